Context: an optimization exercise on an open-source flow, tuned for small area, a short achievable clock period and few clock cycles per item. The choices shown serve that exercise and are no tape-out recipe. Where RTL was checked, it was by simulation tests only, not by an equivalence proof against the original. Runs are listed by start time; runs that overlapped did not see each other's results, and the first one shown may already differ from the original design. Not every run is shown, and edits may drop behaviour that the tests do not exercise. The RTL of runs 2, 3, 5, 6, 10 to 12, 14, 17, 18, 22, 24, 26 and 28 was laid out without a check of its function.

===== design/flow/config.mk =====
export PLATFORM = sky130hd
export DESIGN_NAME = poly_horner_seq
export DESIGN_NICKNAME = poly_horner_seq
export VERILOG_FILES = /design/flow/design.v
export SDC_FILE = /design/flow/constraint.sdc
export NUM_CORES = 4
export LEC_CHECK = 0
export CAP_MARGIN = 20
export CORE_MARGIN = 2
export CORE_UTILIZATION = 40
export SLEW_MARGIN = 20

===== design/flow/constraint.sdc =====
create_clock -name core_clock -period 9.0 [get_ports {clk}]
set_input_delay 1.8000 -clock core_clock [delete_from_list [all_inputs] [get_ports {clk}]]
set_output_delay 1.8000 -clock core_clock [all_outputs]
set_load 0.01 [all_outputs]

===== design/flow/design.v =====
`default_nettype none
module poly_horner_seq #(
    parameter int DEGREE = 10,
    parameter int XW     = 16,
    parameter int CW     = 16,
    parameter int SW     = 32,
    parameter int AW     = 4
) (
    input  logic                 clk,
    input  logic                 rst,
    input  logic                 coeff_we,
    input  logic [AW-1:0]        coeff_addr,
    input  logic signed [CW-1:0] coeff_wdata,
    input  logic signed [XW-1:0] x,
    input  logic                 start,
    output logic                 busy,
    output logic                 done,
    output logic signed [SW-1:0] sum,
    output logic                 ovf
);
    localparam logic [1:0] c_st_idle = 2'd0;
    localparam logic [1:0] c_st_run  = 2'd1;
    localparam logic [1:0] c_st_done = 2'd2;
    localparam logic [AW-1:0] c_deg_addr = AW'(DEGREE);
    localparam logic [AW-1:0] c_idx_init = (DEGREE > 0) ? AW'(DEGREE - 1) : '0;
    logic [1:0]            r_state;
    logic [1:0]            w_state_nxt;
    logic signed [CW-1:0]  r_coeff [0:DEGREE];
    logic signed [XW-1:0]  r_x;
    logic signed [SW-1:0]  r_acc;
    logic [AW-1:0]         r_idx;
    logic signed [SW-1:0]  r_sum;
    logic                  r_ovf;
    logic                  r_ovf_run;
    logic signed [SW+XW-1:0] w_prod_full;
    logic signed [SW-1:0]    w_prod;
    logic                    w_prod_ovf;
    logic signed [CW-1:0]    w_coef;
    logic signed [SW-1:0]    w_coef_ext;
    logic signed [SW-1:0]    w_top_ext;
    logic signed [SW-1:0]    w_mac;
    logic                    w_add_ovf;
    logic                    w_last;
    logic                    w_wr_ok;
    assign w_prod_full = r_acc * r_x;
    assign w_prod      = w_prod_full[SW-1:0];
    assign w_prod_ovf  = (w_prod_full != {{XW{w_prod[SW-1]}}, w_prod});
    assign w_coef      = r_coeff[r_idx];
    assign w_coef_ext  = {{(SW-CW){w_coef[CW-1]}}, w_coef};
    assign w_top_ext   = {{(SW-CW){r_coeff[DEGREE][CW-1]}}, r_coeff[DEGREE]};
    assign w_mac       = w_prod + w_coef_ext;
    assign w_add_ovf   = (w_prod[SW-1] == w_coef_ext[SW-1]) &&
                         (w_mac[SW-1] != w_prod[SW-1]);
    assign w_last      = (r_idx == '0);
    assign w_wr_ok     = coeff_we && (coeff_addr <= c_deg_addr);
    always_ff @(posedge clk or posedge rst) begin
        if (rst) begin
            r_state <= c_st_idle;
        end else begin
            r_state <= w_state_nxt;
        end
    end
    always_comb begin
        w_state_nxt = r_state;
        busy        = 1'b1;
        done        = 1'b0;
        case (r_state)
            c_st_idle: begin
                busy = 1'b0;
                if (start) begin
                    w_state_nxt = (DEGREE == 0) ? c_st_done : c_st_run;
                end
            end
            c_st_run: begin
                if (w_last) begin
                    w_state_nxt = c_st_done;
                end
            end
            c_st_done: begin
                done        = 1'b1;
                w_state_nxt = c_st_idle;
            end
            default: begin
                busy        = 1'b0;
                w_state_nxt = c_st_idle;
            end
        endcase
    end
    always_ff @(posedge clk or posedge rst) begin
        if (rst) begin
            for (int i = 0; i <= DEGREE; i++) begin
                r_coeff[i] <= '0;
            end
            r_x       <= '0;
            r_acc     <= '0;
            r_idx     <= '0;
            r_sum     <= '0;
            r_ovf     <= 1'b0;
            r_ovf_run <= 1'b0;
        end else begin
            case (r_state)
                c_st_idle: begin
                    if (start) begin
                        r_x       <= x;
                        r_acc     <= w_top_ext;
                        r_idx     <= c_idx_init;
                        r_ovf_run <= 1'b0;
                        if (DEGREE == 0) begin
                            r_sum <= w_top_ext;
                            r_ovf <= 1'b0;
                        end
                    end else if (w_wr_ok) begin
                        r_coeff[coeff_addr] <= coeff_wdata;
                    end
                end
                c_st_run: begin
                    r_acc     <= w_mac;
                    r_ovf_run <= r_ovf_run | w_prod_ovf | w_add_ovf;
                    if (w_last) begin
                        r_sum <= w_mac;
                        r_ovf <= r_ovf_run | w_prod_ovf | w_add_ovf;
                    end else begin
                        r_idx <= r_idx - 1'b1;
                    end
                end
                default: begin
                end
            endcase
        end
    end
    assign sum = r_sum;
    assign ovf = r_ovf;
endmodule
`default_nettype wire

===== design/flow/run.sh =====
#!/bin/bash
# synth_recipe.tcl (not shown) runs the flow's synth.tcl, then flattens the netlist and writes it again
# the make line also repeats each setting of config.mk as NAME=value (left out here)
make -C /OpenROAD-flow-scripts/flow DESIGN_CONFIG=/design/flow/config.mk WORK_HOME=/design/flow/orfs CLKGATE_MAP_FILE= SYNTH_SCRIPT=/design/flow/synth_recipe.tcl finish

==> impl_results.md, run 1 <==
* H-tree Lvls at 1
* Post-synthesis simple-gate area fraction at 0.136
* Initial antenna violation count at 1
* # hold bufs at CTS at 0
* Final #Nets at 3910
* Clk sinks at 264
* Total gr overflow at 0
* CTS Buffer Depth at 3
* Placeable Area at 77500 sq um
* Vias in the first global route at 23846
* Setup crit end: r_acc[30]
* Synth Flop Type: dfrtp_1
* Crit path largest cell delay at 610 ps
* Final core occ at 0.442
* Clock latency on the worst-skew pair at about 600 ps
* Layout Area Growth over Synthesis at 9.33%
* Most common cell after layout, fill and taps aside: inv_1
* Top cells by area, synth: fa_1 31%, dfrtp_1 21%, mux2_2 7.5%
* DR vias at roughly 22000
* Fmax at around 120 MHz
* Starting density of the core at 0.404
* Reg2reg end: r_acc[30]
* Worst r2r src: r_x[1]
* Dpl hpwl at around 64000 um
* Top-area cell type share of the netlist area at 0.312
* Post-route ant nets at 0
* Critical Path Most Common Cell: fa_1
* Largest family of logic cells by synthesized area: adder cells
* Die area at 80500 sq um
* Share of cells above drive strength 1 at 0.103
* Tot GR Track Use at 0.216
* XOR/XNOR Fraction of Synth Area at 0.0193
* WS Path Type: reg -> reg
* Fin. Hold Viols at 0
* Via density at 5.24
* Post-synth EDFFs at 0
* MaxCap Viol Count at 0
* I/O Pins at 75
* Worst min-delay path class: reg -> reg
* Status: finished clean
* R2r setup slk at 570 ps
* Yosys warning count at 2
* Adder-cell share of the synthesized area at 0.372
* Worst Path Required at 9440 ps
* Average size of a mapped cell at roughly 9.7 sq um
* CTS root buf: clkbuf_16
* Critical-path top delay cell: dfrtp_1
* Pin count of the biggest net entering global routing at 144
* Synth cell types at slightly below 80
* Sum Neg Setup Slack at 0 ps
* Hold path depth at 2
* Post-synthesis async set-or-reset flop share at 1.00
* Fin Clk Skew at ~23 ps
* Row count at 102
* Worst-Margin Slew at roughly 1100 ps
* Port Buffers at 74
* Post-CTS Setup Repair Bufs at 0
* Seq/Total Area, Yosys at 0.211
* Max_slew headroom at 0.241
* Crit end category: flop
* Slew Limit Fails at 0
* Drt drc at 0
* Multiplexer area fraction after synthesis at 0.0803
* Inserted Clock Buffers at 30
* CTS tree: built
* Syn Inst Count at 3231
* Yosys reg bits at about 260
* DR iter-0 viols at ~1400
* Critical Path AT at 8870 ps
* Setup violators final at 0
* Post-synthesis compound-gate area fraction at 0.0898
* RSZ-0062 raised after global routing: no
* Worst-path clk slew at 70 ps
* GP Congestion at 0.893
* DR WL/cell at 19.7 um
* Most frequent cells in the layout: 591 x inv_1, 487 x fa_1, 379 x nand2_1, 264 x dfrtp_1, 256 x and2_1
* Die Wd at 284 um
* Startpoint types: flop
* Syn nets at approximately 3900
* First-pass detailed-route iteration total at 7
* Post-CTS sizing at 0
* Minimum clock period after layout at around 8400 ps
* Tcrit/Tclk final at 0.937
* CP Max Fanout at 16
* Area leader, netlist: fa_1
* Syn Std Cell Area at 31300 sq um
* First-pass GRT wire length at 138000 um
* Final WL at 84800 um
* Die extent in y at between 200 and 300 um
* Setup crit start: r_x[1]
* Reg2reg path depth at 30
-- cells by family after synthesis --
group           after synthesis
fa+ha+maj                   639
xor+xnor                     69
flops                       264
mux                         225
compound gates              424
buf+inv                     750
simple gates                860
-- synthesized netlist by cell type (all sizes together) (4+ instances only) --
library cell	number
nand2	379
o21a	10
a21oi	105
mux2i	17
o21ai	106
inv	592
and2	256
a21o	26
nor3	23
a22o	18
o211ai	4
a21boi	4
buf	14
xnor2	45
fa	487
nand4	25
or2	7
a211oi	13
nor2b	20
nor2	74
a22oi	39
and3	12
o21bai	11
dfrtp	264
mux2	208
nand3	19
xor2	24
a31oi	13
nand2b	18
o2111ai	4
a211o	11
a221oi	29
ha	152
or3	6
o31ai	5
nor3b	6
clkbuf	144
-- layer usage --
metal / up-vias / routed length, um / global-route usage
li1: 10212 / - / -
met4: 2 / 1550 / 0.0435
met3: 99 / 4870 / 0.0348
met2: 568 / 38900 / 0.342
met5: - / 15 / 0
met1: 11613 / 39500 / 0.315
-- worst min-delay path by stage --
stage	from	to	slack, ps
6_report	r_sum[20]	r_sum[20]	480
5_1_grt	r_sum[20]	r_sum[20]	500
4_1_cts	r_sum[20]	r_sum[20]	490
3_5_place_dp	r_sum[20]	r_sum[20]	470
3_3_place_gp	r_sum[26]	r_sum[26]	470
2_1_floorplan	r_coeff[4][15]	r_coeff[4][15]	480
-- metrics by stage --
stage / setup slack, ps / cell area (sq um) / hold WS, ps / instances
after global placement: 701 / 33100 / 466 / 4239
final: 571 / 34200 / 485 / 4295
after CTS: 551 / 34200 / 489 / 4294
after global routing: 50.3 / 34200 / 504 / 4294
after detailed placement: 642 / 33100 / 474 / 4239
after floorplan: 1710 / 31300 / 479 / 3231
-- layout make-up --
cell class | count | area, sq um
fillers | 7465 | 43300
multi-input cells | 2217 | 21900
flip-flops and latches | 264 | 6610
inverters | 592 | 2230
well taps | 1040 | 1300
repair buffers | 126 | 1140
clock buffers | 42 | 846
clock inverters | 13 | 209
diodes | 1 | 2.50
-- flip-flops by register name, indices dropped and copies added, names as in the netlist --
name and flops:
r_acc 32, r_ovf 1, r_coeff 176, r_x 16, r_state 2, r_sum 32
r_ovf_run 1, r_idx 4
-- worst max-delay path: cells and delay by family, from the launching register on --
family | cells | cell delay (ps)
compound gates | 10 | 2240
xor+xnor | 2 | 460
fa+ha+maj | 8 | 3780
buf+inv | 4 | 490
flops | 1 | 610
simple gates | 6 | 710
Testbench counts, summed over its fixed seeds: cycles 15,712, evals 1,280.
Power of run 1 is left out: the tool's default activity adds up to more than one toggle a clock period on the data nets, which glitch-free logic cannot reach.
==> inputs of run 2 (changes only) <==
==> design/flow/design.v (replaced) <==
`default_nettype none
module poly_horner_seq (
    input  logic               clk,
    input  logic               rst,
    input  logic               coeff_we,
    input  logic [3:0]         coeff_addr,
    input  logic signed [15:0] coeff_wdata,
    input  logic signed [15:0] x,
    input  logic               start,
    output logic               busy,
    output logic               done,
    output logic signed [31:0] sum,
    output logic               ovf
);
    logic signed [15:0] r_coeff [0:10];
    logic [10:0]        r_cval;
    logic signed [15:0] r_x;
    logic signed [31:0] r_acc;
    logic signed [15:0] r_cprev;
    logic [3:0]         r_idx;
    logic               r_busy, r_done, r_ovf;
    logic signed [15:0] w_c;
    logic [7:0]         bneg, bone, btwo;
    logic [47:0]        w_ra, w_rb;
    logic [31:0]        w_s, w_g0, w_p0;
    logic               w_c31, w_hi_one, w_hi_zero;
    logic               w_sovf, w_chi, w_clo, w_acc_st, w_last, w_wr;
    assign w_acc_st = start & ~r_busy;
    assign w_last   = r_busy & (r_idx == 4'd0);
    assign w_wr     = coeff_we & ~r_busy & ~start & (coeff_addr <= 4'd10);
    assign w_c      = r_cval[r_idx] ? r_coeff[r_idx] : 16'sd0;
    logic pp1;
    logic pp2;
    logic pp3;
    logic pp4;
    logic pp5;
    logic pp6;
    logic pp7;
    logic pp8;
    logic pp9;
    logic pp10;
    logic pp11;
    logic pp12;
    logic pp13;
    logic pp14;
    logic pp15;
    logic pp16;
    logic pp17;
    logic pp18;
    logic pp19;
    logic pp20;
    logic pp21;
    logic pp22;
    logic pp23;
    logic pp24;
    logic pp25;
    logic pp26;
    logic pp27;
    logic pp28;
    logic pp29;
    logic pp30;
    logic pp31;
    logic pp32;
    logic pp33;
    logic pp34;
    logic pp35;
    logic pp36;
    logic pp37;
    logic pp38;
    logic pp39;
    logic pp40;
    logic pp41;
    logic pp42;
    logic pp43;
    logic pp44;
    logic pp45;
    logic pp46;
    logic pp47;
    logic pp48;
    logic pp49;
    logic pp50;
    logic pp51;
    logic pp52;
    logic pp53;
    logic pp54;
    logic pp55;
    logic pp56;
    logic pp57;
    logic pp58;
    logic pp59;
    logic pp60;
    logic pp61;
    logic pp62;
    logic pp63;
    logic pp64;
    logic pp65;
    logic pp66;
    logic pp67;
    logic pp68;
    logic pp69;
    logic pp70;
    logic pp71;
    logic pp72;
    logic pp73;
    logic pp74;
    logic pp75;
    logic pp76;
    logic pp77;
    logic pp78;
    logic pp79;
    logic pp80;
    logic pp81;
    logic pp82;
    logic pp83;
    logic pp84;
    logic pp85;
    logic pp86;
    logic pp87;
    logic pp88;
    logic pp89;
    logic pp90;
    logic pp91;
    logic pp92;
    logic pp93;
    logic pp94;
    logic pp95;
    logic pp96;
    logic pp97;
    logic pp98;
    logic pp99;
    logic pp100;
    logic pp101;
    logic pp102;
    logic pp103;
    logic pp104;
    logic pp105;
    logic pp106;
    logic pp107;
    logic pp108;
    logic pp109;
    logic pp110;
    logic pp111;
    logic pp112;
    logic pp113;
    logic pp114;
    logic pp115;
    logic pp116;
    logic pp117;
    logic pp118;
    logic pp119;
    logic pp120;
    logic pp121;
    logic pp122;
    logic pp123;
    logic pp124;
    logic pp125;
    logic pp126;
    logic pp127;
    logic pp128;
    logic pp129;
    logic pp130;
    logic pp131;
    logic pp132;
    logic pp133;
    logic pp134;
    logic pp135;
    logic pp136;
    logic pp137;
    logic pp138;
    logic pp139;
    logic pp140;
    logic pp141;
    logic pp142;
    logic pp143;
    logic pp144;
    logic pp145;
    logic pp146;
    logic pp147;
    logic pp148;
    logic pp149;
    logic pp150;
    logic pp151;
    logic pp152;
    logic pp153;
    logic pp154;
    logic pp155;
    logic pp156;
    logic pp157;
    logic pp158;
    logic pp159;
    logic pp160;
    logic pp161;
    logic pp162;
    logic pp163;
    logic pp164;
    logic pp165;
    logic pp166;
    logic pp167;
    logic pp168;
    logic pp169;
    logic pp170;
    logic pp171;
    logic pp172;
    logic pp173;
    logic pp174;
    logic pp175;
    logic pp176;
    logic pp177;
    logic pp178;
    logic pp179;
    logic pp180;
    logic pp181;
    logic pp182;
    logic pp183;
    logic pp184;
    logic pp185;
    logic pp186;
    logic pp187;
    logic pp188;
    logic pp189;
    logic pp190;
    logic pp191;
    logic pp192;
    logic pp193;
    logic pp194;
    logic pp195;
    logic pp196;
    logic pp197;
    logic pp198;
    logic pp199;
    logic pp200;
    logic pp201;
    logic pp202;
    logic pp203;
    logic pp204;
    logic pp205;
    logic pp206;
    logic pp207;
    logic pp208;
    logic pp209;
    logic pp210;
    logic pp211;
    logic pp212;
    logic pp213;
    logic pp214;
    logic pp215;
    logic pp216;
    logic pp217;
    logic pp218;
    logic pp219;
    logic pp220;
    logic pp221;
    logic pp222;
    logic pp223;
    logic pp224;
    logic pp225;
    logic pp226;
    logic pp227;
    logic pp228;
    logic pp229;
    logic pp230;
    logic pp231;
    logic pp232;
    logic pp233;
    logic pp234;
    logic pp235;
    logic pp236;
    logic pp237;
    logic pp238;
    logic pp239;
    logic pp240;
    logic pp241;
    logic pp242;
    logic pp243;
    logic pp244;
    logic pp245;
    logic pp246;
    logic pp247;
    logic pp248;
    logic pp249;
    logic pp250;
    logic pp251;
    logic pp252;
    logic pp253;
    logic pp254;
    logic pp255;
    logic pp256;
    logic pp257;
    logic pp258;
    logic pp259;
    logic pp260;
    logic pp261;
    logic pp262;
    logic pp263;
    logic pp264;
    logic cn265;
    logic hs266;
    logic hc267;
    logic hs268;
    logic hc269;
    logic fs270;
    logic fc271;
    logic hs272;
    logic hc273;
    logic fs274;
    logic fc275;
    logic hs276;
    logic hc277;
    logic fs278;
    logic fc279;
    logic fs280;
    logic fc281;
    logic hs282;
    logic hc283;
    logic fs284;
    logic fc285;
    logic fs286;
    logic fc287;
    logic hs288;
    logic hc289;
    logic fs290;
    logic fc291;
    logic fs292;
    logic fc293;
    logic fs294;
    logic fc295;
    logic hs296;
    logic hc297;
    logic fs298;
    logic fc299;
    logic fs300;
    logic fc301;
    logic fs302;
    logic fc303;
    logic hs304;
    logic hc305;
    logic fs306;
    logic fc307;
    logic fs308;
    logic fc309;
    logic fs310;
    logic fc311;
    logic fs312;
    logic fc313;
    logic hs314;
    logic hc315;
    logic fs316;
    logic fc317;
    logic fs318;
    logic fc319;
    logic fs320;
    logic fc321;
    logic fs322;
    logic fc323;
    logic hs324;
    logic hc325;
    logic fs326;
    logic fc327;
    logic fs328;
    logic fc329;
    logic fs330;
    logic fc331;
    logic fs332;
    logic fc333;
    logic fs334;
    logic fc335;
    logic hs336;
    logic hc337;
    logic fs338;
    logic fc339;
    logic fs340;
    logic fc341;
    logic fs342;
    logic fc343;
    logic fs344;
    logic fc345;
    logic fs346;
    logic fc347;
    logic hs348;
    logic hc349;
    logic fs350;
    logic fc351;
    logic fs352;
    logic fc353;
    logic fs354;
    logic fc355;
    logic fs356;
    logic fc357;
    logic fs358;
    logic fc359;
    logic fs360;
    logic fc361;
    logic hs362;
    logic hc363;
    logic fs364;
    logic fc365;
    logic fs366;
    logic fc367;
    logic fs368;
    logic fc369;
    logic fs370;
    logic fc371;
    logic fs372;
    logic fc373;
    logic fs374;
    logic fc375;
    logic hs376;
    logic hc377;
    logic fs378;
    logic fc379;
    logic fs380;
    logic fc381;
    logic fs382;
    logic fc383;
    logic fs384;
    logic fc385;
    logic fs386;
    logic fc387;
    logic fs388;
    logic fc389;
    logic fs390;
    logic fc391;
    logic hs392;
    logic hc393;
    logic fs394;
    logic fc395;
    logic fs396;
    logic fc397;
    logic fs398;
    logic fc399;
    logic fs400;
    logic fc401;
    logic fs402;
    logic fc403;
    logic fs404;
    logic fc405;
    logic fs406;
    logic fc407;
    logic fs408;
    logic fc409;
    logic fs410;
    logic fc411;
    logic fs412;
    logic fc413;
    logic fs414;
    logic fc415;
    logic fs416;
    logic fc417;
    logic fs418;
    logic fc419;
    logic fs420;
    logic fc421;
    logic fs422;
    logic fc423;
    logic hs424;
    logic hc425;
    logic fs426;
    logic fc427;
    logic fs428;
    logic fc429;
    logic fs430;
    logic fc431;
    logic fs432;
    logic fc433;
    logic fs434;
    logic fc435;
    logic fs436;
    logic fc437;
    logic fs438;
    logic fc439;
    logic hs440;
    logic hc441;
    logic fs442;
    logic fc443;
    logic fs444;
    logic fc445;
    logic fs446;
    logic fc447;
    logic fs448;
    logic fc449;
    logic fs450;
    logic fc451;
    logic fs452;
    logic fc453;
    logic fs454;
    logic fc455;
    logic hs456;
    logic hc457;
    logic fs458;
    logic fc459;
    logic fs460;
    logic fc461;
    logic fs462;
    logic fc463;
    logic fs464;
    logic fc465;
    logic fs466;
    logic fc467;
    logic fs468;
    logic fc469;
    logic fs470;
    logic fc471;
    logic hs472;
    logic hc473;
    logic fs474;
    logic fc475;
    logic fs476;
    logic fc477;
    logic fs478;
    logic fc479;
    logic fs480;
    logic fc481;
    logic fs482;
    logic fc483;
    logic fs484;
    logic fc485;
    logic fs486;
    logic fc487;
    logic hs488;
    logic hc489;
    logic fs490;
    logic fc491;
    logic fs492;
    logic fc493;
    logic fs494;
    logic fc495;
    logic fs496;
    logic fc497;
    logic fs498;
    logic fc499;
    logic fs500;
    logic fc501;
    logic fs502;
    logic fc503;
    logic hs504;
    logic hc505;
    logic fs506;
    logic fc507;
    logic fs508;
    logic fc509;
    logic fs510;
    logic fc511;
    logic fs512;
    logic fc513;
    logic fs514;
    logic fc515;
    logic fs516;
    logic fc517;
    logic fs518;
    logic fc519;
    logic hs520;
    logic hc521;
    logic fs522;
    logic fc523;
    logic fs524;
    logic fc525;
    logic fs526;
    logic fc527;
    logic fs528;
    logic fc529;
    logic fs530;
    logic fc531;
    logic fs532;
    logic fc533;
    logic fs534;
    logic fc535;
    logic hs536;
    logic hc537;
    logic fs538;
    logic fc539;
    logic fs540;
    logic fc541;
    logic fs542;
    logic fc543;
    logic fs544;
    logic fc545;
    logic fs546;
    logic fc547;
    logic fs548;
    logic fc549;
    logic fs550;
    logic fc551;
    logic hs552;
    logic hc553;
    logic fs554;
    logic fc555;
    logic fs556;
    logic fc557;
    logic fs558;
    logic fc559;
    logic fs560;
    logic fc561;
    logic fs562;
    logic fc563;
    logic fs564;
    logic fc565;
    logic fs566;
    logic fc567;
    logic hs568;
    logic hc569;
    logic fs570;
    logic fc571;
    logic fs572;
    logic fc573;
    logic fs574;
    logic fc575;
    logic fs576;
    logic fc577;
    logic fs578;
    logic fc579;
    logic fs580;
    logic fc581;
    logic fs582;
    logic fc583;
    logic hs584;
    logic hc585;
    logic fs586;
    logic fc587;
    logic fs588;
    logic fc589;
    logic fs590;
    logic fc591;
    logic fs592;
    logic fc593;
    logic fs594;
    logic fc595;
    logic fs596;
    logic fc597;
    logic fs598;
    logic fc599;
    logic hs600;
    logic hc601;
    logic fs602;
    logic fc603;
    logic fs604;
    logic fc605;
    logic fs606;
    logic fc607;
    logic fs608;
    logic fc609;
    logic fs610;
    logic fc611;
    logic fs612;
    logic fc613;
    logic fs614;
    logic fc615;
    logic hs616;
    logic hc617;
    logic fs618;
    logic fc619;
    logic fs620;
    logic fc621;
    logic fs622;
    logic fc623;
    logic fs624;
    logic fc625;
    logic fs626;
    logic fc627;
    logic fs628;
    logic fc629;
    logic fs630;
    logic fc631;
    logic hs632;
    logic hc633;
    logic fs634;
    logic fc635;
    logic fs636;
    logic fc637;
    logic fs638;
    logic fc639;
    logic fs640;
    logic fc641;
    logic fs642;
    logic fc643;
    logic fs644;
    logic fc645;
    logic fs646;
    logic fc647;
    logic hs648;
    logic hc649;
    logic fs650;
    logic fc651;
    logic fs652;
    logic fc653;
    logic fs654;
    logic fc655;
    logic fs656;
    logic fc657;
    logic fs658;
    logic fc659;
    logic fs660;
    logic fc661;
    logic fs662;
    logic fc663;
    logic hs664;
    logic hc665;
    logic fs666;
    logic fc667;
    logic fs668;
    logic fc669;
    logic fs670;
    logic fc671;
    logic fs672;
    logic fc673;
    logic fs674;
    logic fc675;
    logic fs676;
    logic fc677;
    logic fs678;
    logic fc679;
    logic fs680;
    logic fc681;
    logic fs682;
    logic fc683;
    logic fs684;
    logic fc685;
    logic fs686;
    logic fc687;
    logic fs688;
    logic fc689;
    logic fs690;
    logic fc691;
    logic hs692;
    logic hc693;
    logic fs694;
    logic fc695;
    logic fs696;
    logic fc697;
    logic fs698;
    logic fc699;
    logic fs700;
    logic fc701;
    logic fs702;
    logic fc703;
    logic fs704;
    logic fc705;
    logic fs706;
    logic fc707;
    logic fs708;
    logic fc709;
    logic fs710;
    logic fc711;
    logic fs712;
    logic fc713;
    logic fs714;
    logic fc715;
    logic hs716;
    logic hc717;
    logic fs718;
    logic fc719;
    logic fs720;
    logic fc721;
    logic fs722;
    logic fc723;
    logic fs724;
    logic fc725;
    logic fs726;
    logic fc727;
    logic fs728;
    logic fc729;
    logic fs730;
    logic fc731;
    logic fs732;
    logic fc733;
    logic fs734;
    logic fc735;
    logic hs736;
    logic hc737;
    logic fs738;
    logic fc739;
    logic fs740;
    logic fc741;
    logic fs742;
    logic fc743;
    logic fs744;
    logic fc745;
    logic fs746;
    logic fc747;
    logic fs748;
    logic fc749;
    logic fs750;
    logic fc751;
    logic hs752;
    logic hc753;
    logic fs754;
    logic fc755;
    logic fs756;
    logic fc757;
    logic fs758;
    logic fc759;
    logic fs760;
    logic fc761;
    logic fs762;
    logic fc763;
    logic hs764;
    logic hc765;
    logic fs766;
    logic fc767;
    logic fs768;
    logic fc769;
    logic fs770;
    logic fc771;
    logic hs772;
    logic hc773;
    logic fs774;
    logic fc775;
    logic hs776;
    logic hc777;
    logic pg778;
    logic pp_779;
    logic pg780;
    logic pp_781;
    logic pg782;
    logic pp_783;
    logic pg784;
    logic pp_785;
    logic pg786;
    logic pp_787;
    logic pg788;
    logic pp_789;
    logic pg790;
    logic pp_791;
    logic pg792;
    logic pp_793;
    logic pg794;
    logic pp_795;
    logic pg796;
    logic pp_797;
    logic pg798;
    logic pp_799;
    logic pg800;
    logic pp_801;
    logic pg802;
    logic pp_803;
    logic pg804;
    logic pp_805;
    logic pg806;
    logic pp_807;
    logic pg808;
    logic pp_809;
    logic pg810;
    logic pp_811;
    logic pg812;
    logic pp_813;
    logic pg814;
    logic pp_815;
    logic pg816;
    logic pp_817;
    logic pg818;
    logic pp_819;
    logic pg820;
    logic pp_821;
    logic pg822;
    logic pp_823;
    logic pg824;
    logic pp_825;
    logic pg826;
    logic pp_827;
    logic pg828;
    logic pp_829;
    logic pg830;
    logic pp_831;
    logic pg832;
    logic pp_833;
    logic pg834;
    logic pp_835;
    logic pg836;
    logic pp_837;
    logic pg838;
    logic pp_839;
    logic pg840;
    logic pp_841;
    logic pg842;
    logic pp_843;
    logic pg844;
    logic pp_845;
    logic pg846;
    logic pp_847;
    logic pg848;
    logic pp_849;
    logic pg850;
    logic pp_851;
    logic pg852;
    logic pp_853;
    logic pg854;
    logic pp_855;
    logic pg856;
    logic pp_857;
    logic pg858;
    logic pp_859;
    logic pg860;
    logic pp_861;
    logic pg862;
    logic pp_863;
    logic pg864;
    logic pp_865;
    logic pg866;
    logic pp_867;
    logic pg868;
    logic pp_869;
    logic pg870;
    logic pp_871;
    logic pg872;
    logic pp_873;
    logic pg874;
    logic pp_875;
    logic pg876;
    logic pp_877;
    logic pg878;
    logic pp_879;
    logic pg880;
    logic pp_881;
    logic pg882;
    logic pp_883;
    logic pg884;
    logic pp_885;
    logic pg886;
    logic pp_887;
    logic pg888;
    logic pp_889;
    logic pg890;
    logic pp_891;
    logic pg892;
    logic pp_893;
    logic pg894;
    logic pp_895;
    logic pg896;
    logic pp_897;
    logic pg898;
    logic pp_899;
    logic pg900;
    logic pp_901;
    logic pg902;
    logic pp_903;
    logic pg904;
    logic pp_905;
    logic pg906;
    logic pp_907;
    logic pg908;
    logic pp_909;
    logic pg910;
    logic pp_911;
    logic pg912;
    logic pp_913;
    logic pg914;
    logic pp_915;
    logic pg916;
    logic pp_917;
    logic pg918;
    logic pp_919;
    logic pg920;
    logic pp_921;
    logic pg922;
    logic pp_923;
    logic pg924;
    logic pp_925;
    logic pg926;
    logic pp_927;
    logic pg928;
    logic pp_929;
    logic pg930;
    logic pp_931;
    logic pg932;
    logic pp_933;
    logic pg934;
    logic pp_935;
    logic pg936;
    logic pp_937;
    assign bneg[0] = r_x[1];
    assign bone[0] = r_x[0] ^ 1'b0;
    assign btwo[0] = (r_x[1] & ~r_x[0] & ~1'b0) | (~r_x[1] & r_x[0] & 1'b0);
    assign pp1 = (bone[0] & r_acc[0]) ^ bneg[0];
    assign pp2 = ((bone[0] & r_acc[1]) | (btwo[0] & r_acc[0])) ^ bneg[0];
    assign pp3 = ((bone[0] & r_acc[2]) | (btwo[0] & r_acc[1])) ^ bneg[0];
    assign pp4 = ((bone[0] & r_acc[3]) | (btwo[0] & r_acc[2])) ^ bneg[0];
    assign pp5 = ((bone[0] & r_acc[4]) | (btwo[0] & r_acc[3])) ^ bneg[0];
    assign pp6 = ((bone[0] & r_acc[5]) | (btwo[0] & r_acc[4])) ^ bneg[0];
    assign pp7 = ((bone[0] & r_acc[6]) | (btwo[0] & r_acc[5])) ^ bneg[0];
    assign pp8 = ((bone[0] & r_acc[7]) | (btwo[0] & r_acc[6])) ^ bneg[0];
    assign pp9 = ((bone[0] & r_acc[8]) | (btwo[0] & r_acc[7])) ^ bneg[0];
    assign pp10 = ((bone[0] & r_acc[9]) | (btwo[0] & r_acc[8])) ^ bneg[0];
    assign pp11 = ((bone[0] & r_acc[10]) | (btwo[0] & r_acc[9])) ^ bneg[0];
    assign pp12 = ((bone[0] & r_acc[11]) | (btwo[0] & r_acc[10])) ^ bneg[0];
    assign pp13 = ((bone[0] & r_acc[12]) | (btwo[0] & r_acc[11])) ^ bneg[0];
    assign pp14 = ((bone[0] & r_acc[13]) | (btwo[0] & r_acc[12])) ^ bneg[0];
    assign pp15 = ((bone[0] & r_acc[14]) | (btwo[0] & r_acc[13])) ^ bneg[0];
    assign pp16 = ((bone[0] & r_acc[15]) | (btwo[0] & r_acc[14])) ^ bneg[0];
    assign pp17 = ((bone[0] & r_acc[16]) | (btwo[0] & r_acc[15])) ^ bneg[0];
    assign pp18 = ((bone[0] & r_acc[17]) | (btwo[0] & r_acc[16])) ^ bneg[0];
    assign pp19 = ((bone[0] & r_acc[18]) | (btwo[0] & r_acc[17])) ^ bneg[0];
    assign pp20 = ((bone[0] & r_acc[19]) | (btwo[0] & r_acc[18])) ^ bneg[0];
    assign pp21 = ((bone[0] & r_acc[20]) | (btwo[0] & r_acc[19])) ^ bneg[0];
    assign pp22 = ((bone[0] & r_acc[21]) | (btwo[0] & r_acc[20])) ^ bneg[0];
    assign pp23 = ((bone[0] & r_acc[22]) | (btwo[0] & r_acc[21])) ^ bneg[0];
    assign pp24 = ((bone[0] & r_acc[23]) | (btwo[0] & r_acc[22])) ^ bneg[0];
    assign pp25 = ((bone[0] & r_acc[24]) | (btwo[0] & r_acc[23])) ^ bneg[0];
    assign pp26 = ((bone[0] & r_acc[25]) | (btwo[0] & r_acc[24])) ^ bneg[0];
    assign pp27 = ((bone[0] & r_acc[26]) | (btwo[0] & r_acc[25])) ^ bneg[0];
    assign pp28 = ((bone[0] & r_acc[27]) | (btwo[0] & r_acc[26])) ^ bneg[0];
    assign pp29 = ((bone[0] & r_acc[28]) | (btwo[0] & r_acc[27])) ^ bneg[0];
    assign pp30 = ((bone[0] & r_acc[29]) | (btwo[0] & r_acc[28])) ^ bneg[0];
    assign pp31 = ((bone[0] & r_acc[30]) | (btwo[0] & r_acc[29])) ^ bneg[0];
    assign pp32 = ((bone[0] & r_acc[31]) | (btwo[0] & r_acc[30])) ^ bneg[0];
    assign pp33 = ~(((bone[0] & r_acc[31]) | (btwo[0] & r_acc[31])) ^ bneg[0]);
    assign bneg[1] = r_x[3];
    assign bone[1] = r_x[2] ^ r_x[1];
    assign btwo[1] = (r_x[3] & ~r_x[2] & ~r_x[1]) | (~r_x[3] & r_x[2] & r_x[1]);
    assign pp34 = (bone[1] & r_acc[0]) ^ bneg[1];
    assign pp35 = ((bone[1] & r_acc[1]) | (btwo[1] & r_acc[0])) ^ bneg[1];
    assign pp36 = ((bone[1] & r_acc[2]) | (btwo[1] & r_acc[1])) ^ bneg[1];
    assign pp37 = ((bone[1] & r_acc[3]) | (btwo[1] & r_acc[2])) ^ bneg[1];
    assign pp38 = ((bone[1] & r_acc[4]) | (btwo[1] & r_acc[3])) ^ bneg[1];
    assign pp39 = ((bone[1] & r_acc[5]) | (btwo[1] & r_acc[4])) ^ bneg[1];
    assign pp40 = ((bone[1] & r_acc[6]) | (btwo[1] & r_acc[5])) ^ bneg[1];
    assign pp41 = ((bone[1] & r_acc[7]) | (btwo[1] & r_acc[6])) ^ bneg[1];
    assign pp42 = ((bone[1] & r_acc[8]) | (btwo[1] & r_acc[7])) ^ bneg[1];
    assign pp43 = ((bone[1] & r_acc[9]) | (btwo[1] & r_acc[8])) ^ bneg[1];
    assign pp44 = ((bone[1] & r_acc[10]) | (btwo[1] & r_acc[9])) ^ bneg[1];
    assign pp45 = ((bone[1] & r_acc[11]) | (btwo[1] & r_acc[10])) ^ bneg[1];
    assign pp46 = ((bone[1] & r_acc[12]) | (btwo[1] & r_acc[11])) ^ bneg[1];
    assign pp47 = ((bone[1] & r_acc[13]) | (btwo[1] & r_acc[12])) ^ bneg[1];
    assign pp48 = ((bone[1] & r_acc[14]) | (btwo[1] & r_acc[13])) ^ bneg[1];
    assign pp49 = ((bone[1] & r_acc[15]) | (btwo[1] & r_acc[14])) ^ bneg[1];
    assign pp50 = ((bone[1] & r_acc[16]) | (btwo[1] & r_acc[15])) ^ bneg[1];
    assign pp51 = ((bone[1] & r_acc[17]) | (btwo[1] & r_acc[16])) ^ bneg[1];
    assign pp52 = ((bone[1] & r_acc[18]) | (btwo[1] & r_acc[17])) ^ bneg[1];
    assign pp53 = ((bone[1] & r_acc[19]) | (btwo[1] & r_acc[18])) ^ bneg[1];
    assign pp54 = ((bone[1] & r_acc[20]) | (btwo[1] & r_acc[19])) ^ bneg[1];
    assign pp55 = ((bone[1] & r_acc[21]) | (btwo[1] & r_acc[20])) ^ bneg[1];
    assign pp56 = ((bone[1] & r_acc[22]) | (btwo[1] & r_acc[21])) ^ bneg[1];
    assign pp57 = ((bone[1] & r_acc[23]) | (btwo[1] & r_acc[22])) ^ bneg[1];
    assign pp58 = ((bone[1] & r_acc[24]) | (btwo[1] & r_acc[23])) ^ bneg[1];
    assign pp59 = ((bone[1] & r_acc[25]) | (btwo[1] & r_acc[24])) ^ bneg[1];
    assign pp60 = ((bone[1] & r_acc[26]) | (btwo[1] & r_acc[25])) ^ bneg[1];
    assign pp61 = ((bone[1] & r_acc[27]) | (btwo[1] & r_acc[26])) ^ bneg[1];
    assign pp62 = ((bone[1] & r_acc[28]) | (btwo[1] & r_acc[27])) ^ bneg[1];
    assign pp63 = ((bone[1] & r_acc[29]) | (btwo[1] & r_acc[28])) ^ bneg[1];
    assign pp64 = ((bone[1] & r_acc[30]) | (btwo[1] & r_acc[29])) ^ bneg[1];
    assign pp65 = ((bone[1] & r_acc[31]) | (btwo[1] & r_acc[30])) ^ bneg[1];
    assign pp66 = ~(((bone[1] & r_acc[31]) | (btwo[1] & r_acc[31])) ^ bneg[1]);
    assign bneg[2] = r_x[5];
    assign bone[2] = r_x[4] ^ r_x[3];
    assign btwo[2] = (r_x[5] & ~r_x[4] & ~r_x[3]) | (~r_x[5] & r_x[4] & r_x[3]);
    assign pp67 = (bone[2] & r_acc[0]) ^ bneg[2];
    assign pp68 = ((bone[2] & r_acc[1]) | (btwo[2] & r_acc[0])) ^ bneg[2];
    assign pp69 = ((bone[2] & r_acc[2]) | (btwo[2] & r_acc[1])) ^ bneg[2];
    assign pp70 = ((bone[2] & r_acc[3]) | (btwo[2] & r_acc[2])) ^ bneg[2];
    assign pp71 = ((bone[2] & r_acc[4]) | (btwo[2] & r_acc[3])) ^ bneg[2];
    assign pp72 = ((bone[2] & r_acc[5]) | (btwo[2] & r_acc[4])) ^ bneg[2];
    assign pp73 = ((bone[2] & r_acc[6]) | (btwo[2] & r_acc[5])) ^ bneg[2];
    assign pp74 = ((bone[2] & r_acc[7]) | (btwo[2] & r_acc[6])) ^ bneg[2];
    assign pp75 = ((bone[2] & r_acc[8]) | (btwo[2] & r_acc[7])) ^ bneg[2];
    assign pp76 = ((bone[2] & r_acc[9]) | (btwo[2] & r_acc[8])) ^ bneg[2];
    assign pp77 = ((bone[2] & r_acc[10]) | (btwo[2] & r_acc[9])) ^ bneg[2];
    assign pp78 = ((bone[2] & r_acc[11]) | (btwo[2] & r_acc[10])) ^ bneg[2];
    assign pp79 = ((bone[2] & r_acc[12]) | (btwo[2] & r_acc[11])) ^ bneg[2];
    assign pp80 = ((bone[2] & r_acc[13]) | (btwo[2] & r_acc[12])) ^ bneg[2];
    assign pp81 = ((bone[2] & r_acc[14]) | (btwo[2] & r_acc[13])) ^ bneg[2];
    assign pp82 = ((bone[2] & r_acc[15]) | (btwo[2] & r_acc[14])) ^ bneg[2];
    assign pp83 = ((bone[2] & r_acc[16]) | (btwo[2] & r_acc[15])) ^ bneg[2];
    assign pp84 = ((bone[2] & r_acc[17]) | (btwo[2] & r_acc[16])) ^ bneg[2];
    assign pp85 = ((bone[2] & r_acc[18]) | (btwo[2] & r_acc[17])) ^ bneg[2];
    assign pp86 = ((bone[2] & r_acc[19]) | (btwo[2] & r_acc[18])) ^ bneg[2];
    assign pp87 = ((bone[2] & r_acc[20]) | (btwo[2] & r_acc[19])) ^ bneg[2];
    assign pp88 = ((bone[2] & r_acc[21]) | (btwo[2] & r_acc[20])) ^ bneg[2];
    assign pp89 = ((bone[2] & r_acc[22]) | (btwo[2] & r_acc[21])) ^ bneg[2];
    assign pp90 = ((bone[2] & r_acc[23]) | (btwo[2] & r_acc[22])) ^ bneg[2];
    assign pp91 = ((bone[2] & r_acc[24]) | (btwo[2] & r_acc[23])) ^ bneg[2];
    assign pp92 = ((bone[2] & r_acc[25]) | (btwo[2] & r_acc[24])) ^ bneg[2];
    assign pp93 = ((bone[2] & r_acc[26]) | (btwo[2] & r_acc[25])) ^ bneg[2];
    assign pp94 = ((bone[2] & r_acc[27]) | (btwo[2] & r_acc[26])) ^ bneg[2];
    assign pp95 = ((bone[2] & r_acc[28]) | (btwo[2] & r_acc[27])) ^ bneg[2];
    assign pp96 = ((bone[2] & r_acc[29]) | (btwo[2] & r_acc[28])) ^ bneg[2];
    assign pp97 = ((bone[2] & r_acc[30]) | (btwo[2] & r_acc[29])) ^ bneg[2];
    assign pp98 = ((bone[2] & r_acc[31]) | (btwo[2] & r_acc[30])) ^ bneg[2];
    assign pp99 = ~(((bone[2] & r_acc[31]) | (btwo[2] & r_acc[31])) ^ bneg[2]);
    assign bneg[3] = r_x[7];
    assign bone[3] = r_x[6] ^ r_x[5];
    assign btwo[3] = (r_x[7] & ~r_x[6] & ~r_x[5]) | (~r_x[7] & r_x[6] & r_x[5]);
    assign pp100 = (bone[3] & r_acc[0]) ^ bneg[3];
    assign pp101 = ((bone[3] & r_acc[1]) | (btwo[3] & r_acc[0])) ^ bneg[3];
    assign pp102 = ((bone[3] & r_acc[2]) | (btwo[3] & r_acc[1])) ^ bneg[3];
    assign pp103 = ((bone[3] & r_acc[3]) | (btwo[3] & r_acc[2])) ^ bneg[3];
    assign pp104 = ((bone[3] & r_acc[4]) | (btwo[3] & r_acc[3])) ^ bneg[3];
    assign pp105 = ((bone[3] & r_acc[5]) | (btwo[3] & r_acc[4])) ^ bneg[3];
    assign pp106 = ((bone[3] & r_acc[6]) | (btwo[3] & r_acc[5])) ^ bneg[3];
    assign pp107 = ((bone[3] & r_acc[7]) | (btwo[3] & r_acc[6])) ^ bneg[3];
    assign pp108 = ((bone[3] & r_acc[8]) | (btwo[3] & r_acc[7])) ^ bneg[3];
    assign pp109 = ((bone[3] & r_acc[9]) | (btwo[3] & r_acc[8])) ^ bneg[3];
    assign pp110 = ((bone[3] & r_acc[10]) | (btwo[3] & r_acc[9])) ^ bneg[3];
    assign pp111 = ((bone[3] & r_acc[11]) | (btwo[3] & r_acc[10])) ^ bneg[3];
    assign pp112 = ((bone[3] & r_acc[12]) | (btwo[3] & r_acc[11])) ^ bneg[3];
    assign pp113 = ((bone[3] & r_acc[13]) | (btwo[3] & r_acc[12])) ^ bneg[3];
    assign pp114 = ((bone[3] & r_acc[14]) | (btwo[3] & r_acc[13])) ^ bneg[3];
    assign pp115 = ((bone[3] & r_acc[15]) | (btwo[3] & r_acc[14])) ^ bneg[3];
    assign pp116 = ((bone[3] & r_acc[16]) | (btwo[3] & r_acc[15])) ^ bneg[3];
    assign pp117 = ((bone[3] & r_acc[17]) | (btwo[3] & r_acc[16])) ^ bneg[3];
    assign pp118 = ((bone[3] & r_acc[18]) | (btwo[3] & r_acc[17])) ^ bneg[3];
    assign pp119 = ((bone[3] & r_acc[19]) | (btwo[3] & r_acc[18])) ^ bneg[3];
    assign pp120 = ((bone[3] & r_acc[20]) | (btwo[3] & r_acc[19])) ^ bneg[3];
    assign pp121 = ((bone[3] & r_acc[21]) | (btwo[3] & r_acc[20])) ^ bneg[3];
    assign pp122 = ((bone[3] & r_acc[22]) | (btwo[3] & r_acc[21])) ^ bneg[3];
    assign pp123 = ((bone[3] & r_acc[23]) | (btwo[3] & r_acc[22])) ^ bneg[3];
    assign pp124 = ((bone[3] & r_acc[24]) | (btwo[3] & r_acc[23])) ^ bneg[3];
    assign pp125 = ((bone[3] & r_acc[25]) | (btwo[3] & r_acc[24])) ^ bneg[3];
    assign pp126 = ((bone[3] & r_acc[26]) | (btwo[3] & r_acc[25])) ^ bneg[3];
    assign pp127 = ((bone[3] & r_acc[27]) | (btwo[3] & r_acc[26])) ^ bneg[3];
    assign pp128 = ((bone[3] & r_acc[28]) | (btwo[3] & r_acc[27])) ^ bneg[3];
    assign pp129 = ((bone[3] & r_acc[29]) | (btwo[3] & r_acc[28])) ^ bneg[3];
    assign pp130 = ((bone[3] & r_acc[30]) | (btwo[3] & r_acc[29])) ^ bneg[3];
    assign pp131 = ((bone[3] & r_acc[31]) | (btwo[3] & r_acc[30])) ^ bneg[3];
    assign pp132 = ~(((bone[3] & r_acc[31]) | (btwo[3] & r_acc[31])) ^ bneg[3]);
    assign bneg[4] = r_x[9];
    assign bone[4] = r_x[8] ^ r_x[7];
    assign btwo[4] = (r_x[9] & ~r_x[8] & ~r_x[7]) | (~r_x[9] & r_x[8] & r_x[7]);
    assign pp133 = (bone[4] & r_acc[0]) ^ bneg[4];
    assign pp134 = ((bone[4] & r_acc[1]) | (btwo[4] & r_acc[0])) ^ bneg[4];
    assign pp135 = ((bone[4] & r_acc[2]) | (btwo[4] & r_acc[1])) ^ bneg[4];
    assign pp136 = ((bone[4] & r_acc[3]) | (btwo[4] & r_acc[2])) ^ bneg[4];
    assign pp137 = ((bone[4] & r_acc[4]) | (btwo[4] & r_acc[3])) ^ bneg[4];
    assign pp138 = ((bone[4] & r_acc[5]) | (btwo[4] & r_acc[4])) ^ bneg[4];
    assign pp139 = ((bone[4] & r_acc[6]) | (btwo[4] & r_acc[5])) ^ bneg[4];
    assign pp140 = ((bone[4] & r_acc[7]) | (btwo[4] & r_acc[6])) ^ bneg[4];
    assign pp141 = ((bone[4] & r_acc[8]) | (btwo[4] & r_acc[7])) ^ bneg[4];
    assign pp142 = ((bone[4] & r_acc[9]) | (btwo[4] & r_acc[8])) ^ bneg[4];
    assign pp143 = ((bone[4] & r_acc[10]) | (btwo[4] & r_acc[9])) ^ bneg[4];
    assign pp144 = ((bone[4] & r_acc[11]) | (btwo[4] & r_acc[10])) ^ bneg[4];
    assign pp145 = ((bone[4] & r_acc[12]) | (btwo[4] & r_acc[11])) ^ bneg[4];
    assign pp146 = ((bone[4] & r_acc[13]) | (btwo[4] & r_acc[12])) ^ bneg[4];
    assign pp147 = ((bone[4] & r_acc[14]) | (btwo[4] & r_acc[13])) ^ bneg[4];
    assign pp148 = ((bone[4] & r_acc[15]) | (btwo[4] & r_acc[14])) ^ bneg[4];
    assign pp149 = ((bone[4] & r_acc[16]) | (btwo[4] & r_acc[15])) ^ bneg[4];
    assign pp150 = ((bone[4] & r_acc[17]) | (btwo[4] & r_acc[16])) ^ bneg[4];
    assign pp151 = ((bone[4] & r_acc[18]) | (btwo[4] & r_acc[17])) ^ bneg[4];
    assign pp152 = ((bone[4] & r_acc[19]) | (btwo[4] & r_acc[18])) ^ bneg[4];
    assign pp153 = ((bone[4] & r_acc[20]) | (btwo[4] & r_acc[19])) ^ bneg[4];
    assign pp154 = ((bone[4] & r_acc[21]) | (btwo[4] & r_acc[20])) ^ bneg[4];
    assign pp155 = ((bone[4] & r_acc[22]) | (btwo[4] & r_acc[21])) ^ bneg[4];
    assign pp156 = ((bone[4] & r_acc[23]) | (btwo[4] & r_acc[22])) ^ bneg[4];
    assign pp157 = ((bone[4] & r_acc[24]) | (btwo[4] & r_acc[23])) ^ bneg[4];
    assign pp158 = ((bone[4] & r_acc[25]) | (btwo[4] & r_acc[24])) ^ bneg[4];
    assign pp159 = ((bone[4] & r_acc[26]) | (btwo[4] & r_acc[25])) ^ bneg[4];
    assign pp160 = ((bone[4] & r_acc[27]) | (btwo[4] & r_acc[26])) ^ bneg[4];
    assign pp161 = ((bone[4] & r_acc[28]) | (btwo[4] & r_acc[27])) ^ bneg[4];
    assign pp162 = ((bone[4] & r_acc[29]) | (btwo[4] & r_acc[28])) ^ bneg[4];
    assign pp163 = ((bone[4] & r_acc[30]) | (btwo[4] & r_acc[29])) ^ bneg[4];
    assign pp164 = ((bone[4] & r_acc[31]) | (btwo[4] & r_acc[30])) ^ bneg[4];
    assign pp165 = ~(((bone[4] & r_acc[31]) | (btwo[4] & r_acc[31])) ^ bneg[4]);
    assign bneg[5] = r_x[11];
    assign bone[5] = r_x[10] ^ r_x[9];
    assign btwo[5] = (r_x[11] & ~r_x[10] & ~r_x[9]) | (~r_x[11] & r_x[10] & r_x[9]);
    assign pp166 = (bone[5] & r_acc[0]) ^ bneg[5];
    assign pp167 = ((bone[5] & r_acc[1]) | (btwo[5] & r_acc[0])) ^ bneg[5];
    assign pp168 = ((bone[5] & r_acc[2]) | (btwo[5] & r_acc[1])) ^ bneg[5];
    assign pp169 = ((bone[5] & r_acc[3]) | (btwo[5] & r_acc[2])) ^ bneg[5];
    assign pp170 = ((bone[5] & r_acc[4]) | (btwo[5] & r_acc[3])) ^ bneg[5];
    assign pp171 = ((bone[5] & r_acc[5]) | (btwo[5] & r_acc[4])) ^ bneg[5];
    assign pp172 = ((bone[5] & r_acc[6]) | (btwo[5] & r_acc[5])) ^ bneg[5];
    assign pp173 = ((bone[5] & r_acc[7]) | (btwo[5] & r_acc[6])) ^ bneg[5];
    assign pp174 = ((bone[5] & r_acc[8]) | (btwo[5] & r_acc[7])) ^ bneg[5];
    assign pp175 = ((bone[5] & r_acc[9]) | (btwo[5] & r_acc[8])) ^ bneg[5];
    assign pp176 = ((bone[5] & r_acc[10]) | (btwo[5] & r_acc[9])) ^ bneg[5];
    assign pp177 = ((bone[5] & r_acc[11]) | (btwo[5] & r_acc[10])) ^ bneg[5];
    assign pp178 = ((bone[5] & r_acc[12]) | (btwo[5] & r_acc[11])) ^ bneg[5];
    assign pp179 = ((bone[5] & r_acc[13]) | (btwo[5] & r_acc[12])) ^ bneg[5];
    assign pp180 = ((bone[5] & r_acc[14]) | (btwo[5] & r_acc[13])) ^ bneg[5];
    assign pp181 = ((bone[5] & r_acc[15]) | (btwo[5] & r_acc[14])) ^ bneg[5];
    assign pp182 = ((bone[5] & r_acc[16]) | (btwo[5] & r_acc[15])) ^ bneg[5];
    assign pp183 = ((bone[5] & r_acc[17]) | (btwo[5] & r_acc[16])) ^ bneg[5];
    assign pp184 = ((bone[5] & r_acc[18]) | (btwo[5] & r_acc[17])) ^ bneg[5];
    assign pp185 = ((bone[5] & r_acc[19]) | (btwo[5] & r_acc[18])) ^ bneg[5];
    assign pp186 = ((bone[5] & r_acc[20]) | (btwo[5] & r_acc[19])) ^ bneg[5];
    assign pp187 = ((bone[5] & r_acc[21]) | (btwo[5] & r_acc[20])) ^ bneg[5];
    assign pp188 = ((bone[5] & r_acc[22]) | (btwo[5] & r_acc[21])) ^ bneg[5];
    assign pp189 = ((bone[5] & r_acc[23]) | (btwo[5] & r_acc[22])) ^ bneg[5];
    assign pp190 = ((bone[5] & r_acc[24]) | (btwo[5] & r_acc[23])) ^ bneg[5];
    assign pp191 = ((bone[5] & r_acc[25]) | (btwo[5] & r_acc[24])) ^ bneg[5];
    assign pp192 = ((bone[5] & r_acc[26]) | (btwo[5] & r_acc[25])) ^ bneg[5];
    assign pp193 = ((bone[5] & r_acc[27]) | (btwo[5] & r_acc[26])) ^ bneg[5];
    assign pp194 = ((bone[5] & r_acc[28]) | (btwo[5] & r_acc[27])) ^ bneg[5];
    assign pp195 = ((bone[5] & r_acc[29]) | (btwo[5] & r_acc[28])) ^ bneg[5];
    assign pp196 = ((bone[5] & r_acc[30]) | (btwo[5] & r_acc[29])) ^ bneg[5];
    assign pp197 = ((bone[5] & r_acc[31]) | (btwo[5] & r_acc[30])) ^ bneg[5];
    assign pp198 = ~(((bone[5] & r_acc[31]) | (btwo[5] & r_acc[31])) ^ bneg[5]);
    assign bneg[6] = r_x[13];
    assign bone[6] = r_x[12] ^ r_x[11];
    assign btwo[6] = (r_x[13] & ~r_x[12] & ~r_x[11]) | (~r_x[13] & r_x[12] & r_x[11]);
    assign pp199 = (bone[6] & r_acc[0]) ^ bneg[6];
    assign pp200 = ((bone[6] & r_acc[1]) | (btwo[6] & r_acc[0])) ^ bneg[6];
    assign pp201 = ((bone[6] & r_acc[2]) | (btwo[6] & r_acc[1])) ^ bneg[6];
    assign pp202 = ((bone[6] & r_acc[3]) | (btwo[6] & r_acc[2])) ^ bneg[6];
    assign pp203 = ((bone[6] & r_acc[4]) | (btwo[6] & r_acc[3])) ^ bneg[6];
    assign pp204 = ((bone[6] & r_acc[5]) | (btwo[6] & r_acc[4])) ^ bneg[6];
    assign pp205 = ((bone[6] & r_acc[6]) | (btwo[6] & r_acc[5])) ^ bneg[6];
    assign pp206 = ((bone[6] & r_acc[7]) | (btwo[6] & r_acc[6])) ^ bneg[6];
    assign pp207 = ((bone[6] & r_acc[8]) | (btwo[6] & r_acc[7])) ^ bneg[6];
    assign pp208 = ((bone[6] & r_acc[9]) | (btwo[6] & r_acc[8])) ^ bneg[6];
    assign pp209 = ((bone[6] & r_acc[10]) | (btwo[6] & r_acc[9])) ^ bneg[6];
    assign pp210 = ((bone[6] & r_acc[11]) | (btwo[6] & r_acc[10])) ^ bneg[6];
    assign pp211 = ((bone[6] & r_acc[12]) | (btwo[6] & r_acc[11])) ^ bneg[6];
    assign pp212 = ((bone[6] & r_acc[13]) | (btwo[6] & r_acc[12])) ^ bneg[6];
    assign pp213 = ((bone[6] & r_acc[14]) | (btwo[6] & r_acc[13])) ^ bneg[6];
    assign pp214 = ((bone[6] & r_acc[15]) | (btwo[6] & r_acc[14])) ^ bneg[6];
    assign pp215 = ((bone[6] & r_acc[16]) | (btwo[6] & r_acc[15])) ^ bneg[6];
    assign pp216 = ((bone[6] & r_acc[17]) | (btwo[6] & r_acc[16])) ^ bneg[6];
    assign pp217 = ((bone[6] & r_acc[18]) | (btwo[6] & r_acc[17])) ^ bneg[6];
    assign pp218 = ((bone[6] & r_acc[19]) | (btwo[6] & r_acc[18])) ^ bneg[6];
    assign pp219 = ((bone[6] & r_acc[20]) | (btwo[6] & r_acc[19])) ^ bneg[6];
    assign pp220 = ((bone[6] & r_acc[21]) | (btwo[6] & r_acc[20])) ^ bneg[6];
    assign pp221 = ((bone[6] & r_acc[22]) | (btwo[6] & r_acc[21])) ^ bneg[6];
    assign pp222 = ((bone[6] & r_acc[23]) | (btwo[6] & r_acc[22])) ^ bneg[6];
    assign pp223 = ((bone[6] & r_acc[24]) | (btwo[6] & r_acc[23])) ^ bneg[6];
    assign pp224 = ((bone[6] & r_acc[25]) | (btwo[6] & r_acc[24])) ^ bneg[6];
    assign pp225 = ((bone[6] & r_acc[26]) | (btwo[6] & r_acc[25])) ^ bneg[6];
    assign pp226 = ((bone[6] & r_acc[27]) | (btwo[6] & r_acc[26])) ^ bneg[6];
    assign pp227 = ((bone[6] & r_acc[28]) | (btwo[6] & r_acc[27])) ^ bneg[6];
    assign pp228 = ((bone[6] & r_acc[29]) | (btwo[6] & r_acc[28])) ^ bneg[6];
    assign pp229 = ((bone[6] & r_acc[30]) | (btwo[6] & r_acc[29])) ^ bneg[6];
    assign pp230 = ((bone[6] & r_acc[31]) | (btwo[6] & r_acc[30])) ^ bneg[6];
    assign pp231 = ~(((bone[6] & r_acc[31]) | (btwo[6] & r_acc[31])) ^ bneg[6]);
    assign bneg[7] = r_x[15];
    assign bone[7] = r_x[14] ^ r_x[13];
    assign btwo[7] = (r_x[15] & ~r_x[14] & ~r_x[13]) | (~r_x[15] & r_x[14] & r_x[13]);
    assign pp232 = (bone[7] & r_acc[0]) ^ bneg[7];
    assign pp233 = ((bone[7] & r_acc[1]) | (btwo[7] & r_acc[0])) ^ bneg[7];
    assign pp234 = ((bone[7] & r_acc[2]) | (btwo[7] & r_acc[1])) ^ bneg[7];
    assign pp235 = ((bone[7] & r_acc[3]) | (btwo[7] & r_acc[2])) ^ bneg[7];
    assign pp236 = ((bone[7] & r_acc[4]) | (btwo[7] & r_acc[3])) ^ bneg[7];
    assign pp237 = ((bone[7] & r_acc[5]) | (btwo[7] & r_acc[4])) ^ bneg[7];
    assign pp238 = ((bone[7] & r_acc[6]) | (btwo[7] & r_acc[5])) ^ bneg[7];
    assign pp239 = ((bone[7] & r_acc[7]) | (btwo[7] & r_acc[6])) ^ bneg[7];
    assign pp240 = ((bone[7] & r_acc[8]) | (btwo[7] & r_acc[7])) ^ bneg[7];
    assign pp241 = ((bone[7] & r_acc[9]) | (btwo[7] & r_acc[8])) ^ bneg[7];
    assign pp242 = ((bone[7] & r_acc[10]) | (btwo[7] & r_acc[9])) ^ bneg[7];
    assign pp243 = ((bone[7] & r_acc[11]) | (btwo[7] & r_acc[10])) ^ bneg[7];
    assign pp244 = ((bone[7] & r_acc[12]) | (btwo[7] & r_acc[11])) ^ bneg[7];
    assign pp245 = ((bone[7] & r_acc[13]) | (btwo[7] & r_acc[12])) ^ bneg[7];
    assign pp246 = ((bone[7] & r_acc[14]) | (btwo[7] & r_acc[13])) ^ bneg[7];
    assign pp247 = ((bone[7] & r_acc[15]) | (btwo[7] & r_acc[14])) ^ bneg[7];
    assign pp248 = ((bone[7] & r_acc[16]) | (btwo[7] & r_acc[15])) ^ bneg[7];
    assign pp249 = ((bone[7] & r_acc[17]) | (btwo[7] & r_acc[16])) ^ bneg[7];
    assign pp250 = ((bone[7] & r_acc[18]) | (btwo[7] & r_acc[17])) ^ bneg[7];
    assign pp251 = ((bone[7] & r_acc[19]) | (btwo[7] & r_acc[18])) ^ bneg[7];
    assign pp252 = ((bone[7] & r_acc[20]) | (btwo[7] & r_acc[19])) ^ bneg[7];
    assign pp253 = ((bone[7] & r_acc[21]) | (btwo[7] & r_acc[20])) ^ bneg[7];
    assign pp254 = ((bone[7] & r_acc[22]) | (btwo[7] & r_acc[21])) ^ bneg[7];
    assign pp255 = ((bone[7] & r_acc[23]) | (btwo[7] & r_acc[22])) ^ bneg[7];
    assign pp256 = ((bone[7] & r_acc[24]) | (btwo[7] & r_acc[23])) ^ bneg[7];
    assign pp257 = ((bone[7] & r_acc[25]) | (btwo[7] & r_acc[24])) ^ bneg[7];
    assign pp258 = ((bone[7] & r_acc[26]) | (btwo[7] & r_acc[25])) ^ bneg[7];
    assign pp259 = ((bone[7] & r_acc[27]) | (btwo[7] & r_acc[26])) ^ bneg[7];
    assign pp260 = ((bone[7] & r_acc[28]) | (btwo[7] & r_acc[27])) ^ bneg[7];
    assign pp261 = ((bone[7] & r_acc[29]) | (btwo[7] & r_acc[28])) ^ bneg[7];
    assign pp262 = ((bone[7] & r_acc[30]) | (btwo[7] & r_acc[29])) ^ bneg[7];
    assign pp263 = ((bone[7] & r_acc[31]) | (btwo[7] & r_acc[30])) ^ bneg[7];
    assign pp264 = ~(((bone[7] & r_acc[31]) | (btwo[7] & r_acc[31])) ^ bneg[7]);
    assign cn265 = ~w_c[15];
    assign hs266 = bneg[0] ^ pp1;
    assign hc267 = bneg[0] & pp1;
    assign hs268 = pp2 ^ w_c[1];
    assign hc269 = pp2 & w_c[1];
    phs_fa u_fs270 (.a(bneg[1]), .b(pp3), .c(pp34), .s(fs270), .co(fc271));
    assign hs272 = w_c[2] ^ hc269;
    assign hc273 = w_c[2] & hc269;
    phs_fa u_fs274 (.a(pp4), .b(pp35), .c(w_c[3]), .s(fs274), .co(fc275));
    assign hs276 = fc271 ^ hc273;
    assign hc277 = fc271 & hc273;
    phs_fa u_fs278 (.a(bneg[2]), .b(pp5), .c(pp36), .s(fs278), .co(fc279));
    phs_fa u_fs280 (.a(pp67), .b(w_c[4]), .c(fc275), .s(fs280), .co(fc281));
    assign hs282 = fs278 ^ hc277;
    assign hc283 = fs278 & hc277;
    phs_fa u_fs284 (.a(pp6), .b(pp37), .c(pp68), .s(fs284), .co(fc285));
    phs_fa u_fs286 (.a(w_c[5]), .b(fc279), .c(fs284), .s(fs286), .co(fc287));
    assign hs288 = fc281 ^ hc283;
    assign hc289 = fc281 & hc283;
    phs_fa u_fs290 (.a(bneg[3]), .b(pp7), .c(pp38), .s(fs290), .co(fc291));
    phs_fa u_fs292 (.a(pp69), .b(pp100), .c(w_c[6]), .s(fs292), .co(fc293));
    phs_fa u_fs294 (.a(fc285), .b(fs290), .c(fs292), .s(fs294), .co(fc295));
    assign hs296 = fc287 ^ fs294;
    assign hc297 = fc287 & fs294;
    phs_fa u_fs298 (.a(pp8), .b(pp39), .c(pp70), .s(fs298), .co(fc299));
    phs_fa u_fs300 (.a(pp101), .b(w_c[7]), .c(fc291), .s(fs300), .co(fc301));
    phs_fa u_fs302 (.a(fc293), .b(fs298), .c(fs300), .s(fs302), .co(fc303));
    assign hs304 = fc295 ^ hc297;
    assign hc305 = fc295 & hc297;
    phs_fa u_fs306 (.a(bneg[4]), .b(pp9), .c(pp40), .s(fs306), .co(fc307));
    phs_fa u_fs308 (.a(pp71), .b(pp102), .c(pp133), .s(fs308), .co(fc309));
    phs_fa u_fs310 (.a(w_c[8]), .b(fc299), .c(fs306), .s(fs310), .co(fc311));
    phs_fa u_fs312 (.a(fs308), .b(fc301), .c(fs310), .s(fs312), .co(fc313));
    assign hs314 = fc303 ^ fs312;
    assign hc315 = fc303 & fs312;
    phs_fa u_fs316 (.a(pp10), .b(pp41), .c(pp72), .s(fs316), .co(fc317));
    phs_fa u_fs318 (.a(pp103), .b(pp134), .c(w_c[9]), .s(fs318), .co(fc319));
    phs_fa u_fs320 (.a(fc307), .b(fc309), .c(fs316), .s(fs320), .co(fc321));
    phs_fa u_fs322 (.a(fs318), .b(fc311), .c(fs320), .s(fs322), .co(fc323));
    assign hs324 = fc313 ^ fs322;
    assign hc325 = fc313 & fs322;
    phs_fa u_fs326 (.a(bneg[5]), .b(pp11), .c(pp42), .s(fs326), .co(fc327));
    phs_fa u_fs328 (.a(pp73), .b(pp104), .c(pp135), .s(fs328), .co(fc329));
    phs_fa u_fs330 (.a(pp166), .b(w_c[10]), .c(fc317), .s(fs330), .co(fc331));
    phs_fa u_fs332 (.a(fc319), .b(fs326), .c(fs328), .s(fs332), .co(fc333));
    phs_fa u_fs334 (.a(fc321), .b(fs330), .c(fs332), .s(fs334), .co(fc335));
    assign hs336 = fc323 ^ fs334;
    assign hc337 = fc323 & fs334;
    phs_fa u_fs338 (.a(pp12), .b(pp43), .c(pp74), .s(fs338), .co(fc339));
    phs_fa u_fs340 (.a(pp105), .b(pp136), .c(pp167), .s(fs340), .co(fc341));
    phs_fa u_fs342 (.a(w_c[11]), .b(fc327), .c(fc329), .s(fs342), .co(fc343));
    phs_fa u_fs344 (.a(fs338), .b(fs340), .c(fc331), .s(fs344), .co(fc345));
    phs_fa u_fs346 (.a(fc333), .b(fs342), .c(fs344), .s(fs346), .co(fc347));
    assign hs348 = fc335 ^ hc337;
    assign hc349 = fc335 & hc337;
    phs_fa u_fs350 (.a(bneg[6]), .b(pp13), .c(pp44), .s(fs350), .co(fc351));
    phs_fa u_fs352 (.a(pp75), .b(pp106), .c(pp137), .s(fs352), .co(fc353));
    phs_fa u_fs354 (.a(pp168), .b(pp199), .c(w_c[12]), .s(fs354), .co(fc355));
    phs_fa u_fs356 (.a(fc339), .b(fc341), .c(fs350), .s(fs356), .co(fc357));
    phs_fa u_fs358 (.a(fs352), .b(fs354), .c(fc343), .s(fs358), .co(fc359));
    phs_fa u_fs360 (.a(fs356), .b(fc345), .c(fs358), .s(fs360), .co(fc361));
    assign hs362 = fc347 ^ fs360;
    assign hc363 = fc347 & fs360;
    phs_fa u_fs364 (.a(pp14), .b(pp45), .c(pp76), .s(fs364), .co(fc365));
    phs_fa u_fs366 (.a(pp107), .b(pp138), .c(pp169), .s(fs366), .co(fc367));
    phs_fa u_fs368 (.a(pp200), .b(w_c[13]), .c(fc351), .s(fs368), .co(fc369));
    phs_fa u_fs370 (.a(fc353), .b(fc355), .c(fs364), .s(fs370), .co(fc371));
    phs_fa u_fs372 (.a(fs366), .b(fc357), .c(fs368), .s(fs372), .co(fc373));
    phs_fa u_fs374 (.a(fs370), .b(fc359), .c(fs372), .s(fs374), .co(fc375));
    assign hs376 = fc361 ^ fs374;
    assign hc377 = fc361 & fs374;
    phs_fa u_fs378 (.a(bneg[7]), .b(pp15), .c(pp46), .s(fs378), .co(fc379));
    phs_fa u_fs380 (.a(pp77), .b(pp108), .c(pp139), .s(fs380), .co(fc381));
    phs_fa u_fs382 (.a(pp170), .b(pp201), .c(pp232), .s(fs382), .co(fc383));
    phs_fa u_fs384 (.a(w_c[14]), .b(fc365), .c(fc367), .s(fs384), .co(fc385));
    phs_fa u_fs386 (.a(fs378), .b(fs380), .c(fs382), .s(fs386), .co(fc387));
    phs_fa u_fs388 (.a(fc369), .b(fc371), .c(fs384), .s(fs388), .co(fc389));
    phs_fa u_fs390 (.a(fs386), .b(fc373), .c(fs388), .s(fs390), .co(fc391));
    assign hs392 = fc375 ^ fs390;
    assign hc393 = fc375 & fs390;
    assign fs394 = ~(pp16 ^ pp47);
    assign fc395 = pp16 | pp47;
    phs_fa u_fs396 (.a(pp78), .b(pp109), .c(pp140), .s(fs396), .co(fc397));
    phs_fa u_fs398 (.a(pp171), .b(pp202), .c(pp233), .s(fs398), .co(fc399));
    phs_fa u_fs400 (.a(cn265), .b(fc379), .c(fc381), .s(fs400), .co(fc401));
    phs_fa u_fs402 (.a(fc383), .b(fs394), .c(fs396), .s(fs402), .co(fc403));
    phs_fa u_fs404 (.a(fs398), .b(fc385), .c(fc387), .s(fs404), .co(fc405));
    phs_fa u_fs406 (.a(fs400), .b(fs402), .c(fc389), .s(fs406), .co(fc407));
    phs_fa u_fs408 (.a(fs404), .b(fc391), .c(fs406), .s(fs408), .co(fc409));
    assign fs410 = ~(pp17 ^ pp48);
    assign fc411 = pp17 | pp48;
    phs_fa u_fs412 (.a(pp79), .b(pp110), .c(pp141), .s(fs412), .co(fc413));
    phs_fa u_fs414 (.a(pp172), .b(pp203), .c(pp234), .s(fs414), .co(fc415));
    phs_fa u_fs416 (.a(fc395), .b(fc397), .c(fc399), .s(fs416), .co(fc417));
    phs_fa u_fs418 (.a(fs410), .b(fs412), .c(fs414), .s(fs418), .co(fc419));
    phs_fa u_fs420 (.a(fc401), .b(fc403), .c(fs416), .s(fs420), .co(fc421));
    phs_fa u_fs422 (.a(fs418), .b(fc405), .c(fs420), .s(fs422), .co(fc423));
    assign hs424 = fc407 ^ fs422;
    assign hc425 = fc407 & fs422;
    assign fs426 = ~(pp18 ^ pp49);
    assign fc427 = pp18 | pp49;
    phs_fa u_fs428 (.a(pp80), .b(pp111), .c(pp142), .s(fs428), .co(fc429));
    phs_fa u_fs430 (.a(pp173), .b(pp204), .c(pp235), .s(fs430), .co(fc431));
    phs_fa u_fs432 (.a(fc411), .b(fc413), .c(fc415), .s(fs432), .co(fc433));
    phs_fa u_fs434 (.a(fs426), .b(fs428), .c(fs430), .s(fs434), .co(fc435));
    phs_fa u_fs436 (.a(fc417), .b(fc419), .c(fs432), .s(fs436), .co(fc437));
    phs_fa u_fs438 (.a(fs434), .b(fc421), .c(fs436), .s(fs438), .co(fc439));
    assign hs440 = fc423 ^ fs438;
    assign hc441 = fc423 & fs438;
    assign fs442 = ~(pp19 ^ pp50);
    assign fc443 = pp19 | pp50;
    phs_fa u_fs444 (.a(pp81), .b(pp112), .c(pp143), .s(fs444), .co(fc445));
    phs_fa u_fs446 (.a(pp174), .b(pp205), .c(pp236), .s(fs446), .co(fc447));
    phs_fa u_fs448 (.a(fc427), .b(fc429), .c(fc431), .s(fs448), .co(fc449));
    phs_fa u_fs450 (.a(fs442), .b(fs444), .c(fs446), .s(fs450), .co(fc451));
    phs_fa u_fs452 (.a(fc433), .b(fc435), .c(fs448), .s(fs452), .co(fc453));
    phs_fa u_fs454 (.a(fs450), .b(fc437), .c(fs452), .s(fs454), .co(fc455));
    assign hs456 = fc439 ^ fs454;
    assign hc457 = fc439 & fs454;
    assign fs458 = ~(pp20 ^ pp51);
    assign fc459 = pp20 | pp51;
    phs_fa u_fs460 (.a(pp82), .b(pp113), .c(pp144), .s(fs460), .co(fc461));
    phs_fa u_fs462 (.a(pp175), .b(pp206), .c(pp237), .s(fs462), .co(fc463));
    phs_fa u_fs464 (.a(fc443), .b(fc445), .c(fc447), .s(fs464), .co(fc465));
    phs_fa u_fs466 (.a(fs458), .b(fs460), .c(fs462), .s(fs466), .co(fc467));
    phs_fa u_fs468 (.a(fc449), .b(fc451), .c(fs464), .s(fs468), .co(fc469));
    phs_fa u_fs470 (.a(fs466), .b(fc453), .c(fs468), .s(fs470), .co(fc471));
    assign hs472 = fc455 ^ fs470;
    assign hc473 = fc455 & fs470;
    assign fs474 = ~(pp21 ^ pp52);
    assign fc475 = pp21 | pp52;
    phs_fa u_fs476 (.a(pp83), .b(pp114), .c(pp145), .s(fs476), .co(fc477));
    phs_fa u_fs478 (.a(pp176), .b(pp207), .c(pp238), .s(fs478), .co(fc479));
    phs_fa u_fs480 (.a(fc459), .b(fc461), .c(fc463), .s(fs480), .co(fc481));
    phs_fa u_fs482 (.a(fs474), .b(fs476), .c(fs478), .s(fs482), .co(fc483));
    phs_fa u_fs484 (.a(fc465), .b(fc467), .c(fs480), .s(fs484), .co(fc485));
    phs_fa u_fs486 (.a(fs482), .b(fc469), .c(fs484), .s(fs486), .co(fc487));
    assign hs488 = fc471 ^ fs486;
    assign hc489 = fc471 & fs486;
    assign fs490 = ~(pp22 ^ pp53);
    assign fc491 = pp22 | pp53;
    phs_fa u_fs492 (.a(pp84), .b(pp115), .c(pp146), .s(fs492), .co(fc493));
    phs_fa u_fs494 (.a(pp177), .b(pp208), .c(pp239), .s(fs494), .co(fc495));
    phs_fa u_fs496 (.a(fc475), .b(fc477), .c(fc479), .s(fs496), .co(fc497));
    phs_fa u_fs498 (.a(fs490), .b(fs492), .c(fs494), .s(fs498), .co(fc499));
    phs_fa u_fs500 (.a(fc481), .b(fc483), .c(fs496), .s(fs500), .co(fc501));
    phs_fa u_fs502 (.a(fs498), .b(fc485), .c(fs500), .s(fs502), .co(fc503));
    assign hs504 = fc487 ^ fs502;
    assign hc505 = fc487 & fs502;
    assign fs506 = ~(pp23 ^ pp54);
    assign fc507 = pp23 | pp54;
    phs_fa u_fs508 (.a(pp85), .b(pp116), .c(pp147), .s(fs508), .co(fc509));
    phs_fa u_fs510 (.a(pp178), .b(pp209), .c(pp240), .s(fs510), .co(fc511));
    phs_fa u_fs512 (.a(fc491), .b(fc493), .c(fc495), .s(fs512), .co(fc513));
    phs_fa u_fs514 (.a(fs506), .b(fs508), .c(fs510), .s(fs514), .co(fc515));
    phs_fa u_fs516 (.a(fc497), .b(fc499), .c(fs512), .s(fs516), .co(fc517));
    phs_fa u_fs518 (.a(fs514), .b(fc501), .c(fs516), .s(fs518), .co(fc519));
    assign hs520 = fc503 ^ fs518;
    assign hc521 = fc503 & fs518;
    assign fs522 = ~(pp24 ^ pp55);
    assign fc523 = pp24 | pp55;
    phs_fa u_fs524 (.a(pp86), .b(pp117), .c(pp148), .s(fs524), .co(fc525));
    phs_fa u_fs526 (.a(pp179), .b(pp210), .c(pp241), .s(fs526), .co(fc527));
    phs_fa u_fs528 (.a(fc507), .b(fc509), .c(fc511), .s(fs528), .co(fc529));
    phs_fa u_fs530 (.a(fs522), .b(fs524), .c(fs526), .s(fs530), .co(fc531));
    phs_fa u_fs532 (.a(fc513), .b(fc515), .c(fs528), .s(fs532), .co(fc533));
    phs_fa u_fs534 (.a(fs530), .b(fc517), .c(fs532), .s(fs534), .co(fc535));
    assign hs536 = fc519 ^ fs534;
    assign hc537 = fc519 & fs534;
    assign fs538 = ~(pp25 ^ pp56);
    assign fc539 = pp25 | pp56;
    phs_fa u_fs540 (.a(pp87), .b(pp118), .c(pp149), .s(fs540), .co(fc541));
    phs_fa u_fs542 (.a(pp180), .b(pp211), .c(pp242), .s(fs542), .co(fc543));
    phs_fa u_fs544 (.a(fc523), .b(fc525), .c(fc527), .s(fs544), .co(fc545));
    phs_fa u_fs546 (.a(fs538), .b(fs540), .c(fs542), .s(fs546), .co(fc547));
    phs_fa u_fs548 (.a(fc529), .b(fc531), .c(fs544), .s(fs548), .co(fc549));
    phs_fa u_fs550 (.a(fs546), .b(fc533), .c(fs548), .s(fs550), .co(fc551));
    assign hs552 = fc535 ^ fs550;
    assign hc553 = fc535 & fs550;
    assign fs554 = ~(pp26 ^ pp57);
    assign fc555 = pp26 | pp57;
    phs_fa u_fs556 (.a(pp88), .b(pp119), .c(pp150), .s(fs556), .co(fc557));
    phs_fa u_fs558 (.a(pp181), .b(pp212), .c(pp243), .s(fs558), .co(fc559));
    phs_fa u_fs560 (.a(fc539), .b(fc541), .c(fc543), .s(fs560), .co(fc561));
    phs_fa u_fs562 (.a(fs554), .b(fs556), .c(fs558), .s(fs562), .co(fc563));
    phs_fa u_fs564 (.a(fc545), .b(fc547), .c(fs560), .s(fs564), .co(fc565));
    phs_fa u_fs566 (.a(fs562), .b(fc549), .c(fs564), .s(fs566), .co(fc567));
    assign hs568 = fc551 ^ fs566;
    assign hc569 = fc551 & fs566;
    assign fs570 = ~(pp27 ^ pp58);
    assign fc571 = pp27 | pp58;
    phs_fa u_fs572 (.a(pp89), .b(pp120), .c(pp151), .s(fs572), .co(fc573));
    phs_fa u_fs574 (.a(pp182), .b(pp213), .c(pp244), .s(fs574), .co(fc575));
    phs_fa u_fs576 (.a(fc555), .b(fc557), .c(fc559), .s(fs576), .co(fc577));
    phs_fa u_fs578 (.a(fs570), .b(fs572), .c(fs574), .s(fs578), .co(fc579));
    phs_fa u_fs580 (.a(fc561), .b(fc563), .c(fs576), .s(fs580), .co(fc581));
    phs_fa u_fs582 (.a(fs578), .b(fc565), .c(fs580), .s(fs582), .co(fc583));
    assign hs584 = fc567 ^ fs582;
    assign hc585 = fc567 & fs582;
    assign fs586 = ~(pp28 ^ pp59);
    assign fc587 = pp28 | pp59;
    phs_fa u_fs588 (.a(pp90), .b(pp121), .c(pp152), .s(fs588), .co(fc589));
    phs_fa u_fs590 (.a(pp183), .b(pp214), .c(pp245), .s(fs590), .co(fc591));
    phs_fa u_fs592 (.a(fc571), .b(fc573), .c(fc575), .s(fs592), .co(fc593));
    phs_fa u_fs594 (.a(fs586), .b(fs588), .c(fs590), .s(fs594), .co(fc595));
    phs_fa u_fs596 (.a(fc577), .b(fc579), .c(fs592), .s(fs596), .co(fc597));
    phs_fa u_fs598 (.a(fs594), .b(fc581), .c(fs596), .s(fs598), .co(fc599));
    assign hs600 = fc583 ^ fs598;
    assign hc601 = fc583 & fs598;
    assign fs602 = ~(pp29 ^ pp60);
    assign fc603 = pp29 | pp60;
    phs_fa u_fs604 (.a(pp91), .b(pp122), .c(pp153), .s(fs604), .co(fc605));
    phs_fa u_fs606 (.a(pp184), .b(pp215), .c(pp246), .s(fs606), .co(fc607));
    phs_fa u_fs608 (.a(fc587), .b(fc589), .c(fc591), .s(fs608), .co(fc609));
    phs_fa u_fs610 (.a(fs602), .b(fs604), .c(fs606), .s(fs610), .co(fc611));
    phs_fa u_fs612 (.a(fc593), .b(fc595), .c(fs608), .s(fs612), .co(fc613));
    phs_fa u_fs614 (.a(fs610), .b(fc597), .c(fs612), .s(fs614), .co(fc615));
    assign hs616 = fc599 ^ fs614;
    assign hc617 = fc599 & fs614;
    assign fs618 = ~(pp30 ^ pp61);
    assign fc619 = pp30 | pp61;
    phs_fa u_fs620 (.a(pp92), .b(pp123), .c(pp154), .s(fs620), .co(fc621));
    phs_fa u_fs622 (.a(pp185), .b(pp216), .c(pp247), .s(fs622), .co(fc623));
    phs_fa u_fs624 (.a(fc603), .b(fc605), .c(fc607), .s(fs624), .co(fc625));
    phs_fa u_fs626 (.a(fs618), .b(fs620), .c(fs622), .s(fs626), .co(fc627));
    phs_fa u_fs628 (.a(fc609), .b(fc611), .c(fs624), .s(fs628), .co(fc629));
    phs_fa u_fs630 (.a(fs626), .b(fc613), .c(fs628), .s(fs630), .co(fc631));
    assign hs632 = fc615 ^ fs630;
    assign hc633 = fc615 & fs630;
    assign fs634 = ~(pp31 ^ pp62);
    assign fc635 = pp31 | pp62;
    phs_fa u_fs636 (.a(pp93), .b(pp124), .c(pp155), .s(fs636), .co(fc637));
    phs_fa u_fs638 (.a(pp186), .b(pp217), .c(pp248), .s(fs638), .co(fc639));
    phs_fa u_fs640 (.a(fc619), .b(fc621), .c(fc623), .s(fs640), .co(fc641));
    phs_fa u_fs642 (.a(fs634), .b(fs636), .c(fs638), .s(fs642), .co(fc643));
    phs_fa u_fs644 (.a(fc625), .b(fc627), .c(fs640), .s(fs644), .co(fc645));
    phs_fa u_fs646 (.a(fs642), .b(fc629), .c(fs644), .s(fs646), .co(fc647));
    assign hs648 = fc631 ^ fs646;
    assign hc649 = fc631 & fs646;
    assign fs650 = ~(pp32 ^ pp63);
    assign fc651 = pp32 | pp63;
    phs_fa u_fs652 (.a(pp94), .b(pp125), .c(pp156), .s(fs652), .co(fc653));
    phs_fa u_fs654 (.a(pp187), .b(pp218), .c(pp249), .s(fs654), .co(fc655));
    phs_fa u_fs656 (.a(fc635), .b(fc637), .c(fc639), .s(fs656), .co(fc657));
    phs_fa u_fs658 (.a(fs650), .b(fs652), .c(fs654), .s(fs658), .co(fc659));
    phs_fa u_fs660 (.a(fc641), .b(fc643), .c(fs656), .s(fs660), .co(fc661));
    phs_fa u_fs662 (.a(fs658), .b(fc645), .c(fs660), .s(fs662), .co(fc663));
    assign hs664 = fc647 ^ fs662;
    assign hc665 = fc647 & fs662;
    phs_fa u_fs666 (.a(pp33), .b(pp64), .c(pp95), .s(fs666), .co(fc667));
    phs_fa u_fs668 (.a(pp126), .b(pp157), .c(pp188), .s(fs668), .co(fc669));
    phs_fa u_fs670 (.a(pp219), .b(pp250), .c(fc651), .s(fs670), .co(fc671));
    phs_fa u_fs672 (.a(fc653), .b(fc655), .c(fs666), .s(fs672), .co(fc673));
    phs_fa u_fs674 (.a(fs668), .b(fc657), .c(fc659), .s(fs674), .co(fc675));
    phs_fa u_fs676 (.a(fs670), .b(fs672), .c(fc661), .s(fs676), .co(fc677));
    phs_fa u_fs678 (.a(fs674), .b(fc663), .c(fs676), .s(fs678), .co(fc679));
    assign fs680 = ~(pp65 ^ pp96);
    assign fc681 = pp65 | pp96;
    phs_fa u_fs682 (.a(pp127), .b(pp158), .c(pp189), .s(fs682), .co(fc683));
    phs_fa u_fs684 (.a(pp220), .b(pp251), .c(fc667), .s(fs684), .co(fc685));
    phs_fa u_fs686 (.a(fc669), .b(fs680), .c(fs682), .s(fs686), .co(fc687));
    phs_fa u_fs688 (.a(fc671), .b(fc673), .c(fs684), .s(fs688), .co(fc689));
    phs_fa u_fs690 (.a(fs686), .b(fc675), .c(fs688), .s(fs690), .co(fc691));
    assign hs692 = fc677 ^ fs690;
    assign hc693 = fc677 & fs690;
    phs_fa u_fs694 (.a(pp66), .b(pp97), .c(pp128), .s(fs694), .co(fc695));
    phs_fa u_fs696 (.a(pp159), .b(pp190), .c(pp221), .s(fs696), .co(fc697));
    phs_fa u_fs698 (.a(pp252), .b(fc681), .c(fc683), .s(fs698), .co(fc699));
    phs_fa u_fs700 (.a(fs694), .b(fs696), .c(fc685), .s(fs700), .co(fc701));
    phs_fa u_fs702 (.a(fc687), .b(fs698), .c(fc689), .s(fs702), .co(fc703));
    phs_fa u_fs704 (.a(fs700), .b(fc691), .c(fs702), .s(fs704), .co(fc705));
    assign fs706 = ~(pp98 ^ pp129);
    assign fc707 = pp98 | pp129;
    phs_fa u_fs708 (.a(pp160), .b(pp191), .c(pp222), .s(fs708), .co(fc709));
    phs_fa u_fs710 (.a(pp253), .b(fc695), .c(fc697), .s(fs710), .co(fc711));
    phs_fa u_fs712 (.a(fs706), .b(fs708), .c(fc699), .s(fs712), .co(fc713));
    phs_fa u_fs714 (.a(fs710), .b(fc701), .c(fs712), .s(fs714), .co(fc715));
    assign hs716 = fc703 ^ fs714;
    assign hc717 = fc703 & fs714;
    phs_fa u_fs718 (.a(pp99), .b(pp130), .c(pp161), .s(fs718), .co(fc719));
    phs_fa u_fs720 (.a(pp192), .b(pp223), .c(pp254), .s(fs720), .co(fc721));
    phs_fa u_fs722 (.a(fc707), .b(fc709), .c(fs718), .s(fs722), .co(fc723));
    phs_fa u_fs724 (.a(fs720), .b(fc711), .c(fs722), .s(fs724), .co(fc725));
    phs_fa u_fs726 (.a(fc713), .b(fs724), .c(fc715), .s(fs726), .co(fc727));
    assign fs728 = ~(pp131 ^ pp162);
    assign fc729 = pp131 | pp162;
    phs_fa u_fs730 (.a(pp193), .b(pp224), .c(pp255), .s(fs730), .co(fc731));
    phs_fa u_fs732 (.a(fc719), .b(fc721), .c(fs728), .s(fs732), .co(fc733));
    phs_fa u_fs734 (.a(fs730), .b(fc723), .c(fs732), .s(fs734), .co(fc735));
    assign hs736 = fc725 ^ fs734;
    assign hc737 = fc725 & fs734;
    phs_fa u_fs738 (.a(pp132), .b(pp163), .c(pp194), .s(fs738), .co(fc739));
    phs_fa u_fs740 (.a(pp225), .b(pp256), .c(fc729), .s(fs740), .co(fc741));
    phs_fa u_fs742 (.a(fc731), .b(fs738), .c(fc733), .s(fs742), .co(fc743));
    phs_fa u_fs744 (.a(fs740), .b(fc735), .c(fs742), .s(fs744), .co(fc745));
    assign fs746 = ~(pp164 ^ pp195);
    assign fc747 = pp164 | pp195;
    phs_fa u_fs748 (.a(pp226), .b(pp257), .c(fc739), .s(fs748), .co(fc749));
    phs_fa u_fs750 (.a(fs746), .b(fc741), .c(fs748), .s(fs750), .co(fc751));
    assign hs752 = fc743 ^ fs750;
    assign hc753 = fc743 & fs750;
    phs_fa u_fs754 (.a(pp165), .b(pp196), .c(pp227), .s(fs754), .co(fc755));
    phs_fa u_fs756 (.a(pp258), .b(fc747), .c(fs754), .s(fs756), .co(fc757));
    phs_fa u_fs758 (.a(fc749), .b(fs756), .c(fc751), .s(fs758), .co(fc759));
    assign fs760 = ~(pp197 ^ pp228);
    assign fc761 = pp197 | pp228;
    phs_fa u_fs762 (.a(pp259), .b(fc755), .c(fs760), .s(fs762), .co(fc763));
    assign hs764 = fc757 ^ fs762;
    assign hc765 = fc757 & fs762;
    phs_fa u_fs766 (.a(pp198), .b(pp229), .c(pp260), .s(fs766), .co(fc767));
    phs_fa u_fs768 (.a(fc761), .b(fs766), .c(fc763), .s(fs768), .co(fc769));
    assign fs770 = ~(pp230 ^ pp261);
    assign fc771 = pp230 | pp261;
    assign hs772 = fc767 ^ fs770;
    assign hc773 = fc767 & fs770;
    phs_fa u_fs774 (.a(pp231), .b(pp262), .c(fc771), .s(fs774), .co(fc775));
    assign hs776 = ~pp263;
    assign hc777 = pp263;
    assign w_ra[0] = w_c[0];
    assign w_rb[0] = hs266;
    assign w_ra[1] = hc267;
    assign w_rb[1] = hs268;
    assign w_ra[2] = fs270;
    assign w_rb[2] = hs272;
    assign w_ra[3] = fs274;
    assign w_rb[3] = hs276;
    assign w_ra[4] = fs280;
    assign w_rb[4] = hs282;
    assign w_ra[5] = fs286;
    assign w_rb[5] = hs288;
    assign w_ra[6] = hc289;
    assign w_rb[6] = hs296;
    assign w_ra[7] = fs302;
    assign w_rb[7] = hs304;
    assign w_ra[8] = hc305;
    assign w_rb[8] = hs314;
    assign w_ra[9] = hc315;
    assign w_rb[9] = hs324;
    assign w_ra[10] = hc325;
    assign w_rb[10] = hs336;
    assign w_ra[11] = fs346;
    assign w_rb[11] = hs348;
    assign w_ra[12] = hc349;
    assign w_rb[12] = hs362;
    assign w_ra[13] = hc363;
    assign w_rb[13] = hs376;
    assign w_ra[14] = hc377;
    assign w_rb[14] = hs392;
    assign w_ra[15] = hc393;
    assign w_rb[15] = fs408;
    assign w_ra[16] = fc409;
    assign w_rb[16] = hs424;
    assign w_ra[17] = hc425;
    assign w_rb[17] = hs440;
    assign w_ra[18] = hc441;
    assign w_rb[18] = hs456;
    assign w_ra[19] = hc457;
    assign w_rb[19] = hs472;
    assign w_ra[20] = hc473;
    assign w_rb[20] = hs488;
    assign w_ra[21] = hc489;
    assign w_rb[21] = hs504;
    assign w_ra[22] = hc505;
    assign w_rb[22] = hs520;
    assign w_ra[23] = hc521;
    assign w_rb[23] = hs536;
    assign w_ra[24] = hc537;
    assign w_rb[24] = hs552;
    assign w_ra[25] = hc553;
    assign w_rb[25] = hs568;
    assign w_ra[26] = hc569;
    assign w_rb[26] = hs584;
    assign w_ra[27] = hc585;
    assign w_rb[27] = hs600;
    assign w_ra[28] = hc601;
    assign w_rb[28] = hs616;
    assign w_ra[29] = hc617;
    assign w_rb[29] = hs632;
    assign w_ra[30] = hc633;
    assign w_rb[30] = hs648;
    assign w_ra[31] = hc649;
    assign w_rb[31] = hs664;
    assign w_ra[32] = hc665;
    assign w_rb[32] = fs678;
    assign w_ra[33] = fc679;
    assign w_rb[33] = hs692;
    assign w_ra[34] = hc693;
    assign w_rb[34] = fs704;
    assign w_ra[35] = fc705;
    assign w_rb[35] = hs716;
    assign w_ra[36] = hc717;
    assign w_rb[36] = fs726;
    assign w_ra[37] = fc727;
    assign w_rb[37] = hs736;
    assign w_ra[38] = hc737;
    assign w_rb[38] = fs744;
    assign w_ra[39] = fc745;
    assign w_rb[39] = hs752;
    assign w_ra[40] = hc753;
    assign w_rb[40] = fs758;
    assign w_ra[41] = fc759;
    assign w_rb[41] = hs764;
    assign w_ra[42] = hc765;
    assign w_rb[42] = fs768;
    assign w_ra[43] = fc769;
    assign w_rb[43] = hs772;
    assign w_ra[44] = hc773;
    assign w_rb[44] = fs774;
    assign w_ra[45] = fc775;
    assign w_rb[45] = hs776;
    assign w_ra[46] = pp264;
    assign w_rb[46] = hc777;
    assign w_ra[47] = 1'b1;
    assign w_rb[47] = 1'b0;
    assign w_g0 = w_ra[31:0] & w_rb[31:0];
    assign w_p0 = w_ra[31:0] ^ w_rb[31:0];
    assign pg778 = w_g0[1] | (w_p0[1] & w_g0[0]);
    assign pp_779 = w_p0[1] & w_p0[0];
    assign pg780 = w_g0[3] | (w_p0[3] & w_g0[2]);
    assign pp_781 = w_p0[3] & w_p0[2];
    assign pg782 = w_g0[5] | (w_p0[5] & w_g0[4]);
    assign pp_783 = w_p0[5] & w_p0[4];
    assign pg784 = w_g0[7] | (w_p0[7] & w_g0[6]);
    assign pp_785 = w_p0[7] & w_p0[6];
    assign pg786 = w_g0[9] | (w_p0[9] & w_g0[8]);
    assign pp_787 = w_p0[9] & w_p0[8];
    assign pg788 = w_g0[11] | (w_p0[11] & w_g0[10]);
    assign pp_789 = w_p0[11] & w_p0[10];
    assign pg790 = w_g0[13] | (w_p0[13] & w_g0[12]);
    assign pp_791 = w_p0[13] & w_p0[12];
    assign pg792 = w_g0[15] | (w_p0[15] & w_g0[14]);
    assign pp_793 = w_p0[15] & w_p0[14];
    assign pg794 = w_g0[17] | (w_p0[17] & w_g0[16]);
    assign pp_795 = w_p0[17] & w_p0[16];
    assign pg796 = w_g0[19] | (w_p0[19] & w_g0[18]);
    assign pp_797 = w_p0[19] & w_p0[18];
    assign pg798 = w_g0[21] | (w_p0[21] & w_g0[20]);
    assign pp_799 = w_p0[21] & w_p0[20];
    assign pg800 = w_g0[23] | (w_p0[23] & w_g0[22]);
    assign pp_801 = w_p0[23] & w_p0[22];
    assign pg802 = w_g0[25] | (w_p0[25] & w_g0[24]);
    assign pp_803 = w_p0[25] & w_p0[24];
    assign pg804 = w_g0[27] | (w_p0[27] & w_g0[26]);
    assign pp_805 = w_p0[27] & w_p0[26];
    assign pg806 = w_g0[29] | (w_p0[29] & w_g0[28]);
    assign pp_807 = w_p0[29] & w_p0[28];
    assign pg808 = w_g0[31] | (w_p0[31] & w_g0[30]);
    assign pp_809 = w_p0[31] & w_p0[30];
    assign pg810 = w_g0[2] | (w_p0[2] & pg778);
    assign pp_811 = w_p0[2] & pp_779;
    assign pg812 = pg780 | (pp_781 & pg778);
    assign pp_813 = pp_781 & pp_779;
    assign pg814 = w_g0[6] | (w_p0[6] & pg782);
    assign pp_815 = w_p0[6] & pp_783;
    assign pg816 = pg784 | (pp_785 & pg782);
    assign pp_817 = pp_785 & pp_783;
    assign pg818 = w_g0[10] | (w_p0[10] & pg786);
    assign pp_819 = w_p0[10] & pp_787;
    assign pg820 = pg788 | (pp_789 & pg786);
    assign pp_821 = pp_789 & pp_787;
    assign pg822 = w_g0[14] | (w_p0[14] & pg790);
    assign pp_823 = w_p0[14] & pp_791;
    assign pg824 = pg792 | (pp_793 & pg790);
    assign pp_825 = pp_793 & pp_791;
    assign pg826 = w_g0[18] | (w_p0[18] & pg794);
    assign pp_827 = w_p0[18] & pp_795;
    assign pg828 = pg796 | (pp_797 & pg794);
    assign pp_829 = pp_797 & pp_795;
    assign pg830 = w_g0[22] | (w_p0[22] & pg798);
    assign pp_831 = w_p0[22] & pp_799;
    assign pg832 = pg800 | (pp_801 & pg798);
    assign pp_833 = pp_801 & pp_799;
    assign pg834 = w_g0[26] | (w_p0[26] & pg802);
    assign pp_835 = w_p0[26] & pp_803;
    assign pg836 = pg804 | (pp_805 & pg802);
    assign pp_837 = pp_805 & pp_803;
    assign pg838 = w_g0[30] | (w_p0[30] & pg806);
    assign pp_839 = w_p0[30] & pp_807;
    assign pg840 = pg808 | (pp_809 & pg806);
    assign pp_841 = pp_809 & pp_807;
    assign pg842 = w_g0[4] | (w_p0[4] & pg812);
    assign pp_843 = w_p0[4] & pp_813;
    assign pg844 = pg782 | (pp_783 & pg812);
    assign pp_845 = pp_783 & pp_813;
    assign pg846 = pg814 | (pp_815 & pg812);
    assign pp_847 = pp_815 & pp_813;
    assign pg848 = pg816 | (pp_817 & pg812);
    assign pp_849 = pp_817 & pp_813;
    assign pg850 = w_g0[12] | (w_p0[12] & pg820);
    assign pp_851 = w_p0[12] & pp_821;
    assign pg852 = pg790 | (pp_791 & pg820);
    assign pp_853 = pp_791 & pp_821;
    assign pg854 = pg822 | (pp_823 & pg820);
    assign pp_855 = pp_823 & pp_821;
    assign pg856 = pg824 | (pp_825 & pg820);
    assign pp_857 = pp_825 & pp_821;
    assign pg858 = w_g0[20] | (w_p0[20] & pg828);
    assign pp_859 = w_p0[20] & pp_829;
    assign pg860 = pg798 | (pp_799 & pg828);
    assign pp_861 = pp_799 & pp_829;
    assign pg862 = pg830 | (pp_831 & pg828);
    assign pp_863 = pp_831 & pp_829;
    assign pg864 = pg832 | (pp_833 & pg828);
    assign pp_865 = pp_833 & pp_829;
    assign pg866 = w_g0[28] | (w_p0[28] & pg836);
    assign pp_867 = w_p0[28] & pp_837;
    assign pg868 = pg806 | (pp_807 & pg836);
    assign pp_869 = pp_807 & pp_837;
    assign pg870 = pg838 | (pp_839 & pg836);
    assign pp_871 = pp_839 & pp_837;
    assign pg872 = pg840 | (pp_841 & pg836);
    assign pp_873 = pp_841 & pp_837;
    assign pg874 = w_g0[8] | (w_p0[8] & pg848);
    assign pp_875 = w_p0[8] & pp_849;
    assign pg876 = pg786 | (pp_787 & pg848);
    assign pp_877 = pp_787 & pp_849;
    assign pg878 = pg818 | (pp_819 & pg848);
    assign pp_879 = pp_819 & pp_849;
    assign pg880 = pg820 | (pp_821 & pg848);
    assign pp_881 = pp_821 & pp_849;
    assign pg882 = pg850 | (pp_851 & pg848);
    assign pp_883 = pp_851 & pp_849;
    assign pg884 = pg852 | (pp_853 & pg848);
    assign pp_885 = pp_853 & pp_849;
    assign pg886 = pg854 | (pp_855 & pg848);
    assign pp_887 = pp_855 & pp_849;
    assign pg888 = pg856 | (pp_857 & pg848);
    assign pp_889 = pp_857 & pp_849;
    assign pg890 = w_g0[24] | (w_p0[24] & pg864);
    assign pp_891 = w_p0[24] & pp_865;
    assign pg892 = pg802 | (pp_803 & pg864);
    assign pp_893 = pp_803 & pp_865;
    assign pg894 = pg834 | (pp_835 & pg864);
    assign pp_895 = pp_835 & pp_865;
    assign pg896 = pg836 | (pp_837 & pg864);
    assign pp_897 = pp_837 & pp_865;
    assign pg898 = pg866 | (pp_867 & pg864);
    assign pp_899 = pp_867 & pp_865;
    assign pg900 = pg868 | (pp_869 & pg864);
    assign pp_901 = pp_869 & pp_865;
    assign pg902 = pg870 | (pp_871 & pg864);
    assign pp_903 = pp_871 & pp_865;
    assign pg904 = pg872 | (pp_873 & pg864);
    assign pp_905 = pp_873 & pp_865;
    assign pg906 = w_g0[16] | (w_p0[16] & pg888);
    assign pp_907 = w_p0[16] & pp_889;
    assign pg908 = pg794 | (pp_795 & pg888);
    assign pp_909 = pp_795 & pp_889;
    assign pg910 = pg826 | (pp_827 & pg888);
    assign pp_911 = pp_827 & pp_889;
    assign pg912 = pg828 | (pp_829 & pg888);
    assign pp_913 = pp_829 & pp_889;
    assign pg914 = pg858 | (pp_859 & pg888);
    assign pp_915 = pp_859 & pp_889;
    assign pg916 = pg860 | (pp_861 & pg888);
    assign pp_917 = pp_861 & pp_889;
    assign pg918 = pg862 | (pp_863 & pg888);
    assign pp_919 = pp_863 & pp_889;
    assign pg920 = pg864 | (pp_865 & pg888);
    assign pp_921 = pp_865 & pp_889;
    assign pg922 = pg890 | (pp_891 & pg888);
    assign pp_923 = pp_891 & pp_889;
    assign pg924 = pg892 | (pp_893 & pg888);
    assign pp_925 = pp_893 & pp_889;
    assign pg926 = pg894 | (pp_895 & pg888);
    assign pp_927 = pp_895 & pp_889;
    assign pg928 = pg896 | (pp_897 & pg888);
    assign pp_929 = pp_897 & pp_889;
    assign pg930 = pg898 | (pp_899 & pg888);
    assign pp_931 = pp_899 & pp_889;
    assign pg932 = pg900 | (pp_901 & pg888);
    assign pp_933 = pp_901 & pp_889;
    assign pg934 = pg902 | (pp_903 & pg888);
    assign pp_935 = pp_903 & pp_889;
    assign pg936 = pg904 | (pp_905 & pg888);
    assign pp_937 = pp_905 & pp_889;
    assign w_s[0] = w_p0[0] ^ 1'b0;
    assign w_s[1] = w_p0[1] ^ w_g0[0];
    assign w_s[2] = w_p0[2] ^ pg778;
    assign w_s[3] = w_p0[3] ^ pg810;
    assign w_s[4] = w_p0[4] ^ pg812;
    assign w_s[5] = w_p0[5] ^ pg842;
    assign w_s[6] = w_p0[6] ^ pg844;
    assign w_s[7] = w_p0[7] ^ pg846;
    assign w_s[8] = w_p0[8] ^ pg848;
    assign w_s[9] = w_p0[9] ^ pg874;
    assign w_s[10] = w_p0[10] ^ pg876;
    assign w_s[11] = w_p0[11] ^ pg878;
    assign w_s[12] = w_p0[12] ^ pg880;
    assign w_s[13] = w_p0[13] ^ pg882;
    assign w_s[14] = w_p0[14] ^ pg884;
    assign w_s[15] = w_p0[15] ^ pg886;
    assign w_s[16] = w_p0[16] ^ pg888;
    assign w_s[17] = w_p0[17] ^ pg906;
    assign w_s[18] = w_p0[18] ^ pg908;
    assign w_s[19] = w_p0[19] ^ pg910;
    assign w_s[20] = w_p0[20] ^ pg912;
    assign w_s[21] = w_p0[21] ^ pg914;
    assign w_s[22] = w_p0[22] ^ pg916;
    assign w_s[23] = w_p0[23] ^ pg918;
    assign w_s[24] = w_p0[24] ^ pg920;
    assign w_s[25] = w_p0[25] ^ pg922;
    assign w_s[26] = w_p0[26] ^ pg924;
    assign w_s[27] = w_p0[27] ^ pg926;
    assign w_s[28] = w_p0[28] ^ pg928;
    assign w_s[29] = w_p0[29] ^ pg930;
    assign w_s[30] = w_p0[30] ^ pg932;
    assign w_s[31] = w_p0[31] ^ pg934;
    assign w_c31 = pg934;
    assign w_hi_one = ((w_ra[32] ^ w_rb[32]) ^ (w_ra[31] & w_rb[31])) & ((w_ra[33] ^ w_rb[33]) ^ (w_ra[32] & w_rb[32])) & ((w_ra[34] ^ w_rb[34]) ^ (w_ra[33] & w_rb[33])) & ((w_ra[35] ^ w_rb[35]) ^ (w_ra[34] & w_rb[34])) & ((w_ra[36] ^ w_rb[36]) ^ (w_ra[35] & w_rb[35])) & ((w_ra[37] ^ w_rb[37]) ^ (w_ra[36] & w_rb[36])) & ((w_ra[38] ^ w_rb[38]) ^ (w_ra[37] & w_rb[37])) & ((w_ra[39] ^ w_rb[39]) ^ (w_ra[38] & w_rb[38])) & ((w_ra[40] ^ w_rb[40]) ^ (w_ra[39] & w_rb[39])) & ((w_ra[41] ^ w_rb[41]) ^ (w_ra[40] & w_rb[40])) & ((w_ra[42] ^ w_rb[42]) ^ (w_ra[41] & w_rb[41])) & ((w_ra[43] ^ w_rb[43]) ^ (w_ra[42] & w_rb[42])) & ((w_ra[44] ^ w_rb[44]) ^ (w_ra[43] & w_rb[43])) & ((w_ra[45] ^ w_rb[45]) ^ (w_ra[44] & w_rb[44])) & ((w_ra[46] ^ w_rb[46]) ^ (w_ra[45] & w_rb[45])) & ((w_ra[47] ^ w_rb[47]) ^ (w_ra[46] & w_rb[46]));
    assign w_hi_zero = ~((w_ra[32] ^ w_rb[32]) ^ (w_ra[31] | w_rb[31])) & ~((w_ra[33] ^ w_rb[33]) ^ (w_ra[32] | w_rb[32])) & ~((w_ra[34] ^ w_rb[34]) ^ (w_ra[33] | w_rb[33])) & ~((w_ra[35] ^ w_rb[35]) ^ (w_ra[34] | w_rb[34])) & ~((w_ra[36] ^ w_rb[36]) ^ (w_ra[35] | w_rb[35])) & ~((w_ra[37] ^ w_rb[37]) ^ (w_ra[36] | w_rb[36])) & ~((w_ra[38] ^ w_rb[38]) ^ (w_ra[37] | w_rb[37])) & ~((w_ra[39] ^ w_rb[39]) ^ (w_ra[38] | w_rb[38])) & ~((w_ra[40] ^ w_rb[40]) ^ (w_ra[39] | w_rb[39])) & ~((w_ra[41] ^ w_rb[41]) ^ (w_ra[40] | w_rb[40])) & ~((w_ra[42] ^ w_rb[42]) ^ (w_ra[41] | w_rb[41])) & ~((w_ra[43] ^ w_rb[43]) ^ (w_ra[42] | w_rb[42])) & ~((w_ra[44] ^ w_rb[44]) ^ (w_ra[43] | w_rb[43])) & ~((w_ra[45] ^ w_rb[45]) ^ (w_ra[44] | w_rb[44])) & ~((w_ra[46] ^ w_rb[46]) ^ (w_ra[45] | w_rb[45])) & ~((w_ra[47] ^ w_rb[47]) ^ (w_ra[46] | w_rb[46]));
    assign w_sovf = ~((w_hi_one & w_s[31]) | (w_hi_zero & ~w_s[31]));
    assign w_chi  = ~r_acc[31] & (&r_acc[30:15]) &
                    ($signed({1'b1, r_acc[14:0]}) >= r_cprev);
    assign w_clo  = r_acc[31] & ~(|r_acc[30:15]) &
                    ($signed({1'b0, r_acc[14:0]}) < r_cprev);
    always_ff @(posedge clk or posedge rst) begin
        if (rst) begin
            r_busy <= 1'b0;
            r_done <= 1'b0;
            r_idx  <= 4'd10;
            r_x    <= '0;
            r_cval <= '0;
        end else begin
            r_done <= w_last;
            if (w_wr) r_cval[coeff_addr] <= 1'b1;
            if (w_acc_st) begin
                r_busy <= 1'b1;
                r_idx  <= 4'd9;
                r_x    <= x;
            end else if (r_busy) begin
                if (w_last) begin
                    r_busy <= 1'b0;
                    r_idx  <= 4'd10;
                    r_x    <= '0;
                end else begin
                    r_idx  <= r_idx - 4'd1;
                end
            end
        end
    end
    always_ff @(posedge clk) begin
        if (w_wr) r_coeff[coeff_addr] <= coeff_wdata;
    end
    always_ff @(posedge clk) begin
        r_cprev <= w_c;
        if (w_acc_st | r_busy) begin
            r_acc <= w_s;
        end
        if (w_acc_st) begin
            r_ovf <= 1'b0;
        end else if (r_busy | r_done) begin
            r_ovf <= r_ovf | (r_busy & w_sovf) | w_chi | w_clo;
        end
    end
    assign busy = r_busy;
    assign done = r_done;
    assign sum  = r_acc;
    assign ovf  = r_ovf | (r_done & (w_chi | w_clo));
endmodule
`default_nettype wire
module phs_fa (input logic a, input logic b, input logic c,
               output logic s, output logic co);
    assign s  = a ^ b ^ c;
    assign co = (a & b) | (a & c) | (b & c);
endmodule
--- a/design/flow/config.mk
+++ b/design/flow/config.mk
@@ -11 +11,3 @@
 export SLEW_MARGIN = 20
+export SYNTH_HIERARCHICAL = 1
+export SYNTH_MINIMUM_KEEP_SIZE = 0
==> run 2 against run 1 <==
Against the previous run:
- still clean on timing, DRC and antenna
- core utilization decreased by 0.91 points
- synthesized area decreased by 5.8%
- critical path depth decreased by 13
- flip-flop and latch count decreased by 6
- design area decreased by 7.8%
- first-iteration DRC count increased by 35%
- register-to-register slack improved by 1700 ps
==> impl_results.md, run 2 <==
* Status: finished clean
* CTS tree: built
* Hold path depth at 1 (-1)
* Share of cells above drive strength 1 at 0.0605 (-0.0427)
* Ant. Diodes at 0 (-1)
* Top-area cell type share of the netlist area at 0.212 (-0.0997)
* Post-route ant nets at 0 (unchanged)
* Fin. Hold Viols at 0 (unchanged)
* Synth cell types at 65 (-16%)
* CTS root buf: clkbuf_16
* Vias in the first global route at 22568 (-5.4%)
* Crit end category: flop
* Setup violators final at 0 (unchanged)
* Inserted Clock Buffers at 28 (-6.7%)
* Total gr overflow at 0 (unchanged)
* RSZ-0062 raised after global routing: no
* Starting density of the core at 0.404 (about the same)
* # hold bufs at CTS at 0 (unchanged)
* H-tree Lvls at 1 (unchanged)
* Fin Clk Skew at 28.9 ps (+5.91 ps)
* Critical Path AT at 7040 ps (-1830 ps)
* Slew Limit Fails at 0 (unchanged)
* Layout Area Growth over Synthesis at 7.04%
* Die extent in y at 275 um (-2.9%)
* Synth Flop Type: edfxtp_1
* DR WL/cell at 19.1 um (-3.0%)
* Biggest register: r_coeff
* Post-synthesis async set-or-reset flop share at 0.128 (-0.872)
* Clk sinks at 258 (-2.3%)
* Post-CTS Setup Repair Bufs at 0 (unchanged)
* Top post-synthesis cells by count: 527 x nand2_1, 344 x o21ai_0, 343 x clkbuf_1
* Startpoint types: flop
* Final WL at 81900 um (-3.4%)
* Most common cell in the synthesized netlist: nand2_1
* Worst-path clk slew at 60 ps (about the same)
* First-pass GRT wire length at 130000 um (-5.5%)
* Seq/Total Area, Yosys at 0.252 (+0.0404)
* Average size of a mapped cell at 8.34 sq um (-14%)
* Most common cell after layout, fill and taps aside: nand2_1
* Minimum clock period after layout at 6740 ps (-1690 ps)
* Pin count of the biggest net entering global routing at 108 (-25%)
* Row count at 99 (-2.9%)
* Fmax at 148 MHz (+25%)
* Max FFs per register at 176 (unchanged)
* I/O Pins at 75 (unchanged)
* Worst min-delay path class: reg -> reg
* Top cells by area, synth: edfxtp_1 21%, fa_1 14%, nand2_1 6.7%
* Post-synth EDFFs at 208 (+208)
* Largest regs: r_coeff (176), r_acc (32)
* Most frequent cells in the layout: 527 x nand2_1, 344 x o21ai_0, 263 x a21oi_1, 242 x nor2_1, 208 x edfxtp_1
* Syn nets at 3918 (+0.20%)
* Yosys warning count at 7 (+5)
* Area leader, netlist: edfxtp_1
* Clock latency on the worst-skew pair at 550 ps (-50 ps)
* Final #Nets at 3682 (-5.8%)
* WS Path Type: reg -> reg
* Syn Inst Count at 3535 (+9.4%)
* Placeable Area at 73000 sq um (-5.8%)
* CP Max Fanout at 69 (+53)
* Via density at 5.71 (+9.0%)
* Die area at 75900 sq um (-5.7%)
* Drt drc at 0 (unchanged)
* Tot GR Track Use at 0.216 (-0.000667)
* Worst Path Required at 9300 ps (-140 ps)
* Post-CTS sizing at 0 (unchanged)
* Sum Neg Setup Slack at 0 ps (unchanged)
* GP Congestion at 0.873 (-2.3%)
* Worst-Margin Slew at 922 ps (-213 ps)
* Die Wd at 275 um (-2.9%)
* Reg2reg path depth at 17 (-43%)
* Dpl hpwl at 55900 um (-13%)
* Syn Std Cell Area at 29500 sq um (-5.8%)
* Tcrit/Tclk final at 0.749 (-0.188)
* First-pass detailed-route iteration total at 6 (-1)
* DR iter-0 viols at 1924 (+35%)
* MaxCap Viol Count at 0 (unchanged)
* Yosys reg bits at 258 (-2.3%)
* CTS Buffer Depth at 3 (unchanged)
* Initial antenna violation count at 0 (-1)
* Max_slew headroom at 0.385 (+0.144)
* Port Buffers at 74 (unchanged)
* DR vias at 24429 (+8.6%)
run 2: cell types whose count changed after synthesis, moves of 186 or more:
cell      previous run  this run
inv_1              592       121
o22ai_1              1       187
maj3_1               0       196
clkbuf_1           144       343
mux2_2             208         0
and2_1             256         2
fa_1               487       200
dfrtp_1            264        31
o21ai_0             91       344
edfxtp_1             0       208
run 2: per-layer routing:
metal,part of all wire,GRT usage
met1,0.45,0.297
met5,0,0
met3,0.049,0.0244
met2,0.48,0.365
met4,0.019,0.0474
run 2: path summary, 6_finish.rpt:
kind	startpoint	to	slack, ps
max	r_x[1]	r_acc[24]	2260
min	r_cval[5]	r_cval[5]	480
max reg2reg	r_x[1]	r_acc[24]	2260
min reg2reg	r_cval[5]	r_cval[5]	480
max in group asynchronous	rst	r_x[5]	6980
min in group asynchronous	rst	r_x[0]	1680
run 2: cell families (layout without fill, tap and decap cells):
group	after synthesis	count (layout)	share of synthesized area
XOR/XNOR	103	103	0.0306
buffers and inverters	548	334	0.0701
adder cells (fa/ha/maj)	539	539	0.263
AND/OR/NAND/NOR	943	943	0.134
AO/OA/AOI/OAI	1086	1086	0.216
flip-flops	258	258	0.252
multiplexers	58	58	0.0347
run 2: stage by stage:
| stage | instance area (sq um) | util | instances | worst slack (ps) | hold slack, ps |
|---|---|---|---|---|---|
| floorplan | 29500 | - | 3535 | 3060 | 436 |
| global placement | 30600 | 0.419 | 4228 | 2300 | 461 |
| detailed placement | 30600 | 0.419 | 4228 | 2240 | 462 |
| CTS | 31600 | 0.432 | 4280 | 2220 | 482 |
| global route | 31600 | 0.432 | 4280 | 1840 | 491 |
| finish | 31600 | 0.432 | 4280 | 2260 | 477 |
run 2: worst max-delay path: stages, from the launching register on:
cell and delay, ps:
dfrtp_4 950, clkinv_1 640, buf_4 430, o31ai_1 340, fa_1 490, fa_1 530
fa_1 410, ha_1 190, ha_1 280, ha_1 330, nand2_1 80, a21oi_1 40
a211oi_1 600, nand2_1 220, a21o_1 240, a21oi_1 370, o21ai_0 190, xor2_1 160
run 2: cell type report:
type | count | area, sq um
repair buffers | 159 | 1420
clock buffers | 32 | 737
fillers | 7101 | 41400
well taps | 959 | 1200
flip-flops and latches | 258 | 7470
inverters | 123 | 462
multi-input cells | 2729 | 20000
clock inverters | 20 | 235
run 2: per-module statistics from Yosys, one instance, submodules excluded:
module           area (sq um)  cells  flip-flops and latches
poly_horner_seq         25600   3340                     258
phs_fa                   20.0      1                       0
Power of run 2 is left out for the same reason.
==> inputs of run 3 (changes only) <==
--- a/design/flow/config.mk
+++ b/design/flow/config.mk
@@ -7,2 +7,3 @@
 export LEC_CHECK = 0
+export ABC_AREA = 1
 export CAP_MARGIN = 20
==> run 3 against run 2 <==
Against the previous run:
- sequential share of layout area increased by 6.9 points
- critical endpoint is now r_ovf
- global-route usage increased by 0.34 points
- via count decreased by 33%
- highest routed layer is now met5
- non-clock buffer count decreased by 41
==> impl_results.md, run 3 <==
* Layout Area Growth over Synthesis at 10.7%
* Post-CTS sizing at 0 (unchanged)
* Critical-path top delay cell: dfrtp_2
* Pin count of the biggest net entering global routing at 49 (-55%)
* Vias in the first global route at 16722 (-26%)
* Fillers at 5011 (-29%)
* Yosys reg bits at 258 (unchanged)
* Most common cell after layout, fill and taps aside: xor2_1
* Cell family with most CP delay: adder cells
* Placeable Area at 54000 sq um (-26%)
* DR iter-0 viols at 1270 (-34%)
* Port Buffers at 74 (unchanged)
* Via density at 5.69 (-0.30%)
* Initial antenna violation count at 1 (+1)
* MaxCap Viol Count at 0 (unchanged)
* Largest regs: r_coeff (176), r_acc (32)
* Top post-synthesis cells by count: 285 x xor2_1, 264 x o22ai_1, 215 x nand2_1
* Multiplexer area fraction after synthesis at 0 (-0.0347)
* Final WL at 62100 um (-24%)
* WS Path Type: reg -> reg
* Yosys warning count at 7 (unchanged)
* H-tree Lvls at 1 (unchanged)
* Most common cell in the synthesized netlist: xor2_1
* Syn Inst Count at 2134 (-40%)
* Minimum clock period after layout at 6900 ps (+160 ps)
* CP Max Fanout at 19 (-72%)
* Syn nets at 2517 (-36%)
* Most frequent cells in the layout: 285 x xor2_1, 264 x o22ai_1, 215 x nand2_1, 208 x edfxtp_1, 206 x inv_1
* Worst r2r src: r_x[9]
* Drt drc at 0 (unchanged)
* Worst Path Required at 9440 ps (+140 ps)
* Largest family of logic cells by synthesized area: adder cells
* Synth Flop Type: edfxtp_1
* Status: finished clean
* Synth cell types at 50 (-23%)
* Post-synth EDFFs at 208 (unchanged)
* DR vias at 16253 (-33%)
* Hold path depth at 2 (+1)
* Total gr overflow at 0 (unchanged)
* Seq/Total Area, Yosys at 0.338 (+0.0861)
* HP Start: r_cval[5]
* Worst-Margin Slew at 1150 ps (+228 ps)
* Critical Path Most Common Cell: nand2_1
* Reg2reg path depth at 24 (+7)
* GP Congestion at 0.859 (-1.6%)
* Tot GR Track Use at 0.219 (+0.00337)
* RSZ-0062 raised after global routing: no
* Ant. Diodes at 0 (unchanged)
* Worst-path clk slew at 70 ps (about the same)
* Max FFs per register at 176 (unchanged)
* Critical path buffers and inverters at 3 (+1)
* CTS root buf: clkbuf_16
* I/O Pins at 75 (unchanged)
* Top cells by area, synth: edfxtp_1 28%, fa_1 18%, xor2_1 11%
* Critical path depth at 24 (+7)
* Syn Std Cell Area at 22000 sq um (-26%)
* Setup violators final at 0 (unchanged)
* First-pass GRT wire length at 97000 um (-25%)
* Critical-path cell list: buf_4 > nor2_1 > o21ai_2 > buf_4 > o22ai_1 > xor2_1 > fa_1 > fa_1 > fa_1 > fa_1 > ha_1 > ha_1 > nand2_1 > inv_1 > a21oi_1 > nand2_1 > a21oi_2 > nand2_2 > nand2_1 > nand3_1 > nand3_1 > nand2_1 > nand2_1 > a21oi_2
* Area leader, netlist: edfxtp_1
* Fmax at 145 MHz (-2.3%)
* Biggest register: r_coeff
* Post-CTS Setup Repair Bufs at 0 (unchanged)
* XOR/XNOR Fraction of Synth Area at 0.118 (+0.0875)
* Row count at 85 (-14%)
* Average size of a mapped cell at 10.3 sq um (+23%)
* Post-synthesis simple-gate area fraction at 0.0704 (-0.0637)
* Startpoint types: flop
* Adder-cell share of the synthesized area at 0.264 (+0.000745)
* CTS tree: built
* Critical Path AT at 7340 ps (+300 ps)
* Crit path largest cell delay at 700 ps (-250 ps)
* Post-synthesis async set-or-reset flop share at 0.128 (unchanged)
* Crit end category: flop
* First-pass detailed-route iteration total at 5 (-1)
* Dpl hpwl at 43200 um (-23%)
* Tcrit/Tclk final at 0.767 (+0.0177)
* Final #Nets at 2520 (-32%)
* Post-route ant nets at 0 (unchanged)
* Sum Neg Setup Slack at 0 ps (unchanged)
* Setup crit start: r_x[9]
* Die Wd at 238 um (-13%)
* Inserted Clock Buffers at 29 (+3.6%)
* Clock latency on the worst-skew pair at 590 ps (+40 ps)
* CTS Buffer Depth at 3 (unchanged)
* Fin. Hold Viols at 0 (unchanged)
* Die area at 56800 sq um (-25%)
* Top-area cell type share of the netlist area at 0.284 (+0.0726)
* Worst min-delay path class: reg -> reg
* Clk sinks at 258 (unchanged)
* Starting density of the core at 0.406 (+0.00240)
* Max_slew headroom at 0.233 (-0.152)
* Post-synthesis compound-gate area fraction at 0.143 (-0.0726)
* # hold bufs at CTS at 0 (unchanged)
* DR WL/cell at 21.7 um (+14%)
* Fin Clk Skew at 27.6 ps (-1.38 ps)
* Share of cells above drive strength 1 at 0.0653 (+0.00475)
* Die extent in y at 238 um (-13%)
* Slew Limit Fails at 0 (unchanged)
[run 3: cell types whose count changed in the layout (fill, tap and decap cells not counted), moves of 166 or more]
cell / before / now
a21oi_1: 263 / 76
maj3_1: 196 / 0
nand2_1: 527 / 215
nor2_1: 242 / 76
o21ai_0: 344 / 49
xor2_1: 50 / 285
[run 3: kinds of logic (layout without fill, tap and decap cells)]
group / Yosys count / count (layout)
AO/OA/AOI/OAI: 494 / 494
adder cells (fa/ha/maj): 343 / 343
XOR/XNOR: 296 / 296
flip-flops: 258 / 258
AND/OR/NAND/NOR: 371 / 371
buffers and inverters: 372 / 398
[run 3: layout make-up]
type,count,area (sq um),share of cell area
multi-input combinational,1504,13100,0.540
sequential,258,7420,0.305
timing repair buffer,118,1100,0.0452
tap,696,871,0.0358
inverter,226,848,0.0349
clock buffer,36,752,0.0309
clock inverter,18,179,0.00736
[run 3: worst paths after layout]
check,slack [ps],endpoint
setup / recovery,2100,r_ovf
hold / removal,460,r_cval[5]
setup reg to reg,2100,r_ovf
hold reg to reg,460,r_cval[5]
max in group asynchronous,7040,r_idx[1]
min in group asynchronous,1610,r_x[12]
[run 3: tightest hold or removal path, cell delays in order, from the launching register on]
cell	delay (ps)
dfrtp_1	320
inv_1	50
o21ai_0	60
[run 3: metal layers]
metal / routed length [um] / global-route usage
met1: 26700 / 0.303
met2: 29200 / 0.360
met3: 4380 / 0.0311
met4: 1840 / 0.0636
met5: 12 / 0
[run 3: metrics by stage]
step / instance area [sq um] / util / worst slack (ps) / hold WS (ps) / cells
after floorplan: 22000 / - / 3720 / 424 / 2134
after global placement: 23300 / 0.432 / 2240 / 453 / 2800
after detailed placement: 23300 / 0.432 / 2130 / 448 / 2801
after CTS: 24300 / 0.449 / 2140 / 462 / 2855
after global routing: 24300 / 0.450 / 1690 / 485 / 2856
final: 24300 / 0.450 / 2100 / 459 / 2856
[run 3: per-module statistics from Yosys, one instance, submodules excluded]
module / cells / times used / cell area [sq um] / flops+latches
phs_fa: 1 / 195 / 20.0 / 0
poly_horner_seq: 1939 / 1 / 18100 / 258
Power of run 3 is left out for the same reason.
==> inputs of run 4 (changes only) <==
--- a/design/flow/design.v
+++ b/design/flow/design.v
@@ -21,3 +21,3 @@
     logic               r_busy, r_done, r_ovf;
-    logic signed [15:0] w_c;
+    logic signed [15:0] w_c, w_hlim, w_llim;
     logic [7:0]         bneg, bone, btwo;
@@ -1868,6 +1868,6 @@
     assign w_sovf = ~((w_hi_one & w_s[31]) | (w_hi_zero & ~w_s[31]));
-    assign w_chi  = ~r_acc[31] & (&r_acc[30:15]) &
-                    ($signed({1'b1, r_acc[14:0]}) >= r_cprev);
-    assign w_clo  = r_acc[31] & ~(|r_acc[30:15]) &
-                    ($signed({1'b0, r_acc[14:0]}) < r_cprev);
+    assign w_hlim = {1'b1, r_acc[14:0]};
+    assign w_llim = {1'b0, r_acc[14:0]};
+    assign w_chi  = ~r_acc[31] & (&r_acc[30:15]) & (w_hlim >= r_cprev);
+    assign w_clo  = r_acc[31] & ~(|r_acc[30:15]) & (w_llim < r_cprev);
     always_ff @(posedge clk or posedge rst) begin
==> run 4 against run 3 <==
Against the previous run:
- wire length unchanged
- cell count unchanged
- critical endpoint unchanged
- maximum frequency unchanged
- highest routed layer unchanged
- via count unchanged
- sequential share of layout area unchanged
- non-clock buffer count unchanged
- flip-flop and latch count unchanged
==> impl_results.md, run 4 <==
* Max_slew headroom at 0.233 (unchanged)
* Slew Limit Fails at 0 (unchanged)
* Dpl hpwl at 43200 um (unchanged)
* Max FFs per register at 176 (unchanged)
* Placeable Area at 54000 sq um (unchanged)
* Final #Nets at 2520 (unchanged)
* First-pass GRT wire length at 97000 um (unchanged)
* Post-synthesis async set-or-reset flop share at 0.128 (unchanged)
* Die Wd at 238 um (unchanged)
* Layout Area Growth over Synthesis at 10.7% (unchanged)
* Vias in the first global route at 16722 (unchanged)
* Yosys warning count at 7 (unchanged)
* MaxCap Viol Count at 0 (unchanged)
* Syn Std Cell Area at 22000 sq um (unchanged)
* Via density at 5.69 (unchanged)
* RSZ-0062 raised after global routing: no
* Top post-synthesis cells by count: 285 x xor2_1, 264 x o22ai_1, 215 x nand2_1
* Worst-path clk slew at 70 ps (about the same)
* Top cells by area, synth: edfxtp_1 28%, fa_1 18%, xor2_1 11%
* Initial antenna violation count at 1 (unchanged)
* CTS tree: built
* Post-CTS Setup Repair Bufs at 0 (unchanged)
* Fmax at 145 MHz (unchanged)
* Worst Path Required at 9440 ps (about the same)
* Critical path buffers and inverters at 3 (unchanged)
* Inserted Clock Buffers at 29 (unchanged)
* CTS root buf: clkbuf_16
* Top-area cell type share of the netlist area at 0.284 (unchanged)
* Fillers at 5011 (unchanged)
* Synth cell types at 50 (unchanged)
* DR iter-0 viols at 1270 (unchanged)
* Syn Inst Count at 2134 (unchanged)
* Most common cell in the synthesized netlist: xor2_1
* H-tree Lvls at 1 (unchanged)
* Fin Clk Skew at 27.6 ps (unchanged)
* Crit path largest cell delay at 700 ps (about the same)
* Critical Path Most Common Cell: nand2_1
* FF+latch area at 7420 sq um (unchanged)
* Post-synth EDFFs at 208 (unchanged)
* Post-CTS sizing at 0 (unchanged)
* Biggest register: r_coeff
* Critical-path top delay cell: dfrtp_2
* Total gr overflow at 0 (unchanged)
* Syn nets at 2517 (unchanged)
* Startpoint types: flop
* CP Max Fanout at 19 (unchanged)
* Status: finished clean
* Sum Neg Setup Slack at 0 ps (unchanged)
* Synth Flop Type: edfxtp_1
* Ant. Diodes at 0 (unchanged)
* WS Path Type: reg -> reg
* Die area at 56800 sq um (unchanged)
* Row count at 85 (unchanged)
* Worst-Margin Slew at 1150 ps (unchanged)
* Worst min-delay path class: reg -> reg
* Area leader, netlist: edfxtp_1
* GP Congestion at 0.859 (unchanged)
* Average size of a mapped cell at 10.3 sq um (unchanged)
* Port Buffers at 74 (unchanged)
* I/O Pins at 75 (unchanged)
* # hold bufs at CTS at 0 (unchanged)
* Fin. Hold Viols at 0 (unchanged)
* Setup violators final at 0 (unchanged)
* Pin count of the biggest net entering global routing at 49 (unchanged)
* Seq/Total Area, Yosys at 0.338 (unchanged)
* CTS Buffer Depth at 3 (unchanged)
* Tcrit/Tclk final at 0.767 (unchanged)
* Die extent in y at 238 um (unchanged)
* Clock latency on the worst-skew pair at 590 ps (about the same)
* Starting density of the core at 0.406 (unchanged)
* Final WL at 62100 um (unchanged)
* Largest regs: r_coeff (176), r_acc (32)
* Critical Path AT at 7340 ps (about the same)
* Area of the multi-input gates at 13100 sq um (unchanged)
* DR WL/cell at 21.7 um (unchanged)
* Most frequent cells in the layout: 285 x xor2_1, 264 x o22ai_1, 215 x nand2_1, 208 x edfxtp_1, 206 x inv_1
* Share of cells above drive strength 1 at 0.0653 (unchanged)
* Minimum clock period after layout at 6900 ps (unchanged)
* Crit end category: flop
* DR vias at 16253 (unchanged)
* Tot GR Track Use at 0.219 (unchanged)
* Cell family with most CP delay: adder cells
* First-pass detailed-route iteration total at 5 (unchanged)
* Post-route ant nets at 0 (unchanged)
* Drt drc at 0 (unchanged)
* Most common cell after layout, fill and taps aside: xor2_1
* Yosys reg bits at 258 (unchanged)
* Clk sinks at 258 (unchanged)
* Critical-path cell list: buf_4 > nor2_1 > o21ai_2 > buf_4 > o22ai_1 > xor2_1 > fa_1 > fa_1 > fa_1 > fa_1 > ha_1 > ha_1 > nand2_1 > inv_1 > a21oi_1 > nand2_1 > a21oi_2 > nand2_2 > nand2_1 > nand3_1 > nand3_1 > nand2_1 > nand2_1 > a21oi_2
run 4: cell counts after synthesis:
Identical to the previous run, type by type.
run 4: cells by family (layout without fill, tap and decap cells):
group | after synthesis | after routing | share of synthesized area
adders and majority gates | 343 | 343 | 0.264
xor gates and xnor gates | 296 | 296 | 0.118
AOI/OAI and AO/OA | 494 | 494 | 0.143
DFF | 258 | 258 | 0.338
buffers and inverters | 372 | 398 | 0.0667
and+or+nand+nor | 371 | 371 | 0.0704
run 4: worst paths after layout:
check / slack, ps / to / cells past startpoint / startpoint
min in group asynchronous: 1610 / r_x[12] / 3 / rst
max in group asynchronous: 7040 / r_idx[1] / 3 / rst
max: 2100 / r_ovf / 24 / r_x[9]
min: 460 / r_cval[5] / 2 / r_cval[5]
max reg2reg: 2100 / r_ovf / 24 / r_x[9]
min reg2reg: 460 / r_cval[5] / 2 / r_cval[5]
run 4: worst register-to-register path, stage by stage, from the launching register on:
cell,delay [ps]
dfrtp_2,700
buf_4,430
nor2_1,150
o21ai_2,700
buf_4,370
o22ai_1,110
xor2_1,200
fa_1,580
fa_1,440
fa_1,540
fa_1,430
ha_1,300
ha_1,350
nand2_1,110
inv_1,40
a21oi_1,160
nand2_1,220
a21oi_2,360
nand2_2,100
nand2_1,90
nand3_1,70
nand3_1,90
nand2_1,80
nand2_1,110
a21oi_2,50
run 4: cell type report:
cell class	instances	share of cell area
well taps	696	0.0358
flip-flops and latches	258	0.305
clock buffers	36	0.0309
multi-input cells	1504	0.540
repair buffers	118	0.0452
clock inverters	18	0.00736
inverters	226	0.0349
run 4: modules after synthesis (local to each module, per instance):
module	cells	times used
phs_fa	1	195
poly_horner_seq	1939	1
run 4: through the flow:
step	cells	setup slack (ps)	utilization	area, sq um	hold slack (ps)
2_1_floorplan	2134	3720	-	22000	424
3_3_place_gp	2800	2240	0.432	23300	453
3_5_place_dp	2801	2130	0.432	23300	448
4_1_cts	2855	2140	0.449	24300	462
5_1_grt	2856	1690	0.450	24300	485
6_report	2856	2100	0.450	24300	459
run 4: metal layers:
metal  part of all wire  up-vias  wire length, um  track usage
met1               0.43     8009            26700        0.303
met3              0.070      123             4380       0.0311
met4              0.030        2             1840       0.0636
li1                   -     7416                -            -
met2               0.47      703            29200        0.360
met5            0.00019        -               12            0
Testbench counts for the RTL of run 4, summed over its fixed seeds: cycles 14,440, evals 1,280.
Power of run 4 is left out for the same reason.
--- run 5: outline of the changes from run 4 ---
design/flow/design.v: 1922 -> 1915 lines; modules unchanged: 1
  poly_horner_seq: edited, 1915 -> 1908 lines, shown in part
==> module poly_horner_seq, changes in run 5, first 40 of 750 lines <==
@@ -15,3 +15,3 @@
     logic [10:0]        r_cval;
-    logic signed [15:0] r_x;
+    logic [7:0]         r_bone, r_btwo, r_bneg;
     logic signed [31:0] r_acc;
@@ -21,3 +21,3 @@
     logic signed [15:0] w_c, w_hlim, w_llim;
-    logic [7:0]         bneg, bone, btwo;
+    logic [7:0]         w_xone, w_xtwo, w_xneg;
     logic [47:0]        w_ra, w_rb;
@@ -30,2 +30,13 @@
     assign w_c      = r_cval[r_idx] ? r_coeff[r_idx] : 16'sd0;
+    always_comb begin
+        for (int k = 0; k < 8; k++) begin
+            logic m, l, lo;
+            m  = x[2*k+1];
+            l  = x[2*k];
+            lo = (k == 0) ? 1'b0 : x[2*k-1];
+            w_xneg[k] = m;
+            w_xone[k] = l ^ lo;
+            w_xtwo[k] = (m & ~l & ~lo) | (~m & l & lo);
+        end
+    end
     logic pp1;
@@ -967,322 +978,298 @@
     logic pp_937;
-    assign bneg[0] = r_x[1];
-    assign bone[0] = r_x[0] ^ 1'b0;
-    assign btwo[0] = (r_x[1] & ~r_x[0] & ~1'b0) | (~r_x[1] & r_x[0] & 1'b0);
-    assign pp1 = (bone[0] & r_acc[0]) ^ bneg[0];
-    assign pp2 = ((bone[0] & r_acc[1]) | (btwo[0] & r_acc[0])) ^ bneg[0];
-    assign pp3 = ((bone[0] & r_acc[2]) | (btwo[0] & r_acc[1])) ^ bneg[0];
-    assign pp4 = ((bone[0] & r_acc[3]) | (btwo[0] & r_acc[2])) ^ bneg[0];
-    assign pp5 = ((bone[0] & r_acc[4]) | (btwo[0] & r_acc[3])) ^ bneg[0];
-    assign pp6 = ((bone[0] & r_acc[5]) | (btwo[0] & r_acc[4])) ^ bneg[0];
-    assign pp7 = ((bone[0] & r_acc[6]) | (btwo[0] & r_acc[5])) ^ bneg[0];
-    assign pp8 = ((bone[0] & r_acc[7]) | (btwo[0] & r_acc[6])) ^ bneg[0];
-    assign pp9 = ((bone[0] & r_acc[8]) | (btwo[0] & r_acc[7])) ^ bneg[0];
-    assign pp10 = ((bone[0] & r_acc[9]) | (btwo[0] & r_acc[8])) ^ bneg[0];
-    assign pp11 = ((bone[0] & r_acc[10]) | (btwo[0] & r_acc[9])) ^ bneg[0];
==> run 5 against run 4 <==
Against the previous run:
- maximum frequency rose by 12%
- worst hold slack improved by 12 ps
- sequential share of layout area rose by 0.39 points
- via count rose by 1.5%
- register-to-register slack improved by 720 ps
- global-route usage rose by 0.92 points
- core utilization fell by 0.16 points
- largest cell class unchanged
- cell count rose by 1.3%
- synthesized cell count fell by 0.52%
==> impl_results.md, run 5 <==
* CTS tree: built
* Crit path largest cell delay at 510 ps (-190 ps)
* Most common cell after layout, fill and taps aside: xor2_1
* Critical-path cell list: buf_4 > nor2_4 > inv_2 > buf_4 > nor2_1 > a2111oi_2 > o21ai_1 > nand2_2 > o311ai_1 > inv_1 > fa_1 > fa_1 > fa_1 > fa_1 > ha_1 > a21oi_1 > nand2_1 > nor2_1 > nand2_4 > a31oi_4 > o21ai_2 > nand2_1 > nand2_1 > xor2_1
* Syn Inst Count at 2123 (-0.52%)
* Setup violators final at 0 (unchanged)
* Worst-path clk slew at 60 ps (about the same)
* Final #Nets at 2505 (-0.60%)
* Worst-Margin Slew at 1090 ps (-65.3 ps)
* Area leader, netlist: edfxtp_1
* GP Congestion at 0.857 (-0.22%)
* Syn Std Cell Area at 22200 sq um (+1.1%)
* Cell family with most CP delay: adder cells
* Minimum clock period after layout at 6180 ps (-720 ps)
* Final WL at 64800 um (+4.4%)
* Row count at 86 (+1.2%)
* Clk sinks at 266 (+3.1%)
* DR vias at 16496 (+1.5%)
* Fmax at 162 MHz (+12%)
* DR WL/cell at 22.4 um (+3.0%)
* Critical path depth at 24 (unchanged)
* RSZ-0062 raised after global routing: no
* WS Path Type: reg -> reg
* Worst Path Required at 9350 ps (-90 ps)
* Dpl hpwl at 44500 um (+3.0%)
* Crit end category: flop
* Layout Area Growth over Synthesis at 11.0%
* Drt drc at 0 (unchanged)
* Critical-path top delay cell: dfstp_2
* Die extent in y at 240 um (+0.55%)
* Yosys warning count at 7 (unchanged)
* Via density at 5.70 (+0.16%)
* Post-route ant nets at 0 (unchanged)
* Post-synth EDFFs at 208 (unchanged)
* Worst min-delay path class: reg -> reg
* Port Buffers at 74 (unchanged)
* I/O Pins at 75 (unchanged)
* Clock latency on the worst-skew pair at 600 ps (about the same)
* DR iter-0 viols at 1352 (+6.5%)
* Max_slew headroom at 0.276 (+0.0435)
* Top-area cell type share of the netlist area at 0.281 (-0.00316)
* Critical Path Most Common Cell: fa_1
* Die Wd at 240 um (+0.55%)
* Tot GR Track Use at 0.228 (+0.00924)
* Fin. Hold Viols at 0 (unchanged)
* Most frequent cells in the layout: 287 x xor2_1, 280 x o22ai_1, 213 x inv_1, 208 x edfxtp_1, 200 x fa_1
* Reg2reg path depth at 24 (unchanged)
* Top post-synthesis cells by count: 287 x xor2_1, 280 x o22ai_1, 216 x inv_1
* Sum Neg Setup Slack at 0 ps (unchanged)
* Critical Path AT at 6530 ps (-810 ps)
* Fin Clk Skew at 36.2 ps (+8.65 ps)
* First-pass GRT wire length at 101000 um (+4.4%)
* Average size of a mapped cell at 10.5 sq um (+1.6%)
* Vias in the first global route at 17412 (+4.1%)
* Post-CTS sizing at 0 (unchanged)
* Initial antenna violation count at 0 (-1)
* MaxCap Viol Count at 0 (unchanged)
* Synth cell types at 56 (+12%)
* Tcrit/Tclk final at 0.687 (-0.0800)
* Slew Limit Fails at 0 (unchanged)
* H-tree Lvls at 1 (unchanged)
* CTS root buf: clkbuf_16
* Synth Flop Type: edfxtp_1
* CTS Buffer Depth at 3 (unchanged)
* Pin count of the biggest net entering global routing at 50 (+2.0%)
* Ant. Diodes at 0 (unchanged)
* First-pass detailed-route iteration total at 5 (unchanged)
* CP Max Fanout at 49 (+30)
* Most common cell in the synthesized netlist: xor2_1
* Largest regs: r_coeff (176), r_acc (32), r_cprev (16)
* Total gr overflow at 0 (unchanged)
* Max FFs per register at 176 (unchanged)
* Top cells by area, synth: edfxtp_1 28%, fa_1 18%, xor2_1 11%
* # hold bufs at CTS at 0 (unchanged)
* Hold path depth at 1 (-1)
* Yosys reg bits at 266 (+3.1%)
* Syn nets at 2506 (-0.44%)
* Post-synthesis async set-or-reset flop share at 0.154 (+0.0262)
* Status: finished clean
* Post-CTS Setup Repair Bufs at 0 (unchanged)
* Share of cells above drive strength 1 at 0.0680 (+0.00276)
* Biggest register: r_coeff
* Placeable Area at 55000 sq um (+1.8%)
* Starting density of the core at 0.404 (-0.00260)
* Startpoint types: flop
* Die area at 57400 sq um (+1.1%)
* Seq/Total Area, Yosys at 0.343 (+0.00527)
* Critical path buffers and inverters at 4 (+1)
* Inserted Clock Buffers at 30 (+3.4%)
## run 5: cell types whose count changed in the layout (fill, tap and decap cells not counted), sizes merged, moves of 8 or more
cell,change
a31oi,+33
a21oi,-32
nand2,-24
nand3,-16
o221ai,-16
o22ai,+16
o311ai,+15
inv,+13
nor2,-12
dfrtp,+8
## run 5: area by class of cell
type                            instances  area, sq um
Sequential cell                       266         7620
Tap cell                              748          936
Clock buffer                           40          828
Timing Repair Buffer                  111         1020
Inverter                              239          900
Clock inverter                         16          206
Fill cell                            5130        30300
Multi-Input combinational cell       1474        13100
## run 5: worst paths after layout
check                                 end  slack, ps  startpoint
worst max-delay path            r_acc[30]       2820    r_idx[1]
worst min-delay path            r_cval[0]        470   r_cval[0]
worst max register to register  r_acc[30]       2820    r_idx[1]
worst min register to register  r_cval[0]        470   r_cval[0]
max in group asynchronous       r_bneg[4]       6660         rst
min in group asynchronous       r_bneg[7]       1730         rst
## run 5: per-module statistics from Yosys (local to each module, per instance)
module           copies in the design  flops+latches
phs_fa                            195              0
poly_horner_seq                     1            266
## run 5: logic make-up (layout without fill, tap and decap cells)
| kind of cell | Yosys count | after routing | share of synthesized area |
|---|---|---|---|
| buffers and inverters | 383 | 406 | 0.0672 |
| adder cells (fa/ha/maj) | 343 | 343 | 0.261 |
| AO/OA/AOI/OAI | 502 | 502 | 0.147 |
| XOR/XNOR | 305 | 305 | 0.120 |
| AND/OR/NAND/NOR | 324 | 324 | 0.0620 |
| flip-flops | 266 | 266 | 0.343 |
## run 5: stage by stage
| step | utilization | worst slack [ps] | cell area (sq um) | hold slack [ps] | std cells |
|---|---|---|---|---|---|
| finish | 0.448 | 2820 | 24600 | 471 | 2894 |
| detailed placement | 0.429 | 2760 | 23600 | 457 | 2838 |
| global placement | 0.429 | 2810 | 23600 | 458 | 2838 |
| floorplan | - | 3910 | 22200 | 422 | 2123 |
| global route | 0.448 | 2370 | 24600 | 491 | 2894 |
| CTS | 0.448 | 2780 | 24600 | 470 | 2894 |
## run 5: per-layer routing
metal	vias up	track usage	wire, um
li1	7389	-	-
met1	8256	0.295	26300
met2	705	0.383	31200
met3	146	0.0360	4690
met4	0	0.0924	2590
met5	-	0	0
Power of run 5 is left out for the same reason.
==> inputs of run 6 (changes only) <==
--- a/design/flow/config.mk
+++ b/design/flow/config.mk
@@ -10,3 +10,4 @@
 export CORE_MARGIN = 2
-export CORE_UTILIZATION = 40
+export CORE_UTILIZATION = 65
+export PLACE_DENSITY = 0.75
 export SLEW_MARGIN = 20
==> run 6 against run 5 <==
Against the previous run:
- still clean on timing, DRC and antenna
- core utilization rose by 27 points
- global-route usage rose by 13 points
- maximum frequency fell by 6.7%
- synthesized cell count did not move
- clock skew fell by 6.0 ps
- register-to-register slack got worse by 440 ps
- synthesized area did not move
- highest routed layer unchanged
- wire length fell by 3.5%
==> impl_results.md, run 6 <==
* I/O Pins at 75 (unchanged)
* Post-synth EDFFs at 208 (unchanged)
* CP Max Fanout at 49 (unchanged)
* First-pass GRT wire length at 98100 um (-3.1%)
* Die Wd at 189 um (-21%)
* Die extent in y at 189 um (-21%)
* Tot GR Track Use at 0.358 (+0.129)
* Minimum clock period after layout at 6630 ps (+444 ps)
* CTS tree: built
* Syn Std Cell Area at 22200 sq um (unchanged)
* Syn Inst Count at 2123 (unchanged)
* Top cells by area, synth: edfxtp_1 28%, fa_1 18%, xor2_1 11%
* Placed instance area at 23200 sq um (-1.7%)
* Synth cell types at 56 (unchanged)
* H-tree Lvls at 1 (unchanged)
* RSZ-0062 raised after global routing: no
* # hold bufs at CTS at 0 (unchanged)
* Final #Nets at 2502 (-0.12%)
* Drt drc at 0 (unchanged)
* Share of cells above drive strength 1 at 0.0621 (-0.00591)
* Final core occ at 0.717 (+0.269)
* Yosys warning count at 7 (unchanged)
* Status: finished clean
* Design area at 24100 sq um (-2.2%)
* Crit end category: flop
* GP Congestion at 0.980 (+14%)
* DR iter-0 viols at 1939 (+43%)
* Row count at 67 (-22%)
* Worst-path clk slew at 60 ps (about the same)
* Post-CTS Setup Repair Bufs at 0 (unchanged)
* CTS Buffer Depth at 3 (unchanged)
* DR vias at 17065 (+3.4%)
* Top-area cell type share of the netlist area at 0.281 (unchanged)
* Ant. Diodes at 0 (unchanged)
* Slew Limit Fails at 0 (unchanged)
* Post-route ant nets at 0 (unchanged)
* Fin. Hold Viols at 0 (unchanged)
* Dpl hpwl at 41300 um (-7.2%)
* Most frequent cells in the layout: 287 x xor2_1, 280 x o22ai_1, 213 x inv_1, 208 x edfxtp_1, 200 x fa_1
* Clock latency on the worst-skew pair at 590 ps (about the same)
* Fmax at 151 MHz (-6.7%)
* Yosys reg bits at 266 (unchanged)
* Post-synthesis async set-or-reset flop share at 0.154 (unchanged)
* Worst min-delay path class: reg -> reg
* Placeable Area at 33600 sq um (-39%)
* DR WL/cell at 24.2 um (+7.8%)
* Biggest register: r_coeff
* Average size of a mapped cell at 10.5 sq um (unchanged)
* Seq/Total Area, Yosys at 0.343 (unchanged)
* Layout Area Growth over Synthesis at 8.59%
* Critical Path AT at 6950 ps (+420 ps)
* Die area at 35700 sq um (-38%)
* Worst r2r src: r_idx[0]
* CTS root buf: clkbuf_16
* Final WL at 62600 um (-3.5%)
* Area leader, netlist: edfxtp_1
* Setup violators final at 0 (unchanged)
* Initial antenna violation count at 0 (unchanged)
* Worst Path Required at 9320 ps (-30 ps)
* Via density at 6.59 (+16%)
* Starting density of the core at 0.661 (+0.257)
* First-pass detailed-route iteration total at 5 (unchanged)
* Top post-synthesis cells by count: 287 x xor2_1, 280 x o22ai_1, 216 x inv_1
* Max FFs per register at 176 (unchanged)
* Setup crit start: r_idx[0]
* Total gr overflow at 0 (unchanged)
* Most common cell in the synthesized netlist: xor2_1
* Clk sinks at 266 (unchanged)
* Vias in the first global route at 17764 (+2.0%)
* Synth Flop Type: edfxtp_1
* Largest regs: r_coeff (176), r_acc (32), r_cprev (16)
* Worst-Margin Slew at 1160 ps (+76.3 ps)
* Max_slew headroom at 0.221 (-0.0557)
* Syn nets at 2506 (unchanged)
* Port Buffers at 74 (unchanged)
* Startpoint types: flop
* Fin Clk Skew at 30.2 ps (-6.05 ps)
* Tcrit/Tclk final at 0.736 (+0.0494)
* Post-CTS sizing at 0 (unchanged)
* HP Start: r_cval[1]
* WS Path Type: reg -> reg
* MaxCap Viol Count at 0 (unchanged)
* Sum Neg Setup Slack at 0 ps (unchanged)
* Most common cell after layout, fill and taps aside: xor2_1
* Inserted Clock Buffers at 29 (-3.3%)
* Pin count of the biggest net entering global routing at 50 (unchanged)
## run 6: critical path: stages (launching register included)
cell and delay [ps]:
dfrtp_1 590, buf_4 440, nor2_4 80, inv_2 660, nor2_1 120, a2111oi_2 250, o21ai_1 130, nand2_2 340
o311ai_1 180, inv_1 150, fa_1 440, fa_1 460, fa_1 400, fa_1 470, ha_1 360, a21oi_1 170
nand2_1 70, nor2_1 210, nand2_4 130, a31oi_4 300, o21bai_2 120, nand2_1 70, nand2_1 60, xor2_1 140
## run 6: Yosys stat by module (local to each module, per instance)
| module | cells inside | copies in the design | flops+latches |
|---|---|---|---|
| phs_fa | 1 | 195 | 0 |
| poly_horner_seq | 1928 | 1 | 266 |
## run 6: per-stage QoR
stage	setup slack, ps	hold slack, ps	std cells
3_5_place_dp	2420	457	2536
6_report	2370	467	2589
4_1_cts	2380	470	2589
2_1_floorplan	3910	422	2123
5_1_grt	1900	489	2589
3_3_place_gp	2580	451	2536
## run 6: area by class of cell
class | instances | area, sq um
multi-input cells | 1474 | 13100
clock buffers | 40 | 791
fillers | 2435 | 9500
well taps | 448 | 561
repair buffers | 109 | 1000
inverters | 239 | 900
flip-flops and latches | 266 | 7620
clock inverters | 13 | 106
## run 6: worst paths after layout
check | cells past startpoint | slack [ps] | to
min in group asynchronous | 3 | 1660 | r_bone[6]
max | 23 | 2370 | r_acc[26]
max reg2reg | 23 | 2370 | r_acc[26]
min reg2reg | 2 | 470 | r_cval[1]
min | 2 | 470 | r_cval[1]
max in group asynchronous | 3 | 6950 | r_bneg[3]
## run 6: cell families after synthesis
logic type	synth area share
and+or+nand+nor	0.0620
xor gates and xnor gates	0.120
adders and majority gates	0.261
buffers and inverters	0.0672
AOI/OAI and AO/OA	0.147
DFF	0.343
## run 6: metal layers
layer / global-route usage / up-vias / part of all wire
li1: - / 7384 / -
met1: 0.446 / 8315 / 0.36
met2: 0.587 / 1083 / 0.47
met3: 0.0777 / 283 / 0.10
met4: 0.192 / 0 / 0.058
met5: 0 / - / 0
Power of run 6 is left out for the same reason.
==> inputs of run 7 (changes only) <==
--- a/design/flow/design.v
+++ b/design/flow/design.v
@@ -18,4 +18,4 @@
     logic signed [31:0] r_acc;
-    logic signed [15:0] r_cprev;
-    logic [3:0]         r_idx;
+    logic signed [15:0] r_c, r_cprev;
+    logic [3:0]         r_idx, w_idx_n;
     logic               r_busy, r_done, r_ovf;
@@ -30,3 +30,10 @@
     assign w_wr     = coeff_we & ~r_busy & ~start & (coeff_addr <= 4'd10);
-    assign w_c      = r_cval[r_idx] ? r_coeff[r_idx] : 16'sd0;
+    always_comb begin
+        if (w_acc_st)          w_idx_n = 4'd9;
+        else if (w_last)       w_idx_n = 4'd10;
+        else if (r_busy)       w_idx_n = r_idx - 4'd1;
+        else                   w_idx_n = r_idx;
+    end
+    assign w_c = (w_wr & (coeff_addr == 4'd10)) ? coeff_wdata :
+                 r_cval[w_idx_n] ? r_coeff[w_idx_n] : 16'sd0;
     always_comb begin
@@ -1243,62 +1250,62 @@
     assign pp264 = ~(((r_bone[7] & r_acc[31]) | (r_btwo[7] & r_acc[31])) ^ r_bneg[7]);
-    assign cn265 = ~w_c[15];
-    assign hs266 = r_bneg[0] ^ pp1;
-    assign hc267 = r_bneg[0] & pp1;
-    assign hs268 = pp2 ^ hc267;
-    assign hc269 = pp2 & hc267;
-    phs_fa u_fs270 (.a(r_bneg[1]), .b(pp3), .c(pp34), .s(fs270), .co(fc271));
-    assign hs272 = w_c[2] ^ hc269;
-    assign hc273 = w_c[2] & hc269;
-    phs_fa u_fs274 (.a(pp4), .b(pp35), .c(fc271), .s(fs274), .co(fc275));
-    assign hs276 = w_c[3] ^ hc273;
-    assign hc277 = w_c[3] & hc273;
-    phs_fa u_fs278 (.a(r_bneg[2]), .b(pp5), .c(pp36), .s(fs278), .co(fc279));
-    phs_fa u_fs280 (.a(pp67), .b(w_c[4]), .c(fs278), .s(fs280), .co(fc281));
-    assign hs282 = fc275 ^ hc277;
-    assign hc283 = fc275 & hc277;
-    phs_fa u_fs284 (.a(pp6), .b(pp37), .c(pp68), .s(fs284), .co(fc285));
-    phs_fa u_fs286 (.a(fc279), .b(w_c[5]), .c(fs284), .s(fs286), .co(fc287));
-    assign hs288 = fc281 ^ fs286;
-    assign hc289 = fc281 & fs286;
-    phs_fa u_fs290 (.a(r_bneg[3]), .b(pp7), .c(pp38), .s(fs290), .co(fc291));
-    phs_fa u_fs292 (.a(pp69), .b(pp100), .c(fc285), .s(fs292), .co(fc293));
-    phs_fa u_fs294 (.a(w_c[6]), .b(fs290), .c(fc287), .s(fs294), .co(fc295));
-    assign hs296 = fs292 ^ hc289;
-    assign hc297 = fs292 & hc289;
-    phs_fa u_fs298 (.a(pp8), .b(pp39), .c(pp70), .s(fs298), .co(fc299));
-    phs_fa u_fs300 (.a(pp101), .b(fc291), .c(w_c[7]), .s(fs300), .co(fc301));
-    phs_fa u_fs302 (.a(fs298), .b(fc293), .c(fs300), .s(fs302), .co(fc303));
-    assign hs304 = fc295 ^ fs302;
-    assign hc305 = fc295 & fs302;
-    phs_fa u_fs306 (.a(r_bneg[4]), .b(pp9), .c(pp40), .s(fs306), .co(fc307));
-    phs_fa u_fs308 (.a(pp71), .b(pp102), .c(pp133), .s(fs308), .co(fc309));
-    phs_fa u_fs310 (.a(fc299), .b(w_c[8]), .c(fs306), .s(fs310), .co(fc311));
+    assign cn265 = ~r_c[15];
+    assign hs266 = r_bneg[0] ^ r_c[0];
+    assign hc267 = r_bneg[0] & r_c[0];
+    assign hs268 = r_c[1] ^ hc267;
+    assign hc269 = r_c[1] & hc267;
+    phs_fa u_fs270 (.a(r_bneg[1]), .b(r_c[2]), .c(pp3), .s(fs270), .co(fc271));
+    assign hs272 = pp34 ^ hc269;
+    assign hc273 = pp34 & hc269;
+    phs_fa u_fs274 (.a(r_c[3]), .b(pp4), .c(pp35), .s(fs274), .co(fc275));
+    assign hs276 = hc273 ^ fc271;
+    assign hc277 = hc273 & fc271;
+    phs_fa u_fs278 (.a(r_bneg[2]), .b(r_c[4]), .c(pp5), .s(fs278), .co(fc279));
+    phs_fa u_fs280 (.a(pp36), .b(pp67), .c(fc275), .s(fs280), .co(fc281));
+    assign hs282 = fs278 ^ hc277;
+    assign hc283 = fs278 & hc277;
+    phs_fa u_fs284 (.a(r_c[5]), .b(pp6), .c(pp37), .s(fs284), .co(fc285));
+    phs_fa u_fs286 (.a(pp68), .b(fc279), .c(fs284), .s(fs286), .co(fc287));
+    assign hs288 = fc281 ^ hc283;
+    assign hc289 = fc281 & hc283;
+    phs_fa u_fs290 (.a(r_bneg[3]), .b(r_c[6]), .c(pp7), .s(fs290), .co(fc291));
+    phs_fa u_fs292 (.a(pp38), .b(pp69), .c(pp100), .s(fs292), .co(fc293));
+    phs_fa u_fs294 (.a(fc285), .b(fs290), .c(fs292), .s(fs294), .co(fc295));
+    assign hs296 = fc287 ^ fs294;
+    assign hc297 = fc287 & fs294;
+    phs_fa u_fs298 (.a(r_c[7]), .b(pp8), .c(pp39), .s(fs298), .co(fc299));
+    phs_fa u_fs300 (.a(pp70), .b(pp101), .c(fc291), .s(fs300), .co(fc301));
+    phs_fa u_fs302 (.a(fc293), .b(fs298), .c(fc295), .s(fs302), .co(fc303));
+    assign hs304 = fs300 ^ hc297;
+    assign hc305 = fs300 & hc297;
+    phs_fa u_fs306 (.a(r_bneg[4]), .b(r_c[8]), .c(pp9), .s(fs306), .co(fc307));
+    phs_fa u_fs308 (.a(pp40), .b(pp71), .c(pp102), .s(fs308), .co(fc309));
+    phs_fa u_fs310 (.a(pp133), .b(fc299), .c(fs306), .s(fs310), .co(fc311));
     phs_fa u_fs312 (.a(fs308), .b(fc301), .c(fs310), .s(fs312), .co(fc313));
-    assign hs314 = fc303 ^ fs312;
-    assign hc315 = fc303 & fs312;
-    phs_fa u_fs316 (.a(pp10), .b(pp41), .c(pp72), .s(fs316), .co(fc317));
-    phs_fa u_fs318 (.a(pp103), .b(pp134), .c(fc307), .s(fs318), .co(fc319));
-    phs_fa u_fs320 (.a(fc309), .b(w_c[9]), .c(fs316), .s(fs320), .co(fc321));
-    phs_fa u_fs322 (.a(fc311), .b(fs318), .c(fs320), .s(fs322), .co(fc323));
+    assign hs314 = fc303 ^ hc305;
+    assign hc315 = fc303 & hc305;
+    phs_fa u_fs316 (.a(r_c[9]), .b(pp10), .c(pp41), .s(fs316), .co(fc317));
+    phs_fa u_fs318 (.a(pp72), .b(pp103), .c(pp134), .s(fs318), .co(fc319));
+    phs_fa u_fs320 (.a(fc307), .b(fc309), .c(fs316), .s(fs320), .co(fc321));
+    phs_fa u_fs322 (.a(fs318), .b(fc311), .c(fs320), .s(fs322), .co(fc323));
     assign hs324 = fc313 ^ fs322;
     assign hc325 = fc313 & fs322;
-    phs_fa u_fs326 (.a(r_bneg[5]), .b(pp11), .c(pp42), .s(fs326), .co(fc327));
-    phs_fa u_fs328 (.a(pp73), .b(pp104), .c(pp135), .s(fs328), .co(fc329));
-    phs_fa u_fs330 (.a(pp166), .b(fc317), .c(w_c[10]), .s(fs330), .co(fc331));
-    phs_fa u_fs332 (.a(fs326), .b(fs328), .c(fc319), .s(fs332), .co(fc333));
+    phs_fa u_fs326 (.a(r_bneg[5]), .b(r_c[10]), .c(pp11), .s(fs326), .co(fc327));
+    phs_fa u_fs328 (.a(pp42), .b(pp73), .c(pp104), .s(fs328), .co(fc329));
+    phs_fa u_fs330 (.a(pp135), .b(pp166), .c(fc317), .s(fs330), .co(fc331));
+    phs_fa u_fs332 (.a(fc319), .b(fs326), .c(fs328), .s(fs332), .co(fc333));
     phs_fa u_fs334 (.a(fc321), .b(fs330), .c(fs332), .s(fs334), .co(fc335));
-    assign hs336 = fc323 ^ hc325;
-    assign hc337 = fc323 & hc325;
-    phs_fa u_fs338 (.a(pp12), .b(pp43), .c(pp74), .s(fs338), .co(fc339));
-    phs_fa u_fs340 (.a(pp105), .b(pp136), .c(pp167), .s(fs340), .co(fc341));
-    phs_fa u_fs342 (.a(fc327), .b(fc329), .c(w_c[11]), .s(fs342), .co(fc343));
+    assign hs336 = fc323 ^ fs334;
+    assign hc337 = fc323 & fs334;
+    phs_fa u_fs338 (.a(r_c[11]), .b(pp12), .c(pp43), .s(fs338), .co(fc339));
+    phs_fa u_fs340 (.a(pp74), .b(pp105), .c(pp136), .s(fs340), .co(fc341));
+    phs_fa u_fs342 (.a(pp167), .b(fc327), .c(fc329), .s(fs342), .co(fc343));
     phs_fa u_fs344 (.a(fs338), .b(fs340), .c(fc331), .s(fs344), .co(fc345));
-    phs_fa u_fs346 (.a(fs342), .b(fc333), .c(fs344), .s(fs346), .co(fc347));
-    assign hs348 = fc335 ^ fs346;
-    assign hc349 = fc335 & fs346;
-    phs_fa u_fs350 (.a(r_bneg[6]), .b(pp13), .c(pp44), .s(fs350), .co(fc351));
-    phs_fa u_fs352 (.a(pp75), .b(pp106), .c(pp137), .s(fs352), .co(fc353));
-    phs_fa u_fs354 (.a(pp168), .b(pp199), .c(fc339), .s(fs354), .co(fc355));
-    phs_fa u_fs356 (.a(fc341), .b(w_c[12]), .c(fs350), .s(fs356), .co(fc357));
-    phs_fa u_fs358 (.a(fs352), .b(fc343), .c(fs354), .s(fs358), .co(fc359));
+    phs_fa u_fs346 (.a(fc333), .b(fs342), .c(fs344), .s(fs346), .co(fc347));
+    assign hs348 = fc335 ^ hc337;
+    assign hc349 = fc335 & hc337;
+    phs_fa u_fs350 (.a(r_bneg[6]), .b(r_c[12]), .c(pp13), .s(fs350), .co(fc351));
+    phs_fa u_fs352 (.a(pp44), .b(pp75), .c(pp106), .s(fs352), .co(fc353));
+    phs_fa u_fs354 (.a(pp137), .b(pp168), .c(pp199), .s(fs354), .co(fc355));
+    phs_fa u_fs356 (.a(fc339), .b(fc341), .c(fs350), .s(fs356), .co(fc357));
+    phs_fa u_fs358 (.a(fs352), .b(fs354), .c(fc343), .s(fs358), .co(fc359));
     phs_fa u_fs360 (.a(fs356), .b(fc345), .c(fs358), .s(fs360), .co(fc361));
@@ -1306,7 +1313,7 @@
     assign hc363 = fc347 & fs360;
-    phs_fa u_fs364 (.a(pp14), .b(pp45), .c(pp76), .s(fs364), .co(fc365));
-    phs_fa u_fs366 (.a(pp107), .b(pp138), .c(pp169), .s(fs366), .co(fc367));
-    phs_fa u_fs368 (.a(pp200), .b(fc351), .c(fc353), .s(fs368), .co(fc369));
-    phs_fa u_fs370 (.a(w_c[13]), .b(fs364), .c(fs366), .s(fs370), .co(fc371));
-    phs_fa u_fs372 (.a(fc355), .b(fc357), .c(fs368), .s(fs372), .co(fc373));
+    phs_fa u_fs364 (.a(r_c[13]), .b(pp14), .c(pp45), .s(fs364), .co(fc365));
+    phs_fa u_fs366 (.a(pp76), .b(pp107), .c(pp138), .s(fs366), .co(fc367));
+    phs_fa u_fs368 (.a(pp169), .b(pp200), .c(fc351), .s(fs368), .co(fc369));
+    phs_fa u_fs370 (.a(fc353), .b(fc355), .c(fs364), .s(fs370), .co(fc371));
+    phs_fa u_fs372 (.a(fs366), .b(fc357), .c(fs368), .s(fs372), .co(fc373));
     phs_fa u_fs374 (.a(fs370), .b(fc359), .c(fs372), .s(fs374), .co(fc375));
@@ -1314,6 +1321,6 @@
     assign hc377 = fc361 & fs374;
-    phs_fa u_fs378 (.a(r_bneg[7]), .b(pp15), .c(pp46), .s(fs378), .co(fc379));
-    phs_fa u_fs380 (.a(pp77), .b(pp108), .c(pp139), .s(fs380), .co(fc381));
-    phs_fa u_fs382 (.a(pp170), .b(pp201), .c(pp232), .s(fs382), .co(fc383));
-    phs_fa u_fs384 (.a(fc365), .b(fc367), .c(w_c[14]), .s(fs384), .co(fc385));
+    phs_fa u_fs378 (.a(r_bneg[7]), .b(r_c[14]), .c(pp15), .s(fs378), .co(fc379));
+    phs_fa u_fs380 (.a(pp46), .b(pp77), .c(pp108), .s(fs380), .co(fc381));
+    phs_fa u_fs382 (.a(pp139), .b(pp170), .c(pp201), .s(fs382), .co(fc383));
+    phs_fa u_fs384 (.a(pp232), .b(fc365), .c(fc367), .s(fs384), .co(fc385));
     phs_fa u_fs386 (.a(fs378), .b(fs380), .c(fs382), .s(fs386), .co(fc387));
@@ -1323,8 +1330,8 @@
     assign hc393 = fc375 & fs390;
-    assign fs394 = ~(pp16 ^ pp47);
-    assign fc395 = pp16 | pp47;
-    phs_fa u_fs396 (.a(pp78), .b(pp109), .c(pp140), .s(fs396), .co(fc397));
-    phs_fa u_fs398 (.a(pp171), .b(pp202), .c(pp233), .s(fs398), .co(fc399));
-    phs_fa u_fs400 (.a(fc379), .b(fc381), .c(fc383), .s(fs400), .co(fc401));
-    phs_fa u_fs402 (.a(cn265), .b(fs394), .c(fs396), .s(fs402), .co(fc403));
+    assign fs394 = ~(cn265 ^ pp16);
+    assign fc395 = cn265 | pp16;
+    phs_fa u_fs396 (.a(pp47), .b(pp78), .c(pp109), .s(fs396), .co(fc397));
+    phs_fa u_fs398 (.a(pp140), .b(pp171), .c(pp202), .s(fs398), .co(fc399));
+    phs_fa u_fs400 (.a(pp233), .b(fc379), .c(fc381), .s(fs400), .co(fc401));
+    phs_fa u_fs402 (.a(fc383), .b(fs394), .c(fs396), .s(fs402), .co(fc403));
     phs_fa u_fs404 (.a(fs398), .b(fc385), .c(fc387), .s(fs404), .co(fc405));
@@ -1561,5 +1568,5 @@
     assign hc777 = pp263;
-    assign w_ra[0] = w_c[0];
+    assign w_ra[0] = pp1;
     assign w_rb[0] = hs266;
-    assign w_ra[1] = w_c[1];
+    assign w_ra[1] = pp2;
     assign w_rb[1] = hs268;
@@ -1571,9 +1578,9 @@
     assign w_rb[4] = hs282;
-    assign w_ra[5] = hc283;
+    assign w_ra[5] = fs286;
     assign w_rb[5] = hs288;
-    assign w_ra[6] = fs294;
+    assign w_ra[6] = hc289;
     assign w_rb[6] = hs296;
-    assign w_ra[7] = hc297;
+    assign w_ra[7] = fs302;
     assign w_rb[7] = hs304;
-    assign w_ra[8] = hc305;
+    assign w_ra[8] = fs312;
     assign w_rb[8] = hs314;
@@ -1581,5 +1588,5 @@
     assign w_rb[9] = hs324;
-    assign w_ra[10] = fs334;
+    assign w_ra[10] = hc325;
     assign w_rb[10] = hs336;
-    assign w_ra[11] = hc337;
+    assign w_ra[11] = fs346;
     assign w_rb[11] = hs348;
@@ -1871,5 +1878,5 @@
             if (w_wr) r_cval[coeff_addr] <= 1'b1;
+            r_idx <= w_idx_n;
             if (w_acc_st) begin
                 r_busy <= 1'b1;
-                r_idx  <= 4'd9;
                 r_bone <= w_xone;
@@ -1880,3 +1887,2 @@
                     r_busy <= 1'b0;
-                    r_idx  <= 4'd10;
                     r_bone <= '0;
@@ -1884,4 +1890,2 @@
                     r_bneg <= '0;
-                end else begin
-                    r_idx  <= r_idx - 4'd1;
                 end
@@ -1894,3 +1898,4 @@
     always_ff @(posedge clk) begin
-        r_cprev <= w_c;
+        r_c     <= w_c;
+        r_cprev <= r_c;
         if (w_acc_st | r_busy) begin
--- a/design/flow/config.mk
+++ b/design/flow/config.mk
@@ -10,4 +10,4 @@
 export CORE_MARGIN = 2
-export CORE_UTILIZATION = 65
-export PLACE_DENSITY = 0.75
+export CORE_UTILIZATION = 40
+export SETUP_SLACK_MARGIN = 4
 export SLEW_MARGIN = 20
==> run 7 against run 6 <==
Against the previous run:
- still clean
- register-to-register slack improved by 1400 ps
- cell count rose by 26%
- synthesized cell count rose by 9.0%
- non-clock buffer count rose by 169
- clock-buffer cell count rose by 6
- critical path type unchanged
==> impl_results.md, run 7 <==
* # hold bufs at CTS at 0 (unchanged)
* Port Buffers at 74 (unchanged)
* WS Path Type: reg -> reg
* Syn Std Cell Area at 23000 sq um (+3.7%)
* Layout Area Growth over Synthesis at 23.7%
* CTS tree: built
* Synth cell types at 46 (-18%)
* Critical-path top delay cell: fa_1
* Max_slew headroom at 0.327 (+0.107)
* Die Wd at 244 um (+29%)
* Max FFs per register at 176 (unchanged)
* Tcrit/Tclk final at 0.578 (-0.159)
* Initial antenna violation count at 3 (+3)
* Slew Limit Fails at 0 (unchanged)
* Via density at 5.71 (-13%)
* R2r setup slk at 3800 ps (+1430 ps)
* Placeable Area at 56700 sq um (+69%)
* Worst Path Required at 9300 ps (-20 ps)
* Total gr overflow at 0 (unchanged)
* Setup crit start: r_acc[12]
* Grt met1 use at 0.319 (-0.128)
* XOR/XNOR Fraction of Synth Area at 0.117 (-0.00358)
* Yosys warning count at 7 (unchanged)
* Syn Inst Count at 2315 (+9.0%)
* Post-route ant nets at 0 (unchanged)
* CTS root buf: clkbuf_16
* GR peak layer: met2
* Final #Nets at 2875 (+15%)
* Clk sinks at 282 (+6.0%)
* Drt drc at 0 (unchanged)
* Largest family of logic cells by synthesized area: adder cells
* Fillers at 4985 (+100%)
* Most common cell after layout, fill and taps aside: nand2_1
* Clock latency on the worst-skew pair at 560 ps (-30 ps)
* Worst r2r src: r_acc[12]
* Inserted Clock Buffers at 34 (+17%)
* DR WL/cell at 22.9 um (-5.2%)
* DR vias at 18681 (+9.5%)
* Die area at 59500 sq um (+67%)
* Fin. Hold Viols at 0 (unchanged)
* Top-area cell type share of the netlist area at 0.271 (-0.0102)
* Dpl hpwl at 46300 um (+12%)
* CP Max Fanout at 5 (-90%)
* Most frequent cells in the layout: 306 x nand2_1, 280 x xor2_1, 244 x o22ai_1, 208 x edfxtp_1, 182 x inv_1
* Minimum clock period after layout at 5200 ps (-1430 ps)
* Syn nets at 2699 (+7.7%)
* Fmax at 192 MHz (+27%)
* Vias in the first global route at 18440 (+3.8%)
* Biggest register: r_coeff
* Worst-Margin Slew at 1010 ps (-153 ps)
* Status: finished clean
* Setup crit end: r_acc[25]
* Share of cells above drive strength 1 at 0.210 (+0.148)
* CTS Buffer Depth at 3 (unchanged)
* RSZ-0062 raised after global routing: yes
* Area leader, netlist: edfxtp_1
* Critical Path AT at 5500 ps (-1450 ps)
* Multiplexer area fraction after synthesis at 0 (unchanged)
* Pin count of the biggest net entering global routing at 81 (+62%)
* Average size of a mapped cell at 9.95 sq um (-4.9%)
* First-pass GRT wire length at 112000 um (+14%)
* MaxCap Viol Count at 0 (unchanged)
* Crit end category: flop
* Reg2reg path depth at 20 (-13%)
* Critical Path Most Common Cell: nand2_1
* Largest regs: r_coeff (176), r_acc (32)
* Met3 usage at 0.0558 (-0.0219)
* Fin Clk Skew at 22.3 ps (-7.84 ps)
* Synth Flop Type: edfxtp_1
* Final WL at 75000 um (+20%)
* Seq/Total Area, Yosys at 0.344 (+0.00152)
* Top post-synthesis cells by count: 320 x nand2_1, 291 x xor2_1, 264 x o22ai_1
* Met2 GRT Util at 0.393 (-0.194)
* Top cells by area, synth: edfxtp_1 27%, fa_1 17%, xor2_1 11%
* Starting density of the core at 0.406 (-0.254)
* Setup violators final at 0 (unchanged)
* Post-synthesis compound-gate area fraction at 0.112 (-0.0347)
* Worst-path clk slew at 60 ps (about the same)
* DR iter-0 viols at 2047 (+5.6%)
* Die extent in y at 244 um (+29%)
* Post-synth EDFFs at 208 (unchanged)
* H-tree Lvls at 2 (+1)
* Adder-cell share of the synthesized area at 0.252 (-0.00888)
* First-pass detailed-route iteration total at 7 (+2)
* Post-synthesis async set-or-reset flop share at 0.145 (-0.00875)
* Critical-path cell list: clkinvlp_4 > buf_6 > o22ai_2 > xor2_2 > fa_2 > fa_1 > fa_1 > fa_1 > ha_4 > ha_4 > nand2_1 > nand2_1 > nand2_1 > nand2_1 > nand2_2 > nand2_4 > a21oi_4 > o21bai_2 > buf_4 > xor2_2
* Tot GR Track Use at 0.246 (-0.112)
* Row count at 87 (+30%)
* Crit path largest cell delay at 650 ps (about the same)
* Most common cell in the synthesized netlist: nand2_1
* Hold slack at 383 ps (-84.1 ps)
* GP Congestion at 0.895 (-8.6%)
* I/O Pins at 75 (unchanged)
* Startpoint types: flop
* Post-synthesis simple-gate area fraction at 0.108 (+0.0459)
* Worst min-delay path class: reg -> reg
* Yosys reg bits at 282 (+6.0%)
* Reg2reg end: r_acc[25]
* Sum Neg Setup Slack at 0 ps (unchanged)
run 7: worst min-delay path by stage:
stage,start,end,slack [ps],depth (start not counted)
after floorplan,r_c[0],r_cprev[0],330,0
after global placement,r_c[15],r_cprev[15],380,0
after detailed placement,r_c[15],r_cprev[15],370,0
after CTS,r_c[3],r_cprev[3],380,0
after global routing,r_c[3],r_cprev[3],370,0
final,r_c[1],r_cprev[1],380,0
run 7: repair_timing:
item,CTS,global route
gates resized for setup,173,122
pin swaps,39,58
gates cloned,12,1
setup buffers,132,38
setup endpoints to repair,21,20
run 7: through the flow:
step,worst slack (ps),instances,util,cell area [sq um]
after floorplan,4010,2315,-,23000
after global placement,3250,3028,0.429,24300
after detailed placement,3180,3028,0.429,24300
after CTS,3910,3233,0.486,27600
after global routing,3700,3274,0.503,28500
final,3800,3274,0.503,28500
run 7: routing by layer:
layer,share of wire,up-vias
met4,0.053,2
li1,-,8225
met2,0.46,998
met5,0.00016,-
met3,0.097,249
met1,0.39,9207
run 7: logic make-up after synthesis:
family | after synthesis
AO/OA/AOI/OAI | 414
XOR/XNOR | 307
adder cells (fa/ha/maj) | 344
buffers and inverters | 385
flip-flops | 282
AND/OR/NAND/NOR | 583
run 7: final cells by class:
class	count	area [sq um]	share of cell area
multi-input combinational	1648	14600	0.513
sequential	282	7960	0.279
timing repair buffer	278	2760	0.0967
inverter	239	1040	0.0366
tap	756	946	0.0332
clock buffer	46	917	0.0322
clock inverter	15	193	0.00676
timing repair inverter	8	60.1	0.00211
antenna	2	5.00	0.000176
run 7: critical path: cells and delay by family, from the launching register on:
family / cells / cell delay [ps]
adder cells (fa/ha/maj): 6 / 2500
buffers and inverters: 3 / 680
flip-flops: 1 / 500
AO/OA/AOI/OAI: 3 / 460
AND/OR/NAND/NOR: 6 / 450
XOR/XNOR: 2 / 350
run 7: modules after synthesis, one instance, submodules excluded:
module,area (sq um),cells
phs_fa,20.0,1
poly_horner_seq,19100,2120
Testbench counts for the RTL of run 7, summed over its fixed seeds: cycles 14,440, evals 1,280.
Power of run 7 is left out for the same reason.
==> inputs of run 8 (changes only) <==
--- a/design/flow/config.mk
+++ b/design/flow/config.mk
@@ -11,3 +11,3 @@
 export CORE_UTILIZATION = 40
-export SETUP_SLACK_MARGIN = 4
+export SETUP_SLACK_MARGIN = 3
 export SLEW_MARGIN = 20
==> run 8 against run 7 <==
Against the previous run:
- still clean on timing, DRC and antenna
- critical path depth increased by 1
- setup slack got worse by 550 ps
- cell count shrank 5.4%
- non-clock buffer count shrank 170
- maximum frequency decreased by 9.6%
- synthesized area unchanged
- wire length shrank 9.4%
- via count is 6.1% lower
- flip-flop and latch count unchanged
- design area down 10%
- clock-buffer cell count is 6 higher
- critical endpoint is now r_ovf
==> impl_results.md, run 8 <==
* Area leader, netlist: edfxtp_1
* Total gr overflow at 0 (unchanged)
* Critical Path AT at 6190 ps (+690 ps)
* Max FFs per register at 176 (unchanged)
* Vias in the first global route at 17805 (-3.4%)
* MaxCap Viol Count at 0 (unchanged)
* Seq/Total Area, Yosys at 0.344 (unchanged)
* I/O Pins at 75 (unchanged)
* Share of cells above drive strength 1 at 0.0603 (-0.150)
* CP Max Fanout at 17 (+12)
* Worst-path clk slew at 70 ps (about the same)
* Post-route ant nets at 0 (unchanged)
* Fmax at 174 MHz (-9.6%)
* GR peak layer: met2
* Worst-Margin Slew at 1090 ps (+85.1 ps)
* Initial antenna violation count at 2 (-1)
* Fin. Hold Viols at 0 (unchanged)
* Final #Nets at 2697 (-6.2%)
* Pin count of the biggest net entering global routing at 49 (-40%)
* Clock latency on the worst-skew pair at 570 ps (about the same)
* Via density at 5.66 (-0.72%)
* Grt met1 use at 0.297 (-0.0215)
* H-tree Lvls at 2 (unchanged)
* Met3 usage at 0.0404 (-0.0154)
* Worst min-delay path class: reg -> reg
* Syn Std Cell Area at 23000 sq um (unchanged)
* Most common cell in the synthesized netlist: nand2_1
* Post-CTS Setup Repair Bufs at 0 (-100%)
* Placeable Area at 56700 sq um (unchanged)
* R2r setup slk at 3250 ps (-550 ps)
* Die extent in y at 244 um (unchanged)
* # hold bufs at CTS at 0 (unchanged)
* Die Wd at 244 um (unchanged)
* Yosys reg bits at 282 (unchanged)
* Tcrit/Tclk final at 0.639 (+0.0616)
* Syn nets at 2699 (unchanged)
* WS Path Type: reg -> reg
* Clk sinks at 282 (unchanged)
* Startpoint types: flop
* Hold path depth at 0 (unchanged)
* Sum Neg Setup Slack at 0 ps (unchanged)
* Row count at 87 (unchanged)
* Port Buffers at 74 (unchanged)
* Inserted Clock Buffers at 34 (unchanged)
* Max_slew headroom at 0.270 (-0.0575)
* Post-synthesis async set-or-reset flop share at 0.145 (unchanged)
* DR WL/cell at 21.9 um (-4.2%)
* First-pass detailed-route iteration total at 5 (-2)
* Final WL at 67900 um (-9.4%)
* DR iter-0 viols at 1872 (-8.5%)
* Average size of a mapped cell at 9.95 sq um (unchanged)
* Hold Path End: r_cprev[15]
* Synth Flop Type: edfxtp_1
* Slew Limit Fails at 0 (unchanged)
* Yosys warning count at 7 (unchanged)
* Top-area cell type share of the netlist area at 0.271 (unchanged)
* Dpl hpwl at 46500 um (+0.50%)
* Most common cell after layout, fill and taps aside: nand2_1
* RSZ-0062 raised after global routing: no
* Drt drc at 0 (unchanged)
* Worst r2r src: r_acc[15]
* Synth cell types at 46 (unchanged)
* First-pass GRT wire length at 105000 um (-6.1%)
* Reg2reg path depth at 21 (+5.0%)
* Post-synth EDFFs at 208 (unchanged)
* CTS root buf: clkbuf_16
* Die area at 59500 sq um (unchanged)
* Biggest register: r_coeff
* Worst Path Required at 9430 ps (+130 ps)
* Tot GR Track Use at 0.228 (-0.0181)
* GP Congestion at 0.934 (+4.3%)
* Largest regs: r_coeff (176), r_acc (32)
* HP Start: r_c[15]
* Met2 GRT Util at 0.373 (-0.0195)
* Top post-synthesis cells by count: 320 x nand2_1, 291 x xor2_1, 264 x o22ai_1
* Reg2reg end: r_ovf
* Starting density of the core at 0.406 (unchanged)
* Fin Clk Skew at 27.1 ps (+4.75 ps)
* Minimum clock period after layout at 5750 ps (+555 ps)
* CTS tree: built
* Layout Area Growth over Synthesis at 10.8%
* CTS Buffer Depth at 3 (unchanged)
* Setup violators final at 0 (unchanged)
* Syn Inst Count at 2315 (unchanged)
* Crit end category: flop
* DR vias at 17538 (-6.1%)
* Top cells by area, synth: edfxtp_1 27%, fa_1 17%, xor2_1 11%
* Status: finished clean
* Most frequent cells in the layout: 320 x nand2_1, 291 x xor2_1, 264 x o22ai_1, 210 x inv_1, 208 x edfxtp_1
-- run 8: final cells by class --
type | count | area (sq um)
diodes | 1 | 2.50
inverters | 239 | 910
clock inverters | 10 | 149
flip-flops and latches | 282 | 7940
fillers | 5298 | 31200
clock buffers | 52 | 990
multi-input cells | 1648 | 13600
repair buffers | 108 | 1000
well taps | 756 | 946
-- run 8: worst max-delay path by stage --
stage,cells after the start,startpoint,to,slack [ps]
5_1_grt,20,r_bone[1],r_acc[30],3010
2_1_floorplan,21,r_acc[9],r_acc[22],3950
6_report,21,r_acc[15],r_ovf,3250
3_3_place_gp,20,r_bone[4],r_acc[22],3340
3_5_place_dp,20,r_bone[4],r_acc[22],3250
4_1_cts,20,r_bone[4],r_acc[22],3220
-- run 8: cell families (layout without fill, tap and decap cells) --
| family | Yosys count | count (layout) | share of synthesized area |
|---|---|---|---|
| other | 0 | 1 | 0 |
| AOI/OAI and AO/OA | 414 | 414 | 0.112 |
| and+or+nand+nor | 583 | 583 | 0.108 |
| buffers and inverters | 385 | 409 | 0.0669 |
| DFF | 282 | 282 | 0.344 |
| xor gates and xnor gates | 307 | 307 | 0.117 |
| adders and majority gates | 344 | 344 | 0.252 |
-- run 8: metal layers --
| layer | share of wire | vias to the layer above |
|---|---|---|
| met4 | 0.044 | 2 |
| met3 | 0.084 | 170 |
| met2 | 0.47 | 835 |
| met5 | 0.00024 | - |
| met1 | 0.40 | 8668 |
| li1 | - | 7863 |
-- run 8: per-stage QoR --
| stage | utilization | instance area (sq um) | hold WS (ps) | instances | worst slack, ps |
|---|---|---|---|---|---|
| 5_1_grt | 0.450 | 25500 | 373 | 3096 | 3010 |
| 3_5_place_dp | 0.430 | 24400 | 366 | 3032 | 3250 |
| 6_report | 0.450 | 25500 | 368 | 3096 | 3250 |
| 3_3_place_gp | 0.430 | 24400 | 365 | 3032 | 3340 |
| 2_1_floorplan | - | 23000 | 334 | 2315 | 3950 |
| 4_1_cts | 0.450 | 25500 | 366 | 3094 | 3220 |
-- run 8: modules after synthesis, one instance, submodules excluded --
module / copies in the design / cells inside
phs_fa: 195 / 1
poly_horner_seq: 1 / 2120
-- run 8: what timing repair did --
action	4_1_cts	5_1_grt
resized for setup	0	3
hold endpoints to repair	0	0
endpoints found under the setup margin	0	5
-- run 8: worst max-delay path: stages (launching register included) --
cell	delay, ps
edfxtp_1	470
clkinv_1	590
o22ai_1	410
xor2_1	320
fa_1	510
fa_1	430
fa_1	550
fa_1	430
ha_1	290
ha_1	340
nand2_1	100
inv_1	50
a21oi_1	150
nand2_1	130
a21oi_1	310
nand2_1	120
nand2_1	70
nand3_1	70
nand3_1	110
nand2_1	60
nand2_1	50
a21oi_1	50
Power of run 8 is left out for the same reason.
==> inputs of run 9 (changes only) <==
--- a/design/flow/config.mk
+++ b/design/flow/config.mk
@@ -11,3 +11,2 @@
 export CORE_UTILIZATION = 40
-export SETUP_SLACK_MARGIN = 3
 export SLEW_MARGIN = 20
==> run 9 against run 8 <==
Against the previous run:
- still clean on timing, DRC and antenna
- wire length is essentially flat
- synthesized cell count stayed put
- maximum frequency decreased by 0.75%
- core utilization about the same
- design area hardly changed
- non-clock buffer count unchanged
- critical path type unchanged
==> impl_results.md, run 9 <==
* Most common cell in the synthesized netlist: nand2_1
* Top routing layer used: met5
* Clk sinks at 282 (unchanged)
* Final #Nets at 2697 (unchanged)
* Post-route ant nets at 0 (unchanged)
* Cell family with most CP delay: adder cells
* Pin count of the biggest net entering global routing at 49 (unchanged)
* Largest regs: r_coeff (176), r_acc (32)
* Post-synth EDFFs at 208 (unchanged)
* Worst min-delay path class: reg -> reg
* Share of cells above drive strength 1 at 0.0590 (-0.00128)
* Dpl hpwl at 46500 um (unchanged)
* Max_slew headroom at 0.255 (-0.0144)
* DR vias at 17607 (+0.39%)
* Multiplexer area fraction after synthesis at 0 (unchanged)
* Fin. Hold Viols at 0 (unchanged)
* Minimum clock period after layout at 5800 ps (+43.7 ps)
* Syn nets at 2699 (unchanged)
* CTS Buffer Depth at 3 (unchanged)
* Initial antenna violation count at 2 (unchanged)
* Largest family of logic cells by synthesized area: adder cells
* Synth Flop Type: edfxtp_1
* Post-synthesis async set-or-reset flop share at 0.145 (unchanged)
* I/O Pins at 75 (unchanged)
* Startpoint types: flop
* Post-synthesis compound-gate area fraction at 0.112 (unchanged)
* Post-CTS sizing at 0 (unchanged)
* Critical-path top delay cell: inv_1
* Crit path largest cell delay at 770 ps (+180 ps)
* MaxCap Viol Count at 0 (unchanged)
* CP Max Fanout at 32 (+15)
* Clock latency on the worst-skew pair at 570 ps (about the same)
* Starting density of the core at 0.406 (unchanged)
* Max FFs per register at 176 (unchanged)
* Die area at 59500 sq um (unchanged)
* CTS root buf: clkbuf_16
* GP Congestion at 0.934 (unchanged)
* Tcrit/Tclk final at 0.644 (+0.00486)
* Crit end category: flop
* DR iter-0 viols at 1905 (+1.8%)
* Final WL at 67900 um (about the same)
* Yosys reg bits at 282 (unchanged)
* Syn Inst Count at 2315 (unchanged)
* Met2 routed WL at 31900 um (-0.25%)
* Adder-cell share of the synthesized area at 0.252 (unchanged)
* Critical Path Most Common Cell: fa_1
* Most common cell after layout, fill and taps aside: nand2_1
* Top cells by area, synth: edfxtp_1 27%, fa_1 17%, xor2_1 11%
* Fin Clk Skew at 26.9 ps (-0.131 ps)
* Worst-Margin Slew at 1120 ps (+21.5 ps)
* XOR/XNOR Fraction of Synth Area at 0.117 (unchanged)
* First-pass GRT wire length at 105000 um (unchanged)
* Total gr overflow at 0 (unchanged)
* Tot GR Track Use at 0.228 (unchanged)
* Fmax at 172 MHz (-0.75%)
* Syn Std Cell Area at 23000 sq um (unchanged)
* Via density at 5.69 (+0.39%)
* H-tree Lvls at 2 (unchanged)
* Inserted Clock Buffers at 34 (unchanged)
* Sum Neg Setup Slack at 0 ps (unchanged)
* Average size of a mapped cell at 9.95 sq um (unchanged)
* Worst-path clk slew at 70 ps (about the same)
* Post-CTS Setup Repair Bufs at 0 (unchanged)
* Critical path buffers and inverters at 2 (unchanged)
* Synth cell types at 46 (unchanged)
* Top-area cell type share of the netlist area at 0.271 (unchanged)
* Row count at 87 (unchanged)
* Most frequent cells in the layout: 320 x nand2_1, 291 x xor2_1, 264 x o22ai_1, 213 x inv_1, 208 x edfxtp_1
* Status: finished clean
* DR WL/cell at 21.9 um (about the same)
* # hold bufs at CTS at 0 (unchanged)
* Placeable Area at 56700 sq um (unchanged)
* Post-synthesis simple-gate area fraction at 0.108 (unchanged)
* Hold slack at 371 ps (+3.01 ps)
* First-pass detailed-route iteration total at 5 (unchanged)
* WS Path Type: reg -> reg
* Setup violators final at 0 (unchanged)
* Biggest register: r_coeff
* Area leader, netlist: edfxtp_1
* CTS tree: built
* Met3 wire len at 5370 um (-5.3%)
* Die extent in y at 244 um (unchanged)
* RSZ-0062 raised after global routing: no
* Critical Path AT at 6090 ps (-100 ps)
* Worst Path Required at 9300 ps (-130 ps)
* M1 WL at 27500 um (+1.0%)
* Vias in the first global route at 17805 (unchanged)
* Slew Limit Fails at 0 (unchanged)
* Die Wd at 244 um (unchanged)
* Port Buffers at 74 (unchanged)
* Drt drc at 0 (unchanged)
* Layout Area Growth over Synthesis at 10.8% (about the same)
* Yosys warning count at 7 (unchanged)
* Seq/Total Area, Yosys at 0.344 (unchanged)
* Critical-path cell list: inv_1 > o22ai_1 > xor2_1 > fa_1 > fa_1 > fa_1 > fa_1 > fa_1 > ha_1 > nand2_1 > inv_1 > nand2_1 > nand2_1 > a21oi_1 > nand2_2 > nand2_1 > nand3_1 > a21oi_1 > o21ai_1 > xor2_1
* Top post-synthesis cells by count: 320 x nand2_1, 291 x xor2_1, 264 x o22ai_1
## run 9: cell counts after synthesis
Identical to the previous run, type by type.
## run 9: Yosys stat by module, one instance, submodules excluded
module | copies in the design | area [sq um]
poly_horner_seq | 1 | 19100
phs_fa | 195 | 20.0
## run 9: worst register-to-register path: stages, from the launching register on
cell and delay (ps):
dfrtp_1 390, inv_1 770, o22ai_1 230, xor2_1 220, fa_1 480, fa_1 430, fa_1 480, fa_1 400
fa_1 480, ha_1 350, nand2_1 100, inv_1 50, nand2_1 60, nand2_1 50, a21oi_1 160, nand2_2 190
nand2_1 100, nand3_1 120, a21oi_1 230, o21ai_1 100, xor2_1 140
## run 9: logic make-up after synthesis
group / Yosys count
AND/OR/NAND/NOR: 583
AO/OA/AOI/OAI: 414
buffers and inverters: 385
adder cells (fa/ha/maj): 344
XOR/XNOR: 307
flip-flops: 282
## run 9: final cells by class
class,instances,area (sq um)
fillers,5301,31200
repair buffers,108,1000
inverters,239,898
well taps,756,946
clock buffers,52,990
diodes,1,2.50
multi-input cells,1648,13600
clock inverters,10,149
flip-flops and latches,282,7940
## run 9: final timing paths
| kind | start | to | slack (ps) | depth (start not counted) |
|---|---|---|---|---|
| max in group asynchronous | rst | r_bneg[4] | 6520 | 2 |
| min | r_c[15] | r_cprev[15] | 370 | 0 |
| min in group asynchronous | rst | r_cval[2] | 1790 | 2 |
| min reg2reg | r_c[15] | r_cprev[15] | 370 | 0 |
| max reg2reg | r_bone[4] | r_acc[22] | 3200 | 20 |
| max | r_bone[4] | r_acc[22] | 3200 | 20 |
## run 9: through the flow
stage	instance area, sq um	setup WS [ps]	util	cells
2_1_floorplan	23000	3950	-	2315
3_3_place_gp	24400	3340	0.430	3032
3_5_place_dp	24400	3250	0.430	3032
4_1_cts	25500	3220	0.450	3094
5_1_grt	25500	2860	0.450	3096
6_report	25500	3200	0.450	3096
## run 9: routing by layer
metal | global-route usage | up-vias
met5 | 0 | -
met2 | 0.373 | 815
li1 | - | 7866
met1 | 0.297 | 8742
met4 | 0.0990 | 2
met3 | 0.0404 | 182
Power of run 9 is left out for the same reason.
==> run 10: too many edits to list; what changed since run 9 <==
design/flow/design.v: 1920 -> 1836 lines; modules unchanged: 1
  poly_horner_seq: edited, 1913 -> 1829 lines, shown in part
==> module poly_horner_seq, changes in run 10, first 81 of 1526 lines <==
@@ -17,3 +17,6 @@
     logic signed [31:0] r_acc;
-    logic signed [15:0] r_c, r_cprev;
+    logic signed [16:0] r_c, w_cn, w_n7;
+    logic signed [15:0] r_cprev;
+    logic signed [16:0] w_craw;
+    logic               w_n7n;
     logic [3:0]         r_idx, w_idx_n;
@@ -37,2 +40,6 @@
                  r_cval[w_idx_n] ? r_coeff[w_idx_n] : 16'sd0;
+    assign w_n7n  = w_acc_st ? x[15] : (r_bneg[7] & ~w_last);
+    assign w_n7   = {2'b00, w_n7n, 14'd0};
+    assign w_cn   = {w_c[15], w_c} + w_n7;
+    assign w_craw = r_c - {2'b00, r_bneg[7], 14'd0};
     always_comb begin
@@ -343,4 +350,4 @@
     logic fc295;
-    logic hs296;
-    logic hc297;
+    logic fs296;
+    logic fc297;
     logic fs298;
@@ -351,4 +358,4 @@
     logic fc303;
-    logic hs304;
-    logic hc305;
+    logic fs304;
+    logic fc305;
     logic fs306;
@@ -361,4 +368,4 @@
     logic fc313;
-    logic hs314;
-    logic hc315;
+    logic fs314;
+    logic fc315;
     logic fs316;
@@ -371,4 +378,4 @@
     logic fc323;
-    logic hs324;
-    logic hc325;
+    logic fs324;
+    logic fc325;
     logic fs326;
@@ -383,4 +390,4 @@
     logic fc335;
-    logic hs336;
-    logic hc337;
+    logic fs336;
+    logic fc337;
     logic fs338;
@@ -395,4 +402,4 @@
     logic fc347;
-    logic hs348;
-    logic hc349;
+    logic fs348;
+    logic fc349;
     logic fs350;
@@ -409,4 +416,4 @@
     logic fc361;
-    logic hs362;
-    logic hc363;
+    logic fs362;
+    logic fc363;
     logic fs364;
@@ -423,4 +430,4 @@
     logic fc375;
-    logic hs376;
-    logic hc377;
+    logic fs376;
+    logic fc377;
     logic fs378;
@@ -439,4 +446,4 @@
     logic fc391;
-    logic hs392;
-    logic hc393;
+    logic fs392;
+    logic fc393;
     logic fs394;
@@ -455,4 +462,4 @@
     logic fc407;
-    logic fs408;
==> run 10 against run 9 <==
Against the previous run:
- critical path depth decreased by 6
- wire length down 3.3%
- maximum frequency shrank 2.6%
- setup slack lost 150 ps
- via count fell by 1.5%
- worst hold slack better by 12 ps
- synthesized area is 1.3% lower
- first-iteration DRC count decreased by 22%
- non-clock buffer count rose by 2
==> impl_results.md, run 10 <==
* Worst Path Required at 7200 ps (-2100 ps)
* Average size of a mapped cell at 10.1 sq um (+1.1%)
* WS Path Type: reg -> out
* Fmax at 168 MHz (-2.6%)
* H-tree Lvls at 1 (-1)
* MaxCap Viol Count at 0 (unchanged)
* Startpoint types: flop
* HP Start: r_c[0]
* Clock latency on the worst-skew pair at 600 ps (+30 ps)
* Max_slew headroom at 0.212 (-0.0434)
* Minimum clock period after layout at 5950 ps (+152 ps)
* Synth cell types at 48 (+4.3%)
* Cell family with most CP delay: buffers and inverters
* Post-synth EDFFs at 208 (unchanged)
* CTS tree: built
* Initial antenna violation count at 1 (-1)
* DR vias at 17350 (-1.5%)
* First-pass detailed-route iteration total at 6 (+1)
* Fillers at 5333 (+0.60%)
* DR iter-0 viols at 1485 (-22%)
* Critical path buffers and inverters at 4 (+2)
* Pin count of the biggest net entering global routing at 92 (+88%)
* Die area at 58800 sq um (-1.3%)
* Tcrit/Tclk final at 0.661 (+0.0169)
* CP Max Fanout at 10 (-69%)
* Critical Path AT at 4150 ps (-1940 ps)
* Post-route ant nets at 0 (unchanged)
* Critical Path Most Common Cell: nand2_1
* Fin Clk Skew at 20.7 ps (-6.28 ps)
* Die extent in y at 242 um (-0.63%)
* Die Wd at 242 um (-0.63%)
* Most frequent cells in the layout: 350 x nand2_1, 292 x xor2_1, 265 x o22ai_1, 219 x fa_1, 208 x edfxtp_1
* Crit end category: output port
* Port Buffers at 74 (unchanged)
* Top-area cell type share of the netlist area at 0.275 (+0.00352)
* Post-synthesis simple-gate area fraction at 0.104 (-0.00382)
* Hold Path End: r_cprev[0]
* DR WL/cell at 21.7 um (-1.2%)
* Yosys reg bits at 283 (+0.35%)
* Worst-path clk slew at 60 ps (about the same)
* Worst min-delay path class: reg -> reg
* Area leader, netlist: edfxtp_1
* Largest family of logic cells by synthesized area: adder cells
* Max FFs per register at 176 (unchanged)
* Fin. Hold Viols at 0 (unchanged)
* CTS Buffer Depth at 3 (unchanged)
* Hold path depth at 0 (unchanged)
* Post-synthesis compound-gate area fraction at 0.117 (+0.00481)
* Layout Area Growth over Synthesis at 10.6%
* Setup violators final at 0 (unchanged)
* Critical-path cell list: clkinv_1 > ha_1 > inv_1 > nand3_1 > a21oi_1 > o21ai_0 > nand2_1 > nand2_1 > nand2_1 > nand2_1 > nand2_1 > inv_1 > o21ai_0 > clkdlybuf4s50_1
* GP Congestion at 0.913 (-2.2%)
* Syn Inst Count at 2260 (-2.4%)
* Worst r2r src: r_acc[15]
* Inserted Clock Buffers at 31 (-8.8%)
* Crit path largest cell delay at 670 ps (-100 ps)
* Share of cells above drive strength 1 at 0.0545 (-0.00449)
* Total gr overflow at 0 (unchanged)
* Reg2reg end: r_ovf
* Drt drc at 0 (unchanged)
* R2r setup slk at 3350 ps (+150 ps)
* Final WL at 65600 um (-3.3%)
* Dpl hpwl at 45500 um (-2.3%)
* First-pass GRT wire length at 103000 um (-2.2%)
* Via density at 5.72 (+0.65%)
* Clk sinks at 283 (+0.35%)
* Worst-Margin Slew at 1180 ps (+66.4 ps)
* RSZ-0062 raised after global routing: no
* Ant. Diodes at 0 (-1)
* Final #Nets at 2618 (-2.9%)
* Most common cell after layout, fill and taps aside: nand2_1
* Syn nets at 2627 (-2.7%)
* CTS root buf: clkbuf_16
* Largest regs: r_coeff (176), r_acc (32), r_c (17)
* Sum Neg Setup Slack at 0 ps (unchanged)
* # hold bufs at CTS at 0 (unchanged)
* Row count at 87 (unchanged)
* Multiplexer area fraction after synthesis at 0 (unchanged)
* Seq/Total Area, Yosys at 0.350 (+0.00535)
* Critical-path top delay cell: clkdlybuf4s50_1
* Top cells by area, synth: edfxtp_1 27%, fa_1 19%, xor2_1 11%
* XOR/XNOR Fraction of Synth Area at 0.119 (+0.00190)
* Vias in the first global route at 17727 (-0.44%)
* Post-CTS sizing at 0 (unchanged)
* Biggest register: r_coeff
* Post-synthesis async set-or-reset flop share at 0.145 (-0.000514)
* Final core occ at 0.447 (-0.00299)
* Tot GR Track Use at 0.222 (-0.00622)
* Placeable Area at 56300 sq um (-0.77%)
* I/O Pins at 75 (unchanged)
* Status: finished clean
* Post-CTS Setup Repair Bufs at 0 (unchanged)
* Adder-cell share of the synthesized area at 0.252 (about the same)
* Reg2reg path depth at 18 (-10%)
* Most common cell in the synthesized netlist: nand2_1
* Yosys warning count at 7 (unchanged)
* Syn Std Cell Area at 22700 sq um (-1.3%)
* Slew Limit Fails at 0 (unchanged)
* Synth Flop Type: edfxtp_1
* Starting density of the core at 0.404 (-0.00210)
* Top post-synthesis cells by count: 350 x nand2_1, 292 x xor2_1, 265 x o22ai_1
[run 10: changes by cell type in the layout (fill, tap and decap cells not counted), sizes merged, moves of 18 or more]
| cell | delta |
|---|---|
| inv | -42 |
| nor2 | -38 |
| ha | -36 |
| nand2 | +25 |
| fa | +19 |
| a21oi | +18 |
[run 10: worst register-to-register path, stage by stage (launching register included)]
cell,delay (ps)
edfxtp_1,460
clkinv_1,580
o22ai_1,470
xor2_1,140
fa_1,460
fa_1,460
fa_1,610
fa_1,460
ha_1,350
a21oi_1,160
a21boi_0,180
nand2_1,100
a21oi_1,450
nand3_1,200
nand3_1,150
nand3_1,90
nand2_1,100
nand2_1,50
a21oi_1,120
[run 10: logic make-up after synthesis]
family | after synthesis
flip-flops | 283
AO/OA/AOI/OAI | 433
adder cells (fa/ha/maj) | 327
AND/OR/NAND/NOR | 565
buffers and inverters | 344
XOR/XNOR | 308
[run 10: per-stage QoR]
step	hold slack (ps)	instance area [sq um]	instances	worst slack, ps
final	382	25200	3031	3050
after global routing	390	25200	3031	2870
after CTS	382	25200	3031	3140
after detailed placement	372	24100	2974	2720
after global placement	380	24100	2974	2810
after floorplan	334	22700	2260	4190
[run 10: how the worst max path moves through the flow]
stage	depth (start not counted)	slack [ps]	to	startpoint
floorplan	19	4190	r_acc[28]	r_bneg[0]
CTS	14	3140	ovf	r_acc[0]
finish	14	3050	ovf	r_acc[0]
detailed placement	15	2720	r_c[15]	start
global placement	15	2810	r_c[15]	start
global route	14	2870	ovf	r_acc[0]
[run 10: Yosys stat by module (local to each module, per instance)]
module           flip-flops and latches  cells  times used
poly_horner_seq                     283   2046           1
phs_fa                                0      1         214
[run 10: area by class of cell]
type	instances	area, sq um	share of cell area
multi-input combinational	1633	13500	0.537
sequential	283	7960	0.317
timing repair buffer	110	1010	0.0402
tap	756	946	0.0376
clock buffer	39	826	0.0328
inverter	192	721	0.0286
clock inverter	18	185	0.00736
[run 10: layer usage]
metal	GRT usage	wire length, um	vias up
met4	0.0808	2050	2
met1	0.288	26300	8545
met2	0.357	30800	918
met3	0.0573	6500	175
li1	-	-	7710
met5	0	16	-
Power of run 10 is left out for the same reason.
==> inputs of run 11 (changes only) <==
--- a/design/flow/design.v
+++ b/design/flow/design.v
@@ -957,2 +957,100 @@
     logic pp_901;
+    logic pg902;
+    logic pp_903;
+    logic pg904;
+    logic pp_905;
+    logic pg906;
+    logic pp_907;
+    logic pg908;
+    logic pp_909;
+    logic pg910;
+    logic pp_911;
+    logic pg912;
+    logic pp_913;
+    logic pg914;
+    logic pp_915;
+    logic pg916;
+    logic pp_917;
+    logic pg918;
+    logic pp_919;
+    logic pg920;
+    logic pp_921;
+    logic pg922;
+    logic pp_923;
+    logic pg924;
+    logic pp_925;
+    logic pg926;
+    logic pp_927;
+    logic pg928;
+    logic pp_929;
+    logic pg930;
+    logic pp_931;
+    logic pg932;
+    logic pp_933;
+    logic pg934;
+    logic pp_935;
+    logic pg936;
+    logic pp_937;
+    logic pg938;
+    logic pp_939;
+    logic pg940;
+    logic pp_941;
+    logic pg942;
+    logic pp_943;
+    logic pg944;
+    logic pp_945;
+    logic pg946;
+    logic pp_947;
+    logic pg948;
+    logic pp_949;
+    logic pg950;
+    logic pp_951;
+    logic pg952;
+    logic pp_953;
+    logic pg954;
+    logic pp_955;
+    logic pg956;
+    logic pp_957;
+    logic pg958;
+    logic pp_959;
+    logic pg960;
+    logic pp_961;
+    logic pg962;
+    logic pp_963;
+    logic pg964;
+    logic pp_965;
+    logic pg966;
+    logic pp_967;
+    logic pg968;
+    logic pp_969;
+    logic pg970;
+    logic pp_971;
+    logic pg972;
+    logic pp_973;
+    logic pg974;
+    logic pp_975;
+    logic pg976;
+    logic pp_977;
+    logic pg978;
+    logic pp_979;
+    logic pg980;
+    logic pp_981;
+    logic pg982;
+    logic pp_983;
+    logic pg984;
+    logic pp_985;
+    logic pg986;
+    logic pp_987;
+    logic pg988;
+    logic pp_989;
+    logic pg990;
+    logic pp_991;
+    logic pg992;
+    logic pp_993;
+    logic pg994;
+    logic pp_995;
+    logic pg996;
+    logic pp_997;
+    logic pg998;
+    logic pp_999;
     assign pp1 = (r_bone[0] & r_acc[0]) ^ r_bneg[0];
@@ -1584,160 +1682,258 @@
     assign pp_743 = w_p0[1] & w_p0[0];
-    assign pg744 = w_g0[3] | (w_p0[3] & w_g0[2]);
-    assign pp_745 = w_p0[3] & w_p0[2];
-    assign pg746 = w_g0[5] | (w_p0[5] & w_g0[4]);
-    assign pp_747 = w_p0[5] & w_p0[4];
-    assign pg748 = w_g0[7] | (w_p0[7] & w_g0[6]);
-    assign pp_749 = w_p0[7] & w_p0[6];
-    assign pg750 = w_g0[9] | (w_p0[9] & w_g0[8]);
-    assign pp_751 = w_p0[9] & w_p0[8];
-    assign pg752 = w_g0[11] | (w_p0[11] & w_g0[10]);
-    assign pp_753 = w_p0[11] & w_p0[10];
-    assign pg754 = w_g0[13] | (w_p0[13] & w_g0[12]);
-    assign pp_755 = w_p0[13] & w_p0[12];
-    assign pg756 = w_g0[15] | (w_p0[15] & w_g0[14]);
-    assign pp_757 = w_p0[15] & w_p0[14];
-    assign pg758 = w_g0[17] | (w_p0[17] & w_g0[16]);
-    assign pp_759 = w_p0[17] & w_p0[16];
-    assign pg760 = w_g0[19] | (w_p0[19] & w_g0[18]);
-    assign pp_761 = w_p0[19] & w_p0[18];
-    assign pg762 = w_g0[21] | (w_p0[21] & w_g0[20]);
-    assign pp_763 = w_p0[21] & w_p0[20];
-    assign pg764 = w_g0[23] | (w_p0[23] & w_g0[22]);
-    assign pp_765 = w_p0[23] & w_p0[22];
-    assign pg766 = w_g0[25] | (w_p0[25] & w_g0[24]);
-    assign pp_767 = w_p0[25] & w_p0[24];
-    assign pg768 = w_g0[27] | (w_p0[27] & w_g0[26]);
-    assign pp_769 = w_p0[27] & w_p0[26];
-    assign pg770 = w_g0[29] | (w_p0[29] & w_g0[28]);
-    assign pp_771 = w_p0[29] & w_p0[28];
-    assign pg772 = w_g0[31] | (w_p0[31] & w_g0[30]);
-    assign pp_773 = w_p0[31] & w_p0[30];
-    assign pg774 = w_g0[2] | (w_p0[2] & pg742);
-    assign pp_775 = w_p0[2] & pp_743;
-    assign pg776 = pg744 | (pp_745 & pg742);
-    assign pp_777 = pp_745 & pp_743;
-    assign pg778 = w_g0[6] | (w_p0[6] & pg746);
-    assign pp_779 = w_p0[6] & pp_747;
-    assign pg780 = pg748 | (pp_749 & pg746);
-    assign pp_781 = pp_749 & pp_747;
-    assign pg782 = w_g0[10] | (w_p0[10] & pg750);
-    assign pp_783 = w_p0[10] & pp_751;
-    assign pg784 = pg752 | (pp_753 & pg750);
-    assign pp_785 = pp_753 & pp_751;
-    assign pg786 = w_g0[14] | (w_p0[14] & pg754);
-    assign pp_787 = w_p0[14] & pp_755;
-    assign pg788 = pg756 | (pp_757 & pg754);
-    assign pp_789 = pp_757 & pp_755;
-    assign pg790 = w_g0[18] | (w_p0[18] & pg758);
-    assign pp_791 = w_p0[18] & pp_759;
-    assign pg792 = pg760 | (pp_761 & pg758);
-    assign pp_793 = pp_761 & pp_759;
-    assign pg794 = w_g0[22] | (w_p0[22] & pg762);
-    assign pp_795 = w_p0[22] & pp_763;
-    assign pg796 = pg764 | (pp_765 & pg762);
-    assign pp_797 = pp_765 & pp_763;
-    assign pg798 = w_g0[26] | (w_p0[26] & pg766);
-    assign pp_799 = w_p0[26] & pp_767;
-    assign pg800 = pg768 | (pp_769 & pg766);
-    assign pp_801 = pp_769 & pp_767;
-    assign pg802 = w_g0[30] | (w_p0[30] & pg770);
-    assign pp_803 = w_p0[30] & pp_771;
-    assign pg804 = pg772 | (pp_773 & pg770);
-    assign pp_805 = pp_773 & pp_771;
-    assign pg806 = w_g0[4] | (w_p0[4] & pg776);
-    assign pp_807 = w_p0[4] & pp_777;
-    assign pg808 = pg746 | (pp_747 & pg776);
-    assign pp_809 = pp_747 & pp_777;
-    assign pg810 = pg778 | (pp_779 & pg776);
-    assign pp_811 = pp_779 & pp_777;
-    assign pg812 = pg780 | (pp_781 & pg776);
-    assign pp_813 = pp_781 & pp_777;
-    assign pg814 = w_g0[12] | (w_p0[12] & pg784);
-    assign pp_815 = w_p0[12] & pp_785;
-    assign pg816 = pg754 | (pp_755 & pg784);
-    assign pp_817 = pp_755 & pp_785;
-    assign pg818 = pg786 | (pp_787 & pg784);
-    assign pp_819 = pp_787 & pp_785;
-    assign pg820 = pg788 | (pp_789 & pg784);
-    assign pp_821 = pp_789 & pp_785;
-    assign pg822 = w_g0[20] | (w_p0[20] & pg792);
-    assign pp_823 = w_p0[20] & pp_793;
-    assign pg824 = pg762 | (pp_763 & pg792);
-    assign pp_825 = pp_763 & pp_793;
-    assign pg826 = pg794 | (pp_795 & pg792);
-    assign pp_827 = pp_795 & pp_793;
-    assign pg828 = pg796 | (pp_797 & pg792);
-    assign pp_829 = pp_797 & pp_793;
-    assign pg830 = w_g0[28] | (w_p0[28] & pg800);
-    assign pp_831 = w_p0[28] & pp_801;
-    assign pg832 = pg770 | (pp_771 & pg800);
-    assign pp_833 = pp_771 & pp_801;
-    assign pg834 = pg802 | (pp_803 & pg800);
-    assign pp_835 = pp_803 & pp_801;
-    assign pg836 = pg804 | (pp_805 & pg800);
-    assign pp_837 = pp_805 & pp_801;
-    assign pg838 = w_g0[8] | (w_p0[8] & pg812);
-    assign pp_839 = w_p0[8] & pp_813;
-    assign pg840 = pg750 | (pp_751 & pg812);
-    assign pp_841 = pp_751 & pp_813;
-    assign pg842 = pg782 | (pp_783 & pg812);
-    assign pp_843 = pp_783 & pp_813;
-    assign pg844 = pg784 | (pp_785 & pg812);
-    assign pp_845 = pp_785 & pp_813;
-    assign pg846 = pg814 | (pp_815 & pg812);
-    assign pp_847 = pp_815 & pp_813;
-    assign pg848 = pg816 | (pp_817 & pg812);
-    assign pp_849 = pp_817 & pp_813;
-    assign pg850 = pg818 | (pp_819 & pg812);
-    assign pp_851 = pp_819 & pp_813;
-    assign pg852 = pg820 | (pp_821 & pg812);
-    assign pp_853 = pp_821 & pp_813;
-    assign pg854 = w_g0[24] | (w_p0[24] & pg828);
-    assign pp_855 = w_p0[24] & pp_829;
-    assign pg856 = pg766 | (pp_767 & pg828);
-    assign pp_857 = pp_767 & pp_829;
-    assign pg858 = pg798 | (pp_799 & pg828);
-    assign pp_859 = pp_799 & pp_829;
-    assign pg860 = pg800 | (pp_801 & pg828);
-    assign pp_861 = pp_801 & pp_829;
-    assign pg862 = pg830 | (pp_831 & pg828);
-    assign pp_863 = pp_831 & pp_829;
-    assign pg864 = pg832 | (pp_833 & pg828);
-    assign pp_865 = pp_833 & pp_829;
-    assign pg866 = pg834 | (pp_835 & pg828);
-    assign pp_867 = pp_835 & pp_829;
-    assign pg868 = pg836 | (pp_837 & pg828);
-    assign pp_869 = pp_837 & pp_829;
-    assign pg870 = w_g0[16] | (w_p0[16] & pg852);
-    assign pp_871 = w_p0[16] & pp_853;
-    assign pg872 = pg758 | (pp_759 & pg852);
-    assign pp_873 = pp_759 & pp_853;
-    assign pg874 = pg790 | (pp_791 & pg852);
-    assign pp_875 = pp_791 & pp_853;
-    assign pg876 = pg792 | (pp_793 & pg852);
-    assign pp_877 = pp_793 & pp_853;
-    assign pg878 = pg822 | (pp_823 & pg852);
-    assign pp_879 = pp_823 & pp_853;
-    assign pg880 = pg824 | (pp_825 & pg852);
-    assign pp_881 = pp_825 & pp_853;
-    assign pg882 = pg826 | (pp_827 & pg852);
-    assign pp_883 = pp_827 & pp_853;
-    assign pg884 = pg828 | (pp_829 & pg852);
-    assign pp_885 = pp_829 & pp_853;
-    assign pg886 = pg854 | (pp_855 & pg852);
-    assign pp_887 = pp_855 & pp_853;
-    assign pg888 = pg856 | (pp_857 & pg852);
-    assign pp_889 = pp_857 & pp_853;
-    assign pg890 = pg858 | (pp_859 & pg852);
-    assign pp_891 = pp_859 & pp_853;
-    assign pg892 = pg860 | (pp_861 & pg852);
-    assign pp_893 = pp_861 & pp_853;
-    assign pg894 = pg862 | (pp_863 & pg852);
-    assign pp_895 = pp_863 & pp_853;
-    assign pg896 = pg864 | (pp_865 & pg852);
-    assign pp_897 = pp_865 & pp_853;
-    assign pg898 = pg866 | (pp_867 & pg852);
-    assign pp_899 = pp_867 & pp_853;
-    assign pg900 = pg868 | (pp_869 & pg852);
-    assign pp_901 = pp_869 & pp_853;
+    assign pg744 = w_g0[2] | (w_p0[2] & w_g0[1]);
+    assign pp_745 = w_p0[2] & w_p0[1];
+    assign pg746 = w_g0[3] | (w_p0[3] & w_g0[2]);
+    assign pp_747 = w_p0[3] & w_p0[2];
+    assign pg748 = w_g0[4] | (w_p0[4] & w_g0[3]);
+    assign pp_749 = w_p0[4] & w_p0[3];
+    assign pg750 = w_g0[5] | (w_p0[5] & w_g0[4]);
+    assign pp_751 = w_p0[5] & w_p0[4];
+    assign pg752 = w_g0[6] | (w_p0[6] & w_g0[5]);
+    assign pp_753 = w_p0[6] & w_p0[5];
+    assign pg754 = w_g0[7] | (w_p0[7] & w_g0[6]);
+    assign pp_755 = w_p0[7] & w_p0[6];
+    assign pg756 = w_g0[8] | (w_p0[8] & w_g0[7]);
+    assign pp_757 = w_p0[8] & w_p0[7];
+    assign pg758 = w_g0[9] | (w_p0[9] & w_g0[8]);
+    assign pp_759 = w_p0[9] & w_p0[8];
+    assign pg760 = w_g0[10] | (w_p0[10] & w_g0[9]);
+    assign pp_761 = w_p0[10] & w_p0[9];
+    assign pg762 = w_g0[11] | (w_p0[11] & w_g0[10]);
+    assign pp_763 = w_p0[11] & w_p0[10];
+    assign pg764 = w_g0[12] | (w_p0[12] & w_g0[11]);
+    assign pp_765 = w_p0[12] & w_p0[11];
+    assign pg766 = w_g0[13] | (w_p0[13] & w_g0[12]);
+    assign pp_767 = w_p0[13] & w_p0[12];
+    assign pg768 = w_g0[14] | (w_p0[14] & w_g0[13]);
+    assign pp_769 = w_p0[14] & w_p0[13];
+    assign pg770 = w_g0[15] | (w_p0[15] & w_g0[14]);
+    assign pp_771 = w_p0[15] & w_p0[14];
+    assign pg772 = w_g0[16] | (w_p0[16] & w_g0[15]);
+    assign pp_773 = w_p0[16] & w_p0[15];
+    assign pg774 = w_g0[17] | (w_p0[17] & w_g0[16]);
+    assign pp_775 = w_p0[17] & w_p0[16];
+    assign pg776 = w_g0[18] | (w_p0[18] & w_g0[17]);
+    assign pp_777 = w_p0[18] & w_p0[17];
+    assign pg778 = w_g0[19] | (w_p0[19] & w_g0[18]);
+    assign pp_779 = w_p0[19] & w_p0[18];
+    assign pg780 = w_g0[20] | (w_p0[20] & w_g0[19]);
+    assign pp_781 = w_p0[20] & w_p0[19];
+    assign pg782 = w_g0[21] | (w_p0[21] & w_g0[20]);
+    assign pp_783 = w_p0[21] & w_p0[20];
+    assign pg784 = w_g0[22] | (w_p0[22] & w_g0[21]);
+    assign pp_785 = w_p0[22] & w_p0[21];
+    assign pg786 = w_g0[23] | (w_p0[23] & w_g0[22]);
+    assign pp_787 = w_p0[23] & w_p0[22];
+    assign pg788 = w_g0[24] | (w_p0[24] & w_g0[23]);
+    assign pp_789 = w_p0[24] & w_p0[23];
+    assign pg790 = w_g0[25] | (w_p0[25] & w_g0[24]);
+    assign pp_791 = w_p0[25] & w_p0[24];
+    assign pg792 = w_g0[26] | (w_p0[26] & w_g0[25]);
+    assign pp_793 = w_p0[26] & w_p0[25];
+    assign pg794 = w_g0[27] | (w_p0[27] & w_g0[26]);
+    assign pp_795 = w_p0[27] & w_p0[26];
+    assign pg796 = w_g0[28] | (w_p0[28] & w_g0[27]);
+    assign pp_797 = w_p0[28] & w_p0[27];
+    assign pg798 = w_g0[29] | (w_p0[29] & w_g0[28]);
+    assign pp_799 = w_p0[29] & w_p0[28];
+    assign pg800 = w_g0[30] | (w_p0[30] & w_g0[29]);
+    assign pp_801 = w_p0[30] & w_p0[29];
+    assign pg802 = w_g0[31] | (w_p0[31] & w_g0[30]);
+    assign pp_803 = w_p0[31] & w_p0[30];
+    assign pg804 = pg744 | (pp_745 & w_g0[0]);
+    assign pp_805 = pp_745 & w_p0[0];
+    assign pg806 = pg746 | (pp_747 & pg742);
+    assign pp_807 = pp_747 & pp_743;
+    assign pg808 = pg748 | (pp_749 & pg744);
+    assign pp_809 = pp_749 & pp_745;
+    assign pg810 = pg750 | (pp_751 & pg746);
+    assign pp_811 = pp_751 & pp_747;
+    assign pg812 = pg752 | (pp_753 & pg748);
+    assign pp_813 = pp_753 & pp_749;
+    assign pg814 = pg754 | (pp_755 & pg750);
+    assign pp_815 = pp_755 & pp_751;
+    assign pg816 = pg756 | (pp_757 & pg752);
+    assign pp_817 = pp_757 & pp_753;
+    assign pg818 = pg758 | (pp_759 & pg754);
+    assign pp_819 = pp_759 & pp_755;
+    assign pg820 = pg760 | (pp_761 & pg756);
+    assign pp_821 = pp_761 & pp_757;
+    assign pg822 = pg762 | (pp_763 & pg758);
+    assign pp_823 = pp_763 & pp_759;
+    assign pg824 = pg764 | (pp_765 & pg760);
+    assign pp_825 = pp_765 & pp_761;
+    assign pg826 = pg766 | (pp_767 & pg762);
+    assign pp_827 = pp_767 & pp_763;
+    assign pg828 = pg768 | (pp_769 & pg764);
+    assign pp_829 = pp_769 & pp_765;
+    assign pg830 = pg770 | (pp_771 & pg766);
+    assign pp_831 = pp_771 & pp_767;
+    assign pg832 = pg772 | (pp_773 & pg768);
+    assign pp_833 = pp_773 & pp_769;
+    assign pg834 = pg774 | (pp_775 & pg770);
+    assign pp_835 = pp_775 & pp_771;
+    assign pg836 = pg776 | (pp_777 & pg772);
+    assign pp_837 = pp_777 & pp_773;
+    assign pg838 = pg778 | (pp_779 & pg774);
+    assign pp_839 = pp_779 & pp_775;
+    assign pg840 = pg780 | (pp_781 & pg776);
+    assign pp_841 = pp_781 & pp_777;
+    assign pg842 = pg782 | (pp_783 & pg778);
+    assign pp_843 = pp_783 & pp_779;
+    assign pg844 = pg784 | (pp_785 & pg780);
+    assign pp_845 = pp_785 & pp_781;
+    assign pg846 = pg786 | (pp_787 & pg782);
+    assign pp_847 = pp_787 & pp_783;
+    assign pg848 = pg788 | (pp_789 & pg784);
+    assign pp_849 = pp_789 & pp_785;
+    assign pg850 = pg790 | (pp_791 & pg786);
+    assign pp_851 = pp_791 & pp_787;
+    assign pg852 = pg792 | (pp_793 & pg788);
+    assign pp_853 = pp_793 & pp_789;
+    assign pg854 = pg794 | (pp_795 & pg790);
+    assign pp_855 = pp_795 & pp_791;
+    assign pg856 = pg796 | (pp_797 & pg792);
+    assign pp_857 = pp_797 & pp_793;
+    assign pg858 = pg798 | (pp_799 & pg794);
+    assign pp_859 = pp_799 & pp_795;
+    assign pg860 = pg800 | (pp_801 & pg796);
+    assign pp_861 = pp_801 & pp_797;
+    assign pg862 = pg802 | (pp_803 & pg798);
+    assign pp_863 = pp_803 & pp_799;
+    assign pg864 = pg808 | (pp_809 & w_g0[0]);
+    assign pp_865 = pp_809 & w_p0[0];
+    assign pg866 = pg810 | (pp_811 & pg742);
+    assign pp_867 = pp_811 & pp_743;
+    assign pg868 = pg812 | (pp_813 & pg804);
+    assign pp_869 = pp_813 & pp_805;
+    assign pg870 = pg814 | (pp_815 & pg806);
+    assign pp_871 = pp_815 & pp_807;
+    assign pg872 = pg816 | (pp_817 & pg808);
+    assign pp_873 = pp_817 & pp_809;
+    assign pg874 = pg818 | (pp_819 & pg810);
+    assign pp_875 = pp_819 & pp_811;
+    assign pg876 = pg820 | (pp_821 & pg812);
+    assign pp_877 = pp_821 & pp_813;
+    assign pg878 = pg822 | (pp_823 & pg814);
+    assign pp_879 = pp_823 & pp_815;
+    assign pg880 = pg824 | (pp_825 & pg816);
+    assign pp_881 = pp_825 & pp_817;
+    assign pg882 = pg826 | (pp_827 & pg818);
+    assign pp_883 = pp_827 & pp_819;
+    assign pg884 = pg828 | (pp_829 & pg820);
+    assign pp_885 = pp_829 & pp_821;
+    assign pg886 = pg830 | (pp_831 & pg822);
+    assign pp_887 = pp_831 & pp_823;
+    assign pg888 = pg832 | (pp_833 & pg824);
+    assign pp_889 = pp_833 & pp_825;
+    assign pg890 = pg834 | (pp_835 & pg826);
+    assign pp_891 = pp_835 & pp_827;
+    assign pg892 = pg836 | (pp_837 & pg828);
+    assign pp_893 = pp_837 & pp_829;
+    assign pg894 = pg838 | (pp_839 & pg830);
+    assign pp_895 = pp_839 & pp_831;
+    assign pg896 = pg840 | (pp_841 & pg832);
+    assign pp_897 = pp_841 & pp_833;
+    assign pg898 = pg842 | (pp_843 & pg834);
+    assign pp_899 = pp_843 & pp_835;
+    assign pg900 = pg844 | (pp_845 & pg836);
+    assign pp_901 = pp_845 & pp_837;
+    assign pg902 = pg846 | (pp_847 & pg838);
+    assign pp_903 = pp_847 & pp_839;
+    assign pg904 = pg848 | (pp_849 & pg840);
+    assign pp_905 = pp_849 & pp_841;
+    assign pg906 = pg850 | (pp_851 & pg842);
+    assign pp_907 = pp_851 & pp_843;
+    assign pg908 = pg852 | (pp_853 & pg844);
+    assign pp_909 = pp_853 & pp_845;
+    assign pg910 = pg854 | (pp_855 & pg846);
+    assign pp_911 = pp_855 & pp_847;
+    assign pg912 = pg856 | (pp_857 & pg848);
+    assign pp_913 = pp_857 & pp_849;
+    assign pg914 = pg858 | (pp_859 & pg850);
+    assign pp_915 = pp_859 & pp_851;
+    assign pg916 = pg860 | (pp_861 & pg852);
+    assign pp_917 = pp_861 & pp_853;
+    assign pg918 = pg862 | (pp_863 & pg854);
+    assign pp_919 = pp_863 & pp_855;
+    assign pg920 = pg872 | (pp_873 & w_g0[0]);
+    assign pp_921 = pp_873 & w_p0[0];
+    assign pg922 = pg874 | (pp_875 & pg742);
+    assign pp_923 = pp_875 & pp_743;
+    assign pg924 = pg876 | (pp_877 & pg804);
+    assign pp_925 = pp_877 & pp_805;
+    assign pg926 = pg878 | (pp_879 & pg806);
+    assign pp_927 = pp_879 & pp_807;
+    assign pg928 = pg880 | (pp_881 & pg864);
+    assign pp_929 = pp_881 & pp_865;
+    assign pg930 = pg882 | (pp_883 & pg866);
+    assign pp_931 = pp_883 & pp_867;
+    assign pg932 = pg884 | (pp_885 & pg868);
+    assign pp_933 = pp_885 & pp_869;
+    assign pg934 = pg886 | (pp_887 & pg870);
+    assign pp_935 = pp_887 & pp_871;
+    assign pg936 = pg888 | (pp_889 & pg872);
+    assign pp_937 = pp_889 & pp_873;
+    assign pg938 = pg890 | (pp_891 & pg874);
+    assign pp_939 = pp_891 & pp_875;
+    assign pg940 = pg892 | (pp_893 & pg876);
+    assign pp_941 = pp_893 & pp_877;
+    assign pg942 = pg894 | (pp_895 & pg878);
+    assign pp_943 = pp_895 & pp_879;
+    assign pg944 = pg896 | (pp_897 & pg880);
+    assign pp_945 = pp_897 & pp_881;
+    assign pg946 = pg898 | (pp_899 & pg882);
+    assign pp_947 = pp_899 & pp_883;
+    assign pg948 = pg900 | (pp_901 & pg884);
+    assign pp_949 = pp_901 & pp_885;
+    assign pg950 = pg902 | (pp_903 & pg886);
+    assign pp_951 = pp_903 & pp_887;
+    assign pg952 = pg904 | (pp_905 & pg888);
+    assign pp_953 = pp_905 & pp_889;
+    assign pg954 = pg906 | (pp_907 & pg890);
+    assign pp_955 = pp_907 & pp_891;
+    assign pg956 = pg908 | (pp_909 & pg892);
+    assign pp_957 = pp_909 & pp_893;
+    assign pg958 = pg910 | (pp_911 & pg894);
+    assign pp_959 = pp_911 & pp_895;
+    assign pg960 = pg912 | (pp_913 & pg896);
+    assign pp_961 = pp_913 & pp_897;
+    assign pg962 = pg914 | (pp_915 & pg898);
+    assign pp_963 = pp_915 & pp_899;
+    assign pg964 = pg916 | (pp_917 & pg900);
+    assign pp_965 = pp_917 & pp_901;
+    assign pg966 = pg918 | (pp_919 & pg902);
+    assign pp_967 = pp_919 & pp_903;
+    assign pg968 = pg936 | (pp_937 & w_g0[0]);
+    assign pp_969 = pp_937 & w_p0[0];
+    assign pg970 = pg938 | (pp_939 & pg742);
+    assign pp_971 = pp_939 & pp_743;
+    assign pg972 = pg940 | (pp_941 & pg804);
+    assign pp_973 = pp_941 & pp_805;
+    assign pg974 = pg942 | (pp_943 & pg806);
+    assign pp_975 = pp_943 & pp_807;
+    assign pg976 = pg944 | (pp_945 & pg864);
+    assign pp_977 = pp_945 & pp_865;
+    assign pg978 = pg946 | (pp_947 & pg866);
+    assign pp_979 = pp_947 & pp_867;
+    assign pg980 = pg948 | (pp_949 & pg868);
+    assign pp_981 = pp_949 & pp_869;
+    assign pg982 = pg950 | (pp_951 & pg870);
+    assign pp_983 = pp_951 & pp_871;
+    assign pg984 = pg952 | (pp_953 & pg920);
+    assign pp_985 = pp_953 & pp_921;
+    assign pg986 = pg954 | (pp_955 & pg922);
+    assign pp_987 = pp_955 & pp_923;
+    assign pg988 = pg956 | (pp_957 & pg924);
+    assign pp_989 = pp_957 & pp_925;
+    assign pg990 = pg958 | (pp_959 & pg926);
+    assign pp_991 = pp_959 & pp_927;
+    assign pg992 = pg960 | (pp_961 & pg928);
+    assign pp_993 = pp_961 & pp_929;
+    assign pg994 = pg962 | (pp_963 & pg930);
+    assign pp_995 = pp_963 & pp_931;
+    assign pg996 = pg964 | (pp_965 & pg932);
+    assign pp_997 = pp_965 & pp_933;
+    assign pg998 = pg966 | (pp_967 & pg934);
+    assign pp_999 = pp_967 & pp_935;
     assign w_s[0] = w_p0[0] ^ 1'b0;
@@ -1745,32 +1941,32 @@
     assign w_s[2] = w_p0[2] ^ pg742;
-    assign w_s[3] = w_p0[3] ^ pg774;
-    assign w_s[4] = w_p0[4] ^ pg776;
-    assign w_s[5] = w_p0[5] ^ pg806;
-    assign w_s[6] = w_p0[6] ^ pg808;
-    assign w_s[7] = w_p0[7] ^ pg810;
-    assign w_s[8] = w_p0[8] ^ pg812;
-    assign w_s[9] = w_p0[9] ^ pg838;
-    assign w_s[10] = w_p0[10] ^ pg840;
-    assign w_s[11] = w_p0[11] ^ pg842;
-    assign w_s[12] = w_p0[12] ^ pg844;
-    assign w_s[13] = w_p0[13] ^ pg846;
-    assign w_s[14] = w_p0[14] ^ pg848;
-    assign w_s[15] = w_p0[15] ^ pg850;
-    assign w_s[16] = w_p0[16] ^ pg852;
-    assign w_s[17] = w_p0[17] ^ pg870;
-    assign w_s[18] = w_p0[18] ^ pg872;
-    assign w_s[19] = w_p0[19] ^ pg874;
-    assign w_s[20] = w_p0[20] ^ pg876;
-    assign w_s[21] = w_p0[21] ^ pg878;
-    assign w_s[22] = w_p0[22] ^ pg880;
-    assign w_s[23] = w_p0[23] ^ pg882;
-    assign w_s[24] = w_p0[24] ^ pg884;
-    assign w_s[25] = w_p0[25] ^ pg886;
-    assign w_s[26] = w_p0[26] ^ pg888;
-    assign w_s[27] = w_p0[27] ^ pg890;
-    assign w_s[28] = w_p0[28] ^ pg892;
-    assign w_s[29] = w_p0[29] ^ pg894;
-    assign w_s[30] = w_p0[30] ^ pg896;
-    assign w_s[31] = w_p0[31] ^ pg898;
-    assign w_c31 = pg898;
+    assign w_s[3] = w_p0[3] ^ pg804;
+    assign w_s[4] = w_p0[4] ^ pg806;
+    assign w_s[5] = w_p0[5] ^ pg864;
+    assign w_s[6] = w_p0[6] ^ pg866;
+    assign w_s[7] = w_p0[7] ^ pg868;
+    assign w_s[8] = w_p0[8] ^ pg870;
+    assign w_s[9] = w_p0[9] ^ pg920;
+    assign w_s[10] = w_p0[10] ^ pg922;
+    assign w_s[11] = w_p0[11] ^ pg924;
+    assign w_s[12] = w_p0[12] ^ pg926;
+    assign w_s[13] = w_p0[13] ^ pg928;
+    assign w_s[14] = w_p0[14] ^ pg930;
+    assign w_s[15] = w_p0[15] ^ pg932;
+    assign w_s[16] = w_p0[16] ^ pg934;
+    assign w_s[17] = w_p0[17] ^ pg968;
+    assign w_s[18] = w_p0[18] ^ pg970;
+    assign w_s[19] = w_p0[19] ^ pg972;
+    assign w_s[20] = w_p0[20] ^ pg974;
+    assign w_s[21] = w_p0[21] ^ pg976;
+    assign w_s[22] = w_p0[22] ^ pg978;
+    assign w_s[23] = w_p0[23] ^ pg980;
+    assign w_s[24] = w_p0[24] ^ pg982;
+    assign w_s[25] = w_p0[25] ^ pg984;
+    assign w_s[26] = w_p0[26] ^ pg986;
+    assign w_s[27] = w_p0[27] ^ pg988;
+    assign w_s[28] = w_p0[28] ^ pg990;
+    assign w_s[29] = w_p0[29] ^ pg992;
+    assign w_s[30] = w_p0[30] ^ pg994;
+    assign w_s[31] = w_p0[31] ^ pg996;
+    assign w_c31 = pg996;
     assign w_hi_one = ((w_ra[32] ^ w_rb[32]) ^ (w_ra[31] & w_rb[31])) & ((w_ra[33] ^ w_rb[33]) ^ (w_ra[32] & w_rb[32])) & ((w_ra[34] ^ w_rb[34]) ^ (w_ra[33] & w_rb[33])) & ((w_ra[35] ^ w_rb[35]) ^ (w_ra[34] & w_rb[34])) & ((w_ra[36] ^ w_rb[36]) ^ (w_ra[35] & w_rb[35])) & ((w_ra[37] ^ w_rb[37]) ^ (w_ra[36] & w_rb[36])) & ((w_ra[38] ^ w_rb[38]) ^ (w_ra[37] & w_rb[37])) & ((w_ra[39] ^ w_rb[39]) ^ (w_ra[38] & w_rb[38])) & ((w_ra[40] ^ w_rb[40]) ^ (w_ra[39] & w_rb[39])) & ((w_ra[41] ^ w_rb[41]) ^ (w_ra[40] & w_rb[40])) & ((w_ra[42] ^ w_rb[42]) ^ (w_ra[41] & w_rb[41])) & ((w_ra[43] ^ w_rb[43]) ^ (w_ra[42] & w_rb[42])) & ((w_ra[44] ^ w_rb[44]) ^ (w_ra[43] & w_rb[43])) & ((w_ra[45] ^ w_rb[45]) ^ (w_ra[44] & w_rb[44])) & ((w_ra[46] ^ w_rb[46]) ^ (w_ra[45] & w_rb[45])) & ((w_ra[47] ^ w_rb[47]) ^ (w_ra[46] & w_rb[46]));
==> run 11 against run 10 <==
Against the previous run:
- first-iteration DRC count down 0.94%
- design area increased by 1.5%
- core utilization fell by 0.27 points
- sequential share of layout area fell by 0.45 points
- non-clock buffer count decreased by 2
- setup slack better by 40 ps
- critical path type is now reg -> reg
==> impl_results.md, run 11 <==
* Status: finished clean
* Post-route ant nets at 0 (unchanged)
* Minimum clock period after layout at 5910 ps (-40.5 ps)
* Placeable Area at 57500 sq um (+2.1%)
* Syn nets at 2716 (+3.4%)
* Post-synth EDFFs at 208 (unchanged)
* First-pass detailed-route iteration total at 5 (-1)
* CTS root buf: clkbuf_16
* Syn Inst Count at 2352 (+4.1%)
* Slew Limit Fails at 0 (unchanged)
* Max_slew headroom at 0.287 (+0.0752)
* Initial antenna violation count at 2 (+1)
* CTS tree: built
* Clock latency on the worst-skew pair at 600 ps (about the same)
* Syn Std Cell Area at 23200 sq um (+1.9%)
* Biggest register: r_coeff
* Final WL at 70000 um (+6.6%)
* Tot GR Track Use at 0.232 (+0.0106)
* Setup violators final at 0 (unchanged)
* Pin count of the biggest net entering global routing at 65 (-29%)
* Startpoint types: flop
* Yosys warning count at 7 (unchanged)
* Worst-path clk slew at 70 ps (about the same)
* Top-area cell type share of the netlist area at 0.270 (-0.00507)
* DR iter-0 viols at 1471 (-0.94%)
* Clk sinks at 283 (unchanged)
* Drt drc at 0 (unchanged)
* Vias in the first global route at 18162 (+2.5%)
* Sum Neg Setup Slack at 0 ps (unchanged)
* Die extent in y at 245 um (+0.92%)
* Worst min-delay path class: reg -> reg
* Largest family of logic cells by synthesized area: adder cells
* Post-synthesis simple-gate area fraction at 0.110 (+0.00634)
* MaxCap Viol Count at 0 (unchanged)
* Most common cell in the synthesized netlist: nand2_1
* Most frequent cells in the layout: 350 x nand2_1, 289 x xor2_1, 264 x o22ai_1, 215 x fa_1, 208 x edfxtp_1
* Crit end category: flop
* Seq/Total Area, Yosys at 0.343 (-0.00646)
* Post-synthesis async set-or-reset flop share at 0.145 (unchanged)
* RSZ-0062 raised after global routing: no
* Inserted Clock Buffers at 29 (-6.5%)
* DR vias at 17828 (+2.8%)
* Setup crit start: r_acc[23]
* Fmax at 169 MHz (+0.68%)
* XOR/XNOR Fraction of Synth Area at 0.117 (-0.00181)
* Synth Flop Type: edfxtp_1
* WS Path Type: reg -> reg
* Port Buffers at 74 (unchanged)
* Post-CTS sizing at 0 (unchanged)
* Placed insts at 3075 (+3.4%)
* Critical Path AT at 6400 ps (+2250 ps)
* H-tree Lvls at 1 (unchanged)
* HP Start: r_c[5]
* Fin. Hold Viols at 0 (unchanged)
* Die area at 59900 sq um (+1.9%)
* GP Congestion at 0.913 (about the same)
* Layout Area Growth over Synthesis at 10.2%
* Area leader, netlist: edfxtp_1
* Multiplexer area fraction after synthesis at 0 (unchanged)
* Post-synthesis compound-gate area fraction at 0.125 (+0.00800)
* Fin Clk Skew at 46.5 ps (+25.9 ps)
* Starting density of the core at 0.403 (-0.000974)
* Post-Layout Cell Count at 3130 (+3.3%)
* Final #Nets at 2705 (+3.3%)
* Die Wd at 245 um (+0.92%)
* Average size of a mapped cell at 9.85 sq um (-2.1%)
* Most common cell after layout, fill and taps aside: nand2_1
* CP Max Fanout at 17 (+7)
* Largest regs: r_coeff (176), r_acc (32), r_c (17)
* Top cells by area, synth: edfxtp_1 27%, fa_1 19%, xor2_1 11%
* Via density at 5.70 (-0.50%)
* CTS Buffer Depth at 3 (unchanged)
* Share of cells above drive strength 1 at 0.0558 (+0.00133)
* I/O Pins at 75 (unchanged)
* Worst r2r src: r_acc[23]
* Total gr overflow at 0 (unchanged)
* Final core occ at 0.444 (-0.00274)
* Row count at 88 (+1.1%)
* Worst Path Required at 9490 ps (+2290 ps)
* Yosys reg bits at 283 (unchanged)
* Worst-Margin Slew at 1070 ps (-113 ps)
* Tcrit/Tclk final at 0.657 (-0.00450)
* First-pass GRT wire length at 108000 um (+5.1%)
* Max FFs per register at 176 (unchanged)
* Top post-synthesis cells by count: 350 x nand2_1, 289 x xor2_1, 264 x o22ai_1
* Adder-cell share of the synthesized area at 0.245 (-0.00757)
* # hold bufs at CTS at 0 (unchanged)
* DR WL/cell at 22.4 um (+3.3%)
* Synth cell types at 51 (+6.3%)
* Dpl hpwl at 48100 um (+5.8%)
* Post-CTS Setup Repair Bufs at 0 (unchanged)
-- run 11: final cells by class --
class                      count  area (sq um)
fill                        5511         31900
clock inverter                11           111
inverter                     205           769
timing repair buffer         108           996
sequential                   283          7970
antenna                        1          2.50
tap                          765           957
multi-input combinational   1714         13900
clock buffer                  43           862
-- run 11: kinds of logic after synthesis --
logic type | Yosys count
AND/OR/NAND/NOR | 605
XOR/XNOR | 309
AO/OA/AOI/OAI | 476
buffers and inverters | 355
flip-flops | 283
adder cells (fa/ha/maj) | 324
-- run 11: final timing paths --
check,endpoint,slack (ps),depth (start not counted)
max,r_ovf,3090,19
min,r_cprev[5],370,0
max reg2reg,r_ovf,3090,19
min reg2reg,r_cprev[5],370,0
max in group asynchronous,r_bneg[0],6500,2
min in group asynchronous,r_cval[7],1730,2
-- run 11: metal layers --
layer  global-route usage  share of wire  up-vias
li1                     -              -     8026
met1                0.292           0.39     8855
met3               0.0355          0.071      168
met2                0.398           0.49      777
met5                    0        0.00019        -
met4               0.0990          0.046        2
-- run 11: per-module statistics from Yosys (local to each module, per instance) --
module	cells inside	cell area (sq um)
poly_horner_seq	2138	18900
phs_fa	1	20.0
-- run 11: worst max-delay path: stages (launching register included) --
cell      delay, ps
edfxtp_1        400
clkinv_1        580
o22ai_1         460
xor2_1          250
fa_1            490
fa_1            450
fa_1            520
fa_1            420
ha_1            370
a21oi_1         300
nand2_1          90
nand2_1          60
nand2_1          60
a21oi_1         530
nand3_1         190
nand3_1         140
nand3_1         180
nand2_1         110
nand2_1          50
a21oi_1         120
-- run 11: per-stage QoR --
stage | hold slack, ps | cell area (sq um) | setup WS (ps)
final | 370 | 25500 | 3090
after global routing | 380 | 25500 | 2850
after CTS | 374 | 25500 | 3060
after detailed placement | 363 | 24600 | 2860
after global placement | 350 | 24600 | 2900
after floorplan | 334 | 23200 | 4250
Power of run 11 is left out for the same reason.
==> run 12: too many edits to list; what changed since run 11 <==
design/flow/design.v: 2032 -> 1850 lines; modules unchanged: 1
  poly_horner_seq: edited, 2025 -> 1843 lines, shown in part
==> module poly_horner_seq, changes in run 12, first 54 of 1203 lines <==
@@ -15,11 +15,13 @@
     logic [10:0]        r_cval;
-    logic [7:0]         r_bone, r_btwo, r_bneg;
-    logic signed [31:0] r_acc;
+    logic [7:0]         r_bonen, r_btwon, r_bneg, w_bone, w_btwo;
+    logic [31:0]        r_accn;
+    logic signed [31:0] w_acc;
     logic signed [16:0] r_c, w_cn, w_n7;
-    logic signed [15:0] r_cprev;
+    logic               r_ge, r_cneg, w_ge, w_cy15;
+    logic [16:0]        w_y;
     logic signed [16:0] w_craw;
     logic               w_n7n;
-    logic [3:0]         r_idx, w_idx_n;
+    logic [3:0]         r_idx, w_idx_n, w_idx_r;
     logic               r_busy, r_done, r_ovf;
-    logic signed [15:0] w_c, w_hlim, w_llim;
+    logic signed [15:0] w_c, w_crd, w_c9;
     logic [7:0]         w_xone, w_xtwo, w_xneg;
@@ -38,4 +40,10 @@
     end
-    assign w_c = (w_wr & (coeff_addr == 4'd10)) ? coeff_wdata :
-                 r_cval[w_idx_n] ? r_coeff[w_idx_n] : 16'sd0;
+    always_comb begin
+        if (~r_busy | w_last)  w_idx_r = 4'd10;
+        else                   w_idx_r = r_idx - 4'd1;
+    end
+    assign w_crd = r_cval[w_idx_r] ? r_coeff[w_idx_r] : 16'sd0;
+    assign w_c9  = r_cval[9] ? r_coeff[9] : 16'sd0;
+    assign w_c   = w_acc_st ? w_c9 :
+                   (w_wr & (coeff_addr == 4'd10)) ? coeff_wdata : w_crd;
     assign w_n7n  = w_acc_st ? x[15] : (r_bneg[7] & ~w_last);
@@ -55,2 +63,5 @@
     end
+    assign w_acc  = ~r_accn;
+    assign w_bone = ~r_bonen;
+    assign w_btwo = ~r_btwon;
     logic pp1;
@@ -956,364 +967,266 @@
     logic pp_901;
-    logic pg902;
-    logic pp_903;
-    logic pg904;
-    logic pp_905;
-    logic pg906;
-    logic pp_907;
-    logic pg908;
-    logic pp_909;
-    logic pg910;
-    logic pp_911;
-    logic pg912;
-    logic pp_913;
-    logic pg914;
-    logic pp_915;
==> run 12 against run 11 <==
Against the previous run:
- critical path depth rose by 2
- non-clock buffer count fell by 13
- core utilization fell by 0.40 points
- first-iteration DRC count rose by 12%
- die area rose by 0.38%
- flip-flop and latch count fell by 14
- largest cell class unchanged
==> impl_results.md, run 12 <==
* Most frequent cells in the layout: 347 x nand2_1, 284 x xor2_1, 257 x o22ai_1, 232 x fa_1, 208 x edfxtp_1
* Post-synth EDFFs at 208 (unchanged)
* WS Path Type: reg -> reg
* GP Congestion at 0.887 (-2.9%)
* Setup violators final at 0 (unchanged)
* CTS Buffer Depth at 3 (unchanged)
* Crit end category: flop
* Max FFs per register at 176 (unchanged)
* Synth Flop Type: edfxtp_1
* First-pass GRT wire length at 105000 um (-2.5%)
* Final WL at 67400 um (-3.7%)
* Sum Neg Setup Slack at 0 ps (unchanged)
* H-tree Lvls at 1 (unchanged)
* Reg2reg end: r_ovf
* CTS root buf: clkbuf_16
* DR WL/cell at 21.9 um (-1.9%)
* Final core occ at 0.440 (-0.00398)
* Post-route ant nets at 0 (unchanged)
* Dpl hpwl at 44800 um (-6.8%)
* Port Buffers at 74 (unchanged)
* Syn Std Cell Area at 23300 sq um (+0.39%)
* Area leader, netlist: edfxtp_1
* Inserted Clock Buffers at 30 (+3.4%)
* Fin. Hold Viols at 0 (unchanged)
* # hold bufs at CTS at 0 (unchanged)
* Row count at 88 (unchanged)
* Top post-synthesis cells by count: 347 x nand2_1, 284 x xor2_1, 257 x o22ai_1
* Seq/Total Area, Yosys at 0.331 (-0.0125)
* Placeable Area at 57600 sq um (+0.19%)
* Design area at 25400 sq um (-0.71%)
* Yosys reg bits at 269 (-4.9%)
* First-pass detailed-route iteration total at 5 (unchanged)
* Reg2reg path depth at 21 (+2)
* Fmax at 177 MHz (+4.6%)
* Post-CTS sizing at 0 (unchanged)
* Pin count of the biggest net entering global routing at 90 (+38%)
* Most common cell in the synthesized netlist: nand2_1
* Setup crit start: r_bonen[0]
* Worst r2r src: r_bonen[0]
* Layout Area Growth over Synthesis at 9.01%
* Share of cells above drive strength 1 at 0.0581 (+0.00227)
* Starting density of the core at 0.404 (+0.000794)
* Clock latency on the worst-skew pair at 610 ps (about the same)
* I/O Pins at 75 (unchanged)
* Worst min-delay path class: reg -> reg
* Syn Inst Count at 2360 (+0.34%)
* Fin Clk Skew at 40.3 ps (-6.26 ps)
* Most common cell after layout, fill and taps aside: nand2_1
* Hold Path End: r_cval[5]
* Average size of a mapped cell at 9.86 sq um (about the same)
* Syn nets at 2741 (+0.92%)
* Critical Path AT at 6060 ps (-340 ps)
* Slew Limit Fails at 0 (unchanged)
* Worst Path Required at 9410 ps (-80 ps)
* Synth cell types at 55 (+7.8%)
* Vias in the first global route at 18080 (-0.45%)
* Fillers at 5466 (-0.82%)
* Startpoint types: flop
* CTS tree: built
* Final #Nets at 2666 (-1.4%)
* CP Max Fanout at 34 (+17)
* Placed instance area at 24300 sq um (-0.87%)
* Biggest register: r_coeff
* Clk sinks at 269 (-4.9%)
* Tot GR Track Use at 0.226 (-0.00676)
* Hold slack at 464 ps (+93.4 ps)
* Yosys warning count at 7 (unchanged)
* RSZ-0062 raised after global routing: no
* Die extent in y at 245 um (+0.19%)
* Post-CTS Setup Repair Bufs at 0 (unchanged)
* Worst-path clk slew at 70 ps (about the same)
* DR vias at 17349 (-2.7%)
* HP Start: r_cval[5]
* Die Wd at 245 um (+0.19%)
* Ant. Diodes at 0 (-1)
* Status: finished clean
* Post-synthesis async set-or-reset flop share at 0.152 (+0.00754)
* Largest regs: r_coeff (176), r_accn (32), r_c (17)
* Die area at 60100 sq um (+0.38%)
* DR iter-0 viols at 1650 (+12%)
* Drt drc at 0 (unchanged)
* MaxCap Viol Count at 0 (unchanged)
* Initial antenna violation count at 2 (unchanged)
* Worst-Margin Slew at 1100 ps (+33.1 ps)
* Top-area cell type share of the netlist area at 0.269 (-0.00104)
* Via density at 5.65 (-0.82%)
* R2r setup slk at 3350 ps (+260 ps)
* Hold path depth at 2 (+2)
* Total gr overflow at 0 (unchanged)
* Minimum clock period after layout at 5650 ps (-258 ps)
* Tcrit/Tclk final at 0.628 (-0.0286)
* Top cells by area, synth: edfxtp_1 27%, fa_1 20%, xor2_1 11%
* Max_slew headroom at 0.262 (-0.0248)
## run 12: cell types whose count changed after synthesis, sizes merged, moves of 14 or more
cell,delta
dfxtp,-14
o21ai,-29
a31oi,-14
dfrtp,-16
clkbuf,+55
dfstp,+16
fa,+17
nand3,+28
## run 12: cell type report
cell class,count,area (sq um),share of cell area
clock buffer,35,801,0.0316
multi-input combinational,1684,14000,0.552
inverter,205,781,0.0308
tap,765,957,0.0377
sequential,269,7700,0.304
timing repair buffer,95,898,0.0354
clock inverter,18,208,0.00819
## run 12: cell families after synthesis
| group | Yosys count | synth area share |
|---|---|---|
| AO/OA/AOI/OAI | 417 | 0.109 |
| XOR/XNOR | 308 | 0.116 |
| adder cells (fa/ha/maj) | 341 | 0.258 |
| buffers and inverters | 407 | 0.0695 |
| flip-flops | 269 | 0.331 |
| AND/OR/NAND/NOR | 618 | 0.116 |
## run 12: worst max-delay path by stage
| stage | to | depth (start not counted) |
|---|---|---|
| 6_report | r_ovf | 21 |
| 5_1_grt | r_ovf | 21 |
| 4_1_cts | r_ovf | 21 |
| 3_5_place_dp | r_ovf | 21 |
| 3_3_place_gp | r_accn[23] | 22 |
| 2_1_floorplan | r_ge | 17 |
## run 12: metrics by stage
step,std cells,worst slack [ps]
final,3071,3350
after detailed placement,3018,3520
after CTS,3071,3500
after global routing,3071,3020
after floorplan,2360,4160
after global placement,3018,3570
## run 12: per-module statistics from Yosys, one instance, submodules excluded
module	cells	cell area [sq um]	flops+latches
phs_fa	1	20.0	0
poly_horner_seq	2146	19000	269
## run 12: worst max-delay path, cell delays in order (launching register included)
cell,delay (ps)
dfstp_2,1200
o22ai_1,240
xor2_1,230
fa_1,470
fa_1,510
fa_1,540
fa_1,440
ha_1,390
nand2_1,90
nand2_1,90
nand2_1,80
nand2_1,80
nand2_1,70
nand2_1,60
a21oi_1,400
nand2_1,130
nand2_1,100
nand3_1,70
nand3_1,100
nand2_1,50
nand2_1,60
a21oi_1,50
## run 12: routing by layer
metal / track usage / wire (um) / share of wire / vias to the layer above
met5: 0 / 29 / 0.00043 / -
met4: 0.0732 / 1970 / 0.029 / 4
met3: 0.0522 / 5840 / 0.087 / 112
met2: 0.371 / 32300 / 0.48 / 726
met1: 0.293 / 27300 / 0.40 / 8708
li1: - / - / - / 7799
Power of run 12 is left out for the same reason.
==> inputs of run 13 (changes only) <==
--- a/design/flow/design.v
+++ b/design/flow/design.v
@@ -16,5 +16,4 @@
     logic [10:0]        r_cval;
-    logic [7:0]         r_bonen, r_btwon, r_bneg, w_bone, w_btwo;
-    logic [31:0]        r_accn;
-    logic signed [31:0] w_acc;
+    logic [7:0]         r_bone, r_btwo, r_bneg;
+    logic signed [31:0] r_acc;
     logic signed [16:0] r_c, w_cn, w_n7;
@@ -64,5 +63,2 @@
     end
-    assign w_acc  = ~r_accn;
-    assign w_bone = ~r_bonen;
-    assign w_btwo = ~r_btwon;
     logic pp1;
@@ -968,266 +964,266 @@
     logic pp_901;
-    assign pp1 = (w_bone[0] & w_acc[0]) ^ r_bneg[0];
-    assign pp2 = ((w_bone[0] & w_acc[1]) | (w_btwo[0] & w_acc[0])) ^ r_bneg[0];
-    assign pp3 = ((w_bone[0] & w_acc[2]) | (w_btwo[0] & w_acc[1])) ^ r_bneg[0];
-    assign pp4 = ((w_bone[0] & w_acc[3]) | (w_btwo[0] & w_acc[2])) ^ r_bneg[0];
-    assign pp5 = ((w_bone[0] & w_acc[4]) | (w_btwo[0] & w_acc[3])) ^ r_bneg[0];
-    assign pp6 = ((w_bone[0] & w_acc[5]) | (w_btwo[0] & w_acc[4])) ^ r_bneg[0];
-    assign pp7 = ((w_bone[0] & w_acc[6]) | (w_btwo[0] & w_acc[5])) ^ r_bneg[0];
-    assign pp8 = ((w_bone[0] & w_acc[7]) | (w_btwo[0] & w_acc[6])) ^ r_bneg[0];
-    assign pp9 = ((w_bone[0] & w_acc[8]) | (w_btwo[0] & w_acc[7])) ^ r_bneg[0];
-    assign pp10 = ((w_bone[0] & w_acc[9]) | (w_btwo[0] & w_acc[8])) ^ r_bneg[0];
-    assign pp11 = ((w_bone[0] & w_acc[10]) | (w_btwo[0] & w_acc[9])) ^ r_bneg[0];
-    assign pp12 = ((w_bone[0] & w_acc[11]) | (w_btwo[0] & w_acc[10])) ^ r_bneg[0];
-    assign pp13 = ((w_bone[0] & w_acc[12]) | (w_btwo[0] & w_acc[11])) ^ r_bneg[0];
-    assign pp14 = ((w_bone[0] & w_acc[13]) | (w_btwo[0] & w_acc[12])) ^ r_bneg[0];
-    assign pp15 = ((w_bone[0] & w_acc[14]) | (w_btwo[0] & w_acc[13])) ^ r_bneg[0];
-    assign pp16 = ((w_bone[0] & w_acc[15]) | (w_btwo[0] & w_acc[14])) ^ r_bneg[0];
-    assign pp17 = ((w_bone[0] & w_acc[16]) | (w_btwo[0] & w_acc[15])) ^ r_bneg[0];
-    assign pp18 = ((w_bone[0] & w_acc[17]) | (w_btwo[0] & w_acc[16])) ^ r_bneg[0];
-    assign pp19 = ((w_bone[0] & w_acc[18]) | (w_btwo[0] & w_acc[17])) ^ r_bneg[0];
-    assign pp20 = ((w_bone[0] & w_acc[19]) | (w_btwo[0] & w_acc[18])) ^ r_bneg[0];
-    assign pp21 = ((w_bone[0] & w_acc[20]) | (w_btwo[0] & w_acc[19])) ^ r_bneg[0];
-    assign pp22 = ((w_bone[0] & w_acc[21]) | (w_btwo[0] & w_acc[20])) ^ r_bneg[0];
-    assign pp23 = ((w_bone[0] & w_acc[22]) | (w_btwo[0] & w_acc[21])) ^ r_bneg[0];
-    assign pp24 = ((w_bone[0] & w_acc[23]) | (w_btwo[0] & w_acc[22])) ^ r_bneg[0];
-    assign pp25 = ((w_bone[0] & w_acc[24]) | (w_btwo[0] & w_acc[23])) ^ r_bneg[0];
-    assign pp26 = ((w_bone[0] & w_acc[25]) | (w_btwo[0] & w_acc[24])) ^ r_bneg[0];
-    assign pp27 = ((w_bone[0] & w_acc[26]) | (w_btwo[0] & w_acc[25])) ^ r_bneg[0];
-    assign pp28 = ((w_bone[0] & w_acc[27]) | (w_btwo[0] & w_acc[26])) ^ r_bneg[0];
-    assign pp29 = ((w_bone[0] & w_acc[28]) | (w_btwo[0] & w_acc[27])) ^ r_bneg[0];
-    assign pp30 = ((w_bone[0] & w_acc[29]) | (w_btwo[0] & w_acc[28])) ^ r_bneg[0];
-    assign pp31 = ((w_bone[0] & w_acc[30]) | (w_btwo[0] & w_acc[29])) ^ r_bneg[0];
-    assign pp32 = ((w_bone[0] & w_acc[31]) | (w_btwo[0] & w_acc[30])) ^ r_bneg[0];
-    assign pp33 = ~(((w_bone[0] & w_acc[31]) | (w_btwo[0] & w_acc[31])) ^ r_bneg[0]);
-    assign pp34 = (w_bone[1] & w_acc[0]) ^ r_bneg[1];
-    assign pp35 = ((w_bone[1] & w_acc[1]) | (w_btwo[1] & w_acc[0])) ^ r_bneg[1];
-    assign pp36 = ((w_bone[1] & w_acc[2]) | (w_btwo[1] & w_acc[1])) ^ r_bneg[1];
-    assign pp37 = ((w_bone[1] & w_acc[3]) | (w_btwo[1] & w_acc[2])) ^ r_bneg[1];
-    assign pp38 = ((w_bone[1] & w_acc[4]) | (w_btwo[1] & w_acc[3])) ^ r_bneg[1];
-    assign pp39 = ((w_bone[1] & w_acc[5]) | (w_btwo[1] & w_acc[4])) ^ r_bneg[1];
-    assign pp40 = ((w_bone[1] & w_acc[6]) | (w_btwo[1] & w_acc[5])) ^ r_bneg[1];
-    assign pp41 = ((w_bone[1] & w_acc[7]) | (w_btwo[1] & w_acc[6])) ^ r_bneg[1];
-    assign pp42 = ((w_bone[1] & w_acc[8]) | (w_btwo[1] & w_acc[7])) ^ r_bneg[1];
-    assign pp43 = ((w_bone[1] & w_acc[9]) | (w_btwo[1] & w_acc[8])) ^ r_bneg[1];
-    assign pp44 = ((w_bone[1] & w_acc[10]) | (w_btwo[1] & w_acc[9])) ^ r_bneg[1];
-    assign pp45 = ((w_bone[1] & w_acc[11]) | (w_btwo[1] & w_acc[10])) ^ r_bneg[1];
-    assign pp46 = ((w_bone[1] & w_acc[12]) | (w_btwo[1] & w_acc[11])) ^ r_bneg[1];
-    assign pp47 = ((w_bone[1] & w_acc[13]) | (w_btwo[1] & w_acc[12])) ^ r_bneg[1];
-    assign pp48 = ((w_bone[1] & w_acc[14]) | (w_btwo[1] & w_acc[13])) ^ r_bneg[1];
-    assign pp49 = ((w_bone[1] & w_acc[15]) | (w_btwo[1] & w_acc[14])) ^ r_bneg[1];
-    assign pp50 = ((w_bone[1] & w_acc[16]) | (w_btwo[1] & w_acc[15])) ^ r_bneg[1];
-    assign pp51 = ((w_bone[1] & w_acc[17]) | (w_btwo[1] & w_acc[16])) ^ r_bneg[1];
-    assign pp52 = ((w_bone[1] & w_acc[18]) | (w_btwo[1] & w_acc[17])) ^ r_bneg[1];
-    assign pp53 = ((w_bone[1] & w_acc[19]) | (w_btwo[1] & w_acc[18])) ^ r_bneg[1];
-    assign pp54 = ((w_bone[1] & w_acc[20]) | (w_btwo[1] & w_acc[19])) ^ r_bneg[1];
-    assign pp55 = ((w_bone[1] & w_acc[21]) | (w_btwo[1] & w_acc[20])) ^ r_bneg[1];
-    assign pp56 = ((w_bone[1] & w_acc[22]) | (w_btwo[1] & w_acc[21])) ^ r_bneg[1];
-    assign pp57 = ((w_bone[1] & w_acc[23]) | (w_btwo[1] & w_acc[22])) ^ r_bneg[1];
-    assign pp58 = ((w_bone[1] & w_acc[24]) | (w_btwo[1] & w_acc[23])) ^ r_bneg[1];
-    assign pp59 = ((w_bone[1] & w_acc[25]) | (w_btwo[1] & w_acc[24])) ^ r_bneg[1];
-    assign pp60 = ((w_bone[1] & w_acc[26]) | (w_btwo[1] & w_acc[25])) ^ r_bneg[1];
-    assign pp61 = ((w_bone[1] & w_acc[27]) | (w_btwo[1] & w_acc[26])) ^ r_bneg[1];
-    assign pp62 = ((w_bone[1] & w_acc[28]) | (w_btwo[1] & w_acc[27])) ^ r_bneg[1];
-    assign pp63 = ((w_bone[1] & w_acc[29]) | (w_btwo[1] & w_acc[28])) ^ r_bneg[1];
-    assign pp64 = ((w_bone[1] & w_acc[30]) | (w_btwo[1] & w_acc[29])) ^ r_bneg[1];
-    assign pp65 = ((w_bone[1] & w_acc[31]) | (w_btwo[1] & w_acc[30])) ^ r_bneg[1];
-    assign pp66 = ~(((w_bone[1] & w_acc[31]) | (w_btwo[1] & w_acc[31])) ^ r_bneg[1]);
-    assign pp67 = (w_bone[2] & w_acc[0]) ^ r_bneg[2];
-    assign pp68 = ((w_bone[2] & w_acc[1]) | (w_btwo[2] & w_acc[0])) ^ r_bneg[2];
-    assign pp69 = ((w_bone[2] & w_acc[2]) | (w_btwo[2] & w_acc[1])) ^ r_bneg[2];
-    assign pp70 = ((w_bone[2] & w_acc[3]) | (w_btwo[2] & w_acc[2])) ^ r_bneg[2];
-    assign pp71 = ((w_bone[2] & w_acc[4]) | (w_btwo[2] & w_acc[3])) ^ r_bneg[2];
-    assign pp72 = ((w_bone[2] & w_acc[5]) | (w_btwo[2] & w_acc[4])) ^ r_bneg[2];
-    assign pp73 = ((w_bone[2] & w_acc[6]) | (w_btwo[2] & w_acc[5])) ^ r_bneg[2];
-    assign pp74 = ((w_bone[2] & w_acc[7]) | (w_btwo[2] & w_acc[6])) ^ r_bneg[2];
-    assign pp75 = ((w_bone[2] & w_acc[8]) | (w_btwo[2] & w_acc[7])) ^ r_bneg[2];
-    assign pp76 = ((w_bone[2] & w_acc[9]) | (w_btwo[2] & w_acc[8])) ^ r_bneg[2];
-    assign pp77 = ((w_bone[2] & w_acc[10]) | (w_btwo[2] & w_acc[9])) ^ r_bneg[2];
-    assign pp78 = ((w_bone[2] & w_acc[11]) | (w_btwo[2] & w_acc[10])) ^ r_bneg[2];
-    assign pp79 = ((w_bone[2] & w_acc[12]) | (w_btwo[2] & w_acc[11])) ^ r_bneg[2];
-    assign pp80 = ((w_bone[2] & w_acc[13]) | (w_btwo[2] & w_acc[12])) ^ r_bneg[2];
-    assign pp81 = ((w_bone[2] & w_acc[14]) | (w_btwo[2] & w_acc[13])) ^ r_bneg[2];
-    assign pp82 = ((w_bone[2] & w_acc[15]) | (w_btwo[2] & w_acc[14])) ^ r_bneg[2];
-    assign pp83 = ((w_bone[2] & w_acc[16]) | (w_btwo[2] & w_acc[15])) ^ r_bneg[2];
-    assign pp84 = ((w_bone[2] & w_acc[17]) | (w_btwo[2] & w_acc[16])) ^ r_bneg[2];
-    assign pp85 = ((w_bone[2] & w_acc[18]) | (w_btwo[2] & w_acc[17])) ^ r_bneg[2];
-    assign pp86 = ((w_bone[2] & w_acc[19]) | (w_btwo[2] & w_acc[18])) ^ r_bneg[2];
-    assign pp87 = ((w_bone[2] & w_acc[20]) | (w_btwo[2] & w_acc[19])) ^ r_bneg[2];
-    assign pp88 = ((w_bone[2] & w_acc[21]) | (w_btwo[2] & w_acc[20])) ^ r_bneg[2];
-    assign pp89 = ((w_bone[2] & w_acc[22]) | (w_btwo[2] & w_acc[21])) ^ r_bneg[2];
-    assign pp90 = ((w_bone[2] & w_acc[23]) | (w_btwo[2] & w_acc[22])) ^ r_bneg[2];
-    assign pp91 = ((w_bone[2] & w_acc[24]) | (w_btwo[2] & w_acc[23])) ^ r_bneg[2];
-    assign pp92 = ((w_bone[2] & w_acc[25]) | (w_btwo[2] & w_acc[24])) ^ r_bneg[2];
-    assign pp93 = ((w_bone[2] & w_acc[26]) | (w_btwo[2] & w_acc[25])) ^ r_bneg[2];
-    assign pp94 = ((w_bone[2] & w_acc[27]) | (w_btwo[2] & w_acc[26])) ^ r_bneg[2];
-    assign pp95 = ((w_bone[2] & w_acc[28]) | (w_btwo[2] & w_acc[27])) ^ r_bneg[2];
-    assign pp96 = ((w_bone[2] & w_acc[29]) | (w_btwo[2] & w_acc[28])) ^ r_bneg[2];
-    assign pp97 = ((w_bone[2] & w_acc[30]) | (w_btwo[2] & w_acc[29])) ^ r_bneg[2];
-    assign pp98 = ((w_bone[2] & w_acc[31]) | (w_btwo[2] & w_acc[30])) ^ r_bneg[2];
-    assign pp99 = ~(((w_bone[2] & w_acc[31]) | (w_btwo[2] & w_acc[31])) ^ r_bneg[2]);
-    assign pp100 = (w_bone[3] & w_acc[0]) ^ r_bneg[3];
-    assign pp101 = ((w_bone[3] & w_acc[1]) | (w_btwo[3] & w_acc[0])) ^ r_bneg[3];
-    assign pp102 = ((w_bone[3] & w_acc[2]) | (w_btwo[3] & w_acc[1])) ^ r_bneg[3];
-    assign pp103 = ((w_bone[3] & w_acc[3]) | (w_btwo[3] & w_acc[2])) ^ r_bneg[3];
-    assign pp104 = ((w_bone[3] & w_acc[4]) | (w_btwo[3] & w_acc[3])) ^ r_bneg[3];
-    assign pp105 = ((w_bone[3] & w_acc[5]) | (w_btwo[3] & w_acc[4])) ^ r_bneg[3];
-    assign pp106 = ((w_bone[3] & w_acc[6]) | (w_btwo[3] & w_acc[5])) ^ r_bneg[3];
-    assign pp107 = ((w_bone[3] & w_acc[7]) | (w_btwo[3] & w_acc[6])) ^ r_bneg[3];
-    assign pp108 = ((w_bone[3] & w_acc[8]) | (w_btwo[3] & w_acc[7])) ^ r_bneg[3];
-    assign pp109 = ((w_bone[3] & w_acc[9]) | (w_btwo[3] & w_acc[8])) ^ r_bneg[3];
-    assign pp110 = ((w_bone[3] & w_acc[10]) | (w_btwo[3] & w_acc[9])) ^ r_bneg[3];
-    assign pp111 = ((w_bone[3] & w_acc[11]) | (w_btwo[3] & w_acc[10])) ^ r_bneg[3];
-    assign pp112 = ((w_bone[3] & w_acc[12]) | (w_btwo[3] & w_acc[11])) ^ r_bneg[3];
-    assign pp113 = ((w_bone[3] & w_acc[13]) | (w_btwo[3] & w_acc[12])) ^ r_bneg[3];
-    assign pp114 = ((w_bone[3] & w_acc[14]) | (w_btwo[3] & w_acc[13])) ^ r_bneg[3];
-    assign pp115 = ((w_bone[3] & w_acc[15]) | (w_btwo[3] & w_acc[14])) ^ r_bneg[3];
-    assign pp116 = ((w_bone[3] & w_acc[16]) | (w_btwo[3] & w_acc[15])) ^ r_bneg[3];
-    assign pp117 = ((w_bone[3] & w_acc[17]) | (w_btwo[3] & w_acc[16])) ^ r_bneg[3];
-    assign pp118 = ((w_bone[3] & w_acc[18]) | (w_btwo[3] & w_acc[17])) ^ r_bneg[3];
-    assign pp119 = ((w_bone[3] & w_acc[19]) | (w_btwo[3] & w_acc[18])) ^ r_bneg[3];
-    assign pp120 = ((w_bone[3] & w_acc[20]) | (w_btwo[3] & w_acc[19])) ^ r_bneg[3];
-    assign pp121 = ((w_bone[3] & w_acc[21]) | (w_btwo[3] & w_acc[20])) ^ r_bneg[3];
-    assign pp122 = ((w_bone[3] & w_acc[22]) | (w_btwo[3] & w_acc[21])) ^ r_bneg[3];
-    assign pp123 = ((w_bone[3] & w_acc[23]) | (w_btwo[3] & w_acc[22])) ^ r_bneg[3];
-    assign pp124 = ((w_bone[3] & w_acc[24]) | (w_btwo[3] & w_acc[23])) ^ r_bneg[3];
-    assign pp125 = ((w_bone[3] & w_acc[25]) | (w_btwo[3] & w_acc[24])) ^ r_bneg[3];
-    assign pp126 = ((w_bone[3] & w_acc[26]) | (w_btwo[3] & w_acc[25])) ^ r_bneg[3];
-    assign pp127 = ((w_bone[3] & w_acc[27]) | (w_btwo[3] & w_acc[26])) ^ r_bneg[3];
-    assign pp128 = ((w_bone[3] & w_acc[28]) | (w_btwo[3] & w_acc[27])) ^ r_bneg[3];
-    assign pp129 = ((w_bone[3] & w_acc[29]) | (w_btwo[3] & w_acc[28])) ^ r_bneg[3];
-    assign pp130 = ((w_bone[3] & w_acc[30]) | (w_btwo[3] & w_acc[29])) ^ r_bneg[3];
-    assign pp131 = ((w_bone[3] & w_acc[31]) | (w_btwo[3] & w_acc[30])) ^ r_bneg[3];
-    assign pp132 = ~(((w_bone[3] & w_acc[31]) | (w_btwo[3] & w_acc[31])) ^ r_bneg[3]);
-    assign pp133 = (w_bone[4] & w_acc[0]) ^ r_bneg[4];
-    assign pp134 = ((w_bone[4] & w_acc[1]) | (w_btwo[4] & w_acc[0])) ^ r_bneg[4];
-    assign pp135 = ((w_bone[4] & w_acc[2]) | (w_btwo[4] & w_acc[1])) ^ r_bneg[4];
-    assign pp136 = ((w_bone[4] & w_acc[3]) | (w_btwo[4] & w_acc[2])) ^ r_bneg[4];
-    assign pp137 = ((w_bone[4] & w_acc[4]) | (w_btwo[4] & w_acc[3])) ^ r_bneg[4];
-    assign pp138 = ((w_bone[4] & w_acc[5]) | (w_btwo[4] & w_acc[4])) ^ r_bneg[4];
-    assign pp139 = ((w_bone[4] & w_acc[6]) | (w_btwo[4] & w_acc[5])) ^ r_bneg[4];
-    assign pp140 = ((w_bone[4] & w_acc[7]) | (w_btwo[4] & w_acc[6])) ^ r_bneg[4];
-    assign pp141 = ((w_bone[4] & w_acc[8]) | (w_btwo[4] & w_acc[7])) ^ r_bneg[4];
-    assign pp142 = ((w_bone[4] & w_acc[9]) | (w_btwo[4] & w_acc[8])) ^ r_bneg[4];
-    assign pp143 = ((w_bone[4] & w_acc[10]) | (w_btwo[4] & w_acc[9])) ^ r_bneg[4];
-    assign pp144 = ((w_bone[4] & w_acc[11]) | (w_btwo[4] & w_acc[10])) ^ r_bneg[4];
-    assign pp145 = ((w_bone[4] & w_acc[12]) | (w_btwo[4] & w_acc[11])) ^ r_bneg[4];
-    assign pp146 = ((w_bone[4] & w_acc[13]) | (w_btwo[4] & w_acc[12])) ^ r_bneg[4];
-    assign pp147 = ((w_bone[4] & w_acc[14]) | (w_btwo[4] & w_acc[13])) ^ r_bneg[4];
-    assign pp148 = ((w_bone[4] & w_acc[15]) | (w_btwo[4] & w_acc[14])) ^ r_bneg[4];
-    assign pp149 = ((w_bone[4] & w_acc[16]) | (w_btwo[4] & w_acc[15])) ^ r_bneg[4];
-    assign pp150 = ((w_bone[4] & w_acc[17]) | (w_btwo[4] & w_acc[16])) ^ r_bneg[4];
-    assign pp151 = ((w_bone[4] & w_acc[18]) | (w_btwo[4] & w_acc[17])) ^ r_bneg[4];
-    assign pp152 = ((w_bone[4] & w_acc[19]) | (w_btwo[4] & w_acc[18])) ^ r_bneg[4];
-    assign pp153 = ((w_bone[4] & w_acc[20]) | (w_btwo[4] & w_acc[19])) ^ r_bneg[4];
-    assign pp154 = ((w_bone[4] & w_acc[21]) | (w_btwo[4] & w_acc[20])) ^ r_bneg[4];
-    assign pp155 = ((w_bone[4] & w_acc[22]) | (w_btwo[4] & w_acc[21])) ^ r_bneg[4];
-    assign pp156 = ((w_bone[4] & w_acc[23]) | (w_btwo[4] & w_acc[22])) ^ r_bneg[4];
-    assign pp157 = ((w_bone[4] & w_acc[24]) | (w_btwo[4] & w_acc[23])) ^ r_bneg[4];
-    assign pp158 = ((w_bone[4] & w_acc[25]) | (w_btwo[4] & w_acc[24])) ^ r_bneg[4];
-    assign pp159 = ((w_bone[4] & w_acc[26]) | (w_btwo[4] & w_acc[25])) ^ r_bneg[4];
-    assign pp160 = ((w_bone[4] & w_acc[27]) | (w_btwo[4] & w_acc[26])) ^ r_bneg[4];
-    assign pp161 = ((w_bone[4] & w_acc[28]) | (w_btwo[4] & w_acc[27])) ^ r_bneg[4];
-    assign pp162 = ((w_bone[4] & w_acc[29]) | (w_btwo[4] & w_acc[28])) ^ r_bneg[4];
-    assign pp163 = ((w_bone[4] & w_acc[30]) | (w_btwo[4] & w_acc[29])) ^ r_bneg[4];
-    assign pp164 = ((w_bone[4] & w_acc[31]) | (w_btwo[4] & w_acc[30])) ^ r_bneg[4];
-    assign pp165 = ~(((w_bone[4] & w_acc[31]) | (w_btwo[4] & w_acc[31])) ^ r_bneg[4]);
-    assign pp166 = (w_bone[5] & w_acc[0]) ^ r_bneg[5];
-    assign pp167 = ((w_bone[5] & w_acc[1]) | (w_btwo[5] & w_acc[0])) ^ r_bneg[5];
-    assign pp168 = ((w_bone[5] & w_acc[2]) | (w_btwo[5] & w_acc[1])) ^ r_bneg[5];
-    assign pp169 = ((w_bone[5] & w_acc[3]) | (w_btwo[5] & w_acc[2])) ^ r_bneg[5];
-    assign pp170 = ((w_bone[5] & w_acc[4]) | (w_btwo[5] & w_acc[3])) ^ r_bneg[5];
-    assign pp171 = ((w_bone[5] & w_acc[5]) | (w_btwo[5] & w_acc[4])) ^ r_bneg[5];
-    assign pp172 = ((w_bone[5] & w_acc[6]) | (w_btwo[5] & w_acc[5])) ^ r_bneg[5];
-    assign pp173 = ((w_bone[5] & w_acc[7]) | (w_btwo[5] & w_acc[6])) ^ r_bneg[5];
-    assign pp174 = ((w_bone[5] & w_acc[8]) | (w_btwo[5] & w_acc[7])) ^ r_bneg[5];
-    assign pp175 = ((w_bone[5] & w_acc[9]) | (w_btwo[5] & w_acc[8])) ^ r_bneg[5];
-    assign pp176 = ((w_bone[5] & w_acc[10]) | (w_btwo[5] & w_acc[9])) ^ r_bneg[5];
-    assign pp177 = ((w_bone[5] & w_acc[11]) | (w_btwo[5] & w_acc[10])) ^ r_bneg[5];
-    assign pp178 = ((w_bone[5] & w_acc[12]) | (w_btwo[5] & w_acc[11])) ^ r_bneg[5];
-    assign pp179 = ((w_bone[5] & w_acc[13]) | (w_btwo[5] & w_acc[12])) ^ r_bneg[5];
-    assign pp180 = ((w_bone[5] & w_acc[14]) | (w_btwo[5] & w_acc[13])) ^ r_bneg[5];
-    assign pp181 = ((w_bone[5] & w_acc[15]) | (w_btwo[5] & w_acc[14])) ^ r_bneg[5];
-    assign pp182 = ((w_bone[5] & w_acc[16]) | (w_btwo[5] & w_acc[15])) ^ r_bneg[5];
-    assign pp183 = ((w_bone[5] & w_acc[17]) | (w_btwo[5] & w_acc[16])) ^ r_bneg[5];
-    assign pp184 = ((w_bone[5] & w_acc[18]) | (w_btwo[5] & w_acc[17])) ^ r_bneg[5];
-    assign pp185 = ((w_bone[5] & w_acc[19]) | (w_btwo[5] & w_acc[18])) ^ r_bneg[5];
-    assign pp186 = ((w_bone[5] & w_acc[20]) | (w_btwo[5] & w_acc[19])) ^ r_bneg[5];
-    assign pp187 = ((w_bone[5] & w_acc[21]) | (w_btwo[5] & w_acc[20])) ^ r_bneg[5];
-    assign pp188 = ((w_bone[5] & w_acc[22]) | (w_btwo[5] & w_acc[21])) ^ r_bneg[5];
-    assign pp189 = ((w_bone[5] & w_acc[23]) | (w_btwo[5] & w_acc[22])) ^ r_bneg[5];
-    assign pp190 = ((w_bone[5] & w_acc[24]) | (w_btwo[5] & w_acc[23])) ^ r_bneg[5];
-    assign pp191 = ((w_bone[5] & w_acc[25]) | (w_btwo[5] & w_acc[24])) ^ r_bneg[5];
-    assign pp192 = ((w_bone[5] & w_acc[26]) | (w_btwo[5] & w_acc[25])) ^ r_bneg[5];
-    assign pp193 = ((w_bone[5] & w_acc[27]) | (w_btwo[5] & w_acc[26])) ^ r_bneg[5];
-    assign pp194 = ((w_bone[5] & w_acc[28]) | (w_btwo[5] & w_acc[27])) ^ r_bneg[5];
-    assign pp195 = ((w_bone[5] & w_acc[29]) | (w_btwo[5] & w_acc[28])) ^ r_bneg[5];
-    assign pp196 = ((w_bone[5] & w_acc[30]) | (w_btwo[5] & w_acc[29])) ^ r_bneg[5];
-    assign pp197 = ((w_bone[5] & w_acc[31]) | (w_btwo[5] & w_acc[30])) ^ r_bneg[5];
-    assign pp198 = ~(((w_bone[5] & w_acc[31]) | (w_btwo[5] & w_acc[31])) ^ r_bneg[5]);
-    assign pp199 = (w_bone[6] & w_acc[0]) ^ r_bneg[6];
-    assign pp200 = ((w_bone[6] & w_acc[1]) | (w_btwo[6] & w_acc[0])) ^ r_bneg[6];
-    assign pp201 = ((w_bone[6] & w_acc[2]) | (w_btwo[6] & w_acc[1])) ^ r_bneg[6];
-    assign pp202 = ((w_bone[6] & w_acc[3]) | (w_btwo[6] & w_acc[2])) ^ r_bneg[6];
-    assign pp203 = ((w_bone[6] & w_acc[4]) | (w_btwo[6] & w_acc[3])) ^ r_bneg[6];
-    assign pp204 = ((w_bone[6] & w_acc[5]) | (w_btwo[6] & w_acc[4])) ^ r_bneg[6];
-    assign pp205 = ((w_bone[6] & w_acc[6]) | (w_btwo[6] & w_acc[5])) ^ r_bneg[6];
-    assign pp206 = ((w_bone[6] & w_acc[7]) | (w_btwo[6] & w_acc[6])) ^ r_bneg[6];
-    assign pp207 = ((w_bone[6] & w_acc[8]) | (w_btwo[6] & w_acc[7])) ^ r_bneg[6];
-    assign pp208 = ((w_bone[6] & w_acc[9]) | (w_btwo[6] & w_acc[8])) ^ r_bneg[6];
-    assign pp209 = ((w_bone[6] & w_acc[10]) | (w_btwo[6] & w_acc[9])) ^ r_bneg[6];
-    assign pp210 = ((w_bone[6] & w_acc[11]) | (w_btwo[6] & w_acc[10])) ^ r_bneg[6];
-    assign pp211 = ((w_bone[6] & w_acc[12]) | (w_btwo[6] & w_acc[11])) ^ r_bneg[6];
-    assign pp212 = ((w_bone[6] & w_acc[13]) | (w_btwo[6] & w_acc[12])) ^ r_bneg[6];
-    assign pp213 = ((w_bone[6] & w_acc[14]) | (w_btwo[6] & w_acc[13])) ^ r_bneg[6];
-    assign pp214 = ((w_bone[6] & w_acc[15]) | (w_btwo[6] & w_acc[14])) ^ r_bneg[6];
-    assign pp215 = ((w_bone[6] & w_acc[16]) | (w_btwo[6] & w_acc[15])) ^ r_bneg[6];
-    assign pp216 = ((w_bone[6] & w_acc[17]) | (w_btwo[6] & w_acc[16])) ^ r_bneg[6];
-    assign pp217 = ((w_bone[6] & w_acc[18]) | (w_btwo[6] & w_acc[17])) ^ r_bneg[6];
-    assign pp218 = ((w_bone[6] & w_acc[19]) | (w_btwo[6] & w_acc[18])) ^ r_bneg[6];
-    assign pp219 = ((w_bone[6] & w_acc[20]) | (w_btwo[6] & w_acc[19])) ^ r_bneg[6];
-    assign pp220 = ((w_bone[6] & w_acc[21]) | (w_btwo[6] & w_acc[20])) ^ r_bneg[6];
-    assign pp221 = ((w_bone[6] & w_acc[22]) | (w_btwo[6] & w_acc[21])) ^ r_bneg[6];
-    assign pp222 = ((w_bone[6] & w_acc[23]) | (w_btwo[6] & w_acc[22])) ^ r_bneg[6];
-    assign pp223 = ((w_bone[6] & w_acc[24]) | (w_btwo[6] & w_acc[23])) ^ r_bneg[6];
-    assign pp224 = ((w_bone[6] & w_acc[25]) | (w_btwo[6] & w_acc[24])) ^ r_bneg[6];
-    assign pp225 = ((w_bone[6] & w_acc[26]) | (w_btwo[6] & w_acc[25])) ^ r_bneg[6];
-    assign pp226 = ((w_bone[6] & w_acc[27]) | (w_btwo[6] & w_acc[26])) ^ r_bneg[6];
-    assign pp227 = ((w_bone[6] & w_acc[28]) | (w_btwo[6] & w_acc[27])) ^ r_bneg[6];
-    assign pp228 = ((w_bone[6] & w_acc[29]) | (w_btwo[6] & w_acc[28])) ^ r_bneg[6];
-    assign pp229 = ((w_bone[6] & w_acc[30]) | (w_btwo[6] & w_acc[29])) ^ r_bneg[6];
-    assign pp230 = ((w_bone[6] & w_acc[31]) | (w_btwo[6] & w_acc[30])) ^ r_bneg[6];
-    assign pp231 = ~(((w_bone[6] & w_acc[31]) | (w_btwo[6] & w_acc[31])) ^ r_bneg[6]);
-    assign pp232 = (w_bone[7] & w_acc[0]) ^ r_bneg[7];
-    assign pp233 = ((w_bone[7] & w_acc[1]) | (w_btwo[7] & w_acc[0])) ^ r_bneg[7];
-    assign pp234 = ((w_bone[7] & w_acc[2]) | (w_btwo[7] & w_acc[1])) ^ r_bneg[7];
-    assign pp235 = ((w_bone[7] & w_acc[3]) | (w_btwo[7] & w_acc[2])) ^ r_bneg[7];
-    assign pp236 = ((w_bone[7] & w_acc[4]) | (w_btwo[7] & w_acc[3])) ^ r_bneg[7];
-    assign pp237 = ((w_bone[7] & w_acc[5]) | (w_btwo[7] & w_acc[4])) ^ r_bneg[7];
-    assign pp238 = ((w_bone[7] & w_acc[6]) | (w_btwo[7] & w_acc[5])) ^ r_bneg[7];
-    assign pp239 = ((w_bone[7] & w_acc[7]) | (w_btwo[7] & w_acc[6])) ^ r_bneg[7];
-    assign pp240 = ((w_bone[7] & w_acc[8]) | (w_btwo[7] & w_acc[7])) ^ r_bneg[7];
-    assign pp241 = ((w_bone[7] & w_acc[9]) | (w_btwo[7] & w_acc[8])) ^ r_bneg[7];
-    assign pp242 = ((w_bone[7] & w_acc[10]) | (w_btwo[7] & w_acc[9])) ^ r_bneg[7];
-    assign pp243 = ((w_bone[7] & w_acc[11]) | (w_btwo[7] & w_acc[10])) ^ r_bneg[7];
-    assign pp244 = ((w_bone[7] & w_acc[12]) | (w_btwo[7] & w_acc[11])) ^ r_bneg[7];
-    assign pp245 = ((w_bone[7] & w_acc[13]) | (w_btwo[7] & w_acc[12])) ^ r_bneg[7];
-    assign pp246 = ((w_bone[7] & w_acc[14]) | (w_btwo[7] & w_acc[13])) ^ r_bneg[7];
-    assign pp247 = ((w_bone[7] & w_acc[15]) | (w_btwo[7] & w_acc[14])) ^ r_bneg[7];
-    assign pp248 = ((w_bone[7] & w_acc[16]) | (w_btwo[7] & w_acc[15])) ^ r_bneg[7];
-    assign pp249 = ((w_bone[7] & w_acc[17]) | (w_btwo[7] & w_acc[16])) ^ r_bneg[7];
-    assign pp250 = ((w_bone[7] & w_acc[18]) | (w_btwo[7] & w_acc[17])) ^ r_bneg[7];
-    assign pp251 = ((w_bone[7] & w_acc[19]) | (w_btwo[7] & w_acc[18])) ^ r_bneg[7];
-    assign pp252 = ((w_bone[7] & w_acc[20]) | (w_btwo[7] & w_acc[19])) ^ r_bneg[7];
-    assign pp253 = ((w_bone[7] & w_acc[21]) | (w_btwo[7] & w_acc[20])) ^ r_bneg[7];
-    assign pp254 = ((w_bone[7] & w_acc[22]) | (w_btwo[7] & w_acc[21])) ^ r_bneg[7];
-    assign pp255 = ((w_bone[7] & w_acc[23]) | (w_btwo[7] & w_acc[22])) ^ r_bneg[7];
-    assign pp256 = ((w_bone[7] & w_acc[24]) | (w_btwo[7] & w_acc[23])) ^ r_bneg[7];
-    assign pp257 = ((w_bone[7] & w_acc[25]) | (w_btwo[7] & w_acc[24])) ^ r_bneg[7];
-    assign pp258 = ((w_bone[7] & w_acc[26]) | (w_btwo[7] & w_acc[25])) ^ r_bneg[7];
-    assign pp259 = ((w_bone[7] & w_acc[27]) | (w_btwo[7] & w_acc[26])) ^ r_bneg[7];
-    assign pp260 = ((w_bone[7] & w_acc[28]) | (w_btwo[7] & w_acc[27])) ^ r_bneg[7];
-    assign pp261 = ((w_bone[7] & w_acc[29]) | (w_btwo[7] & w_acc[28])) ^ r_bneg[7];
-    assign pp262 = ((w_bone[7] & w_acc[30]) | (w_btwo[7] & w_acc[29])) ^ r_bneg[7];
-    assign pp263 = ((w_bone[7] & w_acc[31]) | (w_btwo[7] & w_acc[30])) ^ r_bneg[7];
-    assign pp264 = ~(((w_bone[7] & w_acc[31]) | (w_btwo[7] & w_acc[31])) ^ r_bneg[7]);
+    assign pp1 = (r_bone[0] & r_acc[0]) ^ r_bneg[0];
+    assign pp2 = ((r_bone[0] & r_acc[1]) | (r_btwo[0] & r_acc[0])) ^ r_bneg[0];
+    assign pp3 = ((r_bone[0] & r_acc[2]) | (r_btwo[0] & r_acc[1])) ^ r_bneg[0];
+    assign pp4 = ((r_bone[0] & r_acc[3]) | (r_btwo[0] & r_acc[2])) ^ r_bneg[0];
+    assign pp5 = ((r_bone[0] & r_acc[4]) | (r_btwo[0] & r_acc[3])) ^ r_bneg[0];
+    assign pp6 = ((r_bone[0] & r_acc[5]) | (r_btwo[0] & r_acc[4])) ^ r_bneg[0];
+    assign pp7 = ((r_bone[0] & r_acc[6]) | (r_btwo[0] & r_acc[5])) ^ r_bneg[0];
+    assign pp8 = ((r_bone[0] & r_acc[7]) | (r_btwo[0] & r_acc[6])) ^ r_bneg[0];
+    assign pp9 = ((r_bone[0] & r_acc[8]) | (r_btwo[0] & r_acc[7])) ^ r_bneg[0];
+    assign pp10 = ((r_bone[0] & r_acc[9]) | (r_btwo[0] & r_acc[8])) ^ r_bneg[0];
+    assign pp11 = ((r_bone[0] & r_acc[10]) | (r_btwo[0] & r_acc[9])) ^ r_bneg[0];
+    assign pp12 = ((r_bone[0] & r_acc[11]) | (r_btwo[0] & r_acc[10])) ^ r_bneg[0];
+    assign pp13 = ((r_bone[0] & r_acc[12]) | (r_btwo[0] & r_acc[11])) ^ r_bneg[0];
+    assign pp14 = ((r_bone[0] & r_acc[13]) | (r_btwo[0] & r_acc[12])) ^ r_bneg[0];
+    assign pp15 = ((r_bone[0] & r_acc[14]) | (r_btwo[0] & r_acc[13])) ^ r_bneg[0];
+    assign pp16 = ((r_bone[0] & r_acc[15]) | (r_btwo[0] & r_acc[14])) ^ r_bneg[0];
+    assign pp17 = ((r_bone[0] & r_acc[16]) | (r_btwo[0] & r_acc[15])) ^ r_bneg[0];
+    assign pp18 = ((r_bone[0] & r_acc[17]) | (r_btwo[0] & r_acc[16])) ^ r_bneg[0];
+    assign pp19 = ((r_bone[0] & r_acc[18]) | (r_btwo[0] & r_acc[17])) ^ r_bneg[0];
+    assign pp20 = ((r_bone[0] & r_acc[19]) | (r_btwo[0] & r_acc[18])) ^ r_bneg[0];
+    assign pp21 = ((r_bone[0] & r_acc[20]) | (r_btwo[0] & r_acc[19])) ^ r_bneg[0];
+    assign pp22 = ((r_bone[0] & r_acc[21]) | (r_btwo[0] & r_acc[20])) ^ r_bneg[0];
+    assign pp23 = ((r_bone[0] & r_acc[22]) | (r_btwo[0] & r_acc[21])) ^ r_bneg[0];
+    assign pp24 = ((r_bone[0] & r_acc[23]) | (r_btwo[0] & r_acc[22])) ^ r_bneg[0];
+    assign pp25 = ((r_bone[0] & r_acc[24]) | (r_btwo[0] & r_acc[23])) ^ r_bneg[0];
+    assign pp26 = ((r_bone[0] & r_acc[25]) | (r_btwo[0] & r_acc[24])) ^ r_bneg[0];
+    assign pp27 = ((r_bone[0] & r_acc[26]) | (r_btwo[0] & r_acc[25])) ^ r_bneg[0];
+    assign pp28 = ((r_bone[0] & r_acc[27]) | (r_btwo[0] & r_acc[26])) ^ r_bneg[0];
+    assign pp29 = ((r_bone[0] & r_acc[28]) | (r_btwo[0] & r_acc[27])) ^ r_bneg[0];
+    assign pp30 = ((r_bone[0] & r_acc[29]) | (r_btwo[0] & r_acc[28])) ^ r_bneg[0];
+    assign pp31 = ((r_bone[0] & r_acc[30]) | (r_btwo[0] & r_acc[29])) ^ r_bneg[0];
+    assign pp32 = ((r_bone[0] & r_acc[31]) | (r_btwo[0] & r_acc[30])) ^ r_bneg[0];
+    assign pp33 = ~(((r_bone[0] & r_acc[31]) | (r_btwo[0] & r_acc[31])) ^ r_bneg[0]);
+    assign pp34 = (r_bone[1] & r_acc[0]) ^ r_bneg[1];
+    assign pp35 = ((r_bone[1] & r_acc[1]) | (r_btwo[1] & r_acc[0])) ^ r_bneg[1];
+    assign pp36 = ((r_bone[1] & r_acc[2]) | (r_btwo[1] & r_acc[1])) ^ r_bneg[1];
+    assign pp37 = ((r_bone[1] & r_acc[3]) | (r_btwo[1] & r_acc[2])) ^ r_bneg[1];
+    assign pp38 = ((r_bone[1] & r_acc[4]) | (r_btwo[1] & r_acc[3])) ^ r_bneg[1];
+    assign pp39 = ((r_bone[1] & r_acc[5]) | (r_btwo[1] & r_acc[4])) ^ r_bneg[1];
+    assign pp40 = ((r_bone[1] & r_acc[6]) | (r_btwo[1] & r_acc[5])) ^ r_bneg[1];
+    assign pp41 = ((r_bone[1] & r_acc[7]) | (r_btwo[1] & r_acc[6])) ^ r_bneg[1];
+    assign pp42 = ((r_bone[1] & r_acc[8]) | (r_btwo[1] & r_acc[7])) ^ r_bneg[1];
+    assign pp43 = ((r_bone[1] & r_acc[9]) | (r_btwo[1] & r_acc[8])) ^ r_bneg[1];
+    assign pp44 = ((r_bone[1] & r_acc[10]) | (r_btwo[1] & r_acc[9])) ^ r_bneg[1];
+    assign pp45 = ((r_bone[1] & r_acc[11]) | (r_btwo[1] & r_acc[10])) ^ r_bneg[1];
+    assign pp46 = ((r_bone[1] & r_acc[12]) | (r_btwo[1] & r_acc[11])) ^ r_bneg[1];
+    assign pp47 = ((r_bone[1] & r_acc[13]) | (r_btwo[1] & r_acc[12])) ^ r_bneg[1];
+    assign pp48 = ((r_bone[1] & r_acc[14]) | (r_btwo[1] & r_acc[13])) ^ r_bneg[1];
+    assign pp49 = ((r_bone[1] & r_acc[15]) | (r_btwo[1] & r_acc[14])) ^ r_bneg[1];
+    assign pp50 = ((r_bone[1] & r_acc[16]) | (r_btwo[1] & r_acc[15])) ^ r_bneg[1];
+    assign pp51 = ((r_bone[1] & r_acc[17]) | (r_btwo[1] & r_acc[16])) ^ r_bneg[1];
+    assign pp52 = ((r_bone[1] & r_acc[18]) | (r_btwo[1] & r_acc[17])) ^ r_bneg[1];
+    assign pp53 = ((r_bone[1] & r_acc[19]) | (r_btwo[1] & r_acc[18])) ^ r_bneg[1];
+    assign pp54 = ((r_bone[1] & r_acc[20]) | (r_btwo[1] & r_acc[19])) ^ r_bneg[1];
+    assign pp55 = ((r_bone[1] & r_acc[21]) | (r_btwo[1] & r_acc[20])) ^ r_bneg[1];
+    assign pp56 = ((r_bone[1] & r_acc[22]) | (r_btwo[1] & r_acc[21])) ^ r_bneg[1];
+    assign pp57 = ((r_bone[1] & r_acc[23]) | (r_btwo[1] & r_acc[22])) ^ r_bneg[1];
+    assign pp58 = ((r_bone[1] & r_acc[24]) | (r_btwo[1] & r_acc[23])) ^ r_bneg[1];
+    assign pp59 = ((r_bone[1] & r_acc[25]) | (r_btwo[1] & r_acc[24])) ^ r_bneg[1];
+    assign pp60 = ((r_bone[1] & r_acc[26]) | (r_btwo[1] & r_acc[25])) ^ r_bneg[1];
+    assign pp61 = ((r_bone[1] & r_acc[27]) | (r_btwo[1] & r_acc[26])) ^ r_bneg[1];
+    assign pp62 = ((r_bone[1] & r_acc[28]) | (r_btwo[1] & r_acc[27])) ^ r_bneg[1];
+    assign pp63 = ((r_bone[1] & r_acc[29]) | (r_btwo[1] & r_acc[28])) ^ r_bneg[1];
+    assign pp64 = ((r_bone[1] & r_acc[30]) | (r_btwo[1] & r_acc[29])) ^ r_bneg[1];
+    assign pp65 = ((r_bone[1] & r_acc[31]) | (r_btwo[1] & r_acc[30])) ^ r_bneg[1];
+    assign pp66 = ~(((r_bone[1] & r_acc[31]) | (r_btwo[1] & r_acc[31])) ^ r_bneg[1]);
+    assign pp67 = (r_bone[2] & r_acc[0]) ^ r_bneg[2];
+    assign pp68 = ((r_bone[2] & r_acc[1]) | (r_btwo[2] & r_acc[0])) ^ r_bneg[2];
+    assign pp69 = ((r_bone[2] & r_acc[2]) | (r_btwo[2] & r_acc[1])) ^ r_bneg[2];
+    assign pp70 = ((r_bone[2] & r_acc[3]) | (r_btwo[2] & r_acc[2])) ^ r_bneg[2];
+    assign pp71 = ((r_bone[2] & r_acc[4]) | (r_btwo[2] & r_acc[3])) ^ r_bneg[2];
+    assign pp72 = ((r_bone[2] & r_acc[5]) | (r_btwo[2] & r_acc[4])) ^ r_bneg[2];
+    assign pp73 = ((r_bone[2] & r_acc[6]) | (r_btwo[2] & r_acc[5])) ^ r_bneg[2];
+    assign pp74 = ((r_bone[2] & r_acc[7]) | (r_btwo[2] & r_acc[6])) ^ r_bneg[2];
+    assign pp75 = ((r_bone[2] & r_acc[8]) | (r_btwo[2] & r_acc[7])) ^ r_bneg[2];
+    assign pp76 = ((r_bone[2] & r_acc[9]) | (r_btwo[2] & r_acc[8])) ^ r_bneg[2];
+    assign pp77 = ((r_bone[2] & r_acc[10]) | (r_btwo[2] & r_acc[9])) ^ r_bneg[2];
+    assign pp78 = ((r_bone[2] & r_acc[11]) | (r_btwo[2] & r_acc[10])) ^ r_bneg[2];
+    assign pp79 = ((r_bone[2] & r_acc[12]) | (r_btwo[2] & r_acc[11])) ^ r_bneg[2];
+    assign pp80 = ((r_bone[2] & r_acc[13]) | (r_btwo[2] & r_acc[12])) ^ r_bneg[2];
+    assign pp81 = ((r_bone[2] & r_acc[14]) | (r_btwo[2] & r_acc[13])) ^ r_bneg[2];
+    assign pp82 = ((r_bone[2] & r_acc[15]) | (r_btwo[2] & r_acc[14])) ^ r_bneg[2];
+    assign pp83 = ((r_bone[2] & r_acc[16]) | (r_btwo[2] & r_acc[15])) ^ r_bneg[2];
+    assign pp84 = ((r_bone[2] & r_acc[17]) | (r_btwo[2] & r_acc[16])) ^ r_bneg[2];
+    assign pp85 = ((r_bone[2] & r_acc[18]) | (r_btwo[2] & r_acc[17])) ^ r_bneg[2];
+    assign pp86 = ((r_bone[2] & r_acc[19]) | (r_btwo[2] & r_acc[18])) ^ r_bneg[2];
+    assign pp87 = ((r_bone[2] & r_acc[20]) | (r_btwo[2] & r_acc[19])) ^ r_bneg[2];
+    assign pp88 = ((r_bone[2] & r_acc[21]) | (r_btwo[2] & r_acc[20])) ^ r_bneg[2];
+    assign pp89 = ((r_bone[2] & r_acc[22]) | (r_btwo[2] & r_acc[21])) ^ r_bneg[2];
+    assign pp90 = ((r_bone[2] & r_acc[23]) | (r_btwo[2] & r_acc[22])) ^ r_bneg[2];
+    assign pp91 = ((r_bone[2] & r_acc[24]) | (r_btwo[2] & r_acc[23])) ^ r_bneg[2];
+    assign pp92 = ((r_bone[2] & r_acc[25]) | (r_btwo[2] & r_acc[24])) ^ r_bneg[2];
+    assign pp93 = ((r_bone[2] & r_acc[26]) | (r_btwo[2] & r_acc[25])) ^ r_bneg[2];
+    assign pp94 = ((r_bone[2] & r_acc[27]) | (r_btwo[2] & r_acc[26])) ^ r_bneg[2];
+    assign pp95 = ((r_bone[2] & r_acc[28]) | (r_btwo[2] & r_acc[27])) ^ r_bneg[2];
+    assign pp96 = ((r_bone[2] & r_acc[29]) | (r_btwo[2] & r_acc[28])) ^ r_bneg[2];
+    assign pp97 = ((r_bone[2] & r_acc[30]) | (r_btwo[2] & r_acc[29])) ^ r_bneg[2];
+    assign pp98 = ((r_bone[2] & r_acc[31]) | (r_btwo[2] & r_acc[30])) ^ r_bneg[2];
+    assign pp99 = ~(((r_bone[2] & r_acc[31]) | (r_btwo[2] & r_acc[31])) ^ r_bneg[2]);
+    assign pp100 = (r_bone[3] & r_acc[0]) ^ r_bneg[3];
+    assign pp101 = ((r_bone[3] & r_acc[1]) | (r_btwo[3] & r_acc[0])) ^ r_bneg[3];
+    assign pp102 = ((r_bone[3] & r_acc[2]) | (r_btwo[3] & r_acc[1])) ^ r_bneg[3];
+    assign pp103 = ((r_bone[3] & r_acc[3]) | (r_btwo[3] & r_acc[2])) ^ r_bneg[3];
+    assign pp104 = ((r_bone[3] & r_acc[4]) | (r_btwo[3] & r_acc[3])) ^ r_bneg[3];
+    assign pp105 = ((r_bone[3] & r_acc[5]) | (r_btwo[3] & r_acc[4])) ^ r_bneg[3];
+    assign pp106 = ((r_bone[3] & r_acc[6]) | (r_btwo[3] & r_acc[5])) ^ r_bneg[3];
+    assign pp107 = ((r_bone[3] & r_acc[7]) | (r_btwo[3] & r_acc[6])) ^ r_bneg[3];
+    assign pp108 = ((r_bone[3] & r_acc[8]) | (r_btwo[3] & r_acc[7])) ^ r_bneg[3];
+    assign pp109 = ((r_bone[3] & r_acc[9]) | (r_btwo[3] & r_acc[8])) ^ r_bneg[3];
+    assign pp110 = ((r_bone[3] & r_acc[10]) | (r_btwo[3] & r_acc[9])) ^ r_bneg[3];
+    assign pp111 = ((r_bone[3] & r_acc[11]) | (r_btwo[3] & r_acc[10])) ^ r_bneg[3];
+    assign pp112 = ((r_bone[3] & r_acc[12]) | (r_btwo[3] & r_acc[11])) ^ r_bneg[3];
+    assign pp113 = ((r_bone[3] & r_acc[13]) | (r_btwo[3] & r_acc[12])) ^ r_bneg[3];
+    assign pp114 = ((r_bone[3] & r_acc[14]) | (r_btwo[3] & r_acc[13])) ^ r_bneg[3];
+    assign pp115 = ((r_bone[3] & r_acc[15]) | (r_btwo[3] & r_acc[14])) ^ r_bneg[3];
+    assign pp116 = ((r_bone[3] & r_acc[16]) | (r_btwo[3] & r_acc[15])) ^ r_bneg[3];
+    assign pp117 = ((r_bone[3] & r_acc[17]) | (r_btwo[3] & r_acc[16])) ^ r_bneg[3];
+    assign pp118 = ((r_bone[3] & r_acc[18]) | (r_btwo[3] & r_acc[17])) ^ r_bneg[3];
+    assign pp119 = ((r_bone[3] & r_acc[19]) | (r_btwo[3] & r_acc[18])) ^ r_bneg[3];
+    assign pp120 = ((r_bone[3] & r_acc[20]) | (r_btwo[3] & r_acc[19])) ^ r_bneg[3];
+    assign pp121 = ((r_bone[3] & r_acc[21]) | (r_btwo[3] & r_acc[20])) ^ r_bneg[3];
+    assign pp122 = ((r_bone[3] & r_acc[22]) | (r_btwo[3] & r_acc[21])) ^ r_bneg[3];
+    assign pp123 = ((r_bone[3] & r_acc[23]) | (r_btwo[3] & r_acc[22])) ^ r_bneg[3];
+    assign pp124 = ((r_bone[3] & r_acc[24]) | (r_btwo[3] & r_acc[23])) ^ r_bneg[3];
+    assign pp125 = ((r_bone[3] & r_acc[25]) | (r_btwo[3] & r_acc[24])) ^ r_bneg[3];
+    assign pp126 = ((r_bone[3] & r_acc[26]) | (r_btwo[3] & r_acc[25])) ^ r_bneg[3];
+    assign pp127 = ((r_bone[3] & r_acc[27]) | (r_btwo[3] & r_acc[26])) ^ r_bneg[3];
+    assign pp128 = ((r_bone[3] & r_acc[28]) | (r_btwo[3] & r_acc[27])) ^ r_bneg[3];
+    assign pp129 = ((r_bone[3] & r_acc[29]) | (r_btwo[3] & r_acc[28])) ^ r_bneg[3];
+    assign pp130 = ((r_bone[3] & r_acc[30]) | (r_btwo[3] & r_acc[29])) ^ r_bneg[3];
+    assign pp131 = ((r_bone[3] & r_acc[31]) | (r_btwo[3] & r_acc[30])) ^ r_bneg[3];
+    assign pp132 = ~(((r_bone[3] & r_acc[31]) | (r_btwo[3] & r_acc[31])) ^ r_bneg[3]);
+    assign pp133 = (r_bone[4] & r_acc[0]) ^ r_bneg[4];
+    assign pp134 = ((r_bone[4] & r_acc[1]) | (r_btwo[4] & r_acc[0])) ^ r_bneg[4];
+    assign pp135 = ((r_bone[4] & r_acc[2]) | (r_btwo[4] & r_acc[1])) ^ r_bneg[4];
+    assign pp136 = ((r_bone[4] & r_acc[3]) | (r_btwo[4] & r_acc[2])) ^ r_bneg[4];
+    assign pp137 = ((r_bone[4] & r_acc[4]) | (r_btwo[4] & r_acc[3])) ^ r_bneg[4];
+    assign pp138 = ((r_bone[4] & r_acc[5]) | (r_btwo[4] & r_acc[4])) ^ r_bneg[4];
+    assign pp139 = ((r_bone[4] & r_acc[6]) | (r_btwo[4] & r_acc[5])) ^ r_bneg[4];
+    assign pp140 = ((r_bone[4] & r_acc[7]) | (r_btwo[4] & r_acc[6])) ^ r_bneg[4];
+    assign pp141 = ((r_bone[4] & r_acc[8]) | (r_btwo[4] & r_acc[7])) ^ r_bneg[4];
+    assign pp142 = ((r_bone[4] & r_acc[9]) | (r_btwo[4] & r_acc[8])) ^ r_bneg[4];
+    assign pp143 = ((r_bone[4] & r_acc[10]) | (r_btwo[4] & r_acc[9])) ^ r_bneg[4];
+    assign pp144 = ((r_bone[4] & r_acc[11]) | (r_btwo[4] & r_acc[10])) ^ r_bneg[4];
+    assign pp145 = ((r_bone[4] & r_acc[12]) | (r_btwo[4] & r_acc[11])) ^ r_bneg[4];
+    assign pp146 = ((r_bone[4] & r_acc[13]) | (r_btwo[4] & r_acc[12])) ^ r_bneg[4];
+    assign pp147 = ((r_bone[4] & r_acc[14]) | (r_btwo[4] & r_acc[13])) ^ r_bneg[4];
+    assign pp148 = ((r_bone[4] & r_acc[15]) | (r_btwo[4] & r_acc[14])) ^ r_bneg[4];
+    assign pp149 = ((r_bone[4] & r_acc[16]) | (r_btwo[4] & r_acc[15])) ^ r_bneg[4];
+    assign pp150 = ((r_bone[4] & r_acc[17]) | (r_btwo[4] & r_acc[16])) ^ r_bneg[4];
+    assign pp151 = ((r_bone[4] & r_acc[18]) | (r_btwo[4] & r_acc[17])) ^ r_bneg[4];
+    assign pp152 = ((r_bone[4] & r_acc[19]) | (r_btwo[4] & r_acc[18])) ^ r_bneg[4];
+    assign pp153 = ((r_bone[4] & r_acc[20]) | (r_btwo[4] & r_acc[19])) ^ r_bneg[4];
+    assign pp154 = ((r_bone[4] & r_acc[21]) | (r_btwo[4] & r_acc[20])) ^ r_bneg[4];
+    assign pp155 = ((r_bone[4] & r_acc[22]) | (r_btwo[4] & r_acc[21])) ^ r_bneg[4];
+    assign pp156 = ((r_bone[4] & r_acc[23]) | (r_btwo[4] & r_acc[22])) ^ r_bneg[4];
+    assign pp157 = ((r_bone[4] & r_acc[24]) | (r_btwo[4] & r_acc[23])) ^ r_bneg[4];
+    assign pp158 = ((r_bone[4] & r_acc[25]) | (r_btwo[4] & r_acc[24])) ^ r_bneg[4];
+    assign pp159 = ((r_bone[4] & r_acc[26]) | (r_btwo[4] & r_acc[25])) ^ r_bneg[4];
+    assign pp160 = ((r_bone[4] & r_acc[27]) | (r_btwo[4] & r_acc[26])) ^ r_bneg[4];
+    assign pp161 = ((r_bone[4] & r_acc[28]) | (r_btwo[4] & r_acc[27])) ^ r_bneg[4];
+    assign pp162 = ((r_bone[4] & r_acc[29]) | (r_btwo[4] & r_acc[28])) ^ r_bneg[4];
+    assign pp163 = ((r_bone[4] & r_acc[30]) | (r_btwo[4] & r_acc[29])) ^ r_bneg[4];
+    assign pp164 = ((r_bone[4] & r_acc[31]) | (r_btwo[4] & r_acc[30])) ^ r_bneg[4];
+    assign pp165 = ~(((r_bone[4] & r_acc[31]) | (r_btwo[4] & r_acc[31])) ^ r_bneg[4]);
+    assign pp166 = (r_bone[5] & r_acc[0]) ^ r_bneg[5];
+    assign pp167 = ((r_bone[5] & r_acc[1]) | (r_btwo[5] & r_acc[0])) ^ r_bneg[5];
+    assign pp168 = ((r_bone[5] & r_acc[2]) | (r_btwo[5] & r_acc[1])) ^ r_bneg[5];
+    assign pp169 = ((r_bone[5] & r_acc[3]) | (r_btwo[5] & r_acc[2])) ^ r_bneg[5];
+    assign pp170 = ((r_bone[5] & r_acc[4]) | (r_btwo[5] & r_acc[3])) ^ r_bneg[5];
+    assign pp171 = ((r_bone[5] & r_acc[5]) | (r_btwo[5] & r_acc[4])) ^ r_bneg[5];
+    assign pp172 = ((r_bone[5] & r_acc[6]) | (r_btwo[5] & r_acc[5])) ^ r_bneg[5];
+    assign pp173 = ((r_bone[5] & r_acc[7]) | (r_btwo[5] & r_acc[6])) ^ r_bneg[5];
+    assign pp174 = ((r_bone[5] & r_acc[8]) | (r_btwo[5] & r_acc[7])) ^ r_bneg[5];
+    assign pp175 = ((r_bone[5] & r_acc[9]) | (r_btwo[5] & r_acc[8])) ^ r_bneg[5];
+    assign pp176 = ((r_bone[5] & r_acc[10]) | (r_btwo[5] & r_acc[9])) ^ r_bneg[5];
+    assign pp177 = ((r_bone[5] & r_acc[11]) | (r_btwo[5] & r_acc[10])) ^ r_bneg[5];
+    assign pp178 = ((r_bone[5] & r_acc[12]) | (r_btwo[5] & r_acc[11])) ^ r_bneg[5];
+    assign pp179 = ((r_bone[5] & r_acc[13]) | (r_btwo[5] & r_acc[12])) ^ r_bneg[5];
+    assign pp180 = ((r_bone[5] & r_acc[14]) | (r_btwo[5] & r_acc[13])) ^ r_bneg[5];
+    assign pp181 = ((r_bone[5] & r_acc[15]) | (r_btwo[5] & r_acc[14])) ^ r_bneg[5];
+    assign pp182 = ((r_bone[5] & r_acc[16]) | (r_btwo[5] & r_acc[15])) ^ r_bneg[5];
+    assign pp183 = ((r_bone[5] & r_acc[17]) | (r_btwo[5] & r_acc[16])) ^ r_bneg[5];
+    assign pp184 = ((r_bone[5] & r_acc[18]) | (r_btwo[5] & r_acc[17])) ^ r_bneg[5];
+    assign pp185 = ((r_bone[5] & r_acc[19]) | (r_btwo[5] & r_acc[18])) ^ r_bneg[5];
+    assign pp186 = ((r_bone[5] & r_acc[20]) | (r_btwo[5] & r_acc[19])) ^ r_bneg[5];
+    assign pp187 = ((r_bone[5] & r_acc[21]) | (r_btwo[5] & r_acc[20])) ^ r_bneg[5];
+    assign pp188 = ((r_bone[5] & r_acc[22]) | (r_btwo[5] & r_acc[21])) ^ r_bneg[5];
+    assign pp189 = ((r_bone[5] & r_acc[23]) | (r_btwo[5] & r_acc[22])) ^ r_bneg[5];
+    assign pp190 = ((r_bone[5] & r_acc[24]) | (r_btwo[5] & r_acc[23])) ^ r_bneg[5];
+    assign pp191 = ((r_bone[5] & r_acc[25]) | (r_btwo[5] & r_acc[24])) ^ r_bneg[5];
+    assign pp192 = ((r_bone[5] & r_acc[26]) | (r_btwo[5] & r_acc[25])) ^ r_bneg[5];
+    assign pp193 = ((r_bone[5] & r_acc[27]) | (r_btwo[5] & r_acc[26])) ^ r_bneg[5];
+    assign pp194 = ((r_bone[5] & r_acc[28]) | (r_btwo[5] & r_acc[27])) ^ r_bneg[5];
+    assign pp195 = ((r_bone[5] & r_acc[29]) | (r_btwo[5] & r_acc[28])) ^ r_bneg[5];
+    assign pp196 = ((r_bone[5] & r_acc[30]) | (r_btwo[5] & r_acc[29])) ^ r_bneg[5];
+    assign pp197 = ((r_bone[5] & r_acc[31]) | (r_btwo[5] & r_acc[30])) ^ r_bneg[5];
+    assign pp198 = ~(((r_bone[5] & r_acc[31]) | (r_btwo[5] & r_acc[31])) ^ r_bneg[5]);
+    assign pp199 = (r_bone[6] & r_acc[0]) ^ r_bneg[6];
+    assign pp200 = ((r_bone[6] & r_acc[1]) | (r_btwo[6] & r_acc[0])) ^ r_bneg[6];
+    assign pp201 = ((r_bone[6] & r_acc[2]) | (r_btwo[6] & r_acc[1])) ^ r_bneg[6];
+    assign pp202 = ((r_bone[6] & r_acc[3]) | (r_btwo[6] & r_acc[2])) ^ r_bneg[6];
+    assign pp203 = ((r_bone[6] & r_acc[4]) | (r_btwo[6] & r_acc[3])) ^ r_bneg[6];
+    assign pp204 = ((r_bone[6] & r_acc[5]) | (r_btwo[6] & r_acc[4])) ^ r_bneg[6];
+    assign pp205 = ((r_bone[6] & r_acc[6]) | (r_btwo[6] & r_acc[5])) ^ r_bneg[6];
+    assign pp206 = ((r_bone[6] & r_acc[7]) | (r_btwo[6] & r_acc[6])) ^ r_bneg[6];
+    assign pp207 = ((r_bone[6] & r_acc[8]) | (r_btwo[6] & r_acc[7])) ^ r_bneg[6];
+    assign pp208 = ((r_bone[6] & r_acc[9]) | (r_btwo[6] & r_acc[8])) ^ r_bneg[6];
+    assign pp209 = ((r_bone[6] & r_acc[10]) | (r_btwo[6] & r_acc[9])) ^ r_bneg[6];
+    assign pp210 = ((r_bone[6] & r_acc[11]) | (r_btwo[6] & r_acc[10])) ^ r_bneg[6];
+    assign pp211 = ((r_bone[6] & r_acc[12]) | (r_btwo[6] & r_acc[11])) ^ r_bneg[6];
+    assign pp212 = ((r_bone[6] & r_acc[13]) | (r_btwo[6] & r_acc[12])) ^ r_bneg[6];
+    assign pp213 = ((r_bone[6] & r_acc[14]) | (r_btwo[6] & r_acc[13])) ^ r_bneg[6];
+    assign pp214 = ((r_bone[6] & r_acc[15]) | (r_btwo[6] & r_acc[14])) ^ r_bneg[6];
+    assign pp215 = ((r_bone[6] & r_acc[16]) | (r_btwo[6] & r_acc[15])) ^ r_bneg[6];
+    assign pp216 = ((r_bone[6] & r_acc[17]) | (r_btwo[6] & r_acc[16])) ^ r_bneg[6];
+    assign pp217 = ((r_bone[6] & r_acc[18]) | (r_btwo[6] & r_acc[17])) ^ r_bneg[6];
+    assign pp218 = ((r_bone[6] & r_acc[19]) | (r_btwo[6] & r_acc[18])) ^ r_bneg[6];
+    assign pp219 = ((r_bone[6] & r_acc[20]) | (r_btwo[6] & r_acc[19])) ^ r_bneg[6];
+    assign pp220 = ((r_bone[6] & r_acc[21]) | (r_btwo[6] & r_acc[20])) ^ r_bneg[6];
+    assign pp221 = ((r_bone[6] & r_acc[22]) | (r_btwo[6] & r_acc[21])) ^ r_bneg[6];
+    assign pp222 = ((r_bone[6] & r_acc[23]) | (r_btwo[6] & r_acc[22])) ^ r_bneg[6];
+    assign pp223 = ((r_bone[6] & r_acc[24]) | (r_btwo[6] & r_acc[23])) ^ r_bneg[6];
+    assign pp224 = ((r_bone[6] & r_acc[25]) | (r_btwo[6] & r_acc[24])) ^ r_bneg[6];
+    assign pp225 = ((r_bone[6] & r_acc[26]) | (r_btwo[6] & r_acc[25])) ^ r_bneg[6];
+    assign pp226 = ((r_bone[6] & r_acc[27]) | (r_btwo[6] & r_acc[26])) ^ r_bneg[6];
+    assign pp227 = ((r_bone[6] & r_acc[28]) | (r_btwo[6] & r_acc[27])) ^ r_bneg[6];
+    assign pp228 = ((r_bone[6] & r_acc[29]) | (r_btwo[6] & r_acc[28])) ^ r_bneg[6];
+    assign pp229 = ((r_bone[6] & r_acc[30]) | (r_btwo[6] & r_acc[29])) ^ r_bneg[6];
+    assign pp230 = ((r_bone[6] & r_acc[31]) | (r_btwo[6] & r_acc[30])) ^ r_bneg[6];
+    assign pp231 = ~(((r_bone[6] & r_acc[31]) | (r_btwo[6] & r_acc[31])) ^ r_bneg[6]);
+    assign pp232 = (r_bone[7] & r_acc[0]) ^ r_bneg[7];
+    assign pp233 = ((r_bone[7] & r_acc[1]) | (r_btwo[7] & r_acc[0])) ^ r_bneg[7];
+    assign pp234 = ((r_bone[7] & r_acc[2]) | (r_btwo[7] & r_acc[1])) ^ r_bneg[7];
+    assign pp235 = ((r_bone[7] & r_acc[3]) | (r_btwo[7] & r_acc[2])) ^ r_bneg[7];
+    assign pp236 = ((r_bone[7] & r_acc[4]) | (r_btwo[7] & r_acc[3])) ^ r_bneg[7];
+    assign pp237 = ((r_bone[7] & r_acc[5]) | (r_btwo[7] & r_acc[4])) ^ r_bneg[7];
+    assign pp238 = ((r_bone[7] & r_acc[6]) | (r_btwo[7] & r_acc[5])) ^ r_bneg[7];
+    assign pp239 = ((r_bone[7] & r_acc[7]) | (r_btwo[7] & r_acc[6])) ^ r_bneg[7];
+    assign pp240 = ((r_bone[7] & r_acc[8]) | (r_btwo[7] & r_acc[7])) ^ r_bneg[7];
+    assign pp241 = ((r_bone[7] & r_acc[9]) | (r_btwo[7] & r_acc[8])) ^ r_bneg[7];
+    assign pp242 = ((r_bone[7] & r_acc[10]) | (r_btwo[7] & r_acc[9])) ^ r_bneg[7];
+    assign pp243 = ((r_bone[7] & r_acc[11]) | (r_btwo[7] & r_acc[10])) ^ r_bneg[7];
+    assign pp244 = ((r_bone[7] & r_acc[12]) | (r_btwo[7] & r_acc[11])) ^ r_bneg[7];
+    assign pp245 = ((r_bone[7] & r_acc[13]) | (r_btwo[7] & r_acc[12])) ^ r_bneg[7];
+    assign pp246 = ((r_bone[7] & r_acc[14]) | (r_btwo[7] & r_acc[13])) ^ r_bneg[7];
+    assign pp247 = ((r_bone[7] & r_acc[15]) | (r_btwo[7] & r_acc[14])) ^ r_bneg[7];
+    assign pp248 = ((r_bone[7] & r_acc[16]) | (r_btwo[7] & r_acc[15])) ^ r_bneg[7];
+    assign pp249 = ((r_bone[7] & r_acc[17]) | (r_btwo[7] & r_acc[16])) ^ r_bneg[7];
+    assign pp250 = ((r_bone[7] & r_acc[18]) | (r_btwo[7] & r_acc[17])) ^ r_bneg[7];
+    assign pp251 = ((r_bone[7] & r_acc[19]) | (r_btwo[7] & r_acc[18])) ^ r_bneg[7];
+    assign pp252 = ((r_bone[7] & r_acc[20]) | (r_btwo[7] & r_acc[19])) ^ r_bneg[7];
+    assign pp253 = ((r_bone[7] & r_acc[21]) | (r_btwo[7] & r_acc[20])) ^ r_bneg[7];
+    assign pp254 = ((r_bone[7] & r_acc[22]) | (r_btwo[7] & r_acc[21])) ^ r_bneg[7];
+    assign pp255 = ((r_bone[7] & r_acc[23]) | (r_btwo[7] & r_acc[22])) ^ r_bneg[7];
+    assign pp256 = ((r_bone[7] & r_acc[24]) | (r_btwo[7] & r_acc[23])) ^ r_bneg[7];
+    assign pp257 = ((r_bone[7] & r_acc[25]) | (r_btwo[7] & r_acc[24])) ^ r_bneg[7];
+    assign pp258 = ((r_bone[7] & r_acc[26]) | (r_btwo[7] & r_acc[25])) ^ r_bneg[7];
+    assign pp259 = ((r_bone[7] & r_acc[27]) | (r_btwo[7] & r_acc[26])) ^ r_bneg[7];
+    assign pp260 = ((r_bone[7] & r_acc[28]) | (r_btwo[7] & r_acc[27])) ^ r_bneg[7];
+    assign pp261 = ((r_bone[7] & r_acc[29]) | (r_btwo[7] & r_acc[28])) ^ r_bneg[7];
+    assign pp262 = ((r_bone[7] & r_acc[30]) | (r_btwo[7] & r_acc[29])) ^ r_bneg[7];
+    assign pp263 = ((r_bone[7] & r_acc[31]) | (r_btwo[7] & r_acc[30])) ^ r_bneg[7];
+    assign pp264 = ~(((r_bone[7] & r_acc[31]) | (r_btwo[7] & r_acc[31])) ^ r_bneg[7]);
     assign cn265 = ~r_c[16];
@@ -1793,4 +1789,4 @@
     assign w_ge   = w_cy15 ? w_y[16] : (w_y[16] | w_y[15]);
-    assign w_chi  = ~w_acc[31] & (&w_acc[30:15]) & r_cneg & r_ge;
-    assign w_clo  = w_acc[31] & ~(|w_acc[30:15]) & ~r_cneg & ~r_ge;
+    assign w_chi  = ~r_acc[31] & (&r_acc[30:15]) & r_cneg & r_ge;
+    assign w_clo  = r_acc[31] & ~(|r_acc[30:15]) & ~r_cneg & ~r_ge;
     always_ff @(posedge clk or posedge rst) begin
@@ -1800,6 +1796,6 @@
             r_idx  <= 4'd10;
-            r_bonen <= '1;
-            r_btwon <= '1;
-            r_bneg  <= '0;
-            r_cval  <= '0;
+            r_bone <= '0;
+            r_btwo <= '0;
+            r_bneg <= '0;
+            r_cval <= '0;
         end else begin
@@ -1810,5 +1806,5 @@
                 r_busy <= 1'b1;
-                r_bonen <= ~w_xone;
-                r_btwon <= ~w_xtwo;
-                r_bneg  <= w_xneg;
+                r_bone <= w_xone;
+                r_btwo <= w_xtwo;
+                r_bneg <= w_xneg;
             end else if (r_busy) begin
@@ -1816,5 +1812,5 @@
                     r_busy <= 1'b0;
-                    r_bonen <= '1;
-                    r_btwon <= '1;
-                    r_bneg  <= '0;
+                    r_bone <= '0;
+                    r_btwo <= '0;
+                    r_bneg <= '0;
                 end
@@ -1831,3 +1827,3 @@
         if (w_acc_st | r_busy) begin
-            r_accn <= ~w_s;
+            r_acc <= w_s;
         end
@@ -1841,3 +1837,3 @@
     assign done = r_done;
-    assign sum  = w_acc;
+    assign sum  = r_acc;
     assign ovf  = r_ovf | (r_done & (w_chi | w_clo));
==> run 13 against run 12 <==
Against the previous run:
- flip-flop and latch count is the same
- highest routed layer is now met4
- sequential share of layout area down 0.059 points
- largest cell class unchanged
- via count increased by 0.47%
- clock skew shrank 23 ps
- core utilization grew 0.72 points
- synthesized area down 1.1%
- critical path type is now reg -> out
- still clean
- global-route usage decreased by 0.065 points
- maximum frequency fell by 0.79%
==> impl_results.md, run 13 <==
* Top cells by area, synth: edfxtp_1 27%, fa_1 20%, xor2_1 11%
* Area leader, netlist: edfxtp_1
* Final WL at 66700 um (-1.1%)
* Hold Path End: r_ovf
* Port Buffers at 74 (unchanged)
* CTS tree: built
* Syn Std Cell Area at 23000 sq um (-1.1%)
* Seq/Total Area, Yosys at 0.334 (+0.00285)
* Slew Limit Fails at 0 (unchanged)
* Dpl hpwl at 45600 um (+1.7%)
* Final #Nets at 2670 (+0.15%)
* Startpoint types: flop
* Reg2reg path depth at 21 (unchanged)
* Share of cells above drive strength 1 at 0.0545 (-0.00359)
* Total gr overflow at 0 (unchanged)
* # hold bufs at CTS at 0 (unchanged)
* CTS Buffer Depth at 3 (unchanged)
* Die extent in y at 244 um (-0.55%)
* Max FFs per register at 176 (unchanged)
* Row count at 87 (-1.1%)
* First-pass detailed-route iteration total at 5 (unchanged)
* Largest regs: r_coeff (176), r_acc (32), r_c (17)
* Fin Clk Skew at 17.3 ps (-23.0 ps)
* Final core occ at 0.448 (+0.00719)
* Initial antenna violation count at 0 (-2)
* Vias in the first global route at 17841 (-1.3%)
* Top-area cell type share of the netlist area at 0.272 (+0.00302)
* Post-CTS Setup Repair Bufs at 0 (unchanged)
* Worst-Margin Slew at 1150 ps (+51.3 ps)
* Biggest register: r_coeff
* Yosys reg bits at 269 (unchanged)
* Clock latency on the worst-skew pair at 600 ps (about the same)
* R2r setup slk at 3390 ps (+40 ps)
* Inserted Clock Buffers at 30 (unchanged)
* Crit end category: output port
* Tcrit/Tclk final at 0.633 (+0.00501)
* Reg2reg end: r_acc[30]
* Post-synthesis async set-or-reset flop share at 0.152 (unchanged)
* I/O Pins at 75 (unchanged)
* H-tree Lvls at 1 (unchanged)
* Average size of a mapped cell at 9.97 sq um (+1.1%)
* Syn nets at 2689 (-1.9%)
* Post-CTS sizing at 0 (unchanged)
* Most common cell after layout, fill and taps aside: nand2_1
* GP Congestion at 0.906 (+2.2%)
* DR iter-0 viols at 1562 (-5.3%)
* HP Start: r_ovf
* Yosys warning count at 7 (unchanged)
* Worst-path clk slew at 70 ps (about the same)
* Die area at 59400 sq um (-1.1%)
* Placeable Area at 56600 sq um (-1.7%)
* Starting density of the core at 0.406 (+0.00242)
* First-pass GRT wire length at 104000 um (-1.2%)
* Worst min-delay path class: reg -> reg
* DR vias at 17430 (+0.47%)
* Post-route ant nets at 0 (unchanged)
* Die Wd at 244 um (-0.55%)
* Fmax at 176 MHz (-0.79%)
* Top post-synthesis cells by count: 363 x nand2_1, 294 x xor2_1, 263 x o22ai_1
* Fin. Hold Viols at 0 (unchanged)
* Layout Area Growth over Synthesis at 10.1%
* Sum Neg Setup Slack at 0 ps (unchanged)
* Setup violators final at 0 (unchanged)
* MaxCap Viol Count at 0 (unchanged)
* Status: finished clean
* Most common cell in the synthesized netlist: nand2_1
* CTS root buf: clkbuf_16
* Worst r2r src: r_bone[1]
* CP Max Fanout at 18 (-47%)
* Synth cell types at 52 (-5.5%)
* Most frequent cells in the layout: 363 x nand2_1, 294 x xor2_1, 263 x o22ai_1, 232 x fa_1, 208 x edfxtp_1
* Tot GR Track Use at 0.225 (-0.000648)
* Via density at 5.68 (+0.53%)
* RSZ-0062 raised after global routing: no
* Post-synth EDFFs at 208 (unchanged)
* Synth Flop Type: edfxtp_1
* Minimum clock period after layout at 5700 ps (+45.1 ps)
* WS Path Type: reg -> out
* Syn Inst Count at 2308 (-2.2%)
* Hold path depth at 2 (unchanged)
* Pin count of the biggest net entering global routing at 82 (-8.9%)
* Worst Path Required at 7200 ps (-2210 ps)
* Critical Path AT at 3900 ps (-2160 ps)
* Drt drc at 0 (unchanged)
* Max_slew headroom at 0.231 (-0.0315)
* Clk sinks at 269 (unchanged)
* DR WL/cell at 21.7 um (-1.0%)
==> run 13: changes by cell type after synthesis, moves of 9 or more <==
| cell | previous run | this run |
|---|---|---|
| nor2_1 | 72 | 47 |
| nand2_1 | 347 | 363 |
| xor2_1 | 284 | 294 |
| inv_1 | 196 | 187 |
| clkinv_1 | 1 | 13 |
| dfrtp_1 | 23 | 39 |
| o21ai_0 | 46 | 61 |
| clkbuf_1 | 164 | 113 |
| xnor2_1 | 24 | 14 |
| dfstp_2 | 18 | 2 |
| a21oi_1 | 64 | 51 |
==> run 13: how the worst max path moves through the flow <==
stage	start	endpoint	slack (ps)	cells past startpoint
3_5_place_dp	r_bone[0]	r_acc[30]	3460	21
2_1_floorplan	r_bneg[0]	r_ge	4220	18
6_report	r_acc[15]	ovf	3300	7
5_1_grt	r_btwo[1]	r_acc[28]	3010	21
4_1_cts	r_acc[15]	ovf	3120	7
3_3_place_gp	r_bone[0]	r_acc[30]	3490	21
==> run 13: critical path: stages, from the launching register on <==
cell,delay (ps)
edfxtp_1,390
clkinv_1,550
nor4_1,570
nand3_1,120
o31ai_1,490
inv_1,150
o21ai_0,380
clkdlybuf4s50_1,630
==> run 13: kinds of logic (layout without fill, tap and decap cells) <==
group / Yosys count / count (layout) / synth area share
AO/OA/AOI/OAI: 413 / 413 / 0.109
buffers and inverters: 361 / 364 / 0.0616
AND/OR/NAND/NOR: 615 / 615 / 0.117
adder cells (fa/ha/maj): 342 / 342 / 0.262
other: 0 / 2 / 0
flip-flops: 269 / 269 / 0.334
XOR/XNOR: 308 / 308 / 0.117
==> run 13: modules after synthesis (local to each module, per instance) <==
module | times used | flip-flops and latches
poly_horner_seq | 1 | 269
phs_fa | 214 | 0
==> run 13: layout make-up <==
| type | count | area (sq um) |
|---|---|---|
| Sequential cell | 269 | 7680 |
| Inverter | 206 | 774 |
| Fill cell | 5316 | 31300 |
| Antenna cell | 2 | 5.00 |
| Clock buffer | 37 | 808 |
| Multi-Input combinational cell | 1678 | 14000 |
| Timing Repair Buffer | 104 | 993 |
| Tap cell | 756 | 946 |
| Clock inverter | 17 | 120 |
==> run 13: layer usage <==
| metal | global-route usage | routed length [um] |
|---|---|---|
| met2 | 0.350 | 30200 |
| met5 | 0 | 0 |
| met4 | 0.0839 | 2460 |
| met3 | 0.0403 | 5290 |
| met1 | 0.314 | 28800 |
==> run 13: stage by stage <==
| stage | area (sq um) | setup WS (ps) | std cells | hold WS [ps] |
|---|---|---|---|---|
| global route | 25300 | 3010 | 3067 | 492 |
| finish | 25300 | 3300 | 3069 | 459 |
| detailed placement | 24400 | 3460 | 3011 | 446 |
| CTS | 25300 | 3120 | 3065 | 460 |
| floorplan | 23000 | 4220 | 2308 | 427 |
| global placement | 24400 | 3490 | 3011 | 444 |
Testbench counts for the RTL of run 13, summed over its fixed seeds: cycles 14,440, evals 1,280.
Power of run 13 is left out for the same reason.
--- run 14: outline of the changes from run 13 ---
design/flow/design.v: 1846 -> 1864 lines; modules unchanged: 1
  poly_horner_seq: edited, 1839 -> 1857 lines, shown in part
==> module poly_horner_seq, changes in run 14, first 33 of 607 lines <==
@@ -15,4 +15,6 @@
     logic [10:0]        r_cval;
-    logic [7:0]         r_bone, r_btwo, r_bneg;
-    logic signed [31:0] r_acc;
+    logic [7:0]         r_bonen, r_btwon, r_bneg, w_bone, w_btwo;
+    logic [7:0]         r_bonenb, r_btwonb, r_bnegb, w_boneb, w_btwob;
+    logic [31:0]        r_accn;
+    logic signed [31:0] w_acc;
     logic signed [16:0] r_c, w_cn, w_n7;
@@ -62,2 +64,7 @@
     end
+    assign w_acc  = ~r_accn;
+    assign w_bone  = ~r_bonen;
+    assign w_btwo  = ~r_btwon;
+    assign w_boneb = ~r_bonenb;
+    assign w_btwob = ~r_btwonb;
     logic pp1;
@@ -963,266 +970,266 @@
     logic pp_901;
-    assign pp1 = (r_bone[0] & r_acc[0]) ^ r_bneg[0];
-    assign pp2 = ((r_bone[0] & r_acc[1]) | (r_btwo[0] & r_acc[0])) ^ r_bneg[0];
-    assign pp3 = ((r_bone[0] & r_acc[2]) | (r_btwo[0] & r_acc[1])) ^ r_bneg[0];
-    assign pp4 = ((r_bone[0] & r_acc[3]) | (r_btwo[0] & r_acc[2])) ^ r_bneg[0];
-    assign pp5 = ((r_bone[0] & r_acc[4]) | (r_btwo[0] & r_acc[3])) ^ r_bneg[0];
-    assign pp6 = ((r_bone[0] & r_acc[5]) | (r_btwo[0] & r_acc[4])) ^ r_bneg[0];
-    assign pp7 = ((r_bone[0] & r_acc[6]) | (r_btwo[0] & r_acc[5])) ^ r_bneg[0];
-    assign pp8 = ((r_bone[0] & r_acc[7]) | (r_btwo[0] & r_acc[6])) ^ r_bneg[0];
-    assign pp9 = ((r_bone[0] & r_acc[8]) | (r_btwo[0] & r_acc[7])) ^ r_bneg[0];
-    assign pp10 = ((r_bone[0] & r_acc[9]) | (r_btwo[0] & r_acc[8])) ^ r_bneg[0];
-    assign pp11 = ((r_bone[0] & r_acc[10]) | (r_btwo[0] & r_acc[9])) ^ r_bneg[0];
-    assign pp12 = ((r_bone[0] & r_acc[11]) | (r_btwo[0] & r_acc[10])) ^ r_bneg[0];
-    assign pp13 = ((r_bone[0] & r_acc[12]) | (r_btwo[0] & r_acc[11])) ^ r_bneg[0];
-    assign pp14 = ((r_bone[0] & r_acc[13]) | (r_btwo[0] & r_acc[12])) ^ r_bneg[0];
==> run 14 against run 13 <==
Against the previous run:
- global-route usage down 1.0 points
- critical path type unchanged
- still clean on timing, DRC and antenna
- synthesized area up 5.3%
- sequential share of layout area is 1.1 points higher
- first-iteration DRC count is 27% higher
==> impl_results.md, run 14 <==
* Sum Neg Setup Slack at 0 ps (unchanged)
* GP Congestion at 0.931 (+2.7%)
* WS Path Type: reg -> out
* Fin. Hold Viols at 0 (unchanged)
* Post-synthesis async set-or-reset flop share at 0.222 (+0.0694)
* Placeable Area at 60100 sq um (+6.2%)
* Starting density of the core at 0.403 (-0.00349)
* Syn Std Cell Area at 24200 sq um (+5.3%)
* # hold bufs at CTS at 0 (unchanged)
* CP Max Fanout at 17 (-1)
* Die Wd at 250 um (+2.6%)
* DR iter-0 viols at 1981 (+27%)
* Row count at 90 (+3.4%)
* Dpl hpwl at 47400 um (+4.0%)
* Share of cells above drive strength 1 at 0.0602 (+0.00563)
* Clock latency on the worst-skew pair at 550 ps (-50 ps)
* Tot GR Track Use at 0.215 (-0.0104)
* RSZ-0062 raised after global routing: no
* Average size of a mapped cell at 9.75 sq um (-2.2%)
* Pin count of the biggest net entering global routing at 89 (+8.5%)
* Final #Nets at 2783 (+4.2%)
* Most common cell after layout, fill and taps aside: nand2_1
* Hold Path End: r_cval[3]
* DR WL/cell at 20.8 um (-4.1%)
* Setup violators final at 0 (unchanged)
* Final WL at 66800 um (+0.24%)
* Syn nets at 2866 (+6.6%)
* Yosys warning count at 7 (unchanged)
* Die extent in y at 250 um (+2.6%)
* Largest regs: r_coeff (176), r_accn (32), r_c (17)
* Seq/Total Area, Yosys at 0.343 (+0.00959)
* Post-synth EDFFs at 208 (unchanged)
* Fillers at 5715 (+7.5%)
* Top-area cell type share of the netlist area at 0.258 (-0.0137)
* First-pass GRT wire length at 105000 um (+0.90%)
* CTS root buf: clkbuf_16
* Fin Clk Skew at 18.0 ps (+0.728 ps)
* Post-CTS sizing at 0 (unchanged)
* Vias in the first global route at 17841 (unchanged)
* Biggest register: r_coeff
* Worst Path Required at 7200 ps (about the same)
* Reg2reg end: r_accn[17]
* Tcrit/Tclk final at 0.605 (-0.0284)
* R2r setup slk at 3580 ps (+190 ps)
* Clk sinks at 293 (+8.9%)
* Hold path depth at 2 (unchanged)
* Most frequent cells in the layout: 377 x nand2_1, 280 x xor2_1, 256 x o22ai_1, 232 x fa_1
* Port Buffers at 74 (unchanged)
* Startpoint types: flop
* Die area at 62500 sq um (+5.2%)
* Ant. Diodes at 0 (-2)
* Post-CTS Setup Repair Bufs at 0 (unchanged)
* Critical Path AT at 3640 ps (-260 ps)
* Crit end category: output port
* Top post-synthesis cells by count: 377 x nand2_1, 280 x xor2_1, 256 x o22ai_1
* Placed instance area at 25200 sq um (+3.6%)
* Max_slew headroom at 0.244 (+0.0131)
* Top cells by area, synth: edfxtp_1 26%, fa_1 19%, xor2_1 10%
* Worst-path clk slew at 70 ps (about the same)
* Status: finished clean
* Worst-Margin Slew at 1130 ps (-19.7 ps)
* I/O Pins at 75 (unchanged)
* Slew Limit Fails at 0 (unchanged)
* Worst r2r src: r_bneg[0]
* Post-route ant nets at 0 (unchanged)
* H-tree Lvls at 2 (+1)
* Fmax at 184 MHz (+4.7%)
* CTS tree: built
* Syn Inst Count at 2485 (+7.7%)
* Max FFs per register at 176 (unchanged)
* Area leader, netlist: edfxtp_1
* Synth cell types at 49 (-5.8%)
* Minimum clock period after layout at 5440 ps (-255 ps)
* MaxCap Viol Count at 0 (unchanged)
* Synth Flop Type: edfxtp_1
* DR vias at 17915 (+2.8%)
* Worst min-delay path class: reg -> reg
* Design area at 26500 sq um (+4.6%)
* Reg2reg path depth at 15 (-29%)
* CTS Buffer Depth at 3 (unchanged)
* Placed insts at 3147 (+4.5%)
* Post-Layout Cell Count at 3209 (+4.6%)
* Yosys reg bits at 293 (+8.9%)
* Total gr overflow at 0 (unchanged)
* First-pass detailed-route iteration total at 5 (unchanged)
* Initial antenna violation count at 0 (unchanged)
* Most common cell in the synthesized netlist: nand2_1
* Via density at 5.58 (-1.7%)
* HP Start: r_cval[3]
* Layout Area Growth over Synthesis at 9.33%
* Inserted Clock Buffers at 34 (+13%)
* Drt drc at 0 (unchanged)
run 14: cell types whose count changed after synthesis, sizes merged, moves of 14 or more:
cell / previous run / this run
a31oi: 2 / 18
nand2: 366 / 380
dfstp: 2 / 34
inv: 192 / 216
buf: 42 / 58
clkinv: 14 / 0
xor2: 294 / 280
o21ai: 64 / 25
clkbuf: 113 / 150
nand3: 167 / 141
nor2: 48 / 148
run 14: worst max path at each step:
stage | startpoint | endpoint | slack [ps] | depth (start not counted)
final | r_accn[25] | ovf | 3560 | 7
after global routing | r_accn[26] | ovf | 3340 | 7
after CTS | r_accn[25] | ovf | 3610 | 7
after detailed placement | r_bneg[4] | r_accn[17] | 3670 | 15
after global placement | r_bneg[5] | r_accn[23] | 3690 | 21
after floorplan | r_bonen[3] | r_accn[17] | 4160 | 18
run 14: critical path: stages, from the launching register on:
cell and delay, ps:
edfxtp_1 880, inv_1 180, nor4_1 300, nand2_1 170, nor3_1 190, a31oi_1 110, o21ai_0 570, clkdlybuf4s50_1 670
run 14: cell type report:
cell class,instances,area [sq um],share of cell area
inverter,216,813,0.0307
multi-input combinational,1768,14300,0.540
clock buffer,44,973,0.0368
sequential,293,8320,0.314
tap,782,978,0.0369
timing repair buffer,89,861,0.0325
clock inverter,17,253,0.00954
run 14: kinds of logic after synthesis:
kind of cell,Yosys count,synth area share
DFF,293,0.343
AOI/OAI and AO/OA,400,0.102
xor gates and xnor gates,307,0.111
buffers and inverters,424,0.0701
adders and majority gates,341,0.248
and+or+nand+nor,720,0.126
run 14: per-stage QoR:
stage	utilization	hold WS, ps	worst slack, ps
floorplan	-	427	4160
global placement	0.420	439	3690
detailed placement	0.420	455	3670
CTS	0.440	469	3610
global route	0.440	497	3340
finish	0.440	470	3560
run 14: metal layers:
layer  global-route usage  vias up  wire length, um
met5                    0        -                0
met4               0.0582        0             1680
met3               0.0310      111             5050
met2                0.342      713            30900
met1                0.306     8941            29200
li1                     -     8150                -
run 14: per-module statistics from Yosys (local to each module, per instance):
| module | cell area [sq um] | copies in the design | flops+latches |
|---|---|---|---|
| poly_horner_seq | 19900 | 1 | 293 |
| phs_fa | 20.0 | 214 | 0 |
Power of run 14 is left out for the same reason.
==> inputs of run 15 (changes only) <==
==> design/flow/design.v: back to that of run 13 <==
--- a/design/flow/config.mk
+++ b/design/flow/config.mk
@@ -11,2 +11,3 @@
 export CORE_UTILIZATION = 40
+export SETUP_SLACK_MARGIN = 4.0
 export SLEW_MARGIN = 20
==> run 15 against run 14 <==
Against the previous run:
- non-clock buffer count increased by 140
- wire length increased by 5.0%
- first-iteration DRC count fell by 14%
- cell count fell by 0.25%
- design area rose by 2.7%
- flip-flop and latch count fell by 24
- sequential share of layout area is 3.1 points lower
- worst hold slack lost 10 ps
- critical path depth increased by 15
- synthesized cell count is 7.1% lower
- critical endpoint is now r_acc[28]
==> impl_results.md, run 15 <==
* Top post-synthesis cells by count: 363 x nand2_1, 294 x xor2_1, 263 x o22ai_1
* Vias in the first global route at 18263 (+2.4%)
* Max FFs per register at 176 (unchanged)
* Fmax at 197 MHz (+7.4%)
* Crit end category: flop
* Largest regs: r_coeff (176), r_acc (32), r_c (17)
* Status: finished clean
* XOR/XNOR Fraction of Synth Area at 0.117 (+0.00629)
* Sum Neg Setup Slack at 0 ps (unchanged)
* Fin. Hold Viols at 0 (unchanged)
* WS Path Type: reg -> reg
* First-pass detailed-route iteration total at 8 (+3)
* Worst-path clk slew at 60 ps (about the same)
* Post-synthesis async set-or-reset flop share at 0.152 (-0.0694)
* Most common cell in the synthesized netlist: nand2_1
* I/O Pins at 75 (unchanged)
* Post-route ant nets at 0 (unchanged)
* Tcrit/Tclk final at 0.563 (-0.0418)
* Die extent in y at 244 um (-2.5%)
* MaxCap Viol Count at 0 (unchanged)
* Multiplexer area fraction after synthesis at 0 (unchanged)
* Placeable Area at 56600 sq um (-5.9%)
* Yosys warning count at 7 (unchanged)
* Adder-cell share of the synthesized area at 0.262 (+0.0136)
* CTS root buf: clkbuf_16
* Minimum clock period after layout at 5070 ps (-377 ps)
* Inserted Clock Buffers at 30 (-12%)
* Syn nets at 2689 (-6.2%)
* Synth Flop Type: edfxtp_1
* Biggest register: r_coeff
* Die Wd at 244 um (-2.5%)
* GP Congestion at 0.906 (-2.6%)
* Layout Area Growth over Synthesis at 18.3%
* Most frequent cells in the layout: 356 x nand2_1, 288 x xor2_1, 251 x o22ai_1, 219 x fa_1, 208 x edfxtp_1
* Clk sinks at 269 (-8.2%)
* Via density at 5.73 (+2.7%)
* Critical Path AT at 5400 ps (+1760 ps)
* Syn Inst Count at 2308 (-7.1%)
* Initial antenna violation count at 0 (unchanged)
* Pin count of the biggest net entering global routing at 82 (-7.9%)
* CTS Buffer Depth at 3 (unchanged)
* Slew Limit Fails at 0 (unchanged)
* H-tree Lvls at 1 (-1)
* Seq/Total Area, Yosys at 0.334 (-0.00959)
* Startpoint types: flop
* CTS tree: built
* Post-synthesis simple-gate area fraction at 0.117 (-0.00930)
* Share of cells above drive strength 1 at 0.154 (+0.0942)
* Area leader, netlist: edfxtp_1
* DR vias at 18348 (+2.4%)
* Drt drc at 0 (unchanged)
* Worst-Margin Slew at 1140 ps (+3.96 ps)
* Post-synth EDFFs at 208 (unchanged)
* Top-area cell type share of the netlist area at 0.272 (+0.0137)
* DR WL/cell at 21.9 um (+5.2%)
* Setup violators final at 0 (unchanged)
* First-pass GRT wire length at 106000 um (+1.4%)
* Yosys reg bits at 269 (-8.2%)
* DR iter-0 viols at 1706 (-14%)
* Starting density of the core at 0.406 (+0.00349)
* Worst min-delay path class: reg -> reg
* Average size of a mapped cell at 9.97 sq um (+2.2%)
* Post-synthesis compound-gate area fraction at 0.109 (+0.00748)
* RSZ-0062 raised after global routing: yes
* Max_slew headroom at 0.239 (-0.00510)
* Worst Path Required at 9340 ps (+2140 ps)
* Final WL at 70200 um (+5.0%)
* Final #Nets at 2802 (+0.68%)
* # hold bufs at CTS at 0 (unchanged)
* Row count at 87 (-3.3%)
* Syn Std Cell Area at 23000 sq um (-5.1%)
* Largest family of logic cells by synthesized area: adder cells
* Clock latency on the worst-skew pair at 600 ps (+50 ps)
* Port Buffers at 74 (unchanged)
* CP Max Fanout at 8 (-9)
* Dpl hpwl at 45600 um (-3.8%)
* Total gr overflow at 0 (unchanged)
* Most common cell after layout, fill and taps aside: nand2_1
* Synth cell types at 52 (+6.1%)
* Tot GR Track Use at 0.230 (+0.0157)
* Fin Clk Skew at 16.5 ps (-1.53 ps)
* Top cells by area, synth: edfxtp_1 27%, fa_1 20%, xor2_1 11%
* Die area at 59400 sq um (-5.0%)
## run 15: cell count changes after synthesis, sizes merged, moves of 24 or more
cell / previous run / this run
nor2: 148 / 48
o21ai: 25 / 64
clkbuf: 150 / 113
dfstp: 34 / 2
nand3: 141 / 167
inv: 216 / 192
## run 15: area by class of cell
cell class | instances | area, sq um
clock inverter | 17 | 120
clock buffer | 37 | 808
tap | 756 | 946
inverter | 206 | 912
antenna | 2 | 5.00
timing repair buffer | 229 | 2190
timing repair inverter | 7 | 50.0
multi-input combinational | 1678 | 14500
fill | 5140 | 29400
sequential | 269 | 7700
## run 15: worst paths after layout
kind	start	end	slack, ps	depth (start not counted)
worst min-delay path	r_cval[5]	r_cval[5]	460	2
worst max register to register	r_acc[12]	r_acc[28]	3930	22
worst min register to register	r_cval[5]	r_cval[5]	460	2
min in group asynchronous	rst	r_cval[6]	1710	2
worst max-delay path	r_acc[12]	r_acc[28]	3930	22
max in group asynchronous	rst	r_bneg[2]	6580	2
## run 15: routing by layer
| metal | wire length [um] | vias up | share of wire | track usage |
|---|---|---|---|---|
| met3 | 5670 | 170 | 0.081 | 0.0398 |
| li1 | - | 8070 | - | - |
| met5 | 0 | - | 0 | 0 |
| met4 | 2860 | 0 | 0.041 | 0.0897 |
| met1 | 30000 | 9201 | 0.43 | 0.322 |
| met2 | 31700 | 907 | 0.45 | 0.357 |
## run 15: cell families (layout without fill, tap and decap cells)
kind of cell	after synthesis	after routing
AO/OA/AOI/OAI	413	413
XOR/XNOR	308	308
adder cells (fa/ha/maj)	342	342
buffers and inverters	361	496
flip-flops	269	269
other	0	2
AND/OR/NAND/NOR	615	615
## run 15: timing repair
action,in CTS,in global routing
resized for setup,62,110
gates cloned,4,3
pin swaps,0,42
setup endpoints to repair,21,17
setup buffers,66,59
## run 15: through the flow
| step | instance area, sq um | setup slack (ps) | std cells | hold slack (ps) | util |
|---|---|---|---|---|---|
| 3_3_place_gp | 24400 | 3490 | 3011 | 444 | 0.430 |
| 4_1_cts | 26100 | 3920 | 3135 | 460 | 0.461 |
| 6_report | 27200 | 3930 | 3201 | 460 | 0.481 |
| 2_1_floorplan | 23000 | 4220 | 2308 | 427 | - |
| 5_1_grt | 27200 | 3750 | 3199 | 492 | 0.481 |
| 3_5_place_dp | 24400 | 3460 | 3011 | 446 | 0.430 |
## run 15: modules after synthesis (local to each module, per instance)
| module | cell area [sq um] | flops+latches |
|---|---|---|
| poly_horner_seq | 18700 | 269 |
| phs_fa | 20.0 | 0 |
## run 15: worst max-delay path, cell delays in order (launching register included)
cell        delay [ps]
edfxtp_1           430
clkinvlp_4         260
buf_4              210
o22ai_2            110
xor2_1             280
fa_1               510
fa_1               460
fa_1               530
fa_1               470
ha_4               300
nand2_1            100
nor2_4             120
inv_2               40
nor2_2              80
nand2_2             70
nand2_4            140
inv_4               60
o21bai_4           170
inv_2               70
o21ai_2            160
nand2_1             70
nand2_1             70
xor2_1              60
Testbench counts for the RTL of run 15, summed over its fixed seeds: cycles 14,440, evals 1,280.
Power of run 15 is left out for the same reason.
==> inputs of run 16 (changes only) <==
--- a/design/flow/config.mk
+++ b/design/flow/config.mk
@@ -11,3 +11,3 @@
 export CORE_UTILIZATION = 40
-export SETUP_SLACK_MARGIN = 4.0
+export SETUP_SLACK_MARGIN = 4.3
 export SLEW_MARGIN = 20
==> run 16 against run 15 <==
Against the previous run:
- still clean
- synthesized cell count unchanged
- setup slack gained 160 ps
- core utilization is 2.4 points higher
- sequential share of layout area is 1.3 points lower
- register-to-register slack improved by 160 ps
- non-clock buffer count up 79
- critical path type unchanged
==> impl_results.md, run 16 <==
* Status: finished clean
* Fmax at 204 MHz (+3.2%)
* Syn Inst Count at 2308 (unchanged)
* Setup violators final at 0 (unchanged)
* Design area at 28600 sq um (+5.0%)
* Syn Std Cell Area at 23000 sq um (unchanged)
* Max FFs per register at 176 (unchanged)
* Share of cells above drive strength 1 at 0.212 (+0.0580)
* Worst-Margin Slew at 1080 ps (-61.2 ps)
* WS Path Type: reg -> reg
* First-pass GRT wire length at 110000 um (+3.6%)
* GP Congestion at 0.893 (-1.4%)
* Most common cell after layout, fill and taps aside: nand2_1
* RSZ-0062 raised after global routing: yes
* Met2 routed WL at 33300 um (+5.2%)
* Starting density of the core at 0.406 (unchanged)
* M1 WL at 30000 um (+0.18%)
* Inserted Clock Buffers at 31 (+3.3%)
* H-tree Lvls at 1 (unchanged)
* Via density at 5.68 (-0.84%)
* Post-synthesis async set-or-reset flop share at 0.152 (unchanged)
* Most common cell in the synthesized netlist: nand2_1
* Synth cell types at 52 (unchanged)
* Layout Area Growth over Synthesis at 24.2%
* Area leader, netlist: edfxtp_1
* DR iter-0 viols at 1786 (+4.7%)
* Drt drc at 0 (unchanged)
* Clk sinks at 269 (unchanged)
* Top-area cell type share of the netlist area at 0.272 (unchanged)
* Die Wd at 244 um (unchanged)
* MaxCap Viol Count at 0 (unchanged)
* Post-route ant nets at 0 (unchanged)
* Initial antenna violation count at 0 (unchanged)
* DR WL/cell at 22.3 um (+1.5%)
* Yosys warning count at 7 (unchanged)
* Minimum clock period after layout at 4910 ps (-156 ps)
* Ant. Diodes at 0 (-2)
* DR vias at 18671 (+1.8%)
* Biggest register: r_coeff
* Vias in the first global route at 18789 (+2.9%)
* Average size of a mapped cell at 9.97 sq um (unchanged)
* Placeable Area at 56600 sq um (unchanged)
* Top cells by area, synth: edfxtp_1 27%, fa_1 20%, xor2_1 11%
* First-pass detailed-route iteration total at 7 (-1)
* Yosys reg bits at 269 (unchanged)
* CP Max Fanout at 8 (unchanged)
* Pin count of the biggest net entering global routing at 88 (+7.3%)
* Row count at 87 (unchanged)
* Top post-synthesis cells by count: 363 x nand2_1, 294 x xor2_1, 263 x o22ai_1
* CTS tree: built
* Placed instance area at 24400 sq um (about the same)
* Clock latency on the worst-skew pair at 620 ps (+20 ps)
* Met3 wire len at 6710 um (+18%)
* Seq/Total Area, Yosys at 0.334 (unchanged)
* Fin. Hold Viols at 0 (unchanged)
* Total gr overflow at 0 (unchanged)
* Critical Path AT at 5260 ps (-140 ps)
* Tot GR Track Use at 0.238 (+0.00748)
* Crit end category: flop
* CTS Buffer Depth at 3 (unchanged)
* Die extent in y at 244 um (unchanged)
* Worst-path clk slew at 60 ps (about the same)
* Worst Path Required at 9350 ps (about the same)
* Syn nets at 2689 (unchanged)
* Final WL at 73100 um (+4.2%)
* Port Buffers at 74 (unchanged)
* Dpl hpwl at 45400 um (-0.33%)
* Die area at 59400 sq um (unchanged)
* Startpoint types: flop
* Tcrit/Tclk final at 0.545 (-0.0173)
* Slew Limit Fails at 0 (unchanged)
* Final #Nets at 2885 (+3.0%)
* Fin Clk Skew at 17.1 ps (+0.608 ps)
* Post-synth EDFFs at 208 (unchanged)
* Reg2reg path depth at 23 (+4.5%)
* Worst min-delay path class: reg -> reg
* Largest regs: r_coeff (176), r_acc (32), r_c (17)
* CTS root buf: clkbuf_16
* Max_slew headroom at 0.280 (+0.0409)
* Sum Neg Setup Slack at 0 ps (unchanged)
* Most frequent cells in the layout: 347 x nand2_1, 278 x xor2_1, 233 x o22ai_1, 208 x edfxtp_1, 205 x fa_1
* Hold path depth at 2 (unchanged)
* Synth Flop Type: edfxtp_1
* I/O Pins at 75 (unchanged)
* Top routing layer used: met4
## run 16: cell counts after synthesis
Identical to the previous run, type by type.
## run 16: final timing paths
path	startpoint	end	slack, ps
min reg2reg	r_cval[1]	r_cval[1]	460
min in group asynchronous	rst	r_cval[5]	1690
min	r_cval[1]	r_cval[1]	460
max	r_bone[3]	r_acc[30]	4090
max in group asynchronous	rst	r_bneg[2]	6600
max reg2reg	r_bone[3]	r_acc[30]	4090
## run 16: metrics by stage
step	utilization	std cells	hold WS [ps]	setup WS [ps]
final	0.505	3285	459	4090
after floorplan	-	2308	427	4300
after CTS	0.481	3205	462	4210
after detailed placement	0.430	3011	447	3450
after global placement	0.430	3011	446	3510
after global routing	0.505	3285	478	3890
## run 16: kinds of logic after synthesis
| kind of cell | synth area share |
|---|---|
| AND/OR/NAND/NOR | 0.117 |
| AO/OA/AOI/OAI | 0.109 |
| buffers and inverters | 0.0616 |
| adder cells (fa/ha/maj) | 0.262 |
| XOR/XNOR | 0.117 |
| flip-flops | 0.334 |
## run 16: repair_timing
item                       CTS  global route
gates cloned                 9             3
pin swaps                   39            77
hold buffers                 0             0
setup buffers              127            75
setup endpoints to repair   22            33
resized for setup          165           120
## run 16: layout make-up
type                       count  area [sq um]
clock buffer                  36           795
multi-input combinational   1678         15000
inverter                     206           941
timing repair inverter        10          70.1
clock inverter                22           188
timing repair buffer         308          2970
tap                          756           946
fill                        5019         28000
sequential                   269          7700
## run 16: critical path: stages, from the launching register on
cell,delay [ps]
dfrtp_1,400
clkinvlp_4,120
buf_12,160
buf_4,170
o22ai_1,260
xor2_1,240
ha_1,320
fa_2,430
fa_2,610
fa_2,470
ha_4,300
nand2_4,50
nor2_4,120
inv_2,40
nor2_1,80
nand2_1,90
nand2_4,130
inv_4,70
o21bai_4,160
inv_2,70
o21ai_2,140
nand2_1,80
nand2_1,80
xor2_1,70
## run 16: modules after synthesis (local to each module, per instance)
module	copies in the design	flops+latches	cell area [sq um]	cells inside
phs_fa	214	0	20.0	1
poly_horner_seq	1	269	18700	2094
## run 16: layer usage
layer	vias to the layer above	global-route usage
met2	960	0.372
met1	9279	0.324
li1	8231	-
met5	-	0
met4	0	0.0940
met3	201	0.0481
Power of run 16 is left out for the same reason.
==> inputs of run 17 (changes only) <==
--- a/design/flow/design.v
+++ b/design/flow/design.v
@@ -20,2 +20,4 @@
     logic               r_ge, r_cneg, w_ge, w_cy15;
+    logic               r_hi_one, r_hi_zero, r_mid_one, r_mid_zero;
+    logic               w_mid_one, w_mid_zero, w_defer;
     logic [16:0]        w_y;
@@ -1785,3 +1787,5 @@
     assign w_hi_zero = ~((w_ra[32] ^ w_rb[32]) ^ (w_ra[31] | w_rb[31])) & ~((w_ra[33] ^ w_rb[33]) ^ (w_ra[32] | w_rb[32])) & ~((w_ra[34] ^ w_rb[34]) ^ (w_ra[33] | w_rb[33])) & ~((w_ra[35] ^ w_rb[35]) ^ (w_ra[34] | w_rb[34])) & ~((w_ra[36] ^ w_rb[36]) ^ (w_ra[35] | w_rb[35])) & ~((w_ra[37] ^ w_rb[37]) ^ (w_ra[36] | w_rb[36])) & ~((w_ra[38] ^ w_rb[38]) ^ (w_ra[37] | w_rb[37])) & ~((w_ra[39] ^ w_rb[39]) ^ (w_ra[38] | w_rb[38])) & ~((w_ra[40] ^ w_rb[40]) ^ (w_ra[39] | w_rb[39])) & ~((w_ra[41] ^ w_rb[41]) ^ (w_ra[40] | w_rb[40])) & ~((w_ra[42] ^ w_rb[42]) ^ (w_ra[41] | w_rb[41])) & ~((w_ra[43] ^ w_rb[43]) ^ (w_ra[42] | w_rb[42])) & ~((w_ra[44] ^ w_rb[44]) ^ (w_ra[43] | w_rb[43])) & ~((w_ra[45] ^ w_rb[45]) ^ (w_ra[44] | w_rb[44])) & ~((w_ra[46] ^ w_rb[46]) ^ (w_ra[45] | w_rb[45])) & ~((w_ra[47] ^ w_rb[47]) ^ (w_ra[46] | w_rb[46]));
-    assign w_sovf = ~((w_hi_one & w_s[31]) | (w_hi_zero & ~w_s[31]));
+    assign w_mid_one = (w_ra[15] ^ w_rb[15] ^ w_cy15) & ((w_ra[16] ^ w_rb[16]) ^ (w_ra[15] & w_rb[15])) & ((w_ra[17] ^ w_rb[17]) ^ (w_ra[16] & w_rb[16])) & ((w_ra[18] ^ w_rb[18]) ^ (w_ra[17] & w_rb[17])) & ((w_ra[19] ^ w_rb[19]) ^ (w_ra[18] & w_rb[18])) & ((w_ra[20] ^ w_rb[20]) ^ (w_ra[19] & w_rb[19])) & ((w_ra[21] ^ w_rb[21]) ^ (w_ra[20] & w_rb[20])) & ((w_ra[22] ^ w_rb[22]) ^ (w_ra[21] & w_rb[21])) & ((w_ra[23] ^ w_rb[23]) ^ (w_ra[22] & w_rb[22])) & ((w_ra[24] ^ w_rb[24]) ^ (w_ra[23] & w_rb[23])) & ((w_ra[25] ^ w_rb[25]) ^ (w_ra[24] & w_rb[24])) & ((w_ra[26] ^ w_rb[26]) ^ (w_ra[25] & w_rb[25])) & ((w_ra[27] ^ w_rb[27]) ^ (w_ra[26] & w_rb[26])) & ((w_ra[28] ^ w_rb[28]) ^ (w_ra[27] & w_rb[27])) & ((w_ra[29] ^ w_rb[29]) ^ (w_ra[28] & w_rb[28])) & ((w_ra[30] ^ w_rb[30]) ^ (w_ra[29] & w_rb[29]));
+    assign w_mid_zero = ~(w_ra[15] ^ w_rb[15] ^ w_cy15) & ~((w_ra[16] ^ w_rb[16]) ^ (w_ra[15] | w_rb[15])) & ~((w_ra[17] ^ w_rb[17]) ^ (w_ra[16] | w_rb[16])) & ~((w_ra[18] ^ w_rb[18]) ^ (w_ra[17] | w_rb[17])) & ~((w_ra[19] ^ w_rb[19]) ^ (w_ra[18] | w_rb[18])) & ~((w_ra[20] ^ w_rb[20]) ^ (w_ra[19] | w_rb[19])) & ~((w_ra[21] ^ w_rb[21]) ^ (w_ra[20] | w_rb[20])) & ~((w_ra[22] ^ w_rb[22]) ^ (w_ra[21] | w_rb[21])) & ~((w_ra[23] ^ w_rb[23]) ^ (w_ra[22] | w_rb[22])) & ~((w_ra[24] ^ w_rb[24]) ^ (w_ra[23] | w_rb[23])) & ~((w_ra[25] ^ w_rb[25]) ^ (w_ra[24] | w_rb[24])) & ~((w_ra[26] ^ w_rb[26]) ^ (w_ra[25] | w_rb[25])) & ~((w_ra[27] ^ w_rb[27]) ^ (w_ra[26] | w_rb[26])) & ~((w_ra[28] ^ w_rb[28]) ^ (w_ra[27] | w_rb[27])) & ~((w_ra[29] ^ w_rb[29]) ^ (w_ra[28] | w_rb[28])) & ~((w_ra[30] ^ w_rb[30]) ^ (w_ra[29] | w_rb[29]));
+    assign w_sovf = ~((r_hi_one & r_acc[31]) | (r_hi_zero & ~r_acc[31]));
     assign w_y    = {2'b00, w_ra[14:0]} + {2'b00, w_rb[14:0]} +
@@ -1789,4 +1793,5 @@
     assign w_ge   = w_cy15 ? w_y[16] : (w_y[16] | w_y[15]);
-    assign w_chi  = ~r_acc[31] & (&r_acc[30:15]) & r_cneg & r_ge;
-    assign w_clo  = r_acc[31] & ~(|r_acc[30:15]) & ~r_cneg & ~r_ge;
+    assign w_chi  = ~r_acc[31] & r_mid_one & r_cneg & r_ge;
+    assign w_clo  = r_acc[31] & r_mid_zero & ~r_cneg & ~r_ge;
+    assign w_defer = w_sovf | w_chi | w_clo;
     always_ff @(posedge clk or posedge rst) begin
@@ -1826,2 +1831,6 @@
         r_cneg  <= w_craw[15];
+        r_hi_one   <= w_hi_one;
+        r_hi_zero  <= w_hi_zero;
+        r_mid_one  <= w_mid_one;
+        r_mid_zero <= w_mid_zero;
         if (w_acc_st | r_busy) begin
@@ -1832,3 +1841,3 @@
         end else if (r_busy | r_done) begin
-            r_ovf <= r_ovf | (r_busy & w_sovf) | w_chi | w_clo;
+            r_ovf <= r_ovf | w_defer;
         end
@@ -1838,3 +1847,3 @@
     assign sum  = r_acc;
-    assign ovf  = r_ovf | (r_done & (w_chi | w_clo));
+    assign ovf  = r_ovf | (r_done & w_defer);
 endmodule
--- a/design/flow/config.mk
+++ b/design/flow/config.mk
@@ -11,3 +11,3 @@
 export CORE_UTILIZATION = 40
-export SETUP_SLACK_MARGIN = 4.3
+export SETUP_SLACK_MARGIN = 3.7
 export SLEW_MARGIN = 20
==> run 17 against run 16 <==
Against the previous run:
- global-route usage decreased by 1.3 points
- via count rose by 0.48%
- sequential share of layout area grew 1.1 points
- worst hold slack better by 8.3 ps
- die area grew 4.8%
- core utilization shrank 4.3 points
- wire length decreased by 3.6%
- critical path type unchanged
==> impl_results.md, run 17 <==
* Drt drc at 0 (unchanged)
* Reg2reg end: r_mid_one
* Most common cell after layout, fill and taps aside: nand2_1
* Syn Std Cell Area at 24100 sq um (+4.8%)
* Layout Area Growth over Synthesis at 14.9%
* # hold bufs at CTS at 0 (unchanged)
* Yosys warning count at 7 (unchanged)
* Max_slew headroom at 0.349 (+0.0687)
* Inserted Clock Buffers at 31 (unchanged)
* Worst Path Required at 9530 ps (+180 ps)
* Seq/Total Area, Yosys at 0.322 (-0.0121)
* Post-Layout Cell Count at 3355 (+2.1%)
* Top-area cell type share of the netlist area at 0.259 (-0.0125)
* Final WL at 70500 um (-3.6%)
* First-pass GRT wire length at 111000 um (+0.26%)
* Placed insts at 3201 (+6.3%)
* Tcrit/Tclk final at 0.572 (+0.0265)
* CTS Buffer Depth at 3 (unchanged)
* Hold Path End: r_cval[0]
* Starting density of the core at 0.402 (-0.00457)
* Dpl hpwl at 49300 um (+8.5%)
* Die Wd at 250 um (+2.4%)
* Worst r2r src: r_bone[5]
* Vias in the first global route at 19386 (+3.2%)
* MaxCap Viol Count at 0 (unchanged)
* Minimum clock period after layout at 5150 ps (+239 ps)
* Port Buffers at 74 (unchanged)
* Most common cell in the synthesized netlist: nand2_1
* Biggest register: r_coeff
* Crit end category: flop
* Top cells by area, synth: edfxtp_1 26%, fa_1 20%, xor2_1 11%
* Cell family with most CP delay: adder cells
* Critical Path AT at 5670 ps (+410 ps)
* Crit path largest cell delay at 540 ps (-70 ps)
* Pre-CTS setup slack at 3200 ps (-255 ps)
* H-tree Lvls at 1 (unchanged)
* DR vias at 18760 (+0.48%)
* DR WL/cell at 21.0 um (-5.6%)
* Most frequent cells in the layout: 359 x nand2_1, 297 x xor2_1, 268 x o22ai_1, 237 x fa_1, 227 x inv_1
* Final #Nets at 2952 (+2.3%)
* Synth cell types at 60 (+15%)
* Worst-path clk slew at 60 ps (about the same)
* Synth Flop Type: edfxtp_1
* Yosys reg bits at 273 (+1.5%)
* Post-synth EDFFs at 208 (unchanged)
* Clk sinks at 273 (+1.5%)
* Tot GR Track Use at 0.225 (-0.0129)
* Placeable Area at 60000 sq um (+6.0%)
* Critical path buffers and inverters at 3 (-3)
* Worst min-delay path class: reg -> reg
* CTS tree: built
* Clock latency on the worst-skew pair at 590 ps (-30 ps)
* CP Max Fanout at 17 (+9)
* Initial antenna violation count at 0 (unchanged)
* Sum Neg Setup Slack at 0 ps (unchanged)
* Worst-Margin Slew at 974 ps (-103 ps)
* Fin Clk Skew at 12.0 ps (-5.06 ps)
* Fmax at 194 MHz (-4.6%)
* Post-synthesis async set-or-reset flop share at 0.150 (-0.00223)
* Share of cells above drive strength 1 at 0.115 (-0.0973)
* Critical-path top delay cell: fa_1
* RSZ-0062 raised after global routing: yes
* Fin. Hold Viols at 0 (unchanged)
* Row count at 90 (+3.4%)
* Ant. Diodes at 0 (unchanged)
* Largest regs: r_coeff (176), r_acc (32), r_c (17)
* Hold path depth at 2 (unchanged)
* Reg2reg path depth at 16 (-30%)
* Setup violators final at 0 (unchanged)
* Hold slack at 467 ps (+8.29 ps)
* Syn nets at 2880 (+7.1%)
* CTS root buf: clkbuf_16
* Status: finished clean
* First-pass detailed-route iteration total at 7 (unchanged)
* DR iter-0 viols at 1556 (-13%)
* I/O Pins at 75 (unchanged)
* Average size of a mapped cell at 9.74 sq um (-2.3%)
* Startpoint types: flop
* Via density at 5.59 (-1.6%)
* Slew Limit Fails at 0 (unchanged)
* Critical-path cell list: clkinvlp_4 > buf_4 > buf_4 > o22ai_1 > xor2_1 > fa_1 > fa_1 > fa_1 > fa_1 > ha_1 > fa_1 > nand4_1 > or4_1 > nor3_1 > nand3_1 > nor2_1
* Post-route ant nets at 0 (unchanged)
* Fin worst setup slack at 3850 ps (-239 ps)
* Area leader, netlist: edfxtp_1
* Die area at 62300 sq um (+4.8%)
* R2r setup slk at 3850 ps (-240 ps)
* Total gr overflow at 0 (unchanged)
* Pin count of the biggest net entering global routing at 60 (-32%)
* HP Start: r_cval[0]
* Top post-synthesis cells by count: 362 x nand2_1, 298 x xor2_1, 268 x inv_1, 268 x o22ai_1, 239 x fa_1
* Syn Inst Count at 2477 (+7.3%)
* Critical Path Most Common Cell: fa_1
* WS Path Type: reg -> reg
* GP Congestion at 0.890 (-0.32%)
* Setup crit start: r_bone[5]
* Die extent in y at 250 um (+2.4%)
* Max FFs per register at 176 (unchanged)
* Fillers at 5652 (+13%)
## run 17: cell families after synthesis
family          after synthesis  synth area share
simple gates                643             0.115
compound gates              445             0.115
buf+inv                     444            0.0728
fa+ha+maj                   363             0.263
xor+xnor                    309             0.112
flops                       273             0.322
## run 17: timing repair
| action | CTS | global route |
|---|---|---|
| setup buffers | 18 | 77 |
| cloned | 1 | 1 |
| endpoints found under the setup margin | 23 | 16 |
| pin swaps | 0 | 4 |
| gates resized for setup | 23 | 56 |
## run 17: routing by layer
layer,GRT usage,up-vias,share of wire
met4,0.0874,0,0.037
met2,0.389,794,0.50
met1,0.285,9311,0.40
met5,0,-,0
met3,0.0318,164,0.066
li1,-,8491,-
## run 17: worst max-delay path by stage
stage / end / slack (ps) / depth (start not counted)
floorplan: r_acc[29] / 4050 / 19
global placement: r_acc[29] / 3340 / 19
detailed placement: r_acc[29] / 3200 / 19
CTS: r_acc[29] / 3630 / 19
global route: r_acc[29] / 3630 / 20
finish: r_mid_one / 3850 / 16
## run 17: cell type report
type,instances,area [sq um],area share
repair buffers,206,1930,0.0697
clock buffers,34,787,0.0284
multi-input cells,1760,14800,0.534
repair inverters,2,12.5,0.000452
clock inverters,23,231,0.00836
flip-flops and latches,273,7770,0.281
inverters,275,1190,0.0430
well taps,782,978,0.0353
## run 17: metrics by stage
stage	area (sq um)	utilization
global route	27700	0.461
finish	27700	0.461
floorplan	24100	-
global placement	25500	0.424
detailed placement	25500	0.424
CTS	26700	0.446
## run 17: modules after synthesis (local to each module, per instance)
module	area, sq um	flops+latches
phs_fa	20.0	0
poly_horner_seq	19800	273
## run 17: worst min-delay path, cell delays in order, from the launching register on
cell and delay, ps:
dfrtp_1 320, inv_1 50, nand2_1 60
Power of run 17 is left out for the same reason.
--- run 18: outline of the changes from run 17 ---
design/flow/design.v: 1855 -> 1873 lines; modules unchanged: 1
  poly_horner_seq: edited, 1848 -> 1866 lines, shown in part
==> module poly_horner_seq, changes in run 18, first 33 of 612 lines <==
@@ -15,4 +15,6 @@
     logic [10:0]        r_cval;
-    logic [7:0]         r_bone, r_btwo, r_bneg;
-    logic signed [31:0] r_acc;
+    logic [7:0]         r_bonen, r_btwon, r_bneg, w_bone, w_btwo;
+    logic [7:0]         r_bonenb, r_btwonb, r_bnegb, w_boneb, w_btwob;
+    logic [31:0]        r_accn;
+    logic signed [31:0] w_acc;
     logic signed [16:0] r_c, w_cn, w_n7;
@@ -64,2 +66,7 @@
     end
+    assign w_acc  = ~r_accn;
+    assign w_bone  = ~r_bonen;
+    assign w_btwo  = ~r_btwon;
+    assign w_boneb = ~r_bonenb;
+    assign w_btwob = ~r_btwonb;
     logic pp1;
@@ -965,266 +972,266 @@
     logic pp_901;
-    assign pp1 = (r_bone[0] & r_acc[0]) ^ r_bneg[0];
-    assign pp2 = ((r_bone[0] & r_acc[1]) | (r_btwo[0] & r_acc[0])) ^ r_bneg[0];
-    assign pp3 = ((r_bone[0] & r_acc[2]) | (r_btwo[0] & r_acc[1])) ^ r_bneg[0];
-    assign pp4 = ((r_bone[0] & r_acc[3]) | (r_btwo[0] & r_acc[2])) ^ r_bneg[0];
-    assign pp5 = ((r_bone[0] & r_acc[4]) | (r_btwo[0] & r_acc[3])) ^ r_bneg[0];
-    assign pp6 = ((r_bone[0] & r_acc[5]) | (r_btwo[0] & r_acc[4])) ^ r_bneg[0];
-    assign pp7 = ((r_bone[0] & r_acc[6]) | (r_btwo[0] & r_acc[5])) ^ r_bneg[0];
-    assign pp8 = ((r_bone[0] & r_acc[7]) | (r_btwo[0] & r_acc[6])) ^ r_bneg[0];
-    assign pp9 = ((r_bone[0] & r_acc[8]) | (r_btwo[0] & r_acc[7])) ^ r_bneg[0];
-    assign pp10 = ((r_bone[0] & r_acc[9]) | (r_btwo[0] & r_acc[8])) ^ r_bneg[0];
-    assign pp11 = ((r_bone[0] & r_acc[10]) | (r_btwo[0] & r_acc[9])) ^ r_bneg[0];
-    assign pp12 = ((r_bone[0] & r_acc[11]) | (r_btwo[0] & r_acc[10])) ^ r_bneg[0];
-    assign pp13 = ((r_bone[0] & r_acc[12]) | (r_btwo[0] & r_acc[11])) ^ r_bneg[0];
-    assign pp14 = ((r_bone[0] & r_acc[13]) | (r_btwo[0] & r_acc[12])) ^ r_bneg[0];
==> run 18 against run 17 <==
Against the previous run:
- via count up 5.2%
- sequential share of layout area is 1.5 points higher
- synthesized cell count increased by 9.4%
- design area up 4.0%
- clock-buffer cell count rose by 20
- critical path type unchanged
- still clean on timing, DRC and antenna
- wire length is 7.2% higher
==> impl_results.md, run 18 <==
* Total gr overflow at 0 (unchanged)
* Yosys warning count at 7 (unchanged)
* Sum Neg Setup Slack at 0 ps (unchanged)
* WS Path Type: reg -> reg
* CTS Buffer Depth at 3 (unchanged)
* Syn Inst Count at 2711 (+9.4%)
* Post-synthesis async set-or-reset flop share at 0.219 (+0.0687)
* Tot GR Track Use at 0.225 (+0.000579)
* Worst Path Required at 9300 ps (-230 ps)
* Row count at 92 (+2.2%)
* Crit path largest cell delay at 720 ps (+180 ps)
* Average size of a mapped cell at 9.43 sq um (-3.1%)
* Via density at 5.51 (-1.5%)
* Die Wd at 257 um (+2.9%)
* Share of cells above drive strength 1 at 0.0943 (-0.0207)
* Worst r2r src: r_btwon[2]
* Syn Std Cell Area at 25600 sq um (+6.0%)
* Placeable Area at 63100 sq um (+5.1%)
* Biggest register: r_coeff
* Multiplexer area fraction after synthesis at 0 (unchanged)
* Max FFs per register at 176 (unchanged)
* Most common cell in the synthesized netlist: nand2_1
* GP Congestion at 0.932 (+4.7%)
* Most common cell after layout, fill and taps aside: nand2_1
* Critical-path cell list: o22ai_1 > xor2_1 > fa_1 > fa_1 > fa_1 > fa_1 > ha_1 > fa_1 > inv_1 > o21ai_1 > nand2_1 > inv_1 > or3_4 > a21boi_1 > nand2_1 > nand2_1 > nand2_1
* Minimum clock period after layout at 5100 ps (-45.2 ps)
* Setup violators final at 0 (unchanged)
* Post-synthesis simple-gate area fraction at 0.137 (+0.0215)
* Fin. Hold Viols at 0 (unchanged)
* Worst min-delay path class: reg -> reg
* Reg2reg path depth at 17 (+1)
* HP Start: r_cval[0]
* Slew Limit Fails at 0 (unchanged)
* Pin count of the biggest net entering global routing at 71 (+18%)
* Post-synthesis compound-gate area fraction at 0.102 (-0.0136)
* Worst-Margin Slew at 1050 ps (+75.3 ps)
* Post-Layout Cell Count at 3583 (+6.8%)
* Worst-path clk slew at 60 ps (about the same)
* # hold bufs at CTS at 0 (unchanged)
* Inserted Clock Buffers at 34 (+9.7%)
* Critical Path Most Common Cell: fa_1
* Area leader, netlist: edfxtp_1
* Post-synth EDFFs at 208 (unchanged)
* First-pass GRT wire length at 116000 um (+5.2%)
* Fmax at 196 MHz (+0.89%)
* Seq/Total Area, Yosys at 0.328 (+0.00677)
* Dpl hpwl at 52300 um (+6.1%)
* DR iter-0 viols at 2005 (+29%)
* CTS root buf: clkbuf_16
* Yosys reg bits at 297 (+8.8%)
* Top cells by area, synth: edfxtp_1 24%, fa_1 19%, xor2_1 9.8%
* Starting density of the core at 0.405 (+0.00356)
* Port Buffers at 74 (unchanged)
* Status: finished clean
* Final #Nets at 3113 (+5.5%)
* Drt drc at 0 (unchanged)
* MaxCap Viol Count at 0 (unchanged)
* Synth cell types at 53 (-12%)
* CP Max Fanout at 10 (-7)
* Die extent in y at 257 um (+2.9%)
* H-tree Lvls at 2 (+1)
* Layout Area Growth over Synthesis at 12.6%
* Top post-synthesis cells by count: 400 x nand2_1, 298 x inv_1, 287 x xor2_1
* Largest family of logic cells by synthesized area: adder cells
* Syn nets at 3113 (+8.1%)
* Reg2reg end: r_accn[30]
* Synth Flop Type: edfxtp_1
* Placed insts at 3425 (+7.0%)
* Adder-cell share of the synthesized area at 0.247 (-0.0154)
* Clk sinks at 297 (+8.8%)
* Crit end category: flop
* Final WL at 75600 um (+7.2%)
* DR vias at 19737 (+5.2%)
* Tcrit/Tclk final at 0.567 (-0.00502)
* Post-route ant nets at 0 (unchanged)
* Hold slack at 452 ps (-15.0 ps)
* Hold path depth at 2 (unchanged)
* Critical-path top delay cell: dfstp_4
* Critical Path AT at 5410 ps (-260 ps)
* Largest regs: r_coeff (176), r_accn (32), r_c (17)
* Hold Path End: r_cval[0]
* CTS tree: built
* First-pass detailed-route iteration total at 6 (-1)
* Max_slew headroom at 0.298 (-0.0504)
* Fin Clk Skew at 10.5 ps (-1.50 ps)
* Most frequent cells in the layout: 400 x nand2_1, 296 x inv_1, 287 x xor2_1, 259 x o22ai_1, 239 x fa_1
* Startpoint types: flop
* I/O Pins at 75 (unchanged)
* Initial antenna violation count at 1 (+1)
* Clock latency on the worst-skew pair at 550 ps (-40 ps)
* R2r setup slk at 3900 ps (+50 ps)
* RSZ-0062 raised after global routing: yes
* XOR/XNOR Fraction of Synth Area at 0.103 (-0.00946)
* Vias in the first global route at 19706 (+1.7%)
* Die area at 66000 sq um (+5.9%)
* Top-area cell type share of the netlist area at 0.244 (-0.0147)
* DR WL/cell at 21.1 um (+0.38%)
[run 18: cell count changes in the layout (fill, tap and decap cells not counted), moves of 12 or more]
cell / change
nand4_1: +31
clkinvlp_4: -48
nor2_1: +80
o21ai_0: -22
o21ai_1: +12
inv_1: +69
buf_4: -19
nand2_1: +41
dfstp_4: +25
[run 18: stage by stage]
stage / utilization / setup WS, ps / instance area (sq um)
global route: 0.456 / 3650 / 28800
finish: 0.456 / 3900 / 28800
detailed placement: 0.422 / 3490 / 26600
global placement: 0.422 / 3580 / 26600
CTS: 0.446 / 3710 / 28100
floorplan: - / 3920 / 25600
[run 18: cells by family (layout without fill, tap and decap cells)]
| family | count (synthesis) | count (layout) |
|---|---|---|
| xor gates and xnor gates | 300 | 300 |
| buffers and inverters | 531 | 556 |
| and+or+nand+nor | 801 | 801 |
| AOI/OAI and AO/OA | 420 | 420 |
| adders and majority gates | 362 | 362 |
| other | 0 | 1 |
| DFF | 297 | 297 |
[run 18: how the worst max path moves through the flow]
stage | from | end | slack, ps | depth (start not counted)
after floorplan | r_bonen[5] | r_accn[26] | 3920 | 20
after global placement | r_bneg[4] | r_accn[16] | 3580 | 13
after detailed placement | r_bneg[3] | r_accn[28] | 3490 | 16
after CTS | r_bonen[5] | r_accn[28] | 3710 | 17
after global routing | r_accn[16] | r_accn[31] | 3650 | 20
final | r_btwon[2] | r_accn[30] | 3900 | 17
[run 18: timing repair]
| action | 4_1_cts | 5_1_grt |
|---|---|---|
| hold endpoints to repair | 0 | 0 |
| setup buffers | 39 | 57 |
| setup endpoints to repair | 10 | 13 |
| gates resized for setup | 15 | 25 |
| gates cloned | 0 | 0 |
[run 18: metal layers]
metal  up-vias  share of wire  track usage
met4         0          0.034       0.0727
met2       831           0.48        0.379
met5         -              0            0
met1      9743           0.41        0.299
met3       150          0.069       0.0327
li1       9013              -            -
[run 18: worst max-delay path, delay by kind of cell (launching register included)]
kind	cells	cell delay, ps
adders and majority gates	6	2660
DFF	1	720
buffers and inverters	2	150
AOI/OAI and AO/OA	3	470
and+or+nand+nor	5	690
xor gates and xnor gates	1	180
[run 18: area by class of cell]
| cell class | instances | area (sq um) |
|---|---|---|
| clock buffers | 54 | 1030 |
| fillers | 6029 | 34300 |
| multi-input cells | 1883 | 15100 |
| flip-flops and latches | 297 | 8500 |
| repair buffers | 190 | 1850 |
| diodes | 1 | 2.50 |
| clock inverters | 7 | 68.8 |
| inverters | 305 | 1150 |
| well taps | 846 | 1060 |
[run 18: Yosys stat by module (local to each module, per instance)]
| module | flops+latches | copies in the design | cell area, sq um |
|---|---|---|---|
| phs_fa | 0 | 214 | 20.0 |
| poly_horner_seq | 297 | 1 | 21300 |
Power of run 18 is left out for the same reason.
==> inputs of run 19 (changes only) <==
==> design/flow/design.v: back to that of run 13 <==
==> run 19 against run 18 <==
Against the previous run:
- register-to-register slack gained 30 ps
- still clean
- synthesized cell count shrank 15%
- design area shrank 8.7%
- core utilization grew 0.77 points
- maximum frequency shrank 0.45%
- via count shrank 9.5%
- global-route usage grew 0.18 points
- sequential share of layout area shrank 0.23 points
- wire length shrank 9.9%
==> impl_results.md, run 19 <==
* Status: finished clean
* Row count at 87 (-5.4%)
* Vias in the first global route at 17939 (-9.0%)
* Area leader, netlist: edfxtp_1
* Pin count of the biggest net entering global routing at 82 (+15%)
* Dpl hpwl at 45600 um (-13%)
* Biggest register: r_coeff
* Syn Inst Count at 2308 (-15%)
* Seq/Total Area, Yosys at 0.334 (+0.00532)
* Drt drc at 0 (unchanged)
* Slew Limit Fails at 0 (unchanged)
* Inserted Clock Buffers at 30 (-12%)
* Die area at 59400 sq um (-9.9%)
* Sum Neg Setup Slack at 0 ps (unchanged)
* DR iter-0 viols at 1601 (-20%)
* Most frequent cells in the layout: 361 x nand2_1, 294 x xor2_1, 263 x o22ai_1, 232 x fa_1, 208 x edfxtp_1
* Crit end category: output port
* Startpoint types: flop
* CP Max Fanout at 18 (+8)
* Share of cells above drive strength 1 at 0.107 (+0.0124)
* Total gr overflow at 0 (unchanged)
* Top-area cell type share of the netlist area at 0.272 (+0.0273)
* Fillers at 5224 (-13%)
* I/O Pins at 75 (unchanged)
* Fmax at 195 MHz (-0.45%)
* Final #Nets at 2749 (-12%)
* Worst min-delay path class: reg -> reg
* Worst Path Required at 7200 ps (-2100 ps)
* Final WL at 68100 um (-9.9%)
* Worst-path clk slew at 70 ps (about the same)
* Max_slew headroom at 0.260 (-0.0387)
* HP Start: r_cval[5]
* Synth cell types at 52 (-1.9%)
* Most common cell in the synthesized netlist: nand2_1
* Cell family with most CP delay: buffers and inverters
* Port Buffers at 74 (unchanged)
* Setup crit start: r_acc[15]
* Die Wd at 244 um (-5.1%)
* Critical-path cell list: clkinv_2 > nor4_1 > nand3_1 > o31ai_2 > inv_1 > o21ai_1 > clkdlybuf4s50_1
* DR WL/cell at 21.6 um (+2.6%)
* Synth Flop Type: edfxtp_1
* Minimum clock period after layout at 5130 ps (+23.1 ps)
* Clock latency on the worst-skew pair at 600 ps (+50 ps)
* Most common cell after layout, fill and taps aside: nand2_1
* Post-synth EDFFs at 208 (unchanged)
* Layout Area Growth over Synthesis at 14.2%
* Area of the multi-input gates at 14000 sq um (-7.3%)
* Fin Clk Skew at 14.7 ps (+4.23 ps)
* Worst-Margin Slew at 1110 ps (+57.8 ps)
* Syn nets at 2689 (-14%)
* Worst r2r src: r_bneg[3]
* H-tree Lvls at 1 (-1)
* Critical path buffers and inverters at 3 (+1)
* WS Path Type: reg -> out
* Fin. Hold Viols at 0 (unchanged)
* CTS Buffer Depth at 3 (unchanged)
* Placeable Area at 56600 sq um (-10%)
* MaxCap Viol Count at 0 (unchanged)
* First-pass detailed-route iteration total at 6 (unchanged)
* Initial antenna violation count at 0 (-1)
* GP Congestion at 0.906 (-2.7%)
* Die extent in y at 244 um (-5.1%)
* Tcrit/Tclk final at 0.570 (+0.00257)
* DR vias at 17865 (-9.5%)
* Post-route ant nets at 0 (unchanged)
* Clk sinks at 269 (-9.4%)
* Average size of a mapped cell at 9.97 sq um (+5.7%)
* Largest regs: r_coeff (176), r_acc (32), r_c (17)
* Post-synthesis async set-or-reset flop share at 0.152 (-0.0664)
* Critical Path AT at 3330 ps (-2080 ps)
* FF+latch area at 7700 sq um (-9.5%)
* Via density at 5.68 (+3.0%)
* Tot GR Track Use at 0.227 (+0.00176)
* Syn Std Cell Area at 23000 sq um (-10%)
* Yosys warning count at 7 (unchanged)
* Top cells by area, synth: edfxtp_1 27%, fa_1 20%, xor2_1 11%
* Crit path largest cell delay at 610 ps (-110 ps)
* CTS root buf: clkbuf_16
* First-pass GRT wire length at 105000 um (-9.6%)
* Critical-path top delay cell: clkdlybuf4s50_1
* RSZ-0062 raised after global routing: yes
* Max FFs per register at 176 (unchanged)
* Yosys reg bits at 269 (-9.4%)
* Setup violators final at 0 (unchanged)
* CTS tree: built
* # hold bufs at CTS at 0 (unchanged)
* Top post-synthesis cells by count: 363 x nand2_1, 294 x xor2_1, 263 x o22ai_1
* Starting density of the core at 0.406 (+0.00102)
==> run 19: changes by cell type after synthesis, moves of 12 or more <==
cell,before,now
inv_1,298,187
nand2_1,400,363
buf_2,36,18
clkinv_1,0,13
ha_1,123,109
o21ai_0,32,61
nor2_1,165,47
clkbuf_1,152,113
o21ai_1,13,1
nand4_1,74,8
nand3_1,124,154
a21oi_1,69,51
dfstp_2,34,2
==> run 19: final timing paths <==
path	to	slack, ps	depth (start not counted)
max in group asynchronous	r_bneg[0]	6600	2
max reg2reg	r_ovf	3930	18
min in group asynchronous	r_cval[6]	1700	2
min	r_cval[5]	460	2
min reg2reg	r_cval[5]	460	2
max	ovf	3870	7
==> run 19: cell type report <==
class	count	share of cell area
clock buffer	37	0.0308
sequential	269	0.293
timing repair inverter	5	0.00133
tap	756	0.0360
multi-input combinational	1678	0.534
timing repair buffer	178	0.0666
inverter	206	0.0340
clock inverter	17	0.00457
antenna	2	0.000190
==> run 19: logic make-up (layout without fill, tap and decap cells) <==
kind of cell	after synthesis	in the layout	share of synthesized area
flip-flops	269	269	0.334
XOR/XNOR	308	308	0.117
buffers and inverters	361	443	0.0616
AO/OA/AOI/OAI	413	413	0.109
other	0	2	0
adder cells (fa/ha/maj)	342	342	0.262
AND/OR/NAND/NOR	615	615	0.117
==> run 19: Yosys stat by module (local to each module, per instance) <==
module / cell area (sq um) / cells / copies in the design
poly_horner_seq: 18700 / 2094 / 1
phs_fa: 20.0 / 1 / 214
==> run 19: stage by stage <==
step                      utilization  hold slack (ps)  instance area [sq um]  cells  worst slack, ps
after detailed placement        0.430              446                  24400   3011             3460
final                           0.464              460                  26300   3148             3870
after global routing            0.464              492                  26300   3146             3680
after floorplan                     -              427                  23000   2308             4220
after global placement          0.430              444                  24400   3011             3490
after CTS                       0.449              460                  25400   3076             3710
==> run 19: worst min-delay path: cells and delay by family, from the launching register on <==
kind | cells | cell delay, ps
AO/OA/AOI/OAI | 1 | 60
flip-flops | 1 | 320
buffers and inverters | 1 | 50
==> run 19: per-layer routing <==
| layer | GRT usage | vias up | routed length, um |
|---|---|---|---|
| met5 | 0 | - | 0 |
| met4 | 0.0746 | 0 | 2410 |
| met3 | 0.0427 | 146 | 5650 |
| met2 | 0.357 | 831 | 31000 |
| met1 | 0.317 | 8924 | 29100 |
| li1 | - | 7964 | - |
==> run 19: timing repair <==
item / in CTS / in global routing
setup buffers: 7 / 67
setup endpoints to repair: 16 / 16
cloned: 4 / 1
resized for setup: 26 / 39
pin swaps: 0 / 0
Testbench counts for the RTL of run 19, summed over its fixed seeds: cycles 14,440, evals 1,280.
Power of run 19 is left out for the same reason.
==> inputs of run 20 (changes only) <==
--- a/design/flow/config.mk
+++ b/design/flow/config.mk
@@ -10,3 +10,3 @@
 export CORE_MARGIN = 2
-export CORE_UTILIZATION = 40
+export CORE_UTILIZATION = 55
 export SETUP_SLACK_MARGIN = 3.7
==> run 20 against run 19 <==
Against the previous run:
- highest routed layer unchanged
- die area is 27% lower
- core utilization grew 17 points
- first-iteration DRC count is 6.1% higher
- setup slack lost 88 ps
- critical path depth grew 13
==> impl_results.md, run 20 <==
* Status: finished clean
* Vias in the first global route at 17779 (-0.89%)
* Most frequent cells in the layout: 362 x nand2_1, 294 x xor2_1, 262 x o22ai_1, 232 x fa_1, 208 x edfxtp_1
* Tcrit/Tclk final at 0.579 (+0.00976)
* Critical-path cell list: buf_4 > inv_1 > xor2_1 > fa_1 > fa_1 > fa_1 > ha_1 > nand2_1 > inv_1 > nand3_1 > nor2_1 > nand2_1 > nand2_2 > inv_2 > o21bai_4 > inv_1 > o21ai_2 > nand2_1 > nand2_1 > xor2_1
* GR peak layer: met2
* MaxCap Viol Count at 0 (unchanged)
* WS Path Type: reg -> reg
* Ant. Diodes at 0 (-2)
* Yosys reg bits at 269 (unchanged)
* Top cells by area, synth: edfxtp_1 27%, fa_1 20%, xor2_1 11%
* Met2 GRT Util at 0.514 (+0.157)
* Worst-path clk slew at 60 ps (about the same)
* Row count at 74 (-15%)
* Final WL at 67100 um (-1.4%)
* Post-synth EDFFs at 208 (unchanged)
* Area of the multi-input gates at 14000 sq um (-0.28%)
* Placeable Area at 41000 sq um (-28%)
* Critical-path top delay cell: fa_1
* Top-area cell type share of the netlist area at 0.272 (unchanged)
* Worst Path Required at 9430 ps (+2230 ps)
* Pin count of the biggest net entering global routing at 88 (+7.3%)
* Inserted Clock Buffers at 31 (+3.3%)
* Syn Inst Count at 2308 (unchanged)
* Critical Path AT at 5650 ps (+2320 ps)
* Max_slew headroom at 0.341 (+0.0816)
* Sum Neg Setup Slack at 0 ps (unchanged)
* First-pass detailed-route iteration total at 7 (+1)
* Minimum clock period after layout at 5210 ps (+87.8 ps)
* Post-route ant nets at 0 (unchanged)
* Die extent in y at 209 um (-14%)
* CP Max Fanout at 32 (+14)
* Seq/Total Area, Yosys at 0.334 (unchanged)
* DR WL/cell at 22.9 um (+6.1%)
* Clk sinks at 269 (unchanged)
* First-pass GRT wire length at 103000 um (-2.1%)
* Synth cell types at 52 (unchanged)
* Total gr overflow at 0 (unchanged)
* Yosys warning count at 7 (unchanged)
* FF+latch area at 7690 sq um (-0.11%)
* Crit path largest cell delay at 550 ps (-60 ps)
* Max FFs per register at 176 (unchanged)
* CTS tree: built
* RSZ-0062 raised after global routing: yes
* Starting density of the core at 0.561 (+0.154)
* CTS Buffer Depth at 3 (unchanged)
* Port Buffers at 74 (unchanged)
* DR vias at 17649 (-1.2%)
* Fin Clk Skew at 28.6 ps (+13.8 ps)
* CTS root buf: clkbuf_16
* Tot GR Track Use at 0.307 (+0.0802)
* Most common cell in the synthesized netlist: nand2_1
* Dpl hpwl at 45700 um (+0.21%)
* Fin. Hold Viols at 0 (unchanged)
* Met3 usage at 0.0534 (+0.0107)
* Drt drc at 0 (unchanged)
* Crit end category: flop
* Largest regs: r_coeff (176), r_acc (32), r_c (17)
* Fmax at 192 MHz (-1.7%)
* Setup violators final at 0 (unchanged)
* Synth Flop Type: edfxtp_1
* Layout Area Growth over Synthesis at 12.5%
* Clock latency on the worst-skew pair at 620 ps (+20 ps)
* Post-synthesis async set-or-reset flop share at 0.152 (unchanged)
* Slew Limit Fails at 0 (unchanged)
* Startpoint types: flop
* Worst-Margin Slew at 988 ps (-119 ps)
* Die Wd at 209 um (-14%)
* Syn nets at 2689 (unchanged)
* Biggest register: r_coeff
* GP Congestion at 0.883 (-2.5%)
* Top post-synthesis cells by count: 363 x nand2_1, 294 x xor2_1, 263 x o22ai_1
* Most common cell after layout, fill and taps aside: nand2_1
* I/O Pins at 75 (unchanged)
* Area leader, netlist: edfxtp_1
* Grt met1 use at 0.400 (+0.0832)
* Final #Nets at 2751 (+0.073%)
* Die area at 43500 sq um (-27%)
* Via density at 6.03 (+6.3%)
* Share of cells above drive strength 1 at 0.109 (+0.00186)
* H-tree Lvls at 1 (unchanged)
* Critical Path Most Common Cell: nand2_1
* DR iter-0 viols at 1698 (+6.1%)
* Worst min-delay path class: reg -> reg
* Fillers at 3419 (-35%)
* Syn Std Cell Area at 23000 sq um (unchanged)
* Average size of a mapped cell at 9.97 sq um (unchanged)
* Initial antenna violation count at 0 (unchanged)
## run 20: metrics by stage
step           hold WS [ps]  setup slack [ps]  utilization  instances  instance area, sq um
2_1_floorplan           427              4220            -       2308                 23000
3_5_place_dp            445              3470        0.588       2796                 24100
4_1_cts                 456              3690        0.613       2858                 25200
6_report                452              3790        0.631       2927                 25900
5_1_grt                 476              3660        0.631       2927                 25900
3_3_place_gp            446              3330        0.588       2796                 24100
## run 20: worst paths after layout
path                                     from   endpoint  slack [ps]  cells after the start
worst max register to register      r_bneg[5]  r_acc[28]        3790                     20
worst max-delay path                r_bneg[5]  r_acc[28]        3790                     20
worst min register to register  r_coeff[9][6]     r_c[6]         450                      2
max in group asynchronous                 rst  r_bneg[0]        6630                      2
min in group asynchronous                 rst  r_btwo[5]        1710                      2
worst min-delay path            r_coeff[9][6]     r_c[6]         450                      2
## run 20: per-layer routing
layer / vias to the layer above / share of wire / routed length [um]
met1: 8679 / 0.40 / 27000
met5: - / 0 / 0
met4: 0 / 0.038 / 2560
li1: 7964 / - / -
met2: 835 / 0.48 / 32500
met3: 171 / 0.076 / 5070
## run 20: Yosys stat by module (local to each module, per instance)
module | cells | times used | area [sq um] | flops+latches
poly_horner_seq | 2094 | 1 | 18700 | 269
phs_fa | 1 | 214 | 20.0 | 0
## run 20: final cells by class
class / count / area share
Multi-Input combinational cell: 1678 / 0.540
Sequential cell: 269 / 0.297
Timing Repair Buffer: 184 / 0.0646
Inverter: 206 / 0.0352
Clock buffer: 33 / 0.0303
Tap cell: 532 / 0.0257
Clock inverter: 25 / 0.00663
## run 20: kinds of logic (layout without fill, tap and decap cells)
logic type,count (synthesis),after routing,share of synthesized area
AND/OR/NAND/NOR,615,615,0.117
buffers and inverters,361,448,0.0616
adder cells (fa/ha/maj),342,342,0.262
XOR/XNOR,308,308,0.117
flip-flops,269,269,0.334
AO/OA/AOI/OAI,413,413,0.109
## run 20: repair_timing
| item | in CTS | in global routing |
|---|---|---|
| endpoints found under the hold margin | 0 | 0 |
| setup endpoints to repair | 12 | 14 |
| setup buffers | 4 | 69 |
| cloned | 0 | 0 |
| gates resized for setup | 22 | 37 |
| hold buffers | 0 | 0 |
## run 20: critical path: cells and delay by family, from the launching register on
family                     cells  cell delay, ps
AOI/OAI and AO/OA              2             330
xor gates and xnor gates       2             640
adders and majority gates      4            1930
buffers and inverters          5            1060
DFF                            1             340
and+or+nand+nor                7             760
Power of run 20 is left out for the same reason.
==> inputs of run 21 (changes only) <==
--- a/design/flow/config.mk
+++ b/design/flow/config.mk
@@ -10,4 +10,4 @@
 export CORE_MARGIN = 2
-export CORE_UTILIZATION = 55
-export SETUP_SLACK_MARGIN = 3.7
+export CORE_UTILIZATION = 40
+export SETUP_SLACK_MARGIN = 3.9
 export SLEW_MARGIN = 20
@@ -15 +15,2 @@
 export SYNTH_MINIMUM_KEEP_SIZE = 0
+export TNS_END_PERCENT = 5
==> run 21 against run 20 <==
Against the previous run:
- global-route usage decreased by 7.9 points
- die area grew 37%
- non-clock buffer count is 33 higher
- first-iteration DRC count is 2.3% lower
- critical path depth shrank 1
- cell count rose by 9.1%
- core utilization shrank 15 points
- clock-buffer cell count grew 4
==> impl_results.md, run 21 <==
* Status: finished clean
* First-pass detailed-route iteration total at 5 (-2)
* Reg2reg path depth at 19 (-5.0%)
* Sum Neg Setup Slack at 0 ps (unchanged)
* Worst Path Required at 9480 ps (+50 ps)
* Hold path depth at 2 (unchanged)
* Die Wd at 244 um (+17%)
* Hold Path End: r_cval[5]
* Average size of a mapped cell at 9.97 sq um (unchanged)
* Post-synth EDFFs at 208 (unchanged)
* Post-synthesis async set-or-reset flop share at 0.152 (unchanged)
* Initial antenna violation count at 0 (unchanged)
* Clock latency on the worst-skew pair at 600 ps (-20 ps)
* Top-area cell type share of the netlist area at 0.272 (unchanged)
* GP Congestion at 0.906 (+2.6%)
* Minimum clock period after layout at 5020 ps (-197 ps)
* Row count at 87 (+18%)
* Drt drc at 0 (unchanged)
* Worst-path clk slew at 70 ps (about the same)
* Worst-Margin Slew at 1130 ps (+147 ps)
* GR peak layer: met2
* Reg2reg end: r_ge
* DR iter-0 viols at 1659 (-2.3%)
* Final #Nets at 2794 (+1.6%)
* Biggest register: r_coeff
* Die area at 59400 sq um (+37%)
* Fmax at 199 MHz (+3.9%)
* Crit end category: flop
* Yosys reg bits at 269 (unchanged)
* Port Buffers at 74 (unchanged)
* Design area at 26900 sq um (+4.1%)
* CP Max Fanout at 6 (-81%)
* Inserted Clock Buffers at 30 (-3.2%)
* Yosys warning count at 7 (unchanged)
* Post-route ant nets at 0 (unchanged)
* Largest regs: r_coeff (176), r_acc (32), r_c (17)
* Met3 usage at 0.0373 (-0.0161)
* Seq/Total Area, Yosys at 0.334 (unchanged)
* Tot GR Track Use at 0.229 (-0.0786)
* Max_slew headroom at 0.241 (-0.100)
* Starting density of the core at 0.406 (-0.154)
* Placed insts at 3011 (+7.7%)
* Total gr overflow at 0 (unchanged)
* Met2 GRT Util at 0.356 (-0.158)
* Tcrit/Tclk final at 0.557 (-0.0219)
* Worst min-delay path class: reg -> reg
* CTS Buffer Depth at 3 (unchanged)
* DR WL/cell at 22.0 um (-4.1%)
* Syn nets at 2689 (unchanged)
* Grt met1 use at 0.323 (-0.0772)
* Setup violators final at 0 (unchanged)
* Syn Std Cell Area at 23000 sq um (unchanged)
* CTS tree: built
* Share of cells above drive strength 1 at 0.143 (+0.0344)
* First-pass GRT wire length at 106000 um (+2.8%)
* Max FFs per register at 176 (unchanged)
* Final core occ at 0.476 (-0.155)
* Pin count of the biggest net entering global routing at 82 (-6.8%)
* MaxCap Viol Count at 0 (unchanged)
* Most common cell after layout, fill and taps aside: nand2_1
* Critical Path AT at 5500 ps (-150 ps)
* Most frequent cells in the layout: 358 x nand2_1, 291 x xor2_1, 252 x o22ai_1, 223 x fa_1, 208 x edfxtp_1
* Most common cell in the synthesized netlist: nand2_1
* Dpl hpwl at 45600 um (-0.21%)
* DR vias at 18315 (+3.8%)
* Vias in the first global route at 18077 (+1.7%)
* R2r setup slk at 3980 ps (+200 ps)
* Fin Clk Skew at 17.0 ps (-11.6 ps)
* Synth Flop Type: edfxtp_1
* Clk sinks at 269 (unchanged)
* WS Path Type: reg -> reg
* Via density at 5.74 (-4.8%)
* Area leader, netlist: edfxtp_1
* I/O Pins at 75 (unchanged)
* Die extent in y at 244 um (+17%)
* Worst r2r src: r_btwo[1]
* Layout Area Growth over Synthesis at 17.1%
* Top cells by area, synth: edfxtp_1 27%, fa_1 20%, xor2_1 11%
* Synth cell types at 52 (unchanged)
* Final WL at 70200 um (+4.6%)
* CTS root buf: clkbuf_16
* Placeable Area at 56600 sq um (+38%)
* Top post-synthesis cells by count: 363 x nand2_1, 294 x xor2_1, 263 x o22ai_1
* Post-Layout Cell Count at 3192 (+9.1%)
* Fin. Hold Viols at 0 (unchanged)
* Placed instance area at 24400 sq um (+1.0%)
* RSZ-0062 raised after global routing: yes
* HP Start: r_cval[5]
* Slew Limit Fails at 0 (unchanged)
* Startpoint types: flop
* H-tree Lvls at 1 (unchanged)
* Syn Inst Count at 2308 (unchanged)
[run 21: metal layers]
metal	wire length, um	vias to the layer above
met5	0	-
met4	2790	0
met3	5940	172
met2	31800	953
met1	29700	9137
li1	-	8053
[run 21: cell families (layout without fill, tap and decap cells)]
group,after synthesis,in the layout,share of synthesized area
other,0,1,0
xor gates and xnor gates,308,308,0.117
and+or+nand+nor,615,615,0.117
DFF,269,269,0.334
buffers and inverters,361,488,0.0616
adders and majority gates,342,342,0.262
AOI/OAI and AO/OA,413,413,0.109
[run 21: cell type report]
cell class,instances,area (sq um)
antenna,1,2.50
inverter,206,907
multi-input combinational,1678,14300
clock inverter,17,120
tap,756,946
fill,5175,29700
clock buffer,37,808
timing repair buffer,217,2040
sequential,269,7700
timing repair inverter,11,77.6
[run 21: how the worst max path moves through the flow]
stage              start   endpoint  slack, ps  depth (start not counted)
2_1_floorplan  r_bneg[0]       r_ge       4220                         18
3_3_place_gp   r_bone[0]  r_acc[30]       3490                         21
3_5_place_dp   r_bone[0]  r_acc[30]       3460                         21
4_1_cts        r_bneg[2]  r_acc[30]       3810                         20
5_1_grt        r_btwo[1]  r_acc[28]       3820                         22
6_report       r_btwo[1]       r_ge       3980                         19
[run 21: critical path, cell delays in order (launching register included)]
cell        delay, ps
dfrtp_2           420
clkinvlp_4        190
buf_6             170
o22ai_1           230
xor2_1            150
fa_1              500
fa_2              410
fa_1              500
fa_2              630
inv_2              50
fa_1              490
inv_1              40
ha_1              280
nand2_1            80
inv_1              50
nand3_1            80
nor2_1             50
o2111ai_1          80
nand4_1           130
maj3_1            340
[run 21: per-module statistics from Yosys (local to each module, per instance)]
module	cell area, sq um	times used	flip-flops and latches	cells inside
phs_fa	20.0	214	0	1
poly_horner_seq	18700	1	269	2094
[run 21: repair_timing]
item | 4_1_cts | 5_1_grt
setup endpoints to repair | 19 | 19
hold buffers | 0 | 0
pin swaps | 0 | 28
setup buffers | 31 | 82
gates cloned | 4 | 7
resized for setup | 39 | 99
[run 21: per-stage QoR]
step,setup WS [ps],hold slack (ps)
after floorplan,4220,427
after global placement,3490,444
after detailed placement,3460,446
after CTS,3810,460
after global routing,3820,492
final,3980,459
Power of run 21 is left out for the same reason.
==> inputs of run 22 (changes only) <==
==> design/flow/design.v: back to that of run 12 <==
--- a/design/flow/config.mk
+++ b/design/flow/config.mk
@@ -11,3 +11,3 @@
 export CORE_UTILIZATION = 40
-export SETUP_SLACK_MARGIN = 3.9
+export SETUP_SLACK_MARGIN = 3.7
 export SLEW_MARGIN = 20
@@ -15,2 +15 @@
 export SYNTH_MINIMUM_KEEP_SIZE = 0
-export TNS_END_PERCENT = 5
==> run 22 against run 21 <==
Against the previous run:
- wire length down 2.0%
- critical endpoint is now r_ovf
- critical path type unchanged
- critical path depth down 1
- register-to-register slack worse by 80 ps
- global-route usage down 0.34 points
- design area down 2.4%
- non-clock buffer count down 57
- sequential share of layout area up 0.96 points
- synthesized cell count up 2.3%
- flip-flop and latch count unchanged
==> impl_results.md, run 22 <==
* Inserted Clock Buffers at 30 (unchanged)
* Slew Limit Fails at 0 (unchanged)
* Adder-cell share of the synthesized area at 0.258 (-0.00334)
* CP Max Fanout at 18 (+12)
* Syn Std Cell Area at 23300 sq um (+1.1%)
* Syn nets at 2741 (+1.9%)
* Via density at 5.65 (-1.6%)
* Setup violators final at 0 (unchanged)
* CTS Buffer Depth at 3 (unchanged)
* Syn Inst Count at 2360 (+2.3%)
* Vias in the first global route at 18077 (unchanged)
* Most common cell after layout, fill and taps aside: nand2_1
* Yosys reg bits at 269 (unchanged)
* WS Path Type: reg -> reg
* Starting density of the core at 0.404 (-0.00242)
* Top cells by area, synth: edfxtp_1 27%, fa_1 20%, xor2_1 11%
* Fin. Hold Viols at 0 (unchanged)
* RSZ-0062 raised after global routing: yes
* Dpl hpwl at 44800 um (-1.7%)
* Die Wd at 245 um (+0.55%)
* CTS tree: built
* First-pass detailed-route iteration total at 5 (unchanged)
* Most frequent cells in the layout: 347 x nand2_1, 284 x xor2_1, 257 x o22ai_1, 232 x fa_1, 208 x edfxtp_1
* Die extent in y at 245 um (+0.55%)
* Multiplexer area fraction after synthesis at 0 (unchanged)
* Worst-path clk slew at 70 ps (about the same)
* Fmax at 196 MHz (-1.7%)
* Post-synthesis compound-gate area fraction at 0.109 (-0.000141)
* Startpoint types: flop
* Largest regs: r_coeff (176), r_accn (32), r_c (17)
* First-pass GRT wire length at 105000 um (-0.49%)
* Max_slew headroom at 0.278 (+0.0369)
* Initial antenna violation count at 2 (+2)
* Worst min-delay path class: reg -> reg
* Tot GR Track Use at 0.225 (-0.00336)
* Pre-CTS setup slack at 3520 ps (+59.5 ps)
* Share of cells above drive strength 1 at 0.0848 (-0.0581)
* Fin worst setup slack at 3900 ps (-84.6 ps)
* Post-synthesis simple-gate area fraction at 0.116 (-0.000275)
* Synth Flop Type: edfxtp_1
* Most common cell in the synthesized netlist: nand2_1
* DR iter-0 viols at 1590 (-4.2%)
* Critical Path AT at 5510 ps (about the same)
* Crit end category: flop
* Port Buffers at 74 (unchanged)
* DR WL/cell at 21.9 um (-0.28%)
* Clk sinks at 269 (unchanged)
* Fin Clk Skew at 36.4 ps (+19.4 ps)
* Average size of a mapped cell at 9.86 sq um (-1.1%)
* Status: finished clean
* I/O Pins at 75 (unchanged)
* Final core occ at 0.457 (-0.0191)
* Post-synth EDFFs at 208 (unchanged)
* MaxCap Viol Count at 0 (unchanged)
* Top-area cell type share of the netlist area at 0.269 (-0.00302)
* Seq/Total Area, Yosys at 0.331 (-0.00285)
* Final WL at 68800 um (-2.0%)
* Pin count of the biggest net entering global routing at 90 (+9.8%)
* Minimum clock period after layout at 5100 ps (+84.6 ps)
* Drt drc at 0 (unchanged)
* Post-route ant nets at 0 (unchanged)
* Largest family of logic cells by synthesized area: adder cells
* Yosys warning count at 7 (unchanged)
* Die area at 60100 sq um (+1.1%)
* XOR/XNOR Fraction of Synth Area at 0.116 (-0.00131)
* Worst-Margin Slew at 1080 ps (-55.6 ps)
* H-tree Lvls at 1 (unchanged)
* Max FFs per register at 176 (unchanged)
* Final #Nets at 2731 (-2.3%)
* GP Congestion at 0.887 (-2.1%)
* Top post-synthesis cells by count: 347 x nand2_1, 284 x xor2_1, 257 x o22ai_1
* Biggest register: r_coeff
* Worst Path Required at 9410 ps (-70 ps)
* Clock latency on the worst-skew pair at 610 ps (about the same)
* Placeable Area at 57600 sq um (+1.7%)
* Layout Area Growth over Synthesis at 13.1%
* Row count at 88 (+1.1%)
* Ant. Diodes at 0 (-1)
* CTS root buf: clkbuf_16
* Sum Neg Setup Slack at 0 ps (unchanged)
* Synth cell types at 55 (+5.8%)
* Post-synthesis async set-or-reset flop share at 0.152 (unchanged)
* Area leader, netlist: edfxtp_1
* Total gr overflow at 0 (unchanged)
* Tcrit/Tclk final at 0.567 (+0.00939)
* DR vias at 17714 (-3.3%)
[run 22: cell types whose count changed after synthesis, sizes merged, moves of 11 or more]
cell / delta
a21oi: +13
o21ai: -16
nand2: -13
clkbuf: +52
dfstp: +16
dfrtp: -16
clkinv: -11
nor2: +25
[run 22: kinds of logic (layout without fill, tap and decap cells)]
group	count (synthesis)	after routing
fa+ha+maj	341	341
compound gates	417	417
xor+xnor	308	308
flops	269	269
simple gates	618	618
buf+inv	407	418
[run 22: repair_timing]
| action | CTS | global route |
|---|---|---|
| endpoints found under the setup margin | 9 | 13 |
| setup buffers | 0 | 65 |
| resized for setup | 8 | 13 |
| endpoints found under the hold margin | 0 | 0 |
| hold buffers | 0 | 0 |
[run 22: through the flow]
stage	area, sq um	std cells	hold WS (ps)
4_1_cts	25400	3071	472
5_1_grt	26300	3136	495
6_report	26300	3136	463
3_5_place_dp	24300	3018	458
2_1_floorplan	23300	2360	427
3_3_place_gp	24300	3018	445
[run 22: area by class of cell]
type                    count  area [sq um]
clock buffers              35           801
clock inverters            18           208
fillers                  5394         31300
inverters                 205           781
multi-input cells        1684         14000
flip-flops and latches    269          7770
well taps                 765           957
repair buffers            160          1780
[run 22: worst paths after layout]
check	startpoint	endpoint	slack [ps]	cells past startpoint
setup / recovery	r_bonen[0]	r_ovf	3900	18
hold / removal	r_cval[5]	r_cval[5]	460	2
setup reg to reg	r_bonen[0]	r_ovf	3900	18
hold reg to reg	r_cval[5]	r_cval[5]	460	2
max in group asynchronous	rst	r_bneg[3]	6560	2
min in group asynchronous	rst	r_cval[7]	1700	2
[run 22: routing by layer]
metal  track usage  share of wire  vias to the layer above  wire [um]
met4        0.0723          0.033                        4       2240
met1         0.293           0.41                     8844      27900
li1              -              -                     7929          -
met5             0        0.00042                        -         29
met2         0.372           0.47                      789      32400
met3        0.0520          0.090                      148       6160
[run 22: critical path, stage by stage, from the launching register on]
cell	delay [ps]
dfstp_4	840
buf_16	230
a21oi_1	100
xor2_1	360
fa_1	510
fa_1	440
fa_1	400
fa_1	540
inv_1	50
ha_1	310
xnor2_1	160
nor3_1	250
nand3_1	110
nor2_1	250
nand3_1	120
nand3_1	80
nand2_1	50
nand2_1	60
a21oi_1	50
[run 22: per-module statistics from Yosys (local to each module, per instance)]
| module | cell area, sq um | cells | copies in the design |
|---|---|---|---|
| poly_horner_seq | 19000 | 2146 | 1 |
| phs_fa | 20.0 | 1 | 214 |
Power of run 22 is left out for the same reason.
==> inputs of run 23 (changes only) <==
==> design/flow/design.v: back to that of run 13 <==
--- a/design/flow/config.mk
+++ b/design/flow/config.mk
@@ -8,3 +8,3 @@
 export ABC_AREA = 1
-export CAP_MARGIN = 20
+export CAP_MARGIN = 0
 export CORE_MARGIN = 2
@@ -12,4 +12,5 @@
 export SETUP_SLACK_MARGIN = 3.7
-export SLEW_MARGIN = 20
+export SLEW_MARGIN = 0
 export SYNTH_HIERARCHICAL = 1
 export SYNTH_MINIMUM_KEEP_SIZE = 0
+export TNS_END_PERCENT = 5
==> run 23 against run 22 <==
Against the previous run:
- flip-flop and latch count stayed put
- non-clock buffer count up 20
- synthesized cell count fell by 2.2%
- critical path type is now reg -> out
- critical endpoint is now ovf
- highest routed layer is now met4
==> impl_results.md, run 23 <==
* Status: finished clean
* Area leader, netlist: edfxtp_1
* Final #Nets at 2751 (+0.73%)
* Post-Layout Cell Count at 3149 (+0.41%)
* Sum Neg Setup Slack at 0 ps (unchanged)
* Initial antenna violation count at 0 (-2)
* Largest regs: r_coeff (176), r_acc (32), r_c (17)
* Via density at 5.67 (+0.32%)
* Reg2reg path depth at 18 (unchanged)
* Worst-path clk slew at 70 ps (about the same)
* Minimum clock period after layout at 5150 ps (+47.0 ps)
* Share of cells above drive strength 1 at 0.107 (+0.0222)
* GP Congestion at 0.906 (+2.2%)
* Hold path depth at 2 (unchanged)
* Yosys warning count at 7 (unchanged)
* Port Buffers at 74 (unchanged)
* CTS root buf: clkbuf_16
* Die Wd at 244 um (-0.55%)
* Inserted Clock Buffers at 30 (unchanged)
* Fillers at 5242 (-2.8%)
* H-tree Lvls at 1 (unchanged)
* CTS Buffer Depth at 3 (unchanged)
* First-pass detailed-route iteration total at 6 (+1)
* Worst-Margin Slew at 1180 ps (+102 ps)
* Total gr overflow at 0 (unchanged)
* Startpoint types: flop
* Synth Flop Type: edfxtp_1
* DR iter-0 viols at 1643 (+3.3%)
* DR vias at 17845 (+0.74%)
* Critical Path AT at 3350 ps (-2160 ps)
* Fin. Hold Viols at 0 (unchanged)
* Pre-CTS setup slack at 3460 ps (-59.5 ps)
* Row count at 87 (-1.1%)
* I/O Pins at 75 (unchanged)
* Worst min-delay path class: reg -> reg
* Top post-synthesis cells by count: 363 x nand2_1, 294 x xor2_1, 263 x o22ai_1
* Worst Path Required at 7200 ps (-2210 ps)
* Clock latency on the worst-skew pair at 600 ps (about the same)
* Vias in the first global route at 17895 (-1.0%)
* Syn Std Cell Area at 23000 sq um (-1.1%)
* Top-area cell type share of the netlist area at 0.272 (+0.00302)
* Placed instance area at 24400 sq um (about the same)
* Average size of a mapped cell at 9.97 sq um (+1.1%)
* Drt drc at 0 (unchanged)
* Final WL at 68300 um (-0.75%)
* Tot GR Track Use at 0.226 (+0.000617)
* Placed insts at 3011 (-0.23%)
* CTS tree: built
* Pin count of the biggest net entering global routing at 82 (-8.9%)
* First-pass GRT wire length at 105000 um (-0.75%)
* Die extent in y at 244 um (-0.55%)
* Slew Limit Fails at 0 (unchanged)
* Biggest register: r_coeff
* RSZ-0062 raised after global routing: yes
* Crit end category: output port
* CP Max Fanout at 18 (unchanged)
* Top cells by area, synth: edfxtp_1 27%, fa_1 20%, xor2_1 11%
* Die area at 59400 sq um (-1.1%)
* Fmax at 194 MHz (-0.91%)
* Fin worst setup slack at 3850 ps (-47.0 ps)
* Layout Area Growth over Synthesis at 14.0%
* Synth cell types at 52 (-5.5%)
* Seq/Total Area, Yosys at 0.334 (+0.00285)
* Design area at 26200 sq um (-0.31%)
* Max_slew headroom at 0.210 (-0.0682)
* Most frequent cells in the layout: 361 x nand2_1, 294 x xor2_1, 263 x o22ai_1, 232 x fa_1, 208 x edfxtp_1
* Max FFs per register at 176 (unchanged)
* Syn nets at 2689 (-1.9%)
* Clk sinks at 269 (unchanged)
* Syn Inst Count at 2308 (-2.2%)
* Placeable Area at 56600 sq um (-1.7%)
* Post-synth EDFFs at 208 (unchanged)
* Dpl hpwl at 45600 um (+1.7%)
* Starting density of the core at 0.406 (+0.00242)
* Fin Clk Skew at 14.7 ps (-21.7 ps)
* Tcrit/Tclk final at 0.572 (+0.00522)
* WS Path Type: reg -> out
* Most common cell after layout, fill and taps aside: nand2_1
* DR WL/cell at 21.7 um (-1.2%)
* Post-synthesis async set-or-reset flop share at 0.152 (unchanged)
* Most common cell in the synthesized netlist: nand2_1
* Setup violators final at 0 (unchanged)
* Yosys reg bits at 269 (unchanged)
* MaxCap Viol Count at 0 (unchanged)
* Post-route ant nets at 0 (unchanged)
## run 23: cell types whose count changed in the layout (fill, tap and decap cells not counted), sizes merged, moves of 7 or more
cell / delta
clkinv: +14
dfrtp: +16
a21oi: -13
inv: -39
nand2: +13
xor2: +10
o21ai: +16
buf: +20
nand3: +7
clkinvlp: +33
xnor2: -10
dfstp: -16
nor2: -25
## run 23: area by class of cell
type,instances,area (sq um),area share
inverter,206,892,0.0340
sequential,269,7690,0.293
timing repair inverter,5,37.5,0.00143
timing repair buffer,180,1700,0.0648
antenna,1,2.50,0.0000954
clock buffer,37,808,0.0308
multi-input combinational,1678,14000,0.535
tap,756,946,0.0361
clock inverter,17,120,0.00458
## run 23: logic make-up (layout without fill, tap and decap cells)
group / after synthesis / in the layout / synth area share
buffers and inverters: 361 / 445 / 0.0616
AO/OA/AOI/OAI: 413 / 413 / 0.109
adder cells (fa/ha/maj): 342 / 342 / 0.262
other: 0 / 1 / 0
flip-flops: 269 / 269 / 0.334
AND/OR/NAND/NOR: 615 / 615 / 0.117
XOR/XNOR: 308 / 308 / 0.117
## run 23: path summary, 6_finish.rpt
kind | startpoint | end | slack (ps)
setup reg to reg | r_acc[30] | r_ovf | 3900
hold / removal | r_cval[5] | r_cval[5] | 460
setup / recovery | r_acc[15] | ovf | 3850
min in group asynchronous | rst | r_cval[6] | 1710
hold reg to reg | r_cval[5] | r_cval[5] | 460
max in group asynchronous | rst | r_bneg[2] | 6600
## run 23: Yosys stat by module, one instance, submodules excluded
module           times used  flip-flops and latches  cell area [sq um]
poly_horner_seq           1                     269              18700
phs_fa                  214                       0               20.0
## run 23: critical path, stage by stage (launching register included)
cell and delay, ps:
edfxtp_1 410, clkinv_2 310, nor4_1 490, nand3_1 160
o31ai_2 360, inv_1 140, o21ai_1 260, clkdlybuf4s50_1 610
## run 23: metal layers
layer  share of wire  track usage  wire [um]
met1            0.43        0.313      29300
met2            0.45        0.351      30900
met3           0.081       0.0447       5560
met4           0.036       0.0838       2490
met5               0            0          0
## run 23: what timing repair did
item                       in CTS  in global routing
cloned                          2                  3
hold buffers                    0                  0
setup buffers                   2                 76
gates resized for setup        23                 42
setup endpoints to repair      16                 18
## run 23: through the flow
| stage | utilization | hold WS, ps |
|---|---|---|
| after global routing | 0.463 | 492 |
| after detailed placement | 0.430 | 446 |
| final | 0.463 | 460 |
| after floorplan | - | 427 |
| after global placement | 0.430 | 444 |
| after CTS | 0.448 | 460 |
Testbench counts for the RTL of run 23, summed over its fixed seeds: cycles 14,440, evals 1,280.
Power of run 23 is left out for the same reason.
==> inputs of run 24 (changes only) <==
--- a/design/flow/design.v
+++ b/design/flow/design.v
@@ -19,3 +19,3 @@
     logic signed [16:0] r_c, w_cn, w_n7;
-    logic               r_ge, r_cneg, w_ge, w_cy15;
+    logic               r_ge, r_cneg, w_ge, w_cy15, r_hi_one, r_hi_zero;
     logic [16:0]        w_y;
@@ -1785,3 +1785,3 @@
     assign w_hi_zero = ~((w_ra[32] ^ w_rb[32]) ^ (w_ra[31] | w_rb[31])) & ~((w_ra[33] ^ w_rb[33]) ^ (w_ra[32] | w_rb[32])) & ~((w_ra[34] ^ w_rb[34]) ^ (w_ra[33] | w_rb[33])) & ~((w_ra[35] ^ w_rb[35]) ^ (w_ra[34] | w_rb[34])) & ~((w_ra[36] ^ w_rb[36]) ^ (w_ra[35] | w_rb[35])) & ~((w_ra[37] ^ w_rb[37]) ^ (w_ra[36] | w_rb[36])) & ~((w_ra[38] ^ w_rb[38]) ^ (w_ra[37] | w_rb[37])) & ~((w_ra[39] ^ w_rb[39]) ^ (w_ra[38] | w_rb[38])) & ~((w_ra[40] ^ w_rb[40]) ^ (w_ra[39] | w_rb[39])) & ~((w_ra[41] ^ w_rb[41]) ^ (w_ra[40] | w_rb[40])) & ~((w_ra[42] ^ w_rb[42]) ^ (w_ra[41] | w_rb[41])) & ~((w_ra[43] ^ w_rb[43]) ^ (w_ra[42] | w_rb[42])) & ~((w_ra[44] ^ w_rb[44]) ^ (w_ra[43] | w_rb[43])) & ~((w_ra[45] ^ w_rb[45]) ^ (w_ra[44] | w_rb[44])) & ~((w_ra[46] ^ w_rb[46]) ^ (w_ra[45] | w_rb[45])) & ~((w_ra[47] ^ w_rb[47]) ^ (w_ra[46] | w_rb[46]));
-    assign w_sovf = ~((w_hi_one & w_s[31]) | (w_hi_zero & ~w_s[31]));
+    assign w_sovf = ~((r_hi_one & r_acc[31]) | (r_hi_zero & ~r_acc[31]));
     assign w_y    = {2'b00, w_ra[14:0]} + {2'b00, w_rb[14:0]} +
@@ -1826,2 +1826,4 @@
         r_cneg  <= w_craw[15];
+        r_hi_one  <= w_hi_one;
+        r_hi_zero <= w_hi_zero;
         if (w_acc_st | r_busy) begin
@@ -1832,3 +1834,3 @@
         end else if (r_busy | r_done) begin
-            r_ovf <= r_ovf | (r_busy & w_sovf) | w_chi | w_clo;
+            r_ovf <= r_ovf | w_sovf | w_chi | w_clo;
         end
@@ -1838,3 +1840,3 @@
     assign sum  = r_acc;
-    assign ovf  = r_ovf | (r_done & (w_chi | w_clo));
+    assign ovf  = r_ovf | (r_done & (w_sovf | w_chi | w_clo));
 endmodule
--- a/design/flow/config.mk
+++ b/design/flow/config.mk
@@ -8,3 +8,3 @@
 export ABC_AREA = 1
-export CAP_MARGIN = 0
+export CAP_MARGIN = 20
 export CORE_MARGIN = 2
@@ -12,5 +12,4 @@
 export SETUP_SLACK_MARGIN = 3.7
-export SLEW_MARGIN = 0
+export SLEW_MARGIN = 20
 export SYNTH_HIERARCHICAL = 1
 export SYNTH_MINIMUM_KEEP_SIZE = 0
-export TNS_END_PERCENT = 5
==> run 24 against run 23 <==
Against the previous run:
- wire length grew 2.3%
- design area grew 2.3%
- synthesized area is 3.1% higher
- die area rose by 3.0%
- clock-buffer cell count is 11 higher
- critical path depth increased by 10
- flip-flop and latch count rose by 2
- critical endpoint is now r_ge
- largest cell class unchanged
- highest routed layer is now met5
==> impl_results.md, run 24 <==
* Status: finished clean
* Syn Inst Count at 2475 (+7.2%)
* Dpl hpwl at 47600 um (+4.5%)
* Die extent in y at 247 um (+1.5%)
* Syn Std Cell Area at 23700 sq um (+3.1%)
* Placeable Area at 58800 sq um (+3.9%)
* First-pass detailed-route iteration total at 6 (unchanged)
* Inserted Clock Buffers at 34 (+13%)
* GP Congestion at 0.884 (-2.5%)
* Critical-path cell list: inv_1 > buf_8 > o22ai_1 > xor2_1 > fa_1 > fa_1 > fa_1 > fa_1 > inv_1 > fa_1 > inv_1 > ha_1 > nand2_1 > nor4_2 > o21ai_1 > and3_1 > o21bai_1
* Vias in the first global route at 18654 (+4.2%)
* Critical Path Most Common Cell: fa_1
* Yosys warning count at 7 (unchanged)
* H-tree Lvls at 2 (+1)
* Top routing layer used: met5
* Slew Limit Fails at 0 (unchanged)
* Fin Clk Skew at 23.7 ps (+8.97 ps)
* CTS root buf: clkbuf_16
* MaxCap Viol Count at 0 (unchanged)
* Critical path buffers and inverters at 4 (+1)
* Average size of a mapped cell at 9.58 sq um (-3.9%)
* Syn nets at 2856 (+6.2%)
* Fin worst setup slack at 3900 ps (+47.3 ps)
* Max_slew headroom at 0.248 (+0.0384)
* Row count at 89 (+2.3%)
* WS Path Type: reg -> reg
* RSZ-0062 raised after global routing: no
* Ant. Diodes at 0 (-1)
* Layout Area Growth over Synthesis at 13.2%
* Critical-path top delay cell: fa_1
* Setup violators final at 0 (unchanged)
* Largest regs: r_coeff (176), r_acc (32), r_c (17)
* Top-area cell type share of the netlist area at 0.263 (-0.00807)
* Post-synthesis async set-or-reset flop share at 0.151 (-0.00112)
* Crit end category: flop
* Share of cells above drive strength 1 at 0.0910 (-0.0160)
* Tcrit/Tclk final at 0.567 (-0.00525)
* Synth cell types at 50 (-3.8%)
* Worst Path Required at 9470 ps (+2270 ps)
* Clock latency on the worst-skew pair at 550 ps (-50 ps)
* Top cells by area, synth: edfxtp_1 26%, fa_1 20%, xor2_1 10%
* Top post-synthesis cells by count: 418 x nand2_1, 276 x xor2_1, 269 x o22ai_1
* Via density at 5.58 (-1.5%)
* DR iter-0 viols at 1748 (+6.4%)
* First-pass GRT wire length at 109000 um (+4.2%)
* Most common cell after layout, fill and taps aside: nand2_1
* Clk sinks at 271 (+0.74%)
* Synth Flop Type: edfxtp_1
* Worst min-delay path class: reg -> reg
* Met2 routed WL at 34500 um (+12%)
* Placed insts at 3189 (+5.9%)
* Initial antenna violation count at 1 (+1)
* Starting density of the core at 0.403 (-0.00317)
* Critical Path AT at 5570 ps (+2220 ps)
* Cell family with most CP delay: adder cells
* Minimum clock period after layout at 5100 ps (-47.3 ps)
* Post-route ant nets at 0 (unchanged)
* Worst-path clk slew at 50 ps (-20 ps)
* Die Wd at 247 um (+1.5%)
* Max FFs per register at 176 (unchanged)
* Biggest register: r_coeff
* Final WL at 69800 um (+2.3%)
* Crit path largest cell delay at 530 ps (-80 ps)
* Startpoint types: flop
* Most common cell in the synthesized netlist: nand2_1
* M1 WL at 28000 um (-4.5%)
* Pre-CTS setup slack at 3370 ps (-93.1 ps)
* CTS Buffer Depth at 3 (unchanged)
* Worst-Margin Slew at 1120 ps (-57.4 ps)
* Port Buffers at 74 (unchanged)
* Most frequent cells in the layout: 416 x nand2_1, 274 x xor2_1, 269 x o22ai_1, 235 x inv_1, 232 x fa_1
* Seq/Total Area, Yosys at 0.325 (-0.00823)
* Final core occ at 0.456 (-0.00704)
* Total gr overflow at 0 (unchanged)
* DR WL/cell at 21.1 um (-2.7%)
* CTS tree: built
* Met3 wire len at 4390 um (-21%)
* Drt drc at 0 (unchanged)
* Die area at 61200 sq um (+3.0%)
* Final #Nets at 2893 (+5.2%)
* Tot GR Track Use at 0.230 (+0.00365)
* Yosys reg bits at 271 (+0.74%)
* Area leader, netlist: edfxtp_1
* Pin count of the biggest net entering global routing at 97 (+18%)
* Fmax at 196 MHz (+0.93%)
* Fin. Hold Viols at 0 (unchanged)
* DR vias at 18474 (+3.5%)
* Post-Layout Cell Count at 3311 (+5.1%)
* Sum Neg Setup Slack at 0 ps (unchanged)
* Post-synth EDFFs at 208 (unchanged)
* CP Max Fanout at 32 (+14)
* I/O Pins at 75 (unchanged)
run 24: final cells by class:
cell class                      instances  area [sq um]
Clock buffer                           48           945
Clock inverter                         14           169
Fill cell                            5449         32000
Inverter                              278          1150
Multi-Input combinational cell       1760         14300
Sequential cell                       271          7730
Tap cell                              773           967
Timing Repair Buffer                  167          1520
run 24: kinds of logic after synthesis:
| kind of cell | count (synthesis) | share of synthesized area |
|---|---|---|
| xor gates and xnor gates | 282 | 0.104 |
| adders and majority gates | 341 | 0.253 |
| and+or+nand+nor | 701 | 0.131 |
| DFF | 271 | 0.325 |
| AOI/OAI and AO/OA | 436 | 0.111 |
| buffers and inverters | 444 | 0.0752 |
run 24: modules after synthesis, one instance, submodules excluded:
module / flops+latches / cells / cell area, sq um
poly_horner_seq: 271 / 2261 / 19400
phs_fa: 0 / 1 / 20.0
run 24: routing by layer:
layer  vias up  GRT usage
li1       8417          -
met1      9176      0.290
met2       702      0.390
met3       177     0.0386
met4         2     0.0946
met5         -          0
run 24: through the flow:
stage / cell area [sq um] / hold slack [ps]
after floorplan: 23700 / 422
after global placement: 25000 / 444
after detailed placement: 25000 / 442
after CTS: 26300 / 454
after global routing: 26800 / 476
final: 26800 / 454
run 24: worst paths after layout:
path	from	end	slack, ps	cells past startpoint
max in group asynchronous	rst	r_bneg[0]	6450	2
hold / removal	r_cval[0]	r_cval[0]	450	2
min in group asynchronous	rst	r_cval[9]	1790	2
setup reg to reg	r_bone[0]	r_ge	3900	17
setup / recovery	r_bone[0]	r_ge	3900	17
hold reg to reg	r_cval[0]	r_cval[0]	450	2
run 24: worst reg2reg max path: stages (launching register included):
cell      delay (ps)
dfrtp_1          420
inv_1            100
buf_8            270
o22ai_1          160
xor2_1           180
fa_1             450
fa_1             500
fa_1             510
fa_1             530
inv_1             60
fa_1             510
inv_1             50
ha_1             280
nand2_1          100
nor4_2           320
o21ai_1          200
and3_1           190
o21bai_1         180
run 24: timing repair:
item                                    in CTS  in global routing
endpoints found under the setup margin      20                 16
hold buffers                                 0                  0
setup buffers                               15                 45
resized for setup                           23                 32
pin swaps                                    0                  1
endpoints found under the hold margin        0                  0
Power of run 24 is left out for the same reason.
==> inputs of run 25 (changes only) <==
--- a/design/flow/design.v
+++ b/design/flow/design.v
@@ -19,3 +19,3 @@
     logic signed [16:0] r_c, w_cn, w_n7;
-    logic               r_ge, r_cneg, w_ge, w_cy15, r_hi_one, r_hi_zero;
+    logic               r_ge, r_cneg, w_ge, w_cy15;
     logic [16:0]        w_y;
@@ -1785,3 +1785,3 @@
     assign w_hi_zero = ~((w_ra[32] ^ w_rb[32]) ^ (w_ra[31] | w_rb[31])) & ~((w_ra[33] ^ w_rb[33]) ^ (w_ra[32] | w_rb[32])) & ~((w_ra[34] ^ w_rb[34]) ^ (w_ra[33] | w_rb[33])) & ~((w_ra[35] ^ w_rb[35]) ^ (w_ra[34] | w_rb[34])) & ~((w_ra[36] ^ w_rb[36]) ^ (w_ra[35] | w_rb[35])) & ~((w_ra[37] ^ w_rb[37]) ^ (w_ra[36] | w_rb[36])) & ~((w_ra[38] ^ w_rb[38]) ^ (w_ra[37] | w_rb[37])) & ~((w_ra[39] ^ w_rb[39]) ^ (w_ra[38] | w_rb[38])) & ~((w_ra[40] ^ w_rb[40]) ^ (w_ra[39] | w_rb[39])) & ~((w_ra[41] ^ w_rb[41]) ^ (w_ra[40] | w_rb[40])) & ~((w_ra[42] ^ w_rb[42]) ^ (w_ra[41] | w_rb[41])) & ~((w_ra[43] ^ w_rb[43]) ^ (w_ra[42] | w_rb[42])) & ~((w_ra[44] ^ w_rb[44]) ^ (w_ra[43] | w_rb[43])) & ~((w_ra[45] ^ w_rb[45]) ^ (w_ra[44] | w_rb[44])) & ~((w_ra[46] ^ w_rb[46]) ^ (w_ra[45] | w_rb[45])) & ~((w_ra[47] ^ w_rb[47]) ^ (w_ra[46] | w_rb[46]));
-    assign w_sovf = ~((r_hi_one & r_acc[31]) | (r_hi_zero & ~r_acc[31]));
+    assign w_sovf = ~((w_hi_one & w_s[31]) | (w_hi_zero & ~w_s[31]));
     assign w_y    = {2'b00, w_ra[14:0]} + {2'b00, w_rb[14:0]} +
@@ -1800,4 +1800,6 @@
             r_cval <= '0;
+            r_c    <= '0;    
         end else begin
             r_done <= w_last;
+            r_c    <= w_cn;
             if (w_wr) r_cval[coeff_addr] <= 1'b1;
@@ -1823,7 +1825,4 @@
     always_ff @(posedge clk) begin
-        r_c     <= w_cn;
         r_ge    <= w_ge;
         r_cneg  <= w_craw[15];
-        r_hi_one  <= w_hi_one;
-        r_hi_zero <= w_hi_zero;
         if (w_acc_st | r_busy) begin
@@ -1834,3 +1833,3 @@
         end else if (r_busy | r_done) begin
-            r_ovf <= r_ovf | w_sovf | w_chi | w_clo;
+            r_ovf <= r_ovf | (r_busy & w_sovf) | w_chi | w_clo;
         end
@@ -1840,3 +1839,3 @@
     assign sum  = r_acc;
-    assign ovf  = r_ovf | (r_done & (w_sovf | w_chi | w_clo));
+    assign ovf  = r_ovf | (r_done & (w_chi | w_clo));
 endmodule
==> run 25 against run 24 <==
Against the previous run:
- maximum frequency about the same
- clock skew increased by 1.8 ps
- via count decreased by 3.2%
- register-to-register slack about the same
- design area decreased by 2.0%
- flip-flop and latch count decreased by 2
- critical endpoint is now r_ovf
- highest routed layer unchanged
==> impl_results.md, run 25 <==
* Layout Area Growth over Synthesis at 14.4%
* Fmax at 196 MHz (about the same)
* Fin. Hold Viols at 0 (unchanged)
* Syn nets at 2683 (-6.1%)
* Max_slew headroom at 0.270 (+0.0219)
* Post-synthesis async set-or-reset flop share at 0.216 (+0.0643)
* Top cells by area, synth: edfxtp_1 27%, fa_1 20%, xor2_1 11%
* Post-route ant nets at 0 (unchanged)
* Worst min-delay path class: reg -> reg
* Critical Path Most Common Cell: fa_1
* CTS root buf: clkbuf_16
* Worst Path Required at 9470 ps (about the same)
* Syn Inst Count at 2302 (-7.0%)
* Startpoint types: flop
* Average size of a mapped cell at 9.98 sq um (+4.2%)
* Slew Limit Fails at 0 (unchanged)
* Starting density of the core at 0.406 (+0.00284)
* Fin Clk Skew at 25.5 ps (+1.75 ps)
* DR WL/cell at 21.5 um (+1.9%)
* Worst-path clk slew at 60 ps (about the same)
* Worst r2r src: r_acc[30]
* CTS Buffer Depth at 3 (unchanged)
* Via density at 5.68 (+1.9%)
* Synth Flop Type: edfxtp_1
* Top-area cell type share of the netlist area at 0.272 (+0.00829)
* Cell family with most CP delay: adder cells
* Tot GR Track Use at 0.226 (-0.00413)
* CTS tree: built
* Tcrit/Tclk final at 0.566 (about the same)
* Worst-Margin Slew at 1090 ps (-32.8 ps)
* Minimum clock period after layout at 5100 ps (-2.47 ps)
* Placeable Area at 56600 sq um (-3.7%)
* Status: finished clean
* Yosys warning count at 7 (unchanged)
* Die area at 59400 sq um (-3.0%)
* Total gr overflow at 0 (unchanged)
* I/O Pins at 75 (unchanged)
* Die Wd at 244 um (-1.5%)
* Max FFs per register at 176 (unchanged)
* Final WL at 67600 um (-3.2%)
* MaxCap Viol Count at 0 (unchanged)
* Setup crit start: r_acc[30]
* Ant. Diodes at 0 (unchanged)
* Crit end category: flop
* Die extent in y at 244 um (-1.5%)
* Drt drc at 0 (unchanged)
* Most frequent cells in the layout: 365 x nand2_1, 296 x xor2_1, 264 x o22ai_1, 232 x fa_1, 208 x edfxtp_1
* Critical Path AT at 5560 ps (about the same)
* Yosys reg bits at 269 (-0.74%)
* # hold bufs at CTS at 0 (unchanged)
* Crit path largest cell delay at 570 ps (+40 ps)
* Final #Nets at 2745 (-5.1%)
* Seq/Total Area, Yosys at 0.338 (+0.0122)
* RSZ-0062 raised after global routing: no
* Initial antenna violation count at 1 (unchanged)
* HP Start: r_cval[6]
* Biggest register: r_coeff
* Inserted Clock Buffers at 31 (-8.8%)
* Clk sinks at 269 (-0.74%)
* CP Max Fanout at 17 (-47%)
* Row count at 87 (-2.2%)
* Synth cell types at 47 (-6.0%)
* H-tree Lvls at 1 (-1)
* Critical-path top delay cell: fa_1
* Setup violators final at 0 (unchanged)
* Post-synth EDFFs at 208 (unchanged)
* GP Congestion at 0.874 (-1.2%)
* DR vias at 17879 (-3.2%)
* Syn Std Cell Area at 23000 sq um (-3.1%)
* Top post-synthesis cells by count: 367 x nand2_1, 297 x xor2_1, 264 x o22ai_1
* First-pass GRT wire length at 105000 um (-4.0%)
* Sum Neg Setup Slack at 0 ps (unchanged)
* Clock latency on the worst-skew pair at 600 ps (+50 ps)
* Largest regs: r_coeff (176), r_acc (32), r_c (17)
* First-pass detailed-route iteration total at 6 (unchanged)
* Vias in the first global route at 17921 (-3.9%)
* Critical-path cell list: clkinv_1 > o22ai_1 > xor2_1 > fa_1 > fa_1 > fa_1 > fa_1 > inv_1 > ha_1 > xor2_1 > nand2_1 > nor3_1 > nand3_1 > nor2_1 > nand3_1 > nand3_1 > nand2_1 > nand2_1 > a21oi_1
* Share of cells above drive strength 1 at 0.103 (+0.0115)
* Area leader, netlist: edfxtp_1
* Most common cell after layout, fill and taps aside: nand2_1
* Dpl hpwl at 45400 um (-4.6%)
* Pin count of the biggest net entering global routing at 88 (-9.3%)
* Port Buffers at 74 (unchanged)
* Critical path buffers and inverters at 2 (-2)
* WS Path Type: reg -> reg
* Most common cell in the synthesized netlist: nand2_1
* DR iter-0 viols at 1690 (-3.3%)
## run 25: cell families after synthesis
family	share of synthesized area
compound gates	0.109
xor+xnor	0.117
fa+ha+maj	0.261
buf+inv	0.0610
flops	0.338
simple gates	0.114
## run 25: per-stage QoR
stage	instance area (sq um)	util	cells	setup slack [ps]	hold slack, ps
after global routing	26300	0.465	3145	3700	473
after detailed placement	24400	0.430	3008	3390	445
after floorplan	23000	-	2302	4230	422
after CTS	25500	0.451	3076	3700	449
final	26300	0.465	3145	3900	456
after global placement	24300	0.430	3007	3460	440
## run 25: timing repair
action / 4_1_cts / 5_1_grt
pin swaps: 0 / 0
gates cloned: 4 / 1
gates resized for setup: 28 / 34
setup buffers: 6 / 67
setup endpoints to repair: 18 / 19
## run 25: routing by layer
metal,wire [um],GRT usage,up-vias
met4,2540,0.0829,2
met2,32400,0.372,823
li1,-,-,7963
met1,27400,0.301,8914
met5,13,0,-
met3,5310,0.0337,177
## run 25: worst paths after layout
kind                                  end  slack, ps  cells after the start
worst max register to register      r_ovf       3900                     19
max in group asynchronous       r_bneg[1]       6610                      3
worst min-delay path            r_cval[6]        460                      2
worst min register to register  r_cval[6]        460                      2
worst max-delay path                r_ovf       3900                     19
min in group asynchronous       r_btwo[7]       1770                      3
## run 25: area by class of cell
type	count	area [sq um]
timing repair inverter	5	35.0
clock buffer	39	836
tap	756	946
multi-input combinational	1678	13900
sequential	269	7780
fill	5292	30300
inverter	201	867
timing repair buffer	178	1710
clock inverter	19	173
## run 25: worst register-to-register path, cell delays in order, from the launching register on
cell and delay, ps:
edfxtp_1 380, clkinv_1 500, o22ai_1 410, xor2_1 220
fa_1 510, fa_1 470, fa_1 430, fa_1 570
inv_1 50, ha_1 310, xor2_1 160, nand2_1 90
nor3_1 220, nand3_1 120, nor2_1 150, nand3_1 100
nand3_1 100, nand2_1 80, nand2_1 60, a21oi_1 50
## run 25: per-module statistics from Yosys, one instance, submodules excluded
module | times used | cell area [sq um] | cells | flops+latches
poly_horner_seq | 1 | 18700 | 2088 | 269
phs_fa | 214 | 20.0 | 1 | 0
Testbench counts for the RTL of run 25, summed over its fixed seeds: cycles 14,440, evals 1,280.
Power of run 25 is left out for the same reason.
==> inputs of run 26 (changes only) <==
--- a/design/flow/design.v
+++ b/design/flow/design.v
@@ -964,2 +964,100 @@
     logic pp_901;
+    logic pg902;
+    logic pp_903;
+    logic pg904;
+    logic pp_905;
+    logic pg906;
+    logic pp_907;
+    logic pg908;
+    logic pp_909;
+    logic pg910;
+    logic pp_911;
+    logic pg912;
+    logic pp_913;
+    logic pg914;
+    logic pp_915;
+    logic pg916;
+    logic pp_917;
+    logic pg918;
+    logic pp_919;
+    logic pg920;
+    logic pp_921;
+    logic pg922;
+    logic pp_923;
+    logic pg924;
+    logic pp_925;
+    logic pg926;
+    logic pp_927;
+    logic pg928;
+    logic pp_929;
+    logic pg930;
+    logic pp_931;
+    logic pg932;
+    logic pp_933;
+    logic pg934;
+    logic pp_935;
+    logic pg936;
+    logic pp_937;
+    logic pg938;
+    logic pp_939;
+    logic pg940;
+    logic pp_941;
+    logic pg942;
+    logic pp_943;
+    logic pg944;
+    logic pp_945;
+    logic pg946;
+    logic pp_947;
+    logic pg948;
+    logic pp_949;
+    logic pg950;
+    logic pp_951;
+    logic pg952;
+    logic pp_953;
+    logic pg954;
+    logic pp_955;
+    logic pg956;
+    logic pp_957;
+    logic pg958;
+    logic pp_959;
+    logic pg960;
+    logic pp_961;
+    logic pg962;
+    logic pp_963;
+    logic pg964;
+    logic pp_965;
+    logic pg966;
+    logic pp_967;
+    logic pg968;
+    logic pp_969;
+    logic pg970;
+    logic pp_971;
+    logic pg972;
+    logic pp_973;
+    logic pg974;
+    logic pp_975;
+    logic pg976;
+    logic pp_977;
+    logic pg978;
+    logic pp_979;
+    logic pg980;
+    logic pp_981;
+    logic pg982;
+    logic pp_983;
+    logic pg984;
+    logic pp_985;
+    logic pg986;
+    logic pp_987;
+    logic pg988;
+    logic pp_989;
+    logic pg990;
+    logic pp_991;
+    logic pg992;
+    logic pp_993;
+    logic pg994;
+    logic pp_995;
+    logic pg996;
+    logic pp_997;
+    logic pg998;
+    logic pp_999;
     assign pp1 = (r_bone[0] & r_acc[0]) ^ r_bneg[0];
@@ -1591,160 +1689,258 @@
     assign pp_743 = w_p0[1] & w_p0[0];
-    assign pg744 = w_g0[3] | (w_p0[3] & w_g0[2]);
-    assign pp_745 = w_p0[3] & w_p0[2];
-    assign pg746 = w_g0[5] | (w_p0[5] & w_g0[4]);
-    assign pp_747 = w_p0[5] & w_p0[4];
-    assign pg748 = w_g0[7] | (w_p0[7] & w_g0[6]);
-    assign pp_749 = w_p0[7] & w_p0[6];
-    assign pg750 = w_g0[9] | (w_p0[9] & w_g0[8]);
-    assign pp_751 = w_p0[9] & w_p0[8];
-    assign pg752 = w_g0[11] | (w_p0[11] & w_g0[10]);
-    assign pp_753 = w_p0[11] & w_p0[10];
-    assign pg754 = w_g0[13] | (w_p0[13] & w_g0[12]);
-    assign pp_755 = w_p0[13] & w_p0[12];
-    assign pg756 = w_g0[15] | (w_p0[15] & w_g0[14]);
-    assign pp_757 = w_p0[15] & w_p0[14];
-    assign pg758 = w_g0[17] | (w_p0[17] & w_g0[16]);
-    assign pp_759 = w_p0[17] & w_p0[16];
-    assign pg760 = w_g0[19] | (w_p0[19] & w_g0[18]);
-    assign pp_761 = w_p0[19] & w_p0[18];
-    assign pg762 = w_g0[21] | (w_p0[21] & w_g0[20]);
-    assign pp_763 = w_p0[21] & w_p0[20];
-    assign pg764 = w_g0[23] | (w_p0[23] & w_g0[22]);
-    assign pp_765 = w_p0[23] & w_p0[22];
-    assign pg766 = w_g0[25] | (w_p0[25] & w_g0[24]);
-    assign pp_767 = w_p0[25] & w_p0[24];
-    assign pg768 = w_g0[27] | (w_p0[27] & w_g0[26]);
-    assign pp_769 = w_p0[27] & w_p0[26];
-    assign pg770 = w_g0[29] | (w_p0[29] & w_g0[28]);
-    assign pp_771 = w_p0[29] & w_p0[28];
-    assign pg772 = w_g0[31] | (w_p0[31] & w_g0[30]);
-    assign pp_773 = w_p0[31] & w_p0[30];
-    assign pg774 = w_g0[2] | (w_p0[2] & pg742);
-    assign pp_775 = w_p0[2] & pp_743;
-    assign pg776 = pg744 | (pp_745 & pg742);
-    assign pp_777 = pp_745 & pp_743;
-    assign pg778 = w_g0[6] | (w_p0[6] & pg746);
-    assign pp_779 = w_p0[6] & pp_747;
-    assign pg780 = pg748 | (pp_749 & pg746);
-    assign pp_781 = pp_749 & pp_747;
-    assign pg782 = w_g0[10] | (w_p0[10] & pg750);
-    assign pp_783 = w_p0[10] & pp_751;
-    assign pg784 = pg752 | (pp_753 & pg750);
-    assign pp_785 = pp_753 & pp_751;
-    assign pg786 = w_g0[14] | (w_p0[14] & pg754);
-    assign pp_787 = w_p0[14] & pp_755;
-    assign pg788 = pg756 | (pp_757 & pg754);
-    assign pp_789 = pp_757 & pp_755;
-    assign pg790 = w_g0[18] | (w_p0[18] & pg758);
-    assign pp_791 = w_p0[18] & pp_759;
-    assign pg792 = pg760 | (pp_761 & pg758);
-    assign pp_793 = pp_761 & pp_759;
-    assign pg794 = w_g0[22] | (w_p0[22] & pg762);
-    assign pp_795 = w_p0[22] & pp_763;
-    assign pg796 = pg764 | (pp_765 & pg762);
-    assign pp_797 = pp_765 & pp_763;
-    assign pg798 = w_g0[26] | (w_p0[26] & pg766);
-    assign pp_799 = w_p0[26] & pp_767;
-    assign pg800 = pg768 | (pp_769 & pg766);
-    assign pp_801 = pp_769 & pp_767;
-    assign pg802 = w_g0[30] | (w_p0[30] & pg770);
-    assign pp_803 = w_p0[30] & pp_771;
-    assign pg804 = pg772 | (pp_773 & pg770);
-    assign pp_805 = pp_773 & pp_771;
-    assign pg806 = w_g0[4] | (w_p0[4] & pg776);
-    assign pp_807 = w_p0[4] & pp_777;
-    assign pg808 = pg746 | (pp_747 & pg776);
-    assign pp_809 = pp_747 & pp_777;
-    assign pg810 = pg778 | (pp_779 & pg776);
-    assign pp_811 = pp_779 & pp_777;
-    assign pg812 = pg780 | (pp_781 & pg776);
-    assign pp_813 = pp_781 & pp_777;
-    assign pg814 = w_g0[12] | (w_p0[12] & pg784);
-    assign pp_815 = w_p0[12] & pp_785;
-    assign pg816 = pg754 | (pp_755 & pg784);
-    assign pp_817 = pp_755 & pp_785;
-    assign pg818 = pg786 | (pp_787 & pg784);
-    assign pp_819 = pp_787 & pp_785;
-    assign pg820 = pg788 | (pp_789 & pg784);
-    assign pp_821 = pp_789 & pp_785;
-    assign pg822 = w_g0[20] | (w_p0[20] & pg792);
-    assign pp_823 = w_p0[20] & pp_793;
-    assign pg824 = pg762 | (pp_763 & pg792);
-    assign pp_825 = pp_763 & pp_793;
-    assign pg826 = pg794 | (pp_795 & pg792);
-    assign pp_827 = pp_795 & pp_793;
-    assign pg828 = pg796 | (pp_797 & pg792);
-    assign pp_829 = pp_797 & pp_793;
-    assign pg830 = w_g0[28] | (w_p0[28] & pg800);
-    assign pp_831 = w_p0[28] & pp_801;
-    assign pg832 = pg770 | (pp_771 & pg800);
-    assign pp_833 = pp_771 & pp_801;
-    assign pg834 = pg802 | (pp_803 & pg800);
-    assign pp_835 = pp_803 & pp_801;
-    assign pg836 = pg804 | (pp_805 & pg800);
-    assign pp_837 = pp_805 & pp_801;
-    assign pg838 = w_g0[8] | (w_p0[8] & pg812);
-    assign pp_839 = w_p0[8] & pp_813;
-    assign pg840 = pg750 | (pp_751 & pg812);
-    assign pp_841 = pp_751 & pp_813;
-    assign pg842 = pg782 | (pp_783 & pg812);
-    assign pp_843 = pp_783 & pp_813;
-    assign pg844 = pg784 | (pp_785 & pg812);
-    assign pp_845 = pp_785 & pp_813;
-    assign pg846 = pg814 | (pp_815 & pg812);
-    assign pp_847 = pp_815 & pp_813;
-    assign pg848 = pg816 | (pp_817 & pg812);
-    assign pp_849 = pp_817 & pp_813;
-    assign pg850 = pg818 | (pp_819 & pg812);
-    assign pp_851 = pp_819 & pp_813;
-    assign pg852 = pg820 | (pp_821 & pg812);
-    assign pp_853 = pp_821 & pp_813;
-    assign pg854 = w_g0[24] | (w_p0[24] & pg828);
-    assign pp_855 = w_p0[24] & pp_829;
-    assign pg856 = pg766 | (pp_767 & pg828);
-    assign pp_857 = pp_767 & pp_829;
-    assign pg858 = pg798 | (pp_799 & pg828);
-    assign pp_859 = pp_799 & pp_829;
-    assign pg860 = pg800 | (pp_801 & pg828);
-    assign pp_861 = pp_801 & pp_829;
-    assign pg862 = pg830 | (pp_831 & pg828);
-    assign pp_863 = pp_831 & pp_829;
-    assign pg864 = pg832 | (pp_833 & pg828);
-    assign pp_865 = pp_833 & pp_829;
-    assign pg866 = pg834 | (pp_835 & pg828);
-    assign pp_867 = pp_835 & pp_829;
-    assign pg868 = pg836 | (pp_837 & pg828);
-    assign pp_869 = pp_837 & pp_829;
-    assign pg870 = w_g0[16] | (w_p0[16] & pg852);
-    assign pp_871 = w_p0[16] & pp_853;
-    assign pg872 = pg758 | (pp_759 & pg852);
-    assign pp_873 = pp_759 & pp_853;
-    assign pg874 = pg790 | (pp_791 & pg852);
-    assign pp_875 = pp_791 & pp_853;
-    assign pg876 = pg792 | (pp_793 & pg852);
-    assign pp_877 = pp_793 & pp_853;
-    assign pg878 = pg822 | (pp_823 & pg852);
-    assign pp_879 = pp_823 & pp_853;
-    assign pg880 = pg824 | (pp_825 & pg852);
-    assign pp_881 = pp_825 & pp_853;
-    assign pg882 = pg826 | (pp_827 & pg852);
-    assign pp_883 = pp_827 & pp_853;
-    assign pg884 = pg828 | (pp_829 & pg852);
-    assign pp_885 = pp_829 & pp_853;
-    assign pg886 = pg854 | (pp_855 & pg852);
-    assign pp_887 = pp_855 & pp_853;
-    assign pg888 = pg856 | (pp_857 & pg852);
-    assign pp_889 = pp_857 & pp_853;
-    assign pg890 = pg858 | (pp_859 & pg852);
-    assign pp_891 = pp_859 & pp_853;
-    assign pg892 = pg860 | (pp_861 & pg852);
-    assign pp_893 = pp_861 & pp_853;
-    assign pg894 = pg862 | (pp_863 & pg852);
-    assign pp_895 = pp_863 & pp_853;
-    assign pg896 = pg864 | (pp_865 & pg852);
-    assign pp_897 = pp_865 & pp_853;
-    assign pg898 = pg866 | (pp_867 & pg852);
-    assign pp_899 = pp_867 & pp_853;
-    assign pg900 = pg868 | (pp_869 & pg852);
-    assign pp_901 = pp_869 & pp_853;
+    assign pg744 = w_g0[2] | (w_p0[2] & w_g0[1]);
+    assign pp_745 = w_p0[2] & w_p0[1];
+    assign pg746 = w_g0[3] | (w_p0[3] & w_g0[2]);
+    assign pp_747 = w_p0[3] & w_p0[2];
+    assign pg748 = w_g0[4] | (w_p0[4] & w_g0[3]);
+    assign pp_749 = w_p0[4] & w_p0[3];
+    assign pg750 = w_g0[5] | (w_p0[5] & w_g0[4]);
+    assign pp_751 = w_p0[5] & w_p0[4];
+    assign pg752 = w_g0[6] | (w_p0[6] & w_g0[5]);
+    assign pp_753 = w_p0[6] & w_p0[5];
+    assign pg754 = w_g0[7] | (w_p0[7] & w_g0[6]);
+    assign pp_755 = w_p0[7] & w_p0[6];
+    assign pg756 = w_g0[8] | (w_p0[8] & w_g0[7]);
+    assign pp_757 = w_p0[8] & w_p0[7];
+    assign pg758 = w_g0[9] | (w_p0[9] & w_g0[8]);
+    assign pp_759 = w_p0[9] & w_p0[8];
+    assign pg760 = w_g0[10] | (w_p0[10] & w_g0[9]);
+    assign pp_761 = w_p0[10] & w_p0[9];
+    assign pg762 = w_g0[11] | (w_p0[11] & w_g0[10]);
+    assign pp_763 = w_p0[11] & w_p0[10];
+    assign pg764 = w_g0[12] | (w_p0[12] & w_g0[11]);
+    assign pp_765 = w_p0[12] & w_p0[11];
+    assign pg766 = w_g0[13] | (w_p0[13] & w_g0[12]);
+    assign pp_767 = w_p0[13] & w_p0[12];
+    assign pg768 = w_g0[14] | (w_p0[14] & w_g0[13]);
+    assign pp_769 = w_p0[14] & w_p0[13];
+    assign pg770 = w_g0[15] | (w_p0[15] & w_g0[14]);
+    assign pp_771 = w_p0[15] & w_p0[14];
+    assign pg772 = w_g0[16] | (w_p0[16] & w_g0[15]);
+    assign pp_773 = w_p0[16] & w_p0[15];
+    assign pg774 = w_g0[17] | (w_p0[17] & w_g0[16]);
+    assign pp_775 = w_p0[17] & w_p0[16];
+    assign pg776 = w_g0[18] | (w_p0[18] & w_g0[17]);
+    assign pp_777 = w_p0[18] & w_p0[17];
+    assign pg778 = w_g0[19] | (w_p0[19] & w_g0[18]);
+    assign pp_779 = w_p0[19] & w_p0[18];
+    assign pg780 = w_g0[20] | (w_p0[20] & w_g0[19]);
+    assign pp_781 = w_p0[20] & w_p0[19];
+    assign pg782 = w_g0[21] | (w_p0[21] & w_g0[20]);
+    assign pp_783 = w_p0[21] & w_p0[20];
+    assign pg784 = w_g0[22] | (w_p0[22] & w_g0[21]);
+    assign pp_785 = w_p0[22] & w_p0[21];
+    assign pg786 = w_g0[23] | (w_p0[23] & w_g0[22]);
+    assign pp_787 = w_p0[23] & w_p0[22];
+    assign pg788 = w_g0[24] | (w_p0[24] & w_g0[23]);
+    assign pp_789 = w_p0[24] & w_p0[23];
+    assign pg790 = w_g0[25] | (w_p0[25] & w_g0[24]);
+    assign pp_791 = w_p0[25] & w_p0[24];
+    assign pg792 = w_g0[26] | (w_p0[26] & w_g0[25]);
+    assign pp_793 = w_p0[26] & w_p0[25];
+    assign pg794 = w_g0[27] | (w_p0[27] & w_g0[26]);
+    assign pp_795 = w_p0[27] & w_p0[26];
+    assign pg796 = w_g0[28] | (w_p0[28] & w_g0[27]);
+    assign pp_797 = w_p0[28] & w_p0[27];
+    assign pg798 = w_g0[29] | (w_p0[29] & w_g0[28]);
+    assign pp_799 = w_p0[29] & w_p0[28];
+    assign pg800 = w_g0[30] | (w_p0[30] & w_g0[29]);
+    assign pp_801 = w_p0[30] & w_p0[29];
+    assign pg802 = w_g0[31] | (w_p0[31] & w_g0[30]);
+    assign pp_803 = w_p0[31] & w_p0[30];
+    assign pg804 = pg744 | (pp_745 & w_g0[0]);
+    assign pp_805 = pp_745 & w_p0[0];
+    assign pg806 = pg746 | (pp_747 & pg742);
+    assign pp_807 = pp_747 & pp_743;
+    assign pg808 = pg748 | (pp_749 & pg744);
+    assign pp_809 = pp_749 & pp_745;
+    assign pg810 = pg750 | (pp_751 & pg746);
+    assign pp_811 = pp_751 & pp_747;
+    assign pg812 = pg752 | (pp_753 & pg748);
+    assign pp_813 = pp_753 & pp_749;
+    assign pg814 = pg754 | (pp_755 & pg750);
+    assign pp_815 = pp_755 & pp_751;
+    assign pg816 = pg756 | (pp_757 & pg752);
+    assign pp_817 = pp_757 & pp_753;
+    assign pg818 = pg758 | (pp_759 & pg754);
+    assign pp_819 = pp_759 & pp_755;
+    assign pg820 = pg760 | (pp_761 & pg756);
+    assign pp_821 = pp_761 & pp_757;
+    assign pg822 = pg762 | (pp_763 & pg758);
+    assign pp_823 = pp_763 & pp_759;
+    assign pg824 = pg764 | (pp_765 & pg760);
+    assign pp_825 = pp_765 & pp_761;
+    assign pg826 = pg766 | (pp_767 & pg762);
+    assign pp_827 = pp_767 & pp_763;
+    assign pg828 = pg768 | (pp_769 & pg764);
+    assign pp_829 = pp_769 & pp_765;
+    assign pg830 = pg770 | (pp_771 & pg766);
+    assign pp_831 = pp_771 & pp_767;
+    assign pg832 = pg772 | (pp_773 & pg768);
+    assign pp_833 = pp_773 & pp_769;
+    assign pg834 = pg774 | (pp_775 & pg770);
+    assign pp_835 = pp_775 & pp_771;
+    assign pg836 = pg776 | (pp_777 & pg772);
+    assign pp_837 = pp_777 & pp_773;
+    assign pg838 = pg778 | (pp_779 & pg774);
+    assign pp_839 = pp_779 & pp_775;
+    assign pg840 = pg780 | (pp_781 & pg776);
+    assign pp_841 = pp_781 & pp_777;
+    assign pg842 = pg782 | (pp_783 & pg778);
+    assign pp_843 = pp_783 & pp_779;
+    assign pg844 = pg784 | (pp_785 & pg780);
+    assign pp_845 = pp_785 & pp_781;
+    assign pg846 = pg786 | (pp_787 & pg782);
+    assign pp_847 = pp_787 & pp_783;
+    assign pg848 = pg788 | (pp_789 & pg784);
+    assign pp_849 = pp_789 & pp_785;
+    assign pg850 = pg790 | (pp_791 & pg786);
+    assign pp_851 = pp_791 & pp_787;
+    assign pg852 = pg792 | (pp_793 & pg788);
+    assign pp_853 = pp_793 & pp_789;
+    assign pg854 = pg794 | (pp_795 & pg790);
+    assign pp_855 = pp_795 & pp_791;
+    assign pg856 = pg796 | (pp_797 & pg792);
+    assign pp_857 = pp_797 & pp_793;
+    assign pg858 = pg798 | (pp_799 & pg794);
+    assign pp_859 = pp_799 & pp_795;
+    assign pg860 = pg800 | (pp_801 & pg796);
+    assign pp_861 = pp_801 & pp_797;
+    assign pg862 = pg802 | (pp_803 & pg798);
+    assign pp_863 = pp_803 & pp_799;
+    assign pg864 = pg808 | (pp_809 & w_g0[0]);
+    assign pp_865 = pp_809 & w_p0[0];
+    assign pg866 = pg810 | (pp_811 & pg742);
+    assign pp_867 = pp_811 & pp_743;
+    assign pg868 = pg812 | (pp_813 & pg804);
+    assign pp_869 = pp_813 & pp_805;
+    assign pg870 = pg814 | (pp_815 & pg806);
+    assign pp_871 = pp_815 & pp_807;
+    assign pg872 = pg816 | (pp_817 & pg808);
+    assign pp_873 = pp_817 & pp_809;
+    assign pg874 = pg818 | (pp_819 & pg810);
+    assign pp_875 = pp_819 & pp_811;
+    assign pg876 = pg820 | (pp_821 & pg812);
+    assign pp_877 = pp_821 & pp_813;
+    assign pg878 = pg822 | (pp_823 & pg814);
+    assign pp_879 = pp_823 & pp_815;
+    assign pg880 = pg824 | (pp_825 & pg816);
+    assign pp_881 = pp_825 & pp_817;
+    assign pg882 = pg826 | (pp_827 & pg818);
+    assign pp_883 = pp_827 & pp_819;
+    assign pg884 = pg828 | (pp_829 & pg820);
+    assign pp_885 = pp_829 & pp_821;
+    assign pg886 = pg830 | (pp_831 & pg822);
+    assign pp_887 = pp_831 & pp_823;
+    assign pg888 = pg832 | (pp_833 & pg824);
+    assign pp_889 = pp_833 & pp_825;
+    assign pg890 = pg834 | (pp_835 & pg826);
+    assign pp_891 = pp_835 & pp_827;
+    assign pg892 = pg836 | (pp_837 & pg828);
+    assign pp_893 = pp_837 & pp_829;
+    assign pg894 = pg838 | (pp_839 & pg830);
+    assign pp_895 = pp_839 & pp_831;
+    assign pg896 = pg840 | (pp_841 & pg832);
+    assign pp_897 = pp_841 & pp_833;
+    assign pg898 = pg842 | (pp_843 & pg834);
+    assign pp_899 = pp_843 & pp_835;
+    assign pg900 = pg844 | (pp_845 & pg836);
+    assign pp_901 = pp_845 & pp_837;
+    assign pg902 = pg846 | (pp_847 & pg838);
+    assign pp_903 = pp_847 & pp_839;
+    assign pg904 = pg848 | (pp_849 & pg840);
+    assign pp_905 = pp_849 & pp_841;
+    assign pg906 = pg850 | (pp_851 & pg842);
+    assign pp_907 = pp_851 & pp_843;
+    assign pg908 = pg852 | (pp_853 & pg844);
+    assign pp_909 = pp_853 & pp_845;
+    assign pg910 = pg854 | (pp_855 & pg846);
+    assign pp_911 = pp_855 & pp_847;
+    assign pg912 = pg856 | (pp_857 & pg848);
+    assign pp_913 = pp_857 & pp_849;
+    assign pg914 = pg858 | (pp_859 & pg850);
+    assign pp_915 = pp_859 & pp_851;
+    assign pg916 = pg860 | (pp_861 & pg852);
+    assign pp_917 = pp_861 & pp_853;
+    assign pg918 = pg862 | (pp_863 & pg854);
+    assign pp_919 = pp_863 & pp_855;
+    assign pg920 = pg872 | (pp_873 & w_g0[0]);
+    assign pp_921 = pp_873 & w_p0[0];
+    assign pg922 = pg874 | (pp_875 & pg742);
+    assign pp_923 = pp_875 & pp_743;
+    assign pg924 = pg876 | (pp_877 & pg804);
+    assign pp_925 = pp_877 & pp_805;
+    assign pg926 = pg878 | (pp_879 & pg806);
+    assign pp_927 = pp_879 & pp_807;
+    assign pg928 = pg880 | (pp_881 & pg864);
+    assign pp_929 = pp_881 & pp_865;
+    assign pg930 = pg882 | (pp_883 & pg866);
+    assign pp_931 = pp_883 & pp_867;
+    assign pg932 = pg884 | (pp_885 & pg868);
+    assign pp_933 = pp_885 & pp_869;
+    assign pg934 = pg886 | (pp_887 & pg870);
+    assign pp_935 = pp_887 & pp_871;
+    assign pg936 = pg888 | (pp_889 & pg872);
+    assign pp_937 = pp_889 & pp_873;
+    assign pg938 = pg890 | (pp_891 & pg874);
+    assign pp_939 = pp_891 & pp_875;
+    assign pg940 = pg892 | (pp_893 & pg876);
+    assign pp_941 = pp_893 & pp_877;
+    assign pg942 = pg894 | (pp_895 & pg878);
+    assign pp_943 = pp_895 & pp_879;
+    assign pg944 = pg896 | (pp_897 & pg880);
+    assign pp_945 = pp_897 & pp_881;
+    assign pg946 = pg898 | (pp_899 & pg882);
+    assign pp_947 = pp_899 & pp_883;
+    assign pg948 = pg900 | (pp_901 & pg884);
+    assign pp_949 = pp_901 & pp_885;
+    assign pg950 = pg902 | (pp_903 & pg886);
+    assign pp_951 = pp_903 & pp_887;
+    assign pg952 = pg904 | (pp_905 & pg888);
+    assign pp_953 = pp_905 & pp_889;
+    assign pg954 = pg906 | (pp_907 & pg890);
+    assign pp_955 = pp_907 & pp_891;
+    assign pg956 = pg908 | (pp_909 & pg892);
+    assign pp_957 = pp_909 & pp_893;
+    assign pg958 = pg910 | (pp_911 & pg894);
+    assign pp_959 = pp_911 & pp_895;
+    assign pg960 = pg912 | (pp_913 & pg896);
+    assign pp_961 = pp_913 & pp_897;
+    assign pg962 = pg914 | (pp_915 & pg898);
+    assign pp_963 = pp_915 & pp_899;
+    assign pg964 = pg916 | (pp_917 & pg900);
+    assign pp_965 = pp_917 & pp_901;
+    assign pg966 = pg918 | (pp_919 & pg902);
+    assign pp_967 = pp_919 & pp_903;
+    assign pg968 = pg936 | (pp_937 & w_g0[0]);
+    assign pp_969 = pp_937 & w_p0[0];
+    assign pg970 = pg938 | (pp_939 & pg742);
+    assign pp_971 = pp_939 & pp_743;
+    assign pg972 = pg940 | (pp_941 & pg804);
+    assign pp_973 = pp_941 & pp_805;
+    assign pg974 = pg942 | (pp_943 & pg806);
+    assign pp_975 = pp_943 & pp_807;
+    assign pg976 = pg944 | (pp_945 & pg864);
+    assign pp_977 = pp_945 & pp_865;
+    assign pg978 = pg946 | (pp_947 & pg866);
+    assign pp_979 = pp_947 & pp_867;
+    assign pg980 = pg948 | (pp_949 & pg868);
+    assign pp_981 = pp_949 & pp_869;
+    assign pg982 = pg950 | (pp_951 & pg870);
+    assign pp_983 = pp_951 & pp_871;
+    assign pg984 = pg952 | (pp_953 & pg920);
+    assign pp_985 = pp_953 & pp_921;
+    assign pg986 = pg954 | (pp_955 & pg922);
+    assign pp_987 = pp_955 & pp_923;
+    assign pg988 = pg956 | (pp_957 & pg924);
+    assign pp_989 = pp_957 & pp_925;
+    assign pg990 = pg958 | (pp_959 & pg926);
+    assign pp_991 = pp_959 & pp_927;
+    assign pg992 = pg960 | (pp_961 & pg928);
+    assign pp_993 = pp_961 & pp_929;
+    assign pg994 = pg962 | (pp_963 & pg930);
+    assign pp_995 = pp_963 & pp_931;
+    assign pg996 = pg964 | (pp_965 & pg932);
+    assign pp_997 = pp_965 & pp_933;
+    assign pg998 = pg966 | (pp_967 & pg934);
+    assign pp_999 = pp_967 & pp_935;
     assign w_s[0] = w_p0[0] ^ 1'b0;
@@ -1752,33 +1948,33 @@
     assign w_s[2] = w_p0[2] ^ pg742;
-    assign w_s[3] = w_p0[3] ^ pg774;
-    assign w_s[4] = w_p0[4] ^ pg776;
-    assign w_s[5] = w_p0[5] ^ pg806;
-    assign w_s[6] = w_p0[6] ^ pg808;
-    assign w_s[7] = w_p0[7] ^ pg810;
-    assign w_s[8] = w_p0[8] ^ pg812;
-    assign w_s[9] = w_p0[9] ^ pg838;
-    assign w_s[10] = w_p0[10] ^ pg840;
-    assign w_s[11] = w_p0[11] ^ pg842;
-    assign w_s[12] = w_p0[12] ^ pg844;
-    assign w_s[13] = w_p0[13] ^ pg846;
-    assign w_s[14] = w_p0[14] ^ pg848;
-    assign w_s[15] = w_p0[15] ^ pg850;
-    assign w_s[16] = w_p0[16] ^ pg852;
-    assign w_s[17] = w_p0[17] ^ pg870;
-    assign w_s[18] = w_p0[18] ^ pg872;
-    assign w_s[19] = w_p0[19] ^ pg874;
-    assign w_s[20] = w_p0[20] ^ pg876;
-    assign w_s[21] = w_p0[21] ^ pg878;
-    assign w_s[22] = w_p0[22] ^ pg880;
-    assign w_s[23] = w_p0[23] ^ pg882;
-    assign w_s[24] = w_p0[24] ^ pg884;
-    assign w_s[25] = w_p0[25] ^ pg886;
-    assign w_s[26] = w_p0[26] ^ pg888;
-    assign w_s[27] = w_p0[27] ^ pg890;
-    assign w_s[28] = w_p0[28] ^ pg892;
-    assign w_s[29] = w_p0[29] ^ pg894;
-    assign w_s[30] = w_p0[30] ^ pg896;
-    assign w_s[31] = w_p0[31] ^ pg898;
-    assign w_c31 = pg898;
-    assign w_cy15 = pg850;
+    assign w_s[3] = w_p0[3] ^ pg804;
+    assign w_s[4] = w_p0[4] ^ pg806;
+    assign w_s[5] = w_p0[5] ^ pg864;
+    assign w_s[6] = w_p0[6] ^ pg866;
+    assign w_s[7] = w_p0[7] ^ pg868;
+    assign w_s[8] = w_p0[8] ^ pg870;
+    assign w_s[9] = w_p0[9] ^ pg920;
+    assign w_s[10] = w_p0[10] ^ pg922;
+    assign w_s[11] = w_p0[11] ^ pg924;
+    assign w_s[12] = w_p0[12] ^ pg926;
+    assign w_s[13] = w_p0[13] ^ pg928;
+    assign w_s[14] = w_p0[14] ^ pg930;
+    assign w_s[15] = w_p0[15] ^ pg932;
+    assign w_s[16] = w_p0[16] ^ pg934;
+    assign w_s[17] = w_p0[17] ^ pg968;
+    assign w_s[18] = w_p0[18] ^ pg970;
+    assign w_s[19] = w_p0[19] ^ pg972;
+    assign w_s[20] = w_p0[20] ^ pg974;
+    assign w_s[21] = w_p0[21] ^ pg976;
+    assign w_s[22] = w_p0[22] ^ pg978;
+    assign w_s[23] = w_p0[23] ^ pg980;
+    assign w_s[24] = w_p0[24] ^ pg982;
+    assign w_s[25] = w_p0[25] ^ pg984;
+    assign w_s[26] = w_p0[26] ^ pg986;
+    assign w_s[27] = w_p0[27] ^ pg988;
+    assign w_s[28] = w_p0[28] ^ pg990;
+    assign w_s[29] = w_p0[29] ^ pg992;
+    assign w_s[30] = w_p0[30] ^ pg994;
+    assign w_s[31] = w_p0[31] ^ pg996;
+    assign w_c31 = pg996;
+    assign w_cy15 = pg932;
     assign w_hi_one = ((w_ra[32] ^ w_rb[32]) ^ (w_ra[31] & w_rb[31])) & ((w_ra[33] ^ w_rb[33]) ^ (w_ra[32] & w_rb[32])) & ((w_ra[34] ^ w_rb[34]) ^ (w_ra[33] & w_rb[33])) & ((w_ra[35] ^ w_rb[35]) ^ (w_ra[34] & w_rb[34])) & ((w_ra[36] ^ w_rb[36]) ^ (w_ra[35] & w_rb[35])) & ((w_ra[37] ^ w_rb[37]) ^ (w_ra[36] & w_rb[36])) & ((w_ra[38] ^ w_rb[38]) ^ (w_ra[37] & w_rb[37])) & ((w_ra[39] ^ w_rb[39]) ^ (w_ra[38] & w_rb[38])) & ((w_ra[40] ^ w_rb[40]) ^ (w_ra[39] & w_rb[39])) & ((w_ra[41] ^ w_rb[41]) ^ (w_ra[40] & w_rb[40])) & ((w_ra[42] ^ w_rb[42]) ^ (w_ra[41] & w_rb[41])) & ((w_ra[43] ^ w_rb[43]) ^ (w_ra[42] & w_rb[42])) & ((w_ra[44] ^ w_rb[44]) ^ (w_ra[43] & w_rb[43])) & ((w_ra[45] ^ w_rb[45]) ^ (w_ra[44] & w_rb[44])) & ((w_ra[46] ^ w_rb[46]) ^ (w_ra[45] & w_rb[45])) & ((w_ra[47] ^ w_rb[47]) ^ (w_ra[46] & w_rb[46]));
==> run 26 against run 25 <==
Against the previous run:
- flip-flop and latch count did not move
- design area is 3.0% higher
- non-clock buffer count increased by 11
- wire length rose by 7.6%
- still clean on timing, DRC and antenna
- first-iteration DRC count grew 11%
- clock skew shrank 8.0 ps
- register-to-register slack lost 100 ps
- synthesized cell count rose by 4.7%
==> impl_results.md, run 26 <==
* # hold bufs at CTS at 0 (unchanged)
* Pin count of the biggest net entering global routing at 86 (-2.3%)
* Startpoint types: flop
* Final #Nets at 2859 (+4.2%)
* Synth cell types at 48 (+2.1%)
* Syn Inst Count at 2410 (+4.7%)
* Clock latency on the worst-skew pair at 560 ps (-40 ps)
* Post-route ant nets at 0 (unchanged)
* Most common cell after layout, fill and taps aside: nand2_1
* Die extent in y at 247 um (+1.2%)
* Syn Std Cell Area at 23500 sq um (+2.4%)
* Die Wd at 247 um (+1.2%)
* Biggest register: r_coeff
* CTS tree: built
* Inserted Clock Buffers at 34 (+9.7%)
* Multiplexer area fraction after synthesis at 0 (unchanged)
* Fin Clk Skew at 17.4 ps (-8.02 ps)
* Syn nets at 2787 (+3.9%)
* Met3 usage at 0.0444 (+0.0107)
* Area of the multi-input gates at 14500 sq um (+3.7%)
* Placeable Area at 57900 sq um (+2.3%)
* DR vias at 18608 (+4.1%)
* Most frequent cells in the layout: 397 x nand2_1, 296 x xor2_1, 262 x o22ai_1, 228 x fa_1, 208 x edfxtp_1
* Max_slew headroom at 0.264 (-0.00630)
* Area leader, netlist: edfxtp_1
* FF+latch area at 7770 sq um (about the same)
* Grt met1 use at 0.312 (+0.0105)
* DR iter-0 viols at 1876 (+11%)
* Fin. Hold Viols at 0 (unchanged)
* Share of cells above drive strength 1 at 0.110 (+0.00789)
* Initial antenna violation count at 2 (+1)
* Final core occ at 0.468 (+0.00301)
* Adder-cell share of the synthesized area at 0.252 (-0.00941)
* Status: finished clean
* Largest family of logic cells by synthesized area: adder cells
* MaxCap Viol Count at 0 (unchanged)
* Via density at 5.68 (about the same)
* Worst min-delay path class: reg -> reg
* Post-synth EDFFs at 208 (unchanged)
* Yosys reg bits at 269 (unchanged)
* Die area at 60800 sq um (+2.3%)
* Sum Neg Setup Slack at 0 ps (unchanged)
* Top post-synthesis cells by count: 397 x nand2_1, 296 x xor2_1, 263 x o22ai_1
* Average size of a mapped cell at 9.76 sq um (-2.2%)
* Row count at 88 (+1.1%)
* Top cells by area, synth: edfxtp_1 27%, fa_1 19%, xor2_1 11%
* First-pass detailed-route iteration total at 7 (+1)
* Synth Flop Type: edfxtp_1
* Yosys warning count at 7 (unchanged)
* Largest regs: r_coeff (176), r_acc (32), r_c (17)
* XOR/XNOR Fraction of Synth Area at 0.116 (-0.00120)
* Critical Path AT at 5490 ps (-70 ps)
* Hold slack at 455 ps (-0.931 ps)
* Clk sinks at 269 (unchanged)
* Vias in the first global route at 18725 (+4.5%)
* CTS root buf: clkbuf_16
* Most common cell in the synthesized netlist: nand2_1
* Fillers at 5426 (+2.5%)
* Met2 GRT Util at 0.392 (+0.0195)
* Crit end category: flop
* Slew Limit Fails at 0 (unchanged)
* CTS Buffer Depth at 3 (unchanged)
* Seq/Total Area, Yosys at 0.330 (-0.00776)
* Drt drc at 0 (unchanged)
* Worst Path Required at 9290 ps (-180 ps)
* Post-synthesis compound-gate area fraction at 0.111 (+0.00239)
* Top-area cell type share of the netlist area at 0.266 (-0.00625)
* H-tree Lvls at 2 (+1)
* Starting density of the core at 0.406 (about the same)
* Layout Area Growth over Synthesis at 15.1%
* DR WL/cell at 22.2 um (+3.3%)
* I/O Pins at 75 (unchanged)
* Pre-CTS setup slack at 2630 ps (-767 ps)
* RSZ-0062 raised after global routing: yes
* Setup violators final at 0 (unchanged)
* Total gr overflow at 0 (unchanged)
* Tcrit/Tclk final at 0.578 (+0.0114)
* Worst-path clk slew at 60 ps (about the same)
* Minimum clock period after layout at 5200 ps (+103 ps)
* WS Path Type: reg -> reg
* Final WL at 72800 um (+7.6%)
* Worst-Margin Slew at 1100 ps (+9.42 ps)
* Post-synthesis simple-gate area fraction at 0.128 (+0.0143)
* CP Max Fanout at 10 (-7)
* Port Buffers at 74 (unchanged)
* First-pass GRT wire length at 112000 um (+6.8%)
* GP Congestion at 0.922 (+5.5%)
* Max FFs per register at 176 (unchanged)
* Fmax at 192 MHz (-2.0%)
* Dpl hpwl at 48500 um (+6.8%)
* GR peak layer: met2
* Post-synthesis async set-or-reset flop share at 0.216 (unchanged)
* Fin worst setup slack at 3800 ps (-103 ps)
* Tot GR Track Use at 0.240 (+0.0145)
## run 26: cell types whose count changed in the layout (fill, tap and decap cells not counted), moves of 6 or more
| cell | before | now |
|---|---|---|
| nor2_1 | 41 | 66 |
| nand3_2 | 1 | 13 |
| clkinvlp_4 | 27 | 40 |
| a31oi_1 | 1 | 7 |
| nand2_1 | 365 | 397 |
| buf_4 | 85 | 97 |
| a21oi_1 | 54 | 63 |
| clkinv_2 | 15 | 5 |
| o21ai_0 | 54 | 62 |
| inv_1 | 155 | 161 |
## run 26: worst paths after layout
kind                            from  cells after the start  slack (ps)         to
max reg2reg                 r_acc[2]                     16        3800  r_acc[24]
min in group asynchronous        rst                      3        1780  r_cval[6]
min reg2reg                r_cval[6]                      2         450  r_cval[6]
max in group asynchronous        rst                      3        6610  r_bneg[1]
min                        r_cval[6]                      2         450  r_cval[6]
max                         r_acc[2]                     16        3800  r_acc[24]
## run 26: cell families (layout without fill, tap and decap cells)
family                   Yosys count  count (layout)
adder cells (fa/ha/maj)          337             337
buffers and inverters            366             464
AO/OA/AOI/OAI                    435             435
flip-flops                       269             269
other                              0               2
XOR/XNOR                         311             311
AND/OR/NAND/NOR                  692             692
## run 26: modules after synthesis, one instance, submodules excluded
module | flops+latches | cells inside | times used
poly_horner_seq | 269 | 2196 | 1
phs_fa | 0 | 1 | 214
## run 26: per-stage QoR
stage / instance area, sq um / instances
global route: 27100 / 3273
floorplan: 23500 / 2410
detailed placement: 24900 / 3130
CTS: 26200 / 3199
global placement: 24900 / 3130
finish: 27100 / 3275
## run 26: what timing repair did
| item | in CTS | in global routing |
|---|---|---|
| gates cloned | 0 | 1 |
| gates resized for setup | 21 | 51 |
| pin swaps | 0 | 0 |
| endpoints found under the hold margin | 0 | 0 |
| setup endpoints to repair | 16 | 14 |
| setup buffers | 7 | 72 |
## run 26: cell type report
class                   count  share of cell area
multi-input cells        1775               0.534
repair buffers            189              0.0648
clock inverters            18             0.00975
flip-flops and latches    269               0.287
clock buffers              44              0.0335
well taps                 765              0.0354
repair inverters            1            0.000277
diodes                      2            0.000185
inverters                 212              0.0349
## run 26: metal layers
metal	vias up	wire, um	share of wire
met5	-	0	0
met3	188	5880	0.081
met4	0	3200	0.044
met1	9216	29100	0.40
met2	861	34600	0.47
li1	8343	-	-
## run 26: critical path: stages, from the launching register on
cell and delay (ps):
edfxtp_1 510, clkinvlp_4 280, buf_4 210, o22ai_1 150, xor2_1 230, fa_1 490
fa_1 430, fa_1 470, fa_1 420, ha_1 410, a21o_1 230, a31oi_1 170
o21ai_1 180, a21oi_1 270, o21ai_4 160, a21oi_2 200, xnor2_2 120
Power of run 26 is left out for the same reason.
==> inputs of run 27 (changes only) <==
==> design/flow/design.v: back to that of run 25 <==
--- a/design/flow/config.mk
+++ b/design/flow/config.mk
@@ -11,3 +11,3 @@
 export CORE_UTILIZATION = 40
-export SETUP_SLACK_MARGIN = 3.7
+export SETUP_SLACK_MARGIN = 3.5
 export SLEW_MARGIN = 20
==> run 27 against run 26 <==
Against the previous run:
- maximum frequency shrank 2.0%
- design area down 4.7%
- core utilization fell by 1.2 points
- sequential share of layout area increased by 1.4 points
- die area decreased by 2.3%
- flip-flop and latch count did not move
- register-to-register slack worse by 100 ps
- clock skew grew 9.9 ps
- critical endpoint is now r_acc[30]
- highest routed layer is now met5
==> impl_results.md, run 27 <==
* Max_slew headroom at 0.260 (-0.00381)
* Startpoint types: flop
* Vias in the first global route at 17866 (-4.6%)
* Fmax at 189 MHz (-2.0%)
* Post-synthesis compound-gate area fraction at 0.109 (-0.00239)
* Critical-path cell list: buf_4 > xor2_1 > fa_1 > fa_1 > fa_1 > fa_1 > ha_1 > nand2_1 > nor2_1 > inv_1 > nor2_1 > nand2_1 > nand2_1 > inv_1 > o21bai_4 > inv_1 > o21ai_2 > nand2_1 > nand2_1 > xor2_1
* Initial antenna violation count at 1 (-1)
* Tcrit/Tclk final at 0.589 (+0.0115)
* Starting density of the core at 0.406 (about the same)
* Post-synthesis simple-gate area fraction at 0.114 (-0.0143)
* Largest family of logic cells by synthesized area: adder cells
* First-pass detailed-route iteration total at 5 (-2)
* Clk sinks at 269 (unchanged)
* Yosys reg bits at 269 (unchanged)
* DR WL/cell at 21.7 um (-2.3%)
* Fillers at 5325 (-1.9%)
* First-pass GRT wire length at 104000 um (-7.3%)
* Max FFs per register at 176 (unchanged)
* Minimum clock period after layout at 5300 ps (+104 ps)
* Fin worst setup slack at 3700 ps (-104 ps)
* Syn Std Cell Area at 23000 sq um (-2.3%)
* Crit path largest cell delay at 690 ps (+180 ps)
* Top cells by area, synth: edfxtp_1 27%, fa_1 20%, xor2_1 11%
* H-tree Lvls at 1 (-1)
* Placeable Area at 56600 sq um (-2.3%)
* I/O Pins at 75 (unchanged)
* CP Max Fanout at 17 (+7)
* Crit end category: flop
* Worst Path Required at 9340 ps (+50 ps)
* Dpl hpwl at 45400 um (-6.4%)
* Synth Flop Type: edfxtp_1
* Drt drc at 0 (unchanged)
* Top-area cell type share of the netlist area at 0.272 (+0.00625)
* Port Buffers at 74 (unchanged)
* Critical Path Most Common Cell: nand2_1
* DR iter-0 viols at 1893 (+0.91%)
* Worst-path clk slew at 60 ps (about the same)
* Most common cell after layout, fill and taps aside: nand2_1
* Post-route ant nets at 0 (unchanged)
* Area leader, netlist: edfxtp_1
* Multiplexer area fraction after synthesis at 0 (unchanged)
* Row count at 87 (-1.1%)
* Inserted Clock Buffers at 31 (-8.8%)
* Die extent in y at 244 um (-1.1%)
* Synth cell types at 47 (-2.1%)
* CTS root buf: clkbuf_16
* Slew Limit Fails at 0 (unchanged)
* Post-synth EDFFs at 208 (unchanged)
* Via density at 5.68 (about the same)
* Biggest register: r_coeff
* Placed insts at 3008 (-3.9%)
* Fin. Hold Viols at 0 (unchanged)
* Largest regs: r_coeff (176), r_acc (32), r_c (17)
* Status: finished clean
* Die area at 59400 sq um (-2.3%)
* Layout Area Growth over Synthesis at 12.3%
* # hold bufs at CTS at 0 (unchanged)
* Sum Neg Setup Slack at 0 ps (unchanged)
* MaxCap Viol Count at 0 (unchanged)
* Post-synthesis async set-or-reset flop share at 0.216 (unchanged)
* Seq/Total Area, Yosys at 0.338 (+0.00776)
* Total gr overflow at 0 (unchanged)
* Final #Nets at 2697 (-5.7%)
* Adder-cell share of the synthesized area at 0.261 (+0.00941)
* Cell family with most CP delay: adder cells
* XOR/XNOR Fraction of Synth Area at 0.117 (+0.00120)
* Most frequent cells in the layout: 367 x nand2_1, 297 x xor2_1, 264 x o22ai_1, 232 x fa_1, 208 x edfxtp_1
* Ant. Diodes at 0 (-2)
* Final WL at 67200 um (-7.6%)
* Yosys warning count at 7 (unchanged)
* Critical path buffers and inverters at 4 (+2)
* Top post-synthesis cells by count: 367 x nand2_1, 297 x xor2_1, 264 x o22ai_1
* CTS Buffer Depth at 3 (unchanged)
* Tot GR Track Use at 0.222 (-0.0177)
* RSZ-0062 raised after global routing: no
* DR vias at 17597 (-5.4%)
* Worst min-delay path class: reg -> reg
* Critical Path AT at 5650 ps (+160 ps)
* Critical-path top delay cell: dfrtp_2
* Pin count of the biggest net entering global routing at 88 (+2.3%)
* CTS tree: built
* Share of cells above drive strength 1 at 0.0795 (-0.0310)
* GP Congestion at 0.874 (-5.2%)
* Pre-CTS setup slack at 3390 ps (+767 ps)
* Setup violators final at 0 (unchanged)
* WS Path Type: reg -> reg
* Die Wd at 244 um (-1.1%)
* Most common cell in the synthesized netlist: nand2_1
* Post-Layout Cell Count at 3097 (-5.4%)
* Fin Clk Skew at 27.3 ps (+9.85 ps)
* Syn Inst Count at 2302 (-4.5%)
* Syn nets at 2683 (-3.7%)
* Average size of a mapped cell at 9.98 sq um (+2.3%)
* Worst-Margin Slew at 1110 ps (+5.69 ps)
* Clock latency on the worst-skew pair at 600 ps (+40 ps)
* Final core occ at 0.456 (-0.0116)
==> run 27: cell types whose count changed in the layout (fill, tap and decap cells not counted), sizes merged, moves of 6 or more <==
cell	previous run	this run
a21oi	67	55
a31oi	8	2
buf	115	57
clkinv	15	27
clkinvlp	40	27
nand2	404	373
nand3	182	167
nor2	71	44
o21ai	70	63
==> run 27: tightest hold or removal path: stages (launching register included) <==
cell	delay (ps)
dfrtp_1	320
inv_1	40
o21ai_0	60
==> run 27: modules after synthesis (local to each module, per instance) <==
| module | cells | times used | flops+latches | cell area, sq um |
|---|---|---|---|---|
| phs_fa | 1 | 214 | 0 | 20.0 |
| poly_horner_seq | 2088 | 1 | 269 | 18700 |
==> run 27: logic make-up after synthesis <==
kind of cell               count (synthesis)
adders and majority gates                341
and+or+nand+nor                          617
DFF                                      269
buffers and inverters                    355
xor gates and xnor gates                 307
AOI/OAI and AO/OA                        413
==> run 27: worst paths after layout <==
check | from | endpoint | slack (ps) | cells after the start
max | r_bneg[1] | r_acc[30] | 3700 | 20
min | r_cval[6] | r_cval[6] | 460 | 2
max reg2reg | r_bneg[1] | r_acc[30] | 3700 | 20
min reg2reg | r_cval[6] | r_cval[6] | 460 | 2
max in group asynchronous | rst | r_bneg[5] | 6640 | 3
min in group asynchronous | rst | r_btwo[7] | 1760 | 3
==> run 27: layer usage <==
metal  vias to the layer above  GRT usage  wire (um)
met5                         -          0         13
met4                         2     0.0778       2380
met3                       163     0.0315       4880
met2                       789      0.370      32400
met1                      8779      0.297      27600
li1                       7864          -          -
==> run 27: final cells by class <==
cell class,instances,area (sq um),share of cell area
tap,756,946,0.0367
clock buffer,39,836,0.0324
clock inverter,19,173,0.00669
multi-input combinational,1678,13900,0.540
timing repair buffer,131,1270,0.0491
sequential,269,7770,0.301
inverter,201,855,0.0331
timing repair inverter,4,30.0,0.00116
==> run 27: what timing repair did <==
action / 4_1_cts / 5_1_grt
setup endpoints to repair: 9 / 16
setup buffers: 0 / 26
gates cloned: 0 / 4
resized for setup: 14 / 27
==> run 27: per-stage QoR <==
step / hold slack (ps) / instance area, sq um
2_1_floorplan: 422 / 23000
3_3_place_gp: 440 / 24300
3_5_place_dp: 445 / 24400
4_1_cts: 449 / 25400
5_1_grt: 473 / 25800
6_report: 456 / 25800
Testbench counts for the RTL of run 27, summed over its fixed seeds: cycles 14,440, evals 1,280.
Power of run 27 is left out for the same reason.
==> run 28: too many edits to list; what changed since run 27 <==
design/flow/design.v: 1847 -> 1851 lines; modules unchanged: 1
  poly_horner_seq: edited, 1840 -> 1844 lines, shown in part
==> module poly_horner_seq, changes in run 28, first 32 of 589 lines <==
@@ -15,4 +15,5 @@
     logic [10:0]        r_cval;
-    logic [7:0]         r_bone, r_btwo, r_bneg;
-    logic signed [31:0] r_acc;
+    logic [7:0]         r_bonen, r_btwon, r_bneg, w_bone, w_btwo;
+    logic [31:0]        r_accn;
+    logic signed [31:0] w_acc;
     logic signed [16:0] r_c, w_cn, w_n7;
@@ -62,2 +63,5 @@
     end
+    assign w_acc  = ~r_accn;
+    assign w_bone = ~r_bonen;
+    assign w_btwo = ~r_btwon;
     logic pp1;
@@ -963,266 +967,266 @@
     logic pp_901;
-    assign pp1 = (r_bone[0] & r_acc[0]) ^ r_bneg[0];
-    assign pp2 = ((r_bone[0] & r_acc[1]) | (r_btwo[0] & r_acc[0])) ^ r_bneg[0];
-    assign pp3 = ((r_bone[0] & r_acc[2]) | (r_btwo[0] & r_acc[1])) ^ r_bneg[0];
-    assign pp4 = ((r_bone[0] & r_acc[3]) | (r_btwo[0] & r_acc[2])) ^ r_bneg[0];
-    assign pp5 = ((r_bone[0] & r_acc[4]) | (r_btwo[0] & r_acc[3])) ^ r_bneg[0];
-    assign pp6 = ((r_bone[0] & r_acc[5]) | (r_btwo[0] & r_acc[4])) ^ r_bneg[0];
-    assign pp7 = ((r_bone[0] & r_acc[6]) | (r_btwo[0] & r_acc[5])) ^ r_bneg[0];
-    assign pp8 = ((r_bone[0] & r_acc[7]) | (r_btwo[0] & r_acc[6])) ^ r_bneg[0];
-    assign pp9 = ((r_bone[0] & r_acc[8]) | (r_btwo[0] & r_acc[7])) ^ r_bneg[0];
-    assign pp10 = ((r_bone[0] & r_acc[9]) | (r_btwo[0] & r_acc[8])) ^ r_bneg[0];
-    assign pp11 = ((r_bone[0] & r_acc[10]) | (r_btwo[0] & r_acc[9])) ^ r_bneg[0];
-    assign pp12 = ((r_bone[0] & r_acc[11]) | (r_btwo[0] & r_acc[10])) ^ r_bneg[0];
-    assign pp13 = ((r_bone[0] & r_acc[12]) | (r_btwo[0] & r_acc[11])) ^ r_bneg[0];
-    assign pp14 = ((r_bone[0] & r_acc[13]) | (r_btwo[0] & r_acc[12])) ^ r_bneg[0];
-    assign pp15 = ((r_bone[0] & r_acc[14]) | (r_btwo[0] & r_acc[13])) ^ r_bneg[0];
-    assign pp16 = ((r_bone[0] & r_acc[15]) | (r_btwo[0] & r_acc[14])) ^ r_bneg[0];
--- a/design/flow/config.mk
+++ b/design/flow/config.mk
@@ -11,3 +11,3 @@
 export CORE_UTILIZATION = 40
-export SETUP_SLACK_MARGIN = 3.5
+export SETUP_SLACK_MARGIN = 3.7
 export SLEW_MARGIN = 20
==> run 28 against run 27 <==
Against the previous run:
- maximum frequency is 1.5% higher
- die area up 1.3%
- flip-flop and latch count is the same
- global-route usage is 0.51 points higher
- critical path type unchanged
- critical endpoint is now r_ovf
==> impl_results.md, run 28 <==
* First-pass GRT wire length at 106000 um (+2.5%)
* Most common cell after layout, fill and taps aside: nand2_1
* Most frequent cells in the layout: 362 x nand2_1, 287 x xor2_1, 253 x o22ai_1, 232 x fa_1, 208 x edfxtp_1
* Minimum clock period after layout at 5220 ps (-79.6 ps)
* Syn Inst Count at 2384 (+3.6%)
* Share of cells above drive strength 1 at 0.0943 (+0.0149)
* Worst-path clk slew at 70 ps (about the same)
* CTS Buffer Depth at 3 (unchanged)
* Status: finished clean
* Area of the multi-input gates at 13900 sq um (+0.15%)
* Placeable Area at 57600 sq um (+1.7%)
* RSZ-0062 raised after global routing: yes
* Yosys reg bits at 269 (unchanged)
* Fmax at 191 MHz (+1.5%)
* Clk sinks at 269 (unchanged)
* Multiplexer area fraction after synthesis at 0 (unchanged)
* I/O Pins at 75 (unchanged)
* Layout Area Growth over Synthesis at 14.3%
* Synth cell types at 47 (unchanged)
* Yosys warning count at 7 (unchanged)
* Setup violators final at 0 (unchanged)
* Clock latency on the worst-skew pair at 610 ps (about the same)
* # hold bufs at CTS at 0 (unchanged)
* Worst min-delay path class: reg -> reg
* Fin Clk Skew at 15.6 ps (-11.6 ps)
* Tcrit/Tclk final at 0.581 (-0.00884)
* Fin worst setup slack at 3780 ps (+79.6 ps)
* Total gr overflow at 0 (unchanged)
* Startpoint types: flop
* Drt drc at 0 (unchanged)
* Hold slack at 455 ps (-0.292 ps)
* Sum Neg Setup Slack at 0 ps (unchanged)
* GP Congestion at 0.915 (+4.8%)
* Critical Path AT at 5750 ps (+100 ps)
* Final WL at 70600 um (+5.1%)
* Seq/Total Area, Yosys at 0.334 (-0.00367)
* Post-synthesis simple-gate area fraction at 0.119 (+0.00502)
* Largest regs: r_coeff (176), r_accn (32), r_c (17)
* WS Path Type: reg -> reg
* CP Max Fanout at 17 (unchanged)
* Port Buffers at 74 (unchanged)
* H-tree Lvls at 1 (unchanged)
* Final #Nets at 2786 (+3.3%)
* Most common cell in the synthesized netlist: nand2_1
* Area leader, netlist: edfxtp_1
* CTS tree: built
* Slew Limit Fails at 0 (unchanged)
* Die area at 60200 sq um (+1.3%)
* Top cells by area, synth: edfxtp_1 27%, fa_1 20%, xor2_1 11%
* Via density at 5.65 (-0.47%)
* Biggest register: r_coeff
* DR vias at 18062 (+2.6%)
* Fin. Hold Viols at 0 (unchanged)
* DR iter-0 viols at 1781 (-5.9%)
* Pre-CTS setup slack at 3600 ps (+208 ps)
* Vias in the first global route at 18086 (+1.2%)
* Die extent in y at 245 um (+0.67%)
* Placed instance area at 24400 sq um (+0.16%)
* Tot GR Track Use at 0.228 (+0.00514)
* Max_slew headroom at 0.326 (+0.0662)
* Syn Std Cell Area at 23300 sq um (+1.4%)
* Post-synthesis async set-or-reset flop share at 0.216 (unchanged)
* Syn nets at 2765 (+3.1%)
* First-pass detailed-route iteration total at 9 (+4)
* MaxCap Viol Count at 0 (unchanged)
* Fillers at 5333 (+0.15%)
* Initial antenna violation count at 2 (+1)
* Pin count of the biggest net entering global routing at 90 (+2.3%)
* Crit end category: flop
* Top post-synthesis cells by count: 362 x nand2_1, 287 x xor2_1, 253 x o22ai_1
* Die Wd at 245 um (+0.67%)
* Average size of a mapped cell at 9.77 sq um (-2.1%)
* DR WL/cell at 22.1 um (+1.9%)
* Worst-Margin Slew at 1010 ps (-95.8 ps)
* Largest family of logic cells by synthesized area: adder cells
* Row count at 88 (+1.1%)
* Synth Flop Type: edfxtp_1
* Adder-cell share of the synthesized area at 0.258 (-0.00351)
* CTS root buf: clkbuf_16
* Inserted Clock Buffers at 31 (unchanged)
* Top-area cell type share of the netlist area at 0.268 (-0.00365)
* FF+latch area at 7860 sq um (+1.1%)
* Max FFs per register at 176 (unchanged)
* Starting density of the core at 0.405 (-0.00148)
* Worst Path Required at 9520 ps (+180 ps)
* Post-synthesis compound-gate area fraction at 0.104 (-0.00458)
* Dpl hpwl at 45500 um (about the same)
* XOR/XNOR Fraction of Synth Area at 0.115 (-0.00195)
* Design area at 26600 sq um (+3.2%)
* Post-route ant nets at 0 (unchanged)
* Post-synth EDFFs at 208 (unchanged)
-- run 28: cell count changes after synthesis, moves of 18 or more --
cell and delta:
inv_1 +21, clkinv_1 -18, clkbuf_1 +61, nor2_1 +46
-- run 28: logic make-up after synthesis --
kind of cell | Yosys count
and+or+nand+nor | 653
buffers and inverters | 411
AOI/OAI and AO/OA | 404
adders and majority gates | 341
xor gates and xnor gates | 306
DFF | 269
-- run 28: modules after synthesis (local to each module, per instance) --
module / area, sq um / copies in the design / cells inside / flip-flops and latches
phs_fa: 20.0 / 214 / 1 / 0
poly_horner_seq: 19000 / 1 / 2170 / 269
-- run 28: path summary, 6_finish.rpt --
path                       depth (start not counted)  slack [ps]        end  startpoint
max in group asynchronous                          3        6640  r_bneg[1]         rst
setup / recovery                                  19        3780      r_ovf  r_accn[27]
min in group asynchronous                          3        1740     r_c[1]         rst
setup reg to reg                                  19        3780      r_ovf  r_accn[27]
hold / removal                                     2         460      r_ovf       r_ovf
hold reg to reg                                    2         460      r_ovf       r_ovf
-- run 28: layout make-up --
type                    count  area share
repair buffers            190      0.0770
clock buffers              35      0.0309
diodes                      1   0.0000940
well taps                 765      0.0359
clock inverters            21     0.00775
inverters                 209      0.0295
multi-input cells        1704       0.524
flip-flops and latches    269       0.295
-- run 28: per-layer routing --
metal  vias up  routed length [um]  global-route usage
met4         2                2450              0.0755
met3       189                7320              0.0455
li1       8046                   -                   -
met1      8847               27900               0.301
met5         -                  11                   0
met2       978               33000               0.374
-- run 28: per-stage QoR --
| step | instances | util |
|---|---|---|
| floorplan | 2384 | - |
| global placement | 3046 | 0.424 |
| detailed placement | 3046 | 0.424 |
| CTS | 3109 | 0.444 |
| global route | 3193 | 0.462 |
| finish | 3194 | 0.462 |
-- run 28: worst max-delay path, cell delays in order, from the launching register on --
cell      delay (ps)
edfxtp_1         830
o22ai_1          230
xor2_1           360
fa_1             510
fa_1             460
fa_1             510
fa_1             440
ha_1             310
inv_1             70
nor2_1           140
inv_1             70
nor3_1           330
nand2_1          170
nand2_1          110
nand2_1           70
nand3_1           80
nand3_1          170
nand2_1          110
nand2_1           60
a21oi_1          110
-- run 28: what timing repair did --
action,CTS,global route
pin swaps,0,0
setup buffers,7,84
setup endpoints to repair,3,10
resized for setup,14,9
cloned,0,0
Power of run 28 is left out for the same reason.

==> what the ideal ports hide <==
No port has a modelled driver above. Below, the same layouts with a new extraction and two added sets of constraints.
Step 1, drivers: a clkbuf_16 drives clk and a buf_2 each remaining input, both assumed.
Step 2 also shifts input and output timing later by t, the mid clock arrival at the registers, as if the neighbouring blocks saw the same clock.
Slacks: no drivers / after step 1 / after step 2; pairs: no drivers / after step 1.
run | t (ns) | slack for setup (ns) | latest minus earliest clock arrival (ns) | worst data-port slew with drivers (ns)
run 1 | 0.649 | 0.571 / 0.571 / 0.571 | 0.023 / 0.024 | 0.07
run 2 | 0.591 | 2.258 / 2.258 / 2.258 | 0.029 / 0.029 | 0.06
run 3 | 0.632 | 2.099 / 2.099 / 2.099 | 0.028 / 0.028 | 0.07
run 4 | 0.632 | 2.099 / 2.099 / 2.099 | 0.028 / 0.028 | 0.07
run 5 | 0.637 | 2.819 / 2.819 / 2.819 | 0.037 / 0.037 | 0.05
run 6 | 0.633 | 2.374 / 2.374 / 2.374 | 0.030 / 0.030 | 0.04
run 7 | 0.615 | 3.801 / 3.801 / 3.801 | 0.023 / 0.023 | 0.11
run 8 | 0.619 | 3.246 / 3.246 / 3.246 | 0.027 / 0.028 | 0.10
run 9 | 0.619 | 3.202 / 3.202 / 3.202 | 0.028 / 0.028 | 0.10
run 10 | 0.650 | 3.050 / 2.990 / 2.770 | 0.022 / 0.022 | 0.09
run 11 | 0.631 | 3.091 / 3.091 / 2.827 | 0.048 / 0.047 | 0.07
run 12 | 0.647 | 3.348 / 3.348 / 3.348 | 0.044 / 0.044 | 0.11
run 13 | 0.652 | 3.303 / 3.245 / 3.391 | 0.018 / 0.018 | 0.07
run 14 | 0.597 | 3.558 / 3.503 / 3.577 | 0.019 / 0.019 | 0.06
run 15 | 0.653 | 3.935 / 3.935 / 3.890 | 0.017 / 0.017 | 0.07
run 16 | 0.665 | 4.091 / 4.091 / 3.932 | 0.019 / 0.019 | 0.06
run 17 | 0.642 | 3.852 / 3.852 / 3.852 | 0.012 / 0.012 | 0.08
run 18 | 0.603 | 3.897 / 3.897 / 3.897 | 0.011 / 0.011 | 0.08
run 19 | 0.653 | 3.874 / 3.816 / 3.910 | 0.015 / 0.015 | 0.06
run 20 | 0.657 | 3.786 / 3.786 / 3.786 | 0.032 / 0.032 | 0.09
run 21 | 0.649 | 3.984 / 3.949 / 3.889 | 0.017 / 0.017 | 0.06
run 22 | 0.641 | 3.899 / 3.899 / 3.688 | 0.037 / 0.037 | 0.11
run 23 | 0.657 | 3.852 / 3.792 / 3.861 | 0.016 / 0.015 | 0.07
run 24 | 0.601 | 3.899 / 3.875 / 3.899 | 0.029 / 0.029 | 0.06
run 25 | 0.641 | 3.902 / 3.857 / 3.902 | 0.029 / 0.029 | 0.07
run 26 | 0.615 | 3.799 / 3.799 / 3.799 | 0.020 / 0.020 | 0.13
run 27 | 0.642 | 3.695 / 3.695 / 3.695 | 0.031 / 0.030 | 0.06
run 28 | 0.655 | 3.775 / 3.771 / 3.775 | 0.016 / 0.016 | 0.11
After both steps every run listed still meets setup and hold. For run 10, which loses most, drivers alone change the setup slack by -0.060 ns; drivers and shift together by -0.280 ns.
